Source: an optimization exercise on an open RTL-to-GDS flow (aim: small area, a short achievable clock period and few clock cycles per item). Production flows keep margins and buffers that such runs may drop. Where RTL was checked, it was by simulation tests only, not by an equivalence proof against the original. The runs stand in the order in which they began. Some may have run side by side, so a run need not build on the results above it, and the first need not be the original design. Some runs may be left out. An edit can pass the tests and still lose a function that they never use. No functional check of the RTL was part of runs 2, 3, 10, 11, 16 and 17.

`config.mk`:
```
export PLATFORM = sky130hd
export DESIGN_NAME = yuvToRgbTop
export DESIGN_NICKNAME = yuvToRgbTop
export VERILOG_FILES = /design/flow/design.v
export SDC_FILE = /design/flow/constraint.sdc
export NUM_CORES = 4
export LEC_CHECK = 0
export CAP_MARGIN = 20
export CORE_MARGIN = 2
export CORE_UTILIZATION = 40
export SLEW_MARGIN = 20
```
`constraint.sdc`:
```
create_clock -name core_clock -period 11.0 [get_ports {Clock_50_I}]
set_input_delay 2.2000 -clock core_clock [delete_from_list [all_inputs] [get_ports {Clock_50_I}]]
set_output_delay 2.2000 -clock core_clock [all_outputs]
set_load 0.01 [all_outputs]
```
`design.v`:
```
`default_nettype none
package yuvRgbPkg;
  typedef logic [7:0] sample_t;
  typedef logic [8:0] lineLen_t;
  typedef logic [7:0] pairIdx_t;
  typedef logic signed [31:0] acc_t;
  typedef struct packed {
    sample_t yEven;
    sample_t yOdd;
    sample_t u;
    sample_t v;
  } yuvPair_t;
  typedef struct packed {
    sample_t       yEven;
    sample_t       yOdd;
    sample_t [5:0] uTap;
    sample_t [5:0] vTap;
    logic          lastInLine;
  } chromaWin_t;
  typedef struct packed {
    sample_t yEven;
    sample_t yOdd;
    sample_t uEven;
    sample_t vEven;
    sample_t uOdd;
    sample_t vOdd;
    logic    lastInLine;
  } yuv444Pair_t;
  typedef struct packed {
    sample_t rEven;
    sample_t gEven;
    sample_t bEven;
    sample_t rOdd;
    sample_t gOdd;
    sample_t bOdd;
    logic    lastInLine;
  } rgbPair_t;
endpackage
`default_nettype wire
`timescale 1ns/1ps
`default_nettype none
module lineConfig (
  input  wire                       Clock_50_I,
  input  wire                       Resetn,
  input  wire                       cfgWrite,
  input  wire yuvRgbPkg::lineLen_t  cfgData,
  input  wire                       lineBoundary,
  output yuvRgbPkg::lineLen_t       lineLength,
  output logic                      cfgError
);
  yuvRgbPkg::lineLen_t pendLen;
  logic pendValid;
  logic inRange;
  assign inRange = (cfgData >= 4) && (cfgData <= 256);
  always_ff @(posedge Clock_50_I or negedge Resetn) begin
    if (!Resetn) begin
      lineLength <= yuvRgbPkg::lineLen_t'(160);
      pendValid  <= 1'b0;
      cfgError   <= 1'b0;
    end else begin
      if (lineBoundary && pendValid) begin
        lineLength <= pendLen;
        pendValid  <= 1'b0;
      end
      if (cfgWrite) begin
        if (inRange) begin
          pendValid <= 1'b1;
        end else begin
          cfgError <= 1'b1;
        end
      end
    end
  end
  always_ff @(posedge Clock_50_I) begin
    if (cfgWrite && inRange) begin
      pendLen <= cfgData;
    end
  end
endmodule
`default_nettype wire
`timescale 1ns/1ps
`default_nettype none
module chromaWindow (
  input  wire                       Clock_50_I,
  input  wire                       Resetn,
  input  wire yuvRgbPkg::yuvPair_t  inPair,
  input  wire                       inValid,
  input  wire yuvRgbPkg::lineLen_t  lineLength,
  input  wire                       winReady,
  output logic                      inReady,
  output yuvRgbPkg::chromaWin_t     win,
  output logic                      winValid,
  output logic                      lineBoundary
);
  typedef enum logic [1:0] {
    ST_STREAM,
    ST_FLUSH3,
    ST_FLUSH2,
    ST_FLUSH1
  } winState_e;
  winState_e state;
  yuvRgbPkg::pairIdx_t pairCnt;
  logic readyEn;
  logic inAccept;
  logic winTake;
  logic isLast;
  logic lastWin;
  yuvRgbPkg::sample_t [3:0] yEvenDly;
  yuvRgbPkg::sample_t [3:0] yOddDly;
  yuvRgbPkg::sample_t [5:0] uTap;
  yuvRgbPkg::sample_t [5:0] vTap;
  assign inReady  = readyEn && (state == ST_STREAM) && (!winValid || winReady);
  assign inAccept = inValid && inReady;
  assign winTake  = winValid && winReady;
  assign isLast   = ({1'b0, pairCnt} == lineLength - 9'd1);
  assign lineBoundary = inAccept ? isLast : (pairCnt == '0);
  always_ff @(posedge Clock_50_I or negedge Resetn) begin
    if (!Resetn) begin
      readyEn  <= 1'b0;
      state    <= ST_STREAM;
      pairCnt  <= '0;
      winValid <= 1'b0;
    end else begin
      readyEn <= 1'b1;
      if (inAccept) begin
        pairCnt  <= isLast ? '0 : pairCnt + 8'd1;
        winValid <= (pairCnt >= 8'd3);
        if (isLast) begin
          state <= ST_FLUSH3;
        end
      end else if (winTake) begin
        case (state)
          ST_FLUSH3: state <= ST_FLUSH2;
          ST_FLUSH2: state <= ST_FLUSH1;
          ST_FLUSH1: state <= ST_STREAM;
          default:   winValid <= 1'b0;
        endcase
      end
    end
  end
  always_ff @(posedge Clock_50_I) begin
    if (inAccept) begin
      yEvenDly <= {inPair.yEven, yEvenDly[3:1]};
      yOddDly  <= {inPair.yOdd, yOddDly[3:1]};
      lastWin  <= 1'b0;
      if (pairCnt == '0) begin
        uTap <= {6{inPair.u}};
        vTap <= {6{inPair.v}};
      end else begin
        uTap <= {inPair.u, uTap[5:1]};
        vTap <= {inPair.v, vTap[5:1]};
      end
    end else if (winTake && (state != ST_STREAM)) begin
      yEvenDly <= {yEvenDly[3], yEvenDly[3:1]};
      yOddDly  <= {yOddDly[3], yOddDly[3:1]};
      uTap     <= {uTap[5], uTap[5:1]};
      vTap     <= {vTap[5], vTap[5:1]};
      lastWin  <= (state == ST_FLUSH1);
    end
  end
  always_comb begin
    win.yEven      = yEvenDly[0];
    win.yOdd       = yOddDly[0];
    win.uTap       = uTap;
    win.vTap       = vTap;
    win.lastInLine = lastWin;
  end
endmodule
`default_nettype wire
`timescale 1ns/1ps
`default_nettype none
module chromaInterp (
  input  wire                         Clock_50_I,
  input  wire                         Resetn,
  input  wire yuvRgbPkg::chromaWin_t  win,
  input  wire                         winValid,
  input  wire                         yuvReady,
  output logic                        winReady,
  output yuvRgbPkg::yuv444Pair_t      yuv,
  output logic                        yuvValid
);
  function automatic yuvRgbPkg::sample_t oddChroma(input yuvRgbPkg::sample_t [5:0] t);
    yuvRgbPkg::acc_t outer;
    yuvRgbPkg::acc_t inner;
    yuvRgbPkg::acc_t centre;
    yuvRgbPkg::acc_t sum;
    outer  = t[0] + t[5];
    inner  = t[1] + t[4];
    centre = t[2] + t[3];
    sum = 21 * outer - 52 * inner + 159 * centre + 128;
    sum = sum >>> 8;
    if (sum < 0) begin
      oddChroma = 8'h00;
    end else if (sum > 255) begin
      oddChroma = 8'hff;
    end else begin
      oddChroma = sum[7:0];
    end
  endfunction
  assign winReady = !yuvValid || yuvReady;
  always_ff @(posedge Clock_50_I or negedge Resetn) begin
    if (!Resetn) begin
      yuvValid <= 1'b0;
    end else if (winReady) begin
      yuvValid <= winValid;
    end
  end
  always_ff @(posedge Clock_50_I) begin
    if (winValid && winReady) begin
      yuv.yEven      <= win.yEven;
      yuv.yOdd       <= win.yOdd;
      yuv.uEven      <= win.uTap[2];
      yuv.vEven      <= win.vTap[2];
      yuv.uOdd       <= oddChroma(win.uTap);
      yuv.vOdd       <= oddChroma(win.vTap);
      yuv.lastInLine <= win.lastInLine;
    end
  end
endmodule
`default_nettype wire
`timescale 1ns/1ps
`default_nettype none
module colorConvert (
  input  wire                          Clock_50_I,
  input  wire                          Resetn,
  input  wire yuvRgbPkg::yuv444Pair_t  yuv,
  input  wire                          yuvValid,
  input  wire                          rgbReady,
  output logic                         yuvReady,
  output yuvRgbPkg::rgbPair_t          rgbPair,
  output logic                         rgbValid
);
  logic [23:0] rgbEven;
  logic [23:0] rgbOdd;
  function automatic yuvRgbPkg::sample_t clipShift(input yuvRgbPkg::acc_t x);
    yuvRgbPkg::acc_t s;
    s = x >>> 16;
    if (s < 0) begin
      clipShift = 8'h00;
    end else if (s > 255) begin
      clipShift = 8'hff;
    end else begin
      clipShift = s[7:0];
    end
  endfunction
  function automatic logic [23:0] pixelRgb(input yuvRgbPkg::sample_t y, u, v);
    yuvRgbPkg::acc_t yTerm;
    yuvRgbPkg::acc_t uOff;
    yuvRgbPkg::acc_t vOff;
    yTerm = 76284 * ($signed({1'b0, y}) - 16);
    uOff  = $signed({1'b0, u}) - 128;
    vOff  = $signed({1'b0, v}) - 128;
    pixelRgb = {clipShift(yTerm + 104595 * vOff),
                clipShift(yTerm - 25624 * uOff - 53281 * vOff),
                clipShift(yTerm + 132251 * uOff)};
  endfunction
  assign rgbEven  = pixelRgb(yuv.yEven, yuv.uEven, yuv.vEven);
  assign rgbOdd   = pixelRgb(yuv.yOdd, yuv.uOdd, yuv.vOdd);
  assign yuvReady = !rgbValid || rgbReady;
  always_ff @(posedge Clock_50_I or negedge Resetn) begin
    if (!Resetn) begin
      rgbValid <= 1'b0;
    end else if (yuvReady) begin
      rgbValid <= yuvValid;
    end
  end
  always_ff @(posedge Clock_50_I) begin
    if (yuvValid && yuvReady) begin
      rgbPair <= {rgbEven, rgbOdd, yuv.lastInLine};
    end
  end
endmodule
`default_nettype wire
`timescale 1ns/1ps
`default_nettype none
module yuvToRgbTop (
  input  wire                       Clock_50_I,
  input  wire                       Resetn,
  input  wire [31:0]                inPair,
  input  wire                       inValid,
  input  wire                       rgbReady,
  input  wire                       cfgWrite,
  input  wire [8:0]                 cfgData,
  output logic                      inReady,
  output logic [48:0]               rgbPair,
  output logic                      rgbValid,
  output logic [8:0]                lineLength,
  output logic                      cfgError
);
  logic lineBoundary;
  yuvRgbPkg::chromaWin_t win;
  logic winValid;
  logic winReady;
  yuvRgbPkg::yuv444Pair_t yuv;
  logic yuvValid;
  logic yuvReady;
  lineConfig u_lineConfig (
    .Clock_50_I   (Clock_50_I),
    .Resetn       (Resetn),
    .cfgWrite     (cfgWrite),
    .cfgData      (cfgData),
    .lineBoundary (lineBoundary),
    .lineLength   (lineLength),
    .cfgError     (cfgError)
  );
  chromaWindow u_chromaWindow (
    .Clock_50_I   (Clock_50_I),
    .Resetn       (Resetn),
    .inPair       (inPair),
    .inValid      (inValid),
    .lineLength   (lineLength),
    .winReady     (winReady),
    .inReady      (inReady),
    .win          (win),
    .winValid     (winValid),
    .lineBoundary (lineBoundary)
  );
  chromaInterp u_chromaInterp (
    .Clock_50_I (Clock_50_I),
    .Resetn     (Resetn),
    .win        (win),
    .winValid   (winValid),
    .yuvReady   (yuvReady),
    .winReady   (winReady),
    .yuv        (yuv),
    .yuvValid   (yuvValid)
  );
  colorConvert u_colorConvert (
    .Clock_50_I (Clock_50_I),
    .Resetn     (Resetn),
    .yuv        (yuv),
    .yuvValid   (yuvValid),
    .rgbReady   (rgbReady),
    .yuvReady   (yuvReady),
    .rgbPair    (rgbPair),
    .rgbValid   (rgbValid)
  );
endmodule
`default_nettype wire
```
`run.sh`:
```
#!/bin/bash
# synth_recipe.tcl (not shown) runs the flow's synth.tcl, then flattens the netlist and writes it again
# the make line also repeats each setting of config.mk as NAME=value (left out here)
make -C /OpenROAD-flow-scripts/flow DESIGN_CONFIG=/design/flow/config.mk WORK_HOME=/design/flow/orfs CLKGATE_MAP_FILE= SYNTH_SCRIPT=/design/flow/synth_recipe.tcl finish
```
==> summary.txt, run 1 <==
Detailed routing
  • DRT Wirelength: 105 mm
  • Post-DRT Antenna Nets: 0
  • Via density: 5.00
  • 1st-iter DRT viols: 1,343
  • Routed WL per cell: 16.4 um
  • Vias: 31,900
  • # DRC: 0
  • TritonRoute pass-1 iters: 5

Placement
  • Placed insts: 6,315
  • Gp weighted congestion: 0.930
  • Post-DP HPWL: 90.0 mm
  • PortBufs: 106

Setup path
  • CP dominant cell by count: inv_1
  • Crit end category: flip-flop
  • Kind of critical path: flip-flop to flip-flop
  • R2R Path Start: u_chromaInterp.yuv[37]$_DFFE_PP_
  • FF-to-FF path depth: 38
  • Critical path fanouts, max: 5
  • R2r setup slk: 770 ps
  • Arrival time worst endpoint: 10,550 ps
  • CP max-delay cell: nor4_1
  • Slowest stage delay, CP: 650 ps
  • CP top delay family: adder cells
  • Critical Path RT: 11,310 ps
  • WP buf/inv: 10
  • Worst reg2reg endpoint: u_colorConvert.rgbPair[13]$_SDFFCE_PN0P_
  • Type of origin of the critical path: flip-flop

Clock tree
  • Max clock buf depth: 3
  • Num CTS Buffers: 37
  • Clock slew at reported path FFs: 60 ps
  • CTS sink cnt: 293
  • Htree depth: 2
  • CTS Root Cell: clkbuf_16
  • Postcts setup bufs: 0
  • Worst skew pair latency: 610 ps
  • TritonCTS clock tree: built

Timing
  • Worst rel slew slack: 33.1%
  • Tmin final: 10,230 ps
  • Worst-margin pin slew: 1000 ps
  • Final Hold Fails: 0
  • Fin crit share: 93.0%
  • Fin. max-slew vios: 0
  • Max Clk Rate: 97.7 MHz
  • Final Skew: 24.4 ps
  • Setup TNS: 0 ps
  • Endpoints failing setup: 0

Min path
  • Hold Path Sink: u_chromaWindow.yOddDly[3]$_DFFE_PP_
  • Hold Path Stages: 0
  • Worst hold path class: flip-flop to flip-flop
  • Min-delay src: u_chromaWindow.yOddDly[11]$_DFFE_PP_

Synthesis
  • Post-synth EDFFs: 267
  • Seq cells post-synth: 293
  • Synth area leader: ha_1
  • Post-synth ARST share: 8.53%
  • Syn Area/Cell: 10.2 um^2
  • Post-Syn Area: 47,700 um^2
  • Largest cells by area after synthesis: ha_1 (32%), fa_1 (20%), edfxtp_1 (17%)
  • Library cells used by synthesis: 95
  • Synth top area share: 31.6%
  • Gate count after technology mapping: 4,668
  • Synth warnings: 4
  • Register area share after synthesis: 18.2%
  • Mapped Nets: 6,395
  • Ys flop type: edfxtp_1

Floorplanning
  • DIE HEIGHT: 349 um
  • Site Rows: 126
  • Die Width: 349 um
  • Die area: 122,000 um^2
  • Initial Utilization: 40.4%
  • # IOs: 107
  • Core area: 118,000 um^2

GRT
  • Largest net degree at the start of global routing: 81
  • Total GRT Usage: 17.7%
  • Number of global-route vias before repair: 33,000
  • Grt total ovfl: 0
  • Initial antenna violation count: 6
  • First-pass GRT wire length: 172 mm

Layout
  • Net count, final: 6,545
  • Syn-to-layout area delta: 9.17%
  • Final cell count without fillers: 6,383
  • Fraction of layout cells with a size suffix above 1: 2.99%
  • Register area: 8670 um^2
  • Multi-input logic area: 34,800 um^2
  • Fill cell count: 11,300

Flow run
  • Max_cap viols: 0

Status
  • Outcome: no timing/DRC/antenna violations
cells in the mapped netlist, types with 14 or more instances:
master	instances
a211oi_1	15
a21o_1	165
xor2_1	80
o211ai_1	15
nand4_1	18
a31oi_1	20
o21ai_0	98
and3_1	37
dfrtp_1	23
edfxtp_1	267
nor2b_1	33
nor4_1	15
o31ai_1	14
or3_1	16
nand2_1	96
xnor2_1	154
nor3_1	51
a21oi_1	197
o21bai_1	41
inv_1	1116
fa_1	476
clkbuf_1	22
o21a_1	75
nor2_1	136
nand3_1	35
and2_1	28
ha_1	1205
nand2b_1	37
cell families after synthesis:
family	after synthesis	synth area share, %
compound gates	736	10.3
xor+xnor	238	4.47
fa+ha+maj	1681	51.6
buf+inv	1141	8.98
flops	293	18.2
mux	15	0.338
other cells	1	0.00786
simple gates	563	6.17
worst max path at each step:
| stage | start | end | slack (ps) | cells after the start |
|---|---|---|---|---|
| after floorplan | u_chromaInterp.yuv[32]$_DFFE_PP_ | u_colorConvert.rgbPair[33]$_SDFFCE_PN0P_ | 1480 | 33 |
| after global routing | u_chromaInterp.yuv[37]$_DFFE_PP_ | u_colorConvert.rgbPair[14]$_SDFFCE_PN0P_ | -1 | 38 |
| after detailed placement | u_chromaInterp.yuv[37]$_DFFE_PP_ | u_colorConvert.rgbPair[13]$_SDFFCE_PN0P_ | 540 | 38 |
| final | u_chromaInterp.yuv[37]$_DFFE_PP_ | u_colorConvert.rgbPair[13]$_SDFFCE_PN0P_ | 770 | 38 |
| after global placement | u_chromaInterp.yuv[37]$_DFFE_PP_ | u_colorConvert.rgbPair[11]$_SDFFCE_PN0P_ | 450 | 38 |
| after CTS | u_chromaInterp.yuv[37]$_DFFE_PP_ | u_colorConvert.rgbPair[13]$_SDFFCE_PN0P_ | 490 | 38 |
cells in the final DEF, fill, tap and decap left out, drive strengths merged, types with 16 or more instances in the layout:
cell,synthesis,layout
ha,1205,1205
inv,1117,1121
fa,476,476
edfxtp,267,267
a21oi,199,199
a21o,165,165
xnor2,155,155
nor2,136,136
o21ai,111,111
clkdlybuf4s50,0,106
nand2,96,96
xor2,80,80
o21a,75,75
nor3,52,52
clkbuf,22,46
o21bai,42,42
nand2b,37,37
and3,37,37
nand3,35,35
nor2b,33,33
and2,29,29
buf,1,28
dfrtp,23,23
a31oi,20,20
nand4,18,18
nor4,18,18
a211oi,17,17
or3,16,16
o211ai,16,16
or2,16,16
metal layers:
metal / share of wire, % / vias up / GRT usage (%) / wire [um]
met5: 0 / - / 0 / 0
met4: 2.4 / 0 / 4.50 / 2510
met3: 3.9 / 115 / 2.54 / 4080
met2: 45 / 453 / 29.2 / 47600
met1: 48 / 15400 / 24.3 / 50500
li1: - / 15900 / - / -
flip-flops by register name (all words and copies together) (netlist names):
signal                   flops
u_chromaInterp.yuvValid      1
u_chromaWindow.readyEn       1
u_lineConfig.pendValid       1
u_colorConvert.rgbValid      1
u_lineConfig.pendLen         9
u_chromaWindow.uTap         48
u_colorConvert.rgbPair      49
u_chromaWindow.yOddDly      32
u_chromaWindow.vTap         48
u_chromaWindow.yEvenDly     32
u_lineConfig.cfgError        1
u_chromaWindow.lastWin       1
u_lineConfig.lineLength      9
u_chromaWindow.winValid      1
u_chromaInterp.yuv          49
u_chromaWindow.pairCnt       8
u_chromaWindow.state         2
metrics by stage:
stage / worst slack, ps / cell area [um^2] / utilization, % / hold slack (ps)
detailed placement: 537 / 50800 / 43.0 / 405
finish: 767 / 52100 / 44.1 / 417
global placement: 449 / 50800 / 43.0 / 401
floorplan: 1480 / 47700 / - / 400
global route: -1.22 / 52100 / 44.1 / 423
CTS: 492 / 52100 / 44.0 / 418
layout make-up:
class	count	share of cell area [%]
tap	1536	3.69
clock buffer	46	1.94
clock inverter	20	0.437
multi-input combinational	3234	66.8
antenna	2	0.00961
timing repair buffer	134	2.44
inverter	1118	8.06
sequential	293	16.6
timing repair:
item	4_1_cts	5_1_grt
hold buffers	0	0
hold endpoints to repair	0	0
setup endpoints to repair	0	8
gates resized for setup	0	1
Testbench counts, summed over its fixed seeds: cycles 4,092, items 3,972.
Power of run 1 is not shown: default switching activity piles up to over one toggle a cycle in this logic, so the estimate is an artifact.
==> run 2: changes to the inputs <==
==> design.v (replaced) <==
`default_nettype none
package yuvRgbPkg;
  typedef logic [7:0] sample_t;
  typedef logic [8:0] lineLen_t;
  typedef logic [7:0] pairIdx_t;
  typedef logic signed [31:0] acc_t;
  typedef struct packed {
    sample_t yEven;
    sample_t yOdd;
    sample_t u;
    sample_t v;
  } yuvPair_t;
  typedef struct packed {
    sample_t       yEven;
    sample_t       yOdd;
    sample_t [5:0] uTap;
    sample_t [5:0] vTap;
    logic          lastInLine;
  } chromaWin_t;
  typedef struct packed {
    sample_t yEven;
    sample_t yOdd;
    sample_t uEven;
    sample_t vEven;
    sample_t uOdd;
    sample_t vOdd;
    logic    lastInLine;
  } yuv444Pair_t;
  typedef struct packed {
    sample_t rEven;
    sample_t gEven;
    sample_t bEven;
    sample_t rOdd;
    sample_t gOdd;
    sample_t bOdd;
    logic    lastInLine;
  } rgbPair_t;
endpackage
`default_nettype wire
`timescale 1ns/1ps
`default_nettype none
module lineConfig (
  input  wire                       Clock_50_I,
  input  wire                       Resetn,
  input  wire                       cfgWrite,
  input  wire yuvRgbPkg::lineLen_t  cfgData,
  input  wire                       lineBoundary,
  output yuvRgbPkg::lineLen_t       lineLength,
  output logic                      cfgError
);
  yuvRgbPkg::lineLen_t pendLen;
  logic pendValid;
  logic inRange;
  assign inRange = (cfgData >= 4) && (cfgData <= 256);
  always_ff @(posedge Clock_50_I or negedge Resetn) begin
    if (!Resetn) begin
      lineLength <= yuvRgbPkg::lineLen_t'(160);
      pendValid  <= 1'b0;
      cfgError   <= 1'b0;
    end else begin
      if (lineBoundary && pendValid) begin
        lineLength <= pendLen;
        pendValid  <= 1'b0;
      end
      if (cfgWrite) begin
        if (inRange) begin
          pendValid <= 1'b1;
        end else begin
          cfgError <= 1'b1;
        end
      end
    end
  end
  always_ff @(posedge Clock_50_I) begin
    if (cfgWrite && inRange) begin
      pendLen <= cfgData;
    end
  end
endmodule
`default_nettype wire
`timescale 1ns/1ps
`default_nettype none
`default_nettype wire
`timescale 1ns/1ps
`default_nettype none
module chromaInterp (
  input  wire [8:0] a, b, c,
  output wire [7:0] odd
);
  wire [9:0] hi;
  firSum u_sum (.a(a), .b(b), .c(c), .hi(hi));
  assign odd = hi[9] ? 8'h00 : (hi[8] ? 8'hff : hi[7:0]);
endmodule
module pixelRgb (
  input  wire [22:0] yp,
  input  wire [7:0]  u, v,
  output wire [23:0] rgb
);
  wire [9:0]  hr;
  wire [9:0]  hg;
  wire [10:0] hb;
  cscSumR u_r (.yp(yp), .v(v), .hi(hr));
  cscSumG u_g (.yp(yp), .u(u), .v(v), .hi(hg));
  cscSumB u_b (.yp(yp), .u(u), .hi(hb));
  assign rgb[23:16] = hr[9]  ? 8'h00 : (hr[8]      ? 8'hff : hr[7:0]);
  assign rgb[15:8]  = hg[9]  ? 8'h00 : (hg[8]      ? 8'hff : hg[7:0]);
  assign rgb[7:0]   = hb[10] ? 8'h00 : ((|hb[9:8]) ? 8'hff : hb[7:0]);
endmodule
`default_nettype wire
`timescale 1ns/1ps
`default_nettype none
module lumaSum (input wire [7:0] y, output wire [22:0] p);
  wire n1 = ~y[0];
  wire n3 = ~y[1];
  wire n5 = ~y[2];
  wire n7 = ~y[0];
  wire n9 = ~(y[1] ^ y[3]);
  wire n10 = y[1] | y[3];
  wire n11 = ~(y[2] ^ y[4]);
  wire n12 = y[2] | y[4];
  wire n13 = n1 ^ y[3] ^ y[5];
  wire n14 = (n1 & y[3]) | (n1 & y[5]) | (y[3] & y[5]);
  wire n15 = y[0] ^ n3 ^ y[4];
  wire n16 = (y[0] & n3) | (y[0] & y[4]) | (n3 & y[4]);
  wire n17 = y[1] ^ n5 ^ y[5];
  wire n18 = (y[1] & n5) | (y[1] & y[5]) | (n5 & y[5]);
  wire n19 = ~(y[2] ^ y[3]);
  wire n20 = y[2] | y[3];
  wire n21 = ~y[4];
  wire n23 = ~y[0];
  wire n25 = ~(y[1] ^ y[3]);
  wire n26 = y[1] | y[3];
  wire n27 = n7 ^ y[2] ^ y[4];
  wire n28 = (n7 & y[2]) | (n7 & y[4]) | (y[2] & y[4]);
  wire n29 = y[0] ^ n9 ^ y[5];
  wire n30 = (y[0] & n9) | (y[0] & y[5]) | (n9 & y[5]);
  wire n31 = n10 ^ n11 ^ y[6];
  wire n32 = (n10 & n11) | (n10 & y[6]) | (n11 & y[6]);
  wire n33 = n12 ^ n13 ^ y[7];
  wire n34 = (n12 & n13) | (n12 & y[7]) | (n13 & y[7]);
  wire n35 = n14 ^ n15 ^ y[6];
  wire n36 = (n14 & n15) | (n14 & y[6]) | (n15 & y[6]);
  wire n37 = n16 ^ n17 ^ y[7];
  wire n38 = (n16 & n17) | (n16 & y[7]) | (n17 & y[7]);
  wire n39 = n18 ^ n19 ^ y[6];
  wire n40 = (n18 & n19) | (n18 & y[6]) | (n19 & y[6]);
  wire n41 = n20 ^ n21 ^ y[7];
  wire n42 = (n20 & n21) | (n20 & y[7]) | (n21 & y[7]);
  wire n43 = ~(y[4] ^ y[5]);
  wire n44 = y[4] | y[5];
  wire n45 = ~y[6];
  wire n47 = ~y[7];
  wire [22:0] ra = {1'b1, n47, n45, n43, n41, n39, n37, n35, n33, n31, n29, n27, n25, y[2], y[1], ~y[7], ~y[6], ~y[5], ~y[4], ~y[3], ~y[2], ~y[1], ~y[0]};
  wire [22:0] rb = {y[7], y[6], n44, n42, n40, n38, n36, n34, n32, n30, n28, n26, y[0], n23, 1'b1, y[0], 1'b0, 1'b0, 1'b0, 1'b0, 1'b0, 1'b0, 1'b1};
  wire [22:0] tot = ra + rb;
  assign p = tot[22:0];
endmodule
module cscSumR (input wire [22:0] yp, input wire [7:0] v, output wire [9:0] hi);
  wire n1 = ~v[2];
  wire n3 = ~(v[0] ^ v[3]);
  wire n4 = v[0] | v[3];
  wire n5 = v[5] ^ ~v[7];
  wire n6 = v[5] & ~v[7];
  wire n7 = ~(v[1] ^ v[4]);
  wire n8 = v[1] | v[4];
  wire n9 = v[6] ^ yp[6];
  wire n10 = v[6] & yp[6];
  wire n11 = v[2] ^ v[5] ^ v[7];
  wire n12 = (v[2] & v[5]) | (v[2] & v[7]) | (v[5] & v[7]);
  wire n13 = ~v[3];
  wire n15 = ~(~v[0] ^ v[4]);
  wire n16 = ~v[0] | v[4];
  wire n17 = ~~v[1];
  wire n19 = v[0] ^ ~v[2];
  wire n20 = v[0] & ~v[2];
  wire n21 = v[1] ^ ~v[3];
  wire n22 = v[1] & ~v[3];
  wire n23 = ~(~v[0] ^ v[2]);
  wire n24 = ~v[0] | v[2];
  wire n25 = ~(~v[1] ^ v[3]);
  wire n26 = ~v[1] | v[3];
  wire n27 = v[0] ^ ~v[2] ^ v[4];
  wire n28 = (v[0] & ~v[2]) | (v[0] & v[4]) | (~v[2] & v[4]);
  wire n29 = v[1] ^ ~v[3] ^ v[5];
  wire n30 = (v[1] & ~v[3]) | (v[1] & v[5]) | (~v[3] & v[5]);
  wire n31 = ~(v[2] ^ ~v[4]);
  wire n32 = v[2] | ~v[4];
  wire n33 = ~(v[3] ^ ~v[5]);
  wire n34 = v[3] | ~v[5];
  wire n35 = v[0] ^ v[2];
  wire n36 = v[0] & v[2];
  wire n37 = v[1] ^ v[3] ^ ~v[5];
  wire n38 = (v[1] & v[3]) | (v[1] & ~v[5]) | (v[3] & ~v[5]);
  wire n39 = n1 ^ v[4] ^ ~v[6];
  wire n40 = (n1 & v[4]) | (n1 & ~v[6]) | (v[4] & ~v[6]);
  wire n41 = v[2] ^ n5 ^ n3;
  wire n42 = (v[2] & n5) | (v[2] & n3) | (n5 & n3);
  wire n43 = n6 ^ n4 ^ n9;
  wire n44 = (n6 & n4) | (n6 & n9) | (n4 & n9);
  wire n45 = n10 ^ n8 ^ n11;
  wire n46 = (n10 & n8) | (n10 & n11) | (n8 & n11);
  wire n47 = n12 ^ n13 ^ v[6];
  wire n48 = (n12 & n13) | (n12 & v[6]) | (n13 & v[6]);
  wire n49 = v[3] ^ n15 ^ v[7];
  wire n50 = (v[3] & n15) | (v[3] & v[7]) | (n15 & v[7]);
  wire n51 = n16 ^ n17 ^ v[5];
  wire n52 = (n16 & n17) | (n16 & v[5]) | (n17 & v[5]);
  wire n53 = ~v[1] ^ n19 ^ v[6];
  wire n54 = (~v[1] & n19) | (~v[1] & v[6]) | (n19 & v[6]);
  wire n55 = n20 ^ n21 ^ v[7];
  wire n56 = (n20 & n21) | (n20 & v[7]) | (n21 & v[7]);
  wire n57 = n22 ^ n23 ^ ~v[4];
  wire n58 = (n22 & n23) | (n22 & ~v[4]) | (n23 & ~v[4]);
  wire n59 = n24 ^ n25 ^ ~v[5];
  wire n60 = (n24 & n25) | (n24 & ~v[5]) | (n25 & ~v[5]);
  wire n61 = n26 ^ n27 ^ ~v[6];
  wire n62 = (n26 & n27) | (n26 & ~v[6]) | (n27 & ~v[6]);
  wire n63 = n28 ^ n29 ^ ~v[7];
  wire n64 = (n28 & n29) | (n28 & ~v[7]) | (n29 & ~v[7]);
  wire n65 = n30 ^ n31 ^ v[6];
  wire n66 = (n30 & n31) | (n30 & v[6]) | (n31 & v[6]);
  wire n67 = n32 ^ n33 ^ v[7];
  wire n68 = (n32 & n33) | (n32 & v[7]) | (n33 & v[7]);
  wire n69 = n34 ^ v[4] ^ ~v[6];
  wire n70 = (n34 & v[4]) | (n34 & ~v[6]) | (v[4] & ~v[6]);
  wire n71 = v[5] ^ ~v[7];
  wire n72 = v[5] & ~v[7];
  wire n73 = ~v[6];
  wire n75 = v[0] ^ ~v[2];
  wire n76 = v[0] & ~v[2];
  wire n77 = v[1] ^ ~v[3] ^ yp[1];
  wire n78 = (v[1] & ~v[3]) | (v[1] & yp[1]) | (~v[3] & yp[1]);
  wire n79 = n35 ^ ~v[4] ^ yp[2];
  wire n80 = (n35 & ~v[4]) | (n35 & yp[2]) | (~v[4] & yp[2]);
  wire n81 = n36 ^ n37 ^ yp[3];
  wire n82 = (n36 & n37) | (n36 & yp[3]) | (n37 & yp[3]);
  wire n83 = n38 ^ n39 ^ yp[4];
  wire n84 = (n38 & n39) | (n38 & yp[4]) | (n39 & yp[4]);
  wire n85 = n40 ^ n41 ^ yp[5];
  wire n86 = (n40 & n41) | (n40 & yp[5]) | (n41 & yp[5]);
  wire n87 = n42 ^ n43 ^ n7;
  wire n88 = (n42 & n43) | (n42 & n7) | (n43 & n7);
  wire n89 = n44 ^ n45 ^ yp[7];
  wire n90 = (n44 & n45) | (n44 & yp[7]) | (n45 & yp[7]);
  wire n91 = n46 ^ n47 ^ yp[8];
  wire n92 = (n46 & n47) | (n46 & yp[8]) | (n47 & yp[8]);
  wire n93 = n48 ^ n49 ^ yp[9];
  wire n94 = (n48 & n49) | (n48 & yp[9]) | (n49 & yp[9]);
  wire n95 = n50 ^ n51 ^ yp[10];
  wire n96 = (n50 & n51) | (n50 & yp[10]) | (n51 & yp[10]);
  wire n97 = n52 ^ n53 ^ yp[11];
  wire n98 = (n52 & n53) | (n52 & yp[11]) | (n53 & yp[11]);
  wire n99 = n54 ^ n55 ^ yp[12];
  wire n100 = (n54 & n55) | (n54 & yp[12]) | (n55 & yp[12]);
  wire n101 = n56 ^ n57 ^ yp[13];
  wire n102 = (n56 & n57) | (n56 & yp[13]) | (n57 & yp[13]);
  wire n103 = n58 ^ n59 ^ yp[14];
  wire n104 = (n58 & n59) | (n58 & yp[14]) | (n59 & yp[14]);
  wire n105 = n60 ^ n61 ^ yp[15];
  wire n106 = (n60 & n61) | (n60 & yp[15]) | (n61 & yp[15]);
  wire n107 = n62 ^ n63 ^ yp[16];
  wire n108 = (n62 & n63) | (n62 & yp[16]) | (n63 & yp[16]);
  wire n109 = n64 ^ n65 ^ yp[17];
  wire n110 = (n64 & n65) | (n64 & yp[17]) | (n65 & yp[17]);
  wire n111 = n66 ^ n67 ^ yp[18];
  wire n112 = (n66 & n67) | (n66 & yp[18]) | (n67 & yp[18]);
  wire n113 = n68 ^ n69 ^ yp[19];
  wire n114 = (n68 & n69) | (n68 & yp[19]) | (n69 & yp[19]);
  wire n115 = n70 ^ n71 ^ yp[20];
  wire n116 = (n70 & n71) | (n70 & yp[20]) | (n71 & yp[20]);
  wire n117 = n72 ^ n73 ^ yp[21];
  wire n118 = (n72 & n73) | (n72 & yp[21]) | (n73 & yp[21]);
  wire n119 = v[6] ^ v[7] ^ yp[22];
  wire n120 = (v[6] & v[7]) | (v[6] & yp[22]) | (v[7] & yp[22]);
  wire [25:0] ra = {1'b1, n119, n117, n115, n113, n111, n109, n107, n105, n103, n101, n99, n97, n95, n93, n91, n89, n87, n85, n83, n81, n79, n77, yp[0], ~v[1], ~v[0]};
  wire [25:0] rb = {n120, n118, n116, n114, n112, n110, n108, n106, n104, n102, n100, n98, n96, n94, n92, n90, n88, n86, n84, n82, n80, n78, n76, n75, 1'b0, 1'b1};
  wire [25:0] tot = ra + rb;
  assign hi = tot[25:16];
endmodule
module cscSumG (input wire [22:0] yp, input wire [7:0] u, input wire [7:0] v, output wire [9:0] hi);
  wire n1 = ~v[1];
  wire n3 = ~v[0] ^ v[2] ^ ~v[4];
  wire n4 = (~v[0] & v[2]) | (~v[0] & ~v[4]) | (v[2] & ~v[4]);
  wire n5 = ~v[1] ^ v[3] ^ ~v[5];
  wire n6 = (~v[1] & v[3]) | (~v[1] & ~v[5]) | (v[3] & ~v[5]);
  wire n7 = ~(~v[2] ^ v[4]);
  wire n8 = ~v[2] | v[4];
  wire n9 = ~v[3] ^ v[5];
  wire n10 = ~v[3] & v[5];
  wire n11 = ~~v[4];
  wire n13 = ~v[0] ^ ~v[5];
  wire n14 = ~v[0] & ~v[5];
  wire n15 = ~v[1] ^ ~v[6] ^ ~u[1];
  wire n16 = (~v[1] & ~v[6]) | (~v[1] & ~u[1]) | (~v[6] & ~u[1]);
  wire n17 = ~v[2] ^ ~v[7] ^ ~u[2];
  wire n18 = (~v[2] & ~v[7]) | (~v[2] & ~u[2]) | (~v[7] & ~u[2]);
  wire n19 = ~v[3] ^ ~u[3];
  wire n20 = ~v[3] & ~u[3];
  wire n21 = ~v[4] ^ ~u[4];
  wire n22 = ~v[4] & ~u[4];
  wire n23 = ~v[5] ^ ~u[0] ^ ~u[5];
  wire n24 = (~v[5] & ~u[0]) | (~v[5] & ~u[5]) | (~u[0] & ~u[5]);
  wire n25 = ~v[6] ^ ~u[1];
  wire n26 = ~v[6] & ~u[1];
  wire n27 = ~(~v[0] ^ ~v[7]);
  wire n28 = ~v[0] | ~v[7];
  wire n29 = ~u[2] ^ ~u[7];
  wire n30 = ~u[2] & ~u[7];
  wire n31 = ~v[1] ^ u[0] ^ ~u[3];
  wire n32 = (~v[1] & u[0]) | (~v[1] & ~u[3]) | (u[0] & ~u[3]);
  wire n33 = ~(v[0] ^ ~v[2]);
  wire n34 = v[0] | ~v[2];
  wire n35 = u[1] ^ ~u[4];
  wire n36 = u[1] & ~u[4];
  wire n37 = n1 ^ ~v[3] ^ ~u[0];
  wire n38 = (n1 & ~v[3]) | (n1 & ~u[0]) | (~v[3] & ~u[0]);
  wire n39 = u[2] ^ ~u[5] ^ yp[13];
  wire n40 = (u[2] & ~u[5]) | (u[2] & yp[13]) | (~u[5] & yp[13]);
  wire n41 = v[1] ^ n3 ^ ~u[1];
  wire n42 = (v[1] & n3) | (v[1] & ~u[1]) | (n3 & ~u[1]);
  wire n43 = u[3] ^ ~u[6] ^ yp[14];
  wire n44 = (u[3] & ~u[6]) | (u[3] & yp[14]) | (~u[6] & yp[14]);
  wire n45 = n4 ^ n5 ^ ~u[2];
  wire n46 = (n4 & n5) | (n4 & ~u[2]) | (n5 & ~u[2]);
  wire n47 = u[4] ^ ~u[7] ^ yp[15];
  wire n48 = (u[4] & ~u[7]) | (u[4] & yp[15]) | (~u[7] & yp[15]);
  wire n49 = n6 ^ n7 ^ ~v[6];
  wire n50 = (n6 & n7) | (n6 & ~v[6]) | (n7 & ~v[6]);
  wire n51 = ~u[3] ^ u[5] ^ yp[16];
  wire n52 = (~u[3] & u[5]) | (~u[3] & yp[16]) | (u[5] & yp[16]);
  wire n53 = n8 ^ n9 ^ ~v[7];
  wire n54 = (n8 & n9) | (n8 & ~v[7]) | (n9 & ~v[7]);
  wire n55 = ~u[4] ^ u[6] ^ yp[17];
  wire n56 = (~u[4] & u[6]) | (~u[4] & yp[17]) | (u[6] & yp[17]);
  wire n57 = n10 ^ n11 ^ v[6];
  wire n58 = (n10 & n11) | (n10 & v[6]) | (n11 & v[6]);
  wire n59 = ~u[5] ^ u[7] ^ yp[18];
  wire n60 = (~u[5] & u[7]) | (~u[5] & yp[18]) | (u[7] & yp[18]);
  wire n61 = ~(~v[4] ^ ~v[5]);
  wire n62 = ~v[4] | ~v[5];
  wire n63 = v[7] ^ ~u[6] ^ yp[19];
  wire n64 = (v[7] & ~u[6]) | (v[7] & yp[19]) | (~u[6] & yp[19]);
  wire n65 = ~(~v[6] ^ ~u[7]);
  wire n66 = ~v[6] | ~u[7];
  wire n67 = n13 ^ ~u[0];
  wire n68 = n13 & ~u[0];
  wire n69 = n14 ^ n15 ^ u[3];
  wire n70 = (n14 & n15) | (n14 & u[3]) | (n15 & u[3]);
  wire n71 = n16 ^ n17 ^ u[4];
  wire n72 = (n16 & n17) | (n16 & u[4]) | (n17 & u[4]);
  wire n73 = n18 ^ n19 ^ u[5];
  wire n74 = (n18 & n19) | (n18 & u[5]) | (n19 & u[5]);
  wire n75 = n20 ^ n21 ^ u[6];
  wire n76 = (n20 & n21) | (n20 & u[6]) | (n21 & u[6]);
  wire n77 = n22 ^ n23 ^ u[7];
  wire n78 = (n22 & n23) | (n22 & u[7]) | (n23 & u[7]);
  wire n79 = n24 ^ n25 ^ ~u[6];
  wire n80 = (n24 & n25) | (n24 & ~u[6]) | (n25 & ~u[6]);
  wire n81 = n26 ^ n29 ^ n27;
  wire n82 = (n26 & n29) | (n26 & n27) | (n29 & n27);
  wire n83 = n30 ^ n28 ^ n31;
  wire n84 = (n30 & n28) | (n30 & n31) | (n28 & n31);
  wire n85 = n32 ^ n35 ^ n33;
  wire n86 = (n32 & n35) | (n32 & n33) | (n35 & n33);
  wire n87 = n36 ^ n34 ^ n39;
  wire n88 = (n36 & n34) | (n36 & n39) | (n34 & n39);
  wire n89 = n40 ^ n38 ^ n43;
  wire n90 = (n40 & n38) | (n40 & n43) | (n38 & n43);
  wire n91 = n44 ^ n42 ^ n47;
  wire n92 = (n44 & n42) | (n44 & n47) | (n42 & n47);
  wire n93 = n48 ^ n46 ^ n51;
  wire n94 = (n48 & n46) | (n48 & n51) | (n46 & n51);
  wire n95 = n52 ^ n50 ^ n55;
  wire n96 = (n52 & n50) | (n52 & n55) | (n50 & n55);
  wire n97 = n56 ^ n54 ^ n59;
  wire n98 = (n56 & n54) | (n56 & n59) | (n54 & n59);
  wire n99 = n60 ^ n58 ^ n63;
  wire n100 = (n60 & n58) | (n60 & n63) | (n58 & n63);
  wire n101 = n64 ^ n62 ^ n65;
  wire n102 = (n64 & n62) | (n64 & n65) | (n62 & n65);
  wire n103 = ~(n66 ^ ~v[7]);
  wire n104 = n66 | ~v[7];
  wire n105 = ~v[3] ^ u[0];
  wire n106 = ~v[3] & u[0];
  wire n107 = ~v[4] ^ u[1] ^ yp[2];
  wire n108 = (~v[4] & u[1]) | (~v[4] & yp[2]) | (u[1] & yp[2]);
  wire n109 = n67 ^ u[2] ^ yp[3];
  wire n110 = (n67 & u[2]) | (n67 & yp[3]) | (u[2] & yp[3]);
  wire n111 = n68 ^ n69 ^ yp[4];
  wire n112 = (n68 & n69) | (n68 & yp[4]) | (n69 & yp[4]);
  wire n113 = n70 ^ n71 ^ yp[5];
  wire n114 = (n70 & n71) | (n70 & yp[5]) | (n71 & yp[5]);
  wire n115 = n72 ^ n73 ^ yp[6];
  wire n116 = (n72 & n73) | (n72 & yp[6]) | (n73 & yp[6]);
  wire n117 = n74 ^ n75 ^ yp[7];
  wire n118 = (n74 & n75) | (n74 & yp[7]) | (n75 & yp[7]);
  wire n119 = n76 ^ n77 ^ yp[8];
  wire n120 = (n76 & n77) | (n76 & yp[8]) | (n77 & yp[8]);
  wire n121 = n78 ^ n79 ^ yp[9];
  wire n122 = (n78 & n79) | (n78 & yp[9]) | (n79 & yp[9]);
  wire n123 = n80 ^ n81 ^ yp[10];
  wire n124 = (n80 & n81) | (n80 & yp[10]) | (n81 & yp[10]);
  wire n125 = n82 ^ n83 ^ yp[11];
  wire n126 = (n82 & n83) | (n82 & yp[11]) | (n83 & yp[11]);
  wire n127 = n84 ^ n85 ^ yp[12];
  wire n128 = (n84 & n85) | (n84 & yp[12]) | (n85 & yp[12]);
  wire n129 = n86 ^ n87 ^ n37;
  wire n130 = (n86 & n87) | (n86 & n37) | (n87 & n37);
  wire n131 = n88 ^ n89 ^ n41;
  wire n132 = (n88 & n89) | (n88 & n41) | (n89 & n41);
  wire n133 = n90 ^ n91 ^ n45;
  wire n134 = (n90 & n91) | (n90 & n45) | (n91 & n45);
  wire n135 = n92 ^ n93 ^ n49;
  wire n136 = (n92 & n93) | (n92 & n49) | (n93 & n49);
  wire n137 = n94 ^ n95 ^ n53;
  wire n138 = (n94 & n95) | (n94 & n53) | (n95 & n53);
  wire n139 = n96 ^ n97 ^ n57;
  wire n140 = (n96 & n97) | (n96 & n57) | (n97 & n57);
  wire n141 = n98 ^ n99 ^ n61;
  wire n142 = (n98 & n99) | (n98 & n61) | (n99 & n61);
  wire n143 = n100 ^ n101 ^ yp[20];
  wire n144 = (n100 & n101) | (n100 & yp[20]) | (n101 & yp[20]);
  wire n145 = n102 ^ n103 ^ yp[21];
  wire n146 = (n102 & n103) | (n102 & yp[21]) | (n103 & yp[21]);
  wire n147 = n104 ^ yp[22];
  wire n148 = n104 & yp[22];
  wire [25:0] ra = {1'b1, n147, n145, n143, n141, n139, n137, n135, n133, n131, n129, n127, n125, n123, n121, n119, n117, n115, n113, n111, n109, n107, yp[1], yp[0], ~v[1], ~v[0]};
  wire [25:0] rb = {n148, n146, n144, n142, n140, n138, n136, n134, n132, n130, n128, n126, n124, n122, n120, n118, n116, n114, n112, n110, n108, n106, n105, ~v[2], 1'b0, 1'b1};
  wire [25:0] tot = ra + rb;
  assign hi = tot[25:16];
endmodule
module cscSumB (input wire [22:0] yp, input wire [7:0] u, output wire [10:0] hi);
  wire n1 = ~u[1];
  wire n3 = ~(u[0] ^ u[2]);
  wire n4 = u[0] | u[2];
  wire n5 = ~u[5] ^ ~u[7];
  wire n6 = ~u[5] & ~u[7];
  wire n7 = ~(u[1] ^ u[3]);
  wire n8 = u[1] | u[3];
  wire n9 = ~u[6] ^ yp[6];
  wire n10 = ~u[6] & yp[6];
  wire n11 = u[2] ^ u[4] ^ ~u[7];
  wire n12 = (u[2] & u[4]) | (u[2] & ~u[7]) | (u[4] & ~u[7]);
  wire n13 = ~(u[0] ^ u[3]);
  wire n14 = u[0] | u[3];
  wire n15 = ~(u[1] ^ u[4]);
  wire n16 = u[1] | u[4];
  wire n17 = u[2] ^ u[5];
  wire n18 = u[2] & u[5];
  wire n19 = ~~u[0];
  wire n21 = ~u[1] ^ ~u[3];
  wire n22 = ~u[1] & ~u[3];
  wire n23 = ~u[2] ^ ~u[4];
  wire n24 = ~u[2] & ~u[4];
  wire n25 = u[0] ^ ~u[3] ^ ~u[5];
  wire n26 = (u[0] & ~u[3]) | (u[0] & ~u[5]) | (~u[3] & ~u[5]);
  wire n27 = n1 ^ ~u[4] ^ ~u[6];
  wire n28 = (n1 & ~u[4]) | (n1 & ~u[6]) | (~u[4] & ~u[6]);
  wire n29 = u[1] ^ n5 ^ n3;
  wire n30 = (u[1] & n5) | (u[1] & n3) | (n5 & n3);
  wire n31 = n6 ^ n4 ^ n9;
  wire n32 = (n6 & n4) | (n6 & n9) | (n4 & n9);
  wire n33 = n10 ^ n8 ^ n11;
  wire n34 = (n10 & n8) | (n10 & n11) | (n8 & n11);
  wire n35 = n12 ^ n13 ^ u[5];
  wire n36 = (n12 & n13) | (n12 & u[5]) | (n13 & u[5]);
  wire n37 = n14 ^ n15 ^ u[6];
  wire n38 = (n14 & n15) | (n14 & u[6]) | (n15 & u[6]);
  wire n39 = n16 ^ n17 ^ u[7];
  wire n40 = (n16 & n17) | (n16 & u[7]) | (n17 & u[7]);
  wire n41 = n18 ^ u[3] ^ u[6];
  wire n42 = (n18 & u[3]) | (n18 & u[6]) | (u[3] & u[6]);
  wire n43 = u[4] ^ u[7];
  wire n44 = u[4] & u[7];
  wire n45 = ~u[0];
  wire n47 = n19 ^ ~u[2];
  wire n48 = n19 & ~u[2];
  wire n49 = ~u[0] ^ n21 ^ yp[1];
  wire n50 = (~u[0] & n21) | (~u[0] & yp[1]) | (n21 & yp[1]);
  wire n51 = n22 ^ n23 ^ yp[2];
  wire n52 = (n22 & n23) | (n22 & yp[2]) | (n23 & yp[2]);
  wire n53 = n24 ^ n25 ^ yp[3];
  wire n54 = (n24 & n25) | (n24 & yp[3]) | (n25 & yp[3]);
  wire n55 = n26 ^ n27 ^ yp[4];
  wire n56 = (n26 & n27) | (n26 & yp[4]) | (n27 & yp[4]);
  wire n57 = n28 ^ n29 ^ yp[5];
  wire n58 = (n28 & n29) | (n28 & yp[5]) | (n29 & yp[5]);
  wire n59 = n30 ^ n31 ^ n7;
  wire n60 = (n30 & n31) | (n30 & n7) | (n31 & n7);
  wire n61 = n32 ^ n33 ^ yp[7];
  wire n62 = (n32 & n33) | (n32 & yp[7]) | (n33 & yp[7]);
  wire n63 = n34 ^ n35 ^ yp[8];
  wire n64 = (n34 & n35) | (n34 & yp[8]) | (n35 & yp[8]);
  wire n65 = n36 ^ n37 ^ yp[9];
  wire n66 = (n36 & n37) | (n36 & yp[9]) | (n37 & yp[9]);
  wire n67 = n38 ^ n39 ^ yp[10];
  wire n68 = (n38 & n39) | (n38 & yp[10]) | (n39 & yp[10]);
  wire n69 = n40 ^ n41 ^ yp[11];
  wire n70 = (n40 & n41) | (n40 & yp[11]) | (n41 & yp[11]);
  wire n71 = n42 ^ n43 ^ yp[12];
  wire n72 = (n42 & n43) | (n42 & yp[12]) | (n43 & yp[12]);
  wire n73 = n44 ^ u[5] ^ yp[13];
  wire n74 = (n44 & u[5]) | (n44 & yp[13]) | (u[5] & yp[13]);
  wire n75 = ~(u[6] ^ yp[14]);
  wire n76 = u[6] | yp[14];
  wire n77 = n45 ^ u[7] ^ yp[15];
  wire n78 = (n45 & u[7]) | (n45 & yp[15]) | (u[7] & yp[15]);
  wire n79 = u[0] ^ u[1] ^ yp[16];
  wire n80 = (u[0] & u[1]) | (u[0] & yp[16]) | (u[1] & yp[16]);
  wire n81 = ~(u[2] ^ yp[17]);
  wire n82 = u[2] | yp[17];
  wire n83 = u[3] ^ yp[18];
  wire n84 = u[3] & yp[18];
  wire n85 = ~(u[4] ^ yp[19]);
  wire n86 = u[4] | yp[19];
  wire n87 = ~(u[5] ^ yp[20]);
  wire n88 = u[5] | yp[20];
  wire n89 = ~(u[6] ^ yp[21]);
  wire n90 = u[6] | yp[21];
  wire n91 = u[7] ^ yp[22];
  wire n92 = u[7] & yp[22];
  wire [26:0] ra = {1'b1, 1'b1, n91, n89, n87, n85, n83, n81, n79, n77, n75, n73, n71, n69, n67, n65, n63, n61, n59, n57, n55, n53, n51, n49, yp[0], ~u[1], ~u[0]};
  wire [26:0] rb = {1'b0, n92, n90, n88, n86, n84, n82, n80, n78, n76, n74, n72, n70, n68, n66, n64, n62, n60, n58, n56, n54, n52, n50, n48, n47, 1'b0, 1'b1};
  wire [26:0] tot = ra + rb;
  assign hi = tot[26:16];
endmodule
module firSum (input wire [8:0] a, input wire [8:0] b, input wire [8:0] c, output wire [9:0] hi);
  wire n1 = ~c[0];
  wire n3 = c[1] ^ c[3];
  wire n4 = c[1] & c[3];
  wire n5 = c[0] ^ ~c[5];
  wire n6 = c[0] & ~c[5];
  wire n7 = ~(c[1] ^ ~c[6]);
  wire n8 = c[1] | ~c[6];
  wire n9 = ~b[0] ^ b[2] ^ ~b[4];
  wire n10 = (~b[0] & b[2]) | (~b[0] & ~b[4]) | (b[2] & ~b[4]);
  wire n11 = n1 ^ c[2] ^ ~c[7];
  wire n12 = (n1 & c[2]) | (n1 & ~c[7]) | (c[2] & ~c[7]);
  wire n13 = ~b[1] ^ b[3] ^ ~b[5];
  wire n14 = (~b[1] & b[3]) | (~b[1] & ~b[5]) | (b[3] & ~b[5]);
  wire n15 = a[3] ^ a[5];
  wire n16 = a[3] & a[5];
  wire n17 = c[0] ^ n3 ^ ~c[8];
  wire n18 = (c[0] & n3) | (c[0] & ~c[8]) | (n3 & ~c[8]);
  wire n19 = ~b[2] ^ b[4] ^ ~b[6];
  wire n20 = (~b[2] & b[4]) | (~b[2] & ~b[6]) | (b[4] & ~b[6]);
  wire n21 = a[4] ^ a[6] ^ a[8];
  wire n22 = (a[4] & a[6]) | (a[4] & a[8]) | (a[6] & a[8]);
  wire n23 = ~(n4 ^ c[2]);
  wire n24 = n4 | c[2];
  wire n25 = c[4] ^ ~b[3] ^ b[5];
  wire n26 = (c[4] & ~b[3]) | (c[4] & b[5]) | (~b[3] & b[5]);
  wire n27 = ~b[7] ^ a[5] ^ a[7];
  wire n28 = (~b[7] & a[5]) | (~b[7] & a[7]) | (a[5] & a[7]);
  wire n29 = ~(c[3] ^ c[5]);
  wire n30 = c[3] | c[5];
  wire n31 = ~b[4] ^ b[6] ^ ~b[8];
  wire n32 = (~b[4] & b[6]) | (~b[4] & ~b[8]) | (b[6] & ~b[8]);
  wire n33 = a[6] ^ a[8];
  wire n34 = a[6] & a[8];
  wire n35 = c[4] ^ c[6] ^ ~b[5];
  wire n36 = (c[4] & c[6]) | (c[4] & ~b[5]) | (c[6] & ~b[5]);
  wire n37 = ~c[5];
  wire n39 = ~~c[2];
  wire n41 = ~c[3] ^ ~b[1];
  wire n42 = ~c[3] & ~b[1];
  wire n43 = ~c[4] ^ b[0] ^ ~b[2];
  wire n44 = (~c[4] & b[0]) | (~c[4] & ~b[2]) | (b[0] & ~b[2]);
  wire n45 = a[0] ^ a[2];
  wire n46 = a[0] & a[2];
  wire n47 = n5 ^ b[1] ^ ~b[3];
  wire n48 = (n5 & b[1]) | (n5 & ~b[3]) | (b[1] & ~b[3]);
  wire n49 = a[1] ^ a[3] ^ a[5];
  wire n50 = (a[1] & a[3]) | (a[1] & a[5]) | (a[3] & a[5]);
  wire n51 = n6 ^ n9 ^ n7;
  wire n52 = (n6 & n9) | (n6 & n7) | (n9 & n7);
  wire n53 = a[2] ^ a[4] ^ a[6];
  wire n54 = (a[2] & a[4]) | (a[2] & a[6]) | (a[4] & a[6]);
  wire n55 = n10 ^ n8 ^ n15;
  wire n56 = (n10 & n8) | (n10 & n15) | (n8 & n15);
  wire n57 = n13 ^ n11 ^ a[7];
  wire n58 = (n13 & n11) | (n13 & a[7]) | (n11 & a[7]);
  wire n59 = n16 ^ n14 ^ n12;
  wire n60 = (n16 & n14) | (n16 & n12) | (n14 & n12);
  wire n61 = n21 ^ n19 ^ n17;
  wire n62 = (n21 & n19) | (n21 & n17) | (n19 & n17);
  wire n63 = n22 ^ n20 ^ n18;
  wire n64 = (n22 & n20) | (n22 & n18) | (n20 & n18);
  wire n65 = n27 ^ n25 ^ n23;
  wire n66 = (n27 & n25) | (n27 & n23) | (n25 & n23);
  wire n67 = n28 ^ n26 ^ n24;
  wire n68 = (n28 & n26) | (n28 & n24) | (n26 & n24);
  wire n69 = n33 ^ n31 ^ n29;
  wire n70 = (n33 & n31) | (n33 & n29) | (n31 & n29);
  wire n71 = n34 ^ n32 ^ n30;
  wire n72 = (n34 & n32) | (n34 & n30) | (n32 & n30);
  wire n73 = n35 ^ b[7] ^ a[7];
  wire n74 = (n35 & b[7]) | (n35 & a[7]) | (b[7] & a[7]);
  wire n75 = n36 ^ n37 ^ c[7];
  wire n76 = (n36 & n37) | (n36 & c[7]) | (n37 & c[7]);
  wire n77 = ~b[6] ^ b[8] ^ a[8];
  wire n78 = (~b[6] & b[8]) | (~b[6] & a[8]) | (b[8] & a[8]);
  wire n79 = ~(c[5] ^ c[6]);
  wire n80 = c[5] | c[6];
  wire n81 = c[8] ^ ~b[7];
  wire n82 = c[8] & ~b[7];
  wire n83 = ~c[7];
  wire n85 = n39 ^ ~b[0];
  wire n86 = n39 & ~b[0];
  wire n87 = ~c[2] ^ n41 ^ a[1];
  wire n88 = (~c[2] & n41) | (~c[2] & a[1]) | (n41 & a[1]);
  wire n89 = n42 ^ n45 ^ n43;
  wire n90 = (n42 & n45) | (n42 & n43) | (n45 & n43);
  wire n91 = n46 ^ n44 ^ n49;
  wire n92 = (n46 & n44) | (n46 & n49) | (n44 & n49);
  wire n93 = n50 ^ n48 ^ n53;
  wire n94 = (n50 & n48) | (n50 & n53) | (n48 & n53);
  wire n95 = n54 ^ n52 ^ n57;
  wire n96 = (n54 & n52) | (n54 & n57) | (n52 & n57);
  wire n97 = n58 ^ n56 ^ n61;
  wire n98 = (n58 & n56) | (n58 & n61) | (n56 & n61);
  wire n99 = n62 ^ n60 ^ n65;
  wire n100 = (n62 & n60) | (n62 & n65) | (n60 & n65);
  wire n101 = n66 ^ n64 ^ n69;
  wire n102 = (n66 & n64) | (n66 & n69) | (n64 & n69);
  wire n103 = n70 ^ n68 ^ n73;
  wire n104 = (n70 & n68) | (n70 & n73) | (n68 & n73);
  wire n105 = n74 ^ n72 ^ n77;
  wire n106 = (n74 & n72) | (n74 & n77) | (n72 & n77);
  wire n107 = n78 ^ n76 ^ n81;
  wire n108 = (n78 & n76) | (n78 & n81) | (n76 & n81);
  wire n109 = n82 ^ n80 ^ n83;
  wire n110 = (n82 & n80) | (n82 & n83) | (n80 & n83);
  wire n111 = ~~c[0];
  wire n113 = ~c[1] ^ a[1];
  wire n114 = ~c[1] & a[1];
  wire n115 = n85 ^ a[0] ^ a[2];
  wire n116 = (n85 & a[0]) | (n85 & a[2]) | (a[0] & a[2]);
  wire n117 = n86 ^ n87 ^ a[3];
  wire n118 = (n86 & n87) | (n86 & a[3]) | (n87 & a[3]);
  wire n119 = n88 ^ n89 ^ a[4];
  wire n120 = (n88 & n89) | (n88 & a[4]) | (n89 & a[4]);
  wire n121 = n90 ^ n91 ^ n47;
  wire n122 = (n90 & n91) | (n90 & n47) | (n91 & n47);
  wire n123 = n92 ^ n93 ^ n51;
  wire n124 = (n92 & n93) | (n92 & n51) | (n93 & n51);
  wire n125 = n94 ^ n95 ^ n55;
  wire n126 = (n94 & n95) | (n94 & n55) | (n95 & n55);
  wire n127 = n96 ^ n97 ^ n59;
  wire n128 = (n96 & n97) | (n96 & n59) | (n97 & n59);
  wire n129 = n98 ^ n99 ^ n63;
  wire n130 = (n98 & n99) | (n98 & n63) | (n99 & n63);
  wire n131 = n100 ^ n101 ^ n67;
  wire n132 = (n100 & n101) | (n100 & n67) | (n101 & n67);
  wire n133 = n102 ^ n103 ^ n71;
  wire n134 = (n102 & n103) | (n102 & n71) | (n103 & n71);
  wire n135 = n104 ^ n105 ^ n75;
  wire n136 = (n104 & n105) | (n104 & n75) | (n105 & n75);
  wire n137 = n106 ^ n107 ^ n79;
  wire n138 = (n106 & n107) | (n106 & n79) | (n107 & n79);
  wire n139 = n108 ^ n109 ^ ~b[8];
  wire n140 = (n108 & n109) | (n108 & ~b[8]) | (n109 & ~b[8]);
  wire n141 = n110 ^ c[7] ^ c[8];
  wire n142 = (n110 & c[7]) | (n110 & c[8]) | (c[7] & c[8]);
  wire [17:0] ra = {1'b1, 1'b1, n141, n139, n137, n135, n133, n131, n129, n127, n125, n123, n121, n119, n117, n115, n113, a[0]};
  wire [17:0] rb = {1'b0, n142, n140, n138, n136, n134, n132, n130, n128, n126, n124, n122, n120, n118, n116, n114, ~c[0], n111};
  wire [17:0] tot = ra + rb;
  assign hi = tot[17:8];
endmodule
`default_nettype wire
`timescale 1ns/1ps
`default_nettype none
module yuvToRgbTop (
  input  wire                       Clock_50_I,
  input  wire                       Resetn,
  input  wire [31:0]                inPair,
  input  wire                       inValid,
  input  wire                       rgbReady,
  input  wire                       cfgWrite,
  input  wire [8:0]                 cfgData,
  output logic                      inReady,
  output logic [48:0]               rgbPair,
  output logic                      rgbValid,
  output logic [8:0]                lineLength,
  output logic                      cfgError
);
  logic       inRdy;        
  logic       en;           
  logic [7:0] pairCnt;      
  logic [1:0] flushCnt;     
  logic       accept;
  logic       isLast;
  logic       isFirst;
  logic       lineBoundary;
  logic       flushStep;
  assign accept       = inValid && inRdy;
  assign isLast       = ({1'b0, pairCnt} == lineLength - 9'd1);
  assign isFirst      = (pairCnt == 8'd0);
  assign lineBoundary = accept ? isLast : isFirst;
  assign flushStep    = en && (flushCnt != 2'd0);
  assign inReady      = inRdy;
  lineConfig u_lineConfig (
    .Clock_50_I   (Clock_50_I),
    .Resetn       (Resetn),
    .cfgWrite     (cfgWrite),
    .cfgData      (cfgData),
    .lineBoundary (lineBoundary),
    .lineLength   (lineLength),
    .cfgError     (cfgError)
  );
  logic        outValid;
  logic        skidValid;
  logic        outFree;
  logic        push;
  logic [48:0] result;
  logic [48:0] skid;
  logic        resValid;
  logic        skidNext;
  logic [1:0]  flushNext;
  assign outFree  = !outValid || rgbReady;
  assign push     = en && resValid;
  assign skidNext = skidValid ? !outFree : (push && !outFree);
  always_comb begin
    flushNext = flushCnt;
    if (accept && isLast) flushNext = 2'd3;
    else if (flushStep)   flushNext = flushCnt - 2'd1;
  end
  always_ff @(posedge Clock_50_I or negedge Resetn) begin
    if (!Resetn) begin
      inRdy     <= 1'b0;
      en        <= 1'b0;
      pairCnt   <= '0;
      flushCnt  <= '0;
      outValid  <= 1'b0;
      skidValid <= 1'b0;
    end else begin
      if (accept) pairCnt <= isLast ? 8'd0 : pairCnt + 8'd1;
      flushCnt  <= flushNext;
      en        <= !skidNext;
      inRdy     <= !skidNext && (flushNext == 2'd0);
      skidValid <= skidNext;
      if (outFree) outValid <= skidValid || push;
    end
  end
  always_ff @(posedge Clock_50_I) begin
    if (!skidValid) skid <= result;
    if (outFree) rgbPair <= skidValid ? skid : result;
  end
  assign rgbValid = outValid;
  logic [7:0] yE [0:3];
  logic [7:0] yO [0:3];
  logic [7:0] uT [1:5];
  logic [7:0] vT [1:5];
  logic [8:0] uA, uB, uC;
  logic [8:0] vA, vB, vC;
  logic [7:0] uNew, vNew;
  logic       winValid;
  logic       winLast;
  logic       shift;
  assign shift = accept || flushStep;
  assign uNew  = (flushCnt != 2'd0) ? uT[5] : inPair[15:8];
  assign vNew  = (flushCnt != 2'd0) ? vT[5] : inPair[7:0];
  always_ff @(posedge Clock_50_I) begin
    if (accept) begin
      yE[3] <= inPair[31:24];
      yO[3] <= inPair[23:16];
      uT[5] <= inPair[15:8];
      vT[5] <= inPair[7:0];
    end
    if (shift) begin
      for (int i = 0; i < 3; i++) begin
        yE[i] <= yE[i+1];
        yO[i] <= yO[i+1];
      end
      for (int i = 1; i < 3; i++) begin
        uT[i] <= uT[i+1];
        vT[i] <= vT[i+1];
      end
      uT[3] <= (accept && isFirst) ? inPair[15:8] : uT[4];
      uT[4] <= (accept && isFirst) ? inPair[15:8] : uT[5];
      vT[3] <= (accept && isFirst) ? inPair[7:0]  : vT[4];
      vT[4] <= (accept && isFirst) ? inPair[7:0]  : vT[5];
      uA <= {1'b0, uT[1]} + {1'b0, uNew};
      uB <= {1'b0, uT[2]} + {1'b0, uT[5]};
      uC <= {1'b0, uT[3]} + {1'b0, uT[4]};
      vA <= {1'b0, vT[1]} + {1'b0, vNew};
      vB <= {1'b0, vT[2]} + {1'b0, vT[5]};
      vC <= {1'b0, vT[3]} + {1'b0, vT[4]};
    end
  end
  always_ff @(posedge Clock_50_I or negedge Resetn) begin
    if (!Resetn) begin
      winValid <= 1'b0;
    end else if (en) begin
      winValid <= (accept && (pairCnt >= 8'd3)) || flushStep;
    end
  end
  always_ff @(posedge Clock_50_I) begin
    if (en) winLast <= flushStep && (flushCnt == 2'd1);
  end
  logic [7:0]  uOdd;
  logic [7:0]  vOdd;
  logic [22:0] ypEven;
  logic [22:0] ypOdd;
  chromaInterp u_firU (.a(uA), .b(uB), .c(uC), .odd(uOdd));
  chromaInterp u_firV (.a(vA), .b(vB), .c(vC), .odd(vOdd));
  lumaSum u_lumaE (.y(yE[0]), .p(ypEven));
  lumaSum u_lumaO (.y(yO[0]), .p(ypOdd));
  logic        p1Valid;
  logic [22:0] p1YpE;
  logic [22:0] p1YpO;
  logic [7:0]  p1UE;
  logic [7:0]  p1VE;
  logic [7:0]  p1UO;
  logic [7:0]  p1VO;
  logic        p1Last;
  always_ff @(posedge Clock_50_I or negedge Resetn) begin
    if (!Resetn) p1Valid <= 1'b0;
    else if (en) p1Valid <= winValid;
  end
  always_ff @(posedge Clock_50_I) begin
    if (en) begin
      p1YpE  <= ypEven;
      p1YpO  <= ypOdd;
      p1UE   <= uT[2];
      p1VE   <= vT[2];
      p1UO   <= uOdd;
      p1VO   <= vOdd;
      p1Last <= winLast;
    end
  end
  logic [23:0] rgbEven;
  logic [23:0] rgbOdd;
  pixelRgb u_even (.yp(p1YpE), .u(p1UE), .v(p1VE), .rgb(rgbEven));
  pixelRgb u_odd  (.yp(p1YpO), .u(p1UO), .v(p1VO), .rgb(rgbOdd));
  assign result   = {rgbEven, rgbOdd, p1Last};
  assign resValid = p1Valid;
endmodule
`default_nettype wire
--- a/config.mk
+++ b/config.mk
@@ -8,4 +8,5 @@
 export CAP_MARGIN = 20
 export CORE_MARGIN = 2
 export CORE_UTILIZATION = 40
+export SETUP_SLACK_MARGIN = 5
 export SLEW_MARGIN = 20
==> summary.txt, run 2 <==
Status
  • Outcome: no timing/DRC/antenna violations (unchanged)

Placement
  • Pre-CTS WS: 5260 ps (was 537 ps)
  • Gp weighted congestion: 0.899 (was 0.930)
  • Post-DP HPWL: 60.2 mm (was 90.0 mm)
  • PortBufs: 106 (unchanged)

Floorplanning
  • # IOs: 107 (unchanged)
  • Initial Utilization: 40.2% (was 40.4%)
  • Core area: 84,900 um^2 (was 118,000 um^2)
  • Site Rows: 107 (was 126)
  • Die Width: 296 um (was 349 um)
  • DIE HEIGHT: 296 um (was 349 um)
  • Die area: 87,700 um^2 (was 122,000 um^2)

Setup path
  • Critical Path RT: 11,290 ps (was 11,310 ps)
  • Critical path fanouts, max: 9 (was 5)
  • Slowest stage delay, CP: 650 ps (about the same)
  • WP buf/inv: 3 (was 10)
  • Arrival time worst endpoint: 5860 ps (was 10,550 ps)
  • CP top delay family: adder cells (unchanged)
  • Crit end category: flip-flop (unchanged)
  • CP max-delay cell: edfxtp_1 (was nor4_1)
  • Kind of critical path: flip-flop to flip-flop (unchanged)
  • Type of origin of the critical path: flip-flop (unchanged)
  • Critical Path, Cell by Cell: inv_1, fa_1, fa_1, inv_1, fa_1, inv_1, fa_1, ha_1, a21oi_1, nand2b_1, a21oi_1, a21oi_1, a41oi_1, a21oi_1, mux2i_1, o21ai_0

Timing
  • Setup ws final: 5430 ps (was 767 ps)
  • Max Clk Rate: 180 MHz (was 97.7 MHz)
  • Endpoints failing setup: 0 (unchanged)
  • RSZ-0062 raised after global routing: false
  • Final hold slack: 417 ps (about the same)
  • Setup TNS: 0 ps (unchanged)
  • Tmin final: 5570 ps (was 10,230 ps)
  • Worst-margin pin slew: 1020 ps (was 1000 ps)
  • Final Hold Fails: 0 (unchanged)
  • Fin crit share: 50.6% (was 93.0%)
  • Fin. max-slew vios: 0 (unchanged)
  • Worst rel slew slack: 31.8% (was 33.1%)
  • Final Skew: 9.20 ps (was 24.4 ps)

Clock tree
  • TritonCTS clock tree: built (unchanged)
  • CTS Root Cell: clkbuf_16 (unchanged)
  • Htree depth: 2 (unchanged)
  • Max clock buf depth: 3 (unchanged)
  • Num CTS Buffers: 47 (was 37)
  • Hold bufs inserted after CTS: 0 (unchanged)
  • Clock slew at reported path FFs: 60 ps (about the same)
  • CTS sink cnt: 412 (was 293)
  • Worst skew pair latency: 590 ps (was 610 ps)

Detailed routing
  • 1st-iter DRT viols: 1,048 (was 1,343)
  • TritonRoute pass-1 iters: 7 (was 5)
  • DRT Wirelength: 72.8 mm (was 105 mm)
  • # DRC: 0 (unchanged)
  • Post-DRT Antenna Nets: 0 (unchanged)
  • Via density: 4.84 (was 5.00)
  • Vias: 21,200 (was 31,900)
  • Routed WL per cell: 16.7 um (was 16.4 um)

Layout
  • Commonest non-fill, non-tap cell in the layout: inv_1 (was ha_1)
  • Fraction of layout cells with a size suffix above 1: 4.43% (was 2.99%)
  • Fill cell count: 7,999 (was 11,300)
  • Top flop regs: rgbPair: 49 flops, skid: 49 flops (was u_chromaInterp.yuv: 49 flops, u_colorConvert.rgbPair: 49 flops)
  • Net count, final: 3,999 (was 6,545)
  • Syn-to-layout area delta: 11.9% (was 9.17%)
  • Most frequent cells in the layout: inv_1 (716), ha_1 (383), fa_1 (378) (was ha_1 (1,205), inv_1 (1,114), fa_1 (476))
  • Number of diodes: 0 (was 2)
  • Core Util, Final: 45.0% (was 44.1%)

GRT
  • Largest net degree at the start of global routing: 74 (was 81)
  • First-pass GRT wire length: 117 mm (was 172 mm)
  • Initial antenna violation count: 1 (was 6)
  • Number of global-route vias before repair: 21,700 (was 33,000)
  • Grt total ovfl: 0 (unchanged)
  • Total GRT Usage: 17.1% (was 17.7%)

Synthesis
  • Ys flop type: edfxtp_1 (unchanged)
  • Post-synth EDFFs: 336 (was 267)
  • Top-count cell post-synth: inv_1 (was ha_1)
  • Library cells used by synthesis: 76 (was 95)
  • Register area share after synthesis: 34.4% (was 18.2%)
  • Mux contribution to synthesized area: 1.07% (was 0.338%)
  • Mapped Nets: 3,855 (was 6,395)
  • Syn Area/Cell: 11.2 um^2 (was 10.2 um^2)
  • Gate count after technology mapping: 3,048 (was 4,668)
  • Simple-gate share of the synthesized area: 6.83% (was 6.17%)
  • Top cells by count, synth: inv_1 (717), ha_1 (383), fa_1 (378) (was ha_1 (1,205), inv_1 (1,116), fa_1 (476))
  • Post-synthesis compound-gate area fraction: 9.58% (was 10.3%)
  • Largest cells by area after synthesis: edfxtp_1 (30%), fa_1 (22%), ha_1 (14%) (was ha_1 (32%), fa_1 (20%), edfxtp_1 (17%))
  • Post-Syn Area: 34,100 um^2 (was 47,700 um^2)
  • Post-synth ARST share: 6.55% (was 8.53%)
  • Synth top area share: 29.6% (was 31.6%)
  • Xor and xnor area share after synthesis: 3.31% (was 4.47%)
  • Synth warnings: 10 (was 4)
  • Synth area leader: edfxtp_1 (was ha_1)
  • Adder-Cell Fraction of Synth Area: 36.6% (was 51.6%)
  • Combinational family with the most area after synthesis: adder cells (unchanged)
  • Seq cells post-synth: 412 (was 293)

Flow run
  • Max_cap viols: 0 (unchanged)

Min path
  • Worst hold path class: flip-flop to flip-flop (unchanged)
==> run 2: layer usage <==
| layer | global-route usage [%] | part of all wire [%] |
|---|---|---|
| met5 | 0 | 0 |
| met2 | 28.1 | 47 |
| met4 | 3.46 | 1.7 |
| met1 | 24.0 | 47 |
| met3 | 2.49 | 4.6 |
==> run 2: path summary, 6_finish.rpt <==
check                                   startpoint                                     end  slack, ps  depth (start not counted)
worst max-delay path             p1VE[1]$_DFFE_PP_                   rgbPair[34]$_DFFE_PN_       5430                         16
worst min-delay path            yO[2][5]$_DFFE_PP_                      yO[1][5]$_DFFE_PP_        420                          0
worst max register to register   p1VE[1]$_DFFE_PP_                   rgbPair[34]$_DFFE_PN_       5430                         16
worst min register to register  yO[2][5]$_DFFE_PP_                      yO[1][5]$_DFFE_PP_        420                          0
max in group asynchronous                   Resetn                            en$_DFF_PN0_       8710                          2
min in group asynchronous                   Resetn  u_lineConfig.lineLength[6]$_DFFE_PN0P_       1990                          2
==> run 2: layout make-up <==
cell class	instances	area (um^2)	share of cell area [%]
Clock buffer	63	1300	3.40
Clock inverter	24	243	0.636
Inverter	718	2700	7.06
Multi-Input combinational cell	1896	19600	51.4
Sequential cell	412	11800	30.8
Tap cell	1144	1430	3.75
Timing Repair Buffer	117	1140	3.00
==> run 2: per-stage QoR <==
stage	area (um^2)	std cells
floorplan	34100	3048
global placement	36600	4284
detailed placement	36600	4284
CTS	38100	4371
global route	38200	4374
finish	38200	4374
==> run 2: kinds of logic after synthesis <==
family | count (synthesis)
buffers and inverters | 740
AO/OA/AOI/OAI | 490
AND/OR/NAND/NOR | 472
XOR/XNOR | 129
adder cells (fa/ha/maj) | 775
flip-flops | 412
multiplexers | 30
==> run 2: repair_timing <==
| action | in CTS | in global routing |
|---|---|---|
| setup buffers | 0 | 3 |
| gates resized for setup | 0 | 2 |
| setup endpoints to repair | 0 | 9 |
| hold endpoints to repair | 0 | 0 |
Power of run 2 is left out for the same reason.
==> run 3: changes to the inputs <==
==> flow/run.sh (new file) <==
#!/bin/bash
set -euo pipefail
bash ./standard.sh SETUP_SLACK_MARGIN=7.5 finish > standard_flow.log 2>&1
==> standard.sh (new file) <==
#!/bin/bash
# synth_recipe.tcl (not shown) runs the flow's synth.tcl, then flattens the netlist and writes it again
# the make line also repeats each setting of config.mk as NAME=value (left out here)
make -C /OpenROAD-flow-scripts/flow DESIGN_CONFIG=/design/flow/config.mk WORK_HOME=/design/flow/orfs CLKGATE_MAP_FILE= SYNTH_SCRIPT=/design/flow/synth_recipe.tcl "${@:-finish}"
removed: run.sh
==> summary.txt, run 3 <==
Status
  • Outcome: no timing/DRC/antenna violations (unchanged)

Detailed routing
  • # DRC: 0 (unchanged)
  • Vias: 22,600 (was 21,200)
  • Post-DRT Antenna Nets: 0 (unchanged)
  • Via density: 4.91 (was 4.84)
  • TritonRoute pass-1 iters: 5 (was 7)
  • 1st-iter DRT viols: 1,131 (was 1,048)
  • Routed WL per cell: 18.1 um (was 16.7 um)
  • DRT Wirelength: 83.3 mm (was 72.8 mm)

Timing
  • RSZ-0062 raised after global routing: true (was false)
  • Worst rel slew slack: 41.8% (was 31.8%)
  • Tmin final: 4690 ps (was 5570 ps)
  • Worst-margin pin slew: 873 ps (was 1020 ps)
  • Fin crit share: 42.7% (was 50.6%)
  • Fin. max-slew vios: 0 (unchanged)
  • Endpoints failing setup: 0 (unchanged)
  • Final hold slack: 418 ps (was 417 ps)
  • Final Skew: 15.7 ps (was 9.20 ps)
  • Final Hold Fails: 0 (unchanged)
  • Setup TNS: 0 ps (unchanged)
  • Max Clk Rate: 213 MHz (was 180 MHz)

Synthesis
  • Post-synth EDFFs: 336 (unchanged)
  • Top cells by count, synth: inv_1 (717), ha_1 (383), fa_1 (378) (unchanged)
  • Synth top area share: 29.6% (unchanged)
  • Synth area leader: edfxtp_1 (unchanged)
  • Ys flop type: edfxtp_1 (unchanged)
  • Post-Syn Area: 34,100 um^2 (unchanged)
  • Register area share after synthesis: 34.4% (unchanged)
  • Seq cells post-synth: 412 (unchanged)
  • Library cells used by synthesis: 76 (unchanged)
  • Post-synth ARST share: 6.55% (unchanged)
  • Top-count cell post-synth: inv_1 (unchanged)
  • Synth warnings: 10 (unchanged)
  • Mapped Nets: 3,855 (unchanged)
  • Syn Area/Cell: 11.2 um^2 (unchanged)
  • Gate count after technology mapping: 3,048 (unchanged)
  • Largest cells by area after synthesis: edfxtp_1 (30%), fa_1 (22%), ha_1 (14%) (unchanged)

Clock tree
  • CTS sink cnt: 412 (unchanged)
  • Htree depth: 2 (unchanged)
  • Worst skew pair latency: 590 ps (about the same)
  • Hold bufs inserted after CTS: 0 (unchanged)
  • Max clock buf depth: 3 (unchanged)
  • TritonCTS clock tree: built (unchanged)
  • CTS Root Cell: clkbuf_16 (unchanged)
  • Clock slew at reported path FFs: 60 ps (about the same)
  • Num CTS Buffers: 46 (was 47)

Min path
  • Hold Path Stages: 0 (unchanged)
  • Min-delay src: yE[3][6]$_DFFE_PP_ (was yO[2][5]$_DFFE_PP_)
  • Hold Path Sink: yE[2][6]$_DFFE_PP_ (was yO[1][5]$_DFFE_PP_)
  • Worst hold path class: flip-flop to flip-flop (unchanged)

Layout
  • Cell area after layout: 42,000 um^2 (was 38,200 um^2)
  • Commonest non-fill, non-tap cell in the layout: inv_1 (unchanged)
  • Final cell count without fillers: 4,598 (was 4,374)
  • Syn-to-layout area delta: 23.1% (was 11.9%)
  • Most frequent cells in the layout: inv_1 (657), fa_1 (360), ha_1 (340) (was inv_1 (716), ha_1 (383), fa_1 (378))
  • Net count, final: 4,222 (was 3,999)
  • Top flop regs: rgbPair: 49 flops, skid: 49 flops (unchanged)
  • Fraction of layout cells with a size suffix above 1: 20.0% (was 4.43%)

Setup path
  • Kind of critical path: flip-flop to flip-flop (unchanged)
  • R2R Path Start: uB[3]$_DFFE_PP_ (was p1VE[1]$_DFFE_PP_)
  • FF-to-FF path depth: 17 (was 16)
  • Worst reg2reg endpoint: p1UO[3]$_SDFFCE_PN0P_ (was rgbPair[34]$_DFFE_PN_)
  • Type of origin of the critical path: flip-flop (unchanged)
  • Critical Path RT: 11,340 ps (was 11,290 ps)
  • Critical path fanouts, max: 7 (was 9)
  • R2r setup slk: 6310 ps (was 5430 ps)
  • Crit end category: flip-flop (unchanged)
  • Arrival time worst endpoint: 5030 ps (was 5860 ps)

GRT
  • Number of global-route vias before repair: 23,400 (was 21,700)
  • Largest net degree at the start of global routing: 54 (was 74)
  • Total GRT Usage: 19.2% (was 17.1%)
  • First-pass GRT wire length: 129 mm (was 117 mm)
  • Initial antenna violation count: 3 (was 1)
  • Grt total ovfl: 0 (unchanged)

Placement
  • Placed Instance Area: 37,300 um^2 (was 36,600 um^2)
  • Placed insts: 4,282 (was 4,284)
  • PortBufs: 106 (unchanged)
  • Post-DP HPWL: 62.4 mm (was 60.2 mm)
  • Gp weighted congestion: 0.890 (was 0.899)

Floorplanning
  • Initial Utilization: 40.2% (unchanged)
  • DIE HEIGHT: 296 um (unchanged)
  • Die area: 87,700 um^2 (unchanged)
  • Die Width: 296 um (unchanged)
  • Core area: 84,900 um^2 (unchanged)
  • Site Rows: 107 (unchanged)
  • # IOs: 107 (unchanged)

Flow run
  • Max_cap viols: 0 (unchanged)
run 3: how the worst max path moves through the flow:
stage                     slack, ps             from                    end  cells after the start
final                          6310  uB[3]$_DFFE_PP_  p1UO[3]$_SDFFCE_PN0P_                     17
after global routing           6110  uB[1]$_DFFE_PP_  p1UO[2]$_SDFFCE_PN0P_                     16
after CTS                      6350  uB[3]$_DFFE_PP_  p1UO[1]$_SDFFCE_PN0P_                     17
after detailed placement       5790          inValid     uT[3][5]$_DFFE_PP_                      5
after global placement         5810          inValid     uT[4][6]$_DFFE_PP_                      5
after floorplan                6410  vC[3]$_DFFE_PP_  p1VO[0]$_SDFFCE_PN0P_                     17
run 3: what timing repair did:
action                                  4_1_cts  5_1_grt
pin swaps                                    79      118
endpoints found under the setup margin      403      230
gates cloned                                  6        2
setup buffers                               161       60
resized for setup                           306      136
run 3: logic make-up (layout without fill, tap and decap cells):
group | Yosys count | count (layout) | share of synthesized area (%)
and+or+nand+nor | 472 | 476 | 6.83
muxes | 30 | 30 | 1.07
adders and majority gates | 775 | 775 | 36.6
buffers and inverters | 740 | 1140 | 8.16
other | 0 | 1 | 0
DFF | 412 | 412 | 34.4
AOI/OAI and AO/OA | 490 | 491 | 9.58
xor gates and xnor gates | 129 | 129 | 3.31
run 3: critical path, cell delays in order (launching register included):
cell,delay (ps)
edfxtp_1,400
inv_2,60
fa_1,550
inv_1,60
fa_1,480
inv_1,50
fa_1,480
inv_1,50
fa_1,520
ha_4,210
and3_4,190
a221oi_4,290
o221a_4,250
o31ai_4,60
o21a_1,220
nor2_4,130
o21bai_4,120
maj3_2,320
run 3: layer usage:
| metal | routed length (um) | track usage [%] | vias to the layer above |
|---|---|---|---|
| met5 | 23 | 0 | - |
| met4 | 2500 | 5.72 | 4 |
| met3 | 4040 | 3.40 | 137 |
| met2 | 40100 | 32.2 | 408 |
| met1 | 36700 | 25.4 | 11100 |
| li1 | - | - | 10900 |
run 3: cell type report:
type / instances / area, um^2
Antenna cell: 1 / 2.50
Clock buffer: 58 / 1250
Clock inverter: 28 / 215
Fill cell: 7681 / 42900
Inverter: 718 / 2800
Multi-Input combinational cell: 1901 / 21600
Sequential cell: 412 / 11800
Tap cell: 1144 / 1430
Timing Repair Buffer: 334 / 2950
Timing Repair inverter: 2 / 17.5
run 3: per-stage QoR:
step                utilization [%]  setup WS (ps)
floorplan                         -           6410
global placement               44.0           5810
detailed placement             44.0           5790
CTS                            48.2           6350
global route                   49.5           6110
finish                         49.5           6310
Power of run 3 is left out for the same reason.
==> run 4: changes to the inputs <==
--- a/design.v
+++ b/design.v
@@ -83,33 +83,51 @@
 `default_nettype wire
 `timescale 1ns/1ps
 `default_nettype none
+module chromaPart (
+  input  wire [7:0]  t0, t1, t2, t3, t4,
+  output wire [17:0] pa, pb
+);
+  wire [8:0] b = {1'b0, t1} + {1'b0, t4};
+  wire [8:0] c = {1'b0, t2} + {1'b0, t3};
+  firPart u_part (.t0(t0), .b(b), .c(c), .sa(pa), .sb(pb));
+endmodule
 module chromaInterp (
-  input  wire [8:0] a, b, c,
-  output wire [7:0] odd
+  input  wire [17:0] pa, pb,
+  input  wire [7:0]  t5,
+  output wire [7:0]  odd
 );
   wire [9:0] hi;
-  firSum u_sum (.a(a), .b(b), .c(c), .hi(hi));
+  firSum u_sum (.pa(pa), .pb(pb), .t5(t5), .s(hi));
   assign odd = hi[9] ? 8'h00 : (hi[8] ? 8'hff : hi[7:0]);
 endmodule
-module pixelRgb (
+module pixelSplit (
   input  wire [22:0] yp,
   input  wire [7:0]  u, v,
+  output wire [9:0]  hr, hg,
+  output wire [10:0] hb,
+  output wire        cr, cg, cb
+);
+  cscSumR u_r (.yp(yp), .v(v), .hi0(hr), .c(cr));
+  cscSumG u_g (.yp(yp), .u(u), .v(v), .hi0(hg), .c(cg));
+  cscSumB u_b (.yp(yp), .u(u), .hi0(hb), .c(cb));
+endmodule
+module pixelClip (
+  input  wire [9:0]  hr, hg,
+  input  wire [10:0] hb,
+  input  wire        cr, cg, cb,
   output wire [23:0] rgb
 );
-  wire [9:0]  hr;
-  wire [9:0]  hg;
-  wire [10:0] hb;
-  cscSumR u_r (.yp(yp), .v(v), .hi(hr));
-  cscSumG u_g (.yp(yp), .u(u), .v(v), .hi(hg));
-  cscSumB u_b (.yp(yp), .u(u), .hi(hb));
-  assign rgb[23:16] = hr[9]  ? 8'h00 : (hr[8]      ? 8'hff : hr[7:0]);
-  assign rgb[15:8]  = hg[9]  ? 8'h00 : (hg[8]      ? 8'hff : hg[7:0]);
-  assign rgb[7:0]   = hb[10] ? 8'h00 : ((|hb[9:8]) ? 8'hff : hb[7:0]);
+  wire [9:0]  r = hr + {9'd0, cr};
+  wire [9:0]  g = hg + {9'd0, cg};
+  wire [10:0] b = hb + {10'd0, cb};
+  assign rgb[23:16] = r[9]  ? 8'h00 : (r[8]      ? 8'hff : r[7:0]);
+  assign rgb[15:8]  = g[9]  ? 8'h00 : (g[8]      ? 8'hff : g[7:0]);
+  assign rgb[7:0]   = b[10] ? 8'h00 : ((|b[9:8]) ? 8'hff : b[7:0]);
 endmodule
 `default_nettype wire
 `timescale 1ns/1ps
 `default_nettype none
-module lumaSum (input wire [7:0] y, output wire [22:0] p);
+module lumaSum (input wire [7:0] y, output wire [22:0] s);
   wire n1 = ~y[0];
   wire n3 = ~y[1];
   wire n5 = ~y[2];
@@ -153,9 +171,9 @@
   wire [22:0] ra = {1'b1, n47, n45, n43, n41, n39, n37, n35, n33, n31, n29, n27, n25, y[2], y[1], ~y[7], ~y[6], ~y[5], ~y[4], ~y[3], ~y[2], ~y[1], ~y[0]};
   wire [22:0] rb = {y[7], y[6], n44, n42, n40, n38, n36, n34, n32, n30, n28, n26, y[0], n23, 1'b1, y[0], 1'b0, 1'b0, 1'b0, 1'b0, 1'b0, 1'b0, 1'b1};
   wire [22:0] tot = ra + rb;
-  assign p = tot[22:0];
+  assign s = tot[22:0];
 endmodule
-module cscSumR (input wire [22:0] yp, input wire [7:0] v, output wire [9:0] hi);
+module cscSumR (input wire [22:0] yp, input wire [7:0] v, output wire [9:0] hi0, output wire c);
   wire n1 = ~v[2];
   wire n3 = ~(v[0] ^ v[3]);
   wire n4 = v[0] | v[3];
@@ -274,10 +292,11 @@
   wire n120 = (v[6] & v[7]) | (v[6] & yp[22]) | (v[7] & yp[22]);
   wire [25:0] ra = {1'b1, n119, n117, n115, n113, n111, n109, n107, n105, n103, n101, n99, n97, n95, n93, n91, n89, n87, n85, n83, n81, n79, n77, yp[0], ~v[1], ~v[0]};
   wire [25:0] rb = {n120, n118, n116, n114, n112, n110, n108, n106, n104, n102, n100, n98, n96, n94, n92, n90, n88, n86, n84, n82, n80, n78, n76, n75, 1'b0, 1'b1};
-  wire [25:0] tot = ra + rb;
-  assign hi = tot[25:16];
+  wire [16:0] low = {1'b0, ra[15:0]} + {1'b0, rb[15:0]};
+  assign c = low[16];
+  assign hi0 = ra[25:16] + rb[25:16];
 endmodule
-module cscSumG (input wire [22:0] yp, input wire [7:0] u, input wire [7:0] v, output wire [9:0] hi);
+module cscSumG (input wire [22:0] yp, input wire [7:0] u, input wire [7:0] v, output wire [9:0] hi0, output wire c);
   wire n1 = ~v[1];
   wire n3 = ~v[0] ^ v[2] ^ ~v[4];
   wire n4 = (~v[0] & v[2]) | (~v[0] & ~v[4]) | (v[2] & ~v[4]);
@@ -426,10 +445,11 @@
   wire n148 = n104 & yp[22];
   wire [25:0] ra = {1'b1, n147, n145, n143, n141, n139, n137, n135, n133, n131, n129, n127, n125, n123, n121, n119, n117, n115, n113, n111, n109, n107, yp[1], yp[0], ~v[1], ~v[0]};
   wire [25:0] rb = {n148, n146, n144, n142, n140, n138, n136, n134, n132, n130, n128, n126, n124, n122, n120, n118, n116, n114, n112, n110, n108, n106, n105, ~v[2], 1'b0, 1'b1};
-  wire [25:0] tot = ra + rb;
-  assign hi = tot[25:16];
+  wire [16:0] low = {1'b0, ra[15:0]} + {1'b0, rb[15:0]};
+  assign c = low[16];
+  assign hi0 = ra[25:16] + rb[25:16];
 endmodule
-module cscSumB (input wire [22:0] yp, input wire [7:0] u, output wire [10:0] hi);
+module cscSumB (input wire [22:0] yp, input wire [7:0] u, output wire [10:0] hi0, output wire c);
   wire n1 = ~u[1];
   wire n3 = ~(u[0] ^ u[2]);
   wire n4 = u[0] | u[2];
@@ -521,151 +541,218 @@
   wire n92 = u[7] & yp[22];
   wire [26:0] ra = {1'b1, 1'b1, n91, n89, n87, n85, n83, n81, n79, n77, n75, n73, n71, n69, n67, n65, n63, n61, n59, n57, n55, n53, n51, n49, yp[0], ~u[1], ~u[0]};
   wire [26:0] rb = {1'b0, n92, n90, n88, n86, n84, n82, n80, n78, n76, n74, n72, n70, n68, n66, n64, n62, n60, n58, n56, n54, n52, n50, n48, n47, 1'b0, 1'b1};
-  wire [26:0] tot = ra + rb;
-  assign hi = tot[26:16];
+  wire [16:0] low = {1'b0, ra[15:0]} + {1'b0, rb[15:0]};
+  assign c = low[16];
+  assign hi0 = ra[26:16] + rb[26:16];
 endmodule
-module firSum (input wire [8:0] a, input wire [8:0] b, input wire [8:0] c, output wire [9:0] hi);
+module firPart (input wire [7:0] t0, input wire [8:0] b, input wire [8:0] c, output wire [17:0] sa, output wire [17:0] sb);
   wire n1 = ~c[0];
-  wire n3 = c[1] ^ c[3];
-  wire n4 = c[1] & c[3];
-  wire n5 = c[0] ^ ~c[5];
-  wire n6 = c[0] & ~c[5];
-  wire n7 = ~(c[1] ^ ~c[6]);
-  wire n8 = c[1] | ~c[6];
-  wire n9 = ~b[0] ^ b[2] ^ ~b[4];
-  wire n10 = (~b[0] & b[2]) | (~b[0] & ~b[4]) | (b[2] & ~b[4]);
-  wire n11 = n1 ^ c[2] ^ ~c[7];
-  wire n12 = (n1 & c[2]) | (n1 & ~c[7]) | (c[2] & ~c[7]);
-  wire n13 = ~b[1] ^ b[3] ^ ~b[5];
-  wire n14 = (~b[1] & b[3]) | (~b[1] & ~b[5]) | (b[3] & ~b[5]);
-  wire n15 = a[3] ^ a[5];
-  wire n16 = a[3] & a[5];
-  wire n17 = c[0] ^ n3 ^ ~c[8];
-  wire n18 = (c[0] & n3) | (c[0] & ~c[8]) | (n3 & ~c[8]);
-  wire n19 = ~b[2] ^ b[4] ^ ~b[6];
-  wire n20 = (~b[2] & b[4]) | (~b[2] & ~b[6]) | (b[4] & ~b[6]);
-  wire n21 = a[4] ^ a[6] ^ a[8];
-  wire n22 = (a[4] & a[6]) | (a[4] & a[8]) | (a[6] & a[8]);
-  wire n23 = ~(n4 ^ c[2]);
-  wire n24 = n4 | c[2];
-  wire n25 = c[4] ^ ~b[3] ^ b[5];
-  wire n26 = (c[4] & ~b[3]) | (c[4] & b[5]) | (~b[3] & b[5]);
-  wire n27 = ~b[7] ^ a[5] ^ a[7];
-  wire n28 = (~b[7] & a[5]) | (~b[7] & a[7]) | (a[5] & a[7]);
-  wire n29 = ~(c[3] ^ c[5]);
-  wire n30 = c[3] | c[5];
-  wire n31 = ~b[4] ^ b[6] ^ ~b[8];
-  wire n32 = (~b[4] & b[6]) | (~b[4] & ~b[8]) | (b[6] & ~b[8]);
-  wire n33 = a[6] ^ a[8];
-  wire n34 = a[6] & a[8];
-  wire n35 = c[4] ^ c[6] ^ ~b[5];
-  wire n36 = (c[4] & c[6]) | (c[4] & ~b[5]) | (c[6] & ~b[5]);
-  wire n37 = ~c[5];
-  wire n39 = ~~c[2];
-  wire n41 = ~c[3] ^ ~b[1];
-  wire n42 = ~c[3] & ~b[1];
-  wire n43 = ~c[4] ^ b[0] ^ ~b[2];
-  wire n44 = (~c[4] & b[0]) | (~c[4] & ~b[2]) | (b[0] & ~b[2]);
-  wire n45 = a[0] ^ a[2];
-  wire n46 = a[0] & a[2];
-  wire n47 = n5 ^ b[1] ^ ~b[3];
-  wire n48 = (n5 & b[1]) | (n5 & ~b[3]) | (b[1] & ~b[3]);
-  wire n49 = a[1] ^ a[3] ^ a[5];
-  wire n50 = (a[1] & a[3]) | (a[1] & a[5]) | (a[3] & a[5]);
-  wire n51 = n6 ^ n9 ^ n7;
-  wire n52 = (n6 & n9) | (n6 & n7) | (n9 & n7);
-  wire n53 = a[2] ^ a[4] ^ a[6];
-  wire n54 = (a[2] & a[4]) | (a[2] & a[6]) | (a[4] & a[6]);
-  wire n55 = n10 ^ n8 ^ n15;
-  wire n56 = (n10 & n8) | (n10 & n15) | (n8 & n15);
-  wire n57 = n13 ^ n11 ^ a[7];
-  wire n58 = (n13 & n11) | (n13 & a[7]) | (n11 & a[7]);
-  wire n59 = n16 ^ n14 ^ n12;
-  wire n60 = (n16 & n14) | (n16 & n12) | (n14 & n12);
-  wire n61 = n21 ^ n19 ^ n17;
-  wire n62 = (n21 & n19) | (n21 & n17) | (n19 & n17);
-  wire n63 = n22 ^ n20 ^ n18;
-  wire n64 = (n22 & n20) | (n22 & n18) | (n20 & n18);
-  wire n65 = n27 ^ n25 ^ n23;
-  wire n66 = (n27 & n25) | (n27 & n23) | (n25 & n23);
-  wire n67 = n28 ^ n26 ^ n24;
-  wire n68 = (n28 & n26) | (n28 & n24) | (n26 & n24);
-  wire n69 = n33 ^ n31 ^ n29;
-  wire n70 = (n33 & n31) | (n33 & n29) | (n31 & n29);
-  wire n71 = n34 ^ n32 ^ n30;
-  wire n72 = (n34 & n32) | (n34 & n30) | (n32 & n30);
-  wire n73 = n35 ^ b[7] ^ a[7];
-  wire n74 = (n35 & b[7]) | (n35 & a[7]) | (b[7] & a[7]);
-  wire n75 = n36 ^ n37 ^ c[7];
-  wire n76 = (n36 & n37) | (n36 & c[7]) | (n37 & c[7]);
-  wire n77 = ~b[6] ^ b[8] ^ a[8];
-  wire n78 = (~b[6] & b[8]) | (~b[6] & a[8]) | (b[8] & a[8]);
-  wire n79 = ~(c[5] ^ c[6]);
-  wire n80 = c[5] | c[6];
-  wire n81 = c[8] ^ ~b[7];
-  wire n82 = c[8] & ~b[7];
-  wire n83 = ~c[7];
-  wire n85 = n39 ^ ~b[0];
-  wire n86 = n39 & ~b[0];
-  wire n87 = ~c[2] ^ n41 ^ a[1];
-  wire n88 = (~c[2] & n41) | (~c[2] & a[1]) | (n41 & a[1]);
-  wire n89 = n42 ^ n45 ^ n43;
-  wire n90 = (n42 & n45) | (n42 & n43) | (n45 & n43);
-  wire n91 = n46 ^ n44 ^ n49;
-  wire n92 = (n46 & n44) | (n46 & n49) | (n44 & n49);
-  wire n93 = n50 ^ n48 ^ n53;
-  wire n94 = (n50 & n48) | (n50 & n53) | (n48 & n53);
-  wire n95 = n54 ^ n52 ^ n57;
-  wire n96 = (n54 & n52) | (n54 & n57) | (n52 & n57);
-  wire n97 = n58 ^ n56 ^ n61;
-  wire n98 = (n58 & n56) | (n58 & n61) | (n56 & n61);
-  wire n99 = n62 ^ n60 ^ n65;
-  wire n100 = (n62 & n60) | (n62 & n65) | (n60 & n65);
-  wire n101 = n66 ^ n64 ^ n69;
-  wire n102 = (n66 & n64) | (n66 & n69) | (n64 & n69);
-  wire n103 = n70 ^ n68 ^ n73;
-  wire n104 = (n70 & n68) | (n70 & n73) | (n68 & n73);
-  wire n105 = n74 ^ n72 ^ n77;
-  wire n106 = (n74 & n72) | (n74 & n77) | (n72 & n77);
-  wire n107 = n78 ^ n76 ^ n81;
-  wire n108 = (n78 & n76) | (n78 & n81) | (n76 & n81);
-  wire n109 = n82 ^ n80 ^ n83;
-  wire n110 = (n82 & n80) | (n82 & n83) | (n80 & n83);
-  wire n111 = ~~c[0];
-  wire n113 = ~c[1] ^ a[1];
-  wire n114 = ~c[1] & a[1];
-  wire n115 = n85 ^ a[0] ^ a[2];
-  wire n116 = (n85 & a[0]) | (n85 & a[2]) | (a[0] & a[2]);
-  wire n117 = n86 ^ n87 ^ a[3];
-  wire n118 = (n86 & n87) | (n86 & a[3]) | (n87 & a[3]);
-  wire n119 = n88 ^ n89 ^ a[4];
-  wire n120 = (n88 & n89) | (n88 & a[4]) | (n89 & a[4]);
-  wire n121 = n90 ^ n91 ^ n47;
-  wire n122 = (n90 & n91) | (n90 & n47) | (n91 & n47);
-  wire n123 = n92 ^ n93 ^ n51;
-  wire n124 = (n92 & n93) | (n92 & n51) | (n93 & n51);
-  wire n125 = n94 ^ n95 ^ n55;
-  wire n126 = (n94 & n95) | (n94 & n55) | (n95 & n55);
-  wire n127 = n96 ^ n97 ^ n59;
-  wire n128 = (n96 & n97) | (n96 & n59) | (n97 & n59);
-  wire n129 = n98 ^ n99 ^ n63;
-  wire n130 = (n98 & n99) | (n98 & n63) | (n99 & n63);
-  wire n131 = n100 ^ n101 ^ n67;
-  wire n132 = (n100 & n101) | (n100 & n67) | (n101 & n67);
-  wire n133 = n102 ^ n103 ^ n71;
-  wire n134 = (n102 & n103) | (n102 & n71) | (n103 & n71);
-  wire n135 = n104 ^ n105 ^ n75;
-  wire n136 = (n104 & n105) | (n104 & n75) | (n105 & n75);
-  wire n137 = n106 ^ n107 ^ n79;
-  wire n138 = (n106 & n107) | (n106 & n79) | (n107 & n79);
-  wire n139 = n108 ^ n109 ^ ~b[8];
-  wire n140 = (n108 & n109) | (n108 & ~b[8]) | (n109 & ~b[8]);
-  wire n141 = n110 ^ c[7] ^ c[8];
-  wire n142 = (n110 & c[7]) | (n110 & c[8]) | (c[7] & c[8]);
-  wire [17:0] ra = {1'b1, 1'b1, n141, n139, n137, n135, n133, n131, n129, n127, n125, n123, n121, n119, n117, n115, n113, a[0]};
-  wire [17:0] rb = {1'b0, n142, n140, n138, n136, n134, n132, n130, n128, n126, n124, n122, n120, n118, n116, n114, ~c[0], n111};
+  wire n3 = c[0] ^ ~c[5];
+  wire n4 = c[0] & ~c[5];
+  wire n5 = ~(c[1] ^ ~c[6]);
+  wire n6 = c[1] | ~c[6];
+  wire n7 = ~b[0] ^ b[2] ^ ~b[4];
+  wire n8 = (~b[0] & b[2]) | (~b[0] & ~b[4]) | (b[2] & ~b[4]);
+  wire n9 = n1 ^ c[2] ^ ~c[7];
+  wire n10 = (n1 & c[2]) | (n1 & ~c[7]) | (c[2] & ~c[7]);
+  wire n11 = ~b[1] ^ b[3] ^ ~b[5];
+  wire n12 = (~b[1] & b[3]) | (~b[1] & ~b[5]) | (b[3] & ~b[5]);
+  wire n13 = t0[3] ^ t0[5];
+  wire n14 = t0[3] & t0[5];
+  wire n15 = c[0] ^ c[1] ^ c[3];
+  wire n16 = (c[0] & c[1]) | (c[0] & c[3]) | (c[1] & c[3]);
+  wire n17 = ~c[8] ^ ~b[2] ^ b[4];
+  wire n18 = (~c[8] & ~b[2]) | (~c[8] & b[4]) | (~b[2] & b[4]);
+  wire n19 = ~b[6] ^ t0[4] ^ t0[6];
+  wire n20 = (~b[6] & t0[4]) | (~b[6] & t0[6]) | (t0[4] & t0[6]);
+  wire n21 = ~(c[2] ^ c[4]);
+  wire n22 = c[2] | c[4];
+  wire n23 = ~b[3] ^ b[5] ^ ~b[7];
+  wire n24 = (~b[3] & b[5]) | (~b[3] & ~b[7]) | (b[5] & ~b[7]);
+  wire n25 = t0[5] ^ t0[7];
+  wire n26 = t0[5] & t0[7];
+  wire n27 = ~(c[3] ^ c[5]);
+  wire n28 = c[3] | c[5];
+  wire n29 = ~b[4] ^ b[6] ^ ~b[8];
+  wire n30 = (~b[4] & b[6]) | (~b[4] & ~b[8]) | (b[6] & ~b[8]);
+  wire n31 = c[4] ^ c[6];
+  wire n32 = c[4] & c[6];
+  wire n33 = ~~c[2];
+  wire n35 = ~c[3] ^ ~b[1];
+  wire n36 = ~c[3] & ~b[1];
+  wire n37 = ~c[4] ^ b[0] ^ ~b[2];
+  wire n38 = (~c[4] & b[0]) | (~c[4] & ~b[2]) | (b[0] & ~b[2]);
+  wire n39 = t0[0] ^ t0[2];
+  wire n40 = t0[0] & t0[2];
+  wire n41 = n3 ^ b[1] ^ ~b[3];
+  wire n42 = (n3 & b[1]) | (n3 & ~b[3]) | (b[1] & ~b[3]);
+  wire n43 = t0[1] ^ t0[3] ^ t0[5];
+  wire n44 = (t0[1] & t0[3]) | (t0[1] & t0[5]) | (t0[3] & t0[5]);
+  wire n45 = n4 ^ n7 ^ n5;
+  wire n46 = (n4 & n7) | (n4 & n5) | (n7 & n5);
+  wire n47 = t0[2] ^ t0[4] ^ t0[6];
+  wire n48 = (t0[2] & t0[4]) | (t0[2] & t0[6]) | (t0[4] & t0[6]);
+  wire n49 = n8 ^ n6 ^ n13;
+  wire n50 = (n8 & n6) | (n8 & n13) | (n6 & n13);
+  wire n51 = n11 ^ n9 ^ t0[7];
+  wire n52 = (n11 & n9) | (n11 & t0[7]) | (n9 & t0[7]);
+  wire n53 = n14 ^ n12 ^ n10;
+  wire n54 = (n14 & n12) | (n14 & n10) | (n12 & n10);
+  wire n55 = n19 ^ n17 ^ n15;
+  wire n56 = (n19 & n17) | (n19 & n15) | (n17 & n15);
+  wire n57 = n20 ^ n18 ^ n16;
+  wire n58 = (n20 & n18) | (n20 & n16) | (n18 & n16);
+  wire n59 = n25 ^ n23 ^ n21;
+  wire n60 = (n25 & n23) | (n25 & n21) | (n23 & n21);
+  wire n61 = n26 ^ n24 ^ n22;
+  wire n62 = (n26 & n24) | (n26 & n22) | (n24 & n22);
+  wire n63 = n29 ^ n27 ^ t0[6];
+  wire n64 = (n29 & n27) | (n29 & t0[6]) | (n27 & t0[6]);
+  wire n65 = n30 ^ n28 ^ n31;
+  wire n66 = (n30 & n28) | (n30 & n31) | (n28 & n31);
+  wire n67 = ~b[5] ^ b[7] ^ t0[7];
+  wire n68 = (~b[5] & b[7]) | (~b[5] & t0[7]) | (b[7] & t0[7]);
+  wire n69 = ~(n32 ^ c[5]);
+  wire n70 = n32 | c[5];
+  wire n71 = c[7] ^ ~b[6] ^ b[8];
+  wire n72 = (c[7] & ~b[6]) | (c[7] & b[8]) | (~b[6] & b[8]);
+  wire n73 = ~(c[6] ^ c[8]);
+  wire n74 = c[6] | c[8];
+  wire n75 = n33 ^ ~b[0];
+  wire n76 = n33 & ~b[0];
+  wire n77 = ~c[2] ^ n35 ^ t0[1];
+  wire n78 = (~c[2] & n35) | (~c[2] & t0[1]) | (n35 & t0[1]);
+  wire n79 = n36 ^ n39 ^ n37;
+  wire n80 = (n36 & n39) | (n36 & n37) | (n39 & n37);
+  wire n81 = n40 ^ n38 ^ n43;
+  wire n82 = (n40 & n38) | (n40 & n43) | (n38 & n43);
+  wire n83 = n44 ^ n42 ^ n47;
+  wire n84 = (n44 & n42) | (n44 & n47) | (n42 & n47);
+  wire n85 = n48 ^ n46 ^ n51;
+  wire n86 = (n48 & n46) | (n48 & n51) | (n46 & n51);
+  wire n87 = n52 ^ n50 ^ n55;
+  wire n88 = (n52 & n50) | (n52 & n55) | (n50 & n55);
+  wire n89 = n56 ^ n54 ^ n59;
+  wire n90 = (n56 & n54) | (n56 & n59) | (n54 & n59);
+  wire n91 = n60 ^ n58 ^ n63;
+  wire n92 = (n60 & n58) | (n60 & n63) | (n58 & n63);
+  wire n93 = n64 ^ n62 ^ n67;
+  wire n94 = (n64 & n62) | (n64 & n67) | (n62 & n67);
+  wire n95 = n68 ^ n66 ^ n71;
+  wire n96 = (n68 & n66) | (n68 & n71) | (n66 & n71);
+  wire n97 = n72 ^ n70 ^ n73;
+  wire n98 = (n72 & n70) | (n72 & n73) | (n70 & n73);
+  wire n99 = ~(n74 ^ c[7]);
+  wire n100 = n74 | c[7];
+  wire n101 = ~~c[0];
+  wire n103 = ~c[1] ^ t0[1];
+  wire n104 = ~c[1] & t0[1];
+  wire n105 = n75 ^ t0[0] ^ t0[2];
+  wire n106 = (n75 & t0[0]) | (n75 & t0[2]) | (t0[0] & t0[2]);
+  wire n107 = n76 ^ n77 ^ t0[3];
+  wire n108 = (n76 & n77) | (n76 & t0[3]) | (n77 & t0[3]);
+  wire n109 = n78 ^ n79 ^ t0[4];
+  wire n110 = (n78 & n79) | (n78 & t0[4]) | (n79 & t0[4]);
+  wire n111 = n80 ^ n81 ^ n41;
+  wire n112 = (n80 & n81) | (n80 & n41) | (n81 & n41);
+  wire n113 = n82 ^ n83 ^ n45;
+  wire n114 = (n82 & n83) | (n82 & n45) | (n83 & n45);
+  wire n115 = n84 ^ n85 ^ n49;
+  wire n116 = (n84 & n85) | (n84 & n49) | (n85 & n49);
+  wire n117 = n86 ^ n87 ^ n53;
+  wire n118 = (n86 & n87) | (n86 & n53) | (n87 & n53);
+  wire n119 = n88 ^ n89 ^ n57;
+  wire n120 = (n88 & n89) | (n88 & n57) | (n89 & n57);
+  wire n121 = n90 ^ n91 ^ n61;
+  wire n122 = (n90 & n91) | (n90 & n61) | (n91 & n61);
+  wire n123 = n92 ^ n93 ^ n65;
+  wire n124 = (n92 & n93) | (n92 & n65) | (n93 & n65);
+  wire n125 = n94 ^ n95 ^ n69;
+  wire n126 = (n94 & n95) | (n94 & n69) | (n95 & n69);
+  wire n127 = n96 ^ n97 ^ ~b[7];
+  wire n128 = (n96 & n97) | (n96 & ~b[7]) | (n97 & ~b[7]);
+  wire n129 = n98 ^ n99 ^ ~b[8];
+  wire n130 = (n98 & n99) | (n98 & ~b[8]) | (n99 & ~b[8]);
+  wire n131 = n100 ^ c[8];
+  wire n132 = n100 & c[8];
+  wire [17:0] ra = {1'b1, 1'b1, n131, n129, n127, n125, n123, n121, n119, n117, n115, n113, n111, n109, n107, n105, n103, t0[0]};
+  wire [17:0] rb = {1'b0, n132, n130, n128, n126, n124, n122, n120, n118, n116, n114, n112, n110, n108, n106, n104, ~c[0], n101};
+  assign sa = ra;
+  assign sb = rb;
+endmodule
+module firSum (input wire [17:0] pa, input wire [17:0] pb, input wire [7:0] t5, output wire [9:0] s);
+  wire n1 = t5[0] ^ t5[2];
+  wire n2 = t5[0] & t5[2];
+  wire n3 = t5[1] ^ t5[3] ^ t5[5];
+  wire n4 = (t5[1] & t5[3]) | (t5[1] & t5[5]) | (t5[3] & t5[5]);
+  wire n5 = t5[2] ^ t5[4] ^ t5[6];
+  wire n6 = (t5[2] & t5[4]) | (t5[2] & t5[6]) | (t5[4] & t5[6]);
+  wire n7 = t5[3] ^ t5[5] ^ t5[7];
+  wire n8 = (t5[3] & t5[5]) | (t5[3] & t5[7]) | (t5[5] & t5[7]);
+  wire n9 = t5[4] ^ t5[6];
+  wire n10 = t5[4] & t5[6];
+  wire n11 = t5[5] ^ t5[7];
+  wire n12 = t5[5] & t5[7];
+  wire n13 = t5[0] ^ t5[2];
+  wire n14 = t5[0] & t5[2];
+  wire n15 = t5[1] ^ t5[3] ^ pb[3];
+  wire n16 = (t5[1] & t5[3]) | (t5[1] & pb[3]) | (t5[3] & pb[3]);
+  wire n17 = n1 ^ t5[4] ^ pb[4];
+  wire n18 = (n1 & t5[4]) | (n1 & pb[4]) | (t5[4] & pb[4]);
+  wire n19 = n2 ^ n3 ^ pb[5];
+  wire n20 = (n2 & n3) | (n2 & pb[5]) | (n3 & pb[5]);
+  wire n21 = n4 ^ n5 ^ pb[6];
+  wire n22 = (n4 & n5) | (n4 & pb[6]) | (n5 & pb[6]);
+  wire n23 = n6 ^ n7 ^ pb[7];
+  wire n24 = (n6 & n7) | (n6 & pb[7]) | (n7 & pb[7]);
+  wire n25 = n8 ^ n9 ^ pb[8];
+  wire n26 = (n8 & n9) | (n8 & pb[8]) | (n9 & pb[8]);
+  wire n27 = n10 ^ n11 ^ pb[9];
+  wire n28 = (n10 & n11) | (n10 & pb[9]) | (n11 & pb[9]);
+  wire n29 = n12 ^ t5[6] ^ pb[10];
+  wire n30 = (n12 & t5[6]) | (n12 & pb[10]) | (t5[6] & pb[10]);
+  wire n31 = t5[7] ^ pb[11];
+  wire n32 = t5[7] & pb[11];
+  wire n33 = t5[0] ^ pb[0];
+  wire n34 = t5[0] & pb[0];
+  wire n35 = t5[1] ^ pb[1] ^ pa[1];
+  wire n36 = (t5[1] & pb[1]) | (t5[1] & pa[1]) | (pb[1] & pa[1]);
+  wire n37 = n13 ^ pb[2] ^ pa[2];
+  wire n38 = (n13 & pb[2]) | (n13 & pa[2]) | (pb[2] & pa[2]);
+  wire n39 = n14 ^ n15 ^ pa[3];
+  wire n40 = (n14 & n15) | (n14 & pa[3]) | (n15 & pa[3]);
+  wire n41 = n16 ^ n17 ^ pa[4];
+  wire n42 = (n16 & n17) | (n16 & pa[4]) | (n17 & pa[4]);
+  wire n43 = n18 ^ n19 ^ pa[5];
+  wire n44 = (n18 & n19) | (n18 & pa[5]) | (n19 & pa[5]);
+  wire n45 = n20 ^ n21 ^ pa[6];
+  wire n46 = (n20 & n21) | (n20 & pa[6]) | (n21 & pa[6]);
+  wire n47 = n22 ^ n23 ^ pa[7];
+  wire n48 = (n22 & n23) | (n22 & pa[7]) | (n23 & pa[7]);
+  wire n49 = n24 ^ n25 ^ pa[8];
+  wire n50 = (n24 & n25) | (n24 & pa[8]) | (n25 & pa[8]);
+  wire n51 = n26 ^ n27 ^ pa[9];
+  wire n52 = (n26 & n27) | (n26 & pa[9]) | (n27 & pa[9]);
+  wire n53 = n28 ^ n29 ^ pa[10];
+  wire n54 = (n28 & n29) | (n28 & pa[10]) | (n29 & pa[10]);
+  wire n55 = n30 ^ n31 ^ pa[11];
+  wire n56 = (n30 & n31) | (n30 & pa[11]) | (n31 & pa[11]);
+  wire n57 = n32 ^ pb[12] ^ pa[12];
+  wire n58 = (n32 & pb[12]) | (n32 & pa[12]) | (pb[12] & pa[12]);
+  wire n59 = pb[13] ^ pa[13];
+  wire n60 = pb[13] & pa[13];
+  wire n61 = pb[14] ^ pa[14];
+  wire n62 = pb[14] & pa[14];
+  wire n63 = pb[15] ^ pa[15];
+  wire n64 = pb[15] & pa[15];
+  wire n65 = pb[16] ^ pa[16];
+  wire n66 = pb[16] & pa[16];
+  wire n67 = pb[17] ^ pa[17];
+  wire n68 = pb[17] & pa[17];
+  wire [17:0] ra = {n67, n65, n63, n61, n59, n57, n55, n53, n51, n49, n47, n45, n43, n41, n39, n37, n35, pa[0]};
+  wire [17:0] rb = {n66, n64, n62, n60, n58, n56, n54, n52, n50, n48, n46, n44, n42, n40, n38, n36, n34, n33};
   wire [17:0] tot = ra + rb;
-  assign hi = tot[17:8];
+  assign s = tot[17:8];
 endmodule
 `default_nettype wire
 `timescale 1ns/1ps
@@ -747,19 +834,20 @@
     if (outFree) rgbPair <= skidValid ? skid : result;
   end
   assign rgbValid = outValid;
-  logic [7:0] yE [0:3];
-  logic [7:0] yO [0:3];
-  logic [7:0] uT [1:5];
-  logic [7:0] vT [1:5];
-  logic [8:0] uA, uB, uC;
-  logic [8:0] vA, vB, vC;
-  logic [7:0] uNew, vNew;
-  logic       winValid;
-  logic       winLast;
-  logic       shift;
+  logic [7:0]  yE [0:3];
+  logic [7:0]  yO [0:3];
+  logic [7:0]  uT [1:5];
+  logic [7:0]  vT [1:5];
+  logic [17:0] uPa, uPb;
+  logic [17:0] vPa, vPb;
+  logic [17:0] uPaNext, uPbNext;
+  logic [17:0] vPaNext, vPbNext;
+  logic        winValid;
+  logic        winLast;
+  logic        shift;
   assign shift = accept || flushStep;
-  assign uNew  = (flushCnt != 2'd0) ? uT[5] : inPair[15:8];
-  assign vNew  = (flushCnt != 2'd0) ? vT[5] : inPair[7:0];
+  chromaPart u_partU (.t0(uT[1]), .t1(uT[2]), .t2(uT[3]), .t3(uT[4]), .t4(uT[5]), .pa(uPaNext), .pb(uPbNext));
+  chromaPart u_partV (.t0(vT[1]), .t1(vT[2]), .t2(vT[3]), .t3(vT[4]), .t4(vT[5]), .pa(vPaNext), .pb(vPbNext));
   always_ff @(posedge Clock_50_I) begin
     if (accept) begin
       yE[3] <= inPair[31:24];
@@ -780,12 +868,10 @@
       uT[4] <= (accept && isFirst) ? inPair[15:8] : uT[5];
       vT[3] <= (accept && isFirst) ? inPair[7:0]  : vT[4];
       vT[4] <= (accept && isFirst) ? inPair[7:0]  : vT[5];
-      uA <= {1'b0, uT[1]} + {1'b0, uNew};
-      uB <= {1'b0, uT[2]} + {1'b0, uT[5]};
-      uC <= {1'b0, uT[3]} + {1'b0, uT[4]};
-      vA <= {1'b0, vT[1]} + {1'b0, vNew};
-      vB <= {1'b0, vT[2]} + {1'b0, vT[5]};
-      vC <= {1'b0, vT[3]} + {1'b0, vT[4]};
+      uPa <= uPaNext;
+      uPb <= uPbNext;
+      vPa <= vPaNext;
+      vPb <= vPbNext;
     end
   end
   always_ff @(posedge Clock_50_I or negedge Resetn) begin
@@ -802,10 +888,10 @@
   logic [7:0]  vOdd;
   logic [22:0] ypEven;
   logic [22:0] ypOdd;
-  chromaInterp u_firU (.a(uA), .b(uB), .c(uC), .odd(uOdd));
-  chromaInterp u_firV (.a(vA), .b(vB), .c(vC), .odd(vOdd));
-  lumaSum u_lumaE (.y(yE[0]), .p(ypEven));
-  lumaSum u_lumaO (.y(yO[0]), .p(ypOdd));
+  chromaInterp u_firU (.pa(uPa), .pb(uPb), .t5(uT[5]), .odd(uOdd));
+  chromaInterp u_firV (.pa(vPa), .pb(vPb), .t5(vT[5]), .odd(vOdd));
+  lumaSum u_lumaE (.y(yE[0]), .s(ypEven));
+  lumaSum u_lumaO (.y(yO[0]), .s(ypOdd));
   logic        p1Valid;
   logic [22:0] p1YpE;
   logic [22:0] p1YpO;
@@ -829,11 +915,34 @@
       p1Last <= winLast;
     end
   end
+  logic [9:0]  hrE, hgE, hrO, hgO;
+  logic [10:0] hbE, hbO;
+  logic        crE, cgE, cbE, crO, cgO, cbO;
+  pixelSplit u_sumE (.yp(p1YpE), .u(p1UE), .v(p1VE), .hr(hrE), .hg(hgE), .hb(hbE), .cr(crE), .cg(cgE), .cb(cbE));
+  pixelSplit u_sumO (.yp(p1YpO), .u(p1UO), .v(p1VO), .hr(hrO), .hg(hgO), .hb(hbO), .cr(crO), .cg(cgO), .cb(cbO));
+  logic        p2Valid;
+  logic [9:0]  p2HrE, p2HgE, p2HrO, p2HgO;
+  logic [10:0] p2HbE, p2HbO;
+  logic        p2CrE, p2CgE, p2CbE, p2CrO, p2CgO, p2CbO;
+  logic        p2Last;
+  always_ff @(posedge Clock_50_I or negedge Resetn) begin
+    if (!Resetn) p2Valid <= 1'b0;
+    else if (en) p2Valid <= p1Valid;
+  end
+  always_ff @(posedge Clock_50_I) begin
+    if (en) begin
+      p2HrE <= hrE; p2HgE <= hgE; p2HbE <= hbE;
+      p2CrE <= crE; p2CgE <= cgE; p2CbE <= cbE;
+      p2HrO <= hrO; p2HgO <= hgO; p2HbO <= hbO;
+      p2CrO <= crO; p2CgO <= cgO; p2CbO <= cbO;
+      p2Last <= p1Last;
+    end
+  end
   logic [23:0] rgbEven;
   logic [23:0] rgbOdd;
-  pixelRgb u_even (.yp(p1YpE), .u(p1UE), .v(p1VE), .rgb(rgbEven));
-  pixelRgb u_odd  (.yp(p1YpO), .u(p1UO), .v(p1VO), .rgb(rgbOdd));
-  assign result   = {rgbEven, rgbOdd, p1Last};
-  assign resValid = p1Valid;
+  pixelClip u_clipE (.hr(p2HrE), .hg(p2HgE), .hb(p2HbE), .cr(p2CrE), .cg(p2CgE), .cb(p2CbE), .rgb(rgbEven));
+  pixelClip u_clipO (.hr(p2HrO), .hg(p2HgO), .hb(p2HbO), .cr(p2CrO), .cg(p2CgO), .cb(p2CbO), .rgb(rgbOdd));
+  assign result   = {rgbEven, rgbOdd, p2Last};
+  assign resValid = p2Valid;
 endmodule
 `default_nettype wire
==> summary.txt, run 4 <==
Status
  • Outcome: no timing/DRC/antenna violations (unchanged)

Setup path
  • FF-to-FF path depth: 14 (was 17)
  • Worst reg2reg endpoint: uPa[7]$_DFFE_PP_ (was p1UO[3]$_SDFFCE_PN0P_)
  • Type of origin of the critical path: flip-flop (unchanged)
  • Kind of critical path: flip-flop to flip-flop (unchanged)
  • Crit end category: flip-flop (unchanged)
  • Arrival time worst endpoint: 4520 ps (was 5030 ps)
  • R2R Path Start: uT[3][1]$_DFFE_PP_ (was uB[3]$_DFFE_PP_)
  • Critical Path RT: 11,370 ps (was 11,340 ps)
  • Critical path fanouts, max: 2 (was 7)
  • R2r setup slk: 6850 ps (was 6310 ps)

Synthesis
  • Synth warnings: 10 (unchanged)
  • Gate count after technology mapping: 3,132 (was 3,048)
  • Post-synth EDFFs: 417 (was 336)
  • Library cells used by synthesis: 73 (was 76)
  • Register area share after synthesis: 38.2% (was 34.4%)
  • Synth area leader: edfxtp_1 (unchanged)
  • Largest cells by area after synthesis: edfxtp_1 (34%), fa_1 (22%), ha_1 (14%) (was edfxtp_1 (30%), fa_1 (22%), ha_1 (14%))
  • Synth top area share: 33.7% (was 29.6%)
  • Mapped Nets: 3,993 (was 3,855)
  • Syn Area/Cell: 11.9 um^2 (was 11.2 um^2)
  • Post-synth ARST share: 5.67% (was 6.55%)
  • Top-count cell post-synth: inv_1 (unchanged)
  • Seq cells post-synth: 494 (was 412)
  • Post-Syn Area: 37,100 um^2 (was 34,100 um^2)
  • Ys flop type: edfxtp_1 (unchanged)
  • Top cells by count, synth: inv_1 (684), edfxtp_1 (417), fa_1 (410) (was inv_1 (717), ha_1 (383), fa_1 (378))

Timing
  • Tmin final: 4150 ps (was 4690 ps)
  • Max Clk Rate: 241 MHz (was 213 MHz)
  • Endpoints failing setup: 0 (unchanged)
  • Final hold slack: 412 ps (was 418 ps)
  • Worst rel slew slack: 32.8% (was 41.8%)
  • RSZ-0062 raised after global routing: true (unchanged)
  • Final Skew: 29.2 ps (was 15.7 ps)
  • Worst-margin pin slew: 1000 ps (was 873 ps)
  • Setup TNS: 0 ps (unchanged)
  • Fin. max-slew vios: 0 (unchanged)
  • Fin crit share: 37.7% (was 42.7%)
  • Final Hold Fails: 0 (unchanged)

Flow run
  • Max_cap viols: 0 (unchanged)

Layout
  • Cell area after layout: 45,600 um^2 (was 42,000 um^2)
  • Multi-input logic area: 21,900 um^2 (was 21,600 um^2)
  • Commonest non-fill, non-tap cell in the layout: inv_1 (unchanged)
  • Register area: 14,200 um^2 (was 11,800 um^2)
  • Core Util, Final: 49.7% (was 49.5%)
  • Net count, final: 4,419 (was 4,222)
  • Syn-to-layout area delta: 22.8% (was 23.1%)
  • Most frequent cells in the layout: inv_1 (599), edfxtp_1 (417), ha_1 (361) (was inv_1 (657), fa_1 (360), ha_1 (340))
  • Fill cell count: 8,030 (was 7,681)
  • Fraction of layout cells with a size suffix above 1: 21.3% (was 20.0%)
  • Top flop regs: rgbPair: 49 flops, skid: 49 flops (unchanged)

Min path
  • Hold Path Stages: 0 (unchanged)
  • Min-delay src: yO[1][7]$_DFFE_PP_ (was yE[3][6]$_DFFE_PP_)
  • Worst hold path class: flip-flop to flip-flop (unchanged)
  • Hold Path Sink: yO[0][7]$_DFFE_PP_ (was yE[2][6]$_DFFE_PP_)

Detailed routing
  • 1st-iter DRT viols: 1,182 (was 1,131)
  • # DRC: 0 (unchanged)
  • Routed WL per cell: 16.6 um (was 18.1 um)
  • Via density: 4.73 (was 4.91)
  • TritonRoute pass-1 iters: 7 (was 5)
  • DRT Wirelength: 80.5 mm (was 83.3 mm)
  • Post-DRT Antenna Nets: 0 (unchanged)
  • Vias: 22,900 (was 22,600)

GRT
  • Number of global-route vias before repair: 24,100 (was 23,400)
  • Grt total ovfl: 0 (unchanged)
  • First-pass GRT wire length: 129 mm (about the same)
  • Initial antenna violation count: 1 (was 3)
  • Largest net degree at the start of global routing: 90 (was 54)
  • Total GRT Usage: 17.2% (was 19.2%)

Floorplanning
  • Initial Utilization: 40.5% (was 40.2%)
  • # IOs: 107 (unchanged)
  • Die area: 95,300 um^2 (was 87,700 um^2)
  • Die Width: 309 um (was 296 um)
  • Site Rows: 111 (was 107)
  • Core area: 91,800 um^2 (was 84,900 um^2)
  • DIE HEIGHT: 309 um (was 296 um)

Clock tree
  • Hold bufs inserted after CTS: 0 (unchanged)
  • Max clock buf depth: 3 (unchanged)
  • Worst skew pair latency: 640 ps (was 590 ps)
  • Num CTS Buffers: 57 (was 46)
  • TritonCTS clock tree: built (unchanged)
  • CTS sink cnt: 494 (was 412)
  • CTS Root Cell: clkbuf_16 (unchanged)
  • Clock slew at reported path FFs: 60 ps (about the same)
  • Htree depth: 2 (unchanged)

Placement
  • Placed Instance Area: 40,300 um^2 (was 37,300 um^2)
  • Post-DP HPWL: 59.6 mm (was 62.4 mm)
  • PortBufs: 106 (unchanged)
  • Gp weighted congestion: 0.902 (was 0.890)
[run 4: cell types whose count changed after synthesis, moves of 26 or more]
cell / before / now
inv_1: 717 / 684
xor2_1: 33 / 68
xnor2_1: 96 / 122
nor2_1: 70 / 99
edfxtp_1: 336 / 417
fa_1: 378 / 410
[run 4: per-stage QoR]
step           instances  worst slack, ps
2_1_floorplan       3132             6840
3_3_place_gp        4474             6570
3_5_place_dp        4474             6500
4_1_cts             4791             6860
5_1_grt             4849             6710
6_report            4850             6850
[run 4: worst max-delay path by stage]
stage	from	to	depth (start not counted)
2_1_floorplan	inValid	uPa[0]$_DFFE_PP_	3
3_3_place_gp	inValid	vT[4][0]$_DFFE_PP_	6
3_5_place_dp	inValid	vT[3][6]$_DFFE_PP_	6
4_1_cts	uT[3][1]$_DFFE_PP_	uPa[7]$_DFFE_PP_	14
5_1_grt	vT[4][1]$_DFFE_PP_	vPa[7]$_DFFE_PP_	14
6_report	uT[3][1]$_DFFE_PP_	uPa[7]$_DFFE_PP_	14
[run 4: timing repair]
item                       CTS  global route
setup buffers              208            57
pin swaps                  136           101
setup endpoints to repair  368           124
resized for setup          363           132
cloned                       2             1
[run 4: cell families (layout without fill, tap and decap cells)]
| kind of cell | count (synthesis) | count (layout) | synth area share (%) |
|---|---|---|---|
| AOI/OAI and AO/OA | 418 | 419 | 7.15 |
| xor gates and xnor gates | 192 | 192 | 4.60 |
| adders and majority gates | 819 | 819 | 35.9 |
| buffers and inverters | 701 | 1173 | 7.13 |
| DFF | 494 | 494 | 38.2 |
| muxes | 19 | 19 | 0.643 |
| other | 0 | 1 | 0 |
| and+or+nand+nor | 489 | 490 | 6.38 |
[run 4: final cells by class]
type                            instances  share of cell area [%]
Timing Repair Buffer                  380                    7.28
Inverter                              686                    5.88
Clock buffer                           70                    3.41
Sequential cell                       494                    31.2
Clock inverter                         37                   0.851
Antenna cell                            1                 0.00549
Tap cell                             1243                    3.41
Multi-Input combinational cell       1939                    48.0
[run 4: worst max-delay path, stage by stage (launching register included)]
cell,delay (ps)
edfxtp_1,400
ha_1,300
a21o_1,190
a21oi_2,150
nor2b_1,60
o21a_1,190
o41ai_2,250
xnor2_1,220
inv_1,130
fa_2,430
fa_2,540
inv_2,40
fa_2,520
inv_2,40
fa_2,420
[run 4: metal layers]
metal	global-route usage (%)	up-vias	share of wire (%)
li1	-	11200	-
met1	24.1	11200	47
met2	27.7	386	46
met3	2.99	138	4.4
met4	4.47	2	2.6
met5	0	-	0.016
Testbench counts for the RTL of run 4, summed over its fixed seeds: cycles 4,100, items 3,972.
Power of run 4 is left out for the same reason.
==> run 5: changes to the inputs <==
==> flow/run.sh (replaced) <==
#!/bin/bash
set -euo pipefail
bash ./standard.sh SETUP_SLACK_MARGIN=7.5 MATCH_CELL_FOOTPRINT=0 finish > standard_flow.log 2>&1
--- a/config.mk
+++ b/config.mk
@@ -7,6 +7,6 @@
 export LEC_CHECK = 0
 export CAP_MARGIN = 20
 export CORE_MARGIN = 2
-export CORE_UTILIZATION = 40
+export CORE_UTILIZATION = 55
 export SETUP_SLACK_MARGIN = 5
 export SLEW_MARGIN = 20
==> summary.txt, run 5 <==
Detailed routing
  • Met1 wire length: 36.8 mm (was 38.2 mm)
  • TritonRoute pass-1 iters: 4 (was 7)
  • Post-DRT Antenna Nets: 0 (unchanged)
  • Via density: 5.23 (was 4.73)
  • Vias: 23,500 (was 22,900)
  • Wire length on met2: 39.6 mm (was 36.7 mm)
  • Routed WL per cell: 18.4 um (was 16.6 um)
  • 1st-iter DRT viols: 1,204 (was 1,182)
  • Uppermost routed layer: met5 (unchanged)
  • Met3 WL post-DR: 3.79 mm (was 3.55 mm)
  • DRT Wirelength: 82.5 mm (was 80.5 mm)
  • # DRC: 0 (unchanged)

GRT
  • Initial antenna violation count: 5 (was 1)
  • Largest net degree at the start of global routing: 78 (was 90)
  • Grt total ovfl: 0 (unchanged)
  • First-pass GRT wire length: 133 mm (was 129 mm)
  • Total GRT Usage: 24.2% (was 17.2%)
  • Number of global-route vias before repair: 25,000 (was 24,100)

Clock tree
  • CTS sink cnt: 494 (unchanged)
  • Worst skew pair latency: 630 ps (was 640 ps)
  • CTS Root Cell: clkbuf_16 (unchanged)
  • TritonCTS clock tree: built (unchanged)
  • Max clock buf depth: 3 (unchanged)
  • Clock slew at reported path FFs: 60 ps (about the same)
  • Hold bufs inserted after CTS: 0 (unchanged)
  • Htree depth: 2 (unchanged)
  • Num CTS Buffers: 56 (was 57)

Synthesis
  • Post-synthesis compound-gate area fraction: 7.15% (unchanged)
  • Library cells used by synthesis: 73 (unchanged)
  • Adder-Cell Fraction of Synth Area: 35.9% (unchanged)
  • Simple-gate share of the synthesized area: 6.38% (unchanged)
  • Synth top area share: 33.7% (unchanged)
  • Synth area leader: edfxtp_1 (unchanged)
  • Top-count cell post-synth: inv_1 (unchanged)
  • Ys flop type: edfxtp_1 (unchanged)
  • Gate count after technology mapping: 3,132 (unchanged)
  • Synth warnings: 10 (unchanged)
  • Mux contribution to synthesized area: 0.643% (unchanged)
  • Largest cells by area after synthesis: edfxtp_1 (34%), fa_1 (22%), ha_1 (14%) (unchanged)
  • Seq cells post-synth: 494 (unchanged)
  • Post-Syn Area: 37,100 um^2 (unchanged)
  • Post-synth EDFFs: 417 (unchanged)
  • Xor and xnor area share after synthesis: 4.60% (unchanged)
  • Register area share after synthesis: 38.2% (unchanged)
  • Post-synth ARST share: 5.67% (unchanged)
  • Mapped Nets: 3,993 (unchanged)
  • Syn Area/Cell: 11.9 um^2 (unchanged)
  • Combinational family with the most area after synthesis: adder cells (unchanged)
  • Top cells by count, synth: inv_1 (684), edfxtp_1 (417), fa_1 (410) (unchanged)

Setup path
  • Kind of critical path: flip-flop to flip-flop (unchanged)
  • Critical Path RT: 11,380 ps (was 11,370 ps)
  • R2R Path Start: vT[4][1]$_DFFE_PP_ (was uT[3][1]$_DFFE_PP_)
  • Critical path fanouts, max: 2 (unchanged)
  • Crit end category: flip-flop (unchanged)
  • Type of origin of the critical path: flip-flop (unchanged)
  • CP dominant cell by count: fa_2 (unchanged)
  • Slowest stage delay, CP: 550 ps (was 540 ps)
  • Critical Path, Cell by Cell: ha_1, a21o_1, a21oi_2, nor2b_1, o21a_2, o41ai_4, xnor2_2, inv_2, fa_2, fa_1, inv_1, fa_2, inv_2, fa_2 (was ha_1, a21o_1, a21oi_2, nor2b_1, o21a_1, o41ai_2, xnor2_1, inv_1, fa_2, fa_2, inv_2, fa_2, inv_2, fa_2)
  • R2r setup slk: 6910 ps (was 6850 ps)
  • FF-to-FF path depth: 14 (unchanged)
  • CP max-delay cell: fa_2 (unchanged)
  • Arrival time worst endpoint: 4480 ps (was 4520 ps)
  • Worst reg2reg endpoint: vPa[7]$_DFFE_PP_ (was uPa[7]$_DFFE_PP_)

Status
  • Outcome: no timing/DRC/antenna violations (unchanged)

Floorplanning
  • # IOs: 107 (unchanged)
  • DIE HEIGHT: 264 um (was 309 um)
  • Die Width: 264 um (was 309 um)
  • Core area: 67,000 um^2 (was 91,800 um^2)
  • Site Rows: 95 (was 111)
  • Initial Utilization: 55.4% (was 40.5%)
  • Die area: 69,600 um^2 (was 95,300 um^2)

Min path
  • Worst hold path class: flip-flop to flip-flop (unchanged)
  • Hold Path Sink: yO[1][0]$_DFFE_PP_ (was yO[0][7]$_DFFE_PP_)
  • Min-delay src: yO[2][0]$_DFFE_PP_ (was yO[1][7]$_DFFE_PP_)
  • Hold Path Stages: 0 (unchanged)

Layout
  • Fill cell count: 4,990 (was 8,030)
  • Syn-to-layout area delta: 22.5% (was 22.8%)
  • Number of diodes: 0 (was 1)
  • Net count, final: 4,432 (was 4,419)
  • Most frequent cells in the layout: inv_1 (604), edfxtp_1 (417), ha_1 (362) (was inv_1 (599), edfxtp_1 (417), ha_1 (361))
  • Fraction of layout cells with a size suffix above 1: 20.9% (was 21.3%)
  • Commonest non-fill, non-tap cell in the layout: inv_1 (unchanged)
  • Top flop regs: rgbPair: 49 flops, skid: 49 flops (unchanged)

Timing
  • Tmin final: 4090 ps (was 4150 ps)
  • Max Clk Rate: 244 MHz (was 241 MHz)
  • Fin. max-slew vios: 0 (unchanged)
  • Worst-margin pin slew: 960 ps (was 1000 ps)
  • RSZ-0062 raised after global routing: true (unchanged)
  • Fin crit share: 37.2% (was 37.7%)
  • Final Hold Fails: 0 (unchanged)
  • Setup TNS: 0 ps (unchanged)
  • Final Skew: 41.4 ps (was 29.2 ps)
  • Worst rel slew slack: 36.0% (was 32.8%)
  • Setup ws final: 6910 ps (was 6850 ps)
  • Endpoints failing setup: 0 (unchanged)

Placement
  • Post-DP HPWL: 60.2 mm (was 59.6 mm)
  • Gp weighted congestion: 0.883 (was 0.902)
  • PortBufs: 106 (unchanged)
  • Pre-CTS WS: 5610 ps (was 6500 ps)

Flow run
  • Max_cap viols: 0 (unchanged)
## run 5: cell counts after synthesis
Identical to the previous run, type by type.
## run 5: cell type report
type	instances	area, um^2	area share [%]
flip-flops and latches	494	14200	31.2
clock buffers	67	1500	3.30
inverters	686	2660	5.84
multi-input cells	1940	21900	48.1
repair buffers	391	3600	7.91
repair inverters	2	12.5	0.0275
clock inverters	35	541	1.19
well taps	873	1090	2.40
## run 5: stage by stage
step                util, %  cells  hold WS [ps]  area (um^2)
finish                 67.9   4488           416        45500
global route           67.9   4488           420        45500
CTS                    66.4   4426           416        44500
detailed placement     59.3   4104           405        39700
global placement       59.3   4104           401        39700
floorplan                 -   3132           400        37600
## run 5: metal layers
layer,track usage [%],vias to the layer above
met4,6.46,8
li1,-,11300
met1,33.0,11700
met5,0,-
met3,3.77,139
met2,40.8,431
## run 5: worst max-delay path, delay by kind of cell (launching register included)
kind                       cells  cell delay, ps
buffers and inverters          3             230
AOI/OAI and AO/OA              4             850
DFF                            1             400
adders and majority gates      5            2110
xor gates and xnor gates       1             180
and+or+nand+nor                1              60
## run 5: worst max-delay path by stage
| stage | slack, ps | cells past startpoint | endpoint | from |
|---|---|---|---|---|
| 6_report | 6910 | 14 | vPa[7]$_DFFE_PP_ | vT[4][1]$_DFFE_PP_ |
| 5_1_grt | 6780 | 14 | uPa[8]$_DFFE_PP_ | uT[3][0]$_DFFE_PP_ |
| 4_1_cts | 6880 | 14 | vPa[7]$_DFFE_PP_ | vT[4][1]$_DFFE_PP_ |
| 3_5_place_dp | 5610 | 5 | yO[0][3]$_DFFE_PP_ | inValid |
| 3_3_place_gp | 5680 | 5 | yO[0][4]$_DFFE_PP_ | inValid |
| 2_1_floorplan | 6480 | 3 | uPa[0]$_DFFE_PP_ | inValid |
## run 5: cells by family (layout without fill, tap and decap cells)
family          count (synthesis)  in the layout
fa+ha+maj                     819            819
buf+inv                       701           1181
flops                         494            494
simple gates                  489            491
compound gates                418            419
xor+xnor                      192            192
mux                            19             19
## run 5: timing repair
item / 4_1_cts / 5_1_grt
setup endpoints to repair: 412 / 105
gates cloned: 5 / 1
resized for setup: 282 / 111
pin swaps: 131 / 119
setup buffers: 215 / 61
Power of run 5 is left out for the same reason.
==> run 6: changes to the inputs <==
==> flow/run.sh (replaced) <==
#!/bin/bash
set -euo pipefail
bash ./standard.sh SETUP_SLACK_MARGIN=6.9 finish > standard_flow.log 2>&1
--- a/config.mk
+++ b/config.mk
@@ -7,6 +7,6 @@
 export LEC_CHECK = 0
 export CAP_MARGIN = 20
 export CORE_MARGIN = 2
-export CORE_UTILIZATION = 55
+export CORE_UTILIZATION = 40
 export SETUP_SLACK_MARGIN = 5
 export SLEW_MARGIN = 20
==> summary.txt, run 6 <==
Clock tree
  • Num CTS Buffers: 57 (was 56)
  • Clock slew at reported path FFs: 60 ps (about the same)
  • CTS sink cnt: 494 (unchanged)
  • TritonCTS clock tree: built (unchanged)
  • Htree depth: 2 (unchanged)
  • Worst skew pair latency: 670 ps (was 630 ps)
  • Hold bufs inserted after CTS: 0 (unchanged)
  • Max clock buf depth: 3 (unchanged)
  • CTS Root Cell: clkbuf_16 (unchanged)

Layout
  • Net count, final: 4,320 (was 4,432)
  • Most frequent cells in the layout: inv_1 (652), edfxtp_1 (417), ha_1 (393) (was inv_1 (604), edfxtp_1 (417), ha_1 (362))
  • Number of diodes: 0 (unchanged)
  • Fraction of layout cells with a size suffix above 1: 12.9% (was 20.9%)
  • Commonest non-fill, non-tap cell in the layout: inv_1 (unchanged)
  • Syn-to-layout area delta: 18.3% (was 22.5%)
  • Top flop regs: rgbPair: 49 flops, skid: 49 flops (unchanged)

Setup path
  • Type of origin of the critical path: flip-flop (unchanged)
  • Arrival time worst endpoint: 4530 ps (was 4480 ps)
  • Crit end category: flip-flop (unchanged)
  • Kind of critical path: flip-flop to flip-flop (unchanged)
  • Critical path fanouts, max: 2 (unchanged)
  • Critical Path RT: 11,400 ps (was 11,380 ps)

Status
  • Outcome: no timing/DRC/antenna violations (unchanged)

Timing
  • Setup TNS: 0 ps (unchanged)
  • Endpoints failing setup: 0 (unchanged)
  • Tmin final: 4140 ps (was 4090 ps)
  • Fin crit share: 37.6% (was 37.2%)
  • Worst rel slew slack: 30.0% (was 36.0%)
  • Final hold slack: 412 ps (was 416 ps)
  • Worst-margin pin slew: 1050 ps (was 960 ps)
  • Final Hold Fails: 0 (unchanged)
  • RSZ-0062 raised after global routing: true (unchanged)
  • Max Clk Rate: 242 MHz (was 244 MHz)
  • Fin. max-slew vios: 0 (unchanged)
  • Final Skew: 34.7 ps (was 41.4 ps)

GRT
  • Largest net degree at the start of global routing: 179 (was 78)
  • Total GRT Usage: 17.3% (was 24.2%)
  • Initial antenna violation count: 0 (was 5)
  • Number of global-route vias before repair: 23,500 (was 25,000)
  • Grt total ovfl: 0 (unchanged)
  • First-pass GRT wire length: 128 mm (was 133 mm)

Synthesis
  • Synth area leader: edfxtp_1 (unchanged)
  • Register area share after synthesis: 38.2% (unchanged)
  • Mapped Nets: 3,993 (unchanged)
  • Top-count cell post-synth: inv_1 (unchanged)
  • Gate count after technology mapping: 3,132 (unchanged)
  • Syn Area/Cell: 11.9 um^2 (unchanged)
  • Library cells used by synthesis: 73 (unchanged)
  • Ys flop type: edfxtp_1 (unchanged)
  • Synth warnings: 10 (unchanged)
  • Post-synth EDFFs: 417 (unchanged)
  • Seq cells post-synth: 494 (unchanged)
  • Post-synth ARST share: 5.67% (unchanged)
  • Synth top area share: 33.7% (unchanged)
  • Post-Syn Area: 37,100 um^2 (unchanged)
  • Largest cells by area after synthesis: edfxtp_1 (34%), fa_1 (22%), ha_1 (14%) (unchanged)
  • Top cells by count, synth: inv_1 (684), edfxtp_1 (417), fa_1 (410) (unchanged)

Floorplanning
  • Die area: 95,300 um^2 (was 69,600 um^2)
  • # IOs: 107 (unchanged)
  • Initial Utilization: 40.5% (was 55.4%)
  • Core area: 91,800 um^2 (was 67,000 um^2)
  • Site Rows: 111 (was 95)
  • DIE HEIGHT: 309 um (was 264 um)
  • Die Width: 309 um (was 264 um)

Detailed routing
  • Post-DRT Antenna Nets: 0 (unchanged)
  • Via density: 4.74 (was 5.23)
  • Vias: 22,500 (was 23,500)
  • DRT Wirelength: 80.3 mm (was 82.5 mm)
  • # DRC: 0 (unchanged)
  • 1st-iter DRT viols: 1,124 (was 1,204)
  • Routed WL per cell: 16.9 um (was 18.4 um)
  • TritonRoute pass-1 iters: 5 (was 4)

Placement
  • PortBufs: 106 (unchanged)
  • Gp weighted congestion: 0.867 (was 0.883)
  • Post-DP HPWL: 61.4 mm (was 60.2 mm)

Min path
  • Worst hold path class: flip-flop to flip-flop (unchanged)

Flow run
  • Max_cap viols: 0 (unchanged)
run 6: cell counts after synthesis:
Identical to the previous run, type by type.
run 6: kinds of logic (layout without fill, tap and decap cells):
kind of cell,Yosys count,count (layout),synth area share (%)
adders and majority gates,819,819,35.9
DFF,494,494,38.2
muxes,19,19,0.643
buffers and inverters,701,1077,7.13
AOI/OAI and AO/OA,418,418,7.15
and+or+nand+nor,489,489,6.38
xor gates and xnor gates,192,192,4.60
run 6: stage by stage:
step | cells | instance area, um^2 | utilization (%) | setup slack (ps)
floorplan | 3132 | 37200 | - | 6840
global placement | 4475 | 39900 | 43.4 | 6430
detailed placement | 4475 | 39900 | 43.4 | 6360
CTS | 4671 | 42900 | 46.7 | 6820
global route | 4751 | 43900 | 47.8 | 6740
finish | 4751 | 43900 | 47.8 | 6860
run 6: final timing paths:
kind                                                          end  cells past startpoint          startpoint  slack, ps
max                                              uPa[7]$_DFFE_PP_                     14  uT[3][1]$_DFFE_PP_       6860
max reg2reg                                      uPa[7]$_DFFE_PP_                     14  uT[3][1]$_DFFE_PP_       6860
max in group asynchronous  u_lineConfig.lineLength[5]$_DFFE_PN1P_                      2              Resetn       8770
min reg2reg                                    yO[2][7]$_DFFE_PP_                      0  yO[3][7]$_DFFE_PP_        410
min in group asynchronous  u_lineConfig.lineLength[4]$_DFFE_PN0P_                      2              Resetn       1920
min                                            yO[2][7]$_DFFE_PP_                      0  yO[3][7]$_DFFE_PP_        410
run 6: cell type report:
class / count / area [um^2]
clock buffers: 71 / 1560
clock inverters: 37 / 594
fillers: 8265 / 47900
inverters: 686 / 2640
multi-input cells: 1937 / 20900
flip-flops and latches: 494 / 14200
well taps: 1243 / 1560
repair buffers: 283 / 2470
run 6: what timing repair did:
action,in CTS,in global routing
setup buffers,88,80
pin swaps,39,74
endpoints found under the setup margin,57,57
resized for setup,70,109
run 6: critical path, stage by stage, from the launching register on:
cell	delay [ps]
edfxtp_1	390
ha_1	300
a21o_1	160
a21oi_2	180
nor2b_1	60
o21a_1	190
o41ai_2	270
xnor2_1	230
inv_1	130
fa_1	460
fa_1	490
inv_1	50
fa_1	430
inv_1	90
fa_2	430
run 6: layer usage:
metal | vias to the layer above | routed length [um] | GRT usage [%]
li1 | 11000 | - | -
met1 | 11100 | 36800 | 23.4
met2 | 339 | 39000 | 29.5
met3 | 89 | 2900 | 2.16
met4 | 0 | 1590 | 4.30
met5 | - | 0 | 0
Power of run 6 is left out for the same reason.
==> run 7: changes to the inputs <==
==> flow/run.sh (replaced) <==
#!/bin/bash
set -euo pipefail
bash ./standard.sh SETUP_SLACK_MARGIN=6.5 finish > standard_flow.log 2>&1
==> summary.txt, run 7 <==
Clock tree
  • Worst skew pair latency: 660 ps (was 670 ps)
  • Clock slew at reported path FFs: 60 ps (about the same)
  • Hold bufs inserted after CTS: 0 (unchanged)
  • TritonCTS clock tree: built (unchanged)
  • CTS sink cnt: 494 (unchanged)
  • Htree depth: 2 (unchanged)
  • CTS Root Cell: clkbuf_16 (unchanged)
  • Num CTS Buffers: 57 (unchanged)
  • Max clock buf depth: 3 (unchanged)

Layout
  • Number of diodes: 0 (unchanged)
  • Fill cell count: 8,364 (was 8,265)
  • Commonest non-fill, non-tap cell in the layout: inv_1 (unchanged)
  • Most frequent cells in the layout: inv_1 (675), edfxtp_1 (417), fa_1 (410) (was inv_1 (652), edfxtp_1 (417), ha_1 (393))
  • Final cell count without fillers: 4,657 (was 4,751)
  • Fraction of layout cells with a size suffix above 1: 7.35% (was 12.9%)
  • Top flop regs: rgbPair: 49 flops, skid: 49 flops (unchanged)
  • Core Util, Final: 46.3% (was 47.8%)
  • Syn-to-layout area delta: 14.4% (was 18.3%)
  • Net count, final: 4,226 (was 4,320)

Setup path
  • Crit path from: p1VE[5]$_DFFE_PP_ (was uT[3][1]$_DFFE_PP_)
  • FF-to-FF path depth: 12 (was 14)
  • Critical path fanouts, max: 7 (was 2)
  • Worst reg2reg endpoint: p2HgE[9]$_DFFE_PP_ (was uPa[7]$_DFFE_PP_)
  • Kind of critical path: flip-flop to flip-flop (unchanged)
  • CP dominant cell by count: fa_1
  • R2r setup slk: 6600 ps (was 6860 ps)
  • Crit end category: flip-flop (unchanged)
  • Slowest stage delay, CP: 660 ps (was 490 ps)
  • Critical Path RT: 11,400 ps (about the same)
  • R2R Path Start: p1VE[5]$_DFFE_PP_ (was uT[3][1]$_DFFE_PP_)
  • Arrival time worst endpoint: 4800 ps (was 4530 ps)
  • Type of origin of the critical path: flip-flop (unchanged)
  • CP max-delay cell: fa_1 (unchanged)
  • Critical Path, Cell by Cell: fa_1, fa_1, inv_1, fa_1, inv_1, fa_1, ha_1, a21oi_1, o21bai_1, a21oi_1, o21ai_0, o311a_1 (was ha_1, a21o_1, a21oi_2, nor2b_1, o21a_1, o41ai_2, xnor2_1, inv_1, fa_1, fa_1, inv_1, fa_1, inv_1, fa_2)

Detailed routing
  • # DRC: 0 (unchanged)
  • Vias: 22,000 (was 22,500)
  • Post-DRT Antenna Nets: 0 (unchanged)
  • TritonRoute pass-1 iters: 5 (unchanged)
  • 1st-iter DRT viols: 950 (was 1,124)
  • DRT Wirelength: 76.8 mm (was 80.3 mm)
  • Via density: 4.73 (was 4.74)
  • Routed WL per cell: 16.5 um (was 16.9 um)

Synthesis
  • Library cells used by synthesis: 73 (unchanged)
  • Syn Area/Cell: 11.9 um^2 (unchanged)
  • Synth area leader: edfxtp_1 (unchanged)
  • Largest cells by area after synthesis: edfxtp_1 (34%), fa_1 (22%), ha_1 (14%) (unchanged)
  • Mapped Nets: 3,993 (unchanged)
  • Top cells by count, synth: inv_1 (684), edfxtp_1 (417), fa_1 (410) (unchanged)
  • Seq cells post-synth: 494 (unchanged)
  • Synth top area share: 33.7% (unchanged)
  • Gate count after technology mapping: 3,132 (unchanged)
  • Post-synth ARST share: 5.67% (unchanged)
  • Register area share after synthesis: 38.2% (unchanged)
  • Post-Syn Area: 37,100 um^2 (unchanged)
  • Top-count cell post-synth: inv_1 (unchanged)
  • Post-synth EDFFs: 417 (unchanged)
  • Synth warnings: 10 (unchanged)
  • Ys flop type: edfxtp_1 (unchanged)

Floorplanning
  • Die Width: 309 um (unchanged)
  • # IOs: 107 (unchanged)
  • Die area: 95,300 um^2 (unchanged)
  • Core area: 91,800 um^2 (unchanged)
  • Site Rows: 111 (unchanged)
  • DIE HEIGHT: 309 um (unchanged)
  • Initial Utilization: 40.5% (unchanged)

Timing
  • Fin crit share: 40.0% (was 37.6%)
  • Worst rel slew slack: 37.8% (was 30.0%)
  • Tmin final: 4400 ps (was 4140 ps)
  • Endpoints failing setup: 0 (unchanged)
  • Setup TNS: 0 ps (unchanged)
  • Max Clk Rate: 228 MHz (was 242 MHz)
  • RSZ-0062 raised after global routing: true (unchanged)
  • Final Hold Fails: 0 (unchanged)
  • Fin. max-slew vios: 0 (unchanged)
  • Worst-margin pin slew: 925 ps (was 1050 ps)
  • Final Skew: 39.3 ps (was 34.7 ps)

GRT
  • Grt total ovfl: 0 (unchanged)
  • First-pass GRT wire length: 123 mm (was 128 mm)
  • Initial antenna violation count: 2 (was 0)
  • Number of global-route vias before repair: 22,800 (was 23,500)
  • Total GRT Usage: 16.6% (was 17.3%)
  • Largest net degree at the start of global routing: 84 (was 179)

Flow run
  • Max_cap viols: 0 (unchanged)

Placement
  • Placed insts: 4,474 (was 4,475)
  • Gp weighted congestion: 0.860 (was 0.867)
  • PortBufs: 106 (unchanged)
  • Post-DP HPWL: 60.6 mm (was 61.4 mm)

Min path
  • Hold Path Sink: yE[0][6]$_DFFE_PP_ (was yO[2][7]$_DFFE_PP_)
  • Hold Path Stages: 0 (unchanged)
  • Worst hold path class: flip-flop to flip-flop (unchanged)
  • Min-delay src: yE[1][6]$_DFFE_PP_ (was yO[3][7]$_DFFE_PP_)

Status
  • Outcome: no timing/DRC/antenna violations (unchanged)
## run 7: cell counts after synthesis
No cell type changed its count.
## run 7: critical path: cells and delay by family (launching register included)
family | cells | cell delay, ps
fa+ha+maj | 5 | 2250
buf+inv | 2 | 170
flops | 1 | 600
compound gates | 5 | 1120
## run 7: cell type report
type	instances	area, um^2	area share, %
Multi-Input combinational cell	1938	20500	48.2
Sequential cell	494	14200	33.5
Inverter	686	2600	6.12
Timing Repair Buffer	188	1680	3.96
Clock buffer	70	1570	3.69
Tap cell	1243	1560	3.66
Clock inverter	38	394	0.928
## run 7: what timing repair did
item,4_1_cts,5_1_grt
endpoints found under the setup margin,179,179
setup buffers,25,49
pin swaps,3,5
gates resized for setup,19,36
endpoints found under the hold margin,0,0
cloned,1,0
## run 7: per-layer routing
layer	track usage [%]	share of wire [%]	up-vias
met5	0	0	-
met4	4.52	2.4	0
met1	23.2	48	10800
li1	-	-	10800
met3	2.22	3.7	102
met2	27.1	46	341
## run 7: cells by family after synthesis
| group | share of synthesized area (%) |
|---|---|
| adder cells (fa/ha/maj) | 35.9 |
| buffers and inverters | 7.13 |
| flip-flops | 38.2 |
| AND/OR/NAND/NOR | 6.38 |
| AO/OA/AOI/OAI | 7.15 |
| XOR/XNOR | 4.60 |
| multiplexers | 0.643 |
## run 7: through the flow
step	cell area [um^2]	worst slack [ps]	hold slack (ps)
global placement	39800	5400	403
CTS	42000	6500	417
floorplan	37100	6510	400
finish	42500	6600	416
detailed placement	39800	5380	405
global route	42500	6350	426
## run 7: worst max path at each step
stage	slack, ps	endpoint	cells after the start
floorplan	6510	uPa[0]$_DFFE_PP_	3
global placement	5400	vT[1][1]$_DFFE_PP_	5
detailed placement	5380	vT[1][4]$_DFFE_PP_	5
CTS	6500	p2HgE[9]$_DFFE_PP_	13
global route	6350	p2HgE[9]$_DFFE_PP_	12
finish	6600	p2HgE[9]$_DFFE_PP_	12
Power of run 7 is left out for the same reason.
==> run 8: changes to the inputs <==
==> flow/run.sh (replaced) <==
#!/bin/bash
set -euo pipefail
bash ./standard.sh SETUP_SLACK_MARGIN=6.9 MATCH_CELL_FOOTPRINT=0 finish > standard_flow.log 2>&1
--- a/config.mk
+++ b/config.mk
@@ -7,6 +7,6 @@
 export LEC_CHECK = 0
 export CAP_MARGIN = 20
 export CORE_MARGIN = 2
-export CORE_UTILIZATION = 40
+export CORE_UTILIZATION = 70
 export SETUP_SLACK_MARGIN = 5
 export SLEW_MARGIN = 20
==> summary.txt, run 8 <==
Min path
  • Worst hold path class: flip-flop to flip-flop (unchanged)

Detailed routing
  • Vias: 23,900 (was 22,000)
  • Met3 WL post-DR: 4.24 mm (was 2.86 mm)
  • Wire length on met2: 43.3 mm (was 35.4 mm)
  • Routed WL per cell: 19.8 um (was 16.5 um)
  • Uppermost routed layer: met5 (was met4)
  • TritonRoute pass-1 iters: 5 (unchanged)
  • Via density: 5.70 (was 4.73)
  • DRT Wirelength: 82.9 mm (was 76.8 mm)
  • Post-DRT Antenna Nets: 0 (unchanged)
  • # DRC: 0 (unchanged)
  • Met1 wire length: 31.4 mm (was 36.7 mm)
  • 1st-iter DRT viols: 1,366 (was 950)

Placement
  • Placed Instance Area: 39,100 um^2 (was 39,800 um^2)
  • PortBufs: 106 (unchanged)
  • Gp weighted congestion: 0.915 (was 0.860)
  • Placed insts: 3,921 (was 4,474)
  • Post-DP HPWL: 61.2 mm (was 60.6 mm)

Layout
  • Most frequent cells in the layout: inv_1 (645), edfxtp_1 (417), ha_1 (387) (was inv_1 (675), edfxtp_1 (417), fa_1 (410))
  • Cell area after layout: 43,100 um^2 (was 42,500 um^2)
  • Net count, final: 4,328 (was 4,226)
  • Top flop regs: rgbPair: 49 flops, skid: 49 flops (unchanged)
  • Number of diodes: 0 (unchanged)
  • Fraction of layout cells with a size suffix above 1: 13.9% (was 7.35%)
  • Syn-to-layout area delta: 16.0% (was 14.4%)
  • Commonest non-fill, non-tap cell in the layout: inv_1 (unchanged)
  • Final cell count without fillers: 4,199 (was 4,657)

Setup path
  • Critical path fanouts, max: 2 (was 7)
  • Critical Path RT: 11,360 ps (was 11,400 ps)
  • CP max-delay cell: fa_1 (unchanged)
  • Crit end category: flip-flop (unchanged)
  • Slowest stage delay, CP: 540 ps (was 660 ps)
  • Kind of critical path: flip-flop to flip-flop (unchanged)
  • CP dominant cell by count: buf_4 (was fa_1)
  • Critical Path, Cell by Cell: ha_1, a21o_1, a21oi_2, nor2b_1, o21a_1, o41ai_4, xnor2_2, inv_2, buf_4, buf_4, buf_4, buf_4, buf_4, buf_4, buf_4, buf_4, buf_4, buf_4, ha_4, fa_1, inv_1 (was fa_1, fa_1, inv_1, fa_1, inv_1, fa_1, ha_1, a21oi_1, o21bai_1, a21oi_1, o21ai_0, o311a_1)
  • Type of origin of the critical path: flip-flop (unchanged)
  • Arrival time worst endpoint: 4620 ps (was 4800 ps)

Synthesis
  • Largest cells by area after synthesis: edfxtp_1 (34%), fa_1 (22%), ha_1 (14%) (unchanged)
  • Post-synth ARST share: 5.67% (unchanged)
  • Ys flop type: edfxtp_1 (unchanged)
  • Post-Syn Area: 37,100 um^2 (unchanged)
  • Mapped Nets: 3,993 (unchanged)
  • Register area share after synthesis: 38.2% (unchanged)
  • Top cells by count, synth: inv_1 (684), edfxtp_1 (417), fa_1 (410) (unchanged)
  • Library cells used by synthesis: 73 (unchanged)
  • Top-count cell post-synth: inv_1 (unchanged)
  • Synth warnings: 10 (unchanged)
  • Gate count after technology mapping: 3,132 (unchanged)
  • Synth area leader: edfxtp_1 (unchanged)
  • Syn Area/Cell: 11.9 um^2 (unchanged)
  • Synth top area share: 33.7% (unchanged)
  • Seq cells post-synth: 494 (unchanged)
  • Post-synth EDFFs: 417 (unchanged)

Floorplanning
  • Site Rows: 84 (was 111)
  • DIE HEIGHT: 234 um (was 309 um)
  • Die Width: 234 um (was 309 um)
  • # IOs: 107 (unchanged)
  • Die area: 54,900 um^2 (was 95,300 um^2)
  • Core area: 52,600 um^2 (was 91,800 um^2)
  • Initial Utilization: 70.7% (was 40.5%)

Timing
  • Worst-margin pin slew: 1040 ps (was 925 ps)
  • Tmin final: 4260 ps (was 4400 ps)
  • Endpoints failing setup: 0 (unchanged)
  • Max Clk Rate: 235 MHz (was 228 MHz)
  • Worst rel slew slack: 30.8% (was 37.8%)
  • RSZ-0062 raised after global routing: true (unchanged)
  • Fin crit share: 38.7% (was 40.0%)
  • Setup TNS: 0 ps (unchanged)
  • Final Hold Fails: 0 (unchanged)
  • Final Skew: 40.0 ps (was 39.3 ps)
  • Fin. max-slew vios: 0 (unchanged)
  • Final hold slack: 406 ps (was 416 ps)

Clock tree
  • Hold bufs inserted after CTS: 0 (unchanged)
  • TritonCTS clock tree: built (unchanged)
  • Max clock buf depth: 3 (unchanged)
  • Worst skew pair latency: 630 ps (was 660 ps)
  • Htree depth: 2 (unchanged)
  • CTS sink cnt: 494 (unchanged)
  • Num CTS Buffers: 53 (was 57)
  • CTS Root Cell: clkbuf_16 (unchanged)
  • Clock slew at reported path FFs: 70 ps (was 60 ps)

Flow run
  • Max_cap viols: 0 (unchanged)

GRT
  • Grt total ovfl: 0 (unchanged)
  • First-pass GRT wire length: 130 mm (was 123 mm)
  • Initial antenna violation count: 2 (unchanged)
  • Number of global-route vias before repair: 25,200 (was 22,800)
  • Total GRT Usage: 30.9% (was 16.6%)
  • Largest net degree at the start of global routing: 90 (was 84)

Status
  • Outcome: no timing/DRC/antenna violations (unchanged)
[run 8: changes by cell type in the layout (fill, tap and decap cells not counted), sizes merged]
cell | previous run | this run
buf | 82 | 189
inv | 682 | 677
clkinvlp | 9 | 16
clkinv | 28 | 20
clkbuf | 70 | 67
or2 | 8 | 7
[run 8: per-stage QoR]
stage	worst slack (ps)	utilization, %
4_1_cts	6790	80.1
2_1_floorplan	6480	-
3_5_place_dp	5490	74.5
5_1_grt	6650	82.0
6_report	6740	82.0
3_3_place_gp	5560	74.5
[run 8: layout make-up]
cell class                      instances  area (um^2)
Multi-Input combinational cell       1937        21000
Sequential cell                       494        14200
Fill cell                            2980         9480
Inverter                              686         2640
Timing Repair Buffer                  295         2530
Clock buffer                           67         1460
Tap cell                              688          861
Clock inverter                         32          347
[run 8: final timing paths]
| path | startpoint | end | slack (ps) | cells past startpoint |
|---|---|---|---|---|
| max | vT[4][1]$_DFFE_PP_ | vPa[14]$_DFFE_PP_ | 6740 | 21 |
| min | yE[2][1]$_DFFE_PP_ | yE[1][1]$_DFFE_PP_ | 410 | 0 |
| max reg2reg | vT[4][1]$_DFFE_PP_ | vPa[14]$_DFFE_PP_ | 6740 | 21 |
| min reg2reg | yE[2][1]$_DFFE_PP_ | yE[1][1]$_DFFE_PP_ | 410 | 0 |
| max in group asynchronous | Resetn | u_lineConfig.lineLength[7]$_DFFE_PN1P_ | 8720 | 2 |
| min in group asynchronous | Resetn | u_lineConfig.lineLength[6]$_DFFE_PN0P_ | 1980 | 2 |
[run 8: cell families after synthesis]
group	share of synthesized area (%)
AO/OA/AOI/OAI	7.15
adder cells (fa/ha/maj)	35.9
multiplexers	0.643
XOR/XNOR	4.60
AND/OR/NAND/NOR	6.38
buffers and inverters	7.13
flip-flops	38.2
[run 8: worst max-delay path, delay by kind of cell, from the launching register on]
kind            cells  cell delay, ps
compound gates      4             860
xor+xnor            1             180
fa+ha+maj           3            1090
buf+inv            12            1370
flops               1             400
simple gates        1              70
[run 8: layer usage]
metal | track usage, % | up-vias
met5 | 0 | -
met4 | 13.3 | 4
met3 | 4.39 | 247
met2 | 55.8 | 709
met1 | 36.9 | 11900
li1 | - | 11000
[run 8: what timing repair did]
item	4_1_cts	5_1_grt
setup buffers	110	69
cloned	0	0
pin swaps	43	84
endpoints found under the setup margin	182	149
resized for setup	106	117
Power of run 8 is left out for the same reason.
==> run 9: changes to the inputs <==
==> flow/run.sh (replaced) <==
#!/bin/bash
set -euo pipefail
bash ./standard.sh SETUP_SLACK_MARGIN=7.1 MATCH_CELL_FOOTPRINT=0 finish > standard_flow.log 2>&1
--- a/config.mk
+++ b/config.mk
@@ -7,6 +7,6 @@
 export LEC_CHECK = 0
 export CAP_MARGIN = 20
 export CORE_MARGIN = 2
-export CORE_UTILIZATION = 70
+export CORE_UTILIZATION = 60
 export SETUP_SLACK_MARGIN = 5
 export SLEW_MARGIN = 20
==> summary.txt, run 9 <==
Synthesis
  • Ys flop type: edfxtp_1 (unchanged)
  • Gate count after technology mapping: 3,132 (unchanged)
  • Library cells used by synthesis: 73 (unchanged)
  • Synth top area share: 33.7% (unchanged)
  • Post-Syn Area: 37,100 um^2 (unchanged)
  • Top-count cell post-synth: inv_1 (unchanged)
  • Top cells by count, synth: inv_1 (684), edfxtp_1 (417), fa_1 (410) (unchanged)
  • Largest cells by area after synthesis: edfxtp_1 (34%), fa_1 (22%), ha_1 (14%) (unchanged)
  • Post-synth ARST share: 5.67% (unchanged)
  • Syn Area/Cell: 11.9 um^2 (unchanged)
  • Post-synth EDFFs: 417 (unchanged)
  • Mapped Nets: 3,993 (unchanged)
  • Register area share after synthesis: 38.2% (unchanged)
  • Synth area leader: edfxtp_1 (unchanged)
  • Synth warnings: 10 (unchanged)
  • Seq cells post-synth: 494 (unchanged)

Flow run
  • Max_cap viols: 0 (unchanged)

Detailed routing
  • Met1 wire length: 34.7 mm (was 31.4 mm)
  • Vias: 23,100 (was 23,900)
  • 1st-iter DRT viols: 1,147 (was 1,366)
  • TritonRoute pass-1 iters: 5 (unchanged)
  • Post-DRT Antenna Nets: 0 (unchanged)
  • # DRC: 0 (unchanged)
  • Routed WL per cell: 18.3 um (was 19.8 um)
  • DRT Wirelength: 79.0 mm (was 82.9 mm)
  • Met3 WL post-DR: 3.34 mm (was 4.24 mm)
  • Wire length on met2: 38.7 mm (was 43.3 mm)
  • Via density: 5.34 (was 5.70)
  • Uppermost routed layer: met4 (was met5)

Timing
  • Max Clk Rate: 242 MHz (was 235 MHz)
  • Final Hold Fails: 0 (unchanged)
  • Worst rel slew slack: 39.0% (was 30.8%)
  • Final hold slack: 413 ps (was 406 ps)
  • Fin. max-slew vios: 0 (unchanged)
  • Worst-margin pin slew: 909 ps (was 1040 ps)
  • Tmin final: 4140 ps (was 4260 ps)
  • Endpoints failing setup: 0 (unchanged)
  • Fin crit share: 37.6% (was 38.7%)
  • RSZ-0062 raised after global routing: true (unchanged)
  • Setup TNS: 0 ps (unchanged)
  • Final Skew: 22.2 ps (was 40.0 ps)

Floorplanning
  • # IOs: 107 (unchanged)
  • Die area: 63,900 um^2 (was 54,900 um^2)
  • Die Width: 253 um (was 234 um)
  • Initial Utilization: 60.4% (was 70.7%)
  • Site Rows: 91 (was 84)
  • Core area: 61,500 um^2 (was 52,600 um^2)
  • DIE HEIGHT: 253 um (was 234 um)

Status
  • Outcome: no timing/DRC/antenna violations (unchanged)

Clock tree
  • CTS sink cnt: 494 (unchanged)
  • Num CTS Buffers: 55 (was 53)
  • Max clock buf depth: 3 (unchanged)
  • Worst skew pair latency: 640 ps (was 630 ps)
  • TritonCTS clock tree: built (unchanged)
  • Htree depth: 2 (unchanged)
  • CTS Root Cell: clkbuf_16 (unchanged)
  • Clock slew at reported path FFs: 60 ps (was 70 ps)

Placement
  • PortBufs: 106 (unchanged)
  • Post-DP HPWL: 59.8 mm (was 61.2 mm)
  • Gp weighted congestion: 0.899 (was 0.915)
  • Placed insts: 4,021 (was 3,921)

Layout
  • Fill cell count: 4,323 (was 2,980)
  • Number of diodes: 0 (unchanged)
  • Syn-to-layout area delta: 18.1% (was 16.0%)
  • Core Util, Final: 71.3% (was 82.0%)
  • Final cell count without fillers: 4,320 (was 4,199)
  • Most frequent cells in the layout: inv_1 (627), edfxtp_1 (417), ha_1 (376) (was inv_1 (645), edfxtp_1 (417), ha_1 (387))
  • Commonest non-fill, non-tap cell in the layout: inv_1 (unchanged)
  • Net count, final: 4,344 (was 4,328)
  • Fraction of layout cells with a size suffix above 1: 16.4% (was 13.9%)
  • Top flop regs: rgbPair: 49 flops, skid: 49 flops (unchanged)

GRT
  • Initial antenna violation count: 0 (was 2)
  • Grt total ovfl: 0 (unchanged)
  • Number of global-route vias before repair: 24,200 (was 25,200)
  • Total GRT Usage: 25.4% (was 30.9%)
  • First-pass GRT wire length: 126 mm (was 130 mm)
  • Largest net degree at the start of global routing: 77 (was 90)

Setup path
  • Arrival time worst endpoint: 4510 ps (was 4620 ps)
  • Type of origin of the critical path: flip-flop (unchanged)
  • Critical Path RT: 11,370 ps (was 11,360 ps)
  • Kind of critical path: flip-flop to flip-flop (unchanged)
  • Crit end category: flip-flop (unchanged)
  • Critical path fanouts, max: 7 (was 2)

Min path
  • Worst hold path class: flip-flop to flip-flop (unchanged)
==> run 9: cell counts after synthesis <==
No cell type changed its count.
==> run 9: worst paths after layout <==
path	start	to	slack, ps	depth (start not counted)
max in group asynchronous	Resetn	u_lineConfig.lineLength[7]$_DFFE_PN1P_	8730	2
setup reg to reg	vT[5][5]$_DFFE_PP_	p1VO[1]$_SDFFCE_PP0P_	6860	12
min in group asynchronous	Resetn	u_lineConfig.cfgError$_DFFE_PN0P_	1950	2
hold / removal	p1Last$_DFFE_PP_	p2Last$_DFFE_PP_	410	0
setup / recovery	vT[5][5]$_DFFE_PP_	p1VO[1]$_SDFFCE_PP0P_	6860	12
hold reg to reg	p1Last$_DFFE_PP_	p2Last$_DFFE_PP_	410	0
==> run 9: cells by family (layout without fill, tap and decap cells) <==
kind of cell	Yosys count	after routing	synth area share [%]
XOR/XNOR	192	192	4.60
adder cells (fa/ha/maj)	819	819	35.9
AND/OR/NAND/NOR	489	490	6.38
multiplexers	19	19	0.643
buffers and inverters	701	1098	7.13
flip-flops	494	494	38.2
AO/OA/AOI/OAI	418	418	7.15
==> run 9: worst max-delay path, stage by stage (launching register included) <==
cell,delay (ps)
edfxtp_1,520
buf_6,180
fa_2,440
fa_1,440
fa_1,490
ha_2,220
or4_4,530
nor3_4,260
o31ai_4,90
mux2i_1,150
a311oi_2,250
buf_4,220
a21oi_2,80
==> run 9: final cells by class <==
| cell class | instances | area [um^2] | area share (%) |
|---|---|---|---|
| Timing Repair Buffer | 308 | 2700 | 6.14 |
| Tap cell | 790 | 988 | 2.25 |
| Clock inverter | 41 | 468 | 1.07 |
| Clock buffer | 63 | 1470 | 3.35 |
| Inverter | 686 | 2640 | 6.02 |
| Multi-Input combinational cell | 1938 | 21400 | 48.7 |
| Sequential cell | 494 | 14200 | 32.4 |
==> run 9: routing by layer <==
| metal | global-route usage [%] | vias up |
|---|---|---|
| li1 | - | 11100 |
| met1 | 34.1 | 11500 |
| met5 | 0 | - |
| met2 | 42.7 | 399 |
| met4 | 7.29 | 0 |
| met3 | 4.41 | 133 |
==> run 9: what timing repair did <==
item                       4_1_cts  5_1_grt
setup endpoints to repair      258      232
setup buffers                  144       50
gates resized for setup        157      120
gates cloned                     1        0
hold buffers                     0        0
pin swaps                       74      103
==> run 9: stage by stage <==
step	worst slack [ps]	instance area, um^2
3_3_place_gp	5810	39400
4_1_cts	6820	43000
2_1_floorplan	6480	37400
6_report	6860	43900
5_1_grt	6760	43900
3_5_place_dp	5740	39400
Power of run 9 is left out for the same reason.
==> run 10: changes to the inputs <==
--- a/design.v
+++ b/design.v
@@ -87,28 +87,39 @@
   input  wire [7:0]  t0, t1, t2, t3, t4,
   output wire [17:0] pa, pb
 );
-  wire [8:0] b = {1'b0, t1} + {1'b0, t4};
-  wire [8:0] c = {1'b0, t2} + {1'b0, t3};
-  firPart u_part (.t0(t0), .b(b), .c(c), .sa(pa), .sb(pb));
+  firPart u_part (.t0(t0), .t1(t1), .t2(t2), .t3(t3), .t4(t4), .sa(pa), .sb(pb));
 endmodule
 module chromaInterp (
   input  wire [17:0] pa, pb,
-  input  wire [7:0]  t5,
+  input  wire [12:0] m21,
   output wire [7:0]  odd
 );
   wire [9:0] hi;
-  firSum u_sum (.pa(pa), .pb(pb), .t5(t5), .s(hi));
+  firSum u_sum (.pa(pa), .pb(pb), .m(m21), .s(hi));
   assign odd = hi[9] ? 8'h00 : (hi[8] ? 8'hff : hi[7:0]);
 endmodule
+module times21 (
+  input  wire [7:0]  x,
+  output wire [12:0] p
+);
+  assign p = {5'd0, x} + {3'd0, x, 2'd0} + {1'd0, x, 4'd0};
+endmodule
+module greenChroma (
+  input  wire [7:0] u, v,
+  output wire [9:0] w
+);
+  assign w = {2'd0, ~u} + {1'd0, ~v, 1'b0};
+endmodule
 module pixelSplit (
   input  wire [22:0] yp,
   input  wire [7:0]  u, v,
+  input  wire [9:0]  w,
   output wire [9:0]  hr, hg,
   output wire [10:0] hb,
   output wire        cr, cg, cb
 );
   cscSumR u_r (.yp(yp), .v(v), .hi0(hr), .c(cr));
-  cscSumG u_g (.yp(yp), .u(u), .v(v), .hi0(hg), .c(cg));
+  cscSumG u_g (.yp(yp), .w(w), .v(v), .hi0(hg), .c(cg));
   cscSumB u_b (.yp(yp), .u(u), .hi0(hb), .c(cb));
 endmodule
 module pixelClip (
@@ -296,155 +307,141 @@
   assign c = low[16];
   assign hi0 = ra[25:16] + rb[25:16];
 endmodule
-module cscSumG (input wire [22:0] yp, input wire [7:0] u, input wire [7:0] v, output wire [9:0] hi0, output wire c);
-  wire n1 = ~v[1];
-  wire n3 = ~v[0] ^ v[2] ^ ~v[4];
-  wire n4 = (~v[0] & v[2]) | (~v[0] & ~v[4]) | (v[2] & ~v[4]);
-  wire n5 = ~v[1] ^ v[3] ^ ~v[5];
-  wire n6 = (~v[1] & v[3]) | (~v[1] & ~v[5]) | (v[3] & ~v[5]);
-  wire n7 = ~(~v[2] ^ v[4]);
-  wire n8 = ~v[2] | v[4];
-  wire n9 = ~v[3] ^ v[5];
-  wire n10 = ~v[3] & v[5];
-  wire n11 = ~~v[4];
-  wire n13 = ~v[0] ^ ~v[5];
-  wire n14 = ~v[0] & ~v[5];
-  wire n15 = ~v[1] ^ ~v[6] ^ ~u[1];
-  wire n16 = (~v[1] & ~v[6]) | (~v[1] & ~u[1]) | (~v[6] & ~u[1]);
-  wire n17 = ~v[2] ^ ~v[7] ^ ~u[2];
-  wire n18 = (~v[2] & ~v[7]) | (~v[2] & ~u[2]) | (~v[7] & ~u[2]);
-  wire n19 = ~v[3] ^ ~u[3];
-  wire n20 = ~v[3] & ~u[3];
-  wire n21 = ~v[4] ^ ~u[4];
-  wire n22 = ~v[4] & ~u[4];
-  wire n23 = ~v[5] ^ ~u[0] ^ ~u[5];
-  wire n24 = (~v[5] & ~u[0]) | (~v[5] & ~u[5]) | (~u[0] & ~u[5]);
-  wire n25 = ~v[6] ^ ~u[1];
-  wire n26 = ~v[6] & ~u[1];
-  wire n27 = ~(~v[0] ^ ~v[7]);
-  wire n28 = ~v[0] | ~v[7];
-  wire n29 = ~u[2] ^ ~u[7];
-  wire n30 = ~u[2] & ~u[7];
-  wire n31 = ~v[1] ^ u[0] ^ ~u[3];
-  wire n32 = (~v[1] & u[0]) | (~v[1] & ~u[3]) | (u[0] & ~u[3]);
-  wire n33 = ~(v[0] ^ ~v[2]);
-  wire n34 = v[0] | ~v[2];
-  wire n35 = u[1] ^ ~u[4];
-  wire n36 = u[1] & ~u[4];
-  wire n37 = n1 ^ ~v[3] ^ ~u[0];
-  wire n38 = (n1 & ~v[3]) | (n1 & ~u[0]) | (~v[3] & ~u[0]);
-  wire n39 = u[2] ^ ~u[5] ^ yp[13];
-  wire n40 = (u[2] & ~u[5]) | (u[2] & yp[13]) | (~u[5] & yp[13]);
-  wire n41 = v[1] ^ n3 ^ ~u[1];
-  wire n42 = (v[1] & n3) | (v[1] & ~u[1]) | (n3 & ~u[1]);
-  wire n43 = u[3] ^ ~u[6] ^ yp[14];
-  wire n44 = (u[3] & ~u[6]) | (u[3] & yp[14]) | (~u[6] & yp[14]);
-  wire n45 = n4 ^ n5 ^ ~u[2];
-  wire n46 = (n4 & n5) | (n4 & ~u[2]) | (n5 & ~u[2]);
-  wire n47 = u[4] ^ ~u[7] ^ yp[15];
-  wire n48 = (u[4] & ~u[7]) | (u[4] & yp[15]) | (~u[7] & yp[15]);
-  wire n49 = n6 ^ n7 ^ ~v[6];
-  wire n50 = (n6 & n7) | (n6 & ~v[6]) | (n7 & ~v[6]);
-  wire n51 = ~u[3] ^ u[5] ^ yp[16];
-  wire n52 = (~u[3] & u[5]) | (~u[3] & yp[16]) | (u[5] & yp[16]);
-  wire n53 = n8 ^ n9 ^ ~v[7];
-  wire n54 = (n8 & n9) | (n8 & ~v[7]) | (n9 & ~v[7]);
-  wire n55 = ~u[4] ^ u[6] ^ yp[17];
-  wire n56 = (~u[4] & u[6]) | (~u[4] & yp[17]) | (u[6] & yp[17]);
-  wire n57 = n10 ^ n11 ^ v[6];
-  wire n58 = (n10 & n11) | (n10 & v[6]) | (n11 & v[6]);
-  wire n59 = ~u[5] ^ u[7] ^ yp[18];
-  wire n60 = (~u[5] & u[7]) | (~u[5] & yp[18]) | (u[7] & yp[18]);
-  wire n61 = ~(~v[4] ^ ~v[5]);
-  wire n62 = ~v[4] | ~v[5];
-  wire n63 = v[7] ^ ~u[6] ^ yp[19];
-  wire n64 = (v[7] & ~u[6]) | (v[7] & yp[19]) | (~u[6] & yp[19]);
-  wire n65 = ~(~v[6] ^ ~u[7]);
-  wire n66 = ~v[6] | ~u[7];
-  wire n67 = n13 ^ ~u[0];
-  wire n68 = n13 & ~u[0];
-  wire n69 = n14 ^ n15 ^ u[3];
-  wire n70 = (n14 & n15) | (n14 & u[3]) | (n15 & u[3]);
-  wire n71 = n16 ^ n17 ^ u[4];
-  wire n72 = (n16 & n17) | (n16 & u[4]) | (n17 & u[4]);
-  wire n73 = n18 ^ n19 ^ u[5];
-  wire n74 = (n18 & n19) | (n18 & u[5]) | (n19 & u[5]);
-  wire n75 = n20 ^ n21 ^ u[6];
-  wire n76 = (n20 & n21) | (n20 & u[6]) | (n21 & u[6]);
-  wire n77 = n22 ^ n23 ^ u[7];
-  wire n78 = (n22 & n23) | (n22 & u[7]) | (n23 & u[7]);
-  wire n79 = n24 ^ n25 ^ ~u[6];
-  wire n80 = (n24 & n25) | (n24 & ~u[6]) | (n25 & ~u[6]);
-  wire n81 = n26 ^ n29 ^ n27;
-  wire n82 = (n26 & n29) | (n26 & n27) | (n29 & n27);
-  wire n83 = n30 ^ n28 ^ n31;
-  wire n84 = (n30 & n28) | (n30 & n31) | (n28 & n31);
-  wire n85 = n32 ^ n35 ^ n33;
-  wire n86 = (n32 & n35) | (n32 & n33) | (n35 & n33);
-  wire n87 = n36 ^ n34 ^ n39;
-  wire n88 = (n36 & n34) | (n36 & n39) | (n34 & n39);
-  wire n89 = n40 ^ n38 ^ n43;
-  wire n90 = (n40 & n38) | (n40 & n43) | (n38 & n43);
-  wire n91 = n44 ^ n42 ^ n47;
-  wire n92 = (n44 & n42) | (n44 & n47) | (n42 & n47);
-  wire n93 = n48 ^ n46 ^ n51;
-  wire n94 = (n48 & n46) | (n48 & n51) | (n46 & n51);
-  wire n95 = n52 ^ n50 ^ n55;
-  wire n96 = (n52 & n50) | (n52 & n55) | (n50 & n55);
-  wire n97 = n56 ^ n54 ^ n59;
-  wire n98 = (n56 & n54) | (n56 & n59) | (n54 & n59);
-  wire n99 = n60 ^ n58 ^ n63;
-  wire n100 = (n60 & n58) | (n60 & n63) | (n58 & n63);
-  wire n101 = n64 ^ n62 ^ n65;
-  wire n102 = (n64 & n62) | (n64 & n65) | (n62 & n65);
-  wire n103 = ~(n66 ^ ~v[7]);
-  wire n104 = n66 | ~v[7];
-  wire n105 = ~v[3] ^ u[0];
-  wire n106 = ~v[3] & u[0];
-  wire n107 = ~v[4] ^ u[1] ^ yp[2];
-  wire n108 = (~v[4] & u[1]) | (~v[4] & yp[2]) | (u[1] & yp[2]);
-  wire n109 = n67 ^ u[2] ^ yp[3];
-  wire n110 = (n67 & u[2]) | (n67 & yp[3]) | (u[2] & yp[3]);
-  wire n111 = n68 ^ n69 ^ yp[4];
-  wire n112 = (n68 & n69) | (n68 & yp[4]) | (n69 & yp[4]);
-  wire n113 = n70 ^ n71 ^ yp[5];
-  wire n114 = (n70 & n71) | (n70 & yp[5]) | (n71 & yp[5]);
-  wire n115 = n72 ^ n73 ^ yp[6];
-  wire n116 = (n72 & n73) | (n72 & yp[6]) | (n73 & yp[6]);
-  wire n117 = n74 ^ n75 ^ yp[7];
-  wire n118 = (n74 & n75) | (n74 & yp[7]) | (n75 & yp[7]);
-  wire n119 = n76 ^ n77 ^ yp[8];
-  wire n120 = (n76 & n77) | (n76 & yp[8]) | (n77 & yp[8]);
-  wire n121 = n78 ^ n79 ^ yp[9];
-  wire n122 = (n78 & n79) | (n78 & yp[9]) | (n79 & yp[9]);
-  wire n123 = n80 ^ n81 ^ yp[10];
-  wire n124 = (n80 & n81) | (n80 & yp[10]) | (n81 & yp[10]);
-  wire n125 = n82 ^ n83 ^ yp[11];
-  wire n126 = (n82 & n83) | (n82 & yp[11]) | (n83 & yp[11]);
-  wire n127 = n84 ^ n85 ^ yp[12];
-  wire n128 = (n84 & n85) | (n84 & yp[12]) | (n85 & yp[12]);
-  wire n129 = n86 ^ n87 ^ n37;
-  wire n130 = (n86 & n87) | (n86 & n37) | (n87 & n37);
-  wire n131 = n88 ^ n89 ^ n41;
-  wire n132 = (n88 & n89) | (n88 & n41) | (n89 & n41);
-  wire n133 = n90 ^ n91 ^ n45;
-  wire n134 = (n90 & n91) | (n90 & n45) | (n91 & n45);
-  wire n135 = n92 ^ n93 ^ n49;
-  wire n136 = (n92 & n93) | (n92 & n49) | (n93 & n49);
-  wire n137 = n94 ^ n95 ^ n53;
-  wire n138 = (n94 & n95) | (n94 & n53) | (n95 & n53);
-  wire n139 = n96 ^ n97 ^ n57;
-  wire n140 = (n96 & n97) | (n96 & n57) | (n97 & n57);
-  wire n141 = n98 ^ n99 ^ n61;
-  wire n142 = (n98 & n99) | (n98 & n61) | (n99 & n61);
-  wire n143 = n100 ^ n101 ^ yp[20];
-  wire n144 = (n100 & n101) | (n100 & yp[20]) | (n101 & yp[20]);
-  wire n145 = n102 ^ n103 ^ yp[21];
-  wire n146 = (n102 & n103) | (n102 & yp[21]) | (n103 & yp[21]);
-  wire n147 = n104 ^ yp[22];
-  wire n148 = n104 & yp[22];
-  wire [25:0] ra = {1'b1, n147, n145, n143, n141, n139, n137, n135, n133, n131, n129, n127, n125, n123, n121, n119, n117, n115, n113, n111, n109, n107, yp[1], yp[0], ~v[1], ~v[0]};
-  wire [25:0] rb = {n148, n146, n144, n142, n140, n138, n136, n134, n132, n130, n128, n126, n124, n122, n120, n118, n116, n114, n112, n110, n108, n106, n105, ~v[2], 1'b0, 1'b1};
+module cscSumG (input wire [22:0] yp, input wire [9:0] w, input wire [7:0] v, output wire [9:0] hi0, output wire c);
+  wire n1 = ~~v[0];
+  wire n3 = ~v[0];
+  wire n5 = v[1] ^ ~v[5] ^ w[0];
+  wire n6 = (v[1] & ~v[5]) | (v[1] & w[0]) | (~v[5] & w[0]);
+  wire n7 = v[2] ^ ~v[6] ^ w[1];
+  wire n8 = (v[2] & ~v[6]) | (v[2] & w[1]) | (~v[6] & w[1]);
+  wire n9 = v[3] ^ ~v[7] ^ w[2];
+  wire n10 = (v[3] & ~v[7]) | (v[3] & w[2]) | (~v[7] & w[2]);
+  wire n11 = v[4] ^ w[3];
+  wire n12 = v[4] & w[3];
+  wire n13 = v[5] ^ w[4];
+  wire n14 = v[5] & w[4];
+  wire n15 = v[6] ^ w[0] ^ w[5];
+  wire n16 = (v[6] & w[0]) | (v[6] & w[5]) | (w[0] & w[5]);
+  wire n17 = n1 ^ v[7] ^ w[1];
+  wire n18 = (n1 & v[7]) | (n1 & w[1]) | (v[7] & w[1]);
+  wire n19 = w[6] ^ ~w[8];
+  wire n20 = w[6] & ~w[8];
+  wire n21 = ~v[0] ^ ~v[1] ^ w[2];
+  wire n22 = (~v[0] & ~v[1]) | (~v[0] & w[2]) | (~v[1] & w[2]);
+  wire n23 = w[7] ^ ~w[9] ^ yp[10];
+  wire n24 = (w[7] & ~w[9]) | (w[7] & yp[10]) | (~w[9] & yp[10]);
+  wire n25 = ~(~v[2] ^ ~w[0]);
+  wire n26 = ~v[2] | ~w[0];
+  wire n27 = w[3] ^ w[8] ^ yp[11];
+  wire n28 = (w[3] & w[8]) | (w[3] & yp[11]) | (w[8] & yp[11]);
+  wire n29 = ~(~v[3] ^ ~w[1]);
+  wire n30 = ~v[3] | ~w[1];
+  wire n31 = w[4] ^ w[9] ^ yp[12];
+  wire n32 = (w[4] & w[9]) | (w[4] & yp[12]) | (w[9] & yp[12]);
+  wire n33 = ~v[4] ^ w[0] ^ ~w[2];
+  wire n34 = (~v[4] & w[0]) | (~v[4] & ~w[2]) | (w[0] & ~w[2]);
+  wire n35 = w[5] ^ yp[13];
+  wire n36 = w[5] & yp[13];
+  wire n37 = ~v[5] ^ w[1] ^ ~w[3];
+  wire n38 = (~v[5] & w[1]) | (~v[5] & ~w[3]) | (w[1] & ~w[3]);
+  wire n39 = w[6] ^ yp[14];
+  wire n40 = w[6] & yp[14];
+  wire n41 = ~v[6] ^ w[2] ^ ~w[4];
+  wire n42 = (~v[6] & w[2]) | (~v[6] & ~w[4]) | (w[2] & ~w[4]);
+  wire n43 = w[7] ^ yp[15];
+  wire n44 = w[7] & yp[15];
+  wire n45 = ~(~v[7] ^ w[3]);
+  wire n46 = ~v[7] | w[3];
+  wire n47 = ~w[5] ^ w[8] ^ yp[16];
+  wire n48 = (~w[5] & w[8]) | (~w[5] & yp[16]) | (w[8] & yp[16]);
+  wire n49 = w[4] ^ ~w[6] ^ w[9];
+  wire n50 = (w[4] & ~w[6]) | (w[4] & w[9]) | (~w[6] & w[9]);
+  wire n51 = ~w[5];
+  wire n53 = n3 ^ ~v[4];
+  wire n54 = n3 & ~v[4];
+  wire n55 = v[0] ^ n5 ^ ~w[2];
+  wire n56 = (v[0] & n5) | (v[0] & ~w[2]) | (n5 & ~w[2]);
+  wire n57 = n6 ^ n7 ^ ~w[3];
+  wire n58 = (n6 & n7) | (n6 & ~w[3]) | (n7 & ~w[3]);
+  wire n59 = n8 ^ n9 ^ ~w[4];
+  wire n60 = (n8 & n9) | (n8 & ~w[4]) | (n9 & ~w[4]);
+  wire n61 = n10 ^ n11 ^ ~w[5];
+  wire n62 = (n10 & n11) | (n10 & ~w[5]) | (n11 & ~w[5]);
+  wire n63 = n12 ^ n13 ^ ~w[6];
+  wire n64 = (n12 & n13) | (n12 & ~w[6]) | (n13 & ~w[6]);
+  wire n65 = n14 ^ n15 ^ ~w[7];
+  wire n66 = (n14 & n15) | (n14 & ~w[7]) | (n15 & ~w[7]);
+  wire n67 = n16 ^ n19 ^ n17;
+  wire n68 = (n16 & n19) | (n16 & n17) | (n19 & n17);
+  wire n69 = n20 ^ n18 ^ n23;
+  wire n70 = (n20 & n18) | (n20 & n23) | (n18 & n23);
+  wire n71 = n24 ^ n22 ^ n27;
+  wire n72 = (n24 & n22) | (n24 & n27) | (n22 & n27);
+  wire n73 = n28 ^ n26 ^ n31;
+  wire n74 = (n28 & n26) | (n28 & n31) | (n26 & n31);
+  wire n75 = n32 ^ n30 ^ n35;
+  wire n76 = (n32 & n30) | (n32 & n35) | (n30 & n35);
+  wire n77 = n36 ^ n34 ^ n39;
+  wire n78 = (n36 & n34) | (n36 & n39) | (n34 & n39);
+  wire n79 = n40 ^ n38 ^ n43;
+  wire n80 = (n40 & n38) | (n40 & n43) | (n38 & n43);
+  wire n81 = n44 ^ n42 ^ n47;
+  wire n82 = (n44 & n42) | (n44 & n47) | (n42 & n47);
+  wire n83 = n48 ^ n46 ^ n49;
+  wire n84 = (n48 & n46) | (n48 & n49) | (n46 & n49);
+  wire n85 = n50 ^ n51 ^ ~w[7];
+  wire n86 = (n50 & n51) | (n50 & ~w[7]) | (n51 & ~w[7]);
+  wire n87 = w[5] ^ w[6] ^ ~w[8];
+  wire n88 = (w[5] & w[6]) | (w[5] & ~w[8]) | (w[6] & ~w[8]);
+  wire n89 = ~(w[7] ^ ~w[9]);
+  wire n90 = w[7] | ~w[9];
+  wire n91 = ~w[8];
+  wire n93 = ~v[3] ^ ~w[0];
+  wire n94 = ~v[3] & ~w[0];
+  wire n95 = n53 ^ ~w[1] ^ yp[2];
+  wire n96 = (n53 & ~w[1]) | (n53 & yp[2]) | (~w[1] & yp[2]);
+  wire n97 = n54 ^ n55 ^ yp[3];
+  wire n98 = (n54 & n55) | (n54 & yp[3]) | (n55 & yp[3]);
+  wire n99 = n56 ^ n57 ^ yp[4];
+  wire n100 = (n56 & n57) | (n56 & yp[4]) | (n57 & yp[4]);
+  wire n101 = n58 ^ n59 ^ yp[5];
+  wire n102 = (n58 & n59) | (n58 & yp[5]) | (n59 & yp[5]);
+  wire n103 = n60 ^ n61 ^ yp[6];
+  wire n104 = (n60 & n61) | (n60 & yp[6]) | (n61 & yp[6]);
+  wire n105 = n62 ^ n63 ^ yp[7];
+  wire n106 = (n62 & n63) | (n62 & yp[7]) | (n63 & yp[7]);
+  wire n107 = n64 ^ n65 ^ yp[8];
+  wire n108 = (n64 & n65) | (n64 & yp[8]) | (n65 & yp[8]);
+  wire n109 = n66 ^ n67 ^ yp[9];
+  wire n110 = (n66 & n67) | (n66 & yp[9]) | (n67 & yp[9]);
+  wire n111 = n68 ^ n69 ^ n21;
+  wire n112 = (n68 & n69) | (n68 & n21) | (n69 & n21);
+  wire n113 = n70 ^ n71 ^ n25;
+  wire n114 = (n70 & n71) | (n70 & n25) | (n71 & n25);
+  wire n115 = n72 ^ n73 ^ n29;
+  wire n116 = (n72 & n73) | (n72 & n29) | (n73 & n29);
+  wire n117 = n74 ^ n75 ^ n33;
+  wire n118 = (n74 & n75) | (n74 & n33) | (n75 & n33);
+  wire n119 = n76 ^ n77 ^ n37;
+  wire n120 = (n76 & n77) | (n76 & n37) | (n77 & n37);
+  wire n121 = n78 ^ n79 ^ n41;
+  wire n122 = (n78 & n79) | (n78 & n41) | (n79 & n41);
+  wire n123 = n80 ^ n81 ^ n45;
+  wire n124 = (n80 & n81) | (n80 & n45) | (n81 & n45);
+  wire n125 = n82 ^ n83 ^ yp[17];
+  wire n126 = (n82 & n83) | (n82 & yp[17]) | (n83 & yp[17]);
+  wire n127 = n84 ^ n85 ^ yp[18];
+  wire n128 = (n84 & n85) | (n84 & yp[18]) | (n85 & yp[18]);
+  wire n129 = n86 ^ n87 ^ yp[19];
+  wire n130 = (n86 & n87) | (n86 & yp[19]) | (n87 & yp[19]);
+  wire n131 = n88 ^ n89 ^ yp[20];
+  wire n132 = (n88 & n89) | (n88 & yp[20]) | (n89 & yp[20]);
+  wire n133 = n90 ^ n91 ^ yp[21];
+  wire n134 = (n90 & n91) | (n90 & yp[21]) | (n91 & yp[21]);
+  wire n135 = w[8] ^ w[9] ^ yp[22];
+  wire n136 = (w[8] & w[9]) | (w[8] & yp[22]) | (w[9] & yp[22]);
+  wire [25:0] ra = {1'b1, n135, n133, n131, n129, n127, n125, n123, n121, n119, n117, n115, n113, n111, n109, n107, n105, n103, n101, n99, n97, n95, yp[1], yp[0], ~v[1], ~v[0]};
+  wire [25:0] rb = {n136, n134, n132, n130, n128, n126, n124, n122, n120, n118, n116, n114, n112, n110, n108, n106, n104, n102, n100, n98, n96, n94, n93, ~v[2], 1'b0, 1'b1};
   wire [16:0] low = {1'b0, ra[15:0]} + {1'b0, rb[15:0]};
   assign c = low[16];
   assign hi0 = ra[25:16] + rb[25:16];
@@ -545,212 +542,259 @@
   assign c = low[16];
   assign hi0 = ra[26:16] + rb[26:16];
 endmodule
-module firPart (input wire [7:0] t0, input wire [8:0] b, input wire [8:0] c, output wire [17:0] sa, output wire [17:0] sb);
-  wire n1 = ~c[0];
-  wire n3 = c[0] ^ ~c[5];
-  wire n4 = c[0] & ~c[5];
-  wire n5 = ~(c[1] ^ ~c[6]);
-  wire n6 = c[1] | ~c[6];
-  wire n7 = ~b[0] ^ b[2] ^ ~b[4];
-  wire n8 = (~b[0] & b[2]) | (~b[0] & ~b[4]) | (b[2] & ~b[4]);
-  wire n9 = n1 ^ c[2] ^ ~c[7];
-  wire n10 = (n1 & c[2]) | (n1 & ~c[7]) | (c[2] & ~c[7]);
-  wire n11 = ~b[1] ^ b[3] ^ ~b[5];
-  wire n12 = (~b[1] & b[3]) | (~b[1] & ~b[5]) | (b[3] & ~b[5]);
-  wire n13 = t0[3] ^ t0[5];
-  wire n14 = t0[3] & t0[5];
-  wire n15 = c[0] ^ c[1] ^ c[3];
-  wire n16 = (c[0] & c[1]) | (c[0] & c[3]) | (c[1] & c[3]);
-  wire n17 = ~c[8] ^ ~b[2] ^ b[4];
-  wire n18 = (~c[8] & ~b[2]) | (~c[8] & b[4]) | (~b[2] & b[4]);
-  wire n19 = ~b[6] ^ t0[4] ^ t0[6];
-  wire n20 = (~b[6] & t0[4]) | (~b[6] & t0[6]) | (t0[4] & t0[6]);
-  wire n21 = ~(c[2] ^ c[4]);
-  wire n22 = c[2] | c[4];
-  wire n23 = ~b[3] ^ b[5] ^ ~b[7];
-  wire n24 = (~b[3] & b[5]) | (~b[3] & ~b[7]) | (b[5] & ~b[7]);
-  wire n25 = t0[5] ^ t0[7];
-  wire n26 = t0[5] & t0[7];
-  wire n27 = ~(c[3] ^ c[5]);
-  wire n28 = c[3] | c[5];
-  wire n29 = ~b[4] ^ b[6] ^ ~b[8];
-  wire n30 = (~b[4] & b[6]) | (~b[4] & ~b[8]) | (b[6] & ~b[8]);
-  wire n31 = c[4] ^ c[6];
-  wire n32 = c[4] & c[6];
-  wire n33 = ~~c[2];
-  wire n35 = ~c[3] ^ ~b[1];
-  wire n36 = ~c[3] & ~b[1];
-  wire n37 = ~c[4] ^ b[0] ^ ~b[2];
-  wire n38 = (~c[4] & b[0]) | (~c[4] & ~b[2]) | (b[0] & ~b[2]);
-  wire n39 = t0[0] ^ t0[2];
-  wire n40 = t0[0] & t0[2];
-  wire n41 = n3 ^ b[1] ^ ~b[3];
-  wire n42 = (n3 & b[1]) | (n3 & ~b[3]) | (b[1] & ~b[3]);
-  wire n43 = t0[1] ^ t0[3] ^ t0[5];
-  wire n44 = (t0[1] & t0[3]) | (t0[1] & t0[5]) | (t0[3] & t0[5]);
-  wire n45 = n4 ^ n7 ^ n5;
-  wire n46 = (n4 & n7) | (n4 & n5) | (n7 & n5);
-  wire n47 = t0[2] ^ t0[4] ^ t0[6];
-  wire n48 = (t0[2] & t0[4]) | (t0[2] & t0[6]) | (t0[4] & t0[6]);
-  wire n49 = n8 ^ n6 ^ n13;
-  wire n50 = (n8 & n6) | (n8 & n13) | (n6 & n13);
-  wire n51 = n11 ^ n9 ^ t0[7];
-  wire n52 = (n11 & n9) | (n11 & t0[7]) | (n9 & t0[7]);
-  wire n53 = n14 ^ n12 ^ n10;
-  wire n54 = (n14 & n12) | (n14 & n10) | (n12 & n10);
-  wire n55 = n19 ^ n17 ^ n15;
-  wire n56 = (n19 & n17) | (n19 & n15) | (n17 & n15);
-  wire n57 = n20 ^ n18 ^ n16;
-  wire n58 = (n20 & n18) | (n20 & n16) | (n18 & n16);
-  wire n59 = n25 ^ n23 ^ n21;
-  wire n60 = (n25 & n23) | (n25 & n21) | (n23 & n21);
-  wire n61 = n26 ^ n24 ^ n22;
-  wire n62 = (n26 & n24) | (n26 & n22) | (n24 & n22);
-  wire n63 = n29 ^ n27 ^ t0[6];
-  wire n64 = (n29 & n27) | (n29 & t0[6]) | (n27 & t0[6]);
-  wire n65 = n30 ^ n28 ^ n31;
-  wire n66 = (n30 & n28) | (n30 & n31) | (n28 & n31);
-  wire n67 = ~b[5] ^ b[7] ^ t0[7];
-  wire n68 = (~b[5] & b[7]) | (~b[5] & t0[7]) | (b[7] & t0[7]);
-  wire n69 = ~(n32 ^ c[5]);
-  wire n70 = n32 | c[5];
-  wire n71 = c[7] ^ ~b[6] ^ b[8];
-  wire n72 = (c[7] & ~b[6]) | (c[7] & b[8]) | (~b[6] & b[8]);
-  wire n73 = ~(c[6] ^ c[8]);
-  wire n74 = c[6] | c[8];
-  wire n75 = n33 ^ ~b[0];
-  wire n76 = n33 & ~b[0];
-  wire n77 = ~c[2] ^ n35 ^ t0[1];
-  wire n78 = (~c[2] & n35) | (~c[2] & t0[1]) | (n35 & t0[1]);
-  wire n79 = n36 ^ n39 ^ n37;
-  wire n80 = (n36 & n39) | (n36 & n37) | (n39 & n37);
-  wire n81 = n40 ^ n38 ^ n43;
-  wire n82 = (n40 & n38) | (n40 & n43) | (n38 & n43);
-  wire n83 = n44 ^ n42 ^ n47;
-  wire n84 = (n44 & n42) | (n44 & n47) | (n42 & n47);
-  wire n85 = n48 ^ n46 ^ n51;
-  wire n86 = (n48 & n46) | (n48 & n51) | (n46 & n51);
-  wire n87 = n52 ^ n50 ^ n55;
-  wire n88 = (n52 & n50) | (n52 & n55) | (n50 & n55);
-  wire n89 = n56 ^ n54 ^ n59;
-  wire n90 = (n56 & n54) | (n56 & n59) | (n54 & n59);
-  wire n91 = n60 ^ n58 ^ n63;
-  wire n92 = (n60 & n58) | (n60 & n63) | (n58 & n63);
-  wire n93 = n64 ^ n62 ^ n67;
-  wire n94 = (n64 & n62) | (n64 & n67) | (n62 & n67);
-  wire n95 = n68 ^ n66 ^ n71;
-  wire n96 = (n68 & n66) | (n68 & n71) | (n66 & n71);
-  wire n97 = n72 ^ n70 ^ n73;
-  wire n98 = (n72 & n70) | (n72 & n73) | (n70 & n73);
-  wire n99 = ~(n74 ^ c[7]);
-  wire n100 = n74 | c[7];
-  wire n101 = ~~c[0];
-  wire n103 = ~c[1] ^ t0[1];
-  wire n104 = ~c[1] & t0[1];
-  wire n105 = n75 ^ t0[0] ^ t0[2];
-  wire n106 = (n75 & t0[0]) | (n75 & t0[2]) | (t0[0] & t0[2]);
-  wire n107 = n76 ^ n77 ^ t0[3];
-  wire n108 = (n76 & n77) | (n76 & t0[3]) | (n77 & t0[3]);
-  wire n109 = n78 ^ n79 ^ t0[4];
-  wire n110 = (n78 & n79) | (n78 & t0[4]) | (n79 & t0[4]);
-  wire n111 = n80 ^ n81 ^ n41;
-  wire n112 = (n80 & n81) | (n80 & n41) | (n81 & n41);
-  wire n113 = n82 ^ n83 ^ n45;
-  wire n114 = (n82 & n83) | (n82 & n45) | (n83 & n45);
-  wire n115 = n84 ^ n85 ^ n49;
-  wire n116 = (n84 & n85) | (n84 & n49) | (n85 & n49);
-  wire n117 = n86 ^ n87 ^ n53;
-  wire n118 = (n86 & n87) | (n86 & n53) | (n87 & n53);
-  wire n119 = n88 ^ n89 ^ n57;
-  wire n120 = (n88 & n89) | (n88 & n57) | (n89 & n57);
-  wire n121 = n90 ^ n91 ^ n61;
-  wire n122 = (n90 & n91) | (n90 & n61) | (n91 & n61);
-  wire n123 = n92 ^ n93 ^ n65;
-  wire n124 = (n92 & n93) | (n92 & n65) | (n93 & n65);
-  wire n125 = n94 ^ n95 ^ n69;
-  wire n126 = (n94 & n95) | (n94 & n69) | (n95 & n69);
-  wire n127 = n96 ^ n97 ^ ~b[7];
-  wire n128 = (n96 & n97) | (n96 & ~b[7]) | (n97 & ~b[7]);
-  wire n129 = n98 ^ n99 ^ ~b[8];
-  wire n130 = (n98 & n99) | (n98 & ~b[8]) | (n99 & ~b[8]);
-  wire n131 = n100 ^ c[8];
-  wire n132 = n100 & c[8];
-  wire [17:0] ra = {1'b1, 1'b1, n131, n129, n127, n125, n123, n121, n119, n117, n115, n113, n111, n109, n107, n105, n103, t0[0]};
-  wire [17:0] rb = {1'b0, n132, n130, n128, n126, n124, n122, n120, n118, n116, n114, n112, n110, n108, n106, n104, ~c[0], n101};
+module firPart (input wire [7:0] t0, input wire [7:0] t1, input wire [7:0] t2, input wire [7:0] t3, input wire [7:0] t4, output wire [17:0] sa, output wire [17:0] sb);
+  wire n1 = t3[0] ^ t3[2] ^ ~t3[7];
+  wire n2 = (t3[0] & t3[2]) | (t3[0] & ~t3[7]) | (t3[2] & ~t3[7]);
+  wire n3 = ~t3[1];
+  wire n5 = ~t3[2];
+  wire n7 = t3[0] ^ ~t3[5] ^ t2[0];
+  wire n8 = (t3[0] & ~t3[5]) | (t3[0] & t2[0]) | (~t3[5] & t2[0]);
+  wire n9 = t3[1] ^ ~t3[6] ^ t2[1];
+  wire n10 = (t3[1] & ~t3[6]) | (t3[1] & t2[1]) | (~t3[6] & t2[1]);
+  wire n11 = ~t2[6] ^ ~t4[0] ^ t4[2];
+  wire n12 = (~t2[6] & ~t4[0]) | (~t2[6] & t4[2]) | (~t4[0] & t4[2]);
+  wire n13 = ~t4[4] ^ ~t1[0];
+  wire n14 = ~t4[4] & ~t1[0];
+  wire n15 = n1 ^ t2[0] ^ t2[2];
+  wire n16 = (n1 & t2[0]) | (n1 & t2[2]) | (t2[0] & t2[2]);
+  wire n17 = ~t2[7] ^ ~t4[1] ^ t4[3];
+  wire n18 = (~t2[7] & ~t4[1]) | (~t2[7] & t4[3]) | (~t4[1] & t4[3]);
+  wire n19 = ~t4[5] ^ ~t1[1] ^ t1[3];
+  wire n20 = (~t4[5] & ~t1[1]) | (~t4[5] & t1[3]) | (~t1[1] & t1[3]);
+  wire n21 = ~t1[5] ^ t0[3];
+  wire n22 = ~t1[5] & t0[3];
+  wire n23 = n2 ^ n3 ^ t3[3];
+  wire n24 = (n2 & n3) | (n2 & t3[3]) | (n3 & t3[3]);
+  wire n25 = t2[1] ^ t2[3] ^ ~t4[2];
+  wire n26 = (t2[1] & t2[3]) | (t2[1] & ~t4[2]) | (t2[3] & ~t4[2]);
+  wire n27 = t4[4] ^ ~t4[6] ^ ~t1[2];
+  wire n28 = (t4[4] & ~t4[6]) | (t4[4] & ~t1[2]) | (~t4[6] & ~t1[2]);
+  wire n29 = t1[4] ^ ~t1[6] ^ t0[4];
+  wire n30 = (t1[4] & ~t1[6]) | (t1[4] & t0[4]) | (~t1[6] & t0[4]);
+  wire n31 = t3[1] ^ n5 ^ t3[4];
+  wire n32 = (t3[1] & n5) | (t3[1] & t3[4]) | (n5 & t3[4]);
+  wire n33 = t2[2] ^ t2[4] ^ ~t4[3];
+  wire n34 = (t2[2] & t2[4]) | (t2[2] & ~t4[3]) | (t2[4] & ~t4[3]);
+  wire n35 = t4[5] ^ ~t4[7] ^ ~t1[3];
+  wire n36 = (t4[5] & ~t4[7]) | (t4[5] & ~t1[3]) | (~t4[7] & ~t1[3]);
+  wire n37 = t1[5] ^ ~t1[7] ^ t0[5];
+  wire n38 = (t1[5] & ~t1[7]) | (t1[5] & t0[5]) | (~t1[7] & t0[5]);
+  wire n39 = ~(t3[2] ^ t3[3]);
+  wire n40 = t3[2] | t3[3];
+  wire n41 = t3[5] ^ t2[3] ^ t2[5];
+  wire n42 = (t3[5] & t2[3]) | (t3[5] & t2[5]) | (t2[3] & t2[5]);
+  wire n43 = ~t4[4] ^ t4[6] ^ ~t1[4];
+  wire n44 = (~t4[4] & t4[6]) | (~t4[4] & ~t1[4]) | (t4[6] & ~t1[4]);
+  wire n45 = t3[4] ^ t3[6] ^ t2[4];
+  wire n46 = (t3[4] & t3[6]) | (t3[4] & t2[4]) | (t3[6] & t2[4]);
+  wire n47 = t2[6] ^ ~t4[5];
+  wire n48 = t2[6] & ~t4[5];
+  wire n49 = ~~t3[3];
+  wire n51 = ~t3[4] ^ ~t2[4] ^ t4[0];
+  wire n52 = (~t3[4] & ~t2[4]) | (~t3[4] & t4[0]) | (~t2[4] & t4[0]);
+  wire n53 = ~t4[2] ^ t1[0] ^ ~t1[2];
+  wire n54 = (~t4[2] & t1[0]) | (~t4[2] & ~t1[2]) | (t1[0] & ~t1[2]);
+  wire n55 = n7 ^ ~t2[5] ^ t4[1];
+  wire n56 = (n7 & ~t2[5]) | (n7 & t4[1]) | (~t2[5] & t4[1]);
+  wire n57 = ~t4[3] ^ t1[1] ^ ~t1[3];
+  wire n58 = (~t4[3] & t1[1]) | (~t4[3] & ~t1[3]) | (t1[1] & ~t1[3]);
+  wire n59 = t0[1] ^ t0[3];
+  wire n60 = t0[1] & t0[3];
+  wire n61 = n8 ^ n13 ^ n11;
+  wire n62 = (n8 & n13) | (n8 & n11) | (n13 & n11);
+  wire n63 = n9 ^ t1[2] ^ ~t1[4];
+  wire n64 = (n9 & t1[2]) | (n9 & ~t1[4]) | (t1[2] & ~t1[4]);
+  wire n65 = t0[2] ^ t0[4] ^ t0[6];
+  wire n66 = (t0[2] & t0[4]) | (t0[2] & t0[6]) | (t0[4] & t0[6]);
+  wire n67 = n14 ^ n12 ^ n10;
+  wire n68 = (n14 & n12) | (n14 & n10) | (n12 & n10);
+  wire n69 = n21 ^ n19 ^ n17;
+  wire n70 = (n21 & n19) | (n21 & n17) | (n19 & n17);
+  wire n71 = n15 ^ t0[5] ^ t0[7];
+  wire n72 = (n15 & t0[5]) | (n15 & t0[7]) | (t0[5] & t0[7]);
+  wire n73 = n22 ^ n20 ^ n18;
+  wire n74 = (n22 & n20) | (n22 & n18) | (n20 & n18);
+  wire n75 = n16 ^ n29 ^ n27;
+  wire n76 = (n16 & n29) | (n16 & n27) | (n29 & n27);
+  wire n77 = n25 ^ n23 ^ t0[6];
+  wire n78 = (n25 & n23) | (n25 & t0[6]) | (n23 & t0[6]);
+  wire n79 = n30 ^ n28 ^ n26;
+  wire n80 = (n30 & n28) | (n30 & n26) | (n28 & n26);
+  wire n81 = n24 ^ n37 ^ n35;
+  wire n82 = (n24 & n37) | (n24 & n35) | (n37 & n35);
+  wire n83 = n33 ^ n31 ^ t0[7];
+  wire n84 = (n33 & n31) | (n33 & t0[7]) | (n31 & t0[7]);
+  wire n85 = n38 ^ n36 ^ n34;
+  wire n86 = (n38 & n36) | (n38 & n34) | (n36 & n34);
+  wire n87 = n32 ^ n43 ^ n41;
+  wire n88 = (n32 & n43) | (n32 & n41) | (n43 & n41);
+  wire n89 = n39 ^ t1[6] ^ t0[6];
+  wire n90 = (n39 & t1[6]) | (n39 & t0[6]) | (t1[6] & t0[6]);
+  wire n91 = n44 ^ n42 ^ n40;
+  wire n92 = (n44 & n42) | (n44 & n40) | (n42 & n40);
+  wire n93 = n47 ^ n45 ^ t4[7];
+  wire n94 = (n47 & n45) | (n47 & t4[7]) | (n45 & t4[7]);
+  wire n95 = ~t1[5] ^ t1[7] ^ t0[7];
+  wire n96 = (~t1[5] & t1[7]) | (~t1[5] & t0[7]) | (t1[7] & t0[7]);
+  wire n97 = ~(n48 ^ n46);
+  wire n98 = n48 | n46;
+  wire n99 = t3[5] ^ t3[7] ^ t2[5];
+  wire n100 = (t3[5] & t3[7]) | (t3[5] & t2[5]) | (t3[7] & t2[5]);
+  wire n101 = t2[7] ^ ~t4[6] ^ ~t1[6];
+  wire n102 = (t2[7] & ~t4[6]) | (t2[7] & ~t1[6]) | (~t4[6] & ~t1[6]);
+  wire n103 = ~(t3[6] ^ t2[6]);
+  wire n104 = t3[6] | t2[6];
+  wire n105 = ~t3[2] ^ ~t2[2] ^ ~t4[0];
+  wire n106 = (~t3[2] & ~t2[2]) | (~t3[2] & ~t4[0]) | (~t2[2] & ~t4[0]);
+  wire n107 = n49 ^ ~t2[3] ^ ~t4[1];
+  wire n108 = (n49 & ~t2[3]) | (n49 & ~t4[1]) | (~t2[3] & ~t4[1]);
+  wire n109 = ~t1[1] ^ t0[1];
+  wire n110 = ~t1[1] & t0[1];
+  wire n111 = ~t3[3] ^ n53 ^ n51;
+  wire n112 = (~t3[3] & n53) | (~t3[3] & n51) | (n53 & n51);
+  wire n113 = t0[0] ^ t0[2] ^ t0[4];
+  wire n114 = (t0[0] & t0[2]) | (t0[0] & t0[4]) | (t0[2] & t0[4]);
+  wire n115 = n54 ^ n52 ^ n59;
+  wire n116 = (n54 & n52) | (n54 & n59) | (n52 & n59);
+  wire n117 = n57 ^ n55 ^ t0[5];
+  wire n118 = (n57 & n55) | (n57 & t0[5]) | (n55 & t0[5]);
+  wire n119 = n60 ^ n58 ^ n56;
+  wire n120 = (n60 & n58) | (n60 & n56) | (n58 & n56);
+  wire n121 = n65 ^ n63 ^ n61;
+  wire n122 = (n65 & n63) | (n65 & n61) | (n63 & n61);
+  wire n123 = n66 ^ n64 ^ n62;
+  wire n124 = (n66 & n64) | (n66 & n62) | (n64 & n62);
+  wire n125 = n71 ^ n69 ^ n67;
+  wire n126 = (n71 & n69) | (n71 & n67) | (n69 & n67);
+  wire n127 = n72 ^ n70 ^ n68;
+  wire n128 = (n72 & n70) | (n72 & n68) | (n70 & n68);
+  wire n129 = n77 ^ n75 ^ n73;
+  wire n130 = (n77 & n75) | (n77 & n73) | (n75 & n73);
+  wire n131 = n78 ^ n76 ^ n74;
+  wire n132 = (n78 & n76) | (n78 & n74) | (n76 & n74);
+  wire n133 = n83 ^ n81 ^ n79;
+  wire n134 = (n83 & n81) | (n83 & n79) | (n81 & n79);
+  wire n135 = n84 ^ n82 ^ n80;
+  wire n136 = (n84 & n82) | (n84 & n80) | (n82 & n80);
+  wire n137 = n89 ^ n87 ^ n85;
+  wire n138 = (n89 & n87) | (n89 & n85) | (n87 & n85);
+  wire n139 = n90 ^ n88 ^ n86;
+  wire n140 = (n90 & n88) | (n90 & n86) | (n88 & n86);
+  wire n141 = n95 ^ n93 ^ n91;
+  wire n142 = (n95 & n93) | (n95 & n91) | (n93 & n91);
+  wire n143 = n96 ^ n94 ^ n92;
+  wire n144 = (n96 & n94) | (n96 & n92) | (n94 & n92);
+  wire n145 = n101 ^ n99 ^ n97;
+  wire n146 = (n101 & n99) | (n101 & n97) | (n99 & n97);
+  wire n147 = n102 ^ n100 ^ n98;
+  wire n148 = (n102 & n100) | (n102 & n98) | (n100 & n98);
+  wire n149 = n103 ^ ~t4[7] ^ ~t1[7];
+  wire n150 = (n103 & ~t4[7]) | (n103 & ~t1[7]) | (~t4[7] & ~t1[7]);
+  wire n151 = ~(n104 ^ t3[7]);
+  wire n152 = n104 | t3[7];
+  wire n153 = ~~t3[1];
+  wire n155 = n105 ^ ~t1[0] ^ t0[0];
+  wire n156 = (n105 & ~t1[0]) | (n105 & t0[0]) | (~t1[0] & t0[0]);
+  wire n157 = n106 ^ n109 ^ n107;
+  wire n158 = (n106 & n109) | (n106 & n107) | (n109 & n107);
+  wire n159 = n110 ^ n108 ^ n113;
+  wire n160 = (n110 & n108) | (n110 & n113) | (n108 & n113);
+  wire n161 = n114 ^ n112 ^ n117;
+  wire n162 = (n114 & n112) | (n114 & n117) | (n112 & n117);
+  wire n163 = n118 ^ n116 ^ n121;
+  wire n164 = (n118 & n116) | (n118 & n121) | (n116 & n121);
+  wire n165 = n122 ^ n120 ^ n125;
+  wire n166 = (n122 & n120) | (n122 & n125) | (n120 & n125);
+  wire n167 = n126 ^ n124 ^ n129;
+  wire n168 = (n126 & n124) | (n126 & n129) | (n124 & n129);
+  wire n169 = n130 ^ n128 ^ n133;
+  wire n170 = (n130 & n128) | (n130 & n133) | (n128 & n133);
+  wire n171 = n134 ^ n132 ^ n137;
+  wire n172 = (n134 & n132) | (n134 & n137) | (n132 & n137);
+  wire n173 = n138 ^ n136 ^ n141;
+  wire n174 = (n138 & n136) | (n138 & n141) | (n136 & n141);
+  wire n175 = n142 ^ n140 ^ n145;
+  wire n176 = (n142 & n140) | (n142 & n145) | (n140 & n145);
+  wire n177 = n146 ^ n144 ^ n149;
+  wire n178 = (n146 & n144) | (n146 & n149) | (n144 & n149);
+  wire n179 = n150 ^ n148 ^ n151;
+  wire n180 = (n150 & n148) | (n150 & n151) | (n148 & n151);
+  wire n181 = ~t3[0] ^ ~t2[0];
+  wire n182 = ~t3[0] & ~t2[0];
+  wire n183 = n153 ^ ~t2[1] ^ t0[1];
+  wire n184 = (n153 & ~t2[1]) | (n153 & t0[1]) | (~t2[1] & t0[1]);
+  wire n185 = ~t3[1] ^ n155 ^ t0[2];
+  wire n186 = (~t3[1] & n155) | (~t3[1] & t0[2]) | (n155 & t0[2]);
+  wire n187 = n156 ^ n157 ^ t0[3];
+  wire n188 = (n156 & n157) | (n156 & t0[3]) | (n157 & t0[3]);
+  wire n189 = n158 ^ n159 ^ n111;
+  wire n190 = (n158 & n159) | (n158 & n111) | (n159 & n111);
+  wire n191 = n160 ^ n161 ^ n115;
+  wire n192 = (n160 & n161) | (n160 & n115) | (n161 & n115);
+  wire n193 = n162 ^ n163 ^ n119;
+  wire n194 = (n162 & n163) | (n162 & n119) | (n163 & n119);
+  wire n195 = n164 ^ n165 ^ n123;
+  wire n196 = (n164 & n165) | (n164 & n123) | (n165 & n123);
+  wire n197 = n166 ^ n167 ^ n127;
+  wire n198 = (n166 & n167) | (n166 & n127) | (n167 & n127);
+  wire n199 = n168 ^ n169 ^ n131;
+  wire n200 = (n168 & n169) | (n168 & n131) | (n169 & n131);
+  wire n201 = n170 ^ n171 ^ n135;
+  wire n202 = (n170 & n171) | (n170 & n135) | (n171 & n135);
+  wire n203 = n172 ^ n173 ^ n139;
+  wire n204 = (n172 & n173) | (n172 & n139) | (n173 & n139);
+  wire n205 = n174 ^ n175 ^ n143;
+  wire n206 = (n174 & n175) | (n174 & n143) | (n175 & n143);
+  wire n207 = n176 ^ n177 ^ n147;
+  wire n208 = (n176 & n177) | (n176 & n147) | (n177 & n147);
+  wire n209 = n178 ^ n179 ^ t2[7];
+  wire n210 = (n178 & n179) | (n178 & t2[7]) | (n179 & t2[7]);
+  wire n211 = n180 ^ n152;
+  wire n212 = n180 & n152;
+  wire [17:0] ra = {1'b1, 1'b1, n211, n209, n207, n205, n203, n201, n199, n197, n195, n193, n191, n189, n187, n185, n183, t0[0]};
+  wire [17:0] rb = {1'b0, n212, n210, n208, n206, n204, n202, n200, n198, n196, n194, n192, n190, n188, n186, n184, n182, n181};
   assign sa = ra;
   assign sb = rb;
 endmodule
-module firSum (input wire [17:0] pa, input wire [17:0] pb, input wire [7:0] t5, output wire [9:0] s);
-  wire n1 = t5[0] ^ t5[2];
-  wire n2 = t5[0] & t5[2];
-  wire n3 = t5[1] ^ t5[3] ^ t5[5];
-  wire n4 = (t5[1] & t5[3]) | (t5[1] & t5[5]) | (t5[3] & t5[5]);
-  wire n5 = t5[2] ^ t5[4] ^ t5[6];
-  wire n6 = (t5[2] & t5[4]) | (t5[2] & t5[6]) | (t5[4] & t5[6]);
-  wire n7 = t5[3] ^ t5[5] ^ t5[7];
-  wire n8 = (t5[3] & t5[5]) | (t5[3] & t5[7]) | (t5[5] & t5[7]);
-  wire n9 = t5[4] ^ t5[6];
-  wire n10 = t5[4] & t5[6];
-  wire n11 = t5[5] ^ t5[7];
-  wire n12 = t5[5] & t5[7];
-  wire n13 = t5[0] ^ t5[2];
-  wire n14 = t5[0] & t5[2];
-  wire n15 = t5[1] ^ t5[3] ^ pb[3];
-  wire n16 = (t5[1] & t5[3]) | (t5[1] & pb[3]) | (t5[3] & pb[3]);
-  wire n17 = n1 ^ t5[4] ^ pb[4];
-  wire n18 = (n1 & t5[4]) | (n1 & pb[4]) | (t5[4] & pb[4]);
-  wire n19 = n2 ^ n3 ^ pb[5];
-  wire n20 = (n2 & n3) | (n2 & pb[5]) | (n3 & pb[5]);
-  wire n21 = n4 ^ n5 ^ pb[6];
-  wire n22 = (n4 & n5) | (n4 & pb[6]) | (n5 & pb[6]);
-  wire n23 = n6 ^ n7 ^ pb[7];
-  wire n24 = (n6 & n7) | (n6 & pb[7]) | (n7 & pb[7]);
-  wire n25 = n8 ^ n9 ^ pb[8];
-  wire n26 = (n8 & n9) | (n8 & pb[8]) | (n9 & pb[8]);
-  wire n27 = n10 ^ n11 ^ pb[9];
-  wire n28 = (n10 & n11) | (n10 & pb[9]) | (n11 & pb[9]);
-  wire n29 = n12 ^ t5[6] ^ pb[10];
-  wire n30 = (n12 & t5[6]) | (n12 & pb[10]) | (t5[6] & pb[10]);
-  wire n31 = t5[7] ^ pb[11];
-  wire n32 = t5[7] & pb[11];
-  wire n33 = t5[0] ^ pb[0];
-  wire n34 = t5[0] & pb[0];
-  wire n35 = t5[1] ^ pb[1] ^ pa[1];
-  wire n36 = (t5[1] & pb[1]) | (t5[1] & pa[1]) | (pb[1] & pa[1]);
-  wire n37 = n13 ^ pb[2] ^ pa[2];
-  wire n38 = (n13 & pb[2]) | (n13 & pa[2]) | (pb[2] & pa[2]);
-  wire n39 = n14 ^ n15 ^ pa[3];
-  wire n40 = (n14 & n15) | (n14 & pa[3]) | (n15 & pa[3]);
-  wire n41 = n16 ^ n17 ^ pa[4];
-  wire n42 = (n16 & n17) | (n16 & pa[4]) | (n17 & pa[4]);
-  wire n43 = n18 ^ n19 ^ pa[5];
-  wire n44 = (n18 & n19) | (n18 & pa[5]) | (n19 & pa[5]);
-  wire n45 = n20 ^ n21 ^ pa[6];
-  wire n46 = (n20 & n21) | (n20 & pa[6]) | (n21 & pa[6]);
-  wire n47 = n22 ^ n23 ^ pa[7];
-  wire n48 = (n22 & n23) | (n22 & pa[7]) | (n23 & pa[7]);
-  wire n49 = n24 ^ n25 ^ pa[8];
-  wire n50 = (n24 & n25) | (n24 & pa[8]) | (n25 & pa[8]);
-  wire n51 = n26 ^ n27 ^ pa[9];
-  wire n52 = (n26 & n27) | (n26 & pa[9]) | (n27 & pa[9]);
-  wire n53 = n28 ^ n29 ^ pa[10];
-  wire n54 = (n28 & n29) | (n28 & pa[10]) | (n29 & pa[10]);
-  wire n55 = n30 ^ n31 ^ pa[11];
-  wire n56 = (n30 & n31) | (n30 & pa[11]) | (n31 & pa[11]);
-  wire n57 = n32 ^ pb[12] ^ pa[12];
-  wire n58 = (n32 & pb[12]) | (n32 & pa[12]) | (pb[12] & pa[12]);
-  wire n59 = pb[13] ^ pa[13];
-  wire n60 = pb[13] & pa[13];
-  wire n61 = pb[14] ^ pa[14];
-  wire n62 = pb[14] & pa[14];
-  wire n63 = pb[15] ^ pa[15];
-  wire n64 = pb[15] & pa[15];
-  wire n65 = pb[16] ^ pa[16];
-  wire n66 = pb[16] & pa[16];
-  wire n67 = pb[17] ^ pa[17];
-  wire n68 = pb[17] & pa[17];
-  wire [17:0] ra = {n67, n65, n63, n61, n59, n57, n55, n53, n51, n49, n47, n45, n43, n41, n39, n37, n35, pa[0]};
-  wire [17:0] rb = {n66, n64, n62, n60, n58, n56, n54, n52, n50, n48, n46, n44, n42, n40, n38, n36, n34, n33};
+module firSum (input wire [17:0] pa, input wire [17:0] pb, input wire [12:0] m, output wire [9:0] s);
+  wire n1 = m[0] ^ pb[0];
+  wire n2 = m[0] & pb[0];
+  wire n3 = m[1] ^ pb[1] ^ pa[1];
+  wire n4 = (m[1] & pb[1]) | (m[1] & pa[1]) | (pb[1] & pa[1]);
+  wire n5 = m[2] ^ pb[2] ^ pa[2];
+  wire n6 = (m[2] & pb[2]) | (m[2] & pa[2]) | (pb[2] & pa[2]);
+  wire n7 = m[3] ^ pb[3] ^ pa[3];
+  wire n8 = (m[3] & pb[3]) | (m[3] & pa[3]) | (pb[3] & pa[3]);
+  wire n9 = m[4] ^ pb[4] ^ pa[4];
+  wire n10 = (m[4] & pb[4]) | (m[4] & pa[4]) | (pb[4] & pa[4]);
+  wire n11 = m[5] ^ pb[5] ^ pa[5];
+  wire n12 = (m[5] & pb[5]) | (m[5] & pa[5]) | (pb[5] & pa[5]);
+  wire n13 = m[6] ^ pb[6] ^ pa[6];
+  wire n14 = (m[6] & pb[6]) | (m[6] & pa[6]) | (pb[6] & pa[6]);
+  wire n15 = m[7] ^ pb[7] ^ pa[7];
+  wire n16 = (m[7] & pb[7]) | (m[7] & pa[7]) | (pb[7] & pa[7]);
+  wire n17 = m[8] ^ pb[8] ^ pa[8];
+  wire n18 = (m[8] & pb[8]) | (m[8] & pa[8]) | (pb[8] & pa[8]);
+  wire n19 = m[9] ^ pb[9] ^ pa[9];
+  wire n20 = (m[9] & pb[9]) | (m[9] & pa[9]) | (pb[9] & pa[9]);
+  wire n21 = m[10] ^ pb[10] ^ pa[10];
+  wire n22 = (m[10] & pb[10]) | (m[10] & pa[10]) | (pb[10] & pa[10]);
+  wire n23 = m[11] ^ pb[11] ^ pa[11];
+  wire n24 = (m[11] & pb[11]) | (m[11] & pa[11]) | (pb[11] & pa[11]);
+  wire n25 = m[12] ^ pb[12] ^ pa[12];
+  wire n26 = (m[12] & pb[12]) | (m[12] & pa[12]) | (pb[12] & pa[12]);
+  wire n27 = pb[13] ^ pa[13];
+  wire n28 = pb[13] & pa[13];
+  wire n29 = pb[14] ^ pa[14];
+  wire n30 = pb[14] & pa[14];
+  wire n31 = pb[15] ^ pa[15];
+  wire n32 = pb[15] & pa[15];
+  wire n33 = pb[16] ^ pa[16];
+  wire n34 = pb[16] & pa[16];
+  wire n35 = pb[17] ^ pa[17];
+  wire n36 = pb[17] & pa[17];
+  wire [17:0] ra = {n35, n33, n31, n29, n27, n25, n23, n21, n19, n17, n15, n13, n11, n9, n7, n5, n3, pa[0]};
+  wire [17:0] rb = {n34, n32, n30, n28, n26, n24, n22, n20, n18, n16, n14, n12, n10, n8, n6, n4, n2, n1};
   wire [17:0] tot = ra + rb;
   assign s = tot[17:8];
 endmodule
@@ -842,18 +886,24 @@
   logic [17:0] vPa, vPb;
   logic [17:0] uPaNext, uPbNext;
   logic [17:0] vPaNext, vPbNext;
+  logic [12:0] uM21, vM21;          
+  logic [12:0] uM21Next, vM21Next;
   logic        winValid;
   logic        winLast;
   logic        shift;
   assign shift = accept || flushStep;
   chromaPart u_partU (.t0(uT[1]), .t1(uT[2]), .t2(uT[3]), .t3(uT[4]), .t4(uT[5]), .pa(uPaNext), .pb(uPbNext));
   chromaPart u_partV (.t0(vT[1]), .t1(vT[2]), .t2(vT[3]), .t3(vT[4]), .t4(vT[5]), .pa(vPaNext), .pb(vPbNext));
+  times21 u_m21U (.x(inPair[15:8]), .p(uM21Next));
+  times21 u_m21V (.x(inPair[7:0]),  .p(vM21Next));
   always_ff @(posedge Clock_50_I) begin
     if (accept) begin
       yE[3] <= inPair[31:24];
       yO[3] <= inPair[23:16];
       uT[5] <= inPair[15:8];
       vT[5] <= inPair[7:0];
+      uM21  <= uM21Next;
+      vM21  <= vM21Next;
     end
     if (shift) begin
       for (int i = 0; i < 3; i++) begin
@@ -888,8 +938,12 @@
   logic [7:0]  vOdd;
   logic [22:0] ypEven;
   logic [22:0] ypOdd;
-  chromaInterp u_firU (.pa(uPa), .pb(uPb), .t5(uT[5]), .odd(uOdd));
-  chromaInterp u_firV (.pa(vPa), .pb(vPb), .t5(vT[5]), .odd(vOdd));
+  chromaInterp u_firU (.pa(uPa), .pb(uPb), .m21(uM21), .odd(uOdd));
+  chromaInterp u_firV (.pa(vPa), .pb(vPb), .m21(vM21), .odd(vOdd));
+  logic [9:0]  wEven;
+  logic [9:0]  wOdd;
+  greenChroma u_wE (.u(uT[2]), .v(vT[2]), .w(wEven));
+  greenChroma u_wO (.u(uOdd),  .v(vOdd),  .w(wOdd));
   lumaSum u_lumaE (.y(yE[0]), .s(ypEven));
   lumaSum u_lumaO (.y(yO[0]), .s(ypOdd));
   logic        p1Valid;
@@ -899,6 +953,8 @@
   logic [7:0]  p1VE;
   logic [7:0]  p1UO;
   logic [7:0]  p1VO;
+  logic [9:0]  p1WE;
+  logic [9:0]  p1WO;
   logic        p1Last;
   always_ff @(posedge Clock_50_I or negedge Resetn) begin
     if (!Resetn) p1Valid <= 1'b0;
@@ -912,14 +968,16 @@
       p1VE   <= vT[2];
       p1UO   <= uOdd;
       p1VO   <= vOdd;
+      p1WE   <= wEven;
+      p1WO   <= wOdd;
       p1Last <= winLast;
     end
   end
   logic [9:0]  hrE, hgE, hrO, hgO;
   logic [10:0] hbE, hbO;
   logic        crE, cgE, cbE, crO, cgO, cbO;
-  pixelSplit u_sumE (.yp(p1YpE), .u(p1UE), .v(p1VE), .hr(hrE), .hg(hgE), .hb(hbE), .cr(crE), .cg(cgE), .cb(cbE));
-  pixelSplit u_sumO (.yp(p1YpO), .u(p1UO), .v(p1VO), .hr(hrO), .hg(hgO), .hb(hbO), .cr(crO), .cg(cgO), .cb(cbO));
+  pixelSplit u_sumE (.yp(p1YpE), .u(p1UE), .v(p1VE), .w(p1WE), .hr(hrE), .hg(hgE), .hb(hbE), .cr(crE), .cg(cgE), .cb(cbE));
+  pixelSplit u_sumO (.yp(p1YpO), .u(p1UO), .v(p1VO), .w(p1WO), .hr(hrO), .hg(hgO), .hb(hbO), .cr(crO), .cg(cgO), .cb(cbO));
   logic        p2Valid;
   logic [9:0]  p2HrE, p2HgE, p2HrO, p2HgO;
   logic [10:0] p2HbE, p2HbO;
==> flow/run.sh (replaced) <==
#!/bin/bash
set -euo pipefail
bash ./standard.sh SETUP_SLACK_MARGIN=7.0 MATCH_CELL_FOOTPRINT=0 finish > standard_flow.log 2>&1
==> summary.txt, run 10 <==
Status
  • Outcome: no timing/DRC/antenna violations (unchanged)

Synthesis
  • Post-Syn Area: 39,500 um^2 (was 37,100 um^2)
  • Syn Area/Cell: 12.3 um^2 (was 11.9 um^2)
  • Adder-Cell Fraction of Synth Area: 36.4% (was 35.9%)
  • Synth area leader: edfxtp_1 (unchanged)
  • Largest cells by area after synthesis: edfxtp_1 (35%), fa_1 (24%), ha_1 (12%) (was edfxtp_1 (34%), fa_1 (22%), ha_1 (14%))
  • Mux contribution to synthesized area: 0.611% (was 0.643%)
  • Synth warnings: 10 (unchanged)
  • Post-synthesis compound-gate area fraction: 7.78% (was 7.15%)
  • Library cells used by synthesis: 71 (was 73)
  • Top cells by count, synth: inv_1 (793), fa_1 (480), edfxtp_1 (459) (was inv_1 (684), edfxtp_1 (417), fa_1 (410))
  • Top-count cell post-synth: inv_1 (unchanged)
  • Xor and xnor area share after synthesis: 4.57% (was 4.60%)
  • Ys flop type: edfxtp_1 (unchanged)
  • Post-synth ARST share: 5.22% (was 5.67%)
  • Seq cells post-synth: 536 (was 494)
  • Combinational family with the most area after synthesis: adder cells (unchanged)
  • Post-synth EDFFs: 459 (was 417)
  • Simple-gate share of the synthesized area: 3.71% (was 6.38%)
  • Mapped Nets: 4,114 (was 3,993)
  • Register area share after synthesis: 39.1% (was 38.2%)
  • Gate count after technology mapping: 3,207 (was 3,132)
  • Synth top area share: 34.9% (was 33.7%)

Layout
  • Most frequent cells in the layout: inv_1 (750), fa_1 (462), edfxtp_1 (459) (was inv_1 (627), edfxtp_1 (417), ha_1 (376))
  • Fraction of layout cells with a size suffix above 1: 13.4% (was 16.4%)
  • Fill cell count: 4,691 (was 4,323)
  • Core Util, Final: 69.9% (was 71.3%)
  • Multi-input logic area: 21,700 um^2 (was 21,400 um^2)
  • Net count, final: 4,430 (was 4,344)
  • Commonest non-fill, non-tap cell in the layout: inv_1 (unchanged)
  • Syn-to-layout area delta: 15.9% (was 18.1%)
  • Number of diodes: 0 (unchanged)
  • Register area: 15,500 um^2 (was 14,200 um^2)
  • Top flop regs: rgbPair: 49 flops, skid: 49 flops (unchanged)

Setup path
  • Critical path fanouts, max: 7 (unchanged)
  • Critical Path RT: 11,390 ps (was 11,370 ps)
  • WP buf/inv: 0 (was 2)
  • Worst reg2reg endpoint: p1WO[8]$_DFFE_PP_ (was p1VO[1]$_SDFFCE_PP0P_)
  • Critical Path, Cell by Cell: fa_1, ha_4, a21oi_4, o22ai_2, a2111oi_4, o21bai_2, o22a_2, a21oi_4, o2111ai_4, xnor2_4, o21ai_2, ha_1, a21o_1, a21oi_2, o21ai_2, a21oi_2, o21bai_1, a21oi_1, xor2_1 (was buf_6, fa_2, fa_1, fa_1, ha_2, or4_4, nor3_4, o31ai_4, mux2i_1, a311oi_2, buf_4, a21oi_2)
  • Arrival time worst endpoint: 4840 ps (was 4510 ps)
  • R2R Path Start: uPa[6]$_DFFE_PP_ (was vT[5][5]$_DFFE_PP_)
  • FF-to-FF path depth: 19 (was 12)
  • CP top delay family: compound AO/OA/AOI/OAI gates (was adder cells)
  • Slowest stage delay, CP: 610 ps (was 530 ps)
  • R2r setup slk: 6540 ps (was 6860 ps)
  • Type of origin of the critical path: flip-flop (unchanged)
  • Kind of critical path: flip-flop to flip-flop (unchanged)
  • Crit end category: flip-flop (unchanged)
  • CP max-delay cell: fa_1 (was or4_4)

Clock tree
  • Htree depth: 2 (unchanged)
  • Clock slew at reported path FFs: 60 ps (about the same)
  • Worst skew pair latency: 650 ps (was 640 ps)
  • CTS sink cnt: 536 (was 494)
  • TritonCTS clock tree: built (unchanged)
  • Max clock buf depth: 3 (unchanged)
  • Hold bufs inserted after CTS: 0 (unchanged)
  • CTS Root Cell: clkbuf_16 (unchanged)
  • Num CTS Buffers: 58 (was 55)

Timing
  • Final Hold Fails: 0 (unchanged)
  • Setup ws final: 6540 ps (was 6860 ps)
  • Tmin final: 4460 ps (was 4140 ps)
  • RSZ-0062 raised after global routing: true (unchanged)
  • Final Skew: 47.9 ps (was 22.2 ps)
  • Fin crit share: 40.5% (was 37.6%)
  • Worst rel slew slack: 46.9% (was 39.0%)
  • Endpoints failing setup: 0 (unchanged)
  • Final hold slack: 414 ps (was 413 ps)
  • Fin. max-slew vios: 0 (unchanged)
  • Setup TNS: 0 ps (unchanged)
  • Worst-margin pin slew: 790 ps (was 909 ps)
  • Max Clk Rate: 224 MHz (was 242 MHz)

Floorplanning
  • # IOs: 107 (unchanged)
  • Initial Utilization: 60.3% (was 60.4%)
  • Die area: 67,900 um^2 (was 63,900 um^2)
  • DIE HEIGHT: 261 um (was 253 um)
  • Site Rows: 94 (was 91)
  • Core area: 65,500 um^2 (was 61,500 um^2)
  • Die Width: 261 um (was 253 um)

GRT
  • Largest net degree at the start of global routing: 80 (was 77)
  • Initial antenna violation count: 0 (unchanged)
  • Total GRT Usage: 25.3% (was 25.4%)
  • Grt total ovfl: 0 (unchanged)
  • First-pass GRT wire length: 132 mm (was 126 mm)
  • Number of global-route vias before repair: 24,700 (was 24,200)

Min path
  • Hold Path Stages: 0 (unchanged)
  • Worst hold path class: flip-flop to flip-flop (unchanged)
  • Min-delay src: yO[1][5]$_DFFE_PP_ (was p1Last$_DFFE_PP_)
  • Hold Path Sink: yO[0][5]$_DFFE_PP_ (was p2Last$_DFFE_PP_)

Detailed routing
  • Post-DRT Antenna Nets: 0 (unchanged)
  • DRT Wirelength: 82.7 mm (was 79.0 mm)
  • # DRC: 0 (unchanged)
  • Routed WL per cell: 18.6 um (was 18.3 um)
  • 1st-iter DRT viols: 1,294 (was 1,147)
  • Via density: 5.27 (was 5.34)
  • TritonRoute pass-1 iters: 5 (unchanged)
  • Vias: 23,400 (was 23,100)

Flow run
  • Max_cap viols: 0 (unchanged)

Placement
  • Post-DP HPWL: 65.1 mm (was 59.8 mm)
  • Pre-CTS WS: 5420 ps (was 5740 ps)
  • PortBufs: 106 (unchanged)
  • Gp weighted congestion: 0.928 (was 0.899)
run 10: changes by cell type in the layout (fill, tap and decap cells not counted), moves of 24 or more:
cell      previous run  this run
o21bai_1            14        46
edfxtp_1           417       459
fa_1               365       462
nor2_1              91        50
nand2_1            173        72
a21oi_1             85       109
fa_2                45        18
inv_1              627       750
xnor2_1            108       148
run 10: layout make-up:
cell class | instances | share of cell area (%)
inverter | 794 | 6.64
multi-input combinational | 1855 | 47.3
tap | 864 | 2.36
timing repair buffer | 278 | 5.45
sequential | 536 | 33.8
clock buffer | 73 | 3.51
clock inverter | 35 | 0.910
run 10: logic make-up (layout without fill, tap and decap cells):
| logic type | count (synthesis) | count (layout) |
|---|---|---|
| adder cells (fa/ha/maj) | 861 | 861 |
| buffers and inverters | 816 | 1180 |
| flip-flops | 536 | 536 |
| AO/OA/AOI/OAI | 484 | 484 |
| AND/OR/NAND/NOR | 287 | 287 |
| XOR/XNOR | 204 | 204 |
| multiplexers | 19 | 19 |
run 10: timing repair:
| action | CTS | global route |
|---|---|---|
| setup endpoints to repair | 123 | 124 |
| pin swaps | 48 | 104 |
| resized for setup | 126 | 111 |
| cloned | 0 | 1 |
| setup buffers | 66 | 96 |
run 10: how the worst max path moves through the flow:
stage,start,end,slack [ps],cells past startpoint
finish,uPa[6]$_DFFE_PP_,p1WO[8]$_DFFE_PP_,6540,19
global route,uPa[6]$_DFFE_PP_,p1WO[9]$_DFFE_PP_,6340,21
CTS,uPb[6]$_DFFE_PP_,p1WO[8]$_DFFE_PP_,6570,19
detailed placement,inValid,uPb[12]$_DFFE_PP_,5420,6
global placement,inValid,uPb[12]$_DFFE_PP_,5490,6
floorplan,inValid,uPa[0]$_DFFE_PP_,6220,3
run 10: metal layers:
| layer | GRT usage, % | share of wire (%) | vias up |
|---|---|---|---|
| met5 | 0 | 0 | - |
| met4 | 6.27 | 2.3 | 0 |
| met3 | 4.18 | 5.2 | 127 |
| met2 | 41.6 | 48 | 502 |
| met1 | 35.6 | 44 | 11700 |
| li1 | - | - | 11100 |
run 10: per-stage QoR:
step           instances  instance area (um^2)
2_1_floorplan       3207                 39700
6_report            4435                 45800
4_1_cts             4338                 44600
3_5_place_dp        4164                 41800
3_3_place_gp        4164                 41800
5_1_grt             4435                 45800
Power of run 10 is left out for the same reason.
==> run 11: changes to the inputs <==
==> flow/run.sh (replaced) <==
#!/bin/bash
set -euo pipefail
bash ./standard.sh SETUP_SLACK_MARGIN=7.3 MATCH_CELL_FOOTPRINT=0 finish > standard_flow.log 2>&1
==> summary.txt, run 11 <==
Layout
  • Cell area after layout: 47,300 um^2 (was 45,800 um^2)
  • Fill cell count: 4,508 (was 4,691)
  • Commonest non-fill, non-tap cell in the layout: inv_1 (unchanged)
  • Most frequent cells in the layout: inv_1 (701), edfxtp_1 (459), fa_1 (439) (was inv_1 (750), fa_1 (462), edfxtp_1 (459))
  • Fraction of layout cells with a size suffix above 1: 19.2% (was 13.4%)
  • Top flop regs: rgbPair: 49 flops, skid: 49 flops (unchanged)
  • Net count, final: 4,538 (was 4,430)
  • Core Util, Final: 72.2% (was 69.9%)
  • Syn-to-layout area delta: 19.6% (was 15.9%)

Timing
  • Endpoints failing setup: 0 (unchanged)
  • Final Skew: 25.3 ps (was 47.9 ps)
  • RSZ-0062 raised after global routing: true (unchanged)
  • Max Clk Rate: 224 MHz (about the same)
  • Setup TNS: 0 ps (unchanged)
  • Worst rel slew slack: 46.6% (was 46.9%)
  • Fin crit share: 40.6% (was 40.5%)
  • Final Hold Fails: 0 (unchanged)
  • Tmin final: 4470 ps (was 4460 ps)
  • Worst-margin pin slew: 794 ps (was 790 ps)
  • Fin. max-slew vios: 0 (unchanged)
  • Final hold slack: 413 ps (was 414 ps)

GRT
  • Largest net degree at the start of global routing: 69 (was 80)
  • Number of global-route vias before repair: 25,200 (was 24,700)
  • Initial antenna violation count: 2 (was 0)
  • Grt total ovfl: 0 (unchanged)
  • Total GRT Usage: 25.9% (was 25.3%)
  • First-pass GRT wire length: 135 mm (was 132 mm)

Setup path
  • Slowest stage delay, CP: 590 ps (was 610 ps)
  • CP top delay family: compound AO/OA/AOI/OAI gates (unchanged)
  • WP buf/inv: 2 (was 0)
  • Critical Path, Cell by Cell: fa_1, ha_4, a21oi_4, o22ai_2, a2111oi_4, o21bai_2, o22a_2, a21oi_4, o2111ai_4, xnor2_4, o21ai_2, ha_2, inv_2, fa_2, inv_2, a21oi_2, o21ai_2, a21oi_2, o21bai_1, a21oi_1, nor2_1 (was fa_1, ha_4, a21oi_4, o22ai_2, a2111oi_4, o21bai_2, o22a_2, a21oi_4, o2111ai_4, xnor2_4, o21ai_2, ha_1, a21o_1, a21oi_2, o21ai_2, a21oi_2, o21bai_1, a21oi_1, xor2_1)
  • Arrival time worst endpoint: 4950 ps (was 4840 ps)
  • Type of origin of the critical path: flip-flop (unchanged)
  • Critical Path RT: 11,480 ps (was 11,390 ps)
  • Kind of critical path: flip-flop to flip-flop (unchanged)
  • Critical path fanouts, max: 5 (was 7)
  • Crit end category: flip-flop (unchanged)
  • R2r setup slk: 6530 ps (was 6540 ps)
  • CP max-delay cell: fa_1 (unchanged)

Min path
  • Worst hold path class: flip-flop to flip-flop (unchanged)

Synthesis
  • Seq cells post-synth: 536 (unchanged)
  • Largest cells by area after synthesis: edfxtp_1 (35%), fa_1 (24%), ha_1 (12%) (unchanged)
  • Synth warnings: 10 (unchanged)
  • Synth top area share: 34.9% (unchanged)
  • Post-Syn Area: 39,500 um^2 (unchanged)
  • Synth area leader: edfxtp_1 (unchanged)
  • Post-synth EDFFs: 459 (unchanged)
  • Top cells by count, synth: inv_1 (793), fa_1 (480), edfxtp_1 (459) (unchanged)
  • Top-count cell post-synth: inv_1 (unchanged)
  • Library cells used by synthesis: 71 (unchanged)
  • Register area share after synthesis: 39.1% (unchanged)
  • Post-synth ARST share: 5.22% (unchanged)
  • Gate count after technology mapping: 3,207 (unchanged)
  • Mapped Nets: 4,114 (unchanged)
  • Syn Area/Cell: 12.3 um^2 (unchanged)
  • Ys flop type: edfxtp_1 (unchanged)

Placement
  • PortBufs: 106 (unchanged)
  • Gp weighted congestion: 0.934 (was 0.928)
  • Placed Instance Area: 41,900 um^2 (was 41,800 um^2)
  • Post-DP HPWL: 65.8 mm (was 65.1 mm)

Flow run
  • Max_cap viols: 0 (unchanged)

Detailed routing
  • 1st-iter DRT viols: 1,338 (was 1,294)
  • DRT Wirelength: 86.4 mm (was 82.7 mm)
  • Wire length on met2: 42.1 mm (was 40.1 mm)
  • Uppermost routed layer: met4 (unchanged)
  • Via density: 5.29 (was 5.27)
  • Routed WL per cell: 19.0 um (was 18.6 um)
  • Vias: 24,100 (was 23,400)
  • # DRC: 0 (unchanged)
  • Met1 wire length: 37.3 mm (was 36.4 mm)
  • Post-DRT Antenna Nets: 0 (unchanged)
  • Met3 WL post-DR: 4.31 mm (was 4.34 mm)
  • TritonRoute pass-1 iters: 5 (unchanged)

Clock tree
  • Hold bufs inserted after CTS: 0 (unchanged)
  • CTS sink cnt: 536 (unchanged)
  • TritonCTS clock tree: built (unchanged)
  • Max clock buf depth: 3 (unchanged)
  • CTS Root Cell: clkbuf_16 (unchanged)
  • Clock slew at reported path FFs: 70 ps (was 60 ps)
  • Htree depth: 2 (unchanged)
  • Worst skew pair latency: 640 ps (was 650 ps)
  • Num CTS Buffers: 58 (unchanged)

Floorplanning
  • Die area: 67,900 um^2 (unchanged)
  • Initial Utilization: 60.3% (unchanged)
  • Core area: 65,500 um^2 (unchanged)
  • DIE HEIGHT: 261 um (unchanged)
  • Die Width: 261 um (unchanged)
  • # IOs: 107 (unchanged)
  • Site Rows: 94 (unchanged)

Status
  • Outcome: no timing/DRC/antenna violations (unchanged)
-- run 11: cell families after synthesis --
logic type | Yosys count | share of synthesized area [%]
compound gates | 484 | 7.78
xor+xnor | 204 | 4.57
fa+ha+maj | 861 | 36.4
buf+inv | 816 | 7.80
flops | 536 | 39.1
mux | 19 | 0.611
simple gates | 287 | 3.71
-- run 11: cell type report --
cell class	count	area [um^2]	share of cell area, %
Sequential cell	536	15500	32.8
Tap cell	864	1080	2.29
Antenna cell	1	2.50	0.00529
Timing Repair Buffer	384	3610	7.63
Clock inverter	36	384	0.813
Multi-Input combinational cell	1857	22100	46.7
Clock buffer	74	1570	3.33
Inverter	794	3050	6.46
-- run 11: path summary, 6_finish.rpt --
check	startpoint	end	cells past startpoint
worst max-delay path	uPa[6]$_DFFE_PP_	p1WO[9]$_DFFE_PP_	21
worst min-delay path	yO[3][7]$_DFFE_PP_	yO[2][7]$_DFFE_PP_	0
worst max register to register	uPa[6]$_DFFE_PP_	p1WO[9]$_DFFE_PP_	21
worst min register to register	yO[3][7]$_DFFE_PP_	yO[2][7]$_DFFE_PP_	0
max in group asynchronous	Resetn	en$_DFF_PN0_	2
min in group asynchronous	Resetn	pairCnt[7]$_DFFE_PN0P_	2
-- run 11: metal layers --
metal,vias to the layer above,GRT usage [%]
met3,156,4.20
met1,12000,35.4
met2,550,42.9
met5,-,0
li1,11300,-
met4,0,8.60
-- run 11: metrics by stage --
step                setup slack [ps]  cells
detailed placement              5430   4165
CTS                             6560   4454
global route                    6310   4546
global placement                5510   4165
floorplan                       6220   3207
finish                          6530   4546
-- run 11: what timing repair did --
action                     4_1_cts  5_1_grt
setup buffers                  177       90
gates resized for setup        328      135
hold endpoints to repair         0        0
setup endpoints to repair      327      208
gates cloned                     2        1
pin swaps                      153      152
Power of run 11 is left out for the same reason.
==> run 12: changes to the inputs <==
==> design.v: back to that of run 4 <==
==> flow/run.sh (replaced) <==
#!/bin/bash
set -euo pipefail
bash ./standard.sh SETUP_SLACK_MARGIN=6.9 MATCH_CELL_FOOTPRINT=0 finish > standard_flow.log 2>&1
--- a/config.mk
+++ b/config.mk
@@ -8,5 +8,6 @@
 export CAP_MARGIN = 20
 export CORE_MARGIN = 2
 export CORE_UTILIZATION = 60
+export CTS_BUF_LIST = sky130_fd_sc_hd__clkbuf_8
 export SETUP_SLACK_MARGIN = 5
 export SLEW_MARGIN = 20
==> summary.txt, run 12 <==
Timing
  • Final Hold Fails: 0 (unchanged)
  • Max Clk Rate: 241 MHz (was 224 MHz)
  • Setup TNS: 0 ps (unchanged)
  • Worst-margin pin slew: 964 ps (was 794 ps)
  • Tmin final: 4160 ps (was 4470 ps)
  • Fin crit share: 37.8% (was 40.6%)
  • Endpoints failing setup: 0 (unchanged)
  • Final Skew: 61.5 ps (was 25.3 ps)
  • Fin. max-slew vios: 0 (unchanged)
  • RSZ-0062 raised after global routing: true (unchanged)
  • Worst rel slew slack: 35.3% (was 46.6%)

Layout
  • Top flop regs: rgbPair: 49 flops, skid: 49 flops (unchanged)
  • Fraction of layout cells with a size suffix above 1: 13.0% (was 19.2%)
  • Fill cell count: 4,552 (was 4,508)
  • Commonest non-fill, non-tap cell in the layout: inv_1 (unchanged)
  • Most frequent cells in the layout: inv_1 (678), edfxtp_1 (417), ha_1 (387) (was inv_1 (701), edfxtp_1 (459), fa_1 (439))
  • Syn-to-layout area delta: 15.1% (was 19.6%)
  • Net count, final: 4,335 (was 4,538)

GRT
  • Initial antenna violation count: 1 (was 2)
  • Grt total ovfl: 0 (unchanged)
  • Total GRT Usage: 26.5% (was 25.9%)
  • First-pass GRT wire length: 130 mm (was 135 mm)
  • Largest net degree at the start of global routing: 68 (was 69)
  • Number of global-route vias before repair: 25,300 (was 25,200)

Status
  • Outcome: no timing/DRC/antenna violations (unchanged)

Floorplanning
  • Core area: 61,500 um^2 (was 65,500 um^2)
  • Die area: 63,900 um^2 (was 67,900 um^2)
  • Initial Utilization: 60.4% (was 60.3%)
  • Die Width: 253 um (was 261 um)
  • DIE HEIGHT: 253 um (was 261 um)
  • Site Rows: 91 (was 94)
  • # IOs: 107 (unchanged)

Setup path
  • Critical path fanouts, max: 7 (was 5)
  • FF-to-FF path depth: 13 (was 21)
  • Arrival time worst endpoint: 4560 ps (was 4950 ps)
  • Kind of critical path: flip-flop to flip-flop (unchanged)
  • Crit end category: flip-flop (unchanged)
  • Type of origin of the critical path: flip-flop (unchanged)
  • Critical Path RT: 11,410 ps (was 11,480 ps)

Detailed routing
  • Vias: 23,300 (was 24,100)
  • Via density: 5.39 (was 5.29)
  • Routed WL per cell: 19.0 um (about the same)
  • 1st-iter DRT viols: 1,165 (was 1,338)
  • Post-DRT Antenna Nets: 0 (unchanged)
  • # DRC: 0 (unchanged)
  • TritonRoute pass-1 iters: 5 (unchanged)
  • DRT Wirelength: 82.1 mm (was 86.4 mm)

Synthesis
  • Synth area leader: edfxtp_1 (unchanged)
  • Post-synth EDFFs: 417 (was 459)
  • Ys flop type: edfxtp_1 (unchanged)
  • Seq cells post-synth: 494 (was 536)
  • Mapped Nets: 3,993 (was 4,114)
  • Top cells by count, synth: inv_1 (684), edfxtp_1 (417), fa_1 (410) (was inv_1 (793), fa_1 (480), edfxtp_1 (459))
  • Synth top area share: 33.7% (was 34.9%)
  • Library cells used by synthesis: 73 (was 71)
  • Post-Syn Area: 37,100 um^2 (was 39,500 um^2)
  • Top-count cell post-synth: inv_1 (unchanged)
  • Post-synth ARST share: 5.67% (was 5.22%)
  • Gate count after technology mapping: 3,132 (was 3,207)
  • Register area share after synthesis: 38.2% (was 39.1%)
  • Largest cells by area after synthesis: edfxtp_1 (34%), fa_1 (22%), ha_1 (14%) (was edfxtp_1 (35%), fa_1 (24%), ha_1 (12%))
  • Syn Area/Cell: 11.9 um^2 (was 12.3 um^2)
  • Synth warnings: 10 (unchanged)

Clock tree
  • Worst skew pair latency: 700 ps (was 640 ps)
  • CTS Root Cell: clkbuf_8 (was clkbuf_16)
  • Num CTS Buffers: 86 (was 58)
  • CTS sink cnt: 494 (was 536)
  • TritonCTS clock tree: built (unchanged)
  • Clock slew at reported path FFs: 60 ps (was 70 ps)
  • Max clock buf depth: 3 (unchanged)
  • Htree depth: 3 (was 2)

Min path
  • Worst hold path class: flip-flop to flip-flop (unchanged)
  • Hold Path Stages: 0 (unchanged)

Placement
  • Gp weighted congestion: 0.918 (was 0.934)
  • Post-DP HPWL: 62.9 mm (was 65.8 mm)
  • PortBufs: 106 (unchanged)

Flow run
  • Max_cap viols: 0 (unchanged)
run 12: layout make-up:
cell class / count / area (um^2) / area share (%)
clock buffers: 91 / 1250 / 2.93
well taps: 790 / 988 / 2.31
flip-flops and latches: 494 / 14200 / 33.3
clock inverters: 60 / 419 / 0.981
diodes: 2 / 5.00 / 0.0117
multi-input cells: 1939 / 20900 / 48.9
repair buffers: 267 / 2330 / 5.45
inverters: 686 / 2620 / 6.14
run 12: cells by family after synthesis:
| group | synth area share (%) |
|---|---|
| and+or+nand+nor | 6.38 |
| muxes | 0.643 |
| AOI/OAI and AO/OA | 7.15 |
| adders and majority gates | 35.9 |
| buffers and inverters | 7.13 |
| xor gates and xnor gates | 4.60 |
| DFF | 38.2 |
run 12: repair_timing:
action | in CTS | in global routing
gates cloned | 1 | 1
hold buffers | 0 | 0
gates resized for setup | 112 | 83
pin swaps | 49 | 74
setup buffers | 110 | 42
endpoints found under the setup margin | 159 | 91
run 12: final timing paths:
check | start | to | slack, ps
max in group asynchronous | Resetn | u_lineConfig.lineLength[5]$_DFFE_PN1P_ | 8800
worst max-delay path | vT[5][3]$_DFFE_PP_ | p1VO[0]$_SDFFCE_PP0P_ | 6840
worst min-delay path | yE[1][5]$_DFFE_PP_ | yE[0][5]$_DFFE_PP_ | 400
min in group asynchronous | Resetn | u_lineConfig.lineLength[6]$_DFFE_PN0P_ | 1900
worst min register to register | yE[1][5]$_DFFE_PP_ | yE[0][5]$_DFFE_PP_ | 400
worst max register to register | vT[5][3]$_DFFE_PP_ | p1VO[0]$_SDFFCE_PP0P_ | 6840
run 12: critical path, cell delays in order (launching register included):
cell and delay (ps):
edfxtp_1 410, buf_6 160, buf_6 120, fa_2 570
fa_2 450, fa_1 470, ha_2 200, or4_4 500
nor3_4 230, o31ai_4 90, mux2i_1 160, a311oi_2 250
buf_4 190, a21oi_1 70
run 12: per-stage QoR:
step	std cells	instance area, um^2	hold WS [ps]	worst slack, ps	util (%)
finish	4329	42700	401	6840	69.5
global route	4329	42700	405	6720	69.5
CTS	4284	42200	405	6830	68.6
detailed placement	4022	39300	405	5360	63.9
global placement	4022	39300	401	5430	63.9
floorplan	3132	37200	400	6480	-
run 12: per-layer routing:
layer	global-route usage, %	vias to the layer above	part of all wire, %
li1	-	11100	-
met1	32.5	11600	41
met2	46.5	481	51
met3	3.74	204	3.6
met4	12.4	0	4.7
met5	0	-	0
Testbench counts for the RTL of run 12, summed over its fixed seeds: cycles 4,100, items 3,972.
Power of run 12 is left out for the same reason.
==> run 13: changes to the inputs <==
--- a/config.mk
+++ b/config.mk
@@ -8,6 +8,5 @@
 export CAP_MARGIN = 20
 export CORE_MARGIN = 2
 export CORE_UTILIZATION = 60
-export CTS_BUF_LIST = sky130_fd_sc_hd__clkbuf_8
 export SETUP_SLACK_MARGIN = 5
 export SLEW_MARGIN = 20
==> summary.txt, run 13 <==
Detailed routing
  • Post-DRT Antenna Nets: 0 (unchanged)
  • Via density: 5.42 (was 5.39)
  • Met1 wire length: 33.1 mm (was 33.4 mm)
  • TritonRoute pass-1 iters: 5 (unchanged)
  • Vias: 23,100 (was 23,300)
  • Uppermost routed layer: met4 (unchanged)
  • # DRC: 0 (unchanged)
  • 1st-iter DRT viols: 1,192 (was 1,165)
  • Routed WL per cell: 19.2 um (was 19.0 um)
  • Wire length on met2: 42.0 mm (was 41.9 mm)
  • DRT Wirelength: 81.9 mm (was 82.1 mm)
  • Met3 WL post-DR: 2.88 mm (was 2.94 mm)

Timing
  • Worst-margin pin slew: 930 ps (was 964 ps)
  • Final Skew: 31.5 ps (was 61.5 ps)
  • Endpoints failing setup: 0 (unchanged)
  • Max Clk Rate: 243 MHz (was 241 MHz)
  • Worst rel slew slack: 37.5% (was 35.3%)
  • Fin crit share: 37.4% (was 37.8%)
  • Final Hold Fails: 0 (unchanged)
  • RSZ-0062 raised after global routing: true (unchanged)
  • Setup TNS: 0 ps (unchanged)
  • Tmin final: 4120 ps (was 4160 ps)
  • Fin. max-slew vios: 0 (unchanged)

Placement
  • Gp weighted congestion: 0.918 (unchanged)
  • Post-DP HPWL: 62.9 mm (unchanged)
  • Placed insts: 4,022 (unchanged)
  • PortBufs: 106 (unchanged)
  • Placed Instance Area: 39,300 um^2 (unchanged)

Floorplanning
  • Die area: 63,900 um^2 (unchanged)
  • DIE HEIGHT: 253 um (unchanged)
  • Initial Utilization: 60.4% (unchanged)
  • Site Rows: 91 (unchanged)
  • # IOs: 107 (unchanged)
  • Core area: 61,500 um^2 (unchanged)
  • Die Width: 253 um (unchanged)

Layout
  • Syn-to-layout area delta: 15.0% (was 15.1%)
  • Fraction of layout cells with a size suffix above 1: 12.1% (was 13.0%)
  • Final cell count without fillers: 4,265 (was 4,329)
  • Cell area after layout: 42,700 um^2 (about the same)
  • Fill cell count: 4,551 (was 4,552)
  • Most frequent cells in the layout: inv_1 (657), edfxtp_1 (417), ha_1 (390) (was inv_1 (678), edfxtp_1 (417), ha_1 (387))
  • Commonest non-fill, non-tap cell in the layout: inv_1 (unchanged)
  • Net count, final: 4,292 (was 4,335)
  • Number of diodes: 0 (was 2)
  • Top flop regs: rgbPair: 49 flops, skid: 49 flops (unchanged)

Clock tree
  • Clock slew at reported path FFs: 60 ps (about the same)
  • CTS Root Cell: clkbuf_16 (was clkbuf_8)
  • Num CTS Buffers: 53 (was 86)
  • TritonCTS clock tree: built (unchanged)
  • Max clock buf depth: 3 (unchanged)
  • Worst skew pair latency: 620 ps (was 700 ps)
  • Hold bufs inserted after CTS: 0 (unchanged)
  • Htree depth: 2 (was 3)
  • CTS sink cnt: 494 (unchanged)

Synthesis
  • Gate count after technology mapping: 3,132 (unchanged)
  • Top cells by count, synth: inv_1 (684), edfxtp_1 (417), fa_1 (410) (unchanged)
  • Post-synth EDFFs: 417 (unchanged)
  • Synth top area share: 33.7% (unchanged)
  • Top-count cell post-synth: inv_1 (unchanged)
  • Largest cells by area after synthesis: edfxtp_1 (34%), fa_1 (22%), ha_1 (14%) (unchanged)
  • Library cells used by synthesis: 73 (unchanged)
  • Mapped Nets: 3,993 (unchanged)
  • Synth warnings: 10 (unchanged)
  • Syn Area/Cell: 11.9 um^2 (unchanged)
  • Ys flop type: edfxtp_1 (unchanged)
  • Post-synth ARST share: 5.67% (unchanged)
  • Post-Syn Area: 37,100 um^2 (unchanged)
  • Synth area leader: edfxtp_1 (unchanged)
  • Register area share after synthesis: 38.2% (unchanged)
  • Seq cells post-synth: 494 (unchanged)

Min path
  • Worst hold path class: flip-flop to flip-flop (unchanged)
  • Hold Path Stages: 0 (unchanged)

Setup path
  • Critical path fanouts, max: 7 (unchanged)
  • Crit end category: flip-flop (unchanged)
  • Type of origin of the critical path: flip-flop (unchanged)
  • Critical Path RT: 11,350 ps (was 11,410 ps)
  • FF-to-FF path depth: 13 (unchanged)
  • Kind of critical path: flip-flop to flip-flop (unchanged)
  • Arrival time worst endpoint: 4470 ps (was 4560 ps)

GRT
  • First-pass GRT wire length: 130 mm (about the same)
  • Number of global-route vias before repair: 25,000 (was 25,300)
  • Largest net degree at the start of global routing: 68 (unchanged)
  • Grt total ovfl: 0 (unchanged)
  • Initial antenna violation count: 0 (was 1)
  • Total GRT Usage: 26.4% (was 26.5%)

Status
  • Outcome: no timing/DRC/antenna violations (unchanged)

Flow run
  • Max_cap viols: 0 (unchanged)
-- run 13: layer usage --
metal  track usage, %  vias to the layer above
met2             46.6                      439
met5                0                        -
met1             32.6                    11600
met4             12.2                        0
li1                 -                    11000
met3             2.95                      183
-- run 13: path summary, 6_finish.rpt --
check / startpoint / end / slack (ps)
worst max-delay path: vT[5][3]$_DFFE_PP_ / p1VO[0]$_SDFFCE_PP0P_ / 6880
worst min-delay path: yE[3][5]$_DFFE_PP_ / yE[2][5]$_DFFE_PP_ / 410
worst max register to register: vT[5][3]$_DFFE_PP_ / p1VO[0]$_SDFFCE_PP0P_ / 6880
worst min register to register: yE[3][5]$_DFFE_PP_ / yE[2][5]$_DFFE_PP_ / 410
max in group asynchronous: Resetn / u_lineConfig.lineLength[5]$_DFFE_PN1P_ / 8720
min in group asynchronous: Resetn / u_lineConfig.lineLength[6]$_DFFE_PN0P_ / 1970
-- run 13: per-stage QoR --
stage | worst slack [ps] | util, % | hold slack (ps)
2_1_floorplan | 6480 | - | 400
3_3_place_gp | 5430 | 63.9 | 401
3_5_place_dp | 5360 | 63.9 | 405
4_1_cts | 6810 | 68.5 | 412
5_1_grt | 6740 | 69.5 | 423
6_report | 6880 | 69.5 | 407
-- run 13: timing repair --
item	in CTS	in global routing
cloned	1	1
endpoints found under the hold margin	0	0
pin swaps	49	68
endpoints found under the setup margin	208	153
resized for setup	108	81
setup buffers	104	38
-- run 13: cell type report --
cell class	count	area, um^2	area share [%]
clock buffer	74	1510	3.53
clock inverter	25	219	0.513
inverter	686	2620	6.13
multi-input combinational	1939	20900	49.0
sequential	494	14200	33.3
tap	790	988	2.31
timing repair buffer	257	2240	5.24
-- run 13: kinds of logic after synthesis --
logic type | after synthesis | synth area share [%]
AO/OA/AOI/OAI | 418 | 7.15
XOR/XNOR | 192 | 4.60
adder cells (fa/ha/maj) | 819 | 35.9
buffers and inverters | 701 | 7.13
flip-flops | 494 | 38.2
multiplexers | 19 | 0.643
AND/OR/NAND/NOR | 489 | 6.38
-- run 13: worst max-delay path, stage by stage, from the launching register on --
cell and delay [ps]:
edfxtp_1 410, buf_6 150, buf_4 140, fa_2 570, fa_1 440, fa_1 450
ha_2 220, or4_4 500, nor3_4 190, o31ai_4 90, mux2i_1 160, a311oi_2 260
buf_4 220, a21oi_2 70
Power of run 13 is left out for the same reason.
==> run 14: changes to the inputs <==
--- a/config.mk
+++ b/config.mk
@@ -10,3 +10,4 @@
 export CORE_UTILIZATION = 60
 export SETUP_SLACK_MARGIN = 5
 export SLEW_MARGIN = 20
+export TNS_END_PERCENT = 20
==> summary.txt, run 14 <==
Status
  • Outcome: no timing/DRC/antenna violations (unchanged)

Synthesis
  • Top-count cell post-synth: inv_1 (unchanged)
  • Ys flop type: edfxtp_1 (unchanged)
  • Post-Syn Area: 37,100 um^2 (unchanged)
  • Syn Area/Cell: 11.9 um^2 (unchanged)
  • Mapped Nets: 3,993 (unchanged)
  • Synth top area share: 33.7% (unchanged)
  • Post-synth ARST share: 5.67% (unchanged)
  • Gate count after technology mapping: 3,132 (unchanged)
  • Register area share after synthesis: 38.2% (unchanged)
  • Library cells used by synthesis: 73 (unchanged)
  • Post-synth EDFFs: 417 (unchanged)
  • Synth area leader: edfxtp_1 (unchanged)
  • Synth warnings: 10 (unchanged)
  • Top cells by count, synth: inv_1 (684), edfxtp_1 (417), fa_1 (410) (unchanged)
  • Largest cells by area after synthesis: edfxtp_1 (34%), fa_1 (22%), ha_1 (14%) (unchanged)
  • Seq cells post-synth: 494 (unchanged)

Clock tree
  • Num CTS Buffers: 53 (unchanged)
  • Hold bufs inserted after CTS: 0 (unchanged)
  • Max clock buf depth: 3 (unchanged)
  • Clock slew at reported path FFs: 60 ps (about the same)
  • CTS sink cnt: 494 (unchanged)
  • CTS Root Cell: clkbuf_16 (unchanged)
  • Htree depth: 2 (unchanged)
  • Worst skew pair latency: 610 ps (was 620 ps)
  • TritonCTS clock tree: built (unchanged)

Setup path
  • Arrival time worst endpoint: 4560 ps (was 4470 ps)
  • Kind of critical path: flip-flop to flip-flop (unchanged)
  • Crit end category: flip-flop (unchanged)
  • FF-to-FF path depth: 14 (was 13)
  • Type of origin of the critical path: flip-flop (unchanged)
  • Critical Path RT: 11,340 ps (was 11,350 ps)
  • Critical path fanouts, max: 2 (was 7)

Min path
  • Worst hold path class: flip-flop to flip-flop (unchanged)
  • Hold Path Stages: 0 (unchanged)

Detailed routing
  • Met3 WL post-DR: 3.43 mm (was 2.88 mm)
  • Post-DRT Antenna Nets: 0 (unchanged)
  • TritonRoute pass-1 iters: 5 (unchanged)
  • Met1 wire length: 34.4 mm (was 33.1 mm)
  • # DRC: 0 (unchanged)
  • Wire length on met2: 39.3 mm (was 42.0 mm)
  • 1st-iter DRT viols: 1,172 (was 1,192)
  • DRT Wirelength: 79.2 mm (was 81.9 mm)
  • Uppermost routed layer: met5 (was met4)
  • Via density: 5.36 (was 5.42)
  • Routed WL per cell: 18.6 um (was 19.2 um)
  • Vias: 22,800 (was 23,100)

Flow run
  • Max_cap viols: 0 (unchanged)

GRT
  • Number of global-route vias before repair: 24,000 (was 25,000)
  • Grt total ovfl: 0 (unchanged)
  • Total GRT Usage: 25.5% (was 26.4%)
  • Largest net degree at the start of global routing: 179 (was 68)
  • Initial antenna violation count: 2 (was 0)
  • First-pass GRT wire length: 127 mm (was 130 mm)

Floorplanning
  • Die Width: 253 um (unchanged)
  • # IOs: 107 (unchanged)
  • DIE HEIGHT: 253 um (unchanged)
  • Initial Utilization: 60.4% (unchanged)
  • Site Rows: 91 (unchanged)
  • Core area: 61,500 um^2 (unchanged)
  • Die area: 63,900 um^2 (unchanged)

Timing
  • Final Skew: 21.3 ps (was 31.5 ps)
  • Fin. max-slew vios: 0 (unchanged)
  • Endpoints failing setup: 0 (unchanged)
  • Fin crit share: 38.3% (was 37.4%)
  • Tmin final: 4220 ps (was 4120 ps)
  • Max Clk Rate: 237 MHz (was 243 MHz)
  • Setup TNS: 0 ps (unchanged)
  • Final Hold Fails: 0 (unchanged)
  • Worst-margin pin slew: 1050 ps (was 930 ps)
  • Worst rel slew slack: 30.1% (was 37.5%)
  • RSZ-0062 raised after global routing: true (unchanged)

Layout
  • Fraction of layout cells with a size suffix above 1: 12.6% (was 12.1%)
  • Top flop regs: rgbPair: 49 flops, skid: 49 flops (unchanged)
  • Number of diodes: 0 (unchanged)
  • Most frequent cells in the layout: inv_1 (649), edfxtp_1 (417), ha_1 (390) (was inv_1 (657), edfxtp_1 (417), ha_1 (390))
  • Commonest non-fill, non-tap cell in the layout: inv_1 (unchanged)
  • Net count, final: 4,288 (was 4,292)
  • Syn-to-layout area delta: 15.3% (was 15.0%)

Placement
  • Post-DP HPWL: 61.2 mm (was 62.9 mm)
  • Gp weighted congestion: 0.922 (was 0.918)
  • PortBufs: 106 (unchanged)
==> run 14: critical path: stages (launching register included) <==
cell,delay [ps]
edfxtp_1,400
ha_1,320
a21o_1,170
a21oi_2,160
nor2b_1,70
o21a_1,220
o41ai_2,260
xnor2_1,230
inv_1,140
fa_1,470
fa_1,490
inv_1,50
fa_1,440
inv_1,80
fa_2,430
==> run 14: logic make-up (layout without fill, tap and decap cells) <==
logic type               Yosys count  after routing  share of synthesized area [%]
flip-flops                       494            494                           38.2
adder cells (fa/ha/maj)          819            819                           35.9
AO/OA/AOI/OAI                    418            418                           7.15
AND/OR/NAND/NOR                  489            489                           6.38
multiplexers                      19             19                          0.643
XOR/XNOR                         192            192                           4.60
buffers and inverters            701           1040                           7.13
==> run 14: repair_timing <==
item | 4_1_cts | 5_1_grt
gates cloned | 1 | 0
pin swaps | 40 | 83
setup buffers | 83 | 58
gates resized for setup | 107 | 112
endpoints found under the setup margin | 270 | 168
==> run 14: metal layers <==
metal	global-route usage (%)	up-vias
met3	3.09	117
met4	6.34	2
met2	44.1	456
met1	34.6	11300
li1	-	10900
met5	0	-
==> run 14: cell type report <==
cell class,instances,area [um^2]
Sequential cell,494,14200
Clock inverter,34,315
Multi-Input combinational cell,1937,21000
Timing Repair inverter,1,5.00
Tap cell,790,988
Clock buffer,65,1460
Timing Repair Buffer,254,2210
Fill cell,4459,18600
Inverter,686,2620
==> run 14: final timing paths <==
path / startpoint / to / slack [ps]
max in group asynchronous: Resetn / u_lineConfig.lineLength[5]$_DFFE_PN1P_ / 8710
max: uT[3][1]$_DFFE_PP_ / uPa[7]$_DFFE_PP_ / 6780
max reg2reg: uT[3][1]$_DFFE_PP_ / uPa[7]$_DFFE_PP_ / 6780
min reg2reg: yO[3][0]$_DFFE_PP_ / yO[2][0]$_DFFE_PP_ / 410
min in group asynchronous: Resetn / u_lineConfig.pendValid$_DFF_PN0_ / 1970
min: yO[3][0]$_DFFE_PP_ / yO[2][0]$_DFFE_PP_ / 410
==> run 14: metrics by stage <==
step,cell area (um^2),hold slack [ps],cells,util (%),setup WS [ps]
global route,42800,425,4261,69.7,6700
detailed placement,39200,405,4020,63.8,5840
global placement,39200,402,4020,63.8,6000
finish,42800,414,4261,69.7,6780
CTS,42000,418,4203,68.3,6730
floorplan,37200,400,3132,-,6480
Power of run 14 is left out for the same reason.
==> run 15: changes to the inputs <==
==> flow/run.sh (replaced) <==
#!/bin/bash
set -euo pipefail
bash ./standard.sh SETUP_SLACK_MARGIN=6.9 MATCH_CELL_FOOTPRINT=0 'BUFFER_PORTS_ARGS=-buffer_cell sky130_fd_sc_hd__buf_4' finish > standard_flow.log 2>&1
--- a/config.mk
+++ b/config.mk
@@ -10,4 +10,3 @@
 export CORE_UTILIZATION = 60
 export SETUP_SLACK_MARGIN = 5
 export SLEW_MARGIN = 20
-export TNS_END_PERCENT = 20
==> summary.txt, run 15 <==
Layout
  • Core Util, Final: 69.6% (was 69.7%)
  • Syn-to-layout area delta: 15.3% (about the same)
  • Top flop regs: rgbPair: 49 flops, skid: 49 flops (unchanged)
  • Register area: 14,200 um^2 (unchanged)
  • Net count, final: 4,316 (was 4,288)
  • Number of diodes: 0 (unchanged)
  • Final cell count without fillers: 4,286 (was 4,261)
  • Fraction of layout cells with a size suffix above 1: 16.4% (was 12.6%)
  • Most frequent cells in the layout: inv_1 (650), edfxtp_1 (417), ha_1 (387) (was inv_1 (649), edfxtp_1 (417), ha_1 (390))
  • Multi-input logic area: 21,000 um^2 (about the same)
  • Fill cell count: 4,494 (was 4,459)
  • Commonest non-fill, non-tap cell in the layout: inv_1 (unchanged)

Clock tree
  • CTS sink cnt: 494 (unchanged)
  • Max clock buf depth: 3 (unchanged)
  • Worst skew pair latency: 610 ps (about the same)
  • Hold bufs inserted after CTS: 0 (unchanged)
  • Num CTS Buffers: 53 (unchanged)
  • Clock slew at reported path FFs: 60 ps (about the same)
  • TritonCTS clock tree: built (unchanged)
  • CTS Root Cell: clkbuf_16 (unchanged)
  • Htree depth: 2 (unchanged)

GRT
  • First-pass GRT wire length: 129 mm (was 127 mm)
  • Number of global-route vias before repair: 24,600 (was 24,000)
  • Grt total ovfl: 0 (unchanged)
  • Largest net degree at the start of global routing: 81 (was 179)
  • Total GRT Usage: 26.1% (was 25.5%)
  • Initial antenna violation count: 0 (was 2)

Synthesis
  • Synth top area share: 33.7% (unchanged)
  • Seq cells post-synth: 494 (unchanged)
  • Post-Syn Area: 37,100 um^2 (unchanged)
  • Gate count after technology mapping: 3,132 (unchanged)
  • Register area share after synthesis: 38.2% (unchanged)
  • Top-count cell post-synth: inv_1 (unchanged)
  • Post-synth EDFFs: 417 (unchanged)
  • Mapped Nets: 3,993 (unchanged)
  • Syn Area/Cell: 11.9 um^2 (unchanged)
  • Synth warnings: 10 (unchanged)
  • Library cells used by synthesis: 73 (unchanged)
  • Post-synth ARST share: 5.67% (unchanged)
  • Ys flop type: edfxtp_1 (unchanged)
  • Top cells by count, synth: inv_1 (684), edfxtp_1 (417), fa_1 (410) (unchanged)
  • Largest cells by area after synthesis: edfxtp_1 (34%), fa_1 (22%), ha_1 (14%) (unchanged)
  • Synth area leader: edfxtp_1 (unchanged)

Floorplanning
  • Core area: 61,500 um^2 (unchanged)
  • Die Width: 253 um (unchanged)
  • # IOs: 107 (unchanged)
  • Initial Utilization: 60.4% (unchanged)
  • Die area: 63,900 um^2 (unchanged)
  • DIE HEIGHT: 253 um (unchanged)
  • Site Rows: 91 (unchanged)

Timing
  • Setup ws final: 6800 ps (was 6780 ps)
  • Fin crit share: 38.2% (was 38.3%)
  • Fin. max-slew vios: 0 (unchanged)
  • Worst rel slew slack: 38.3% (was 30.1%)
  • Endpoints failing setup: 0 (unchanged)
  • Final Hold Fails: 0 (unchanged)
  • Max Clk Rate: 238 MHz (was 237 MHz)
  • Final Skew: 29.6 ps (was 21.3 ps)
  • Setup TNS: 0 ps (unchanged)
  • Tmin final: 4200 ps (was 4220 ps)
  • Worst-margin pin slew: 919 ps (was 1050 ps)
  • RSZ-0062 raised after global routing: true (unchanged)

Detailed routing
  • Routed WL per cell: 18.9 um (was 18.6 um)
  • DRT Wirelength: 81.2 mm (was 79.2 mm)
  • Via density: 5.40 (was 5.36)
  • TritonRoute pass-1 iters: 5 (unchanged)
  • Post-DRT Antenna Nets: 0 (unchanged)
  • 1st-iter DRT viols: 1,118 (was 1,172)
  • Vias: 23,100 (was 22,800)
  • # DRC: 0 (unchanged)

Placement
  • Post-DP HPWL: 62.3 mm (was 61.2 mm)
  • Placed insts: 4,022 (was 4,020)
  • PortBufs: 106 (unchanged)
  • Gp weighted congestion: 0.904 (was 0.922)
  • Pre-CTS WS: 5680 ps (was 5840 ps)

Setup path
  • Critical Path RT: 11,360 ps (was 11,340 ps)
  • Kind of critical path: flip-flop to flip-flop (unchanged)
  • Crit end category: flip-flop (unchanged)
  • Critical path fanouts, max: 5 (was 2)
  • Arrival time worst endpoint: 4560 ps (about the same)
  • Type of origin of the critical path: flip-flop (unchanged)

Min path
  • Worst hold path class: flip-flop to flip-flop (unchanged)

Flow run
  • Max_cap viols: 0 (unchanged)

Status
  • Outcome: no timing/DRC/antenna violations (unchanged)
==> run 15: cell types whose count changed in the layout (fill, tap and decap cells not counted), sizes merged <==
cell,delta
clkbuf,+13
clkinvlp,-10
clkinv,-7
or2,+1
buf,+134
clkdlybuf4s50,-106
==> run 15: cell families after synthesis <==
group	after synthesis	share of synthesized area, %
and+or+nand+nor	489	6.38
DFF	494	38.2
muxes	19	0.643
adders and majority gates	819	35.9
xor gates and xnor gates	192	4.60
buffers and inverters	701	7.13
AOI/OAI and AO/OA	418	7.15
==> run 15: worst paths after layout <==
check                      slack (ps)                                     end               start  depth (start not counted)
max                              6800                   p1VO[4]$_SDFFCE_PP0P_  vT[5][3]$_DFFE_PP_                         13
min                               420                      yO[0][2]$_DFFE_PP_  yO[1][2]$_DFFE_PP_                          0
max reg2reg                      6800                   p1VO[4]$_SDFFCE_PP0P_  vT[5][3]$_DFFE_PP_                         13
min reg2reg                       420                      yO[0][2]$_DFFE_PP_  yO[1][2]$_DFFE_PP_                          0
max in group asynchronous        9180  u_lineConfig.lineLength[5]$_DFFE_PN1P_              Resetn                          1
min in group asynchronous        1520  u_lineConfig.lineLength[6]$_DFFE_PN0P_              Resetn                          1
==> run 15: routing by layer <==
layer / vias to the layer above / GRT usage [%] / part of all wire [%]
met5: - / 0 / 0
met4: 0 / 9.40 / 4.0
met3: 180 / 3.47 / 3.7
met2: 434 / 47.1 / 52
met1: 11500 / 32.3 / 41
li1: 11000 / - / -
==> run 15: what timing repair did <==
item                                   in CTS  in global routing
gates resized for setup                   102                118
gates cloned                                1                  0
endpoints found under the hold margin       0                  0
setup buffers                              92                 75
pin swaps                                  47                105
setup endpoints to repair                 187                139
==> run 15: area by class of cell <==
class,count,area share (%)
Multi-Input combinational cell,1938,49.1
Sequential cell,494,33.2
Tap cell,790,2.31
Clock inverter,18,0.424
Inverter,686,6.14
Clock buffer,78,3.73
Timing Repair Buffer,282,5.09
==> run 15: worst max-delay path: stages (launching register included) <==
cell,delay (ps)
edfxtp_1,520
buf_6,180
fa_2,560
fa_2,460
fa_1,460
ha_2,190
or4_4,490
nor3_4,270
o31ai_4,110
mux2i_1,150
a311oi_2,190
buf_4,200
buf_4,130
a21oi_4,50
==> run 15: through the flow <==
| step | cell area, um^2 | hold slack (ps) |
|---|---|---|
| after CTS | 41800 | 417 |
| after floorplan | 37200 | 400 |
| after detailed placement | 39000 | 405 |
| after global placement | 39000 | 401 |
| final | 42800 | 415 |
| after global routing | 42800 | 421 |
Power of run 15 is left out for the same reason.
==> run 16: changes to the inputs <==
--- a/design.v
+++ b/design.v
@@ -117,12 +117,18 @@
   input  wire        cr, cg, cb,
   output wire [23:0] rgb
 );
-  wire [9:0]  r = hr + {9'd0, cr};
-  wire [9:0]  g = hg + {9'd0, cg};
-  wire [10:0] b = hb + {10'd0, cb};
-  assign rgb[23:16] = r[9]  ? 8'h00 : (r[8]      ? 8'hff : r[7:0]);
-  assign rgb[15:8]  = g[9]  ? 8'h00 : (g[8]      ? 8'hff : g[7:0]);
-  assign rgb[7:0]   = b[10] ? 8'h00 : ((|b[9:8]) ? 8'hff : b[7:0]);
+  wire rLow  = hr[9];
+  wire gLow  = hg[9];
+  wire bLow  = hb[10];
+  wire rHigh = hr[8] || (&hr[7:0]);
+  wire gHigh = hg[8] || (&hg[7:0]);
+  wire bHigh = (|hb[9:8]) || (&hb[7:0]);
+  wire [7:0] r = hr[7:0] + {7'd0, cr};
+  wire [7:0] g = hg[7:0] + {7'd0, cg};
+  wire [7:0] b = hb[7:0] + {7'd0, cb};
+  assign rgb[23:16] = rLow ? 8'h00 : (rHigh ? 8'hff : r);
+  assign rgb[15:8]  = gLow ? 8'h00 : (gHigh ? 8'hff : g);
+  assign rgb[7:0]   = bLow ? 8'h00 : (bHigh ? 8'hff : b);
 endmodule
 `default_nettype wire
 `timescale 1ns/1ps
==> flow/run.sh (replaced) <==
#!/bin/bash
set -euo pipefail
bash ./standard.sh SETUP_SLACK_MARGIN=6.9 MATCH_CELL_FOOTPRINT=0 'BUFFER_PORTS_ARGS=-buffer_cell sky130_fd_sc_hd__buf_2' finish > standard_flow.log 2>&1
==> summary.txt, run 16 <==
Layout
  • Commonest non-fill, non-tap cell in the layout: inv_1 (unchanged)
  • Net count, final: 4,329 (was 4,316)
  • Fraction of layout cells with a size suffix above 1: 15.8% (was 16.4%)
  • Syn-to-layout area delta: 14.9% (was 15.3%)
  • Number of diodes: 0 (unchanged)
  • Most frequent cells in the layout: inv_1 (654), edfxtp_1 (417), fa_1 (395) (was inv_1 (650), edfxtp_1 (417), ha_1 (387))
  • Top flop regs: rgbPair: 49 flops, skid: 49 flops (unchanged)

Detailed routing
  • TritonRoute pass-1 iters: 7 (was 5)
  • 1st-iter DRT viols: 1,119 (was 1,118)
  • Via density: 5.38 (was 5.40)
  • Routed WL per cell: 18.3 um (was 18.9 um)
  • DRT Wirelength: 79.4 mm (was 81.2 mm)
  • Post-DRT Antenna Nets: 0 (unchanged)
  • # DRC: 0 (unchanged)
  • Vias: 23,400 (was 23,100)

Timing
  • Fin. max-slew vios: 0 (unchanged)
  • Final Skew: 18.3 ps (was 29.6 ps)
  • Final Hold Fails: 0 (unchanged)
  • Endpoints failing setup: 0 (unchanged)
  • Final hold slack: 415 ps (about the same)
  • RSZ-0062 raised after global routing: true (unchanged)
  • Worst-margin pin slew: 1000 ps (was 919 ps)
  • Setup TNS: 0 ps (unchanged)
  • Fin crit share: 39.3% (was 38.2%)
  • Worst rel slew slack: 32.8% (was 38.3%)
  • Tmin final: 4330 ps (was 4200 ps)
  • Max Clk Rate: 231 MHz (was 238 MHz)

Synthesis
  • Top cells by count, synth: inv_1 (688), edfxtp_1 (417), fa_1 (410) (was inv_1 (684), edfxtp_1 (417), fa_1 (410))
  • Register area share after synthesis: 38.0% (was 38.2%)
  • Library cells used by synthesis: 74 (was 73)
  • Mapped Nets: 4,021 (was 3,993)
  • Synth top area share: 33.5% (was 33.7%)
  • Post-Syn Area: 37,400 um^2 (was 37,100 um^2)
  • Synth warnings: 10 (unchanged)
  • Syn Area/Cell: 11.8 um^2 (was 11.9 um^2)
  • Ys flop type: edfxtp_1 (unchanged)
  • Top-count cell post-synth: inv_1 (unchanged)
  • Post-synth EDFFs: 417 (unchanged)
  • Post-synth ARST share: 5.67% (unchanged)
  • Gate count after technology mapping: 3,160 (was 3,132)
  • Largest cells by area after synthesis: edfxtp_1 (34%), fa_1 (22%), ha_1 (14%) (unchanged)
  • Synth area leader: edfxtp_1 (unchanged)
  • Seq cells post-synth: 494 (unchanged)

GRT
  • Largest net degree at the start of global routing: 93 (was 81)
  • Grt total ovfl: 0 (unchanged)
  • First-pass GRT wire length: 127 mm (was 129 mm)
  • Initial antenna violation count: 3 (was 0)
  • Total GRT Usage: 25.4% (was 26.1%)
  • Number of global-route vias before repair: 24,300 (was 24,600)

Floorplanning
  • Die Width: 254 um (was 253 um)
  • Initial Utilization: 60.6% (was 60.4%)
  • Die area: 64,300 um^2 (was 63,900 um^2)
  • Site Rows: 91 (unchanged)
  • Core area: 61,600 um^2 (was 61,500 um^2)
  • # IOs: 107 (unchanged)
  • DIE HEIGHT: 254 um (was 253 um)

Clock tree
  • Worst skew pair latency: 610 ps (about the same)
  • Num CTS Buffers: 53 (unchanged)
  • TritonCTS clock tree: built (unchanged)
  • CTS Root Cell: clkbuf_16 (unchanged)
  • Htree depth: 2 (unchanged)
  • CTS sink cnt: 494 (unchanged)
  • Max clock buf depth: 3 (unchanged)
  • Clock slew at reported path FFs: 60 ps (about the same)
  • Hold bufs inserted after CTS: 0 (unchanged)

Setup path
  • Type of origin of the critical path: flip-flop (unchanged)
  • Crit end category: flip-flop (unchanged)
  • Kind of critical path: flip-flop to flip-flop (unchanged)
  • Critical Path RT: 11,450 ps (was 11,360 ps)
  • Critical path fanouts, max: 7 (was 5)
  • Arrival time worst endpoint: 4770 ps (was 4560 ps)

Placement
  • Post-DP HPWL: 61.4 mm (was 62.3 mm)
  • PortBufs: 106 (unchanged)
  • Gp weighted congestion: 0.931 (was 0.904)

Flow run
  • Max_cap viols: 0 (unchanged)

Status
  • Outcome: no timing/DRC/antenna violations (unchanged)

Min path
  • Worst hold path class: flip-flop to flip-flop (unchanged)
## run 16: cell families (layout without fill, tap and decap cells)
| family | Yosys count | after routing | synth area share [%] |
|---|---|---|---|
| compound gates | 453 | 453 | 8.12 |
| simple gates | 481 | 481 | 6.22 |
| fa+ha+maj | 819 | 819 | 35.6 |
| mux | 20 | 20 | 0.583 |
| buf+inv | 714 | 1066 | 7.21 |
| flops | 494 | 494 | 38.0 |
| xor+xnor | 179 | 179 | 4.20 |
## run 16: worst paths after layout
| check | start | endpoint | slack, ps | cells past startpoint |
|---|---|---|---|---|
| max | vT[5][3]$_DFFE_PP_ | p1VO[0]$_SDFFCE_PP0P_ | 6670 | 14 |
| min | yO[3][4]$_DFFE_PP_ | yO[2][4]$_DFFE_PP_ | 410 | 0 |
| max reg2reg | vT[5][3]$_DFFE_PP_ | p1VO[0]$_SDFFCE_PP0P_ | 6670 | 14 |
| min reg2reg | yO[3][4]$_DFFE_PP_ | yO[2][4]$_DFFE_PP_ | 410 | 0 |
| max in group asynchronous | Resetn | en$_DFF_PN0_ | 8680 | 1 |
| min in group asynchronous | Resetn | pairCnt[0]$_DFFE_PN0P_ | 1690 | 1 |
## run 16: per-layer routing
metal | GRT usage [%] | vias up | share of wire (%)
met2 | 43.2 | 431 | 49
li1 | - | 11200 | -
met4 | 5.36 | 0 | 1.8
met3 | 3.01 | 96 | 4.0
met5 | 0 | - | 0
met1 | 35.4 | 11700 | 45
## run 16: through the flow
stage	utilization (%)	cells	area [um^2]	worst slack (ps)
floorplan	-	3160	37500	6690
global placement	63.3	4083	39000	5650
detailed placement	63.3	4083	39000	5570
CTS	68.1	4281	41900	6690
global route	69.7	4349	42900	6500
finish	69.7	4349	42900	6670
## run 16: critical path, stage by stage (launching register included)
cell and delay, ps:
edfxtp_1 480, buf_4 200, fa_1 460, fa_1 480, fa_1 440, ha_1 240
a2111oi_0 450, o21ai_0 240, o211a_1 190, a311o_1 350, nor2_2 130, buf_4 140
nor3_4 40, buf_12 140, a211oi_2 190
## run 16: final cells by class
class                   instances  area [um^2]
clock buffers                  70         1480
clock inverters                29          358
fillers                      4483        18700
inverters                     688         2650
multi-input cells            1952        21300
flip-flops and latches        494        14200
well taps                     837         1050
repair buffers                279         1900
## run 16: timing repair
item | CTS | global route
gates cloned | 0 | 0
gates resized for setup | 96 | 99
setup endpoints to repair | 136 | 140
setup buffers | 99 | 68
pin swaps | 67 | 70
Power of run 16 is left out for the same reason.
==> run 17: changes to the inputs <==
==> design.v (replaced) <==
`default_nettype none
package yuvRgbPkg;
  typedef logic [7:0] sample_t;
  typedef logic [8:0] lineLen_t;
  typedef logic [7:0] pairIdx_t;
  typedef logic signed [31:0] acc_t;
  typedef struct packed {
    sample_t yEven;
    sample_t yOdd;
    sample_t u;
    sample_t v;
  } yuvPair_t;
  typedef struct packed {
    sample_t       yEven;
    sample_t       yOdd;
    sample_t [5:0] uTap;
    sample_t [5:0] vTap;
    logic          lastInLine;
  } chromaWin_t;
  typedef struct packed {
    sample_t yEven;
    sample_t yOdd;
    sample_t uEven;
    sample_t vEven;
    sample_t uOdd;
    sample_t vOdd;
    logic    lastInLine;
  } yuv444Pair_t;
  typedef struct packed {
    sample_t rEven;
    sample_t gEven;
    sample_t bEven;
    sample_t rOdd;
    sample_t gOdd;
    sample_t bOdd;
    logic    lastInLine;
  } rgbPair_t;
endpackage
`default_nettype wire
`timescale 1ns/1ps
`default_nettype none
module lineConfig (
  input  wire                       Clock_50_I,
  input  wire                       Resetn,
  input  wire                       cfgWrite,
  input  wire yuvRgbPkg::lineLen_t  cfgData,
  input  wire                       lineBoundary,
  output yuvRgbPkg::lineLen_t       lineLength,
  output logic                      cfgError
);
  yuvRgbPkg::lineLen_t pendLen;
  logic pendValid;
  logic inRange;
  assign inRange = (cfgData >= 4) && (cfgData <= 256);
  always_ff @(posedge Clock_50_I or negedge Resetn) begin
    if (!Resetn) begin
      lineLength <= yuvRgbPkg::lineLen_t'(160);
      pendValid  <= 1'b0;
      cfgError   <= 1'b0;
    end else begin
      if (lineBoundary && pendValid) begin
        lineLength <= pendLen;
        pendValid  <= 1'b0;
      end
      if (cfgWrite) begin
        if (inRange) begin
          pendValid <= 1'b1;
        end else begin
          cfgError <= 1'b1;
        end
      end
    end
  end
  always_ff @(posedge Clock_50_I) begin
    if (cfgWrite && inRange) begin
      pendLen <= cfgData;
    end
  end
endmodule
`default_nettype wire
`timescale 1ns/1ps
`default_nettype none
`default_nettype wire
`timescale 1ns/1ps
`default_nettype none
module chromaPart (
  input  wire [7:0]  t0,
  input  wire [8:0]  b, c,
  output wire [17:0] pa, pb
);
  firPart u_part (.t0(t0), .b(b), .c(c), .sa(pa), .sb(pb));
endmodule
module chromaInterp (
  input  wire [17:0] pa, pb,
  input  wire [12:0] m21,
  output wire [7:0]  odd
);
  wire [9:0] hi;
  firSum u_sum (.pa(pa), .pb(pb), .m(m21), .s(hi));
  assign odd = hi[9] ? 8'h00 : (hi[8] ? 8'hff : hi[7:0]);
endmodule
module times21 (
  input  wire [7:0]  x,
  output wire [12:0] p
);
  assign p = {5'd0, x} + {3'd0, x, 2'd0} + {1'd0, x, 4'd0};
endmodule
module greenChroma (
  input  wire [7:0] u, v,
  output wire [9:0] w
);
  assign w = {2'd0, ~u} + {1'd0, ~v, 1'b0};
endmodule
module pixelSplit (
  input  wire [22:0] yp,
  input  wire [7:0]  u, v,
  input  wire [9:0]  w,
  output wire [9:0]  hr, hg,
  output wire [10:0] hb,
  output wire        cr, cg, cb
);
  cscSumR u_r (.yp(yp), .v(v), .hi0(hr), .c(cr));
  cscSumG u_g (.yp(yp), .w(w), .v(v), .hi0(hg), .c(cg));
  cscSumB u_b (.yp(yp), .u(u), .hi0(hb), .c(cb));
endmodule
module pixelClip (
  input  wire [9:0]  hr, hg,
  input  wire [10:0] hb,
  input  wire        cr, cg, cb,
  output wire [23:0] rgb
);
  wire rLow  = hr[9];
  wire gLow  = hg[9];
  wire bLow  = hb[10];
  wire rHigh = hr[8] || (&hr[7:0]);
  wire gHigh = hg[8] || (&hg[7:0]);
  wire bHigh = (|hb[9:8]) || (&hb[7:0]);
  wire [7:0] r = hr[7:0] + {7'd0, cr};
  wire [7:0] g = hg[7:0] + {7'd0, cg};
  wire [7:0] b = hb[7:0] + {7'd0, cb};
  assign rgb[23:16] = rLow ? 8'h00 : (rHigh ? 8'hff : r);
  assign rgb[15:8]  = gLow ? 8'h00 : (gHigh ? 8'hff : g);
  assign rgb[7:0]   = bLow ? 8'h00 : (bHigh ? 8'hff : b);
endmodule
`default_nettype wire
`timescale 1ns/1ps
`default_nettype none
module lumaSum (input wire [7:0] y, output wire [22:0] s);
  wire n1 = ~y[0];
  wire n3 = ~(y[1] ^ y[3]);
  wire n4 = y[1] | y[3];
  wire n5 = ~(y[2] ^ y[4]);
  wire n6 = y[2] | y[4];
  wire n7 = ~y[0] ^ y[3] ^ y[5];
  wire n8 = (~y[0] & y[3]) | (~y[0] & y[5]) | (y[3] & y[5]);
  wire n9 = y[0] ^ ~y[1] ^ y[4];
  wire n10 = (y[0] & ~y[1]) | (y[0] & y[4]) | (~y[1] & y[4]);
  wire n11 = y[1] ^ ~y[2] ^ y[5];
  wire n12 = (y[1] & ~y[2]) | (y[1] & y[5]) | (~y[2] & y[5]);
  wire n13 = y[2] ^ ~y[3];
  wire n14 = y[2] & ~y[3];
  wire n15 = y[3] ^ ~y[4];
  wire n16 = y[3] & ~y[4];
  wire n17 = ~y[0];
  wire n19 = ~(y[1] ^ y[3]);
  wire n20 = y[1] | y[3];
  wire n21 = n1 ^ y[2] ^ y[4];
  wire n22 = (n1 & y[2]) | (n1 & y[4]) | (y[2] & y[4]);
  wire n23 = y[0] ^ n3 ^ y[5];
  wire n24 = (y[0] & n3) | (y[0] & y[5]) | (n3 & y[5]);
  wire n25 = n4 ^ n5 ^ y[6];
  wire n26 = (n4 & n5) | (n4 & y[6]) | (n5 & y[6]);
  wire n27 = n6 ^ n7 ^ y[7];
  wire n28 = (n6 & n7) | (n6 & y[7]) | (n7 & y[7]);
  wire n29 = n8 ^ n9 ^ y[6];
  wire n30 = (n8 & n9) | (n8 & y[6]) | (n9 & y[6]);
  wire n31 = n10 ^ n11 ^ y[7];
  wire n32 = (n10 & n11) | (n10 & y[7]) | (n11 & y[7]);
  wire n33 = n12 ^ n13 ^ y[6];
  wire n34 = (n12 & n13) | (n12 & y[6]) | (n13 & y[6]);
  wire n35 = n14 ^ n15 ^ y[7];
  wire n36 = (n14 & n15) | (n14 & y[7]) | (n15 & y[7]);
  wire n37 = n16 ^ y[4] ^ ~y[5];
  wire n38 = (n16 & y[4]) | (n16 & ~y[5]) | (y[4] & ~y[5]);
  wire n39 = y[5] ^ ~y[6];
  wire n40 = y[5] & ~y[6];
  wire n41 = y[6] ^ ~y[7];
  wire n42 = y[6] & ~y[7];
  wire n43 = ~y[7];
  wire [22:0] ra = {n43, n41, n39, n37, n35, n33, n31, n29, n27, n25, n23, n21, n19, y[2], y[1], ~y[7], ~y[6], ~y[5], ~y[4], ~y[3], ~y[2], ~y[1], ~y[0]};
  wire [22:0] rb = {n42, n40, n38, n36, n34, n32, n30, n28, n26, n24, n22, n20, y[0], n17, 1'b1, y[0], 1'b0, 1'b0, 1'b0, 1'b0, 1'b0, 1'b0, 1'b1};
  wire [22:0] tot = ra + rb;
  assign s = tot[22:0];
endmodule
module cscSumR (input wire [22:0] yp, input wire [7:0] v, output wire [9:0] hi0, output wire c);
  wire n1 = ~v[2];
  wire n3 = ~(v[0] ^ v[3]);
  wire n4 = v[0] | v[3];
  wire n5 = v[5] ^ ~v[7];
  wire n6 = v[5] & ~v[7];
  wire n7 = ~(v[1] ^ v[4]);
  wire n8 = v[1] | v[4];
  wire n9 = v[6] ^ yp[6];
  wire n10 = v[6] & yp[6];
  wire n11 = v[2] ^ v[5] ^ v[7];
  wire n12 = (v[2] & v[5]) | (v[2] & v[7]) | (v[5] & v[7]);
  wire n13 = ~v[3];
  wire n15 = ~(~v[0] ^ v[4]);
  wire n16 = ~v[0] | v[4];
  wire n17 = ~~v[1];
  wire n19 = v[0] ^ ~v[2];
  wire n20 = v[0] & ~v[2];
  wire n21 = v[1] ^ ~v[3];
  wire n22 = v[1] & ~v[3];
  wire n23 = ~(~v[0] ^ v[2]);
  wire n24 = ~v[0] | v[2];
  wire n25 = ~(~v[1] ^ v[3]);
  wire n26 = ~v[1] | v[3];
  wire n27 = v[0] ^ ~v[2] ^ v[4];
  wire n28 = (v[0] & ~v[2]) | (v[0] & v[4]) | (~v[2] & v[4]);
  wire n29 = v[1] ^ ~v[3] ^ v[5];
  wire n30 = (v[1] & ~v[3]) | (v[1] & v[5]) | (~v[3] & v[5]);
  wire n31 = ~(v[2] ^ ~v[4]);
  wire n32 = v[2] | ~v[4];
  wire n33 = ~(v[3] ^ ~v[5]);
  wire n34 = v[3] | ~v[5];
  wire n35 = v[0] ^ v[2];
  wire n36 = v[0] & v[2];
  wire n37 = v[1] ^ v[3] ^ ~v[5];
  wire n38 = (v[1] & v[3]) | (v[1] & ~v[5]) | (v[3] & ~v[5]);
  wire n39 = n1 ^ v[4] ^ ~v[6];
  wire n40 = (n1 & v[4]) | (n1 & ~v[6]) | (v[4] & ~v[6]);
  wire n41 = v[2] ^ n5 ^ n3;
  wire n42 = (v[2] & n5) | (v[2] & n3) | (n5 & n3);
  wire n43 = n6 ^ n4 ^ n9;
  wire n44 = (n6 & n4) | (n6 & n9) | (n4 & n9);
  wire n45 = n10 ^ n8 ^ n11;
  wire n46 = (n10 & n8) | (n10 & n11) | (n8 & n11);
  wire n47 = n12 ^ n13 ^ v[6];
  wire n48 = (n12 & n13) | (n12 & v[6]) | (n13 & v[6]);
  wire n49 = v[3] ^ n15 ^ v[7];
  wire n50 = (v[3] & n15) | (v[3] & v[7]) | (n15 & v[7]);
  wire n51 = n16 ^ n17 ^ v[5];
  wire n52 = (n16 & n17) | (n16 & v[5]) | (n17 & v[5]);
  wire n53 = ~v[1] ^ n19 ^ v[6];
  wire n54 = (~v[1] & n19) | (~v[1] & v[6]) | (n19 & v[6]);
  wire n55 = n20 ^ n21 ^ v[7];
  wire n56 = (n20 & n21) | (n20 & v[7]) | (n21 & v[7]);
  wire n57 = n22 ^ n23 ^ ~v[4];
  wire n58 = (n22 & n23) | (n22 & ~v[4]) | (n23 & ~v[4]);
  wire n59 = n24 ^ n25 ^ ~v[5];
  wire n60 = (n24 & n25) | (n24 & ~v[5]) | (n25 & ~v[5]);
  wire n61 = n26 ^ n27 ^ ~v[6];
  wire n62 = (n26 & n27) | (n26 & ~v[6]) | (n27 & ~v[6]);
  wire n63 = n28 ^ n29 ^ ~v[7];
  wire n64 = (n28 & n29) | (n28 & ~v[7]) | (n29 & ~v[7]);
  wire n65 = n30 ^ n31 ^ v[6];
  wire n66 = (n30 & n31) | (n30 & v[6]) | (n31 & v[6]);
  wire n67 = n32 ^ n33 ^ v[7];
  wire n68 = (n32 & n33) | (n32 & v[7]) | (n33 & v[7]);
  wire n69 = n34 ^ v[4] ^ ~v[6];
  wire n70 = (n34 & v[4]) | (n34 & ~v[6]) | (v[4] & ~v[6]);
  wire n71 = v[5] ^ ~v[7];
  wire n72 = v[5] & ~v[7];
  wire n73 = ~v[6];
  wire n75 = v[0] ^ ~v[2];
  wire n76 = v[0] & ~v[2];
  wire n77 = v[1] ^ ~v[3] ^ yp[1];
  wire n78 = (v[1] & ~v[3]) | (v[1] & yp[1]) | (~v[3] & yp[1]);
  wire n79 = n35 ^ ~v[4] ^ yp[2];
  wire n80 = (n35 & ~v[4]) | (n35 & yp[2]) | (~v[4] & yp[2]);
  wire n81 = n36 ^ n37 ^ yp[3];
  wire n82 = (n36 & n37) | (n36 & yp[3]) | (n37 & yp[3]);
  wire n83 = n38 ^ n39 ^ yp[4];
  wire n84 = (n38 & n39) | (n38 & yp[4]) | (n39 & yp[4]);
  wire n85 = n40 ^ n41 ^ yp[5];
  wire n86 = (n40 & n41) | (n40 & yp[5]) | (n41 & yp[5]);
  wire n87 = n42 ^ n43 ^ n7;
  wire n88 = (n42 & n43) | (n42 & n7) | (n43 & n7);
  wire n89 = n44 ^ n45 ^ yp[7];
  wire n90 = (n44 & n45) | (n44 & yp[7]) | (n45 & yp[7]);
  wire n91 = n46 ^ n47 ^ yp[8];
  wire n92 = (n46 & n47) | (n46 & yp[8]) | (n47 & yp[8]);
  wire n93 = n48 ^ n49 ^ yp[9];
  wire n94 = (n48 & n49) | (n48 & yp[9]) | (n49 & yp[9]);
  wire n95 = n50 ^ n51 ^ yp[10];
  wire n96 = (n50 & n51) | (n50 & yp[10]) | (n51 & yp[10]);
  wire n97 = n52 ^ n53 ^ yp[11];
  wire n98 = (n52 & n53) | (n52 & yp[11]) | (n53 & yp[11]);
  wire n99 = n54 ^ n55 ^ yp[12];
  wire n100 = (n54 & n55) | (n54 & yp[12]) | (n55 & yp[12]);
  wire n101 = n56 ^ n57 ^ yp[13];
  wire n102 = (n56 & n57) | (n56 & yp[13]) | (n57 & yp[13]);
  wire n103 = n58 ^ n59 ^ yp[14];
  wire n104 = (n58 & n59) | (n58 & yp[14]) | (n59 & yp[14]);
  wire n105 = n60 ^ n61 ^ yp[15];
  wire n106 = (n60 & n61) | (n60 & yp[15]) | (n61 & yp[15]);
  wire n107 = n62 ^ n63 ^ yp[16];
  wire n108 = (n62 & n63) | (n62 & yp[16]) | (n63 & yp[16]);
  wire n109 = n64 ^ n65 ^ yp[17];
  wire n110 = (n64 & n65) | (n64 & yp[17]) | (n65 & yp[17]);
  wire n111 = n66 ^ n67 ^ yp[18];
  wire n112 = (n66 & n67) | (n66 & yp[18]) | (n67 & yp[18]);
  wire n113 = n68 ^ n69 ^ yp[19];
  wire n114 = (n68 & n69) | (n68 & yp[19]) | (n69 & yp[19]);
  wire n115 = n70 ^ n71 ^ yp[20];
  wire n116 = (n70 & n71) | (n70 & yp[20]) | (n71 & yp[20]);
  wire n117 = n72 ^ n73 ^ yp[21];
  wire n118 = (n72 & n73) | (n72 & yp[21]) | (n73 & yp[21]);
  wire n119 = v[6] ^ v[7] ^ yp[22];
  wire n120 = (v[6] & v[7]) | (v[6] & yp[22]) | (v[7] & yp[22]);
  wire [25:0] ra = {1'b1, n119, n117, n115, n113, n111, n109, n107, n105, n103, n101, n99, n97, n95, n93, n91, n89, n87, n85, n83, n81, n79, n77, yp[0], ~v[1], ~v[0]};
  wire [25:0] rb = {n120, n118, n116, n114, n112, n110, n108, n106, n104, n102, n100, n98, n96, n94, n92, n90, n88, n86, n84, n82, n80, n78, n76, n75, 1'b0, 1'b1};
  wire [16:0] low = {1'b0, ra[15:0]} + {1'b0, rb[15:0]};
  assign c = low[16];
  assign hi0 = ra[25:16] + rb[25:16];
endmodule
module cscSumG (input wire [22:0] yp, input wire [9:0] w, input wire [7:0] v, output wire [9:0] hi0, output wire c);
  wire n1 = ~~v[2];
  wire n3 = v[0] ^ ~v[3] ^ v[4];
  wire n4 = (v[0] & ~v[3]) | (v[0] & v[4]) | (~v[3] & v[4]);
  wire n5 = w[0] ^ w[1];
  wire n6 = w[0] & w[1];
  wire n7 = v[1] ^ ~v[4] ^ v[5];
  wire n8 = (v[1] & ~v[4]) | (v[1] & v[5]) | (~v[4] & v[5]);
  wire n9 = w[1] ^ w[2] ^ yp[3];
  wire n10 = (w[1] & w[2]) | (w[1] & yp[3]) | (w[2] & yp[3]);
  wire n11 = v[2] ^ ~v[5] ^ v[6];
  wire n12 = (v[2] & ~v[5]) | (v[2] & v[6]) | (~v[5] & v[6]);
  wire n13 = w[2] ^ w[3] ^ yp[4];
  wire n14 = (w[2] & w[3]) | (w[2] & yp[4]) | (w[3] & yp[4]);
  wire n15 = v[3] ^ ~v[6] ^ v[7];
  wire n16 = (v[3] & ~v[6]) | (v[3] & v[7]) | (~v[6] & v[7]);
  wire n17 = w[3] ^ w[4] ^ yp[5];
  wire n18 = (w[3] & w[4]) | (w[3] & yp[5]) | (w[4] & yp[5]);
  wire n19 = ~(v[4] ^ ~v[7]);
  wire n20 = v[4] | ~v[7];
  wire n21 = w[4] ^ w[5] ^ yp[6];
  wire n22 = (w[4] & w[5]) | (w[4] & yp[6]) | (w[5] & yp[6]);
  wire n23 = ~(v[5] ^ w[5]);
  wire n24 = v[5] | w[5];
  wire n25 = w[6] ^ yp[7];
  wire n26 = w[6] & yp[7];
  wire n27 = ~(v[6] ^ w[0]);
  wire n28 = v[6] | w[0];
  wire n29 = w[6] ^ w[7] ^ yp[8];
  wire n30 = (w[6] & w[7]) | (w[6] & yp[8]) | (w[7] & yp[8]);
  wire n31 = ~v[0] ^ v[7] ^ w[1];
  wire n32 = (~v[0] & v[7]) | (~v[0] & w[1]) | (v[7] & w[1]);
  wire n33 = w[7] ^ w[8] ^ yp[9];
  wire n34 = (w[7] & w[8]) | (w[7] & yp[9]) | (w[8] & yp[9]);
  wire n35 = ~v[1] ^ w[2] ^ w[8];
  wire n36 = (~v[1] & w[2]) | (~v[1] & w[8]) | (w[2] & w[8]);
  wire n37 = w[9] ^ yp[10];
  wire n38 = w[9] & yp[10];
  wire n39 = ~v[2] ^ ~w[0] ^ w[3];
  wire n40 = (~v[2] & ~w[0]) | (~v[2] & w[3]) | (~w[0] & w[3]);
  wire n41 = w[9] ^ yp[11];
  wire n42 = w[9] & yp[11];
  wire n43 = ~v[3] ^ ~w[1] ^ w[4];
  wire n44 = (~v[3] & ~w[1]) | (~v[3] & w[4]) | (~w[1] & w[4]);
  wire n45 = ~(~v[4] ^ w[0]);
  wire n46 = ~v[4] | w[0];
  wire n47 = ~w[2] ^ w[5];
  wire n48 = ~w[2] & w[5];
  wire n49 = ~v[5] ^ w[1] ^ ~w[3];
  wire n50 = (~v[5] & w[1]) | (~v[5] & ~w[3]) | (w[1] & ~w[3]);
  wire n51 = w[6] ^ yp[14];
  wire n52 = w[6] & yp[14];
  wire n53 = ~v[6] ^ w[2] ^ ~w[4];
  wire n54 = (~v[6] & w[2]) | (~v[6] & ~w[4]) | (w[2] & ~w[4]);
  wire n55 = w[7] ^ yp[15];
  wire n56 = w[7] & yp[15];
  wire n57 = ~(~v[7] ^ w[3]);
  wire n58 = ~v[7] | w[3];
  wire n59 = ~w[5] ^ w[8] ^ yp[16];
  wire n60 = (~w[5] & w[8]) | (~w[5] & yp[16]) | (w[8] & yp[16]);
  wire n61 = w[4] ^ ~w[6] ^ w[9];
  wire n62 = (w[4] & ~w[6]) | (w[4] & w[9]) | (~w[6] & w[9]);
  wire n63 = ~w[5];
  wire n65 = n1 ^ v[3];
  wire n66 = n1 & v[3];
  wire n67 = ~v[2] ^ n5 ^ n3;
  wire n68 = (~v[2] & n5) | (~v[2] & n3) | (n5 & n3);
  wire n69 = n6 ^ n4 ^ n9;
  wire n70 = (n6 & n4) | (n6 & n9) | (n4 & n9);
  wire n71 = n10 ^ n8 ^ n13;
  wire n72 = (n10 & n8) | (n10 & n13) | (n8 & n13);
  wire n73 = n14 ^ n12 ^ n17;
  wire n74 = (n14 & n12) | (n14 & n17) | (n12 & n17);
  wire n75 = n18 ^ n16 ^ n21;
  wire n76 = (n18 & n16) | (n18 & n21) | (n16 & n21);
  wire n77 = n22 ^ n20 ^ n25;
  wire n78 = (n22 & n20) | (n22 & n25) | (n20 & n25);
  wire n79 = n26 ^ n24 ^ n29;
  wire n80 = (n26 & n24) | (n26 & n29) | (n24 & n29);
  wire n81 = n30 ^ n28 ^ n33;
  wire n82 = (n30 & n28) | (n30 & n33) | (n28 & n33);
  wire n83 = n34 ^ n32 ^ n37;
  wire n84 = (n34 & n32) | (n34 & n37) | (n32 & n37);
  wire n85 = n38 ^ n36 ^ n41;
  wire n86 = (n38 & n36) | (n38 & n41) | (n36 & n41);
  wire n87 = n42 ^ n40 ^ n43;
  wire n88 = (n42 & n40) | (n42 & n43) | (n40 & n43);
  wire n89 = n44 ^ n47 ^ n45;
  wire n90 = (n44 & n47) | (n44 & n45) | (n47 & n45);
  wire n91 = n48 ^ n46 ^ n51;
  wire n92 = (n48 & n46) | (n48 & n51) | (n46 & n51);
  wire n93 = n52 ^ n50 ^ n55;
  wire n94 = (n52 & n50) | (n52 & n55) | (n50 & n55);
  wire n95 = n56 ^ n54 ^ n59;
  wire n96 = (n56 & n54) | (n56 & n59) | (n54 & n59);
  wire n97 = n60 ^ n58 ^ n61;
  wire n98 = (n60 & n58) | (n60 & n61) | (n58 & n61);
  wire n99 = n62 ^ n63 ^ ~w[7];
  wire n100 = (n62 & n63) | (n62 & ~w[7]) | (n63 & ~w[7]);
  wire n101 = w[5] ^ w[6] ^ ~w[8];
  wire n102 = (w[5] & w[6]) | (w[5] & ~w[8]) | (w[6] & ~w[8]);
  wire n103 = ~(w[7] ^ ~w[9]);
  wire n104 = w[7] | ~w[9];
  wire n105 = ~w[8];
  wire n107 = ~~v[0];
  wire n109 = ~v[1] ^ v[2] ^ yp[0];
  wire n110 = (~v[1] & v[2]) | (~v[1] & yp[0]) | (v[2] & yp[0]);
  wire n111 = n65 ^ w[0] ^ yp[1];
  wire n112 = (n65 & w[0]) | (n65 & yp[1]) | (w[0] & yp[1]);
  wire n113 = n66 ^ n67 ^ yp[2];
  wire n114 = (n66 & n67) | (n66 & yp[2]) | (n67 & yp[2]);
  wire n115 = n68 ^ n69 ^ n7;
  wire n116 = (n68 & n69) | (n68 & n7) | (n69 & n7);
  wire n117 = n70 ^ n71 ^ n11;
  wire n118 = (n70 & n71) | (n70 & n11) | (n71 & n11);
  wire n119 = n72 ^ n73 ^ n15;
  wire n120 = (n72 & n73) | (n72 & n15) | (n73 & n15);
  wire n121 = n74 ^ n75 ^ n19;
  wire n122 = (n74 & n75) | (n74 & n19) | (n75 & n19);
  wire n123 = n76 ^ n77 ^ n23;
  wire n124 = (n76 & n77) | (n76 & n23) | (n77 & n23);
  wire n125 = n78 ^ n79 ^ n27;
  wire n126 = (n78 & n79) | (n78 & n27) | (n79 & n27);
  wire n127 = n80 ^ n81 ^ n31;
  wire n128 = (n80 & n81) | (n80 & n31) | (n81 & n31);
  wire n129 = n82 ^ n83 ^ n35;
  wire n130 = (n82 & n83) | (n82 & n35) | (n83 & n35);
  wire n131 = n84 ^ n85 ^ n39;
  wire n132 = (n84 & n85) | (n84 & n39) | (n85 & n39);
  wire n133 = n86 ^ n87 ^ yp[12];
  wire n134 = (n86 & n87) | (n86 & yp[12]) | (n87 & yp[12]);
  wire n135 = n88 ^ n89 ^ yp[13];
  wire n136 = (n88 & n89) | (n88 & yp[13]) | (n89 & yp[13]);
  wire n137 = n90 ^ n91 ^ n49;
  wire n138 = (n90 & n91) | (n90 & n49) | (n91 & n49);
  wire n139 = n92 ^ n93 ^ n53;
  wire n140 = (n92 & n93) | (n92 & n53) | (n93 & n53);
  wire n141 = n94 ^ n95 ^ n57;
  wire n142 = (n94 & n95) | (n94 & n57) | (n95 & n57);
  wire n143 = n96 ^ n97 ^ yp[17];
  wire n144 = (n96 & n97) | (n96 & yp[17]) | (n97 & yp[17]);
  wire n145 = n98 ^ n99 ^ yp[18];
  wire n146 = (n98 & n99) | (n98 & yp[18]) | (n99 & yp[18]);
  wire n147 = n100 ^ n101 ^ yp[19];
  wire n148 = (n100 & n101) | (n100 & yp[19]) | (n101 & yp[19]);
  wire n149 = n102 ^ n103 ^ yp[20];
  wire n150 = (n102 & n103) | (n102 & yp[20]) | (n103 & yp[20]);
  wire n151 = n104 ^ n105 ^ yp[21];
  wire n152 = (n104 & n105) | (n104 & yp[21]) | (n105 & yp[21]);
  wire n153 = w[8] ^ w[9] ^ yp[22];
  wire n154 = (w[8] & w[9]) | (w[8] & yp[22]) | (w[9] & yp[22]);
  wire [25:0] ra = {1'b1, n153, n151, n149, n147, n145, n143, n141, n139, n137, n135, n133, n131, n129, n127, n125, n123, n121, n119, n117, n115, n113, n111, n109, v[1], v[0]};
  wire [25:0] rb = {n154, n152, n150, n148, n146, n144, n142, n140, n138, n136, n134, n132, n130, n128, n126, n124, n122, n120, n118, n116, n114, n112, n110, ~v[0], n107, 1'b0};
  wire [16:0] low = {1'b0, ra[15:0]} + {1'b0, rb[15:0]};
  assign c = low[16];
  assign hi0 = ra[25:16] + rb[25:16];
endmodule
module cscSumB (input wire [22:0] yp, input wire [7:0] u, output wire [10:0] hi0, output wire c);
  wire n1 = ~u[1];
  wire n3 = ~(u[0] ^ u[2]);
  wire n4 = u[0] | u[2];
  wire n5 = ~u[5] ^ ~u[7];
  wire n6 = ~u[5] & ~u[7];
  wire n7 = ~(u[1] ^ u[3]);
  wire n8 = u[1] | u[3];
  wire n9 = ~u[6] ^ yp[6];
  wire n10 = ~u[6] & yp[6];
  wire n11 = u[2] ^ u[4] ^ ~u[7];
  wire n12 = (u[2] & u[4]) | (u[2] & ~u[7]) | (u[4] & ~u[7]);
  wire n13 = ~(u[0] ^ u[3]);
  wire n14 = u[0] | u[3];
  wire n15 = ~(u[1] ^ u[4]);
  wire n16 = u[1] | u[4];
  wire n17 = u[2] ^ u[5];
  wire n18 = u[2] & u[5];
  wire n19 = ~~u[0];
  wire n21 = ~u[1] ^ ~u[3];
  wire n22 = ~u[1] & ~u[3];
  wire n23 = ~u[2] ^ ~u[4];
  wire n24 = ~u[2] & ~u[4];
  wire n25 = u[0] ^ ~u[3] ^ ~u[5];
  wire n26 = (u[0] & ~u[3]) | (u[0] & ~u[5]) | (~u[3] & ~u[5]);
  wire n27 = n1 ^ ~u[4] ^ ~u[6];
  wire n28 = (n1 & ~u[4]) | (n1 & ~u[6]) | (~u[4] & ~u[6]);
  wire n29 = u[1] ^ n5 ^ n3;
  wire n30 = (u[1] & n5) | (u[1] & n3) | (n5 & n3);
  wire n31 = n6 ^ n4 ^ n9;
  wire n32 = (n6 & n4) | (n6 & n9) | (n4 & n9);
  wire n33 = n10 ^ n8 ^ n11;
  wire n34 = (n10 & n8) | (n10 & n11) | (n8 & n11);
  wire n35 = n12 ^ n13 ^ u[5];
  wire n36 = (n12 & n13) | (n12 & u[5]) | (n13 & u[5]);
  wire n37 = n14 ^ n15 ^ u[6];
  wire n38 = (n14 & n15) | (n14 & u[6]) | (n15 & u[6]);
  wire n39 = n16 ^ n17 ^ u[7];
  wire n40 = (n16 & n17) | (n16 & u[7]) | (n17 & u[7]);
  wire n41 = n18 ^ u[3] ^ u[6];
  wire n42 = (n18 & u[3]) | (n18 & u[6]) | (u[3] & u[6]);
  wire n43 = u[4] ^ u[7];
  wire n44 = u[4] & u[7];
  wire n45 = ~u[0];
  wire n47 = n19 ^ ~u[2];
  wire n48 = n19 & ~u[2];
  wire n49 = ~u[0] ^ n21 ^ yp[1];
  wire n50 = (~u[0] & n21) | (~u[0] & yp[1]) | (n21 & yp[1]);
  wire n51 = n22 ^ n23 ^ yp[2];
  wire n52 = (n22 & n23) | (n22 & yp[2]) | (n23 & yp[2]);
  wire n53 = n24 ^ n25 ^ yp[3];
  wire n54 = (n24 & n25) | (n24 & yp[3]) | (n25 & yp[3]);
  wire n55 = n26 ^ n27 ^ yp[4];
  wire n56 = (n26 & n27) | (n26 & yp[4]) | (n27 & yp[4]);
  wire n57 = n28 ^ n29 ^ yp[5];
  wire n58 = (n28 & n29) | (n28 & yp[5]) | (n29 & yp[5]);
  wire n59 = n30 ^ n31 ^ n7;
  wire n60 = (n30 & n31) | (n30 & n7) | (n31 & n7);
  wire n61 = n32 ^ n33 ^ yp[7];
  wire n62 = (n32 & n33) | (n32 & yp[7]) | (n33 & yp[7]);
  wire n63 = n34 ^ n35 ^ yp[8];
  wire n64 = (n34 & n35) | (n34 & yp[8]) | (n35 & yp[8]);
  wire n65 = n36 ^ n37 ^ yp[9];
  wire n66 = (n36 & n37) | (n36 & yp[9]) | (n37 & yp[9]);
  wire n67 = n38 ^ n39 ^ yp[10];
  wire n68 = (n38 & n39) | (n38 & yp[10]) | (n39 & yp[10]);
  wire n69 = n40 ^ n41 ^ yp[11];
  wire n70 = (n40 & n41) | (n40 & yp[11]) | (n41 & yp[11]);
  wire n71 = n42 ^ n43 ^ yp[12];
  wire n72 = (n42 & n43) | (n42 & yp[12]) | (n43 & yp[12]);
  wire n73 = n44 ^ u[5] ^ yp[13];
  wire n74 = (n44 & u[5]) | (n44 & yp[13]) | (u[5] & yp[13]);
  wire n75 = ~(u[6] ^ yp[14]);
  wire n76 = u[6] | yp[14];
  wire n77 = n45 ^ u[7] ^ yp[15];
  wire n78 = (n45 & u[7]) | (n45 & yp[15]) | (u[7] & yp[15]);
  wire n79 = u[0] ^ u[1] ^ yp[16];
  wire n80 = (u[0] & u[1]) | (u[0] & yp[16]) | (u[1] & yp[16]);
  wire n81 = ~(u[2] ^ yp[17]);
  wire n82 = u[2] | yp[17];
  wire n83 = u[3] ^ yp[18];
  wire n84 = u[3] & yp[18];
  wire n85 = ~(u[4] ^ yp[19]);
  wire n86 = u[4] | yp[19];
  wire n87 = ~(u[5] ^ yp[20]);
  wire n88 = u[5] | yp[20];
  wire n89 = ~(u[6] ^ yp[21]);
  wire n90 = u[6] | yp[21];
  wire n91 = u[7] ^ yp[22];
  wire n92 = u[7] & yp[22];
  wire [26:0] ra = {1'b1, 1'b1, n91, n89, n87, n85, n83, n81, n79, n77, n75, n73, n71, n69, n67, n65, n63, n61, n59, n57, n55, n53, n51, n49, yp[0], ~u[1], ~u[0]};
  wire [26:0] rb = {1'b0, n92, n90, n88, n86, n84, n82, n80, n78, n76, n74, n72, n70, n68, n66, n64, n62, n60, n58, n56, n54, n52, n50, n48, n47, 1'b0, 1'b1};
  wire [16:0] low = {1'b0, ra[15:0]} + {1'b0, rb[15:0]};
  assign c = low[16];
  assign hi0 = ra[26:16] + rb[26:16];
endmodule
module firPart (input wire [7:0] t0, input wire [8:0] b, input wire [8:0] c, output wire [17:0] sa, output wire [17:0] sb);
  wire n1 = c[0] ^ ~c[5];
  wire n2 = c[0] & ~c[5];
  wire n3 = ~(c[1] ^ ~c[6]);
  wire n4 = c[1] | ~c[6];
  wire n5 = ~b[0] ^ b[3] ^ b[4];
  wire n6 = (~b[0] & b[3]) | (~b[0] & b[4]) | (b[3] & b[4]);
  wire n7 = ~c[0] ^ c[2] ^ ~c[7];
  wire n8 = (~c[0] & c[2]) | (~c[0] & ~c[7]) | (c[2] & ~c[7]);
  wire n9 = ~b[1] ^ b[4] ^ b[5];
  wire n10 = (~b[1] & b[4]) | (~b[1] & b[5]) | (b[4] & b[5]);
  wire n11 = t0[3] ^ t0[5];
  wire n12 = t0[3] & t0[5];
  wire n13 = ~c[0] ^ ~c[1] ^ c[3];
  wire n14 = (~c[0] & ~c[1]) | (~c[0] & c[3]) | (~c[1] & c[3]);
  wire n15 = ~c[8] ^ ~b[2] ^ b[5];
  wire n16 = (~c[8] & ~b[2]) | (~c[8] & b[5]) | (~b[2] & b[5]);
  wire n17 = b[6] ^ t0[4] ^ t0[6];
  wire n18 = (b[6] & t0[4]) | (b[6] & t0[6]) | (t0[4] & t0[6]);
  wire n19 = c[0] ^ ~c[1] ^ ~c[2];
  wire n20 = (c[0] & ~c[1]) | (c[0] & ~c[2]) | (~c[1] & ~c[2]);
  wire n21 = c[4] ^ ~b[3] ^ b[6];
  wire n22 = (c[4] & ~b[3]) | (c[4] & b[6]) | (~b[3] & b[6]);
  wire n23 = b[7] ^ t0[5] ^ t0[7];
  wire n24 = (b[7] & t0[5]) | (b[7] & t0[7]) | (t0[5] & t0[7]);
  wire n25 = c[1] ^ ~c[2] ^ ~c[3];
  wire n26 = (c[1] & ~c[2]) | (c[1] & ~c[3]) | (~c[2] & ~c[3]);
  wire n27 = c[5] ^ ~b[4] ^ b[7];
  wire n28 = (c[5] & ~b[4]) | (c[5] & b[7]) | (~b[4] & b[7]);
  wire n29 = b[8] ^ t0[6];
  wire n30 = b[8] & t0[6];
  wire n31 = c[2] ^ ~c[3] ^ ~c[4];
  wire n32 = (c[2] & ~c[3]) | (c[2] & ~c[4]) | (~c[3] & ~c[4]);
  wire n33 = c[6] ^ ~b[5] ^ b[8];
  wire n34 = (c[6] & ~b[5]) | (c[6] & b[8]) | (~b[5] & b[8]);
  wire n35 = c[3] ^ ~c[4];
  wire n36 = c[3] & ~c[4];
  wire n37 = ~c[3] ^ b[0];
  wire n38 = ~c[3] & b[0];
  wire n39 = ~c[4] ^ b[1] ^ b[2];
  wire n40 = (~c[4] & b[1]) | (~c[4] & b[2]) | (b[1] & b[2]);
  wire n41 = t0[0] ^ t0[2];
  wire n42 = t0[0] & t0[2];
  wire n43 = n1 ^ b[2] ^ b[3];
  wire n44 = (n1 & b[2]) | (n1 & b[3]) | (b[2] & b[3]);
  wire n45 = t0[1] ^ t0[3] ^ t0[5];
  wire n46 = (t0[1] & t0[3]) | (t0[1] & t0[5]) | (t0[3] & t0[5]);
  wire n47 = n2 ^ n5 ^ n3;
  wire n48 = (n2 & n5) | (n2 & n3) | (n5 & n3);
  wire n49 = t0[2] ^ t0[4] ^ t0[6];
  wire n50 = (t0[2] & t0[4]) | (t0[2] & t0[6]) | (t0[4] & t0[6]);
  wire n51 = n6 ^ n4 ^ n11;
  wire n52 = (n6 & n4) | (n6 & n11) | (n4 & n11);
  wire n53 = n9 ^ n7 ^ t0[7];
  wire n54 = (n9 & n7) | (n9 & t0[7]) | (n7 & t0[7]);
  wire n55 = n12 ^ n10 ^ n8;
  wire n56 = (n12 & n10) | (n12 & n8) | (n10 & n8);
  wire n57 = n17 ^ n15 ^ n13;
  wire n58 = (n17 & n15) | (n17 & n13) | (n15 & n13);
  wire n59 = n18 ^ n16 ^ n14;
  wire n60 = (n18 & n16) | (n18 & n14) | (n16 & n14);
  wire n61 = n23 ^ n21 ^ n19;
  wire n62 = (n23 & n21) | (n23 & n19) | (n21 & n19);
  wire n63 = n24 ^ n22 ^ n20;
  wire n64 = (n24 & n22) | (n24 & n20) | (n22 & n20);
  wire n65 = n29 ^ n27 ^ n25;
  wire n66 = (n29 & n27) | (n29 & n25) | (n27 & n25);
  wire n67 = n30 ^ n28 ^ n26;
  wire n68 = (n30 & n28) | (n30 & n26) | (n28 & n26);
  wire n69 = n33 ^ n31 ^ t0[7];
  wire n70 = (n33 & n31) | (n33 & t0[7]) | (n31 & t0[7]);
  wire n71 = n34 ^ n32 ^ n35;
  wire n72 = (n34 & n32) | (n34 & n35) | (n32 & n35);
  wire n73 = ~c[5] ^ c[7] ^ ~b[6];
  wire n74 = (~c[5] & c[7]) | (~c[5] & ~b[6]) | (c[7] & ~b[6]);
  wire n75 = n36 ^ c[4] ^ ~c[5];
  wire n76 = (n36 & c[4]) | (n36 & ~c[5]) | (c[4] & ~c[5]);
  wire n77 = ~c[6] ^ c[8] ^ ~b[7];
  wire n78 = (~c[6] & c[8]) | (~c[6] & ~b[7]) | (c[8] & ~b[7]);
  wire n79 = c[5] ^ ~c[6] ^ ~c[7];
  wire n80 = (c[5] & ~c[6]) | (c[5] & ~c[7]) | (~c[6] & ~c[7]);
  wire n81 = ~c[6];
  wire n83 = ~c[2] ^ b[0];
  wire n84 = ~c[2] & b[0];
  wire n85 = n37 ^ b[1] ^ t0[1];
  wire n86 = (n37 & b[1]) | (n37 & t0[1]) | (b[1] & t0[1]);
  wire n87 = n38 ^ n41 ^ n39;
  wire n88 = (n38 & n41) | (n38 & n39) | (n41 & n39);
  wire n89 = n42 ^ n40 ^ n45;
  wire n90 = (n42 & n40) | (n42 & n45) | (n40 & n45);
  wire n91 = n46 ^ n44 ^ n49;
  wire n92 = (n46 & n44) | (n46 & n49) | (n44 & n49);
  wire n93 = n50 ^ n48 ^ n53;
  wire n94 = (n50 & n48) | (n50 & n53) | (n48 & n53);
  wire n95 = n54 ^ n52 ^ n57;
  wire n96 = (n54 & n52) | (n54 & n57) | (n52 & n57);
  wire n97 = n58 ^ n56 ^ n61;
  wire n98 = (n58 & n56) | (n58 & n61) | (n56 & n61);
  wire n99 = n62 ^ n60 ^ n65;
  wire n100 = (n62 & n60) | (n62 & n65) | (n60 & n65);
  wire n101 = n66 ^ n64 ^ n69;
  wire n102 = (n66 & n64) | (n66 & n69) | (n64 & n69);
  wire n103 = n70 ^ n68 ^ n73;
  wire n104 = (n70 & n68) | (n70 & n73) | (n68 & n73);
  wire n105 = n74 ^ n72 ^ n77;
  wire n106 = (n74 & n72) | (n74 & n77) | (n72 & n77);
  wire n107 = n78 ^ n76 ^ n79;
  wire n108 = (n78 & n76) | (n78 & n79) | (n76 & n79);
  wire n109 = n80 ^ n81 ^ ~c[7];
  wire n110 = (n80 & n81) | (n80 & ~c[7]) | (n81 & ~c[7]);
  wire n111 = c[6] ^ c[7];
  wire n112 = c[6] & c[7];
  wire n113 = ~~c[0];
  wire n115 = ~c[1] ^ t0[1];
  wire n116 = ~c[1] & t0[1];
  wire n117 = n83 ^ t0[0] ^ t0[2];
  wire n118 = (n83 & t0[0]) | (n83 & t0[2]) | (t0[0] & t0[2]);
  wire n119 = n84 ^ n85 ^ t0[3];
  wire n120 = (n84 & n85) | (n84 & t0[3]) | (n85 & t0[3]);
  wire n121 = n86 ^ n87 ^ t0[4];
  wire n122 = (n86 & n87) | (n86 & t0[4]) | (n87 & t0[4]);
  wire n123 = n88 ^ n89 ^ n43;
  wire n124 = (n88 & n89) | (n88 & n43) | (n89 & n43);
  wire n125 = n90 ^ n91 ^ n47;
  wire n126 = (n90 & n91) | (n90 & n47) | (n91 & n47);
  wire n127 = n92 ^ n93 ^ n51;
  wire n128 = (n92 & n93) | (n92 & n51) | (n93 & n51);
  wire n129 = n94 ^ n95 ^ n55;
  wire n130 = (n94 & n95) | (n94 & n55) | (n95 & n55);
  wire n131 = n96 ^ n97 ^ n59;
  wire n132 = (n96 & n97) | (n96 & n59) | (n97 & n59);
  wire n133 = n98 ^ n99 ^ n63;
  wire n134 = (n98 & n99) | (n98 & n63) | (n99 & n63);
  wire n135 = n100 ^ n101 ^ n67;
  wire n136 = (n100 & n101) | (n100 & n67) | (n101 & n67);
  wire n137 = n102 ^ n103 ^ n71;
  wire n138 = (n102 & n103) | (n102 & n71) | (n103 & n71);
  wire n139 = n104 ^ n105 ^ n75;
  wire n140 = (n104 & n105) | (n104 & n75) | (n105 & n75);
  wire n141 = n106 ^ n107 ^ ~b[8];
  wire n142 = (n106 & n107) | (n106 & ~b[8]) | (n107 & ~b[8]);
  wire n143 = n108 ^ n109 ^ ~c[8];
  wire n144 = (n108 & n109) | (n108 & ~c[8]) | (n109 & ~c[8]);
  wire n145 = n110 ^ n111 ^ ~c[8];
  wire n146 = (n110 & n111) | (n110 & ~c[8]) | (n111 & ~c[8]);
  wire n147 = n112 ^ c[8];
  wire n148 = n112 & c[8];
  wire [17:0] ra = {n147, n145, n143, n141, n139, n137, n135, n133, n131, n129, n127, n125, n123, n121, n119, n117, n115, t0[0]};
  wire [17:0] rb = {n146, n144, n142, n140, n138, n136, n134, n132, n130, n128, n126, n124, n122, n120, n118, n116, ~c[0], n113};
  assign sa = ra;
  assign sb = rb;
endmodule
module firSum (input wire [17:0] pa, input wire [17:0] pb, input wire [12:0] m, output wire [9:0] s);
  wire n1 = m[0] ^ pb[0];
  wire n2 = m[0] & pb[0];
  wire n3 = m[1] ^ pb[1] ^ pa[1];
  wire n4 = (m[1] & pb[1]) | (m[1] & pa[1]) | (pb[1] & pa[1]);
  wire n5 = m[2] ^ pb[2] ^ pa[2];
  wire n6 = (m[2] & pb[2]) | (m[2] & pa[2]) | (pb[2] & pa[2]);
  wire n7 = m[3] ^ pb[3] ^ pa[3];
  wire n8 = (m[3] & pb[3]) | (m[3] & pa[3]) | (pb[3] & pa[3]);
  wire n9 = m[4] ^ pb[4] ^ pa[4];
  wire n10 = (m[4] & pb[4]) | (m[4] & pa[4]) | (pb[4] & pa[4]);
  wire n11 = m[5] ^ pb[5] ^ pa[5];
  wire n12 = (m[5] & pb[5]) | (m[5] & pa[5]) | (pb[5] & pa[5]);
  wire n13 = m[6] ^ pb[6] ^ pa[6];
  wire n14 = (m[6] & pb[6]) | (m[6] & pa[6]) | (pb[6] & pa[6]);
  wire n15 = m[7] ^ pb[7] ^ pa[7];
  wire n16 = (m[7] & pb[7]) | (m[7] & pa[7]) | (pb[7] & pa[7]);
  wire n17 = m[8] ^ pb[8] ^ pa[8];
  wire n18 = (m[8] & pb[8]) | (m[8] & pa[8]) | (pb[8] & pa[8]);
  wire n19 = m[9] ^ pb[9] ^ pa[9];
  wire n20 = (m[9] & pb[9]) | (m[9] & pa[9]) | (pb[9] & pa[9]);
  wire n21 = m[10] ^ pb[10] ^ pa[10];
  wire n22 = (m[10] & pb[10]) | (m[10] & pa[10]) | (pb[10] & pa[10]);
  wire n23 = m[11] ^ pb[11] ^ pa[11];
  wire n24 = (m[11] & pb[11]) | (m[11] & pa[11]) | (pb[11] & pa[11]);
  wire n25 = m[12] ^ pb[12] ^ pa[12];
  wire n26 = (m[12] & pb[12]) | (m[12] & pa[12]) | (pb[12] & pa[12]);
  wire n27 = pb[13] ^ pa[13];
  wire n28 = pb[13] & pa[13];
  wire n29 = pb[14] ^ pa[14];
  wire n30 = pb[14] & pa[14];
  wire n31 = pb[15] ^ pa[15];
  wire n32 = pb[15] & pa[15];
  wire n33 = pb[16] ^ pa[16];
  wire n34 = pb[16] & pa[16];
  wire n35 = pb[17] ^ pa[17];
  wire n36 = pb[17] & pa[17];
  wire [17:0] ra = {n35, n33, n31, n29, n27, n25, n23, n21, n19, n17, n15, n13, n11, n9, n7, n5, n3, pa[0]};
  wire [17:0] rb = {n34, n32, n30, n28, n26, n24, n22, n20, n18, n16, n14, n12, n10, n8, n6, n4, n2, n1};
  wire [17:0] tot = ra + rb;
  assign s = tot[17:8];
endmodule
`default_nettype wire
`timescale 1ns/1ps
`default_nettype none
module yuvToRgbTop (
  input  wire                       Clock_50_I,
  input  wire                       Resetn,
  input  wire [31:0]                inPair,
  input  wire                       inValid,
  input  wire                       rgbReady,
  input  wire                       cfgWrite,
  input  wire [8:0]                 cfgData,
  output logic                      inReady,
  output logic [48:0]               rgbPair,
  output logic                      rgbValid,
  output logic [8:0]                lineLength,
  output logic                      cfgError
);
  logic       inRdy;        
  logic       en;           
  logic [7:0] pairCnt;      
  logic [1:0] flushCnt;     
  logic       accept;
  logic       isLast;
  logic       isFirst;
  logic       lineBoundary;
  logic       flushStep;
  assign accept       = inValid && inRdy;
  assign isLast       = ({1'b0, pairCnt} == lineLength - 9'd1);
  assign isFirst      = (pairCnt == 8'd0);
  assign lineBoundary = accept ? isLast : isFirst;
  assign flushStep    = en && (flushCnt != 2'd0);
  assign inReady      = inRdy;
  lineConfig u_lineConfig (
    .Clock_50_I   (Clock_50_I),
    .Resetn       (Resetn),
    .cfgWrite     (cfgWrite),
    .cfgData      (cfgData),
    .lineBoundary (lineBoundary),
    .lineLength   (lineLength),
    .cfgError     (cfgError)
  );
  logic        outValid;
  logic        skidValid;
  logic        outFree;
  logic        push;
  logic [48:0] result;
  logic [48:0] skid;
  logic        resValid;
  logic        skidNext;
  logic [1:0]  flushNext;
  assign outFree  = !outValid || rgbReady;
  assign push     = en && resValid;
  assign skidNext = skidValid ? !outFree : (push && !outFree);
  always_comb begin
    flushNext = flushCnt;
    if (accept && isLast) flushNext = 2'd3;
    else if (flushStep)   flushNext = flushCnt - 2'd1;
  end
  always_ff @(posedge Clock_50_I or negedge Resetn) begin
    if (!Resetn) begin
      inRdy     <= 1'b0;
      en        <= 1'b0;
      pairCnt   <= '0;
      flushCnt  <= '0;
      outValid  <= 1'b0;
      skidValid <= 1'b0;
    end else begin
      if (accept) pairCnt <= isLast ? 8'd0 : pairCnt + 8'd1;
      flushCnt  <= flushNext;
      en        <= !skidNext;
      inRdy     <= !skidNext && (flushNext == 2'd0);
      skidValid <= skidNext;
      if (outFree) outValid <= skidValid || push;
    end
  end
  always_ff @(posedge Clock_50_I) begin
    if (!skidValid) skid <= result;
    if (outFree) rgbPair <= skidValid ? skid : result;
  end
  assign rgbValid = outValid;
  logic [7:0]  yE [0:3];
  logic [7:0]  yO [0:3];
  logic [7:0]  uT [1:5];
  logic [7:0]  vT [1:5];
  logic [17:0] uPa, uPb;
  logic [17:0] vPa, vPb;
  logic [17:0] uPaNext, uPbNext;
  logic [17:0] vPaNext, vPbNext;
  logic [8:0]  uB, uC, vB, vC;      
  logic [7:0]  uNew, vNew;          
  logic [12:0] uM21, vM21;          
  logic [12:0] uM21Next, vM21Next;
  logic        winValid;
  logic        winLast;
  logic        shift;
  assign shift = accept || flushStep;
  chromaPart u_partU (.t0(uT[1]), .b(uB), .c(uC), .pa(uPaNext), .pb(uPbNext));
  chromaPart u_partV (.t0(vT[1]), .b(vB), .c(vC), .pa(vPaNext), .pb(vPbNext));
  times21 u_m21U (.x(inPair[15:8]), .p(uM21Next));
  times21 u_m21V (.x(inPair[7:0]),  .p(vM21Next));
  assign uNew = (flushCnt != 2'd0) ? uT[5] : inPair[15:8];
  assign vNew = (flushCnt != 2'd0) ? vT[5] : inPair[7:0];
  always_ff @(posedge Clock_50_I) begin
    if (accept) begin
      yE[3] <= inPair[31:24];
      yO[3] <= inPair[23:16];
      uT[5] <= inPair[15:8];
      vT[5] <= inPair[7:0];
      uM21  <= uM21Next;
      vM21  <= vM21Next;
    end
    if (shift) begin
      for (int i = 0; i < 3; i++) begin
        yE[i] <= yE[i+1];
        yO[i] <= yO[i+1];
      end
      for (int i = 1; i < 3; i++) begin
        uT[i] <= uT[i+1];
        vT[i] <= vT[i+1];
      end
      uT[3] <= (accept && isFirst) ? inPair[15:8] : uT[4];
      uT[4] <= (accept && isFirst) ? inPair[15:8] : uT[5];
      vT[3] <= (accept && isFirst) ? inPair[7:0]  : vT[4];
      vT[4] <= (accept && isFirst) ? inPair[7:0]  : vT[5];
      uB  <= {1'b0, uT[3]} + {1'b0, uNew};
      uC  <= {1'b0, uT[4]} + {1'b0, uT[5]};
      vB  <= {1'b0, vT[3]} + {1'b0, vNew};
      vC  <= {1'b0, vT[4]} + {1'b0, vT[5]};
      uPa <= uPaNext;
      uPb <= uPbNext;
      vPa <= vPaNext;
      vPb <= vPbNext;
    end
  end
  always_ff @(posedge Clock_50_I or negedge Resetn) begin
    if (!Resetn) begin
      winValid <= 1'b0;
    end else if (en) begin
      winValid <= (accept && (pairCnt >= 8'd3)) || flushStep;
    end
  end
  always_ff @(posedge Clock_50_I) begin
    if (en) winLast <= flushStep && (flushCnt == 2'd1);
  end
  logic [7:0]  uOdd;
  logic [7:0]  vOdd;
  logic [22:0] ypEven;
  logic [22:0] ypOdd;
  chromaInterp u_firU (.pa(uPa), .pb(uPb), .m21(uM21), .odd(uOdd));
  chromaInterp u_firV (.pa(vPa), .pb(vPb), .m21(vM21), .odd(vOdd));
  logic [9:0]  wEven;
  logic [9:0]  wOdd;
  greenChroma u_wE (.u(uT[2]), .v(vT[2]), .w(wEven));
  greenChroma u_wO (.u(uOdd),  .v(vOdd),  .w(wOdd));
  lumaSum u_lumaE (.y(yE[0]), .s(ypEven));
  lumaSum u_lumaO (.y(yO[0]), .s(ypOdd));
  logic        p1Valid;
  logic [22:0] p1YpE;
  logic [22:0] p1YpO;
  logic [7:0]  p1UE;
  logic [7:0]  p1VE;
  logic [7:0]  p1UO;
  logic [7:0]  p1VO;
  logic [9:0]  p1WE;
  logic [9:0]  p1WO;
  logic        p1Last;
  always_ff @(posedge Clock_50_I or negedge Resetn) begin
    if (!Resetn) p1Valid <= 1'b0;
    else if (en) p1Valid <= winValid;
  end
  always_ff @(posedge Clock_50_I) begin
    if (en) begin
      p1YpE  <= ypEven;
      p1YpO  <= ypOdd;
      p1UE   <= uT[2];
      p1VE   <= vT[2];
      p1UO   <= uOdd;
      p1VO   <= vOdd;
      p1WE   <= wEven;
      p1WO   <= wOdd;
      p1Last <= winLast;
    end
  end
  logic [9:0]  hrE, hgE, hrO, hgO;
  logic [10:0] hbE, hbO;
  logic        crE, cgE, cbE, crO, cgO, cbO;
  pixelSplit u_sumE (.yp(p1YpE), .u(p1UE), .v(p1VE), .w(p1WE), .hr(hrE), .hg(hgE), .hb(hbE), .cr(crE), .cg(cgE), .cb(cbE));
  pixelSplit u_sumO (.yp(p1YpO), .u(p1UO), .v(p1VO), .w(p1WO), .hr(hrO), .hg(hgO), .hb(hbO), .cr(crO), .cg(cgO), .cb(cbO));
  logic        p2Valid;
  logic [9:0]  p2HrE, p2HgE, p2HrO, p2HgO;
  logic [10:0] p2HbE, p2HbO;
  logic        p2CrE, p2CgE, p2CbE, p2CrO, p2CgO, p2CbO;
  logic        p2Last;
  always_ff @(posedge Clock_50_I or negedge Resetn) begin
    if (!Resetn) p2Valid <= 1'b0;
    else if (en) p2Valid <= p1Valid;
  end
  always_ff @(posedge Clock_50_I) begin
    if (en) begin
      p2HrE <= hrE; p2HgE <= hgE; p2HbE <= hbE;
      p2CrE <= crE; p2CgE <= cgE; p2CbE <= cbE;
      p2HrO <= hrO; p2HgO <= hgO; p2HbO <= hbO;
      p2CrO <= crO; p2CgO <= cgO; p2CbO <= cbO;
      p2Last <= p1Last;
    end
  end
  logic [23:0] rgbEven;
  logic [23:0] rgbOdd;
  pixelClip u_clipE (.hr(p2HrE), .hg(p2HgE), .hb(p2HbE), .cr(p2CrE), .cg(p2CgE), .cb(p2CbE), .rgb(rgbEven));
  pixelClip u_clipO (.hr(p2HrO), .hg(p2HgO), .hb(p2HbO), .cr(p2CrO), .cg(p2CgO), .cb(p2CbO), .rgb(rgbOdd));
  assign result   = {rgbEven, rgbOdd, p2Last};
  assign resValid = p2Valid;
endmodule
`default_nettype wire
==> flow/run.sh (replaced) <==
#!/bin/bash
set -euo pipefail
bash ./standard.sh SETUP_SLACK_MARGIN=7.3 MATCH_CELL_FOOTPRINT=0 'BUFFER_PORTS_ARGS=-buffer_cell sky130_fd_sc_hd__buf_2' finish > standard_flow.log 2>&1
==> summary.txt, run 17 <==
Layout
  • Register area: 16,700 um^2 (was 14,200 um^2)
  • Multi-input logic area: 22,900 um^2 (was 21,300 um^2)
  • Syn-to-layout area delta: 15.2% (was 14.9%)
  • Top flop regs: rgbPair: 49 flops, skid: 49 flops (unchanged)
  • Commonest non-fill, non-tap cell in the layout: inv_1 (unchanged)
  • Net count, final: 4,693 (was 4,329)
  • Fill cell count: 4,970 (was 4,483)
  • Most frequent cells in the layout: inv_1 (702), edfxtp_1 (501), fa_1 (409) (was inv_1 (654), edfxtp_1 (417), fa_1 (395))
  • Fraction of layout cells with a size suffix above 1: 17.0% (was 15.8%)
  • Number of diodes: 0 (unchanged)

Synthesis
  • Largest cells by area after synthesis: edfxtp_1 (36%), fa_1 (21%), ha_1 (13%) (was edfxtp_1 (34%), fa_1 (22%), ha_1 (14%))
  • Synth top area share: 36.1% (was 33.5%)
  • Post-synth ARST share: 4.84% (was 5.67%)
  • Top cells by count, synth: inv_1 (763), edfxtp_1 (501), fa_1 (436) (was inv_1 (688), edfxtp_1 (417), fa_1 (410))
  • Gate count after technology mapping: 3,459 (was 3,160)
  • Ys flop type: edfxtp_1 (unchanged)
  • Synth area leader: edfxtp_1 (unchanged)
  • Library cells used by synthesis: 76 (was 74)
  • Post-Syn Area: 41,700 um^2 (was 37,400 um^2)
  • Synth warnings: 10 (unchanged)
  • Mapped Nets: 4,372 (was 4,021)
  • Syn Area/Cell: 12.1 um^2 (was 11.8 um^2)
  • Post-synth EDFFs: 501 (was 417)
  • Seq cells post-synth: 578 (was 494)
  • Register area share after synthesis: 40.1% (was 38.0%)
  • Top-count cell post-synth: inv_1 (unchanged)

Min path
  • Worst hold path class: flip-flop to flip-flop (unchanged)
  • Min-delay src: yE[2][0]$_DFFE_PP_ (was yO[3][4]$_DFFE_PP_)

Clock tree
  • Htree depth: 2 (unchanged)
  • CTS Root Cell: clkbuf_16 (unchanged)
  • Hold bufs inserted after CTS: 0 (unchanged)
  • Max clock buf depth: 3 (unchanged)
  • Clock slew at reported path FFs: 60 ps (about the same)
  • CTS sink cnt: 578 (was 494)
  • TritonCTS clock tree: built (unchanged)
  • Worst skew pair latency: 670 ps (was 610 ps)
  • Num CTS Buffers: 61 (was 53)

GRT
  • Total GRT Usage: 25.4% (about the same)
  • First-pass GRT wire length: 142 mm (was 127 mm)
  • Number of global-route vias before repair: 27,000 (was 24,300)
  • Grt total ovfl: 0 (unchanged)
  • Initial antenna violation count: 0 (was 3)
  • Largest net degree at the start of global routing: 95 (was 93)

Setup path
  • Critical path fanouts, max: 6 (was 7)
  • Crit end category: flip-flop (unchanged)
  • Kind of critical path: flip-flop to flip-flop (unchanged)
  • Type of origin of the critical path: flip-flop (unchanged)
  • R2R Path Start: uM21[7]$_DFFE_PP_ (was vT[5][3]$_DFFE_PP_)
  • Crit path from: uM21[7]$_DFFE_PP_ (was vT[5][3]$_DFFE_PP_)
  • Critical Path RT: 11,420 ps (was 11,450 ps)
  • Arrival time worst endpoint: 5200 ps (was 4770 ps)

Timing
  • Worst-margin pin slew: 973 ps (was 1000 ps)
  • Fin. max-slew vios: 0 (unchanged)
  • Endpoints failing setup: 0 (unchanged)
  • Tmin final: 4790 ps (was 4330 ps)
  • Setup TNS: 0 ps (unchanged)
  • Fin crit share: 43.5% (was 39.3%)
  • Final Hold Fails: 0 (unchanged)
  • RSZ-0062 raised after global routing: true (unchanged)
  • Final Skew: 52.7 ps (was 18.3 ps)
  • Worst rel slew slack: 35.1% (was 32.8%)
  • Max Clk Rate: 209 MHz (was 231 MHz)

Detailed routing
  • Via density: 5.35 (was 5.38)
  • Vias: 25,500 (was 23,400)
  • # DRC: 0 (unchanged)
  • Routed WL per cell: 18.5 um (was 18.3 um)
  • 1st-iter DRT viols: 1,191 (was 1,119)
  • DRT Wirelength: 88.3 mm (was 79.4 mm)
  • Post-DRT Antenna Nets: 0 (unchanged)
  • TritonRoute pass-1 iters: 7 (unchanged)

Flow run
  • Max_cap viols: 0 (unchanged)

Placement
  • Gp weighted congestion: 0.953 (was 0.931)
  • PortBufs: 106 (unchanged)
  • Post-DP HPWL: 67.6 mm (was 61.4 mm)

Status
  • Outcome: no timing/DRC/antenna violations (unchanged)

Floorplanning
  • Initial Utilization: 60.7% (was 60.6%)
  • Site Rows: 96 (was 91)
  • Die Width: 268 um (was 254 um)
  • Die area: 71,700 um^2 (was 64,300 um^2)
  • Core area: 68,700 um^2 (was 61,600 um^2)
  • # IOs: 107 (unchanged)
  • DIE HEIGHT: 268 um (was 254 um)
run 17: worst paths after layout:
kind	end	slack, ps	cells past startpoint
setup / recovery	p1WO[8]$_DFFE_PP_	6210	19
hold / removal	yE[1][0]$_DFFE_PP_	400	0
setup reg to reg	p1WO[8]$_DFFE_PP_	6210	19
hold reg to reg	yE[1][0]$_DFFE_PP_	400	0
max in group asynchronous	en$_DFF_PN0_	8940	1
min in group asynchronous	u_lineConfig.cfgError$_DFFE_PN0P_	1560	1
run 17: kinds of logic after synthesis:
group | Yosys count | synth area share (%)
compound gates | 511 | 8.15
xor+xnor | 204 | 4.33
fa+ha+maj | 869 | 33.9
buf+inv | 794 | 7.20
flops | 578 | 40.1
mux | 30 | 0.846
simple gates | 473 | 5.50
run 17: layout make-up:
class	count	share of cell area (%)
well taps	931	2.42
multi-input cells	2088	47.7
inverters	763	6.11
clock inverters	35	0.974
flip-flops and latches	578	34.8
repair buffers	288	4.46
clock buffers	81	3.54
run 17: stage by stage:
| step | instance area [um^2] | cells | util (%) | setup WS (ps) | hold WS [ps] |
|---|---|---|---|---|---|
| floorplan | 42100 | 3459 | - | 6330 | 400 |
| global placement | 43700 | 4471 | 63.6 | 6180 | 400 |
| detailed placement | 43700 | 4472 | 63.6 | 6030 | 405 |
| CTS | 47200 | 4705 | 68.6 | 6270 | 400 |
| global route | 48000 | 4764 | 69.9 | 5990 | 420 |
| finish | 48000 | 4764 | 69.9 | 6210 | 402 |
run 17: timing repair:
action | CTS | global route
endpoints found under the hold margin | 0 | 0
setup endpoints to repair | 231 | 244
gates cloned | 2 | 0
gates resized for setup | 124 | 119
pin swaps | 96 | 93
setup buffers | 115 | 59
run 17: worst max-delay path: stages (launching register included):
cell       delay, ps
edfxtp_1         410
fa_1             600
ha_4             210
a21o_1           170
a2111o_1         420
a211o_1          280
a41o_1           260
a2111oi_4        380
nor2_2           110
a311oi_4         320
o21ai_1          120
ha_2             200
buf_4            120
a21o_1           170
a21oi_2          190
o21ai_2           80
a21oi_2          150
o21bai_1          80
a21oi_1          180
xnor2_1           80
run 17: layer usage:
metal / vias to the layer above / track usage (%) / part of all wire [%]
met3: 150 / 3.49 / 4.4
li1: 12100 / - / -
met2: 507 / 43.3 / 49
met1: 12700 / 34.4 / 44
met5: - / 0 / 0
met4: 0 / 7.22 / 2.8
Power of run 17 is left out for the same reason.
==> run 18: changes to the inputs <==
==> design.v: back to that of run 4 <==
==> flow/run.sh (replaced) <==
#!/bin/bash
set -euo pipefail
bash ./standard.sh SETUP_SLACK_MARGIN=6.9 MATCH_CELL_FOOTPRINT=0 'BUFFER_PORTS_ARGS=-buffer_cell sky130_fd_sc_hd__buf_2' finish > standard_flow.log 2>&1
==> summary.txt, run 18 <==
Status
  • Outcome: no timing/DRC/antenna violations (unchanged)

Synthesis
  • Post-synth ARST share: 5.67% (was 4.84%)
  • Post-synth EDFFs: 417 (was 501)
  • Post-Syn Area: 37,100 um^2 (was 41,700 um^2)
  • Syn Area/Cell: 11.9 um^2 (was 12.1 um^2)
  • Synth area leader: edfxtp_1 (unchanged)
  • Synth warnings: 10 (unchanged)
  • Mapped Nets: 3,993 (was 4,372)
  • Gate count after technology mapping: 3,132 (was 3,459)
  • Top-count cell post-synth: inv_1 (unchanged)
  • Seq cells post-synth: 494 (was 578)
  • Largest cells by area after synthesis: edfxtp_1 (34%), fa_1 (22%), ha_1 (14%) (was edfxtp_1 (36%), fa_1 (21%), ha_1 (13%))
  • Register area share after synthesis: 38.2% (was 40.1%)
  • Ys flop type: edfxtp_1 (unchanged)
  • Synth top area share: 33.7% (was 36.1%)
  • Library cells used by synthesis: 73 (was 76)
  • Top cells by count, synth: inv_1 (684), edfxtp_1 (417), fa_1 (410) (was inv_1 (763), edfxtp_1 (501), fa_1 (436))

Clock tree
  • Clock slew at reported path FFs: 60 ps (about the same)
  • CTS sink cnt: 494 (was 578)
  • Worst skew pair latency: 620 ps (was 670 ps)
  • TritonCTS clock tree: built (unchanged)
  • CTS Root Cell: clkbuf_16 (unchanged)
  • Num CTS Buffers: 53 (was 61)
  • Max clock buf depth: 3 (unchanged)
  • Htree depth: 2 (unchanged)

Timing
  • RSZ-0062 raised after global routing: true (unchanged)
  • Max Clk Rate: 243 MHz (was 209 MHz)
  • Setup TNS: 0 ps (unchanged)
  • Final Skew: 16.7 ps (was 52.7 ps)
  • Endpoints failing setup: 0 (unchanged)
  • Worst rel slew slack: 29.3% (was 35.1%)
  • Fin. max-slew vios: 0 (unchanged)
  • Final Hold Fails: 0 (unchanged)
  • Tmin final: 4110 ps (was 4790 ps)
  • Worst-margin pin slew: 1060 ps (was 973 ps)
  • Fin crit share: 37.4% (was 43.5%)

Setup path
  • Slowest stage delay, CP: 550 ps (was 600 ps)
  • Critical path fanouts, max: 7 (was 6)
  • CP max-delay cell: fa_1 (unchanged)
  • Arrival time worst endpoint: 4470 ps (was 5200 ps)
  • CP top delay family: adder cells (was compound AO/OA/AOI/OAI gates)
  • WP buf/inv: 4 (was 1)
  • Type of origin of the critical path: flip-flop (unchanged)
  • Critical Path RT: 11,360 ps (was 11,420 ps)
  • Critical Path, Cell by Cell: buf_6, fa_1, inv_2, fa_1, inv_1, fa_1, ha_4, a21oi_1, a21boi_4, nor4_1, o21ai_1, o21ai_1, xnor2_2, buf_4, a21oi_2 (was fa_1, ha_4, a21o_1, a2111o_1, a211o_1, a41o_1, a2111oi_4, nor2_2, a311oi_4, o21ai_1, ha_2, buf_4, a21o_1, a21oi_2, o21ai_2, a21oi_2, o21bai_1, a21oi_1, xnor2_1)
  • CP dominant cell by count: fa_1
  • Kind of critical path: flip-flop to flip-flop (unchanged)
  • Crit end category: flip-flop (unchanged)

Detailed routing
  • Via density: 5.37 (was 5.35)
  • 1st-iter DRT viols: 991 (was 1,191)
  • Routed WL per cell: 18.8 um (was 18.5 um)
  • Post-DRT Antenna Nets: 0 (unchanged)
  • # DRC: 0 (unchanged)
  • TritonRoute pass-1 iters: 5 (was 7)
  • DRT Wirelength: 80.3 mm (was 88.3 mm)
  • Vias: 23,000 (was 25,500)

Floorplanning
  • Site Rows: 91 (was 96)
  • Die area: 63,900 um^2 (was 71,700 um^2)
  • # IOs: 107 (unchanged)
  • Die Width: 253 um (was 268 um)
  • Core area: 61,500 um^2 (was 68,700 um^2)
  • Initial Utilization: 60.4% (was 60.7%)
  • DIE HEIGHT: 253 um (was 268 um)

GRT
  • Initial antenna violation count: 0 (unchanged)
  • GR peak layer: met2 (unchanged)
  • Met1 usage: 31.9% (was 34.4%)
  • Largest net degree at the start of global routing: 81 (was 95)
  • First-pass GRT wire length: 127 mm (was 142 mm)
  • Grt total ovfl: 0 (unchanged)
  • Met2 global-route usage: 45.9% (was 43.3%)
  • Global-route track usage on met3: 2.97% (was 3.49%)
  • Total GRT Usage: 25.7% (was 25.4%)
  • Number of global-route vias before repair: 24,500 (was 27,000)

Layout
  • Final cell count without fillers: 4,280 (was 4,764)
  • Core Util, Final: 69.0% (was 69.9%)
  • Fill cell count: 4,551 (was 4,970)
  • Number of diodes: 0 (unchanged)
  • Most frequent cells in the layout: inv_1 (653), edfxtp_1 (417), ha_1 (391) (was inv_1 (702), edfxtp_1 (501), fa_1 (409))
  • Top flop regs: rgbPair: 49 flops, skid: 49 flops (unchanged)
  • Net count, final: 4,306 (was 4,693)
  • Syn-to-layout area delta: 14.2% (was 15.2%)
  • Fraction of layout cells with a size suffix above 1: 15.6% (was 17.0%)
  • Commonest non-fill, non-tap cell in the layout: inv_1 (unchanged)

Placement
  • PortBufs: 106 (unchanged)
  • Placed insts: 4,021 (was 4,472)
  • Post-DP HPWL: 61.9 mm (was 67.6 mm)
  • Gp weighted congestion: 0.904 (was 0.953)

Min path
  • Worst hold path class: flip-flop to flip-flop (unchanged)

Flow run
  • Max_cap viols: 0 (unchanged)
run 18: cell count changes after synthesis, moves of 20 or more:
cell      previous run  this run
xnor2_1            142       122
edfxtp_1           501       417
fa_1               436       410
inv_1              763       684
ha_1               431       405
o21bai_1            38        14
a211oi_1            33         7
run 18: cells by family (layout without fill, tap and decap cells):
family,after synthesis,count (layout),synth area share [%]
AO/OA/AOI/OAI,418,418,7.15
XOR/XNOR,192,192,4.60
adder cells (fa/ha/maj),819,819,35.9
buffers and inverters,701,1058,7.13
flip-flops,494,494,38.2
multiplexers,19,19,0.643
AND/OR/NAND/NOR,489,490,6.38
run 18: worst paths after layout:
path	endpoint	slack [ps]	from	depth (start not counted)
max	p1VO[3]$_SDFFCE_PP0P_	6890	vT[5][5]$_DFFE_PP_	15
min	yE[0][4]$_DFFE_PP_	410	yE[1][4]$_DFFE_PP_	0
max reg2reg	p1VO[3]$_SDFFCE_PP0P_	6890	vT[5][5]$_DFFE_PP_	15
min reg2reg	yE[0][4]$_DFFE_PP_	410	yE[1][4]$_DFFE_PP_	0
max in group asynchronous	en$_DFF_PN0_	8930	Resetn	1
min in group asynchronous	u_lineConfig.lineLength[6]$_DFFE_PN0P_	1610	Resetn	1
run 18: layout make-up:
| cell class | count | area, um^2 | share of cell area [%] |
|---|---|---|---|
| Clock buffer | 59 | 1390 | 3.28 |
| Clock inverter | 41 | 404 | 0.953 |
| Inverter | 686 | 2640 | 6.23 |
| Multi-Input combinational cell | 1938 | 20900 | 49.4 |
| Sequential cell | 494 | 14200 | 33.5 |
| Tap cell | 790 | 988 | 2.33 |
| Timing Repair Buffer | 272 | 1830 | 4.32 |
run 18: per-stage QoR:
stage	setup WS, ps	cell area [um^2]	hold slack, ps
2_1_floorplan	6480	37200	400
3_3_place_gp	5870	38700	401
3_5_place_dp	5800	38700	405
4_1_cts	6780	41500	402
5_1_grt	6760	42400	419
6_report	6890	42400	405
run 18: layer usage:
metal | up-vias | part of all wire, %
met3 | 155 | 3.1
met2 | 388 | 51
met4 | 0 | 3.9
met5 | - | 0
met1 | 11500 | 42
li1 | 11000 | -
run 18: what timing repair did:
item                       4_1_cts  5_1_grt
gates resized for setup         92       93
pin swaps                       41       92
setup endpoints to repair      140      134
setup buffers                   90       68
hold buffers                     0        0
cloned                           0        1
Testbench counts for the RTL of run 18, summed over its fixed seeds: cycles 4,100, items 3,972.
Power of run 18 is left out for the same reason.

-- afterwards: timing with drivers on the ports --
No port has a modelled driver above. Below, the same layouts with a new extraction and two added sets of constraints.
Step 1, drivers: a clkbuf_16 drives Clock_50_I and a buf_2 each remaining input, both assumed.
Step 2 adds t to the input delays and takes it off the output delays; t is the mean of the earliest and latest rising clock arrival at the registers after step 1. Input paths then give back, and output paths get back, about the clock's delay inside the block.
Slacks: no drivers / after step 1 / after step 2; pairs: no drivers / after step 1.
run	t, ns	setup slack, ns	worst setup path at the end
run 1	0.668	0.767 / 0.767 / 0.767	register to register
run 2	0.651	5.430 / 5.430 / 5.430	register to register
run 3	0.647	6.306 / 6.306 / 6.306	register to register
run 4	0.688	6.851 / 6.851 / 6.851	register to register
run 5	0.677	6.907 / 6.907 / 6.907	register to register
run 6	0.718	6.865 / 6.865 / 6.530	input to register
run 7	0.701	6.605 / 6.605 / 6.038	input to register
run 8	0.673	6.743 / 6.743 / 6.381	input to register
run 9	0.689	6.863 / 6.863 / 6.570	input to register
run 10	0.689	6.544 / 6.544 / 6.264	input to register
run 11	0.695	6.531 / 6.531 / 6.230	input to register
run 12	0.726	6.844 / 6.844 / 6.372	input to register
run 13	0.670	6.881 / 6.881 / 6.406	input to register
run 14	0.667	6.784 / 6.784 / 6.318	input to register
run 15	0.653	6.803 / 6.803 / 6.425	input to register
run 16	0.667	6.672 / 6.672 / 6.500	input to register
run 17	0.705	6.213 / 6.213 / 6.213	register to register
run 18	0.675	6.890 / 6.890 / 6.369	input to register
After both steps every run listed still meets setup and hold. The setup slack of run 7, which loses most, moves by 0.000 ns with the drivers and by -0.567 ns with both steps.
